Context: an optimization exercise on an open-source flow, tuned for small area, a short achievable clock period and few clock cycles per item. The choices shown serve that exercise and are no tape-out recipe. At most, simulation tests tie the RTL to the original design; equivalence was not proved. The runs stand in the order in which they began. Some may have run side by side, so a run need not build on the results above it, and the first need not be the original design. The series may have gaps, and a smaller design here may also do less where the tests do not look. No functional check of the RTL was part of runs 1 to 5 and 12. Power and IR drop assume default switching activity.

**flow/run.sh**
```bash
#!/bin/bash
# synth_recipe.tcl (not shown) runs the flow's synth.tcl, then flattens the netlist and writes it again
# the make line also repeats each setting of config.mk as NAME=value (left out here)
make -C /OpenROAD-flow-scripts/flow DESIGN_CONFIG=/design/flow/config.mk WORK_HOME=/design/flow/orfs CLKGATE_MAP_FILE= SYNTH_SCRIPT=/design/flow/synth_recipe.tcl finish
```
**flow/config.mk**
```make
export PLATFORM = sky130hd
export DESIGN_NAME = execTop
export DESIGN_NICKNAME = execTop
export VERILOG_FILES = /design/flow/design.v
export SDC_FILE = /design/flow/constraint.sdc
export NUM_CORES = 4
export LEC_CHECK = 0
export ABC_AREA = 1
export ABC_CLOCK_PERIOD_IN_PS = 3300
export CAP_MARGIN = 20
export CORE_MARGIN = 2
export CORE_UTILIZATION = 40
export SETUP_SLACK_MARGIN = 2.7
export SLEW_MARGIN = 20
```
**flow/constraint.sdc**
```tcl
create_clock -name core_clock -period 6.0 [get_ports {clk}]
set_input_delay 1.2000 -clock core_clock [delete_from_list [all_inputs] [get_ports {clk}]]
set_output_delay 1.2000 -clock core_clock [all_outputs]
set_load 0.01 [all_outputs]
```
**flow/design.v**
```verilog
`default_nettype none
package execPkg;
	localparam int dataWidth = 32;
	localparam int shiftWidth = 5;  
	localparam int mulDigits = 4;
	localparam int mulBits = 2 * mulDigits;
	typedef logic [dataWidth-1:0] word_t;
	typedef enum logic [2:0] {
		opAdd = 3'd0,
		opSub = 3'd1,
		opAnd = 3'd2,
		opOr = 3'd3,
		opSll = 3'd4,
		opSra = 3'd5,
		opMul = 3'd6  
	} aluOp_t;
endpackage
`default_nettype wire
`default_nettype none
module aluUnit (
	input execPkg::word_t opA,
	input execPkg::word_t opB,
	input logic [2:0] op,
	input logic resolve,  
	input execPkg::word_t accSum,
	input execPkg::word_t accCarry,
	output execPkg::word_t aluResult,
	output logic aluNeq,
	output logic aluLt
);
	localparam int W = execPkg::dataWidth;
	logic subSel;
	execPkg::word_t addA;
	execPkg::word_t addB;
	execPkg::word_t sum;
	logic [execPkg::shiftWidth-1:0] shAmt;
	logic shLeft;
	execPkg::word_t shIn;
	execPkg::word_t shOut;
	execPkg::word_t shRev;
	assign subSel = !resolve && (op == execPkg::opSub);
	assign addA = resolve ? accSum : opA;
	assign addB = resolve ? accCarry : (opB ^ {W{subSel}});
	addPrefix adder (
		.a(addA),
		.b(addB),
		.cin(subSel),
		.sum(sum)
	);
	assign shAmt = opB[execPkg::shiftWidth-1:0];  
	assign shLeft = !op[0];
	always_comb begin
		for (int i = 0; i < W; i++) begin
			shIn[i] = shLeft ? opA[W-1-i] : opA[i];
		end
	end
	assign shOut = execPkg::word_t'($signed({!shLeft && opA[W-1], shIn}) >>> shAmt);
	always_comb begin
		for (int i = 0; i < W; i++) begin
			shRev[i] = shLeft ? shOut[W-1-i] : shOut[i];
		end
	end
	always_comb begin
		if (resolve) begin
			aluResult = sum;
		end else begin
			case (op)
				execPkg::opAdd: aluResult = sum;
				execPkg::opSub: aluResult = sum;
				execPkg::opAnd: aluResult = opA & opB;
				execPkg::opOr: aluResult = opA | opB;
				execPkg::opSll: aluResult = shRev;
				execPkg::opSra: aluResult = shRev;
				default: aluResult = '0;  
			endcase
		end
	end
	assign aluNeq = (opA != opB);
	assign aluLt = ($signed(opA) < $signed(opB));
endmodule
module addPrefix (
	input logic [31:0] a,
	input logic [31:0] b,
	input logic cin,
	output logic [31:0] sum
);
	logic [31:0] p;
	logic [31:0] g;
	assign p = a ^ b;
	assign g = a & b;
	logic g0c;
	assign g0c = g[0] | (p[0] & cin);
	logic G0_1;
	assign G0_1 = g[1] | (p[1] & g0c);
	logic G0_3;
	assign G0_3 = g[3] | (p[3] & g[2]);
	logic P0_3;
	assign P0_3 = p[3] & p[2];
	logic G0_5;
	assign G0_5 = g[5] | (p[5] & g[4]);
	logic P0_5;
	assign P0_5 = p[5] & p[4];
	logic G0_7;
	assign G0_7 = g[7] | (p[7] & g[6]);
	logic P0_7;
	assign P0_7 = p[7] & p[6];
	logic G0_9;
	assign G0_9 = g[9] | (p[9] & g[8]);
	logic P0_9;
	assign P0_9 = p[9] & p[8];
	logic G0_11;
	assign G0_11 = g[11] | (p[11] & g[10]);
	logic P0_11;
	assign P0_11 = p[11] & p[10];
	logic G0_13;
	assign G0_13 = g[13] | (p[13] & g[12]);
	logic P0_13;
	assign P0_13 = p[13] & p[12];
	logic G0_15;
	assign G0_15 = g[15] | (p[15] & g[14]);
	logic P0_15;
	assign P0_15 = p[15] & p[14];
	logic G0_17;
	assign G0_17 = g[17] | (p[17] & g[16]);
	logic P0_17;
	assign P0_17 = p[17] & p[16];
	logic G0_19;
	assign G0_19 = g[19] | (p[19] & g[18]);
	logic P0_19;
	assign P0_19 = p[19] & p[18];
	logic G0_21;
	assign G0_21 = g[21] | (p[21] & g[20]);
	logic P0_21;
	assign P0_21 = p[21] & p[20];
	logic G0_23;
	assign G0_23 = g[23] | (p[23] & g[22]);
	logic P0_23;
	assign P0_23 = p[23] & p[22];
	logic G0_25;
	assign G0_25 = g[25] | (p[25] & g[24]);
	logic P0_25;
	assign P0_25 = p[25] & p[24];
	logic G0_27;
	assign G0_27 = g[27] | (p[27] & g[26]);
	logic P0_27;
	assign P0_27 = p[27] & p[26];
	logic G0_29;
	assign G0_29 = g[29] | (p[29] & g[28]);
	logic P0_29;
	assign P0_29 = p[29] & p[28];
	logic G0_31;
	assign G0_31 = g[31] | (p[31] & g[30]);
	logic P0_31;
	assign P0_31 = p[31] & p[30];
	logic G1_3;
	assign G1_3 = G0_3 | (P0_3 & G0_1);
	logic G1_7;
	assign G1_7 = G0_7 | (P0_7 & G0_5);
	logic P1_7;
	assign P1_7 = P0_7 & P0_5;
	logic G1_11;
	assign G1_11 = G0_11 | (P0_11 & G0_9);
	logic P1_11;
	assign P1_11 = P0_11 & P0_9;
	logic G1_15;
	assign G1_15 = G0_15 | (P0_15 & G0_13);
	logic P1_15;
	assign P1_15 = P0_15 & P0_13;
	logic G1_19;
	assign G1_19 = G0_19 | (P0_19 & G0_17);
	logic P1_19;
	assign P1_19 = P0_19 & P0_17;
	logic G1_23;
	assign G1_23 = G0_23 | (P0_23 & G0_21);
	logic P1_23;
	assign P1_23 = P0_23 & P0_21;
	logic G1_27;
	assign G1_27 = G0_27 | (P0_27 & G0_25);
	logic P1_27;
	assign P1_27 = P0_27 & P0_25;
	logic G1_31;
	assign G1_31 = G0_31 | (P0_31 & G0_29);
	logic P1_31;
	assign P1_31 = P0_31 & P0_29;
	logic G2_7;
	assign G2_7 = G1_7 | (P1_7 & G1_3);
	logic G2_15;
	assign G2_15 = G1_15 | (P1_15 & G1_11);
	logic P2_15;
	assign P2_15 = P1_15 & P1_11;
	logic G2_23;
	assign G2_23 = G1_23 | (P1_23 & G1_19);
	logic P2_23;
	assign P2_23 = P1_23 & P1_19;
	logic G2_31;
	assign G2_31 = G1_31 | (P1_31 & G1_27);
	logic P2_31;
	assign P2_31 = P1_31 & P1_27;
	logic G3_15;
	assign G3_15 = G2_15 | (P2_15 & G2_7);
	logic G3_31;
	assign G3_31 = G2_31 | (P2_31 & G2_23);
	logic P3_31;
	assign P3_31 = P2_31 & P2_23;
	logic G4_31;
	assign G4_31 = G3_31 | (P3_31 & G3_15);
	logic G5_23;
	assign G5_23 = G2_23 | (P2_23 & G3_15);
	logic G6_11;
	assign G6_11 = G1_11 | (P1_11 & G2_7);
	logic G6_19;
	assign G6_19 = G1_19 | (P1_19 & G3_15);
	logic G6_27;
	assign G6_27 = G1_27 | (P1_27 & G5_23);
	logic G7_5;
	assign G7_5 = G0_5 | (P0_5 & G1_3);
	logic G7_9;
	assign G7_9 = G0_9 | (P0_9 & G2_7);
	logic G7_13;
	assign G7_13 = G0_13 | (P0_13 & G6_11);
	logic G7_17;
	assign G7_17 = G0_17 | (P0_17 & G3_15);
	logic G7_21;
	assign G7_21 = G0_21 | (P0_21 & G6_19);
	logic G7_25;
	assign G7_25 = G0_25 | (P0_25 & G5_23);
	logic G7_29;
	assign G7_29 = G0_29 | (P0_29 & G6_27);
	logic G8_2;
	assign G8_2 = g[2] | (p[2] & G0_1);
	logic G8_4;
	assign G8_4 = g[4] | (p[4] & G1_3);
	logic G8_6;
	assign G8_6 = g[6] | (p[6] & G7_5);
	logic G8_8;
	assign G8_8 = g[8] | (p[8] & G2_7);
	logic G8_10;
	assign G8_10 = g[10] | (p[10] & G7_9);
	logic G8_12;
	assign G8_12 = g[12] | (p[12] & G6_11);
	logic G8_14;
	assign G8_14 = g[14] | (p[14] & G7_13);
	logic G8_16;
	assign G8_16 = g[16] | (p[16] & G3_15);
	logic G8_18;
	assign G8_18 = g[18] | (p[18] & G7_17);
	logic G8_20;
	assign G8_20 = g[20] | (p[20] & G6_19);
	logic G8_22;
	assign G8_22 = g[22] | (p[22] & G7_21);
	logic G8_24;
	assign G8_24 = g[24] | (p[24] & G5_23);
	logic G8_26;
	assign G8_26 = g[26] | (p[26] & G7_25);
	logic G8_28;
	assign G8_28 = g[28] | (p[28] & G6_27);
	logic G8_30;
	assign G8_30 = g[30] | (p[30] & G7_29);
	logic [31:0] c;
	assign c = {G8_30, G7_29, G8_28, G6_27, G8_26, G7_25, G8_24, G5_23, G8_22, G7_21, G8_20, G6_19, G8_18, G7_17, G8_16, G3_15, G8_14, G7_13, G8_12, G6_11, G8_10, G7_9, G8_8, G2_7, G8_6, G7_5, G8_4, G1_3, G8_2, G0_1, g0c, cin};
	assign sum = p ^ c;
endmodule
`default_nettype wire
`default_nettype none
module mulUnit (
	input logic clk,
	input logic first,  
	input logic step,  
	input execPkg::word_t opA,
	input execPkg::word_t opB,
	input execPkg::word_t accSum,  
	output execPkg::word_t nextSum,
	output execPkg::word_t accCarry,
	output logic last  
);
	localparam int W = execPkg::dataWidth;
	localparam int D = execPkg::mulDigits;
	localparam int NB = execPkg::mulBits;
	execPkg::word_t mcand;  
	execPkg::word_t mplier;  
	logic prevBit;  
	execPkg::word_t mc;
	execPkg::word_t mp;
	logic pb;
	execPkg::word_t s0;
	execPkg::word_t c0;
	assign mc = first ? opA : mcand;
	assign mp = first ? opB : mplier;
	assign pb = !first && prevBit;
	assign s0 = first ? '0 : accSum;
	assign c0 = first ? '0 : accCarry;
	execPkg::word_t pp [D];
	execPkg::word_t negVec;
	execPkg::word_t nextCarry;
	execPkg::word_t mplierNext;
	logic y0, y1, y2, one, two;
	execPkg::word_t sel;
	always_comb begin
		negVec = '0;
		for (int j = 0; j < D; j++) begin
			y0 = (j == 0) ? pb : mp[2*j-1];
			y1 = mp[2*j];
			y2 = mp[2*j+1];
			one = y1 ^ y0;
			two = (y2 & ~y1 & ~y0) | (~y2 & y1 & y0);
			sel = ({W{one}} & mc) | ({W{two}} & {mc[W-2:0], 1'b0});
			pp[j] = (sel ^ {W{y2}}) << (2*j);
			negVec[2*j] = y2;  
		end
	end
	execPkg::word_t r1s, r1c, r2s, r2c, r3s, r3c, r4s, r4c;
	always_comb begin
		r1s = s0 ^ c0 ^ pp[0];
		r1c = ((s0 & c0) | (s0 & pp[0]) | (c0 & pp[0])) << 1;
		r2s = pp[1] ^ pp[2] ^ pp[3];
		r2c = ((pp[1] & pp[2]) | (pp[1] & pp[3]) | (pp[2] & pp[3])) << 1;
		r3s = r1s ^ r1c ^ r2s;
		r3c = ((r1s & r1c) | (r1s & r2s) | (r1c & r2s)) << 1;
		r4s = r3s ^ r3c ^ r2c;
		r4c = ((r3s & r3c) | (r3s & r2c) | (r3c & r2c)) << 1;
		nextSum = r4s ^ r4c ^ negVec;
		nextCarry = ((r4s & r4c) | (r4s & negVec) | (r4c & negVec)) << 1;
	end
	assign mplierNext = execPkg::word_t'($signed(mp) >>> NB);
	assign last = (mplierNext == {W{mp[NB-1]}});
	always_ff @(posedge clk) begin
		mcand <= mc << NB;
		mplier <= mplierNext;
		prevBit <= mp[NB-1];
		accCarry <= nextCarry;
	end
endmodule
`default_nettype wire
`default_nettype none
module execControl (
	input logic clk,
	input logic rst,
	input logic start,
	input logic [2:0] op,
	input execPkg::word_t aluResult,
	input logic aluNeq,
	input logic aluLt,
	input execPkg::word_t nextSum,
	input logic last,
	output logic first,
	output logic step,
	output logic resolve,
	output execPkg::word_t result,
	output logic neq,
	output logic lt,
	output logic done,
	output logic busy
);
	logic accept;
	logic isMul;
	logic addPhase;  
	assign accept = start && !busy && (op != 3'd7);  
	assign isMul = (op == execPkg::opMul);
	assign first = accept && isMul;
	assign step = busy && !addPhase;
	assign resolve = busy && addPhase;
	always_ff @(posedge clk) begin
		if (rst) begin
			busy <= 1'b0;
			done <= 1'b0;
			addPhase <= 1'b0;
		end else begin
			done <= (accept && !isMul) || resolve;
			if (first) begin
				busy <= 1'b1;
				addPhase <= last;
			end else if (resolve) begin
				busy <= 1'b0;
				addPhase <= 1'b0;
			end else if (step && last) begin
				addPhase <= 1'b1;
			end
		end
	end
	always_ff @(posedge clk) begin
		if (first || step) begin
			result <= nextSum;
		end else begin
			result <= aluResult;
		end
		if (accept) begin
			neq <= aluNeq;
			lt <= aluLt;
		end
	end
endmodule
`default_nettype wire
`default_nettype none
module execTop (
	input logic clk,
	input logic rst,
	input logic start,
	input logic [2:0] op,  
	input logic [31:0] opA,
	input logic [31:0] opB,
	output logic [31:0] result,
	output logic neq,
	output logic lt,
	output logic done,
	output logic busy
);
	execPkg::word_t aluResult;
	execPkg::word_t nextSum;
	execPkg::word_t accCarry;
	logic aluNeq;
	logic aluLt;
	logic first;
	logic step;
	logic resolve;
	logic last;
	execControl control (
		.clk(clk),
		.rst(rst),
		.start(start),
		.op(op),
		.aluResult(aluResult),
		.aluNeq(aluNeq),
		.aluLt(aluLt),
		.nextSum(nextSum),
		.last(last),
		.first(first),
		.step(step),
		.resolve(resolve),
		.result(result),
		.neq(neq),
		.lt(lt),
		.done(done),
		.busy(busy)
	);
	aluUnit alu (
		.opA(opA),
		.opB(opB),
		.op(op),
		.resolve(resolve),
		.accSum(result),
		.accCarry(accCarry),
		.aluResult(aluResult),
		.aluNeq(aluNeq),
		.aluLt(aluLt)
	);
	mulUnit mul (
		.clk(clk),
		.first(first),
		.step(step),
		.opA(opA),
		.opB(opB),
		.accSum(result),
		.nextSum(nextSum),
		.accCarry(accCarry),
		.last(last)
	);
endmodule
`default_nettype wire
```
==> flow_metrics.tcl, run 1 <==
set metrics [dict create \
    htreeDepth 4 \
    maxCapViolCount 0 \
    gp_congestion 0.992 \
    dp.cells 3114 \
    dp_hpwl_microns 58100 \
    slew_viol_final 0 \
    cts_root_buf "clkbuf_16" \
    clkSlewWorstSetupHoldPaths_ns 0.07 \
    drt_first_pass_iters 6 \
    multiInputGateArea_sq_mm 0.0146 \
    path_max_fanout 18 \
    worst_slew_pin_slew_ns 0.841 \
    start_util_pct 40.5 \
    area_growth_pct 35.8 \
    hold_class "register to register" \
    layoutNonFillerInstCount 3251 \
    port_buffers 105 \
    cts_hold_buffers 0 \
    synth.most_common_cell "nand2_1" \
    timing.rr.start "control.addPhase$_SDFFE_PP0P_" \
    wl_per_cell_microns 24.3 \
    cp-end-kind "register" \
    r2r-end "control.result[31]$_DFF_P_" \
    min_to "mul.mplier[13]$_DFF_P_" \
    hp-start "mul.mplier[21]$_DFF_P_" \
    synthTopCellsByArea "fa_1 (15%), dfxtp_1 (13%), ha_1 (12%)" \
    synthDistinctLibCells 41 \
    fill_cells 3809 \
    dieWidth_microns 210 \
    avgViaCountPerCell 5.78 \
    cts_max_path_buffers 2 \
    drc_errors 0 \
    ys.flop_type "dfxtp_1" \
    async_flop_share_pct 0 \
    nets 3052 \
    design_area_sq_mm 0.0231 \
    vias 18800 \
    die_h_microns 210 \
    cts_buffers 17 \
    synth_edf_count 2 \
    cts.sinks 116 \
    grt_pass1_wl_microns 114000 \
    cpPeakStageDelay_ns 0.50 \
    synth_warnings 4 \
    synth.yosys.seq_area_share_pct 13.8 \
    hold_viol 0 \
    path_common_cell "nand2_1" \
    critPathTopFamily "adder cells" \
    finalCritPeriodShare_pct 80.6 \
    critPathRequiredTime_ns 6.35 \
    syn_inst 2523 \
    startpoint_type "input port" \
    setup_violations 0 \
    clock_latency_ns 0.45 \
    grt_usage_pct 34.7 \
    relSlewSlack_pct 43.9 \
    design.core.area_sq_mm 0.0419 \
    cp_num_buf_inv 9 \
    clock_skew_ns 0.0102 \
    ff2ff_path_depth 23 \
    io_pins 106 \
    max_freq_mhz 207 \
    path_class "input port to register" \
    cts_tree "done" \
    final_antenna_net_count 0 \
    yosys.area.top_type "fa_1" \
    synth-seq-cells 116 \
    placementRows 75 \
    design.die.area_sq_mm 0.0442 \
    synthTopCellsByCount "nand2_1 (503), inv_1 (364), nand3_1 (291)" \
    cp_data_arrival_time_ns 5.19 \
    synth_fp_nets 2881 \
    hold_depth 2 \
    power.leakage_nw 11.2 \
    grt_pass1_vias 18000 \
    drt_iter0_markers 2165 \
    holdWs_ns 0.480 \
    post-route-min-period_ns 4.83 \
    status "finished clean" \
    synth_top_area_share_pct 15.1 \
    antenna_found_initial 1 \
    tns_ns 0 \
    cpMaxStageDelayCell "fa_1" \
    synth_area_per_cell_sq_um 6.74 \
    rsz0062_at_grt "yes" \
    p_per_area_mw_per_mm2 469 \
    dpl_cell_area_sq_mm 0.0192 \
    netlist_area_sq_mm 0.0170 \
    grt_overflow_total 0 \
    ir_worst_vdd_mv 0.413 \
    r2r_slack_ns 1.45 \
    grt_max_degree 61 \
    layout-drive-gt1-share_pct 22.6 \
    ff_latch_area_sq_mm 0.00234 \
    wirelength_microns 78900 \
]
[stage by stage]
stage / utilization (%) / setup slack [ns] / power [mW]
floorplan: - / 1.14 / 5.17
global placement: 45.8 / 0.237 / 7.01
detailed placement: 45.8 / 0.144 / 7.14
CTS: 52.6 / 1.38 / 9.92
global route: 55.0 / 0.964 / 11.9
finish: 55.0 / 1.17 / 10.8
[final cells by class]
| cell class | count | share of cell area [%] |
|---|---|---|
| flip-flops and latches | 116 | 10.2 |
| repair buffers | 298 | 14.3 |
| diodes | 5 | 0.0542 |
| well taps | 539 | 2.92 |
| clock inverters | 14 | 0.921 |
| inverters | 376 | 6.32 |
| clock buffers | 18 | 1.95 |
| multi-input cells | 1885 | 63.4 |
[worst max path at each step]
stage	startpoint	end	depth (start not counted)
2_1_floorplan	op[0]	control.result[31]$_DFF_P_	29
3_3_place_gp	op[1]	control.result[31]$_DFF_P_	33
3_5_place_dp	op[2]	control.result[19]$_DFF_P_	22
4_1_cts	op[2]	control.result[31]$_DFF_P_	30
5_1_grt	start	control.result[31]$_DFF_P_	32
6_report	start	control.result[31]$_DFF_P_	30
[flip-flops by register name, indices dropped and copies added (netlist names)]
register,cells
control.result,32
mul.accCarry,30
mul.mcand,24
mul.mplier,24
control.addPhase,1
control.busy,1
control.done,1
control.lt,1
control.neq,1
mul.prevBit,1
[where the power goes]
part	total [mW]	switching [mW]	internal (mW)
logic	8.39	4.69	3.70
registers	1.24	0.194	1.05
clock network	1.19	0.460	0.732
[what timing repair did]
action                     in CTS  in global routing
pin swaps                     170                 91
setup endpoints to repair      65                 63
resized for setup             328                165
setup buffers                  49                 34
gates cloned                   17                  0
[metal layers]
layer	share of wire, %	vias to the layer above	global-route usage, %
li1	-	8463	-
met1	42	8997	47.2
met2	43	1104	53.6
met3	9.2	240	6.45
met4	5.7	0	15.2
met5	0	-	0
[worst register-to-register path, cell delays in order (launching register included)]
cell and delay [ns]:
dfxtp_1 0.66, nand2_8 0.29, buf_4 0.43, nor2_1 0.26, a21oi_1 0.06, ha_1 0.37
a21oi_1 0.20, o21ai_0 0.12, buf_4 0.18, a221oi_2 0.31, nand2_4 0.11, inv_2 0.11
o21bai_4 0.06, nand2_1 0.07, nand2_2 0.06, fa_1 0.40, xnor2_1 0.21, nand2_1 0.07
o21ai_0 0.06, o21ai_0 0.09, inv_1 0.09, nand2_1 0.11, nand2_1 0.09, inv_1 0.04
[kinds of logic after synthesis]
logic type / after synthesis / synth area share [%]
AO/OA/AOI/OAI: 406 / 13.9
XOR/XNOR: 144 / 7.42
AND/OR/NAND/NOR: 1042 / 25.6
adder cells (fa/ha/maj): 288 / 26.9
flip-flops: 116 / 13.8
multiplexers: 4 / 0.236
buffers and inverters: 523 / 12.2
[cells in the final DEF, fill, tap and decap left out, drive strengths merged, types with 114 or more instances in the layout]
master,synthesis,routed
dfxtp,114,114
fa,128,128
buf,65,190
o21ai,118,118
nor2,224,224
nand2,508,509
nand3,291,291
o22ai,116,116
xor2,133,133
inv,371,376
ha,160,160
==> run 2, diff against run 1 <==
==> flow/design.v (replaced) <==
`default_nettype none
package execPkg;
	localparam int dataWidth = 32;
	localparam int shiftWidth = 5;  
	localparam int mulDigits = 4;
	localparam int mulBits = 2 * mulDigits;
	typedef logic [dataWidth-1:0] word_t;
	typedef enum logic [2:0] {
		opAdd = 3'd0,
		opSub = 3'd1,
		opAnd = 3'd2,
		opOr = 3'd3,
		opSll = 3'd4,
		opSra = 3'd5,
		opMul = 3'd6  
	} aluOp_t;
endpackage
`default_nettype wire
`default_nettype none
module aluUnit (
	input execPkg::word_t opA,
	input execPkg::word_t opB,
	input logic [2:0] op,
	output execPkg::word_t aluP,  
	output execPkg::word_t aluG,  
	output logic aluCin,  
	output logic aluNeq,
	output logic aluLt
);
	localparam int W = execPkg::dataWidth;
	logic [execPkg::shiftWidth-1:0] shAmt;
	logic shLeft;
	execPkg::word_t shIn;
	execPkg::word_t shOut;
	execPkg::word_t shRev;
	execPkg::word_t axb;
	execPkg::word_t anb;
	assign shAmt = opB[execPkg::shiftWidth-1:0];  
	assign shLeft = !op[0];
	always_comb begin
		for (int i = 0; i < W; i++) begin
			shIn[i] = shLeft ? opA[W-1-i] : opA[i];
		end
	end
	assign shOut = execPkg::word_t'($signed({!shLeft && opA[W-1], shIn}) >>> shAmt);
	always_comb begin
		for (int i = 0; i < W; i++) begin
			shRev[i] = shLeft ? shOut[W-1-i] : shOut[i];
		end
	end
	assign axb = opA ^ opB;
	assign anb = opA & opB;
	always_comb begin
		aluG = '0;
		aluCin = 1'b0;
		case (op)
			execPkg::opAdd: begin
				aluP = axb;
				aluG = anb;
			end
			execPkg::opSub: begin
				aluP = ~axb;  
				aluG = opA & ~opB;
				aluCin = 1'b1;
			end
			execPkg::opAnd: aluP = anb;
			execPkg::opOr: aluP = opA | opB;
			execPkg::opSll: aluP = shRev;
			execPkg::opSra: aluP = shRev;
			default: aluP = '0;  
		endcase
	end
	assign aluNeq = |axb;
	assign aluLt = ($signed(opA) < $signed(opB));
endmodule
module addPG (
	input logic [31:0] p,  
	input logic [31:0] g,  
	input logic cin,
	output logic [31:0] sum
);
	logic g0c;
	assign g0c = g[0] | (p[0] & cin);
	logic G0_1;
	assign G0_1 = g[1] | (p[1] & g0c);
	logic G0_3;
	assign G0_3 = g[3] | (p[3] & g[2]);
	logic P0_3;
	assign P0_3 = p[3] & p[2];
	logic G0_5;
	assign G0_5 = g[5] | (p[5] & g[4]);
	logic P0_5;
	assign P0_5 = p[5] & p[4];
	logic G0_7;
	assign G0_7 = g[7] | (p[7] & g[6]);
	logic P0_7;
	assign P0_7 = p[7] & p[6];
	logic G0_9;
	assign G0_9 = g[9] | (p[9] & g[8]);
	logic P0_9;
	assign P0_9 = p[9] & p[8];
	logic G0_11;
	assign G0_11 = g[11] | (p[11] & g[10]);
	logic P0_11;
	assign P0_11 = p[11] & p[10];
	logic G0_13;
	assign G0_13 = g[13] | (p[13] & g[12]);
	logic P0_13;
	assign P0_13 = p[13] & p[12];
	logic G0_15;
	assign G0_15 = g[15] | (p[15] & g[14]);
	logic P0_15;
	assign P0_15 = p[15] & p[14];
	logic G0_17;
	assign G0_17 = g[17] | (p[17] & g[16]);
	logic P0_17;
	assign P0_17 = p[17] & p[16];
	logic G0_19;
	assign G0_19 = g[19] | (p[19] & g[18]);
	logic P0_19;
	assign P0_19 = p[19] & p[18];
	logic G0_21;
	assign G0_21 = g[21] | (p[21] & g[20]);
	logic P0_21;
	assign P0_21 = p[21] & p[20];
	logic G0_23;
	assign G0_23 = g[23] | (p[23] & g[22]);
	logic P0_23;
	assign P0_23 = p[23] & p[22];
	logic G0_25;
	assign G0_25 = g[25] | (p[25] & g[24]);
	logic P0_25;
	assign P0_25 = p[25] & p[24];
	logic G0_27;
	assign G0_27 = g[27] | (p[27] & g[26]);
	logic P0_27;
	assign P0_27 = p[27] & p[26];
	logic G0_29;
	assign G0_29 = g[29] | (p[29] & g[28]);
	logic P0_29;
	assign P0_29 = p[29] & p[28];
	logic G0_31;
	assign G0_31 = g[31] | (p[31] & g[30]);
	logic P0_31;
	assign P0_31 = p[31] & p[30];
	logic G1_2;
	assign G1_2 = g[2] | (p[2] & G0_1);
	logic G1_3;
	assign G1_3 = G0_3 | (P0_3 & G0_1);
	logic G1_6;
	assign G1_6 = g[6] | (p[6] & G0_5);
	logic P1_6;
	assign P1_6 = p[6] & P0_5;
	logic G1_7;
	assign G1_7 = G0_7 | (P0_7 & G0_5);
	logic P1_7;
	assign P1_7 = P0_7 & P0_5;
	logic G1_10;
	assign G1_10 = g[10] | (p[10] & G0_9);
	logic P1_10;
	assign P1_10 = p[10] & P0_9;
	logic G1_11;
	assign G1_11 = G0_11 | (P0_11 & G0_9);
	logic P1_11;
	assign P1_11 = P0_11 & P0_9;
	logic G1_14;
	assign G1_14 = g[14] | (p[14] & G0_13);
	logic P1_14;
	assign P1_14 = p[14] & P0_13;
	logic G1_15;
	assign G1_15 = G0_15 | (P0_15 & G0_13);
	logic P1_15;
	assign P1_15 = P0_15 & P0_13;
	logic G1_18;
	assign G1_18 = g[18] | (p[18] & G0_17);
	logic P1_18;
	assign P1_18 = p[18] & P0_17;
	logic G1_19;
	assign G1_19 = G0_19 | (P0_19 & G0_17);
	logic P1_19;
	assign P1_19 = P0_19 & P0_17;
	logic G1_22;
	assign G1_22 = g[22] | (p[22] & G0_21);
	logic P1_22;
	assign P1_22 = p[22] & P0_21;
	logic G1_23;
	assign G1_23 = G0_23 | (P0_23 & G0_21);
	logic P1_23;
	assign P1_23 = P0_23 & P0_21;
	logic G1_26;
	assign G1_26 = g[26] | (p[26] & G0_25);
	logic P1_26;
	assign P1_26 = p[26] & P0_25;
	logic G1_27;
	assign G1_27 = G0_27 | (P0_27 & G0_25);
	logic P1_27;
	assign P1_27 = P0_27 & P0_25;
	logic G1_30;
	assign G1_30 = g[30] | (p[30] & G0_29);
	logic P1_30;
	assign P1_30 = p[30] & P0_29;
	logic G1_31;
	assign G1_31 = G0_31 | (P0_31 & G0_29);
	logic P1_31;
	assign P1_31 = P0_31 & P0_29;
	logic G2_4;
	assign G2_4 = g[4] | (p[4] & G1_3);
	logic G2_5;
	assign G2_5 = G0_5 | (P0_5 & G1_3);
	logic G2_6;
	assign G2_6 = G1_6 | (P1_6 & G1_3);
	logic G2_7;
	assign G2_7 = G1_7 | (P1_7 & G1_3);
	logic G2_12;
	assign G2_12 = g[12] | (p[12] & G1_11);
	logic P2_12;
	assign P2_12 = p[12] & P1_11;
	logic G2_13;
	assign G2_13 = G0_13 | (P0_13 & G1_11);
	logic P2_13;
	assign P2_13 = P0_13 & P1_11;
	logic G2_14;
	assign G2_14 = G1_14 | (P1_14 & G1_11);
	logic P2_14;
	assign P2_14 = P1_14 & P1_11;
	logic G2_15;
	assign G2_15 = G1_15 | (P1_15 & G1_11);
	logic P2_15;
	assign P2_15 = P1_15 & P1_11;
	logic G2_20;
	assign G2_20 = g[20] | (p[20] & G1_19);
	logic P2_20;
	assign P2_20 = p[20] & P1_19;
	logic G2_21;
	assign G2_21 = G0_21 | (P0_21 & G1_19);
	logic P2_21;
	assign P2_21 = P0_21 & P1_19;
	logic G2_22;
	assign G2_22 = G1_22 | (P1_22 & G1_19);
	logic P2_22;
	assign P2_22 = P1_22 & P1_19;
	logic G2_23;
	assign G2_23 = G1_23 | (P1_23 & G1_19);
	logic P2_23;
	assign P2_23 = P1_23 & P1_19;
	logic G2_28;
	assign G2_28 = g[28] | (p[28] & G1_27);
	logic P2_28;
	assign P2_28 = p[28] & P1_27;
	logic G2_29;
	assign G2_29 = G0_29 | (P0_29 & G1_27);
	logic P2_29;
	assign P2_29 = P0_29 & P1_27;
	logic G2_30;
	assign G2_30 = G1_30 | (P1_30 & G1_27);
	logic P2_30;
	assign P2_30 = P1_30 & P1_27;
	logic G2_31;
	assign G2_31 = G1_31 | (P1_31 & G1_27);
	logic P2_31;
	assign P2_31 = P1_31 & P1_27;
	logic G3_8;
	assign G3_8 = g[8] | (p[8] & G2_7);
	logic G3_9;
	assign G3_9 = G0_9 | (P0_9 & G2_7);
	logic G3_10;
	assign G3_10 = G1_10 | (P1_10 & G2_7);
	logic G3_11;
	assign G3_11 = G1_11 | (P1_11 & G2_7);
	logic G3_12;
	assign G3_12 = G2_12 | (P2_12 & G2_7);
	logic G3_13;
	assign G3_13 = G2_13 | (P2_13 & G2_7);
	logic G3_14;
	assign G3_14 = G2_14 | (P2_14 & G2_7);
	logic G3_15;
	assign G3_15 = G2_15 | (P2_15 & G2_7);
	logic G3_24;
	assign G3_24 = g[24] | (p[24] & G2_23);
	logic P3_24;
	assign P3_24 = p[24] & P2_23;
	logic G3_25;
	assign G3_25 = G0_25 | (P0_25 & G2_23);
	logic P3_25;
	assign P3_25 = P0_25 & P2_23;
	logic G3_26;
	assign G3_26 = G1_26 | (P1_26 & G2_23);
	logic P3_26;
	assign P3_26 = P1_26 & P2_23;
	logic G3_27;
	assign G3_27 = G1_27 | (P1_27 & G2_23);
	logic P3_27;
	assign P3_27 = P1_27 & P2_23;
	logic G3_28;
	assign G3_28 = G2_28 | (P2_28 & G2_23);
	logic P3_28;
	assign P3_28 = P2_28 & P2_23;
	logic G3_29;
	assign G3_29 = G2_29 | (P2_29 & G2_23);
	logic P3_29;
	assign P3_29 = P2_29 & P2_23;
	logic G3_30;
	assign G3_30 = G2_30 | (P2_30 & G2_23);
	logic P3_30;
	assign P3_30 = P2_30 & P2_23;
	logic G3_31;
	assign G3_31 = G2_31 | (P2_31 & G2_23);
	logic P3_31;
	assign P3_31 = P2_31 & P2_23;
	logic G4_16;
	assign G4_16 = g[16] | (p[16] & G3_15);
	logic G4_17;
	assign G4_17 = G0_17 | (P0_17 & G3_15);
	logic G4_18;
	assign G4_18 = G1_18 | (P1_18 & G3_15);
	logic G4_19;
	assign G4_19 = G1_19 | (P1_19 & G3_15);
	logic G4_20;
	assign G4_20 = G2_20 | (P2_20 & G3_15);
	logic G4_21;
	assign G4_21 = G2_21 | (P2_21 & G3_15);
	logic G4_22;
	assign G4_22 = G2_22 | (P2_22 & G3_15);
	logic G4_23;
	assign G4_23 = G2_23 | (P2_23 & G3_15);
	logic G4_24;
	assign G4_24 = G3_24 | (P3_24 & G3_15);
	logic G4_25;
	assign G4_25 = G3_25 | (P3_25 & G3_15);
	logic G4_26;
	assign G4_26 = G3_26 | (P3_26 & G3_15);
	logic G4_27;
	assign G4_27 = G3_27 | (P3_27 & G3_15);
	logic G4_28;
	assign G4_28 = G3_28 | (P3_28 & G3_15);
	logic G4_29;
	assign G4_29 = G3_29 | (P3_29 & G3_15);
	logic G4_30;
	assign G4_30 = G3_30 | (P3_30 & G3_15);
	logic G4_31;
	assign G4_31 = G3_31 | (P3_31 & G3_15);
	logic [31:0] c;
	assign c = {G4_30, G4_29, G4_28, G4_27, G4_26, G4_25, G4_24, G4_23, G4_22, G4_21, G4_20, G4_19, G4_18, G4_17, G4_16, G3_15, G3_14, G3_13, G3_12, G3_11, G3_10, G3_9, G3_8, G2_7, G2_6, G2_5, G2_4, G1_3, G1_2, G0_1, g0c, cin};
	assign sum = p ^ c;
endmodule
`default_nettype wire
`default_nettype none
module mulUnit (
	input execPkg::word_t mcand,  
	input execPkg::word_t mplier,  
	input logic [execPkg::mulDigits-1:0] digOne,  
	input logic [execPkg::mulDigits-1:0] digTwo,
	input logic [execPkg::mulDigits-1:0] digNeg,
	input execPkg::word_t accSum,  
	input execPkg::word_t accCarry,
	output execPkg::word_t nextSum,
	output execPkg::word_t nextCarry,
	output logic last  
);
	localparam int W = execPkg::dataWidth;
	localparam int NB = execPkg::mulBits;
	boothStep tree (
		.mc(mcand),
		.one(digOne),
		.two(digTwo),
		.neg(digNeg),
		.s(accSum),
		.c(accCarry),
		.os(nextSum),
		.oc(nextCarry)
	);
	assign last = (mplier[W-1:NB] == {(W-NB){mplier[NB-1]}});
endmodule
module boothStep (
	input logic [31:0] mc,  
	input logic [3:0] one,  
	input logic [3:0] two,  
	input logic [3:0] neg,  
	input logic [31:0] s,
	input logic [31:0] c,
	output logic [31:0] os,
	output logic [31:0] oc
);
	logic one0, two0, neg0;
	logic [31:0] pp0;
	logic one1, two1, neg1;
	logic [31:2] pp1;
	logic one2, two2, neg2;
	logic [31:4] pp2;
	logic one3, two3, neg3;
	logic [31:6] pp3;
	logic fs1;
	logic fc2;
	logic fs3;
	logic fc4;
	logic fs5;
	logic fc6;
	logic fs7;
	logic fc8;
	logic fs9;
	logic fc10;
	logic fs11;
	logic fc12;
	logic fs13;
	logic fc14;
	logic fs15;
	logic fc16;
	logic fs17;
	logic fc18;
	logic fs19;
	logic fc20;
	logic fs21;
	logic fc22;
	logic fs23;
	logic fc24;
	logic fs25;
	logic fc26;
	logic fs27;
	logic fc28;
	logic fs29;
	logic fc30;
	logic fs31;
	logic fc32;
	logic fs33;
	logic fc34;
	logic fs35;
	logic fc36;
	logic fs37;
	logic fc38;
	logic fs39;
	logic fc40;
	logic fs41;
	logic fc42;
	logic fs43;
	logic fc44;
	logic fs45;
	logic fc46;
	logic fs47;
	logic fc48;
	logic fs49;
	logic fc50;
	logic fs51;
	logic fc52;
	logic fs53;
	logic fc54;
	logic fs55;
	logic fc56;
	logic fs57;
	logic fc58;
	logic fs59;
	logic fc60;
	logic fs61;
	logic fc62;
	logic fs63;
	logic fc64;
	logic fs65;
	logic fc66;
	logic fs67;
	logic fc68;
	logic fs69;
	logic fc70;
	logic fs71;
	logic fc72;
	logic fs73;
	logic fc74;
	logic fs75;
	logic fc76;
	logic fs77;
	logic fc78;
	logic fs79;
	logic fc80;
	logic fs81;
	logic fc82;
	logic fs83;
	logic fc84;
	logic fs85;
	logic fc86;
	logic fs87;
	logic fc88;
	logic fs89;
	logic fc90;
	logic fs91;
	logic fc92;
	logic fs93;
	logic fc94;
	logic fs95;
	logic fc96;
	logic fs97;
	logic fc98;
	logic fs99;
	logic fc100;
	logic fs101;
	logic fc102;
	logic fs103;
	logic fc104;
	logic fs105;
	logic fc106;
	logic fs107;
	logic fc108;
	logic fs109;
	logic fc110;
	logic fs111;
	logic fc112;
	logic fs113;
	logic fc114;
	logic fs115;
	logic fc116;
	logic fs117;
	logic fc118;
	logic fs119;
	logic fc120;
	logic fs121;
	logic fc122;
	logic fs123;
	logic fc124;
	logic fs125;
	logic fc126;
	logic fs127;
	logic fc128;
	logic fs129;
	logic fc130;
	logic fs131;
	logic fc132;
	logic fs133;
	logic fc134;
	logic fs135;
	logic fc136;
	logic fs137;
	logic fc138;
	logic fs139;
	logic fc140;
	logic fs141;
	logic fc142;
	logic fs143;
	logic fc144;
	logic fs145;
	logic fc146;
	logic fs147;
	logic fc148;
	logic fs149;
	logic fc150;
	logic fs151;
	logic fc152;
	logic fs153;
	logic fc154;
	logic fs155;
	logic fc156;
	logic fs157;
	logic fc158;
	logic fs159;
	logic fc160;
	logic fs161;
	logic fc162;
	logic fs163;
	logic fc164;
	logic fs165;
	logic fc166;
	logic fs167;
	logic fc168;
	logic fs169;
	logic fc170;
	logic fs171;
	logic fc172;
	logic fs173;
	logic fc174;
	logic fs175;
	logic fc176;
	logic fs177;
	logic fc178;
	logic fs179;
	logic fc180;
	logic fs181;
	logic fc182;
	logic fs183;
	logic fc184;
	logic fs185;
	logic fc186;
	logic fs187;
	logic fc188;
	logic fs189;
	logic fc190;
	logic fs191;
	logic fc192;
	logic fs193;
	logic fc194;
	logic fs195;
	logic fc196;
	logic fs197;
	logic fc198;
	logic fs199;
	logic fc200;
	logic fs201;
	logic fc202;
	logic fs203;
	logic fc204;
	logic fs205;
	logic fc206;
	logic fs207;
	logic fc208;
	logic fs209;
	logic fc210;
	logic fs211;
	logic fc212;
	logic fs213;
	logic fc214;
	logic fs215;
	logic fc216;
	logic fs217;
	logic fc218;
	logic fs219;
	logic fc220;
	logic fs221;
	logic fc222;
	logic fs223;
	logic fc224;
	logic fs225;
	logic fs226;
	logic fs227;
	logic fs228;
	assign one0 = one[0];
	assign two0 = two[0];
	assign neg0 = neg[0];
	assign pp0[0] = (one0 & mc[0]) ^ neg0;
	assign pp0[1] = ((one0 & mc[1]) | (two0 & mc[0])) ^ neg0;
	assign pp0[2] = ((one0 & mc[2]) | (two0 & mc[1])) ^ neg0;
	assign pp0[3] = ((one0 & mc[3]) | (two0 & mc[2])) ^ neg0;
	assign pp0[4] = ((one0 & mc[4]) | (two0 & mc[3])) ^ neg0;
	assign pp0[5] = ((one0 & mc[5]) | (two0 & mc[4])) ^ neg0;
	assign pp0[6] = ((one0 & mc[6]) | (two0 & mc[5])) ^ neg0;
	assign pp0[7] = ((one0 & mc[7]) | (two0 & mc[6])) ^ neg0;
	assign pp0[8] = ((one0 & mc[8]) | (two0 & mc[7])) ^ neg0;
	assign pp0[9] = ((one0 & mc[9]) | (two0 & mc[8])) ^ neg0;
	assign pp0[10] = ((one0 & mc[10]) | (two0 & mc[9])) ^ neg0;
	assign pp0[11] = ((one0 & mc[11]) | (two0 & mc[10])) ^ neg0;
	assign pp0[12] = ((one0 & mc[12]) | (two0 & mc[11])) ^ neg0;
	assign pp0[13] = ((one0 & mc[13]) | (two0 & mc[12])) ^ neg0;
	assign pp0[14] = ((one0 & mc[14]) | (two0 & mc[13])) ^ neg0;
	assign pp0[15] = ((one0 & mc[15]) | (two0 & mc[14])) ^ neg0;
	assign pp0[16] = ((one0 & mc[16]) | (two0 & mc[15])) ^ neg0;
	assign pp0[17] = ((one0 & mc[17]) | (two0 & mc[16])) ^ neg0;
	assign pp0[18] = ((one0 & mc[18]) | (two0 & mc[17])) ^ neg0;
	assign pp0[19] = ((one0 & mc[19]) | (two0 & mc[18])) ^ neg0;
	assign pp0[20] = ((one0 & mc[20]) | (two0 & mc[19])) ^ neg0;
	assign pp0[21] = ((one0 & mc[21]) | (two0 & mc[20])) ^ neg0;
	assign pp0[22] = ((one0 & mc[22]) | (two0 & mc[21])) ^ neg0;
	assign pp0[23] = ((one0 & mc[23]) | (two0 & mc[22])) ^ neg0;
	assign pp0[24] = ((one0 & mc[24]) | (two0 & mc[23])) ^ neg0;
	assign pp0[25] = ((one0 & mc[25]) | (two0 & mc[24])) ^ neg0;
	assign pp0[26] = ((one0 & mc[26]) | (two0 & mc[25])) ^ neg0;
	assign pp0[27] = ((one0 & mc[27]) | (two0 & mc[26])) ^ neg0;
	assign pp0[28] = ((one0 & mc[28]) | (two0 & mc[27])) ^ neg0;
	assign pp0[29] = ((one0 & mc[29]) | (two0 & mc[28])) ^ neg0;
	assign pp0[30] = ((one0 & mc[30]) | (two0 & mc[29])) ^ neg0;
	assign pp0[31] = ((one0 & mc[31]) | (two0 & mc[30])) ^ neg0;
	assign one1 = one[1];
	assign two1 = two[1];
	assign neg1 = neg[1];
	assign pp1[2] = (one1 & mc[0]) ^ neg1;
	assign pp1[3] = ((one1 & mc[1]) | (two1 & mc[0])) ^ neg1;
	assign pp1[4] = ((one1 & mc[2]) | (two1 & mc[1])) ^ neg1;
	assign pp1[5] = ((one1 & mc[3]) | (two1 & mc[2])) ^ neg1;
	assign pp1[6] = ((one1 & mc[4]) | (two1 & mc[3])) ^ neg1;
	assign pp1[7] = ((one1 & mc[5]) | (two1 & mc[4])) ^ neg1;
	assign pp1[8] = ((one1 & mc[6]) | (two1 & mc[5])) ^ neg1;
	assign pp1[9] = ((one1 & mc[7]) | (two1 & mc[6])) ^ neg1;
	assign pp1[10] = ((one1 & mc[8]) | (two1 & mc[7])) ^ neg1;
	assign pp1[11] = ((one1 & mc[9]) | (two1 & mc[8])) ^ neg1;
	assign pp1[12] = ((one1 & mc[10]) | (two1 & mc[9])) ^ neg1;
	assign pp1[13] = ((one1 & mc[11]) | (two1 & mc[10])) ^ neg1;
	assign pp1[14] = ((one1 & mc[12]) | (two1 & mc[11])) ^ neg1;
	assign pp1[15] = ((one1 & mc[13]) | (two1 & mc[12])) ^ neg1;
	assign pp1[16] = ((one1 & mc[14]) | (two1 & mc[13])) ^ neg1;
	assign pp1[17] = ((one1 & mc[15]) | (two1 & mc[14])) ^ neg1;
	assign pp1[18] = ((one1 & mc[16]) | (two1 & mc[15])) ^ neg1;
	assign pp1[19] = ((one1 & mc[17]) | (two1 & mc[16])) ^ neg1;
	assign pp1[20] = ((one1 & mc[18]) | (two1 & mc[17])) ^ neg1;
	assign pp1[21] = ((one1 & mc[19]) | (two1 & mc[18])) ^ neg1;
	assign pp1[22] = ((one1 & mc[20]) | (two1 & mc[19])) ^ neg1;
	assign pp1[23] = ((one1 & mc[21]) | (two1 & mc[20])) ^ neg1;
	assign pp1[24] = ((one1 & mc[22]) | (two1 & mc[21])) ^ neg1;
	assign pp1[25] = ((one1 & mc[23]) | (two1 & mc[22])) ^ neg1;
	assign pp1[26] = ((one1 & mc[24]) | (two1 & mc[23])) ^ neg1;
	assign pp1[27] = ((one1 & mc[25]) | (two1 & mc[24])) ^ neg1;
	assign pp1[28] = ((one1 & mc[26]) | (two1 & mc[25])) ^ neg1;
	assign pp1[29] = ((one1 & mc[27]) | (two1 & mc[26])) ^ neg1;
	assign pp1[30] = ((one1 & mc[28]) | (two1 & mc[27])) ^ neg1;
	assign pp1[31] = ((one1 & mc[29]) | (two1 & mc[28])) ^ neg1;
	assign one2 = one[2];
	assign two2 = two[2];
	assign neg2 = neg[2];
	assign pp2[4] = (one2 & mc[0]) ^ neg2;
	assign pp2[5] = ((one2 & mc[1]) | (two2 & mc[0])) ^ neg2;
	assign pp2[6] = ((one2 & mc[2]) | (two2 & mc[1])) ^ neg2;
	assign pp2[7] = ((one2 & mc[3]) | (two2 & mc[2])) ^ neg2;
	assign pp2[8] = ((one2 & mc[4]) | (two2 & mc[3])) ^ neg2;
	assign pp2[9] = ((one2 & mc[5]) | (two2 & mc[4])) ^ neg2;
	assign pp2[10] = ((one2 & mc[6]) | (two2 & mc[5])) ^ neg2;
	assign pp2[11] = ((one2 & mc[7]) | (two2 & mc[6])) ^ neg2;
	assign pp2[12] = ((one2 & mc[8]) | (two2 & mc[7])) ^ neg2;
	assign pp2[13] = ((one2 & mc[9]) | (two2 & mc[8])) ^ neg2;
	assign pp2[14] = ((one2 & mc[10]) | (two2 & mc[9])) ^ neg2;
	assign pp2[15] = ((one2 & mc[11]) | (two2 & mc[10])) ^ neg2;
	assign pp2[16] = ((one2 & mc[12]) | (two2 & mc[11])) ^ neg2;
	assign pp2[17] = ((one2 & mc[13]) | (two2 & mc[12])) ^ neg2;
	assign pp2[18] = ((one2 & mc[14]) | (two2 & mc[13])) ^ neg2;
	assign pp2[19] = ((one2 & mc[15]) | (two2 & mc[14])) ^ neg2;
	assign pp2[20] = ((one2 & mc[16]) | (two2 & mc[15])) ^ neg2;
	assign pp2[21] = ((one2 & mc[17]) | (two2 & mc[16])) ^ neg2;
	assign pp2[22] = ((one2 & mc[18]) | (two2 & mc[17])) ^ neg2;
	assign pp2[23] = ((one2 & mc[19]) | (two2 & mc[18])) ^ neg2;
	assign pp2[24] = ((one2 & mc[20]) | (two2 & mc[19])) ^ neg2;
	assign pp2[25] = ((one2 & mc[21]) | (two2 & mc[20])) ^ neg2;
	assign pp2[26] = ((one2 & mc[22]) | (two2 & mc[21])) ^ neg2;
	assign pp2[27] = ((one2 & mc[23]) | (two2 & mc[22])) ^ neg2;
	assign pp2[28] = ((one2 & mc[24]) | (two2 & mc[23])) ^ neg2;
	assign pp2[29] = ((one2 & mc[25]) | (two2 & mc[24])) ^ neg2;
	assign pp2[30] = ((one2 & mc[26]) | (two2 & mc[25])) ^ neg2;
	assign pp2[31] = ((one2 & mc[27]) | (two2 & mc[26])) ^ neg2;
	assign one3 = one[3];
	assign two3 = two[3];
	assign neg3 = neg[3];
	assign pp3[6] = (one3 & mc[0]) ^ neg3;
	assign pp3[7] = ((one3 & mc[1]) | (two3 & mc[0])) ^ neg3;
	assign pp3[8] = ((one3 & mc[2]) | (two3 & mc[1])) ^ neg3;
	assign pp3[9] = ((one3 & mc[3]) | (two3 & mc[2])) ^ neg3;
	assign pp3[10] = ((one3 & mc[4]) | (two3 & mc[3])) ^ neg3;
	assign pp3[11] = ((one3 & mc[5]) | (two3 & mc[4])) ^ neg3;
	assign pp3[12] = ((one3 & mc[6]) | (two3 & mc[5])) ^ neg3;
	assign pp3[13] = ((one3 & mc[7]) | (two3 & mc[6])) ^ neg3;
	assign pp3[14] = ((one3 & mc[8]) | (two3 & mc[7])) ^ neg3;
	assign pp3[15] = ((one3 & mc[9]) | (two3 & mc[8])) ^ neg3;
	assign pp3[16] = ((one3 & mc[10]) | (two3 & mc[9])) ^ neg3;
	assign pp3[17] = ((one3 & mc[11]) | (two3 & mc[10])) ^ neg3;
	assign pp3[18] = ((one3 & mc[12]) | (two3 & mc[11])) ^ neg3;
	assign pp3[19] = ((one3 & mc[13]) | (two3 & mc[12])) ^ neg3;
	assign pp3[20] = ((one3 & mc[14]) | (two3 & mc[13])) ^ neg3;
	assign pp3[21] = ((one3 & mc[15]) | (two3 & mc[14])) ^ neg3;
	assign pp3[22] = ((one3 & mc[16]) | (two3 & mc[15])) ^ neg3;
	assign pp3[23] = ((one3 & mc[17]) | (two3 & mc[16])) ^ neg3;
	assign pp3[24] = ((one3 & mc[18]) | (two3 & mc[17])) ^ neg3;
	assign pp3[25] = ((one3 & mc[19]) | (two3 & mc[18])) ^ neg3;
	assign pp3[26] = ((one3 & mc[20]) | (two3 & mc[19])) ^ neg3;
	assign pp3[27] = ((one3 & mc[21]) | (two3 & mc[20])) ^ neg3;
	assign pp3[28] = ((one3 & mc[22]) | (two3 & mc[21])) ^ neg3;
	assign pp3[29] = ((one3 & mc[23]) | (two3 & mc[22])) ^ neg3;
	assign pp3[30] = ((one3 & mc[24]) | (two3 & mc[23])) ^ neg3;
	assign pp3[31] = ((one3 & mc[25]) | (two3 & mc[24])) ^ neg3;
	assign fs1 = neg0 ^ s[0] ^ c[0];
	assign fc2 = (neg0 & s[0]) | (neg0 & c[0]) | (s[0] & c[0]);
	assign fs3 = s[1] ^ c[1] ^ fc2;
	assign fc4 = (s[1] & c[1]) | (s[1] & fc2) | (c[1] & fc2);
	assign fs5 = neg1 ^ s[2] ^ c[2];
	assign fc6 = (neg1 & s[2]) | (neg1 & c[2]) | (s[2] & c[2]);
	assign fs7 = pp0[2] ^ pp1[2] ^ fs5;
	assign fc8 = (pp0[2] & pp1[2]) | (pp0[2] & fs5) | (pp1[2] & fs5);
	assign fs9 = s[3] ^ c[3] ^ fc6;
	assign fc10 = (s[3] & c[3]) | (s[3] & fc6) | (c[3] & fc6);
	assign fs11 = pp0[3] ^ pp1[3] ^ fc8;
	assign fc12 = (pp0[3] & pp1[3]) | (pp0[3] & fc8) | (pp1[3] & fc8);
	assign fs13 = neg2 ^ s[4] ^ c[4];
	assign fc14 = (neg2 & s[4]) | (neg2 & c[4]) | (s[4] & c[4]);
	assign fs15 = pp0[4] ^ pp1[4] ^ pp2[4];
	assign fc16 = (pp0[4] & pp1[4]) | (pp0[4] & pp2[4]) | (pp1[4] & pp2[4]);
	assign fs17 = fs13 ^ fc10 ^ fs15;
	assign fc18 = (fs13 & fc10) | (fs13 & fs15) | (fc10 & fs15);
	assign fs19 = s[5] ^ c[5] ^ fc14;
	assign fc20 = (s[5] & c[5]) | (s[5] & fc14) | (c[5] & fc14);
	assign fs21 = pp0[5] ^ pp1[5] ^ pp2[5];
	assign fc22 = (pp0[5] & pp1[5]) | (pp0[5] & pp2[5]) | (pp1[5] & pp2[5]);
	assign fs23 = fc16 ^ fs19 ^ fs21;
	assign fc24 = (fc16 & fs19) | (fc16 & fs21) | (fs19 & fs21);
	assign fs25 = neg3 ^ s[6] ^ c[6];
	assign fc26 = (neg3 & s[6]) | (neg3 & c[6]) | (s[6] & c[6]);
	assign fs27 = pp0[6] ^ pp1[6] ^ pp2[6];
	assign fc28 = (pp0[6] & pp1[6]) | (pp0[6] & pp2[6]) | (pp1[6] & pp2[6]);
	assign fs29 = pp3[6] ^ fs25 ^ fc20;
	assign fc30 = (pp3[6] & fs25) | (pp3[6] & fc20) | (fs25 & fc20);
	assign fs31 = fc22 ^ fs27 ^ fs29;
	assign fc32 = (fc22 & fs27) | (fc22 & fs29) | (fs27 & fs29);
	assign fs33 = s[7] ^ c[7] ^ fc26;
	assign fc34 = (s[7] & c[7]) | (s[7] & fc26) | (c[7] & fc26);
	assign fs35 = pp0[7] ^ pp1[7] ^ pp2[7];
	assign fc36 = (pp0[7] & pp1[7]) | (pp0[7] & pp2[7]) | (pp1[7] & pp2[7]);
	assign fs37 = pp3[7] ^ fc28 ^ fs33;
	assign fc38 = (pp3[7] & fc28) | (pp3[7] & fs33) | (fc28 & fs33);
	assign fs39 = fs35 ^ fc30 ^ fs37;
	assign fc40 = (fs35 & fc30) | (fs35 & fs37) | (fc30 & fs37);
	assign fs41 = s[8] ^ c[8] ^ pp0[8];
	assign fc42 = (s[8] & c[8]) | (s[8] & pp0[8]) | (c[8] & pp0[8]);
	assign fs43 = pp1[8] ^ pp2[8] ^ pp3[8];
	assign fc44 = (pp1[8] & pp2[8]) | (pp1[8] & pp3[8]) | (pp2[8] & pp3[8]);
	assign fs45 = fc34 ^ fc36 ^ fs41;
	assign fc46 = (fc34 & fc36) | (fc34 & fs41) | (fc36 & fs41);
	assign fs47 = fs43 ^ fc38 ^ fs45;
	assign fc48 = (fs43 & fc38) | (fs43 & fs45) | (fc38 & fs45);
	assign fs49 = s[9] ^ c[9] ^ pp0[9];
	assign fc50 = (s[9] & c[9]) | (s[9] & pp0[9]) | (c[9] & pp0[9]);
	assign fs51 = pp1[9] ^ pp2[9] ^ pp3[9];
	assign fc52 = (pp1[9] & pp2[9]) | (pp1[9] & pp3[9]) | (pp2[9] & pp3[9]);
	assign fs53 = fc42 ^ fc44 ^ fs49;
	assign fc54 = (fc42 & fc44) | (fc42 & fs49) | (fc44 & fs49);
	assign fs55 = fs51 ^ fc46 ^ fs53;
	assign fc56 = (fs51 & fc46) | (fs51 & fs53) | (fc46 & fs53);
	assign fs57 = s[10] ^ c[10] ^ pp0[10];
	assign fc58 = (s[10] & c[10]) | (s[10] & pp0[10]) | (c[10] & pp0[10]);
	assign fs59 = pp1[10] ^ pp2[10] ^ pp3[10];
	assign fc60 = (pp1[10] & pp2[10]) | (pp1[10] & pp3[10]) | (pp2[10] & pp3[10]);
	assign fs61 = fc50 ^ fc52 ^ fs57;
	assign fc62 = (fc50 & fc52) | (fc50 & fs57) | (fc52 & fs57);
	assign fs63 = fs59 ^ fc54 ^ fs61;
	assign fc64 = (fs59 & fc54) | (fs59 & fs61) | (fc54 & fs61);
	assign fs65 = s[11] ^ c[11] ^ pp0[11];
	assign fc66 = (s[11] & c[11]) | (s[11] & pp0[11]) | (c[11] & pp0[11]);
	assign fs67 = pp1[11] ^ pp2[11] ^ pp3[11];
	assign fc68 = (pp1[11] & pp2[11]) | (pp1[11] & pp3[11]) | (pp2[11] & pp3[11]);
	assign fs69 = fc58 ^ fc60 ^ fs65;
	assign fc70 = (fc58 & fc60) | (fc58 & fs65) | (fc60 & fs65);
	assign fs71 = fs67 ^ fc62 ^ fs69;
	assign fc72 = (fs67 & fc62) | (fs67 & fs69) | (fc62 & fs69);
	assign fs73 = s[12] ^ c[12] ^ pp0[12];
	assign fc74 = (s[12] & c[12]) | (s[12] & pp0[12]) | (c[12] & pp0[12]);
	assign fs75 = pp1[12] ^ pp2[12] ^ pp3[12];
	assign fc76 = (pp1[12] & pp2[12]) | (pp1[12] & pp3[12]) | (pp2[12] & pp3[12]);
	assign fs77 = fc66 ^ fc68 ^ fs73;
	assign fc78 = (fc66 & fc68) | (fc66 & fs73) | (fc68 & fs73);
	assign fs79 = fs75 ^ fc70 ^ fs77;
	assign fc80 = (fs75 & fc70) | (fs75 & fs77) | (fc70 & fs77);
	assign fs81 = s[13] ^ c[13] ^ pp0[13];
	assign fc82 = (s[13] & c[13]) | (s[13] & pp0[13]) | (c[13] & pp0[13]);
	assign fs83 = pp1[13] ^ pp2[13] ^ pp3[13];
	assign fc84 = (pp1[13] & pp2[13]) | (pp1[13] & pp3[13]) | (pp2[13] & pp3[13]);
	assign fs85 = fc74 ^ fc76 ^ fs81;
	assign fc86 = (fc74 & fc76) | (fc74 & fs81) | (fc76 & fs81);
	assign fs87 = fs83 ^ fc78 ^ fs85;
	assign fc88 = (fs83 & fc78) | (fs83 & fs85) | (fc78 & fs85);
	assign fs89 = s[14] ^ c[14] ^ pp0[14];
	assign fc90 = (s[14] & c[14]) | (s[14] & pp0[14]) | (c[14] & pp0[14]);
	assign fs91 = pp1[14] ^ pp2[14] ^ pp3[14];
	assign fc92 = (pp1[14] & pp2[14]) | (pp1[14] & pp3[14]) | (pp2[14] & pp3[14]);
	assign fs93 = fc82 ^ fc84 ^ fs89;
	assign fc94 = (fc82 & fc84) | (fc82 & fs89) | (fc84 & fs89);
	assign fs95 = fs91 ^ fc86 ^ fs93;
	assign fc96 = (fs91 & fc86) | (fs91 & fs93) | (fc86 & fs93);
	assign fs97 = s[15] ^ c[15] ^ pp0[15];
	assign fc98 = (s[15] & c[15]) | (s[15] & pp0[15]) | (c[15] & pp0[15]);
	assign fs99 = pp1[15] ^ pp2[15] ^ pp3[15];
	assign fc100 = (pp1[15] & pp2[15]) | (pp1[15] & pp3[15]) | (pp2[15] & pp3[15]);
	assign fs101 = fc90 ^ fc92 ^ fs97;
	assign fc102 = (fc90 & fc92) | (fc90 & fs97) | (fc92 & fs97);
	assign fs103 = fs99 ^ fc94 ^ fs101;
	assign fc104 = (fs99 & fc94) | (fs99 & fs101) | (fc94 & fs101);
	assign fs105 = s[16] ^ c[16] ^ pp0[16];
	assign fc106 = (s[16] & c[16]) | (s[16] & pp0[16]) | (c[16] & pp0[16]);
	assign fs107 = pp1[16] ^ pp2[16] ^ pp3[16];
	assign fc108 = (pp1[16] & pp2[16]) | (pp1[16] & pp3[16]) | (pp2[16] & pp3[16]);
	assign fs109 = fc98 ^ fc100 ^ fs105;
	assign fc110 = (fc98 & fc100) | (fc98 & fs105) | (fc100 & fs105);
	assign fs111 = fs107 ^ fc102 ^ fs109;
	assign fc112 = (fs107 & fc102) | (fs107 & fs109) | (fc102 & fs109);
	assign fs113 = s[17] ^ c[17] ^ pp0[17];
	assign fc114 = (s[17] & c[17]) | (s[17] & pp0[17]) | (c[17] & pp0[17]);
	assign fs115 = pp1[17] ^ pp2[17] ^ pp3[17];
	assign fc116 = (pp1[17] & pp2[17]) | (pp1[17] & pp3[17]) | (pp2[17] & pp3[17]);
	assign fs117 = fc106 ^ fc108 ^ fs113;
	assign fc118 = (fc106 & fc108) | (fc106 & fs113) | (fc108 & fs113);
	assign fs119 = fs115 ^ fc110 ^ fs117;
	assign fc120 = (fs115 & fc110) | (fs115 & fs117) | (fc110 & fs117);
	assign fs121 = s[18] ^ c[18] ^ pp0[18];
	assign fc122 = (s[18] & c[18]) | (s[18] & pp0[18]) | (c[18] & pp0[18]);
	assign fs123 = pp1[18] ^ pp2[18] ^ pp3[18];
	assign fc124 = (pp1[18] & pp2[18]) | (pp1[18] & pp3[18]) | (pp2[18] & pp3[18]);
	assign fs125 = fc114 ^ fc116 ^ fs121;
	assign fc126 = (fc114 & fc116) | (fc114 & fs121) | (fc116 & fs121);
	assign fs127 = fs123 ^ fc118 ^ fs125;
	assign fc128 = (fs123 & fc118) | (fs123 & fs125) | (fc118 & fs125);
	assign fs129 = s[19] ^ c[19] ^ pp0[19];
	assign fc130 = (s[19] & c[19]) | (s[19] & pp0[19]) | (c[19] & pp0[19]);
	assign fs131 = pp1[19] ^ pp2[19] ^ pp3[19];
	assign fc132 = (pp1[19] & pp2[19]) | (pp1[19] & pp3[19]) | (pp2[19] & pp3[19]);
	assign fs133 = fc122 ^ fc124 ^ fs129;
	assign fc134 = (fc122 & fc124) | (fc122 & fs129) | (fc124 & fs129);
	assign fs135 = fs131 ^ fc126 ^ fs133;
	assign fc136 = (fs131 & fc126) | (fs131 & fs133) | (fc126 & fs133);
	assign fs137 = s[20] ^ c[20] ^ pp0[20];
	assign fc138 = (s[20] & c[20]) | (s[20] & pp0[20]) | (c[20] & pp0[20]);
	assign fs139 = pp1[20] ^ pp2[20] ^ pp3[20];
	assign fc140 = (pp1[20] & pp2[20]) | (pp1[20] & pp3[20]) | (pp2[20] & pp3[20]);
	assign fs141 = fc130 ^ fc132 ^ fs137;
	assign fc142 = (fc130 & fc132) | (fc130 & fs137) | (fc132 & fs137);
	assign fs143 = fs139 ^ fc134 ^ fs141;
	assign fc144 = (fs139 & fc134) | (fs139 & fs141) | (fc134 & fs141);
	assign fs145 = s[21] ^ c[21] ^ pp0[21];
	assign fc146 = (s[21] & c[21]) | (s[21] & pp0[21]) | (c[21] & pp0[21]);
	assign fs147 = pp1[21] ^ pp2[21] ^ pp3[21];
	assign fc148 = (pp1[21] & pp2[21]) | (pp1[21] & pp3[21]) | (pp2[21] & pp3[21]);
	assign fs149 = fc138 ^ fc140 ^ fs145;
	assign fc150 = (fc138 & fc140) | (fc138 & fs145) | (fc140 & fs145);
	assign fs151 = fs147 ^ fc142 ^ fs149;
	assign fc152 = (fs147 & fc142) | (fs147 & fs149) | (fc142 & fs149);
	assign fs153 = s[22] ^ c[22] ^ pp0[22];
	assign fc154 = (s[22] & c[22]) | (s[22] & pp0[22]) | (c[22] & pp0[22]);
	assign fs155 = pp1[22] ^ pp2[22] ^ pp3[22];
	assign fc156 = (pp1[22] & pp2[22]) | (pp1[22] & pp3[22]) | (pp2[22] & pp3[22]);
	assign fs157 = fc146 ^ fc148 ^ fs153;
	assign fc158 = (fc146 & fc148) | (fc146 & fs153) | (fc148 & fs153);
	assign fs159 = fs155 ^ fc150 ^ fs157;
	assign fc160 = (fs155 & fc150) | (fs155 & fs157) | (fc150 & fs157);
	assign fs161 = s[23] ^ c[23] ^ pp0[23];
	assign fc162 = (s[23] & c[23]) | (s[23] & pp0[23]) | (c[23] & pp0[23]);
	assign fs163 = pp1[23] ^ pp2[23] ^ pp3[23];
	assign fc164 = (pp1[23] & pp2[23]) | (pp1[23] & pp3[23]) | (pp2[23] & pp3[23]);
	assign fs165 = fc154 ^ fc156 ^ fs161;
	assign fc166 = (fc154 & fc156) | (fc154 & fs161) | (fc156 & fs161);
	assign fs167 = fs163 ^ fc158 ^ fs165;
	assign fc168 = (fs163 & fc158) | (fs163 & fs165) | (fc158 & fs165);
	assign fs169 = s[24] ^ c[24] ^ pp0[24];
	assign fc170 = (s[24] & c[24]) | (s[24] & pp0[24]) | (c[24] & pp0[24]);
	assign fs171 = pp1[24] ^ pp2[24] ^ pp3[24];
	assign fc172 = (pp1[24] & pp2[24]) | (pp1[24] & pp3[24]) | (pp2[24] & pp3[24]);
	assign fs173 = fc162 ^ fc164 ^ fs169;
	assign fc174 = (fc162 & fc164) | (fc162 & fs169) | (fc164 & fs169);
	assign fs175 = fs171 ^ fc166 ^ fs173;
	assign fc176 = (fs171 & fc166) | (fs171 & fs173) | (fc166 & fs173);
	assign fs177 = s[25] ^ c[25] ^ pp0[25];
	assign fc178 = (s[25] & c[25]) | (s[25] & pp0[25]) | (c[25] & pp0[25]);
	assign fs179 = pp1[25] ^ pp2[25] ^ pp3[25];
	assign fc180 = (pp1[25] & pp2[25]) | (pp1[25] & pp3[25]) | (pp2[25] & pp3[25]);
	assign fs181 = fc170 ^ fc172 ^ fs177;
	assign fc182 = (fc170 & fc172) | (fc170 & fs177) | (fc172 & fs177);
	assign fs183 = fs179 ^ fc174 ^ fs181;
	assign fc184 = (fs179 & fc174) | (fs179 & fs181) | (fc174 & fs181);
	assign fs185 = s[26] ^ c[26] ^ pp0[26];
	assign fc186 = (s[26] & c[26]) | (s[26] & pp0[26]) | (c[26] & pp0[26]);
	assign fs187 = pp1[26] ^ pp2[26] ^ pp3[26];
	assign fc188 = (pp1[26] & pp2[26]) | (pp1[26] & pp3[26]) | (pp2[26] & pp3[26]);
	assign fs189 = fc178 ^ fc180 ^ fs185;
	assign fc190 = (fc178 & fc180) | (fc178 & fs185) | (fc180 & fs185);
	assign fs191 = fs187 ^ fc182 ^ fs189;
	assign fc192 = (fs187 & fc182) | (fs187 & fs189) | (fc182 & fs189);
	assign fs193 = s[27] ^ c[27] ^ pp0[27];
	assign fc194 = (s[27] & c[27]) | (s[27] & pp0[27]) | (c[27] & pp0[27]);
	assign fs195 = pp1[27] ^ pp2[27] ^ pp3[27];
	assign fc196 = (pp1[27] & pp2[27]) | (pp1[27] & pp3[27]) | (pp2[27] & pp3[27]);
	assign fs197 = fc186 ^ fc188 ^ fs193;
	assign fc198 = (fc186 & fc188) | (fc186 & fs193) | (fc188 & fs193);
	assign fs199 = fs195 ^ fc190 ^ fs197;
	assign fc200 = (fs195 & fc190) | (fs195 & fs197) | (fc190 & fs197);
	assign fs201 = s[28] ^ c[28] ^ pp0[28];
	assign fc202 = (s[28] & c[28]) | (s[28] & pp0[28]) | (c[28] & pp0[28]);
	assign fs203 = pp1[28] ^ pp2[28] ^ pp3[28];
	assign fc204 = (pp1[28] & pp2[28]) | (pp1[28] & pp3[28]) | (pp2[28] & pp3[28]);
	assign fs205 = fc194 ^ fc196 ^ fs201;
	assign fc206 = (fc194 & fc196) | (fc194 & fs201) | (fc196 & fs201);
	assign fs207 = fs203 ^ fc198 ^ fs205;
	assign fc208 = (fs203 & fc198) | (fs203 & fs205) | (fc198 & fs205);
	assign fs209 = s[29] ^ c[29] ^ pp0[29];
	assign fc210 = (s[29] & c[29]) | (s[29] & pp0[29]) | (c[29] & pp0[29]);
	assign fs211 = pp1[29] ^ pp2[29] ^ pp3[29];
	assign fc212 = (pp1[29] & pp2[29]) | (pp1[29] & pp3[29]) | (pp2[29] & pp3[29]);
	assign fs213 = fc202 ^ fc204 ^ fs209;
	assign fc214 = (fc202 & fc204) | (fc202 & fs209) | (fc204 & fs209);
	assign fs215 = fs211 ^ fc206 ^ fs213;
	assign fc216 = (fs211 & fc206) | (fs211 & fs213) | (fc206 & fs213);
	assign fs217 = s[30] ^ c[30] ^ pp0[30];
	assign fc218 = (s[30] & c[30]) | (s[30] & pp0[30]) | (c[30] & pp0[30]);
	assign fs219 = pp1[30] ^ pp2[30] ^ pp3[30];
	assign fc220 = (pp1[30] & pp2[30]) | (pp1[30] & pp3[30]) | (pp2[30] & pp3[30]);
	assign fs221 = fc210 ^ fc212 ^ fs217;
	assign fc222 = (fc210 & fc212) | (fc210 & fs217) | (fc212 & fs217);
	assign fs223 = fs219 ^ fc214 ^ fs221;
	assign fc224 = (fs219 & fc214) | (fs219 & fs221) | (fc214 & fs221);
	assign fs225 = s[31] ^ c[31] ^ pp0[31];
	assign fs226 = pp1[31] ^ pp2[31] ^ pp3[31];
	assign fs227 = fc218 ^ fc220 ^ fs225;
	assign fs228 = fs226 ^ fc222 ^ fs227;
	assign os = {fc224, fc216, fc208, fc200, fc192, fc184, fc176, fc168, fc160, fc152, fc144, fc136, fc128, fc120, fc112, fc104, fc96, fc88, fc80, fc72, fc64, fc56, fc48, fc40, fc32, fc24, fc18, fc12, fs9, fc4, pp0[1], pp0[0]};
	assign oc = {fs228, fs223, fs215, fs207, fs199, fs191, fs183, fs175, fs167, fs159, fs151, fs143, fs135, fs127, fs119, fs111, fs103, fs95, fs87, fs79, fs71, fs63, fs55, fs47, fs39, fs31, fs23, fs17, fs11, fs7, fs3, fs1};
endmodule
`default_nettype wire
`default_nettype none
module execControl (
	input logic clk,
	input logic rst,
	input logic start,
	input logic [2:0] op,
	input execPkg::word_t opA,
	input execPkg::word_t opB,
	output execPkg::word_t latA,
	output execPkg::word_t latB,
	output logic [2:0] latOp,
	output logic [execPkg::mulDigits-1:0] digOne,  
	output logic [execPkg::mulDigits-1:0] digTwo,
	output logic [execPkg::mulDigits-1:0] digNeg,
	input execPkg::word_t aluP,
	input execPkg::word_t aluG,
	input logic aluCin,
	input logic aluNeq,
	input logic aluLt,
	input execPkg::word_t nextSum,
	input execPkg::word_t nextCarry,
	input logic last,
	output execPkg::word_t accSum,
	output execPkg::word_t accCarry,
	output logic firstStep,
	output execPkg::word_t result,
	output logic neq,
	output logic lt,
	output logic done,
	output logic busy
);
	localparam int NB = execPkg::mulBits;
	localparam int D = execPkg::mulDigits;
	logic accept;
	logic valid;  
	logic more;  
	logic stepping;  
	logic shift;  
	logic accCin;
	execPkg::word_t accP;
	execPkg::word_t accG;
	logic [NB:0] digBits;  
	logic [D-1:0] nextOne;
	logic [D-1:0] nextTwo;
	logic [D-1:0] nextNeg;
	assign firstStep = valid && (latOp == execPkg::opMul);
	assign stepping = firstStep || more;
	assign shift = stepping && !last;
	assign busy = shift;
	assign accept = start && !busy && (op != 3'd7);  
	always_ff @(posedge clk) begin
		if (rst) begin
			valid <= 1'b0;
			more <= 1'b0;
			done <= 1'b0;
		end else begin
			valid <= accept;
			more <= shift;
			done <= (valid && !firstStep) || (stepping && last);
		end
	end
	always_ff @(posedge clk) begin
		if (shift) begin
			latA <= latA << NB;
			latB <= execPkg::word_t'($signed(latB) >>> NB);
		end else begin
			latA <= opA;
			latB <= opB;
			latOp <= op;
		end
	end
	assign digBits = shift ? latB[2*NB-1:NB-1] : {opB[NB-1:0], 1'b0};
	always_comb begin
		for (int j = 0; j < D; j++) begin
			nextOne[j] = digBits[2*j+1] ^ digBits[2*j];
			nextTwo[j] = (digBits[2*j+2] && !digBits[2*j+1] && !digBits[2*j])
				|| (!digBits[2*j+2] && digBits[2*j+1] && digBits[2*j]);
			nextNeg[j] = digBits[2*j+2];
		end
	end
	always_ff @(posedge clk) begin
		digOne <= nextOne;
		digTwo <= nextTwo;
		digNeg <= nextNeg;
	end
	always_ff @(posedge clk) begin
		if (stepping) begin
			accP <= nextSum ^ nextCarry;
			accG <= nextSum & nextCarry;
			accCin <= 1'b0;
		end else begin
			accP <= aluP;
			accG <= aluG;
			accCin <= aluCin;
		end
		if (valid) begin
			neq <= aluNeq;
			lt <= aluLt;
		end
	end
	assign accSum = accP;
	assign accCarry = {accG[execPkg::dataWidth-2:0], 1'b0};
	addPG adder (
		.p(accP),
		.g(accG),
		.cin(accCin),
		.sum(result)
	);
endmodule
`default_nettype wire
`default_nettype none
module execTop (
	input logic clk,
	input logic rst,
	input logic start,
	input logic [2:0] op,  
	input logic [31:0] opA,
	input logic [31:0] opB,
	output logic [31:0] result,
	output logic neq,
	output logic lt,
	output logic done,
	output logic busy
);
	execPkg::word_t latA;
	execPkg::word_t latB;
	logic [2:0] latOp;
	logic [execPkg::mulDigits-1:0] digOne;
	logic [execPkg::mulDigits-1:0] digTwo;
	logic [execPkg::mulDigits-1:0] digNeg;
	execPkg::word_t aluP;
	execPkg::word_t aluG;
	logic aluCin;
	logic aluNeq;
	logic aluLt;
	execPkg::word_t nextSum;
	execPkg::word_t nextCarry;
	execPkg::word_t accSum;
	execPkg::word_t accCarry;
	logic firstStep;
	logic last;
	execControl control (
		.clk(clk),
		.rst(rst),
		.start(start),
		.op(op),
		.opA(opA),
		.opB(opB),
		.latA(latA),
		.latB(latB),
		.latOp(latOp),
		.digOne(digOne),
		.digTwo(digTwo),
		.digNeg(digNeg),
		.aluP(aluP),
		.aluG(aluG),
		.aluCin(aluCin),
		.aluNeq(aluNeq),
		.aluLt(aluLt),
		.nextSum(nextSum),
		.nextCarry(nextCarry),
		.last(last),
		.accSum(accSum),
		.accCarry(accCarry),
		.firstStep(firstStep),
		.result(result),
		.neq(neq),
		.lt(lt),
		.done(done),
		.busy(busy)
	);
	aluUnit alu (
		.opA(latA),
		.opB(latB),
		.op(latOp),
		.aluP(aluP),
		.aluG(aluG),
		.aluCin(aluCin),
		.aluNeq(aluNeq),
		.aluLt(aluLt)
	);
	mulUnit mul (
		.mcand(latA),
		.mplier(latB),
		.digOne(digOne),
		.digTwo(digTwo),
		.digNeg(digNeg),
		.accSum(firstStep ? '0 : accSum),
		.accCarry(firstStep ? '0 : accCarry),
		.nextSum(nextSum),
		.nextCarry(nextCarry),
		.last(last)
	);
endmodule
`default_nettype wire
--- a/flow/config.mk
+++ b/flow/config.mk
@@ -7,8 +7,6 @@
 export LEC_CHECK = 0
 export ABC_AREA = 1
-export ABC_CLOCK_PERIOD_IN_PS = 3300
 export CAP_MARGIN = 20
 export CORE_MARGIN = 2
 export CORE_UTILIZATION = 40
-export SETUP_SLACK_MARGIN = 2.7
 export SLEW_MARGIN = 20
==> run 2 against run 1 <==
Net effect: maximum frequency increased by 1.9%; clock-buffer cell count decreased by 1; power decreased by 43%; critical path type is now register to output port; hold slack improved by 0.057 ns; critical path depth decreased by 13; critical endpoint is now result[17]; design area decreased by 20%; sequential power increased by 3%; synthesized area decreased by 3.1%.
==> flow_metrics.tcl, run 2 <==
set metrics [dict create \
    design_area_sq_mm 0.0184 \
    synth_warnings 2 \
    hold_depth 0 \
    synth-xor-area-share_pct 7.02 \
    rsz0062_at_grt "no" \
    ff2ff_path_depth 10 \
    final_cell_mix "nand2_1 (633), nand3_1 (338), inv_1 (244), o22ai_1 (154), dfxtp_1 (138)" \
    grt_pass1_wl_microns 99000 \
    ys.flop_type "dfxtp_1" \
    syn_inst 2374 \
    postCtsSetupBuffers 0 \
    yosys.area.top_type "dfxtp_1" \
    synth_fa_ha_area_share_pct 23.8 \
    io_pins 106 \
    clkSlewWorstSetupHoldPaths_ns 0.08 \
    synth_compound_area_share_pct 12.6 \
    cpPeakStageDelay_ns 0.55 \
    setup_violations 0 \
    antenna_found_initial 0 \
    synth_edf_count 6 \
    max_freq_mhz 211 \
    die_h_microns 207 \
    layout-drive-gt1-share_pct 3.70 \
    hold_class "register to register" \
    cp_data_arrival_time_ns 3.54 \
    post-route-min-period_ns 4.74 \
    cts_max_path_buffers 2 \
    synth.most_common_cell "nand2_1" \
    clock_latency_ns 0.47 \
    ir_worst_vdd_mv 0.221 \
    netlist_area_sq_mm 0.0165 \
    wl_per_cell_microns 22.2 \
    cpMaxStageDelayCell "clkdlybuf4s50_1" \
    hold_viol 0 \
    synth_fp_nets 2690 \
    num_antenna_cells 0 \
    slew_viol_final 0 \
    cts.sinks 144 \
    tns_ns 0 \
    reg_top3 "control.accP (32), control.latA (32), control.accG (31)" \
    cts_hold_buffers 0 \
    dieWidth_microns 207 \
    cts_root_buf "clkbuf_16" \
    dp_slack_ns 1.68 \
    synthTopCellsByArea "dfxtp_1 (17%), nand2_1 (14%), fa_1 (13%)" \
    design.core.area_sq_mm 0.0407 \
    grt_pass1_vias 16200 \
    vias 16800 \
    drc_errors 0 \
    path_common_cell "nand2_1" \
    dp_hpwl_microns 50100 \
    startpoint_type "register" \
    grt_usage_pct 31.0 \
    final_common_cell "nand2_1" \
    synth_area_per_cell_sq_um 6.93 \
    nets 2710 \
    synth.area.mux_share_pct 0 \
    area_growth_pct 11.7 \
    finalCritPeriodShare_pct 79.1 \
    cts_tree "done" \
    synth.yosys.seq_area_share_pct 17.9 \
    synthTopCellsByCount "nand2_1 (634), nand3_1 (338), inv_1 (245)" \
    gp_congestion 1.01 \
    avgViaCountPerCell 5.71 \
    fin_util_pct 45.1 \
    htreeDepth 4 \
    grt_overflow_total 0 \
    relSlewSlack_pct 23.1 \
    async_flop_share_pct 0 \
    wirelength_microns 65200 \
    p_per_area_mw_per_mm2 335 \
    cts_buffers 17 \
    synthDistinctLibCells 46 \
    path_class "register to output port" \
    port_buffers 105 \
    placementRows 74 \
    setup_slack_ns 1.26 \
    dpl_cell_area_sq_mm 0.0177 \
    start_util_pct 40.4 \
    synth_top_area_share_pct 16.8 \
    yosys.area_share.simple_pct 28.4 \
    worst_slew_pin_slew_ns 1.14 \
    grt_max_degree 107 \
    final_antenna_net_count 0 \
    synth-seq-cells 144 \
    design.die.area_sq_mm 0.0428 \
    crit_chain "ha_1, or2_2, ha_1, inv_1, nand2_1, a21oi_1, o21bai_2, nand2_1, nand2_1, nand3_1, nand2_2, nand2_1, nand2_2, ha_1, nor2_1, xnor2_1, clkdlybuf4s50_1" \
    synth_comb_area_leader "simple AND/OR/NAND/NOR gates" \
    total_power_mw 6.16 \
    critPathRequiredTime_ns 4.80 \
    power.leakage_nw 9.03 \
    cp-end-kind "output port" \
    path_max_fanout 15 \
    drt_first_pass_iters 6 \
    clock_skew_ns 0.0189 \
    drt_iter0_markers 2119 \
    status "finished clean" \
    ctsResizeCount 0 \
    maxCapViolCount 0 \
]
-- run 2: cell count changes in the layout (fill, tap and decap cells not counted), sizes merged, moves of 18 or more --
cell,previous run,this run
clkinv,10,37
o22ai,116,154
clkdlybuf4s50,80,105
nand3,291,339
dfxtp,114,138
buf,190,25
inv,376,261
o21a,18,0
nand2,509,646
ha,160,135
a21oi,110,72
nor2,224,78
o21ai,118,62
-- run 2: cell type report --
cell class                 count  area, sq um
clock buffer                  17          425
clock inverter                15          189
fill                        4227        22400
inverter                     283         1060
multi-input combinational   1818        11800
sequential                   144         2940
tap                          532          666
timing repair buffer         130         1280
-- run 2: where the power goes --
| group | internal, mW | leakage, nW | switching [mW] |
|---|---|---|---|
| Sequential | 1.10 | 1.21 | 0.185 |
| Combinational | 1.55 | 7.52 | 2.18 |
| Clock | 0.567 | 0.297 | 0.582 |
| Total | 3.22 | 9.03 | 2.94 |
-- run 2: metal layers --
metal	up-vias	global-route usage (%)	share of wire, %	routed length, microns
li1	7855	-	-	-
met3	107	6.73	9.5	6160
met2	840	44.4	41	26800
met5	-	0	0	0
met1	7983	44.4	45	29300
met4	0	14.1	4.5	2940
-- run 2: cells by family after synthesis --
| group | after synthesis |
|---|---|
| xor+xnor | 132 |
| flops | 144 |
| fa+ha+maj | 246 |
| compound gates | 342 |
| simple gates | 1098 |
| buf+inv | 412 |
-- run 2: worst max-delay path, delay by kind of cell (launching register included) --
| family | cells | cell delay, ns |
|---|---|---|
| XOR/XNOR | 1 | 0.12 |
| AND/OR/NAND/NOR | 9 | 1.14 |
| adder cells (fa/ha/maj) | 3 | 0.63 |
| AO/OA/AOI/OAI | 2 | 0.26 |
| flip-flops | 1 | 0.32 |
| buffers and inverters | 2 | 0.60 |
-- run 2: per-stage QoR --
stage / instances / hold WS (ns)
2_1_floorplan: 2374 / 0.485
3_3_place_gp: 2905 / 0.534
3_5_place_dp: 2906 / 0.535
4_1_cts: 2938 / 0.537
5_1_grt: 2939 / 0.537
6_report: 2939 / 0.537
-- run 2: worst paths after layout --
check / startpoint / end / slack [ns]
setup / recovery: control.accP[0]$_DFF_P_ / result[17] / 1.26
hold / removal: control.valid$_SDFF_PP0_ / control.lt$_DFFE_PP_ / 0.54
setup reg to reg: control.digOne[2]$_DFF_P_ / control.accG[17]$_DFF_P_ / 1.86
hold reg to reg: control.valid$_SDFF_PP0_ / control.lt$_DFFE_PP_ / 0.54
==> run 3, diff against run 2 <==
--- a/flow/design.v
+++ b/flow/design.v
@@ -22,6 +22,6 @@
 	input execPkg::word_t opB,
 	input logic [2:0] op,
-	output execPkg::word_t aluP,  
-	output execPkg::word_t aluG,  
+	output execPkg::word_t aluSum,  
+	output execPkg::word_t aluCarry,  
 	output logic aluCin,  
 	output logic aluNeq,
@@ -35,5 +35,4 @@
 	execPkg::word_t shRev;
 	execPkg::word_t axb;
-	execPkg::word_t anb;
 	assign shAmt = opB[execPkg::shiftWidth-1:0];  
 	assign shLeft = !op[0];
@@ -50,23 +49,22 @@
 	end
 	assign axb = opA ^ opB;
-	assign anb = opA & opB;
 	always_comb begin
-		aluG = '0;
+		aluCarry = '0;
 		aluCin = 1'b0;
 		case (op)
 			execPkg::opAdd: begin
-				aluP = axb;
-				aluG = anb;
+				aluSum = opA;
+				aluCarry = opB;
 			end
 			execPkg::opSub: begin
-				aluP = ~axb;  
-				aluG = opA & ~opB;
+				aluSum = opA;  
+				aluCarry = ~opB;
 				aluCin = 1'b1;
 			end
-			execPkg::opAnd: aluP = anb;
-			execPkg::opOr: aluP = opA | opB;
-			execPkg::opSll: aluP = shRev;
-			execPkg::opSra: aluP = shRev;
-			default: aluP = '0;  
+			execPkg::opAnd: aluSum = opA & opB;
+			execPkg::opOr: aluSum = opA | opB;
+			execPkg::opSll: aluSum = shRev;
+			execPkg::opSra: aluSum = shRev;
+			default: aluSum = '0;  
 		endcase
 	end
@@ -74,10 +72,14 @@
 	assign aluLt = ($signed(opA) < $signed(opB));
 endmodule
-module addPG (
-	input logic [31:0] p,  
-	input logic [31:0] g,  
+module addPrefix (
+	input logic [31:0] a,
+	input logic [31:0] b,
 	input logic cin,
 	output logic [31:0] sum
 );
+	logic [31:0] p;
+	logic [31:0] g;
+	assign p = a ^ b;
+	assign g = a & b;
 	logic g0c;
 	assign g0c = g[0] | (p[0] & cin);
@@ -348,5 +350,4 @@
 module mulUnit (
 	input execPkg::word_t mcand,  
-	input execPkg::word_t mplier,  
 	input logic [execPkg::mulDigits-1:0] digOne,  
 	input logic [execPkg::mulDigits-1:0] digTwo,
@@ -355,9 +356,6 @@
 	input execPkg::word_t accCarry,
 	output execPkg::word_t nextSum,
-	output execPkg::word_t nextCarry,
-	output logic last  
+	output execPkg::word_t nextCarry
 );
-	localparam int W = execPkg::dataWidth;
-	localparam int NB = execPkg::mulBits;
 	boothStep tree (
 		.mc(mcand),
@@ -370,5 +368,4 @@
 		.oc(nextCarry)
 	);
-	assign last = (mplier[W-1:NB] == {(W-NB){mplier[NB-1]}});
 endmodule
 module boothStep (
@@ -992,6 +989,6 @@
 	output logic [execPkg::mulDigits-1:0] digTwo,
 	output logic [execPkg::mulDigits-1:0] digNeg,
-	input execPkg::word_t aluP,
-	input execPkg::word_t aluG,
+	input execPkg::word_t aluSum,
+	input execPkg::word_t aluCarry,
 	input logic aluCin,
 	input logic aluNeq,
@@ -999,5 +996,4 @@
 	input execPkg::word_t nextSum,
 	input execPkg::word_t nextCarry,
-	input logic last,
 	output execPkg::word_t accSum,
 	output execPkg::word_t accCarry,
@@ -1009,4 +1005,5 @@
 	output logic busy
 );
+	localparam int W = execPkg::dataWidth;
 	localparam int NB = execPkg::mulBits;
 	localparam int D = execPkg::mulDigits;
@@ -1014,9 +1011,13 @@
 	logic valid;  
 	logic more;  
+	logic last;  
+	logic nextLast;
 	logic stepping;  
 	logic shift;  
+	logic rowsDone;  
 	logic accCin;
-	execPkg::word_t accP;
-	execPkg::word_t accG;
+	logic rowNeq;  
+	logic rowLt;
+	execPkg::word_t sum;
 	logic [NB:0] digBits;  
 	logic [D-1:0] nextOne;
@@ -1032,9 +1033,11 @@
 			valid <= 1'b0;
 			more <= 1'b0;
+			rowsDone <= 1'b0;
 			done <= 1'b0;
 		end else begin
 			valid <= accept;
 			more <= shift;
-			done <= (valid && !firstStep) || (stepping && last);
+			rowsDone <= (valid && !firstStep) || (stepping && last);
+			done <= rowsDone;
 		end
 	end
@@ -1050,4 +1053,6 @@
 	end
 	assign digBits = shift ? latB[2*NB-1:NB-1] : {opB[NB-1:0], 1'b0};
+	assign nextLast = shift ? (latB[W-1:2*NB-1] == {(W-2*NB+1){latB[W-1]}})
+		: (opB[W-1:NB-1] == {(W-NB+1){opB[W-1]}});
 	always_comb begin
 		for (int j = 0; j < D; j++) begin
@@ -1062,27 +1067,29 @@
 		digTwo <= nextTwo;
 		digNeg <= nextNeg;
+		last <= nextLast;
 	end
 	always_ff @(posedge clk) begin
 		if (stepping) begin
-			accP <= nextSum ^ nextCarry;
-			accG <= nextSum & nextCarry;
+			accSum <= nextSum;
+			accCarry <= nextCarry;
 			accCin <= 1'b0;
 		end else begin
-			accP <= aluP;
-			accG <= aluG;
+			accSum <= aluSum;
+			accCarry <= aluCarry;
 			accCin <= aluCin;
 		end
 		if (valid) begin
-			neq <= aluNeq;
-			lt <= aluLt;
+			rowNeq <= aluNeq;
+			rowLt <= aluLt;
 		end
+		result <= sum;
+		neq <= rowNeq;
+		lt <= rowLt;
 	end
-	assign accSum = accP;
-	assign accCarry = {accG[execPkg::dataWidth-2:0], 1'b0};
-	addPG adder (
-		.p(accP),
-		.g(accG),
+	addPrefix adder (
+		.a(accSum),
+		.b(accCarry),
 		.cin(accCin),
-		.sum(result)
+		.sum(sum)
 	);
 endmodule
@@ -1108,6 +1115,6 @@
 	logic [execPkg::mulDigits-1:0] digTwo;
 	logic [execPkg::mulDigits-1:0] digNeg;
-	execPkg::word_t aluP;
-	execPkg::word_t aluG;
+	execPkg::word_t aluSum;
+	execPkg::word_t aluCarry;
 	logic aluCin;
 	logic aluNeq;
@@ -1118,5 +1125,4 @@
 	execPkg::word_t accCarry;
 	logic firstStep;
-	logic last;
 	execControl control (
 		.clk(clk),
@@ -1132,6 +1138,6 @@
 		.digTwo(digTwo),
 		.digNeg(digNeg),
-		.aluP(aluP),
-		.aluG(aluG),
+		.aluSum(aluSum),
+		.aluCarry(aluCarry),
 		.aluCin(aluCin),
 		.aluNeq(aluNeq),
@@ -1139,5 +1145,4 @@
 		.nextSum(nextSum),
 		.nextCarry(nextCarry),
-		.last(last),
 		.accSum(accSum),
 		.accCarry(accCarry),
@@ -1153,6 +1158,6 @@
 		.opB(latB),
 		.op(latOp),
-		.aluP(aluP),
-		.aluG(aluG),
+		.aluSum(aluSum),
+		.aluCarry(aluCarry),
 		.aluCin(aluCin),
 		.aluNeq(aluNeq),
@@ -1161,5 +1166,4 @@
 	mulUnit mul (
 		.mcand(latA),
-		.mplier(latB),
 		.digOne(digOne),
 		.digTwo(digTwo),
@@ -1168,6 +1172,5 @@
 		.accCarry(firstStep ? '0 : accCarry),
 		.nextSum(nextSum),
-		.nextCarry(nextCarry),
-		.last(last)
+		.nextCarry(nextCarry)
 	);
 endmodule
==> run 3 against run 2 <==
Net effect: sequential share of layout area up 3.6 points; non-clock buffer count shrank 1; clock skew barely moved; still clean; final cell count down 1.2%; critical endpoint is now busy; first-iteration DRC count shrank 12%; hold slack worse by 0.17 ns; synthesized cell count down 1.3%.
==> flow_metrics.tcl, run 3 <==
set metrics [dict create \
    status "finished clean" \
    nets 2665 \
    final_common_cell "nand2_1" \
    grt_pass1_wl_microns 94300 \
    synth-seq-cells 181 \
    htreeDepth 4 \
    antenna_found_initial 0 \
    drt_iter0_markers 1855 \
    cts_hold_buffers 0 \
    grt_usage_pct 28.2 \
    ir_worst_vdd_mv 0.220 \
    final_cell_mix "nand2_1 (557), nand3_1 (299), inv_1 (244), dfxtp_1 (175), xor2_1 (131)" \
    critPathRequiredTime_ns 4.80 \
    avgViaCountPerCell 5.61 \
    clkSlewWorstSetupHoldPaths_ns 0.08 \
    relSlewSlack_pct 18.6 \
    maxCapViolCount 0 \
    wl_per_cell_microns 20.9 \
    multiInputGateArea_sq_mm 0.0116 \
    ys.flop_type "dfxtp_1" \
    grt_max_degree 88 \
    gp_congestion 0.992 \
    layoutNonFillerInstCount 2904 \
    synthTopCellsByArea "dfxtp_1 (21%), fa_1 (14%), nand2_1 (12%)" \
    p_per_area_mw_per_mm2 319 \
    grt_pass1_vias 15800 \
    cp-end-kind "output port" \
    post-route-min-period_ns 4.13 \
    drc_errors 0 \
    cts.sinks 181 \
    fill_cells 4259 \
    synthTopCellsByCount "nand2_1 (557), nand3_1 (299), inv_1 (245)" \
    final_antenna_net_count 0 \
    path_class "register to output port" \
    drt_first_pass_iters 7 \
    hold_class "register to register" \
    io_pins 106 \
    clock_skew_ns 0.0192 \
    synth.yosys.seq_area_share_pct 21.8 \
    startpoint_type "register" \
    yosys.area.top_type "dfxtp_1" \
    design.die.area_sq_mm 0.0439 \
    finalCritPeriodShare_pct 68.9 \
    dieWidth_microns 209 \
    dp_hpwl_microns 46300 \
    slew_viol_final 0 \
    synth_warnings 2 \
    setup_violations 0 \
    cp_data_arrival_time_ns 2.93 \
    max_freq_mhz 242 \
    clock_latency_ns 0.50 \
    worst_slew_pin_slew_ns 1.22 \
    synth_top_area_share_pct 20.7 \
    syn_inst 2344 \
    cts_max_path_buffers 2 \
    port_buffers 105 \
    vias 16300 \
    synth.most_common_cell "nand2_1" \
    async_flop_share_pct 0 \
    layout-drive-gt1-share_pct 3.85 \
    synth_area_per_cell_sq_um 7.21 \
    power.leakage_nw 9.14 \
    ctsResizeCount 0 \
    hold_viol 0 \
    dp.cells 2871 \
    cts_root_buf "clkbuf_16" \
    netlist_area_sq_mm 0.0169 \
    start_util_pct 40.4 \
    grt_overflow_total 0 \
    num_antenna_cells 0 \
    cts_buffers 17 \
    rsz0062_at_grt "no" \
    cts_tree "done" \
    die_h_microns 209 \
    area_growth_pct 11.3 \
    path_max_fanout 35 \
    wirelength_microns 60800 \
    synthDistinctLibCells 46 \
    design.core.area_sq_mm 0.0419 \
    tns_ns 0 \
    synth_edf_count 6 \
    ff_latch_area_sq_mm 0.00368 \
    synth_fp_nets 2657 \
    placementRows 75 \
    postCtsSetupBuffers 0 \
]
==> run 3: cell types whose count changed after synthesis, moves of 28 or more <==
cell	before	now
nand2_1	634	557
o21ai_0	59	129
nand3_1	338	299
dfxtp_1	138	175
clkbuf_1	54	85
o22ai_1	154	126
==> run 3: final timing paths <==
check	to	from	slack, ns	cells past startpoint
worst max-delay path	busy	control.latOp[1]$_DFFE_PN_	1.87	5
worst min-delay path	control.lt$_DFF_P_	control.rowLt$_DFFE_PP_	0.36	0
worst max register to register	control.accCarry[7]$_DFF_P_	control.latOp[1]$_DFFE_PN_	2.31	10
worst min register to register	control.lt$_DFF_P_	control.rowLt$_DFFE_PP_	0.36	0
==> run 3: logic make-up (layout without fill, tap and decap cells) <==
logic type	count (synthesis)	after routing	synth area share, %
flops	181	181	21.8
xor+xnor	141	141	7.31
fa+ha+maj	243	243	23.2
buf+inv	415	436	9.57
simple gates	975	975	24.7
compound gates	389	389	13.4
==> run 3: where the power goes <==
group / internal [mW] / switching (mW)
clock network: 0.558 / 0.594
logic: 1.32 / 1.90
registers: 1.46 / 0.168
total: 3.33 / 2.67
==> run 3: final cells by class <==
class / instances / share of cell area (%)
clock buffers: 18 / 2.28
clock inverters: 14 / 0.832
flip-flops and latches: 181 / 19.6
inverters: 275 / 5.49
repair buffers: 129 / 6.59
well taps: 539 / 3.59
multi-input cells: 1748 / 61.6
==> run 3: layer usage <==
metal / global-route usage, % / share of wire [%] / vias up
met5: 0 / 0 / -
met4: 9.39 / 2.5 / 0
met3: 4.70 / 8.3 / 84
met2: 42.9 / 43 / 792
met1: 40.6 / 46 / 7725
li1: - / - / 7686
==> run 3: critical path, stage by stage (launching register included) <==
cell             delay [ns]
edfxtp_1               0.47
nand4_4                0.15
nand2_4                0.19
inv_2                  0.30
nor2_4                 0.65
clkdlybuf4s50_1        0.67
==> run 3: through the flow <==
stage | power (mW) | util, % | setup WS [ns] | instance area (sq um) | hold WS [ns]
3_5_place_dp | 4.86 | 43.5 | 2.30 | 18200 | 0.333
5_1_grt | 6.57 | 44.9 | 1.66 | 18800 | 0.386
3_3_place_gp | 4.79 | 43.5 | 2.38 | 18200 | 0.348
6_report | 6.00 | 44.9 | 1.87 | 18800 | 0.362
2_1_floorplan | 3.87 | - | 2.88 | 16900 | 0.323
4_1_cts | 6.03 | 44.9 | 1.86 | 18800 | 0.365
==> run 4, diff against run 3 <==
--- a/flow/config.mk
+++ b/flow/config.mk
@@ -6,5 +6,4 @@
 export NUM_CORES = 4
 export LEC_CHECK = 0
-export ABC_AREA = 1
 export CAP_MARGIN = 20
 export CORE_MARGIN = 2
==> run 4 against run 3 <==
Net effect: still clean; hold slack improved by 0.021 ns; final cell count fell by 12%; wire length increased by 1.7%; register-to-register slack worse by 0.52 ns; sequential share of layout area decreased by 0.32 points; core utilization is 0.21 points lower; design area rose by 1.8%; clock power is essentially flat; die area is 1.9% higher; sequential power is 4% higher; largest power group unchanged; highest routed layer unchanged.
==> flow_metrics.tcl, run 4 <==
set metrics [dict create \
    grt_pass1_wl_microns 93300 \
    startpoint_type "register" \
    placementRows 76 \
    nets 2316 \
    cts.sinks 181 \
    synth.most_common_cell "nand2_1" \
    wl_per_cell_microns 24.2 \
    synth_fp_nets 2304 \
    post-route-min-period_ns 4.38 \
    synth_edf_count 6 \
    hold_viol 0 \
    cp-end-kind "output port" \
    area_growth_pct 11.1 \
    tns_ns 0 \
    syn_inst 1991 \
    critPathRequiredTime_ns 4.80 \
    synthTopCellsByArea "dfxtp_1 (20%), fa_1 (14%), ha_1 (9.1%)" \
    start_util_pct 40.2 \
    ys.flop_type "dfxtp_1" \
    power.leakage_nw 8.22 \
    setup_violations 0 \
    wirelength_microns 61900 \
    dieWidth_microns 211 \
    status "finished clean" \
    drt_first_pass_iters 7 \
    design.die.area_sq_mm 0.0447 \
    io_pins 106 \
    antenna_found_initial 2 \
    slew_viol_final 0 \
    path_class "register to output port" \
    path_max_fanout 17 \
    synth.yosys.seq_area_share_pct 21.4 \
    synthTopCellsByCount "nand2_1 (222), inv_1 (205), dfxtp_1 (175)" \
    clkSlewWorstSetupHoldPaths_ns 0.09 \
    max_freq_mhz 228 \
    cts_tree "done" \
    vias 14900 \
    fill_cells 4240 \
    clock_skew_ns 0.0168 \
    synth-seq-cells 181 \
    gp_congestion 1.01 \
    ir_worst_vdd_mv 0.208 \
    clock_latency_ns 0.48 \
    drc_errors 0 \
    synthDistinctLibCells 77 \
    port_buffers 105 \
    design.core.area_sq_mm 0.0428 \
    worst_slew_pin_slew_ns 1.14 \
    synth_area_per_cell_sq_um 8.65 \
    hold_class "register to register" \
    drt_iter0_markers 1548 \
    async_flop_share_pct 0 \
    dp_hpwl_microns 46600 \
    yosys.area.top_type "dfxtp_1" \
    final_antenna_net_count 0 \
    htreeDepth 4 \
    ctsResizeCount 0 \
    synth_warnings 2 \
    die_h_microns 211 \
    grt_usage_pct 28.2 \
    cts_root_buf "clkbuf_16" \
    holdWs_ns 0.383 \
    grt_overflow_total 0 \
    maxCapViolCount 0 \
    grt_max_degree 100 \
    num_antenna_cells 0 \
    final_common_cell "nand2_1" \
    cts_max_path_buffers 2 \
    cts_hold_buffers 0 \
    relSlewSlack_pct 23.5 \
    grt_pass1_vias 14900 \
    rsz0062_at_grt "no" \
    synth_top_area_share_pct 20.3 \
    layout-drive-gt1-share_pct 6.85 \
    p_per_area_mw_per_mm2 317 \
    cts_buffers 17 \
    final_cell_mix "nand2_1 (222), inv_1 (205), dfxtp_1 (172), xnor2_1 (161), ha_1 (125)" \
    postCtsSetupBuffers 0 \
    finalCritPeriodShare_pct 73.0 \
    netlist_area_sq_mm 0.0172 \
    avgViaCountPerCell 5.82 \
    cp_data_arrival_time_ns 3.18 \
]
-- run 4: kinds of logic after synthesis --
| family | Yosys count | share of synthesized area [%] |
|---|---|---|
| AOI/OAI and AO/OA | 465 | 17.8 |
| xor gates and xnor gates | 182 | 9.26 |
| adders and majority gates | 243 | 22.8 |
| buffers and inverters | 362 | 8.78 |
| DFF | 181 | 21.4 |
| muxes | 104 | 8.52 |
| and+or+nand+nor | 454 | 11.4 |
-- run 4: layout make-up --
cell class,instances,area (sq um),share of cell area [%]
Sequential cell,181,3690,19.3
Clock buffer,18,439,2.29
Clock inverter,14,159,0.830
Timing Repair Buffer,144,1340,7.02
Tap cell,546,683,3.57
Multi-Input combinational cell,1448,12000,62.9
Inverter,211,792,4.14
-- run 4: where the power goes --
group	internal (mW)	total, mW	switching (mW)
Combinational	1.43	3.23	1.80
Sequential	1.44	1.68	0.235
Clock	0.569	1.15	0.582
-- run 4: per-stage QoR --
| step | utilization, % | cells | cell area, sq um | setup slack (ns) | power (mW) |
|---|---|---|---|---|---|
| 2_1_floorplan | - | 1991 | 17200 | 2.31 | 3.76 |
| 3_3_place_gp | 43.3 | 2530 | 18500 | 1.91 | 4.85 |
| 3_5_place_dp | 43.3 | 2530 | 18500 | 1.82 | 4.90 |
| 4_1_cts | 44.7 | 2562 | 19100 | 1.62 | 6.08 |
| 5_1_grt | 44.7 | 2562 | 19100 | 1.36 | 6.55 |
| 6_report | 44.7 | 2562 | 19100 | 1.62 | 6.06 |
-- run 4: path summary, 6_finish.rpt --
kind | cells after the start | start | slack (ns) | endpoint
setup / recovery | 5 | control.latOp[2]$_DFFE_PN_ | 1.62 | busy
hold / removal | 0 | control.rowNeq$_DFFE_PP_ | 0.38 | control.neq$_DFF_P_
setup reg to reg | 12 | control.latOp[2]$_DFFE_PN_ | 1.79 | control.accSum[9]$_DFF_P_
hold reg to reg | 0 | control.rowNeq$_DFFE_PP_ | 0.38 | control.neq$_DFF_P_
-- run 4: worst max-delay path: stages (launching register included) --
cell and delay, ns:
edfxtp_1 0.54, nor2b_1 0.43, a31oi_1 0.36, or2_2 0.41, inv_2 0.32, clkdlybuf4s50_1 0.62
-- run 4: metal layers --
metal  up-vias  GRT usage (%)  wire length, microns
met4         0           12.9                  2510
met3       140           5.40                  5340
li1       6785              -                     -
met2       761           44.9                 28300
met1      7227           37.1                 25700
met5         -              0                     0
==> run 5, diff against run 4 <==
--- a/flow/design.v
+++ b/flow/design.v
@@ -1010,9 +1010,11 @@
 	logic accept;
 	logic valid;  
-	logic more;  
 	logic last;  
 	logic nextLast;
 	logic stepping;  
 	logic shift;  
+	logic shiftQ;
+	logic mulAccept;
+	logic nextStepping;
 	logic rowsDone;  
 	logic accCin;
@@ -1024,18 +1026,22 @@
 	logic [D-1:0] nextTwo;
 	logic [D-1:0] nextNeg;
-	assign firstStep = valid && (latOp == execPkg::opMul);
-	assign stepping = firstStep || more;
-	assign shift = stepping && !last;
-	assign busy = shift;
+	assign shift = shiftQ;
+	assign busy = shiftQ;
 	assign accept = start && !busy && (op != 3'd7);  
+	assign mulAccept = accept && (op == execPkg::opMul);
+	assign nextStepping = mulAccept || shift;
 	always_ff @(posedge clk) begin
 		if (rst) begin
 			valid <= 1'b0;
-			more <= 1'b0;
+			firstStep <= 1'b0;
+			stepping <= 1'b0;
+			shiftQ <= 1'b0;
 			rowsDone <= 1'b0;
 			done <= 1'b0;
 		end else begin
 			valid <= accept;
-			more <= shift;
+			firstStep <= mulAccept;
+			stepping <= nextStepping;
+			shiftQ <= nextStepping && !nextLast;
 			rowsDone <= (valid && !firstStep) || (stepping && last);
 			done <= rowsDone;
--- a/flow/config.mk
+++ b/flow/config.mk
@@ -6,4 +6,5 @@
 export NUM_CORES = 4
 export LEC_CHECK = 0
+export ABC_AREA = 1
 export CAP_MARGIN = 20
 export CORE_MARGIN = 2
==> run 5 against run 4 <==
Net effect: critical path depth increased by 7; core utilization up 0.16 points; wire length increased by 3.7%; global-route usage up 1.3 points; first-iteration DRC count up 25%; critical endpoint is now control.accCarry[31]$_DFF_P_; final cell count increased by 11%; clock-buffer cell count unchanged; design area decreased by 2.1%; clock skew is 0.0020 ns lower; largest power group unchanged; flip-flop and latch count is 2 higher; combinational power decreased by 11%; via count up 9.1%.
==> flow_metrics.tcl, run 5 <==
set metrics [dict create \
    cts_root_buf "clkbuf_16" \
    cp_data_arrival_time_ns 4.07 \
    fill_cells 4201 \
    critPathRequiredTime_ns 6.38 \
    worst_slew_pin_slew_ns 1.13 \
    synth_edf_count 6 \
    dieWidth_microns 209 \
    gp_congestion 0.955 \
    final_antenna_net_count 0 \
    multiInputGateArea_sq_mm 0.0116 \
    tns_ns 0 \
    synthTopCellsByCount "nand2_1 (470), nand3_1 (294), inv_1 (218)" \
    vias 16300 \
    port_buffers 105 \
    netlist_area_sq_mm 0.0169 \
    wl_per_cell_microns 22.6 \
    hold_class "register to register" \
    htreeDepth 4 \
    start_util_pct 40.4 \
    path_max_fanout 31 \
    synth-seq-cells 183 \
    placementRows 75 \
    clock_latency_ns 0.48 \
    cp-endpoint "control.accCarry[31]$_DFF_P_" \
    synthTopCellsByArea "dfxtp_1 (21%), fa_1 (14%), nand2_1 (10%)" \
    status "finished clean" \
    grt_pass1_vias 15800 \
    dp_hpwl_microns 47700 \
    clkSlewWorstSetupHoldPaths_ns 0.09 \
    area_growth_pct 11.0 \
    ir_worst_vdd_mv 0.232 \
    grt_usage_pct 29.5 \
    dp.cells 2811 \
    cts_buffers 17 \
    avgViaCountPerCell 5.72 \
    cts_tree "done" \
    setup_violations 0 \
    hold_viol 0 \
    maxCapViolCount 0 \
    startpoint_type "register" \
    final_cell_mix "nand2_1 (469), nand3_1 (294), inv_1 (215), dfxtp_1 (173), nor2_1 (133)" \
    cts_max_path_buffers 2 \
    nets 2605 \
    io_pins 106 \
    ctsResizeCount 0 \
    design.core.area_sq_mm 0.0418 \
    timing.rr.start "control.digTwo[0]$_DFF_P_" \
    cts_hold_buffers 0 \
    drc_errors 0 \
    synthDistinctLibCells 49 \
    num_antenna_cells 0 \
    postCtsSetupBuffers 0 \
    cts.sinks 183 \
    r2r_slack_ns 2.31 \
    grt_pass1_wl_microns 97400 \
    wirelength_microns 64200 \
    setup_slack_ns 2.31 \
    synth.most_common_cell "nand2_1" \
    die_h_microns 209 \
    path_class "register to register" \
    r2r-end "control.accCarry[31]$_DFF_P_" \
    power.leakage_nw 8.89 \
    total_power_mw 5.64 \
    grt_max_degree 69 \
    slew_viol_final 0 \
    post-route-min-period_ns 3.69 \
    layout-drive-gt1-share_pct 4.21 \
    finalCritPeriodShare_pct 61.5 \
    ys.flop_type "dfxtp_1" \
    layoutNonFillerInstCount 2843 \
    crit_start "control.digTwo[0]$_DFF_P_" \
    synth_fp_nets 2601 \
    drt_first_pass_iters 6 \
    drt_iter0_markers 1935 \
    rsz0062_at_grt "no" \
    synth_area_per_cell_sq_um 7.38 \
    synth.yosys.seq_area_share_pct 22.1 \
    antenna_found_initial 0 \
    design.die.area_sq_mm 0.0439 \
    async_flop_share_pct 0 \
    holdWs_ns 0.360 \
    syn_inst 2288 \
    synth_warnings 2 \
    relSlewSlack_pct 24.5 \
    clock_skew_ns 0.0148 \
    max_freq_mhz 271 \
    grt_overflow_total 0 \
    ff_latch_area_sq_mm 0.00373 \
    final_common_cell "nand2_1" \
    ff2ff_path_depth 12 \
    synth_top_area_share_pct 21.0 \
    cp-end-kind "register" \
    p_per_area_mw_per_mm2 301 \
    yosys.area.top_type "dfxtp_1" \
    dp_slack_ns 2.59 \
]
## run 5: worst min-delay path by stage
stage,start,to,slack [ns],cells after the start
after floorplan,control.rowLt$_DFFE_PP_,control.lt$_DFF_P_,0.32,0
after global placement,control.rowNeq$_DFFE_PP_,control.neq$_DFF_P_,0.33,0
after detailed placement,control.rowNeq$_DFFE_PP_,control.neq$_DFF_P_,0.33,0
after CTS,control.rowNeq$_DFFE_PP_,control.neq$_DFF_P_,0.36,0
after global routing,control.rowNeq$_DFFE_PP_,control.neq$_DFF_P_,0.37,0
final,control.rowNeq$_DFFE_PP_,control.neq$_DFF_P_,0.36,0
## run 5: kinds of logic after synthesis
group           synth area share (%)
simple gates                    24.5
buf+inv                         9.27
compound gates                  13.9
fa+ha+maj                       23.3
flops                           22.1
xor+xnor                        7.11
## run 5: per-stage QoR
stage               utilization (%)  instance area (sq um)
floorplan                         -                  16900
global placement               43.4                  18100
detailed placement             43.4                  18100
CTS                            44.9                  18700
global route                   44.9                  18700
finish                         44.9                  18700
## run 5: cell type report
type | instances | area share (%)
multi-input combinational | 1720 | 61.9
sequential | 183 | 19.9
timing repair buffer | 127 | 6.53
inverter | 243 | 4.91
tap | 539 | 3.60
clock buffer | 18 | 2.40
clock inverter | 13 | 0.788
## run 5: critical path, stage by stage, from the launching register on
cell	delay (ns)
dfxtp_1	0.32
clkinv_1	0.84
o22ai_1	0.43
xor2_1	0.23
fa_1	0.47
fa_1	0.39
xor2_1	0.18
xor2_1	0.17
or2_2	0.31
nand2_1	0.07
nand2_1	0.05
nand3_1	0.07
nand2_1	0.05
## run 5: routing by layer
| metal | global-route usage (%) | part of all wire (%) | vias up |
|---|---|---|---|
| met3 | 6.55 | 9.4 | 121 |
| met4 | 14.0 | 4.7 | 0 |
| li1 | - | - | 7570 |
| met1 | 40.9 | 44 | 7689 |
| met2 | 43.7 | 42 | 883 |
| met5 | 0 | 0 | - |
## run 5: power by group
part           switching, mW  internal [mW]  total, mW  leakage, nW
clock network          0.587          0.581       1.17        0.291
registers              0.172           1.43       1.60         1.54
logic                   1.68           1.19       2.87         7.06
total                   2.44           3.20       5.64         8.89
==> run 6, diff against run 5 <==
--- a/flow/design.v
+++ b/flow/design.v
@@ -33,4 +33,6 @@
 	execPkg::word_t shIn;
 	execPkg::word_t shOut;
+	logic shFill;
+	execPkg::word_t shStage [execPkg::shiftWidth+1];
 	execPkg::word_t shRev;
 	execPkg::word_t axb;
@@ -42,5 +44,12 @@
 		end
 	end
-	assign shOut = execPkg::word_t'($signed({!shLeft && opA[W-1], shIn}) >>> shAmt);
+	assign shFill = !shLeft && opA[W-1];
+	assign shStage[0] = shIn;
+	for (genvar i = 0; i < execPkg::shiftWidth; i++) begin : gShift
+		assign shStage[i+1] = shAmt[i]
+			? {{(2**i){shFill}}, shStage[i][W-1:2**i]}
+			: shStage[i];
+	end
+	assign shOut = shStage[execPkg::shiftWidth];
 	always_comb begin
 		for (int i = 0; i < W; i++) begin
@@ -70,5 +79,5 @@
 	end
 	assign aluNeq = |axb;
-	assign aluLt = ($signed(opA) < $signed(opB));
+	assign aluLt = (opA[W-1] != opB[W-1]) ? opA[W-1] : (opA[W-2:0] < opB[W-2:0]);
 endmodule
 module addPrefix (
@@ -1051,5 +1060,5 @@
 		if (shift) begin
 			latA <= latA << NB;
-			latB <= execPkg::word_t'($signed(latB) >>> NB);
+			latB <= {{NB{latB[W-1]}}, latB[W-1:NB]};  
 		end else begin
 			latA <= opA;
==> run 6 against run 5 <==
Net effect: synthesized cell count is 0.79% lower; still clean; non-clock buffer count is 3 higher; wire length is 2.1% higher; core utilization is 0.14 points lower.
==> flow_metrics.tcl, run 6 <==
set metrics [dict create \
    grt_max_degree 92 \
    async_flop_share_pct 0 \
    setup_violations 0 \
    clkSlewWorstSetupHoldPaths_ns 0.07 \
    cts_hold_buffers 0 \
    nets 2591 \
    ys.flop_type "dfxtp_1" \
    postCtsSetupBuffers 0 \
    tns_ns 0 \
    drt_iter0_markers 1894 \
    rsz0062_at_grt "no" \
    layout-drive-gt1-share_pct 4.33 \
    relSlewSlack_pct 25.0 \
    dieWidth_microns 210 \
    cp-endpoint "control.accCarry[23]$_DFF_P_" \
    netlist_area_sq_mm 0.0169 \
    status "finished clean" \
    crit_start "control.digTwo[2]$_DFF_P_" \
    r2r_slack_ns 2.38 \
    synth_edf_count 6 \
    ir_worst_vdd_mv 0.240 \
    dp_hpwl_microns 48500 \
    synthTopCellsByArea "dfxtp_1 (21%), fa_1 (14%), nand2_1 (9.8%)" \
    synthTopCellsByCount "nand2_1 (439), nand3_1 (281), inv_1 (214)" \
    gp_congestion 1.02 \
    syn_inst 2270 \
    wirelength_microns 65500 \
    drc_errors 0 \
    startpoint_type "register" \
    synthDistinctLibCells 54 \
    grt_pass1_vias 16000 \
    port_buffers 105 \
    fin_util_pct 44.8 \
    synth_fp_nets 2582 \
    clock_skew_ns 0.0240 \
    design.die.area_sq_mm 0.0439 \
    area_growth_pct 10.9 \
    clock_latency_ns 0.51 \
    ff2ff_path_depth 7 \
    finalCritPeriodShare_pct 60.3 \
    synth.most_common_cell "nand2_1" \
    r2r-end "control.accCarry[23]$_DFF_P_" \
    synth_area_per_cell_sq_um 7.44 \
    ctsResizeCount 0 \
    multiInputGateArea_sq_mm 0.0116 \
    grt_pass1_wl_microns 99000 \
    design.core.area_sq_mm 0.0419 \
    die_h_microns 210 \
    synth_top_area_share_pct 21.0 \
    cts_root_buf "clkbuf_16" \
    avgViaCountPerCell 5.82 \
    swShare_pct 42.4 \
    switchingPower_mw 2.36 \
    cp_data_arrival_time_ns 4.00 \
    cts_tree "done" \
    power.leakage_nw 8.81 \
    max_freq_mhz 276 \
    start_util_pct 40.4 \
    cp-end-kind "register" \
    fill_cells 4295 \
    final_antenna_net_count 0 \
    p_per_area_mw_per_mm2 297 \
    cts_buffers 17 \
    pwr-share-clk_pct 20.9 \
    timing.rr.start "control.digTwo[2]$_DFF_P_" \
    seqPwrFrac_pct 28.3 \
    path_max_fanout 27 \
    synth-seq-cells 183 \
    internal-power_mw 3.20 \
    hold_class "register to register" \
    synth.yosys.seq_area_share_pct 22.0 \
    grt_overflow_total 0 \
    hold_viol 0 \
    drt_first_pass_iters 6 \
    antenna_found_initial 3 \
    wl_per_cell_microns 23.2 \
    worst_slew_pin_slew_ns 1.12 \
    combPwrFrac_pct 50.8 \
    cts.sinks 183 \
    path_class "register to register" \
    num_antenna_cells 0 \
    critPathRequiredTime_ns 6.38 \
    htreeDepth 4 \
    vias 16500 \
    slew_viol_final 0 \
    cts_max_path_buffers 2 \
    placementRows 75 \
    io_pins 106 \
    ff_latch_area_sq_mm 0.00373 \
    maxCapViolCount 0 \
    post-route-min-period_ns 3.62 \
    final_common_cell "nand2_1" \
    grt_usage_pct 30.3 \
    final_cell_mix "nand2_1 (438), nand3_1 (280), inv_1 (213), dfxtp_1 (175), nor2_1 (143)" \
    yosys.area.top_type "dfxtp_1" \
    synth_warnings 3 \
]
-- run 6: worst min-delay path by stage --
stage | from | end | slack (ns) | depth (start not counted)
after floorplan | control.rowLt$_DFFE_PP_ | control.lt$_DFF_P_ | 0.32 | 0
after detailed placement | control.rowNeq$_DFFE_PP_ | control.neq$_DFF_P_ | 0.34 | 0
final | control.rowNeq$_DFFE_PP_ | control.neq$_DFF_P_ | 0.35 | 0
after CTS | control.rowNeq$_DFFE_PP_ | control.neq$_DFF_P_ | 0.35 | 0
after global routing | control.rowNeq$_DFFE_PP_ | control.neq$_DFF_P_ | 0.36 | 0
after global placement | control.rowNeq$_DFFE_PP_ | control.neq$_DFF_P_ | 0.33 | 0
-- run 6: cells by family after synthesis --
logic type	Yosys count	synth area share [%]
AOI/OAI and AO/OA	395	14.3
xor gates and xnor gates	145	7.61
adders and majority gates	242	23.2
buffers and inverters	378	9.15
DFF	183	22.0
and+or+nand+nor	927	23.8
-- run 6: routing by layer --
layer  vias up  part of all wire (%)  GRT usage (%)
li1       7527                     -              -
met1      7931                    42           39.7
met2       825                    45           47.6
met3       179                   8.4           6.30
met4         6                   5.0           15.0
met5         -                  0.14           1.11
-- run 6: through the flow --
step / hold slack (ns) / worst slack, ns / cell area [sq um] / std cells / power (mW)
3_3_place_gp: 0.334 / 2.53 / 18200 / 2799 / 4.30
5_1_grt: 0.358 / 2.29 / 18700 / 2828 / 5.97
4_1_cts: 0.352 / 2.39 / 18700 / 2828 / 5.58
2_1_floorplan: 0.323 / 3.03 / 16900 / 2270 / 3.45
3_5_place_dp: 0.335 / 2.41 / 18200 / 2799 / 4.39
6_report: 0.351 / 2.38 / 18700 / 2828 / 5.56
-- run 6: area by class of cell --
cell class | count | area share (%)
multi-input cells | 1709 | 62.1
flip-flops and latches | 183 | 19.9
repair buffers | 130 | 6.61
inverters | 238 | 4.82
well taps | 539 | 3.60
clock buffers | 21 | 2.40
clock inverters | 8 | 0.548
-- run 6: power by group through the flow --
stage / registers [mW] / clock network (mW) / logic [mW]
2_1_floorplan: 1.58 / 0 / 1.87
3_3_place_gp: 1.59 / 0 / 2.71
3_5_place_dp: 1.60 / 0 / 2.79
4_1_cts: 1.57 / 1.19 / 2.82
5_1_grt: 1.59 / 1.24 / 3.14
6_report: 1.58 / 1.16 / 2.82
-- run 6: critical path, stage by stage (launching register included) --
cell and delay [ns]:
dfxtp_1 0.32, clkinv_1 0.85, o22ai_1 0.54, xor2_1 0.14
fa_1 0.45, fa_1 0.54, fa_1 0.42, o22a_1 0.22
Testbench counts for the RTL of run 6, summed over its fixed seeds: cycles 15,655, ops 12,000.
==> run 7, diff against run 6 <==
--- a/flow/config.mk
+++ b/flow/config.mk
@@ -10,3 +10,4 @@
 export CORE_MARGIN = 2
 export CORE_UTILIZATION = 40
+export SETUP_SLACK_MARGIN = 2.6
 export SLEW_MARGIN = 20
==> run 7 against run 6 <==
Net effect: still clean on timing, DRC and antenna; non-clock buffer count rose by 4; maximum frequency rose by 10%; first-iteration DRC count fell by 5.9%; die area did not move; critical path type unchanged; highest routed layer unchanged.
==> flow_metrics.tcl, run 7 <==
set metrics [dict create \
    status "finished clean" \
    cts_buffers 17 \
    cts_tree "done" \
    worst_slew_pin_slew_ns 1.06 \
    cp_data_arrival_time_ns 3.69 \
    grt_max_degree 92 \
    cts_root_buf "clkbuf_16" \
    cp-end-kind "register" \
    avgViaCountPerCell 5.79 \
    synth_area_per_cell_sq_um 7.44 \
    dp_hpwl_microns 48500 \
    area_growth_pct 11.2 \
    final_common_cell "nand2_1" \
    design.die.area_sq_mm 0.0439 \
    clock_latency_ns 0.51 \
    placementRows 75 \
    htreeDepth 4 \
    hold_class "register to register" \
    num_antenna_cells 0 \
    grt_pass1_vias 16000 \
    design_area_sq_mm 0.0188 \
    synthDistinctLibCells 54 \
    start_util_pct 40.4 \
    drt_iter0_markers 1783 \
    post-route-min-period_ns 3.29 \
    synth_top_area_share_pct 21.0 \
    synthTopCellsByCount "nand2_1 (439), nand3_1 (281), inv_1 (214)" \
    clock_skew_ns 0.0204 \
    synth-seq-cells 183 \
    path_class "register to register" \
    final_antenna_net_count 0 \
    gp_congestion 1.02 \
    synth_fp_nets 2582 \
    ys.flop_type "dfxtp_1" \
    async_flop_share_pct 0 \
    synth_warnings 3 \
    dp_slack_ns 2.41 \
    finalCritPeriodShare_pct 54.9 \
    synth_compound_area_share_pct 14.3 \
    cts.sinks 183 \
    startpoint_type "register" \
    synth_edf_count 6 \
    cts_max_path_buffers 2 \
    wl_per_cell_microns 23.1 \
    synth.area.mux_share_pct 0 \
    yosys.area_share.simple_pct 23.8 \
    setup_violations 0 \
    netlist_area_sq_mm 0.0169 \
    tns_ns 0 \
    rsz0062_at_grt "no" \
    yosys.area.top_type "dfxtp_1" \
    wirelength_microns 65500 \
    maxCapViolCount 0 \
    syn_inst 2270 \
    port_buffers 105 \
    p_per_area_mw_per_mm2 296 \
    nets 2595 \
    drt_first_pass_iters 6 \
    vias 16400 \
    drc_errors 0 \
    dieWidth_microns 210 \
    synth.most_common_cell "nand2_1" \
    synth_fa_ha_area_share_pct 23.2 \
    grt_usage_pct 30.4 \
    max_freq_mhz 304 \
    antenna_found_initial 3 \
    ir_worst_vdd_mv 0.239 \
    power.leakage_nw 8.83 \
    slew_viol_final 0 \
    design.core.area_sq_mm 0.0419 \
    setup_slack_ns 2.71 \
    relSlewSlack_pct 29.5 \
    grt_pass1_wl_microns 99000 \
    final_cell_mix "nand2_1 (438), nand3_1 (280), inv_1 (212), dfxtp_1 (175), nor2_1 (143)" \
    clkSlewWorstSetupHoldPaths_ns 0.07 \
    dpl_cell_area_sq_mm 0.0182 \
    synth_comb_area_leader "simple AND/OR/NAND/NOR gates" \
    hold_viol 0 \
    die_h_microns 210 \
    io_pins 106 \
    layout-drive-gt1-share_pct 4.84 \
    fill_cells 4294 \
    critPathRequiredTime_ns 6.40 \
    synth.yosys.seq_area_share_pct 22.0 \
    synth-xor-area-share_pct 7.61 \
    grt_overflow_total 0 \
    synthTopCellsByArea "dfxtp_1 (21%), fa_1 (14%), nand2_1 (9.8%)" \
    path_max_fanout 10 \
]
==> run 7: cell counts after synthesis <==
No cell type changed its count.
==> run 7: layout make-up <==
class / instances / area [sq um] / area share (%)
flip-flops and latches: 183 / 3730 / 19.9
well taps: 539 / 674 / 3.59
clock inverters: 8 / 103 / 0.546
clock buffers: 21 / 450 / 2.40
inverters: 238 / 920 / 4.90
repair buffers: 134 / 1270 / 6.76
multi-input cells: 1709 / 11600 / 61.9
==> run 7: kinds of logic after synthesis <==
family,Yosys count
AOI/OAI and AO/OA,395
and+or+nand+nor,927
adders and majority gates,242
buffers and inverters,378
xor gates and xnor gates,145
DFF,183
==> run 7: path summary, 6_finish.rpt <==
path                             from                            to  slack, ns  cells past startpoint
max          control.latA[11]$_DFF_P_  control.accCarry[11]$_DFF_P_       2.71                      7
min          control.rowNeq$_DFFE_PP_           control.neq$_DFF_P_       0.35                      0
max reg2reg  control.latA[11]$_DFF_P_  control.accCarry[11]$_DFF_P_       2.71                      7
min reg2reg  control.rowNeq$_DFFE_PP_           control.neq$_DFF_P_       0.35                      0
==> run 7: timing repair <==
item,4_1_cts,5_1_grt
setup buffers,4,0
endpoints found under the setup margin,25,18
gates resized for setup,7,3
hold buffers,0,0
==> run 7: power by group <==
part / total, mW / internal [mW] / switching (mW)
combinational: 2.83 / 1.17 / 1.66
clock: 1.16 / 0.616 / 0.543
sequential: 1.57 / 1.42 / 0.157
==> run 7: critical path, stage by stage (launching register included) <==
cell and delay (ns):
dfxtp_1 0.50, clkinv_1 0.49, o22ai_1 0.39, xor2_1 0.21, fa_1 0.46, fa_1 0.52, fa_1 0.42, o22a_1 0.20
==> run 7: stage by stage <==
| stage | utilization [%] | cells | total power, mW | hold slack, ns |
|---|---|---|---|---|
| finish | 44.9 | 2832 | 5.56 | 0.352 |
| global route | 44.9 | 2832 | 5.97 | 0.358 |
| detailed placement | 43.4 | 2799 | 4.39 | 0.335 |
| CTS | 44.9 | 2832 | 5.58 | 0.352 |
| global placement | 43.4 | 2799 | 4.30 | 0.334 |
| floorplan | - | 2270 | 3.45 | 0.323 |
==> run 7: metal layers <==
metal | share of wire, % | vias up | track usage, % | wire, microns
met5 | 0.041 | - | 0 | 27
met4 | 5.1 | 4 | 15.2 | 3320
met3 | 8.7 | 176 | 6.60 | 5730
met2 | 44 | 852 | 47.2 | 29100
met1 | 42 | 7827 | 40.0 | 27400
li1 | - | 7538 | - | -
==> run 8, diff against run 7 <==
--- a/flow/config.mk
+++ b/flow/config.mk
@@ -10,4 +10,4 @@
 export CORE_MARGIN = 2
 export CORE_UTILIZATION = 40
-export SETUP_SLACK_MARGIN = 2.6
+export SETUP_SLACK_MARGIN = 3.3
 export SLEW_MARGIN = 20
==> run 8 against run 7 <==
Net effect: highest routed layer is now met4; sequential power hardly changed; critical path depth rose by 1; synthesized area did not move; critical endpoint is now control.accCarry[23]$_DFF_P_; clock skew is 0.0044 ns lower; first-iteration DRC count up 19%.
==> flow_metrics.tcl, run 8 <==
set metrics [dict create \
    status "finished clean" \
    synthDistinctLibCells 54 \
    drt_first_pass_iters 6 \
    worst_slew_pin_slew_ns 1.03 \
    final_cell_mix "nand2_1 (435), nand3_1 (281), inv_1 (186), nor2_1 (140), dfxtp_1 (133)" \
    relSlewSlack_pct 31.6 \
    dp_slack_ns 2.48 \
    clock_latency_ns 0.50 \
    cpPeakStageDelay_ns 0.52 \
    wl_per_cell_microns 24.1 \
    syn_inst 2270 \
    design.die.area_sq_mm 0.0439 \
    seqPwrFrac_pct 26.7 \
    finalCritPeriodShare_pct 46.8 \
    final_common_cell "nand2_1" \
    critPathRequiredTime_ns 6.39 \
    slew_viol_final 0 \
    cts_max_path_buffers 2 \
    synth_warnings 3 \
    dpl_cell_area_sq_mm 0.0182 \
    io_pins 106 \
    ys.flop_type "dfxtp_1" \
    multiInputGateArea_sq_mm 0.0123 \
    gp_congestion 0.965 \
    maxCapViolCount 0 \
    synth_fp_nets 2582 \
    clkSlewWorstSetupHoldPaths_ns 0.07 \
    path_max_fanout 5 \
    drt_iter0_markers 2130 \
    cp-end-kind "register" \
    cts_root_buf "clkbuf_16" \
    grt_overflow_total 0 \
    dp.cells 2796 \
    design_area_sq_mm 0.0211 \
    grt_pass1_vias 16400 \
    avgViaCountPerCell 5.88 \
    dieWidth_microns 210 \
    path_class "register to register" \
    cts_buffers 17 \
    rsz0062_at_grt "yes" \
    start_util_pct 40.4 \
    setup_slack_ns 3.19 \
    clock_skew_ns 0.0159 \
    vias 17300 \
    max_freq_mhz 356 \
    design.core.area_sq_mm 0.0419 \
    startpoint_type "register" \
    crit_chain "clkinvlp_4, buf_6, o22ai_4, xor2_2, fa_1, fa_1, fa_1, o22a_1" \
    p_per_area_mw_per_mm2 282 \
    async_flop_share_pct 0 \
    cts.sinks 183 \
    antenna_found_initial 2 \
    combPwrFrac_pct 52.9 \
    synth_edf_count 6 \
    synth_area_per_cell_sq_um 7.44 \
    placementRows 75 \
    grt_max_degree 92 \
    synth_top_area_share_pct 21.0 \
    wirelength_microns 70900 \
    fill_cells 3939 \
    port_buffers 105 \
    cp_data_arrival_time_ns 3.20 \
    htreeDepth 4 \
    drc_errors 0 \
    synth.yosys.seq_area_share_pct 22.0 \
    synthTopCellsByCount "nand2_1 (439), nand3_1 (281), inv_1 (214)" \
    synthTopCellsByArea "dfxtp_1 (21%), fa_1 (14%), nand2_1 (9.8%)" \
    synth-seq-cells 183 \
    synth.most_common_cell "nand2_1" \
    post-route-min-period_ns 2.81 \
    ff_latch_area_sq_mm 0.00387 \
    power.leakage_nw 9.61 \
    final_antenna_net_count 0 \
    tns_ns 0 \
    dp_hpwl_microns 47300 \
    ir_worst_vdd_mv 0.236 \
    die_h_microns 210 \
    cpMaxStageDelayCell "fa_1" \
    grt_pass1_wl_microns 102000 \
    path_common_cell "fa_1" \
    area_growth_pct 24.9 \
    swShare_pct 42.2 \
    pwr-share-clk_pct 20.4 \
    setup_violations 0 \
    hold_viol 0 \
    switchingPower_mw 2.50 \
    yosys.area.top_type "dfxtp_1" \
    internal-power_mw 3.44 \
    netlist_area_sq_mm 0.0169 \
    nets 2697 \
    layout-drive-gt1-share_pct 16.9 \
    grt_usage_pct 31.6 \
    cts_tree "done" \
    hold_class "register to register" \
    layoutNonFillerInstCount 2938 \
]
==> run 8: cell count changes in the layout (fill, tap and decap cells not counted), moves of 34 or more <==
cell / before / now
buf_4: 29 / 86
dfxtp_4: 2 / 36
o22ai_2: 0 / 34
fa_1: 118 / 84
o22ai_1: 133 / 84
fa_2: 0 / 34
dfxtp_1: 175 / 133
==> run 8: cell families (layout without fill, tap and decap cells) <==
| family | after synthesis | count (layout) | synth area share [%] |
|---|---|---|---|
| adders and majority gates | 242 | 242 | 23.2 |
| buffers and inverters | 378 | 506 | 9.15 |
| AOI/OAI and AO/OA | 395 | 395 | 14.3 |
| other | 0 | 1 | 0 |
| DFF | 183 | 183 | 22.0 |
| xor gates and xnor gates | 145 | 145 | 7.61 |
| and+or+nand+nor | 927 | 927 | 23.8 |
==> run 8: metrics by stage <==
step	hold slack (ns)	util [%]	power [mW]
floorplan	0.323	-	3.46
global route	0.348	50.4	6.34
CTS	0.336	48.2	5.78
detailed placement	0.327	43.4	4.36
global placement	0.327	43.4	4.27
finish	0.332	50.4	5.94
==> run 8: layer usage <==
metal,global-route usage [%],vias up,wire length [microns]
met2,48.9,1057,31100
met1,40.6,8231,28100
li1,-,7738,-
met3,6.96,261,7140
met4,18.7,0,4640
met5,0,-,0
==> run 8: worst max-delay path: cells and delay by family (launching register included) <==
family,cells,cell delay (ns)
buffers and inverters,2,0.34
AO/OA/AOI/OAI,2,0.31
XOR/XNOR,1,0.21
adder cells (fa/ha/maj),3,1.42
flip-flops,1,0.42
==> run 8: power groups by stage <==
stage / sequential (mW) / combinational, mW / clock [mW]
2_1_floorplan: 1.58 / 1.88 / 0
3_3_place_gp: 1.60 / 2.67 / 0
3_5_place_dp: 1.60 / 2.76 / 0
4_1_cts: 1.58 / 2.97 / 1.23
5_1_grt: 1.60 / 3.47 / 1.27
6_report: 1.58 / 3.14 / 1.21
==> run 8: final timing paths <==
check	slack (ns)	depth (start not counted)	to	from
worst min-delay path	0.33	0	control.neq$_DFF_P_	control.rowNeq$_DFFE_PP_
worst max-delay path	3.19	8	control.accCarry[23]$_DFF_P_	control.latA[22]$_DFF_P_
worst max register to register	3.19	8	control.accCarry[23]$_DFF_P_	control.latA[22]$_DFF_P_
worst min register to register	0.33	0	control.neq$_DFF_P_	control.rowNeq$_DFFE_PP_
==> run 8: layout make-up <==
type	instances	share of cell area, %
multi-input cells	1709	58.4
flip-flops and latches	183	18.3
repair buffers	231	11.6
inverters	238	5.42
well taps	539	3.20
clock buffers	20	2.12
clock inverters	12	0.724
repair inverters	5	0.160
diodes	1	0.0119
==> run 8: repair_timing <==
item                                   CTS  global route
setup buffers                           72            23
hold buffers                             0             0
resized for setup                      199           138
setup endpoints to repair               81            78
endpoints found under the hold margin    0             0
gates cloned                            10             4
pin swaps                               29            51
==> run 9, diff against run 8 <==
--- a/flow/config.mk
+++ b/flow/config.mk
@@ -10,4 +10,4 @@
 export CORE_MARGIN = 2
 export CORE_UTILIZATION = 40
-export SETUP_SLACK_MARGIN = 3.3
+export SETUP_SLACK_MARGIN = 3.6
 export SLEW_MARGIN = 20
==> run 9 against run 8 <==
Net effect: setup slack got worse by 0.012 ns; still clean; clock skew down 0.0033 ns; via count rose by 0.32%; critical endpoint is now control.accCarry[8]$_DFF_P_; wire length rose by 2.9%; first-iteration DRC count shrank 3.0%; non-clock buffer count rose by 8; maximum frequency fell by 0.42%; clock power down 7%; synthesized cell count unchanged.
==> flow_metrics.tcl, run 9 <==
set metrics [dict create \
    path_class "register to register" \
    power.leakage_nw 10.0 \
    grt_overflow_total 0 \
    area_growth_pct 29.7 \
    grt_pass1_vias 16900 \
    relSlewSlack_pct 29.2 \
    swShare_pct 43.4 \
    pwr-share-clk_pct 18.8 \
    grt_max_degree 92 \
    gp_congestion 0.949 \
    netlist_area_sq_mm 0.0169 \
    drt_iter0_markers 2066 \
    design.core.area_sq_mm 0.0419 \
    synth_area_per_cell_sq_um 7.44 \
    ff_latch_area_sq_mm 0.00387 \
    synth_warnings 3 \
    startpoint_type "register" \
    crit_start "control.latA[8]$_DFF_P_" \
    dpl_cell_area_sq_mm 0.0184 \
    internal-power_mw 3.40 \
    critPathTopFamily "adder cells" \
    final_antenna_net_count 0 \
    async_flop_share_pct 0 \
    antenna_found_initial 1 \
    wl_per_cell_microns 24.8 \
    hold_viol 0 \
    ys.flop_type "dfxtp_1" \
    setup_violations 0 \
    synth_top_area_share_pct 21.0 \
    tns_ns 0 \
    num_antenna_cells 0 \
    crit_chain "clkinvlp_4, o22ai_4, xor2_2, fa_2, fa_2, fa_2, o22a_1" \
    clock_latency_ns 0.51 \
    p_per_area_mw_per_mm2 274 \
    clock_skew_ns 0.0126 \
    synthDistinctLibCells 54 \
    design.die.area_sq_mm 0.0439 \
    layoutNonFillerInstCount 2944 \
    wirelength_microns 73000 \
    drt_first_pass_iters 6 \
    port_buffers 105 \
    combPwrFrac_pct 55.0 \
    avgViaCountPerCell 5.89 \
    critPathRequiredTime_ns 6.40 \
    fin_util_pct 52.4 \
    cts_tree "done" \
    path_max_fanout 4 \
    multiInputGateArea_sq_mm 0.0129 \
    synth.most_common_cell "nand2_1" \
    synth-seq-cells 183 \
    layout-drive-gt1-share_pct 21.9 \
    placementRows 75 \
    hold_class "register to register" \
    dp_hpwl_microns 47900 \
    clkSlewWorstSetupHoldPaths_ns 0.07 \
    start_util_pct 40.4 \
    design_area_sq_mm 0.0219 \
    dp.cells 2796 \
    finalCritPeriodShare_pct 47.0 \
    cts_hold_buffers 0 \
    io_pins 106 \
    synthTopCellsByCount "nand2_1 (439), nand3_1 (281), inv_1 (214)" \
    htreeDepth 4 \
    synth.yosys.seq_area_share_pct 22.0 \
    seqPwrFrac_pct 26.3 \
    slew_viol_final 0 \
    final_cell_mix "nand2_1 (415), nand3_1 (268), inv_1 (180), dfxtp_1 (131), ha_1 (123)" \
    yosys.area.top_type "dfxtp_1" \
    die_h_microns 210 \
    cpMaxStageDelayCell "fa_2" \
    total_power_mw 6.01 \
    max_freq_mhz 355 \
    final_common_cell "nand2_1" \
    syn_inst 2270 \
    path_common_cell "fa_2" \
    switchingPower_mw 2.61 \
    cts_max_path_buffers 2 \
    cp_num_buf_inv 1 \
    drc_errors 0 \
    cpPeakStageDelay_ns 0.56 \
    grt_pass1_wl_microns 107000 \
    worst_slew_pin_slew_ns 1.06 \
    status "finished clean" \
    grt_usage_pct 33.0 \
    cts_buffers 17 \
    timing.rr.start "control.latA[8]$_DFF_P_" \
    maxCapViolCount 0 \
    post-route-min-period_ns 2.82 \
    synthTopCellsByArea "dfxtp_1 (21%), fa_1 (14%), nand2_1 (9.8%)" \
    synth_edf_count 6 \
    cts.sinks 183 \
    fill_cells 3969 \
    ir_worst_vdd_mv 0.228 \
    dieWidth_microns 210 \
    synth_fp_nets 2582 \
    vias 17300 \
    cp_data_arrival_time_ns 3.21 \
    cts_root_buf "clkbuf_16" \
    cp-end-kind "register" \
    nets 2704 \
    rsz0062_at_grt "yes" \
    hp-start "control.rowNeq$_DFFE_PP_" \
]
## run 9: final timing paths
check                                endpoint  slack (ns)  cells after the start
setup / recovery  control.accCarry[8]$_DFF_P_        3.18                      7
hold / removal            control.neq$_DFF_P_        0.35                      0
setup reg to reg  control.accCarry[8]$_DFF_P_        3.18                      7
hold reg to reg           control.neq$_DFF_P_        0.35                      0
## run 9: area by class of cell
class                           count  share of cell area (%)
Clock inverter                     14                   0.560
Multi-Input combinational cell   1709                    59.1
Clock buffer                       18                    1.96
Timing Repair inverter              4                   0.228
Inverter                          238                    5.44
Timing Repair Buffer              239                    12.0
Sequential cell                   183                    17.7
Tap cell                          539                    3.08
## run 9: metal layers
metal	up-vias	part of all wire [%]	track usage (%)
met5	-	0.012	0
met4	2	6.4	19.4
met3	225	9.4	7.20
met2	981	44	50.1
met1	8376	40	43.2
li1	7758	-	-
## run 9: repair_timing
action                     4_1_cts  5_1_grt
setup buffers                   80       19
cloned                          12        5
setup endpoints to repair      122       82
pin swaps                       59       54
gates resized for setup        362      133
hold endpoints to repair         0        0
## run 9: kinds of logic (layout without fill, tap and decap cells)
group / after synthesis / after routing / synth area share (%)
DFF: 183 / 183 / 22.0
and+or+nand+nor: 927 / 927 / 23.8
adders and majority gates: 242 / 242 / 23.2
xor gates and xnor gates: 145 / 145 / 7.61
buffers and inverters: 378 / 513 / 9.15
AOI/OAI and AO/OA: 395 / 395 / 14.3
## run 9: worst register-to-register path, stage by stage, from the launching register on
cell        delay, ns
dfxtp_4          0.37
clkinvlp_4       0.23
o22ai_4          0.26
xor2_2           0.16
fa_2             0.49
fa_2             0.56
fa_2             0.43
o22a_1           0.20
## run 9: metrics by stage
step	setup slack (ns)	hold WS (ns)
floorplan	3.31	0.323
finish	3.18	0.349
CTS	3.21	0.351
detailed placement	2.25	0.334
global placement	2.27	0.337
global route	3.14	0.361
## run 9: power by group through the flow
stage / registers (mW) / logic, mW / clock network (mW)
3_5_place_dp: 1.60 / 2.84 / 0
2_1_floorplan: 1.58 / 1.95 / 0
3_3_place_gp: 1.59 / 2.77 / 0
6_report: 1.58 / 3.30 / 1.13
4_1_cts: 1.57 / 3.12 / 1.15
5_1_grt: 1.60 / 3.66 / 1.19
==> run 10, diff against run 9 <==
--- a/flow/config.mk
+++ b/flow/config.mk
@@ -7,7 +7,7 @@
 export LEC_CHECK = 0
 export ABC_AREA = 1
-export CAP_MARGIN = 20
+export CAP_MARGIN = 10
 export CORE_MARGIN = 2
 export CORE_UTILIZATION = 40
-export SETUP_SLACK_MARGIN = 3.6
-export SLEW_MARGIN = 20
+export SETUP_SLACK_MARGIN = 3.0
+export SLEW_MARGIN = 10
==> run 10 against run 9 <==
Net effect: critical path depth did not move; clock-buffer cell count rose by 3; hold slack improved by 0.0020 ns; die area did not move; clock skew rose by 0.0080 ns; non-clock buffer count fell by 58; synthesized area did not move; flip-flop and latch count did not move; synthesized cell count did not move; core utilization fell by 5.9 points; critical path type unchanged; largest power group unchanged.
==> flow_metrics.tcl, run 10 <==
set metrics [dict create \
    cts_buffers 17 \
    setup_violations 0 \
    cts_max_path_buffers 2 \
    p_per_area_mw_per_mm2 291 \
    grt_usage_pct 31.0 \
    final_antenna_net_count 0 \
    drt_iter0_markers 1847 \
    grt_overflow_total 0 \
    yosys.area.top_type "dfxtp_1" \
    critPathRequiredTime_ns 6.40 \
    synth.most_common_cell "nand2_1" \
    multiInputGateArea_sq_mm 0.0116 \
    path_class "register to register" \
    worst_slew_pin_slew_ns 1.01 \
    nets 2643 \
    grt_pass1_wl_microns 101000 \
    synthTopCellsByArea "dfxtp_1 (21%), fa_1 (14%), nand2_1 (9.8%)" \
    grt_max_degree 92 \
    final_common_cell "nand2_1" \
    cp_data_arrival_time_ns 3.36 \
    async_flop_share_pct 0 \
    design_area_sq_mm 0.0194 \
    final_cell_mix "nand2_1 (436), nand3_1 (280), inv_1 (197), dfxtp_1 (154), nor2_1 (143)" \
    die_h_microns 210 \
    gp_congestion 1.02 \
    synth.yosys.seq_area_share_pct 22.0 \
    clkSlewWorstSetupHoldPaths_ns 0.08 \
    synth_edf_count 6 \
    design.core.area_sq_mm 0.0419 \
    clock_skew_ns 0.0206 \
    tns_ns 0 \
    ys.flop_type "dfxtp_1" \
    wl_per_cell_microns 23.5 \
    placementRows 75 \
    path_max_fanout 6 \
    synth_warnings 3 \
    vias 16700 \
    syn_inst 2270 \
    cts_root_buf "clkbuf_16" \
    avgViaCountPerCell 5.81 \
    dpl_cell_area_sq_mm 0.0182 \
    max_freq_mhz 339 \
    synth_area_per_cell_sq_um 7.44 \
    ff_latch_area_sq_mm 0.00376 \
    startpoint_type "register" \
    dp_hpwl_microns 48500 \
    relSlewSlack_pct 32.9 \
    antenna_found_initial 1 \
    ir_worst_vdd_mv 0.241 \
    port_buffers 105 \
    cts_tree "done" \
    synth_fp_nets 2582 \
    hold_class "register to register" \
    cts_hold_buffers 0 \
    hold_viol 0 \
    clock_latency_ns 0.51 \
    layout-drive-gt1-share_pct 8.84 \
    netlist_area_sq_mm 0.0169 \
    design.die.area_sq_mm 0.0439 \
    cts.sinks 183 \
    htreeDepth 4 \
    synthDistinctLibCells 54 \
    maxCapViolCount 0 \
    status "finished clean" \
    synthTopCellsByCount "nand2_1 (439), nand3_1 (281), inv_1 (214)" \
    grt_pass1_vias 16100 \
    finalCritPeriodShare_pct 49.2 \
    dieWidth_microns 210 \
    rsz0062_at_grt "yes" \
    total_power_mw 5.65 \
    cp-end-kind "register" \
    synth-seq-cells 183 \
    power.leakage_nw 9.08 \
    slew_viol_final 0 \
    num_antenna_cells 0 \
    area_growth_pct 15.1 \
    post-route-min-period_ns 2.95 \
    fill_cells 4226 \
    wirelength_microns 67700 \
    drt_first_pass_iters 6 \
    start_util_pct 40.4 \
    drc_errors 0 \
    io_pins 106 \
    synth_top_area_share_pct 21.0 \
]
## run 10: cell counts after synthesis
Identical to the previous run, type by type.
## run 10: power by group
part	switching [mW]	total, mW	internal [mW]
Clock	0.546	1.16	0.616
Sequential	0.160	1.58	1.42
Combinational	1.69	2.91	1.22
## run 10: area by class of cell
| cell class | instances | share of cell area (%) |
|---|---|---|
| multi-input cells | 1709 | 59.9 |
| flip-flops and latches | 183 | 19.4 |
| repair buffers | 181 | 9.18 |
| inverters | 238 | 5.20 |
| well taps | 539 | 3.47 |
| clock buffers | 21 | 2.32 |
| clock inverters | 8 | 0.528 |
| repair inverters | 1 | 0.0386 |
## run 10: cell families after synthesis
family          share of synthesized area, %
buf+inv                                 9.15
fa+ha+maj                               23.2
simple gates                            23.8
xor+xnor                                7.61
compound gates                          14.3
flops                                   22.0
## run 10: worst max-delay path: stages, from the launching register on
cell and delay [ns]:
dfxtp_1 0.54, inv_1 0.22, o22ai_1 0.22, xor2_1 0.25
fa_1 0.48, fa_1 0.51, fa_1 0.42, o22a_1 0.20
## run 10: per-stage QoR
| stage | util (%) | hold WS (ns) | worst slack [ns] | instances |
|---|---|---|---|---|
| after global placement | 43.4 | 0.334 | 2.53 | 2799 |
| final | 46.5 | 0.351 | 3.05 | 2880 |
| after global routing | 46.5 | 0.358 | 2.99 | 2880 |
| after detailed placement | 43.4 | 0.335 | 2.41 | 2799 |
| after CTS | 45.7 | 0.352 | 2.96 | 2857 |
| after floorplan | - | 0.323 | 3.03 | 2270 |
## run 10: worst paths after layout
path / start / end / slack [ns] / depth (start not counted)
worst max-delay path: control.latA[28]$_DFF_P_ / control.accCarry[28]$_DFF_P_ / 3.05 / 7
worst min-delay path: control.rowNeq$_DFFE_PP_ / control.neq$_DFF_P_ / 0.35 / 0
worst max register to register: control.latA[28]$_DFF_P_ / control.accCarry[28]$_DFF_P_ / 3.05 / 7
worst min register to register: control.rowNeq$_DFFE_PP_ / control.neq$_DFF_P_ / 0.35 / 0
## run 10: timing repair
| item | CTS | global route |
|---|---|---|
| setup buffers | 27 | 22 |
| pin swaps | 1 | 1 |
| endpoints found under the setup margin | 57 | 54 |
| resized for setup | 49 | 41 |
| cloned | 2 | 1 |
## run 10: routing by layer
layer	vias up	GRT usage (%)	part of all wire (%)
met5	-	1.11	0.10
met4	4	15.2	5.2
met3	184	6.25	9.2
met2	910	48.2	45
met1	8011	41.2	41
li1	7633	-	-
==> run 11, diff against run 10 <==
--- a/flow/config.mk
+++ b/flow/config.mk
@@ -7,7 +7,7 @@
 export LEC_CHECK = 0
 export ABC_AREA = 1
-export CAP_MARGIN = 10
+export CAP_MARGIN = 20
 export CORE_MARGIN = 2
-export CORE_UTILIZATION = 40
+export CORE_UTILIZATION = 55
 export SETUP_SLACK_MARGIN = 3.0
-export SLEW_MARGIN = 10
+export SLEW_MARGIN = 20
==> run 11 against run 10 <==
Net effect: maximum frequency is 1.8% lower; power down 0.86%; core utilization is 17 points higher; synthesized area unchanged; global-route usage up 8.9 points; wire length shrank 4.3%; setup slack worse by 0.054 ns; clock power about the same; non-clock buffer count rose by 13; combinational power decreased by 2%; final cell count is 4.4% lower; sequential share of layout area rose by 0.18 points; critical endpoint is now control.accCarry[12]$_DFF_P_.
==> flow_metrics.tcl, run 11 <==
set metrics [dict create \
    synth_area_per_cell_sq_um 7.44 \
    critPathRequiredTime_ns 6.36 \
    synthDistinctLibCells 54 \
    drt_iter0_markers 2281 \
    avgViaCountPerCell 6.23 \
    dp_slack_ns 2.50 \
    setup_slack_ns 2.99 \
    area_growth_pct 14.5 \
    clock_skew_ns 0.0215 \
    synth_warnings 3 \
    ys.flop_type "dfxtp_1" \
    fill_cells 2765 \
    cp-end-kind "register" \
    grt_pass1_vias 15700 \
    cts_buffers 17 \
    post-route-min-period_ns 3.01 \
    rsz0062_at_grt "yes" \
    slew_viol_final 0 \
    design.core.area_sq_mm 0.0304 \
    clock_latency_ns 0.48 \
    num_antenna_cells 0 \
    start_util_pct 55.5 \
    final_cell_mix "nand2_1 (439), nand3_1 (280), inv_1 (197), dfxtp_1 (147), nor2_1 (143)" \
    drt_first_pass_iters 9 \
    setup_violations 0 \
    design.die.area_sq_mm 0.0321 \
    synthTopCellsByArea "dfxtp_1 (21%), fa_1 (14%), nand2_1 (9.8%)" \
    relSlewSlack_pct 36.3 \
    path_max_fanout 6 \
    r2r_slack_ns 2.99 \
    syn_inst 2270 \
    final_common_cell "nand2_1" \
    cts.sinks 183 \
    dieWidth_microns 179 \
    htreeDepth 4 \
    antenna_found_initial 3 \
    dp_hpwl_microns 46300 \
    hold_class "register to register" \
    cp_data_arrival_time_ns 3.36 \
    cts_tree "done" \
    synth.yosys.seq_area_share_pct 22.0 \
    port_buffers 105 \
    netlist_area_sq_mm 0.0169 \
    status "finished clean" \
    synth.most_common_cell "nand2_1" \
    max_freq_mhz 332 \
    layout-drive-gt1-share_pct 9.75 \
    p_per_area_mw_per_mm2 290 \
    synth-seq-cells 183 \
    vias 17100 \
    wirelength_microns 64800 \
    final_antenna_net_count 0 \
    grt_usage_pct 40.0 \
    ir_worst_vdd_mv 0.219 \
    yosys.area.top_type "dfxtp_1" \
    finalCritPeriodShare_pct 50.1 \
    grt_overflow_total 0 \
    synthTopCellsByCount "nand2_1 (439), nand3_1 (281), inv_1 (214)" \
    drc_errors 0 \
    worst_slew_pin_slew_ns 0.955 \
    clkSlewWorstSetupHoldPaths_ns 0.08 \
    hold_viol 0 \
    synth_fp_nets 2582 \
    io_pins 106 \
    total_power_mw 5.61 \
    synth_top_area_share_pct 21.0 \
    gp_congestion 0.988 \
    grt_max_degree 92 \
    tns_ns 0 \
    path_class "register to register" \
    async_flop_share_pct 0 \
    cts_root_buf "clkbuf_16" \
    cts_max_path_buffers 2 \
    nets 2657 \
    wl_per_cell_microns 23.5 \
    maxCapViolCount 0 \
    die_h_microns 179 \
    grt_pass1_wl_microns 94300 \
    power.leakage_nw 9.13 \
    synth_edf_count 6 \
    placementRows 64 \
    startpoint_type "register" \
]
[run 11: kinds of logic after synthesis]
logic type      after synthesis  share of synthesized area (%)
compound gates              395                           14.3
fa+ha+maj                   242                           23.2
simple gates                927                           23.8
flops                       183                           22.0
xor+xnor                    145                           7.61
buf+inv                     378                           9.15
[run 11: through the flow]
| step | hold slack, ns | instances | cell area, sq um | util (%) |
|---|---|---|---|---|
| after floorplan | 0.323 | 2270 | 16900 | - |
| after global placement | 0.378 | 2656 | 18000 | 59.1 |
| after detailed placement | 0.353 | 2656 | 18000 | 59.1 |
| after CTS | 0.386 | 2717 | 18900 | 62.2 |
| after global routing | 0.411 | 2754 | 19400 | 63.6 |
| final | 0.384 | 2754 | 19400 | 63.6 |
[run 11: layer usage]
metal / wire length, microns / part of all wire [%] / track usage (%) / vias to the layer above
li1: - / - / - / 7663
met1: 25200 / 39 / 51.2 / 8129
met2: 28100 / 43 / 60.9 / 1086
met3: 7680 / 12 / 12.0 / 267
met4: 3740 / 5.8 / 20.1 / 4
met5: 29 / 0.045 / 0 / -
[run 11: final timing paths]
kind | startpoint | endpoint | cells after the start
worst max-delay path | control.latA[4]$_SDFF_PP0_ | control.accCarry[12]$_DFF_P_ | 7
worst min-delay path | control.rowLt$_DFFE_PP_ | control.lt$_DFF_P_ | 0
worst max register to register | control.latA[4]$_SDFF_PP0_ | control.accCarry[12]$_DFF_P_ | 7
worst min register to register | control.rowLt$_DFFE_PP_ | control.lt$_DFF_P_ | 0
[run 11: power breakdown]
group | internal [mW] | switching (mW) | total (mW)
Sequential | 1.42 | 0.172 | 1.59
Clock | 0.559 | 0.597 | 1.16
Combinational | 1.21 | 1.65 | 2.86
[run 11: critical path: stages (launching register included)]
cell,delay [ns]
dfxtp_2,0.46
clkinvlp_2,0.42
o22ai_1,0.29
xor2_1,0.12
fa_1,0.42
fa_1,0.54
fa_1,0.42
o22a_1,0.21
[run 11: area by class of cell]
type | count | area [sq um] | area share, %
clock buffers | 18 | 429 | 2.22
clock inverters | 14 | 146 | 0.756
inverters | 238 | 1010 | 5.21
multi-input cells | 1709 | 11600 | 60.2
flip-flops and latches | 183 | 3780 | 19.5
well taps | 396 | 495 | 2.56
repair buffers | 194 | 1840 | 9.50
repair inverters | 2 | 12.5 | 0.0647
[run 11: timing repair]
action | 4_1_cts | 5_1_grt
hold buffers | 0 | 0
setup buffers | 28 | 35
cloned | 1 | 2
resized for setup | 49 | 41
setup endpoints to repair | 55 | 38
pin swaps | 0 | 1
==> run 12, diff against run 11 <==
--- a/flow/design.v
+++ b/flow/design.v
@@ -359,7 +359,8 @@
 module mulUnit (
 	input execPkg::word_t mcand,  
-	input logic [execPkg::mulDigits-1:0] digOne,  
-	input logic [execPkg::mulDigits-1:0] digTwo,
-	input logic [execPkg::mulDigits-1:0] digNeg,
+	input logic [execPkg::mulDigits-1:0] digPOne,  
+	input logic [execPkg::mulDigits-1:0] digPTwo,  
+	input logic [execPkg::mulDigits-1:0] digNOne,
+	input logic [execPkg::mulDigits-1:0] digNTwo,
 	input execPkg::word_t accSum,  
 	input execPkg::word_t accCarry,
@@ -369,7 +370,8 @@
 	boothStep tree (
 		.mc(mcand),
-		.one(digOne),
-		.two(digTwo),
-		.neg(digNeg),
+		.pOne(digPOne),
+		.pTwo(digPTwo),
+		.nOne(digNOne),
+		.nTwo(digNTwo),
 		.s(accSum),
 		.c(accCarry),
@@ -380,7 +382,8 @@
 module boothStep (
 	input logic [31:0] mc,  
-	input logic [3:0] one,  
-	input logic [3:0] two,  
-	input logic [3:0] neg,  
+	input logic [3:0] pOne,  
+	input logic [3:0] pTwo,  
+	input logic [3:0] nOne,  
+	input logic [3:0] nTwo,  
 	input logic [31:0] s,
 	input logic [31:0] c,
@@ -624,132 +627,124 @@
 	logic fs227;
 	logic fs228;
-	assign one0 = one[0];
-	assign two0 = two[0];
-	assign neg0 = neg[0];
-	assign pp0[0] = (one0 & mc[0]) ^ neg0;
-	assign pp0[1] = ((one0 & mc[1]) | (two0 & mc[0])) ^ neg0;
-	assign pp0[2] = ((one0 & mc[2]) | (two0 & mc[1])) ^ neg0;
-	assign pp0[3] = ((one0 & mc[3]) | (two0 & mc[2])) ^ neg0;
-	assign pp0[4] = ((one0 & mc[4]) | (two0 & mc[3])) ^ neg0;
-	assign pp0[5] = ((one0 & mc[5]) | (two0 & mc[4])) ^ neg0;
-	assign pp0[6] = ((one0 & mc[6]) | (two0 & mc[5])) ^ neg0;
-	assign pp0[7] = ((one0 & mc[7]) | (two0 & mc[6])) ^ neg0;
-	assign pp0[8] = ((one0 & mc[8]) | (two0 & mc[7])) ^ neg0;
-	assign pp0[9] = ((one0 & mc[9]) | (two0 & mc[8])) ^ neg0;
-	assign pp0[10] = ((one0 & mc[10]) | (two0 & mc[9])) ^ neg0;
-	assign pp0[11] = ((one0 & mc[11]) | (two0 & mc[10])) ^ neg0;
-	assign pp0[12] = ((one0 & mc[12]) | (two0 & mc[11])) ^ neg0;
-	assign pp0[13] = ((one0 & mc[13]) | (two0 & mc[12])) ^ neg0;
-	assign pp0[14] = ((one0 & mc[14]) | (two0 & mc[13])) ^ neg0;
-	assign pp0[15] = ((one0 & mc[15]) | (two0 & mc[14])) ^ neg0;
-	assign pp0[16] = ((one0 & mc[16]) | (two0 & mc[15])) ^ neg0;
-	assign pp0[17] = ((one0 & mc[17]) | (two0 & mc[16])) ^ neg0;
-	assign pp0[18] = ((one0 & mc[18]) | (two0 & mc[17])) ^ neg0;
-	assign pp0[19] = ((one0 & mc[19]) | (two0 & mc[18])) ^ neg0;
-	assign pp0[20] = ((one0 & mc[20]) | (two0 & mc[19])) ^ neg0;
-	assign pp0[21] = ((one0 & mc[21]) | (two0 & mc[20])) ^ neg0;
-	assign pp0[22] = ((one0 & mc[22]) | (two0 & mc[21])) ^ neg0;
-	assign pp0[23] = ((one0 & mc[23]) | (two0 & mc[22])) ^ neg0;
-	assign pp0[24] = ((one0 & mc[24]) | (two0 & mc[23])) ^ neg0;
-	assign pp0[25] = ((one0 & mc[25]) | (two0 & mc[24])) ^ neg0;
-	assign pp0[26] = ((one0 & mc[26]) | (two0 & mc[25])) ^ neg0;
-	assign pp0[27] = ((one0 & mc[27]) | (two0 & mc[26])) ^ neg0;
-	assign pp0[28] = ((one0 & mc[28]) | (two0 & mc[27])) ^ neg0;
-	assign pp0[29] = ((one0 & mc[29]) | (two0 & mc[28])) ^ neg0;
-	assign pp0[30] = ((one0 & mc[30]) | (two0 & mc[29])) ^ neg0;
-	assign pp0[31] = ((one0 & mc[31]) | (two0 & mc[30])) ^ neg0;
-	assign one1 = one[1];
-	assign two1 = two[1];
-	assign neg1 = neg[1];
-	assign pp1[2] = (one1 & mc[0]) ^ neg1;
-	assign pp1[3] = ((one1 & mc[1]) | (two1 & mc[0])) ^ neg1;
-	assign pp1[4] = ((one1 & mc[2]) | (two1 & mc[1])) ^ neg1;
-	assign pp1[5] = ((one1 & mc[3]) | (two1 & mc[2])) ^ neg1;
-	assign pp1[6] = ((one1 & mc[4]) | (two1 & mc[3])) ^ neg1;
-	assign pp1[7] = ((one1 & mc[5]) | (two1 & mc[4])) ^ neg1;
-	assign pp1[8] = ((one1 & mc[6]) | (two1 & mc[5])) ^ neg1;
-	assign pp1[9] = ((one1 & mc[7]) | (two1 & mc[6])) ^ neg1;
-	assign pp1[10] = ((one1 & mc[8]) | (two1 & mc[7])) ^ neg1;
-	assign pp1[11] = ((one1 & mc[9]) | (two1 & mc[8])) ^ neg1;
-	assign pp1[12] = ((one1 & mc[10]) | (two1 & mc[9])) ^ neg1;
-	assign pp1[13] = ((one1 & mc[11]) | (two1 & mc[10])) ^ neg1;
-	assign pp1[14] = ((one1 & mc[12]) | (two1 & mc[11])) ^ neg1;
-	assign pp1[15] = ((one1 & mc[13]) | (two1 & mc[12])) ^ neg1;
-	assign pp1[16] = ((one1 & mc[14]) | (two1 & mc[13])) ^ neg1;
-	assign pp1[17] = ((one1 & mc[15]) | (two1 & mc[14])) ^ neg1;
-	assign pp1[18] = ((one1 & mc[16]) | (two1 & mc[15])) ^ neg1;
-	assign pp1[19] = ((one1 & mc[17]) | (two1 & mc[16])) ^ neg1;
-	assign pp1[20] = ((one1 & mc[18]) | (two1 & mc[17])) ^ neg1;
-	assign pp1[21] = ((one1 & mc[19]) | (two1 & mc[18])) ^ neg1;
-	assign pp1[22] = ((one1 & mc[20]) | (two1 & mc[19])) ^ neg1;
-	assign pp1[23] = ((one1 & mc[21]) | (two1 & mc[20])) ^ neg1;
-	assign pp1[24] = ((one1 & mc[22]) | (two1 & mc[21])) ^ neg1;
-	assign pp1[25] = ((one1 & mc[23]) | (two1 & mc[22])) ^ neg1;
-	assign pp1[26] = ((one1 & mc[24]) | (two1 & mc[23])) ^ neg1;
-	assign pp1[27] = ((one1 & mc[25]) | (two1 & mc[24])) ^ neg1;
-	assign pp1[28] = ((one1 & mc[26]) | (two1 & mc[25])) ^ neg1;
-	assign pp1[29] = ((one1 & mc[27]) | (two1 & mc[26])) ^ neg1;
-	assign pp1[30] = ((one1 & mc[28]) | (two1 & mc[27])) ^ neg1;
-	assign pp1[31] = ((one1 & mc[29]) | (two1 & mc[28])) ^ neg1;
-	assign one2 = one[2];
-	assign two2 = two[2];
-	assign neg2 = neg[2];
-	assign pp2[4] = (one2 & mc[0]) ^ neg2;
-	assign pp2[5] = ((one2 & mc[1]) | (two2 & mc[0])) ^ neg2;
-	assign pp2[6] = ((one2 & mc[2]) | (two2 & mc[1])) ^ neg2;
-	assign pp2[7] = ((one2 & mc[3]) | (two2 & mc[2])) ^ neg2;
-	assign pp2[8] = ((one2 & mc[4]) | (two2 & mc[3])) ^ neg2;
-	assign pp2[9] = ((one2 & mc[5]) | (two2 & mc[4])) ^ neg2;
-	assign pp2[10] = ((one2 & mc[6]) | (two2 & mc[5])) ^ neg2;
-	assign pp2[11] = ((one2 & mc[7]) | (two2 & mc[6])) ^ neg2;
-	assign pp2[12] = ((one2 & mc[8]) | (two2 & mc[7])) ^ neg2;
-	assign pp2[13] = ((one2 & mc[9]) | (two2 & mc[8])) ^ neg2;
-	assign pp2[14] = ((one2 & mc[10]) | (two2 & mc[9])) ^ neg2;
-	assign pp2[15] = ((one2 & mc[11]) | (two2 & mc[10])) ^ neg2;
-	assign pp2[16] = ((one2 & mc[12]) | (two2 & mc[11])) ^ neg2;
-	assign pp2[17] = ((one2 & mc[13]) | (two2 & mc[12])) ^ neg2;
-	assign pp2[18] = ((one2 & mc[14]) | (two2 & mc[13])) ^ neg2;
-	assign pp2[19] = ((one2 & mc[15]) | (two2 & mc[14])) ^ neg2;
-	assign pp2[20] = ((one2 & mc[16]) | (two2 & mc[15])) ^ neg2;
-	assign pp2[21] = ((one2 & mc[17]) | (two2 & mc[16])) ^ neg2;
-	assign pp2[22] = ((one2 & mc[18]) | (two2 & mc[17])) ^ neg2;
-	assign pp2[23] = ((one2 & mc[19]) | (two2 & mc[18])) ^ neg2;
-	assign pp2[24] = ((one2 & mc[20]) | (two2 & mc[19])) ^ neg2;
-	assign pp2[25] = ((one2 & mc[21]) | (two2 & mc[20])) ^ neg2;
-	assign pp2[26] = ((one2 & mc[22]) | (two2 & mc[21])) ^ neg2;
-	assign pp2[27] = ((one2 & mc[23]) | (two2 & mc[22])) ^ neg2;
-	assign pp2[28] = ((one2 & mc[24]) | (two2 & mc[23])) ^ neg2;
-	assign pp2[29] = ((one2 & mc[25]) | (two2 & mc[24])) ^ neg2;
-	assign pp2[30] = ((one2 & mc[26]) | (two2 & mc[25])) ^ neg2;
-	assign pp2[31] = ((one2 & mc[27]) | (two2 & mc[26])) ^ neg2;
-	assign one3 = one[3];
-	assign two3 = two[3];
-	assign neg3 = neg[3];
-	assign pp3[6] = (one3 & mc[0]) ^ neg3;
-	assign pp3[7] = ((one3 & mc[1]) | (two3 & mc[0])) ^ neg3;
-	assign pp3[8] = ((one3 & mc[2]) | (two3 & mc[1])) ^ neg3;
-	assign pp3[9] = ((one3 & mc[3]) | (two3 & mc[2])) ^ neg3;
-	assign pp3[10] = ((one3 & mc[4]) | (two3 & mc[3])) ^ neg3;
-	assign pp3[11] = ((one3 & mc[5]) | (two3 & mc[4])) ^ neg3;
-	assign pp3[12] = ((one3 & mc[6]) | (two3 & mc[5])) ^ neg3;
-	assign pp3[13] = ((one3 & mc[7]) | (two3 & mc[6])) ^ neg3;
-	assign pp3[14] = ((one3 & mc[8]) | (two3 & mc[7])) ^ neg3;
-	assign pp3[15] = ((one3 & mc[9]) | (two3 & mc[8])) ^ neg3;
-	assign pp3[16] = ((one3 & mc[10]) | (two3 & mc[9])) ^ neg3;
-	assign pp3[17] = ((one3 & mc[11]) | (two3 & mc[10])) ^ neg3;
-	assign pp3[18] = ((one3 & mc[12]) | (two3 & mc[11])) ^ neg3;
-	assign pp3[19] = ((one3 & mc[13]) | (two3 & mc[12])) ^ neg3;
-	assign pp3[20] = ((one3 & mc[14]) | (two3 & mc[13])) ^ neg3;
-	assign pp3[21] = ((one3 & mc[15]) | (two3 & mc[14])) ^ neg3;
-	assign pp3[22] = ((one3 & mc[16]) | (two3 & mc[15])) ^ neg3;
-	assign pp3[23] = ((one3 & mc[17]) | (two3 & mc[16])) ^ neg3;
-	assign pp3[24] = ((one3 & mc[18]) | (two3 & mc[17])) ^ neg3;
-	assign pp3[25] = ((one3 & mc[19]) | (two3 & mc[18])) ^ neg3;
-	assign pp3[26] = ((one3 & mc[20]) | (two3 & mc[19])) ^ neg3;
-	assign pp3[27] = ((one3 & mc[21]) | (two3 & mc[20])) ^ neg3;
-	assign pp3[28] = ((one3 & mc[22]) | (two3 & mc[21])) ^ neg3;
-	assign pp3[29] = ((one3 & mc[23]) | (two3 & mc[22])) ^ neg3;
-	assign pp3[30] = ((one3 & mc[24]) | (two3 & mc[23])) ^ neg3;
-	assign pp3[31] = ((one3 & mc[25]) | (two3 & mc[24])) ^ neg3;
+	assign neg0 = nOne[0] | nTwo[0];  
+	assign pp0[0] = (pOne[0] & mc[0]) | (nOne[0] & ~mc[0]) | nTwo[0];
+	assign pp0[1] = (pOne[0] & mc[1]) | (pTwo[0] & mc[0]) | (nOne[0] & ~mc[1]) | (nTwo[0] & ~mc[0]);
+	assign pp0[2] = (pOne[0] & mc[2]) | (pTwo[0] & mc[1]) | (nOne[0] & ~mc[2]) | (nTwo[0] & ~mc[1]);
+	assign pp0[3] = (pOne[0] & mc[3]) | (pTwo[0] & mc[2]) | (nOne[0] & ~mc[3]) | (nTwo[0] & ~mc[2]);
+	assign pp0[4] = (pOne[0] & mc[4]) | (pTwo[0] & mc[3]) | (nOne[0] & ~mc[4]) | (nTwo[0] & ~mc[3]);
+	assign pp0[5] = (pOne[0] & mc[5]) | (pTwo[0] & mc[4]) | (nOne[0] & ~mc[5]) | (nTwo[0] & ~mc[4]);
+	assign pp0[6] = (pOne[0] & mc[6]) | (pTwo[0] & mc[5]) | (nOne[0] & ~mc[6]) | (nTwo[0] & ~mc[5]);
+	assign pp0[7] = (pOne[0] & mc[7]) | (pTwo[0] & mc[6]) | (nOne[0] & ~mc[7]) | (nTwo[0] & ~mc[6]);
+	assign pp0[8] = (pOne[0] & mc[8]) | (pTwo[0] & mc[7]) | (nOne[0] & ~mc[8]) | (nTwo[0] & ~mc[7]);
+	assign pp0[9] = (pOne[0] & mc[9]) | (pTwo[0] & mc[8]) | (nOne[0] & ~mc[9]) | (nTwo[0] & ~mc[8]);
+	assign pp0[10] = (pOne[0] & mc[10]) | (pTwo[0] & mc[9]) | (nOne[0] & ~mc[10]) | (nTwo[0] & ~mc[9]);
+	assign pp0[11] = (pOne[0] & mc[11]) | (pTwo[0] & mc[10]) | (nOne[0] & ~mc[11]) | (nTwo[0] & ~mc[10]);
+	assign pp0[12] = (pOne[0] & mc[12]) | (pTwo[0] & mc[11]) | (nOne[0] & ~mc[12]) | (nTwo[0] & ~mc[11]);
+	assign pp0[13] = (pOne[0] & mc[13]) | (pTwo[0] & mc[12]) | (nOne[0] & ~mc[13]) | (nTwo[0] & ~mc[12]);
+	assign pp0[14] = (pOne[0] & mc[14]) | (pTwo[0] & mc[13]) | (nOne[0] & ~mc[14]) | (nTwo[0] & ~mc[13]);
+	assign pp0[15] = (pOne[0] & mc[15]) | (pTwo[0] & mc[14]) | (nOne[0] & ~mc[15]) | (nTwo[0] & ~mc[14]);
+	assign pp0[16] = (pOne[0] & mc[16]) | (pTwo[0] & mc[15]) | (nOne[0] & ~mc[16]) | (nTwo[0] & ~mc[15]);
+	assign pp0[17] = (pOne[0] & mc[17]) | (pTwo[0] & mc[16]) | (nOne[0] & ~mc[17]) | (nTwo[0] & ~mc[16]);
+	assign pp0[18] = (pOne[0] & mc[18]) | (pTwo[0] & mc[17]) | (nOne[0] & ~mc[18]) | (nTwo[0] & ~mc[17]);
+	assign pp0[19] = (pOne[0] & mc[19]) | (pTwo[0] & mc[18]) | (nOne[0] & ~mc[19]) | (nTwo[0] & ~mc[18]);
+	assign pp0[20] = (pOne[0] & mc[20]) | (pTwo[0] & mc[19]) | (nOne[0] & ~mc[20]) | (nTwo[0] & ~mc[19]);
+	assign pp0[21] = (pOne[0] & mc[21]) | (pTwo[0] & mc[20]) | (nOne[0] & ~mc[21]) | (nTwo[0] & ~mc[20]);
+	assign pp0[22] = (pOne[0] & mc[22]) | (pTwo[0] & mc[21]) | (nOne[0] & ~mc[22]) | (nTwo[0] & ~mc[21]);
+	assign pp0[23] = (pOne[0] & mc[23]) | (pTwo[0] & mc[22]) | (nOne[0] & ~mc[23]) | (nTwo[0] & ~mc[22]);
+	assign pp0[24] = (pOne[0] & mc[24]) | (pTwo[0] & mc[23]) | (nOne[0] & ~mc[24]) | (nTwo[0] & ~mc[23]);
+	assign pp0[25] = (pOne[0] & mc[25]) | (pTwo[0] & mc[24]) | (nOne[0] & ~mc[25]) | (nTwo[0] & ~mc[24]);
+	assign pp0[26] = (pOne[0] & mc[26]) | (pTwo[0] & mc[25]) | (nOne[0] & ~mc[26]) | (nTwo[0] & ~mc[25]);
+	assign pp0[27] = (pOne[0] & mc[27]) | (pTwo[0] & mc[26]) | (nOne[0] & ~mc[27]) | (nTwo[0] & ~mc[26]);
+	assign pp0[28] = (pOne[0] & mc[28]) | (pTwo[0] & mc[27]) | (nOne[0] & ~mc[28]) | (nTwo[0] & ~mc[27]);
+	assign pp0[29] = (pOne[0] & mc[29]) | (pTwo[0] & mc[28]) | (nOne[0] & ~mc[29]) | (nTwo[0] & ~mc[28]);
+	assign pp0[30] = (pOne[0] & mc[30]) | (pTwo[0] & mc[29]) | (nOne[0] & ~mc[30]) | (nTwo[0] & ~mc[29]);
+	assign pp0[31] = (pOne[0] & mc[31]) | (pTwo[0] & mc[30]) | (nOne[0] & ~mc[31]) | (nTwo[0] & ~mc[30]);
+	assign neg1 = nOne[1] | nTwo[1];  
+	assign pp1[2] = (pOne[1] & mc[0]) | (nOne[1] & ~mc[0]) | nTwo[1];
+	assign pp1[3] = (pOne[1] & mc[1]) | (pTwo[1] & mc[0]) | (nOne[1] & ~mc[1]) | (nTwo[1] & ~mc[0]);
+	assign pp1[4] = (pOne[1] & mc[2]) | (pTwo[1] & mc[1]) | (nOne[1] & ~mc[2]) | (nTwo[1] & ~mc[1]);
+	assign pp1[5] = (pOne[1] & mc[3]) | (pTwo[1] & mc[2]) | (nOne[1] & ~mc[3]) | (nTwo[1] & ~mc[2]);
+	assign pp1[6] = (pOne[1] & mc[4]) | (pTwo[1] & mc[3]) | (nOne[1] & ~mc[4]) | (nTwo[1] & ~mc[3]);
+	assign pp1[7] = (pOne[1] & mc[5]) | (pTwo[1] & mc[4]) | (nOne[1] & ~mc[5]) | (nTwo[1] & ~mc[4]);
+	assign pp1[8] = (pOne[1] & mc[6]) | (pTwo[1] & mc[5]) | (nOne[1] & ~mc[6]) | (nTwo[1] & ~mc[5]);
+	assign pp1[9] = (pOne[1] & mc[7]) | (pTwo[1] & mc[6]) | (nOne[1] & ~mc[7]) | (nTwo[1] & ~mc[6]);
+	assign pp1[10] = (pOne[1] & mc[8]) | (pTwo[1] & mc[7]) | (nOne[1] & ~mc[8]) | (nTwo[1] & ~mc[7]);
+	assign pp1[11] = (pOne[1] & mc[9]) | (pTwo[1] & mc[8]) | (nOne[1] & ~mc[9]) | (nTwo[1] & ~mc[8]);
+	assign pp1[12] = (pOne[1] & mc[10]) | (pTwo[1] & mc[9]) | (nOne[1] & ~mc[10]) | (nTwo[1] & ~mc[9]);
+	assign pp1[13] = (pOne[1] & mc[11]) | (pTwo[1] & mc[10]) | (nOne[1] & ~mc[11]) | (nTwo[1] & ~mc[10]);
+	assign pp1[14] = (pOne[1] & mc[12]) | (pTwo[1] & mc[11]) | (nOne[1] & ~mc[12]) | (nTwo[1] & ~mc[11]);
+	assign pp1[15] = (pOne[1] & mc[13]) | (pTwo[1] & mc[12]) | (nOne[1] & ~mc[13]) | (nTwo[1] & ~mc[12]);
+	assign pp1[16] = (pOne[1] & mc[14]) | (pTwo[1] & mc[13]) | (nOne[1] & ~mc[14]) | (nTwo[1] & ~mc[13]);
+	assign pp1[17] = (pOne[1] & mc[15]) | (pTwo[1] & mc[14]) | (nOne[1] & ~mc[15]) | (nTwo[1] & ~mc[14]);
+	assign pp1[18] = (pOne[1] & mc[16]) | (pTwo[1] & mc[15]) | (nOne[1] & ~mc[16]) | (nTwo[1] & ~mc[15]);
+	assign pp1[19] = (pOne[1] & mc[17]) | (pTwo[1] & mc[16]) | (nOne[1] & ~mc[17]) | (nTwo[1] & ~mc[16]);
+	assign pp1[20] = (pOne[1] & mc[18]) | (pTwo[1] & mc[17]) | (nOne[1] & ~mc[18]) | (nTwo[1] & ~mc[17]);
+	assign pp1[21] = (pOne[1] & mc[19]) | (pTwo[1] & mc[18]) | (nOne[1] & ~mc[19]) | (nTwo[1] & ~mc[18]);
+	assign pp1[22] = (pOne[1] & mc[20]) | (pTwo[1] & mc[19]) | (nOne[1] & ~mc[20]) | (nTwo[1] & ~mc[19]);
+	assign pp1[23] = (pOne[1] & mc[21]) | (pTwo[1] & mc[20]) | (nOne[1] & ~mc[21]) | (nTwo[1] & ~mc[20]);
+	assign pp1[24] = (pOne[1] & mc[22]) | (pTwo[1] & mc[21]) | (nOne[1] & ~mc[22]) | (nTwo[1] & ~mc[21]);
+	assign pp1[25] = (pOne[1] & mc[23]) | (pTwo[1] & mc[22]) | (nOne[1] & ~mc[23]) | (nTwo[1] & ~mc[22]);
+	assign pp1[26] = (pOne[1] & mc[24]) | (pTwo[1] & mc[23]) | (nOne[1] & ~mc[24]) | (nTwo[1] & ~mc[23]);
+	assign pp1[27] = (pOne[1] & mc[25]) | (pTwo[1] & mc[24]) | (nOne[1] & ~mc[25]) | (nTwo[1] & ~mc[24]);
+	assign pp1[28] = (pOne[1] & mc[26]) | (pTwo[1] & mc[25]) | (nOne[1] & ~mc[26]) | (nTwo[1] & ~mc[25]);
+	assign pp1[29] = (pOne[1] & mc[27]) | (pTwo[1] & mc[26]) | (nOne[1] & ~mc[27]) | (nTwo[1] & ~mc[26]);
+	assign pp1[30] = (pOne[1] & mc[28]) | (pTwo[1] & mc[27]) | (nOne[1] & ~mc[28]) | (nTwo[1] & ~mc[27]);
+	assign pp1[31] = (pOne[1] & mc[29]) | (pTwo[1] & mc[28]) | (nOne[1] & ~mc[29]) | (nTwo[1] & ~mc[28]);
+	assign neg2 = nOne[2] | nTwo[2];  
+	assign pp2[4] = (pOne[2] & mc[0]) | (nOne[2] & ~mc[0]) | nTwo[2];
+	assign pp2[5] = (pOne[2] & mc[1]) | (pTwo[2] & mc[0]) | (nOne[2] & ~mc[1]) | (nTwo[2] & ~mc[0]);
+	assign pp2[6] = (pOne[2] & mc[2]) | (pTwo[2] & mc[1]) | (nOne[2] & ~mc[2]) | (nTwo[2] & ~mc[1]);
+	assign pp2[7] = (pOne[2] & mc[3]) | (pTwo[2] & mc[2]) | (nOne[2] & ~mc[3]) | (nTwo[2] & ~mc[2]);
+	assign pp2[8] = (pOne[2] & mc[4]) | (pTwo[2] & mc[3]) | (nOne[2] & ~mc[4]) | (nTwo[2] & ~mc[3]);
+	assign pp2[9] = (pOne[2] & mc[5]) | (pTwo[2] & mc[4]) | (nOne[2] & ~mc[5]) | (nTwo[2] & ~mc[4]);
+	assign pp2[10] = (pOne[2] & mc[6]) | (pTwo[2] & mc[5]) | (nOne[2] & ~mc[6]) | (nTwo[2] & ~mc[5]);
+	assign pp2[11] = (pOne[2] & mc[7]) | (pTwo[2] & mc[6]) | (nOne[2] & ~mc[7]) | (nTwo[2] & ~mc[6]);
+	assign pp2[12] = (pOne[2] & mc[8]) | (pTwo[2] & mc[7]) | (nOne[2] & ~mc[8]) | (nTwo[2] & ~mc[7]);
+	assign pp2[13] = (pOne[2] & mc[9]) | (pTwo[2] & mc[8]) | (nOne[2] & ~mc[9]) | (nTwo[2] & ~mc[8]);
+	assign pp2[14] = (pOne[2] & mc[10]) | (pTwo[2] & mc[9]) | (nOne[2] & ~mc[10]) | (nTwo[2] & ~mc[9]);
+	assign pp2[15] = (pOne[2] & mc[11]) | (pTwo[2] & mc[10]) | (nOne[2] & ~mc[11]) | (nTwo[2] & ~mc[10]);
+	assign pp2[16] = (pOne[2] & mc[12]) | (pTwo[2] & mc[11]) | (nOne[2] & ~mc[12]) | (nTwo[2] & ~mc[11]);
+	assign pp2[17] = (pOne[2] & mc[13]) | (pTwo[2] & mc[12]) | (nOne[2] & ~mc[13]) | (nTwo[2] & ~mc[12]);
+	assign pp2[18] = (pOne[2] & mc[14]) | (pTwo[2] & mc[13]) | (nOne[2] & ~mc[14]) | (nTwo[2] & ~mc[13]);
+	assign pp2[19] = (pOne[2] & mc[15]) | (pTwo[2] & mc[14]) | (nOne[2] & ~mc[15]) | (nTwo[2] & ~mc[14]);
+	assign pp2[20] = (pOne[2] & mc[16]) | (pTwo[2] & mc[15]) | (nOne[2] & ~mc[16]) | (nTwo[2] & ~mc[15]);
+	assign pp2[21] = (pOne[2] & mc[17]) | (pTwo[2] & mc[16]) | (nOne[2] & ~mc[17]) | (nTwo[2] & ~mc[16]);
+	assign pp2[22] = (pOne[2] & mc[18]) | (pTwo[2] & mc[17]) | (nOne[2] & ~mc[18]) | (nTwo[2] & ~mc[17]);
+	assign pp2[23] = (pOne[2] & mc[19]) | (pTwo[2] & mc[18]) | (nOne[2] & ~mc[19]) | (nTwo[2] & ~mc[18]);
+	assign pp2[24] = (pOne[2] & mc[20]) | (pTwo[2] & mc[19]) | (nOne[2] & ~mc[20]) | (nTwo[2] & ~mc[19]);
+	assign pp2[25] = (pOne[2] & mc[21]) | (pTwo[2] & mc[20]) | (nOne[2] & ~mc[21]) | (nTwo[2] & ~mc[20]);
+	assign pp2[26] = (pOne[2] & mc[22]) | (pTwo[2] & mc[21]) | (nOne[2] & ~mc[22]) | (nTwo[2] & ~mc[21]);
+	assign pp2[27] = (pOne[2] & mc[23]) | (pTwo[2] & mc[22]) | (nOne[2] & ~mc[23]) | (nTwo[2] & ~mc[22]);
+	assign pp2[28] = (pOne[2] & mc[24]) | (pTwo[2] & mc[23]) | (nOne[2] & ~mc[24]) | (nTwo[2] & ~mc[23]);
+	assign pp2[29] = (pOne[2] & mc[25]) | (pTwo[2] & mc[24]) | (nOne[2] & ~mc[25]) | (nTwo[2] & ~mc[24]);
+	assign pp2[30] = (pOne[2] & mc[26]) | (pTwo[2] & mc[25]) | (nOne[2] & ~mc[26]) | (nTwo[2] & ~mc[25]);
+	assign pp2[31] = (pOne[2] & mc[27]) | (pTwo[2] & mc[26]) | (nOne[2] & ~mc[27]) | (nTwo[2] & ~mc[26]);
+	assign neg3 = nOne[3] | nTwo[3];  
+	assign pp3[6] = (pOne[3] & mc[0]) | (nOne[3] & ~mc[0]) | nTwo[3];
+	assign pp3[7] = (pOne[3] & mc[1]) | (pTwo[3] & mc[0]) | (nOne[3] & ~mc[1]) | (nTwo[3] & ~mc[0]);
+	assign pp3[8] = (pOne[3] & mc[2]) | (pTwo[3] & mc[1]) | (nOne[3] & ~mc[2]) | (nTwo[3] & ~mc[1]);
+	assign pp3[9] = (pOne[3] & mc[3]) | (pTwo[3] & mc[2]) | (nOne[3] & ~mc[3]) | (nTwo[3] & ~mc[2]);
+	assign pp3[10] = (pOne[3] & mc[4]) | (pTwo[3] & mc[3]) | (nOne[3] & ~mc[4]) | (nTwo[3] & ~mc[3]);
+	assign pp3[11] = (pOne[3] & mc[5]) | (pTwo[3] & mc[4]) | (nOne[3] & ~mc[5]) | (nTwo[3] & ~mc[4]);
+	assign pp3[12] = (pOne[3] & mc[6]) | (pTwo[3] & mc[5]) | (nOne[3] & ~mc[6]) | (nTwo[3] & ~mc[5]);
+	assign pp3[13] = (pOne[3] & mc[7]) | (pTwo[3] & mc[6]) | (nOne[3] & ~mc[7]) | (nTwo[3] & ~mc[6]);
+	assign pp3[14] = (pOne[3] & mc[8]) | (pTwo[3] & mc[7]) | (nOne[3] & ~mc[8]) | (nTwo[3] & ~mc[7]);
+	assign pp3[15] = (pOne[3] & mc[9]) | (pTwo[3] & mc[8]) | (nOne[3] & ~mc[9]) | (nTwo[3] & ~mc[8]);
+	assign pp3[16] = (pOne[3] & mc[10]) | (pTwo[3] & mc[9]) | (nOne[3] & ~mc[10]) | (nTwo[3] & ~mc[9]);
+	assign pp3[17] = (pOne[3] & mc[11]) | (pTwo[3] & mc[10]) | (nOne[3] & ~mc[11]) | (nTwo[3] & ~mc[10]);
+	assign pp3[18] = (pOne[3] & mc[12]) | (pTwo[3] & mc[11]) | (nOne[3] & ~mc[12]) | (nTwo[3] & ~mc[11]);
+	assign pp3[19] = (pOne[3] & mc[13]) | (pTwo[3] & mc[12]) | (nOne[3] & ~mc[13]) | (nTwo[3] & ~mc[12]);
+	assign pp3[20] = (pOne[3] & mc[14]) | (pTwo[3] & mc[13]) | (nOne[3] & ~mc[14]) | (nTwo[3] & ~mc[13]);
+	assign pp3[21] = (pOne[3] & mc[15]) | (pTwo[3] & mc[14]) | (nOne[3] & ~mc[15]) | (nTwo[3] & ~mc[14]);
+	assign pp3[22] = (pOne[3] & mc[16]) | (pTwo[3] & mc[15]) | (nOne[3] & ~mc[16]) | (nTwo[3] & ~mc[15]);
+	assign pp3[23] = (pOne[3] & mc[17]) | (pTwo[3] & mc[16]) | (nOne[3] & ~mc[17]) | (nTwo[3] & ~mc[16]);
+	assign pp3[24] = (pOne[3] & mc[18]) | (pTwo[3] & mc[17]) | (nOne[3] & ~mc[18]) | (nTwo[3] & ~mc[17]);
+	assign pp3[25] = (pOne[3] & mc[19]) | (pTwo[3] & mc[18]) | (nOne[3] & ~mc[19]) | (nTwo[3] & ~mc[18]);
+	assign pp3[26] = (pOne[3] & mc[20]) | (pTwo[3] & mc[19]) | (nOne[3] & ~mc[20]) | (nTwo[3] & ~mc[19]);
+	assign pp3[27] = (pOne[3] & mc[21]) | (pTwo[3] & mc[20]) | (nOne[3] & ~mc[21]) | (nTwo[3] & ~mc[20]);
+	assign pp3[28] = (pOne[3] & mc[22]) | (pTwo[3] & mc[21]) | (nOne[3] & ~mc[22]) | (nTwo[3] & ~mc[21]);
+	assign pp3[29] = (pOne[3] & mc[23]) | (pTwo[3] & mc[22]) | (nOne[3] & ~mc[23]) | (nTwo[3] & ~mc[22]);
+	assign pp3[30] = (pOne[3] & mc[24]) | (pTwo[3] & mc[23]) | (nOne[3] & ~mc[24]) | (nTwo[3] & ~mc[23]);
+	assign pp3[31] = (pOne[3] & mc[25]) | (pTwo[3] & mc[24]) | (nOne[3] & ~mc[25]) | (nTwo[3] & ~mc[24]);
 	assign fs1 = neg0 ^ s[0] ^ c[0];
 	assign fc2 = (neg0 & s[0]) | (neg0 & c[0]) | (s[0] & c[0]);
@@ -995,7 +990,8 @@
 	output execPkg::word_t latB,
 	output logic [2:0] latOp,
-	output logic [execPkg::mulDigits-1:0] digOne,  
-	output logic [execPkg::mulDigits-1:0] digTwo,
-	output logic [execPkg::mulDigits-1:0] digNeg,
+	output logic [execPkg::mulDigits-1:0] digPOne,  
+	output logic [execPkg::mulDigits-1:0] digPTwo,
+	output logic [execPkg::mulDigits-1:0] digNOne,
+	output logic [execPkg::mulDigits-1:0] digNTwo,
 	input execPkg::word_t aluSum,
 	input execPkg::word_t aluCarry,
@@ -1079,7 +1075,8 @@
 	end
 	always_ff @(posedge clk) begin
-		digOne <= nextOne;
-		digTwo <= nextTwo;
-		digNeg <= nextNeg;
+		digPOne <= nextOne & ~nextNeg;
+		digPTwo <= nextTwo & ~nextNeg;
+		digNOne <= nextOne & nextNeg;
+		digNTwo <= nextTwo & nextNeg;
 		last <= nextLast;
 	end
@@ -1127,7 +1124,8 @@
 	execPkg::word_t latB;
 	logic [2:0] latOp;
-	logic [execPkg::mulDigits-1:0] digOne;
-	logic [execPkg::mulDigits-1:0] digTwo;
-	logic [execPkg::mulDigits-1:0] digNeg;
+	logic [execPkg::mulDigits-1:0] digPOne;
+	logic [execPkg::mulDigits-1:0] digPTwo;
+	logic [execPkg::mulDigits-1:0] digNOne;
+	logic [execPkg::mulDigits-1:0] digNTwo;
 	execPkg::word_t aluSum;
 	execPkg::word_t aluCarry;
@@ -1150,7 +1148,8 @@
 		.latB(latB),
 		.latOp(latOp),
-		.digOne(digOne),
-		.digTwo(digTwo),
-		.digNeg(digNeg),
+		.digPOne(digPOne),
+		.digPTwo(digPTwo),
+		.digNOne(digNOne),
+		.digNTwo(digNTwo),
 		.aluSum(aluSum),
 		.aluCarry(aluCarry),
@@ -1181,7 +1180,8 @@
 	mulUnit mul (
 		.mcand(latA),
-		.digOne(digOne),
-		.digTwo(digTwo),
-		.digNeg(digNeg),
+		.digPOne(digPOne),
+		.digPTwo(digPTwo),
+		.digNOne(digNOne),
+		.digNTwo(digNTwo),
 		.accSum(firstStep ? '0 : accSum),
 		.accCarry(firstStep ? '0 : accCarry),
--- a/flow/config.mk
+++ b/flow/config.mk
@@ -9,5 +9,5 @@
 export CAP_MARGIN = 20
 export CORE_MARGIN = 2
-export CORE_UTILIZATION = 55
+export CORE_UTILIZATION = 40
 export SETUP_SLACK_MARGIN = 3.0
 export SLEW_MARGIN = 20
==> run 12 against run 11 <==
Net effect: still clean; hold slack better by 0.035 ns; setup slack improved by 0.0018 ns; power shrank 4.6%; non-clock buffer count is 9 higher; synthesized cell count is 6.4% higher; first-iteration DRC count is 19% higher; combinational power fell by 13%; final cell count up 11%; die area rose by 40%; maximum frequency hardly changed; synthesized area rose by 2.6%; sequential power increased by 4%; critical path type unchanged; critical endpoint is now control.accCarry[21]$_DFF_P_.
==> flow_metrics.tcl, run 12 <==
set metrics [dict create \
    status "finished clean" \
    internal-power_mw 3.09 \
    grt_pass1_wl_microns 105000 \
    synth_warnings 3 \
    dpl_cell_area_sq_mm 0.0186 \
    hold_class "register to register" \
    ir_worst_vdd_mv 0.271 \
    grt_overflow_total 0 \
    holdWs_ns 0.418 \
    port_buffers 105 \
    dp_slack_ns 2.38 \
    synth.most_common_cell "nand2_1" \
    drt_first_pass_iters 7 \
    async_flop_share_pct 0 \
    path_class "register to register" \
    layout-drive-gt1-share_pct 9.83 \
    htreeDepth 4 \
    cpMaxStageDelayCell "dfxtp_2" \
    cts_tree "done" \
    max_freq_mhz 333 \
    avgViaCountPerCell 5.97 \
    combPwrFrac_pct 46.4 \
    design_area_sq_mm 0.0202 \
    total_power_mw 5.35 \
    cpPeakStageDelay_ns 0.53 \
    drc_errors 0 \
    hp-start "control.rowsDone$_SDFF_PP0_" \
    swShare_pct 42.2 \
    seqPwrFrac_pct 30.9 \
    die_h_microns 212 \
    post-route-min-period_ns 3.01 \
    start_util_pct 40.4 \
    design.core.area_sq_mm 0.0429 \
    final_common_cell "nand2_1" \
    antenna_found_initial 0 \
    synth_fp_nets 2727 \
    tns_ns 0 \
    hold_viol 0 \
    cts.sinks 191 \
    cp_data_arrival_time_ns 3.40 \
    cp_num_buf_inv 3 \
    final_cell_mix "nand2_1 (532), nand3_1 (295), inv_1 (241), dfxtp_1 (146), o22ai_1 (131)" \
    critPathRequiredTime_ns 6.39 \
    slew_viol_final 0 \
    cp-end-kind "register" \
    placementRows 76 \
    synth.yosys.seq_area_share_pct 22.4 \
    design.die.area_sq_mm 0.0450 \
    dp_hpwl_microns 51700 \
    layoutNonFillerInstCount 3069 \
    crit_start "control.latA[21]$_DFF_P_" \
    clock_skew_ns 0.0100 \
    syn_inst 2415 \
    wl_per_cell_microns 23.4 \
    dieWidth_microns 212 \
    setup_slack_ns 2.99 \
    worst_slew_pin_slew_ns 0.881 \
    relSlewSlack_pct 41.1 \
    synth_area_per_cell_sq_um 7.18 \
    yosys.area.top_type "dfxtp_1" \
    dp.cells 2959 \
    rsz0062_at_grt "yes" \
    synthDistinctLibCells 47 \
    finalCritPeriodShare_pct 50.1 \
    timing.rr.start "control.latA[21]$_DFF_P_" \
    synth_top_area_share_pct 21.4 \
    drt_iter0_markers 2718 \
    synthTopCellsByArea "dfxtp_1 (21%), fa_1 (14%), nand2_1 (12%)" \
    grt_max_degree 81 \
    vias 18300 \
    io_pins 106 \
    cts_root_buf "clkbuf_16" \
    path_max_fanout 10 \
    setup_violations 0 \
    switchingPower_mw 2.26 \
    startpoint_type "register" \
    netlist_area_sq_mm 0.0173 \
    grt_usage_pct 31.3 \
    power.leakage_nw 9.37 \
    synthTopCellsByCount "nand2_1 (532), nand3_1 (295), inv_1 (271)" \
    p_per_area_mw_per_mm2 265 \
    crit_chain "clkinvlp_4, buf_4, o22ai_1, a221oi_2, fa_1, inv_1, fa_1, fa_1, o22a_1" \
    final_antenna_net_count 0 \
    clkSlewWorstSetupHoldPaths_ns 0.08 \
    cts_max_path_buffers 2 \
    wirelength_microns 71700 \
    critPathTopFamily "adder cells" \
    grt_pass1_vias 17000 \
    synth-seq-cells 191 \
    ys.flop_type "dfxtp_1" \
    clock_latency_ns 0.50 \
    nets 2782 \
    area_growth_pct 16.4 \
    gp_congestion 0.980 \
    maxCapViolCount 0 \
    pwr-share-clk_pct 22.7 \
    path_common_cell "fa_1" \
    cts_buffers 17 \
    fin_util_pct 47.0 \
    synth_edf_count 6 \
]
==> run 12: cell types whose count changed after synthesis, sizes merged, moves of 8 or more <==
| cell | before | now |
|---|---|---|
| a21oi | 80 | 94 |
| a221oi | 10 | 114 |
| clkbuf | 77 | 109 |
| dfxtp | 177 | 185 |
| inv | 221 | 277 |
| nand2 | 453 | 537 |
| nand3 | 285 | 295 |
| nor2 | 145 | 122 |
| o21ai | 113 | 121 |
| xor2 | 135 | 12 |
==> run 12: worst reg2reg max path, stage by stage (launching register included) <==
cell	delay, ns
dfxtp_2	0.53
clkinvlp_4	0.25
buf_4	0.21
o22ai_1	0.19
a221oi_2	0.06
fa_1	0.50
inv_1	0.05
fa_1	0.49
fa_1	0.41
o22a_1	0.20
==> run 12: cell families after synthesis <==
group	after synthesis	synth area share, %
and+or+nand+nor	997	24.3
AOI/OAI and AO/OA	508	19.3
adders and majority gates	242	22.6
DFF	191	22.4
buffers and inverters	458	10.5
xor gates and xnor gates	19	0.960
==> run 12: timing repair <==
item,4_1_cts,5_1_grt
resized for setup,67,64
setup buffers,41,32
pin swaps,1,3
endpoints found under the setup margin,73,50
gates cloned,0,4
hold buffers,0,0
==> run 12: cell type report <==
cell class | count | area [sq um]
Antenna cell | 1 | 2.50
Timing Repair Buffer | 203 | 1900
Clock inverter | 15 | 176
Clock buffer | 17 | 425
Multi-Input combinational cell | 1766 | 11700
Sequential cell | 191 | 3990
Fill cell | 4346 | 22700
Inverter | 288 | 1250
Timing Repair inverter | 3 | 18.8
Tap cell | 585 | 732
==> run 12: final timing paths <==
check / end / slack [ns] / cells after the start
worst min-delay path: control.done$_SDFF_PP0_ / 0.42 / 2
worst min register to register: control.done$_SDFF_PP0_ / 0.42 / 2
worst max-delay path: control.accCarry[21]$_DFF_P_ / 2.99 / 9
worst max register to register: control.accCarry[21]$_DFF_P_ / 2.99 / 9
==> run 12: power by group through the flow <==
| stage | combinational (mW) | sequential [mW] | clock [mW] |
|---|---|---|---|
| after floorplan | 1.57 | 1.62 | 0 |
| after global placement | 2.28 | 1.67 | 0 |
| after detailed placement | 2.35 | 1.68 | 0 |
| after CTS | 2.41 | 1.64 | 1.24 |
| after global routing | 2.78 | 1.66 | 1.29 |
| final | 2.48 | 1.65 | 1.22 |
==> run 12: metal layers <==
layer  vias to the layer above  track usage [%]  share of wire [%]
met5                         -                0                  0
met4                         0             16.8                5.9
met3                       221             7.62                 11
met2                      1104             47.0                 43
met1                      8696             41.5                 41
li1                       8311                -                  -
==> run 13, diff against run 12 <==
==> flow/design.v: back to that of run 6 <==
==> run 13 against run 12 <==
Net effect: wire length fell by 5.6%; flip-flop and latch count shrank 8; maximum frequency is 1.8% higher; power grew 5.7%; synthesized area is 2.5% lower; clock skew up 0.011 ns; synthesized cell count down 6.0%; sequential power decreased by 4%; critical path depth down 2; highest routed layer is now met5.
==> flow_metrics.tcl, run 13 <==
set metrics [dict create \
    status "finished clean" \
    use_met3_pct 6.25 \
    grt_pass1_vias 16100 \
    holdWs_ns 0.351 \
    cts.sinks 183 \
    min_to "control.neq$_DFF_P_" \
    dieWidth_microns 210 \
    post-route-min-period_ns 2.95 \
    yosys.area.top_type "dfxtp_1" \
    tns_ns 0 \
    nets 2643 \
    layout-drive-gt1-share_pct 8.84 \
    finalCritPeriodShare_pct 49.2 \
    hold_viol 0 \
    timing.rr.start "control.latA[28]$_DFF_P_" \
    pwr-share-clk_pct 20.6 \
    hold_depth 0 \
    clock_latency_ns 0.51 \
    slew_viol_final 0 \
    cts_tree "done" \
    synth_area_per_cell_sq_um 7.44 \
    met1_usage_pct 41.2 \
    synth.yosys.seq_area_share_pct 22.0 \
    critPathRequiredTime_ns 6.40 \
    internal-power_mw 3.26 \
    wl_per_cell_microns 23.5 \
    final_cell_mix "nand2_1 (436), nand3_1 (280), inv_1 (197), dfxtp_1 (154), nor2_1 (143)" \
    hp-start "control.rowNeq$_DFFE_PP_" \
    cts_buffers 17 \
    design.core.area_sq_mm 0.0419 \
    grtUsageMet2_pct 48.2 \
    grt_usage_pct 31.0 \
    netlist_area_sq_mm 0.0169 \
    setup_violations 0 \
    power.leakage_nw 9.08 \
    synthTopCellsByCount "nand2_1 (439), nand3_1 (281), inv_1 (214)" \
    avgViaCountPerCell 5.81 \
    clkSlewWorstSetupHoldPaths_ns 0.08 \
    synth.most_common_cell "nand2_1" \
    htreeDepth 4 \
    synthTopCellsByArea "dfxtp_1 (21%), fa_1 (14%), nand2_1 (9.8%)" \
    cp_data_arrival_time_ns 3.36 \
    ys.flop_type "dfxtp_1" \
    crit_start "control.latA[28]$_DFF_P_" \
    clock_skew_ns 0.0206 \
    cts_root_buf "clkbuf_16" \
    r2r_slack_ns 3.05 \
    fill_cells 4226 \
    num_antenna_cells 0 \
    maxCapViolCount 0 \
    cts_max_path_buffers 2 \
    io_pins 106 \
    placementRows 75 \
    antenna_found_initial 1 \
    total_power_mw 5.65 \
    startpoint_type "register" \
    die_h_microns 210 \
    design.die.area_sq_mm 0.0439 \
    async_flop_share_pct 0 \
    synth_edf_count 6 \
    p_per_area_mw_per_mm2 291 \
    syn_inst 2270 \
    relSlewSlack_pct 32.9 \
    drt_first_pass_iters 6 \
    grt_pass1_wl_microns 101000 \
    vias 16700 \
    synth_top_area_share_pct 21.0 \
    ff2ff_path_depth 7 \
    swShare_pct 42.4 \
    start_util_pct 40.4 \
    synthDistinctLibCells 54 \
    synth_warnings 3 \
    cts_hold_buffers 0 \
    top_usage_layer "met2" \
    switchingPower_mw 2.40 \
    final_common_cell "nand2_1" \
    area_growth_pct 15.1 \
    drc_errors 0 \
    path_max_fanout 6 \
    r2r-end "control.accCarry[28]$_DFF_P_" \
    final_antenna_net_count 0 \
    dp_hpwl_microns 48500 \
    ir_worst_vdd_mv 0.241 \
    synth-seq-cells 183 \
    wirelength_microns 67700 \
    rsz0062_at_grt "yes" \
    grt_max_degree 92 \
    combPwrFrac_pct 51.5 \
    max_freq_mhz 339 \
    synth_fp_nets 2582 \
    path_class "register to register" \
    hold_class "register to register" \
    port_buffers 105 \
    seqPwrFrac_pct 27.9 \
    cp-end-kind "register" \
    grt_overflow_total 0 \
    gp_congestion 1.02 \
    drt_iter0_markers 1847 \
    worst_slew_pin_slew_ns 1.01 \
]
[run 13: cell count changes after synthesis, sizes merged, moves of 10 or more]
cell,delta
clkbuf,-32
nand3,-10
a21oi,-14
inv,-56
nand2,-84
xor2,+123
nor2,+23
a221oi,-104
[run 13: final cells by class]
cell class / count / area [sq um] / area share [%]
clock inverters: 8 / 103 / 0.528
repair inverters: 1 / 7.51 / 0.0386
multi-input cells: 1709 / 11600 / 59.9
clock buffers: 21 / 450 / 2.32
flip-flops and latches: 183 / 3760 / 19.4
well taps: 539 / 674 / 3.47
repair buffers: 181 / 1780 / 9.18
inverters: 238 / 1010 / 5.20
[run 13: worst max-delay path by stage]
stage	endpoint	slack, ns
floorplan	control.accCarry[7]$_DFF_P_	3.03
global placement	control.accCarry[7]$_DFF_P_	2.53
detailed placement	control.accCarry[7]$_DFF_P_	2.41
CTS	control.accCarry[7]$_DFF_P_	2.96
global route	control.accCarry[7]$_DFF_P_	2.99
finish	control.accCarry[28]$_DFF_P_	3.05
[run 13: per-stage QoR]
step                cell area [sq um]  worst slack (ns)  util (%)  cells
floorplan                       16900              3.03         -   2270
global placement                18200              2.53      43.4   2799
global route                    19400              2.99      46.5   2880
CTS                             19100              2.96      45.7   2857
detailed placement              18200              2.41      43.4   2799
finish                          19400              3.05      46.5   2880
[run 13: logic make-up (layout without fill, tap and decap cells)]
group,count (synthesis),in the layout,synth area share [%]
AND/OR/NAND/NOR,927,927,23.8
XOR/XNOR,145,145,7.61
flip-flops,183,183,22.0
adder cells (fa/ha/maj),242,242,23.2
buffers and inverters,378,449,9.15
AO/OA/AOI/OAI,395,395,14.3
[run 13: power groups by stage]
stage	logic (mW)	clock network (mW)	registers [mW]
after floorplan	1.87	0	1.58
after global placement	2.71	0	1.59
after detailed placement	2.79	0	1.60
after CTS	2.87	1.19	1.57
after global routing	3.22	1.24	1.60
final	2.91	1.16	1.58
[run 13: timing repair]
action	4_1_cts	5_1_grt
endpoints found under the hold margin	0	0
gates resized for setup	49	41
gates cloned	2	1
setup buffers	27	22
pin swaps	1	1
setup endpoints to repair	57	54
[run 13: routing by layer]
| metal | share of wire [%] | up-vias |
|---|---|---|
| met5 | 0.10 | - |
| met4 | 5.2 | 4 |
| met3 | 9.2 | 184 |
| met2 | 45 | 910 |
| met1 | 41 | 8011 |
| li1 | - | 7633 |
[run 13: critical path, cell delays in order (launching register included)]
cell	delay, ns
dfxtp_1	0.54
inv_1	0.22
o22ai_1	0.22
xor2_1	0.25
fa_1	0.48
fa_1	0.51
fa_1	0.42
o22a_1	0.20
Testbench counts for the RTL of run 13, summed over its fixed seeds: cycles 15,655, ops 12,000.
==> run 14, diff against run 13 <==
--- a/flow/config.mk
+++ b/flow/config.mk
@@ -10,4 +10,5 @@
 export CORE_MARGIN = 2
 export CORE_UTILIZATION = 40
-export SETUP_SLACK_MARGIN = 3.0
+export SETUP_SLACK_MARGIN = 3.1
 export SLEW_MARGIN = 20
+export TNS_END_PERCENT = 5
==> run 14 against run 13 <==
Net effect: still clean; sequential share of layout area about the same; flip-flop and latch count stayed put; maximum frequency decreased by 0.44%; synthesized cell count is the same; critical path depth unchanged; wire length down 0.21%; synthesized area unchanged; power hardly changed; first-iteration DRC count up 2.8%; design area up 0.51%; combinational power about the same; setup slack got worse by 0.013 ns; critical path type unchanged.
==> flow_metrics.tcl, run 14 <==
set metrics [dict create \
    status "finished clean" \
    cp-end-kind "register" \
    grt_max_degree 92 \
    dpl_cell_area_sq_mm 0.0181 \
    grt_pass1_vias 15900 \
    cts.sinks 183 \
    fin_util_pct 46.7 \
    vias 16800 \
    io_pins 106 \
    cts_hold_buffers 0 \
    ff_latch_area_sq_mm 0.00377 \
    seqPwrFrac_pct 28.0 \
    swShare_pct 43.1 \
    multiInputGateArea_sq_mm 0.0117 \
    synthTopCellsByArea "dfxtp_1 (21%), fa_1 (14%), nand2_1 (9.8%)" \
    clock_latency_ns 0.51 \
    design.core.area_sq_mm 0.0419 \
    cts_max_path_buffers 2 \
    pwr-share-clk_pct 21.0 \
    synth-seq-cells 183 \
    post-route-min-period_ns 2.97 \
    drc_errors 0 \
    crit_chain "clkinvlp_4, o22ai_1, xor2_1, fa_1, fa_1, fa_1, o22a_1" \
    synth_top_area_share_pct 21.0 \
    hold_viol 0 \
    synthDistinctLibCells 54 \
    drt_iter0_markers 1899 \
    path_common_cell "fa_1" \
    finalCritPeriodShare_pct 49.5 \
    cpPeakStageDelay_ns 0.52 \
    cp_data_arrival_time_ns 3.35 \
    antenna_found_initial 0 \
    design.die.area_sq_mm 0.0439 \
    wl_per_cell_microns 23.4 \
    synth_fp_nets 2582 \
    p_per_area_mw_per_mm2 289 \
    num_antenna_cells 0 \
    gp_congestion 1.00 \
    slew_viol_final 0 \
    tns_ns 0 \
    area_growth_pct 15.7 \
    cts_tree "done" \
    port_buffers 105 \
    cts_root_buf "clkbuf_16" \
    startpoint_type "register" \
    dieWidth_microns 210 \
    path_max_fanout 5 \
    critPathRequiredTime_ns 6.39 \
    max_freq_mhz 337 \
    avgViaCountPerCell 5.81 \
    synth_warnings 3 \
    combPwrFrac_pct 51.0 \
    wirelength_microns 67600 \
    synthTopCellsByCount "nand2_1 (439), nand3_1 (281), inv_1 (214)" \
    path_class "register to register" \
    htreeDepth 4 \
    yosys.area.top_type "dfxtp_1" \
    grt_overflow_total 0 \
    cts_buffers 17 \
    clkSlewWorstSetupHoldPaths_ns 0.08 \
    ir_worst_vdd_mv 0.227 \
    syn_inst 2270 \
    synth.most_common_cell "nand2_1" \
    ys.flop_type "dfxtp_1" \
    die_h_microns 210 \
    layout-drive-gt1-share_pct 9.74 \
    worst_slew_pin_slew_ns 1.03 \
    switchingPower_mw 2.43 \
    synth_area_per_cell_sq_um 7.44 \
    final_common_cell "nand2_1" \
    clock_skew_ns 0.0199 \
    dp.cells 2795 \
    fill_cells 4229 \
    placementRows 75 \
    power.leakage_nw 9.12 \
    nets 2651 \
    rsz0062_at_grt "yes" \
    layoutNonFillerInstCount 2891 \
    dp_hpwl_microns 48000 \
    internal-power_mw 3.22 \
    setup_violations 0 \
    async_flop_share_pct 0 \
    start_util_pct 40.4 \
    synth.yosys.seq_area_share_pct 22.0 \
    final_cell_mix "nand2_1 (436), nand3_1 (280), inv_1 (195), dfxtp_1 (148), nor2_1 (143)" \
    cpMaxStageDelayCell "fa_1" \
    design_area_sq_mm 0.0195 \
    netlist_area_sq_mm 0.0169 \
    hold_class "register to register" \
    relSlewSlack_pct 29.9 \
    drt_first_pass_iters 6 \
    grt_usage_pct 30.7 \
    grt_pass1_wl_microns 99600 \
    maxCapViolCount 0 \
    final_antenna_net_count 0 \
    synth_edf_count 6 \
]
run 14: cell counts after synthesis:
Identical to the previous run, type by type.
run 14: timing repair:
action                     CTS  global route
resized for setup           59            39
setup buffers               27            32
pin swaps                    2             4
setup endpoints to repair   62            57
gates cloned                 4             1
run 14: metal layers:
| layer | track usage (%) | vias to the layer above | part of all wire, % |
|---|---|---|---|
| met4 | 15.2 | 0 | 5.3 |
| li1 | - | 7665 | - |
| met5 | 0 | - | 0 |
| met2 | 48.5 | 883 | 45 |
| met1 | 40.0 | 8065 | 41 |
| met3 | 6.33 | 197 | 9.0 |
run 14: final timing paths:
check                           startpoint                           end  slack, ns  cells after the start
hold / removal    control.rowNeq$_DFFE_PP_           control.neq$_DFF_P_       0.35                      0
hold reg to reg   control.rowNeq$_DFFE_PP_           control.neq$_DFF_P_       0.35                      0
setup / recovery  control.latA[10]$_DFF_P_  control.accCarry[10]$_DFF_P_       3.03                      7
setup reg to reg  control.latA[10]$_DFF_P_  control.accCarry[10]$_DFF_P_       3.03                      7
run 14: cell type report:
type / instances / share of cell area (%)
Clock inverter: 15 / 0.813
Clock buffer: 17 / 2.18
Inverter: 238 / 5.23
Tap cell: 539 / 3.45
Multi-Input combinational cell: 1709 / 59.7
Sequential cell: 183 / 19.3
Timing Repair inverter: 3 / 0.115
Timing Repair Buffer: 187 / 9.24
run 14: logic make-up after synthesis:
kind of cell	count (synthesis)	synth area share, %
compound gates	395	14.3
xor+xnor	145	7.61
fa+ha+maj	242	23.2
buf+inv	378	9.15
flops	183	22.0
simple gates	927	23.8
run 14: metrics by stage:
step	hold WS, ns	setup slack [ns]	power, mW
final	0.351	3.03	5.65
after global routing	0.363	2.99	6.08
after CTS	0.360	2.98	5.64
after detailed placement	0.333	2.32	4.37
after global placement	0.332	2.39	4.28
after floorplan	0.323	3.07	3.45
run 14: power groups by stage:
| stage | Clock [mW] | Combinational [mW] | Sequential [mW] |
|---|---|---|---|
| after floorplan | 0 | 1.87 | 1.58 |
| after global placement | 0 | 2.69 | 1.59 |
| after detailed placement | 0 | 2.77 | 1.59 |
| after CTS | 1.21 | 2.85 | 1.57 |
| after global routing | 1.26 | 3.23 | 1.60 |
| final | 1.19 | 2.88 | 1.58 |
run 14: worst max-delay path: cells and delay by family (launching register included):
| kind | cells | cell delay (ns) |
|---|---|---|
| AOI/OAI and AO/OA | 2 | 0.43 |
| buffers and inverters | 1 | 0.23 |
| xor gates and xnor gates | 1 | 0.29 |
| adders and majority gates | 3 | 1.42 |
| DFF | 1 | 0.48 |
==> run 15, diff against run 14 <==
--- a/flow/config.mk
+++ b/flow/config.mk
@@ -10,5 +10,5 @@
 export CORE_MARGIN = 2
 export CORE_UTILIZATION = 40
-export SETUP_SLACK_MARGIN = 3.1
+export SETUP_SLACK_MARGIN = 3.0
 export SLEW_MARGIN = 20
 export TNS_END_PERCENT = 5
==> run 15 against run 14 <==
Net effect: flip-flop and latch count did not move; power fell by 0.78%; global-route usage rose by 0.24 points; wire length fell by 1.1%; design area fell by 2.5%; setup slack got worse by 0.21 ns; clock skew rose by 0.0017 ns; via count fell by 1.5%.
==> flow_metrics.tcl, run 15 <==
set metrics [dict create \
    htreeDepth 4 \
    cts.sinks 183 \
    antenna_found_initial 1 \
    max_freq_mhz 315 \
    layoutNonFillerInstCount 2849 \
    area_growth_pct 12.8 \
    synthTopCellsByArea "dfxtp_1 (21%), fa_1 (14%), nand2_1 (9.8%)" \
    synth_area_per_cell_sq_um 7.44 \
    crit_chain "inv_1, o22ai_1, xor2_1, fa_1, fa_1, fa_1, o22a_1" \
    ys.flop_type "dfxtp_1" \
    worst_slew_pin_slew_ns 1.01 \
    drt_iter0_markers 1866 \
    path_max_fanout 11 \
    synth_fp_nets 2582 \
    synth-seq-cells 183 \
    design.die.area_sq_mm 0.0439 \
    path_common_cell "fa_1" \
    dp_hpwl_microns 48500 \
    total_power_mw 5.61 \
    layout-drive-gt1-share_pct 6.15 \
    grt_overflow_total 0 \
    cts_hold_buffers 0 \
    r2r-end "control.accCarry[22]$_DFF_P_" \
    async_flop_share_pct 0 \
    power.leakage_nw 8.95 \
    port_buffers 105 \
    gp_congestion 1.02 \
    slew_viol_final 0 \
    synth.most_common_cell "nand2_1" \
    cp-end-kind "register" \
    final_common_cell "nand2_1" \
    status "finished clean" \
    synthTopCellsByCount "nand2_1 (439), nand3_1 (281), inv_1 (214)" \
    tns_ns 0 \
    grt_max_degree 92 \
    dp_slack_ns 2.41 \
    synth_edf_count 6 \
    grt_usage_pct 30.9 \
    yosys.area.top_type "dfxtp_1" \
    ir_worst_vdd_mv 0.239 \
    start_util_pct 40.4 \
    wl_per_cell_microns 23.5 \
    avgViaCountPerCell 5.81 \
    grt_pass1_wl_microns 101000 \
    io_pins 106 \
    cpMaxStageDelayCell "fa_1" \
    synth_warnings 3 \
    hp-start "control.rowNeq$_DFFE_PP_" \
    path_class "register to register" \
    design.core.area_sq_mm 0.0419 \
    critPathRequiredTime_ns 6.39 \
    synth.yosys.seq_area_share_pct 22.0 \
    nets 2611 \
    post-route-min-period_ns 3.18 \
    grt_pass1_vias 16100 \
    cp-endpoint "control.accCarry[22]$_DFF_P_" \
    cpPeakStageDelay_ns 0.54 \
    crit_start "control.latA[22]$_DFF_P_" \
    startpoint_type "register" \
    r2r_slack_ns 2.82 \
    cts_max_path_buffers 2 \
    synth_top_area_share_pct 21.0 \
    hold_class "register to register" \
    maxCapViolCount 0 \
    placementRows 75 \
    drc_errors 0 \
    cts_buffers 17 \
    fill_cells 4274 \
    drt_first_pass_iters 6 \
    final_cell_mix "nand2_1 (438), nand3_1 (280), inv_1 (208), dfxtp_1 (172), nor2_1 (143)" \
    p_per_area_mw_per_mm2 294 \
    netlist_area_sq_mm 0.0169 \
    dieWidth_microns 210 \
    setup_slack_ns 2.82 \
    clock_skew_ns 0.0216 \
    clock_latency_ns 0.51 \
    vias 16600 \
    cp_data_arrival_time_ns 3.56 \
    ff2ff_path_depth 7 \
    cts_root_buf "clkbuf_16" \
    final_antenna_net_count 0 \
    rsz0062_at_grt "yes" \
    clkSlewWorstSetupHoldPaths_ns 0.08 \
    hold_viol 0 \
    dp.cells 2799 \
    cts_tree "done" \
    synthDistinctLibCells 54 \
    relSlewSlack_pct 32.9 \
    die_h_microns 210 \
    setup_violations 0 \
    wirelength_microns 66900 \
    timing.rr.start "control.latA[22]$_DFF_P_" \
    syn_inst 2270 \
    finalCritPeriodShare_pct 52.9 \
]
run 15: cell counts after synthesis:
Identical to the previous run, type by type.
run 15: layout make-up:
class                           instances  area, sq um  area share, %
Antenna cell                            1         2.50         0.0131
Clock buffer                           21          450           2.36
Clock inverter                          8          103          0.539
Inverter                              238          955           5.01
Multi-Input combinational cell       1709        11600           61.1
Sequential cell                       183         3740           19.6
Tap cell                              539          674           3.54
Timing Repair Buffer                  149         1490           7.81
Timing Repair inverter                  1         7.51         0.0394
run 15: cell families (layout without fill, tap and decap cells):
family / count (synthesis) / count (layout) / share of synthesized area, %
xor gates and xnor gates: 145 / 145 / 7.61
and+or+nand+nor: 927 / 927 / 23.8
other: 0 / 1 / 0
buffers and inverters: 378 / 417 / 9.15
adders and majority gates: 242 / 242 / 23.2
DFF: 183 / 183 / 22.0
AOI/OAI and AO/OA: 395 / 395 / 14.3
run 15: stage by stage:
stage / area [sq um] / util, % / hold WS (ns)
after floorplan: 16900 / - / 0.323
after global placement: 18200 / 43.4 / 0.334
after detailed placement: 18200 / 43.4 / 0.335
after CTS: 19000 / 45.4 / 0.352
after global routing: 19000 / 45.5 / 0.358
final: 19100 / 45.5 / 0.350
run 15: how the worst min path moves through the flow:
stage	endpoint	cells after the start	slack, ns
floorplan	control.lt$_DFF_P_	0	0.32
global placement	control.neq$_DFF_P_	0	0.33
detailed placement	control.neq$_DFF_P_	0	0.34
CTS	control.neq$_DFF_P_	0	0.35
global route	control.neq$_DFF_P_	0	0.36
finish	control.neq$_DFF_P_	0	0.35
run 15: where the power goes:
group	internal, mW	switching (mW)	leakage [nW]
Sequential	1.42	0.157	1.54
Combinational	1.19	1.68	7.14
Clock	0.616	0.544	0.265
Total	3.23	2.38	8.95
run 15: what timing repair did:
action | CTS | global route
cloned | 2 | 0
resized for setup | 37 | 6
pin swaps | 0 | 1
setup endpoints to repair | 57 | 66
setup buffers | 16 | 2
run 15: routing by layer:
| metal | GRT usage, % | share of wire, % |
|---|---|---|
| met1 | 40.8 | 42 |
| met4 | 14.7 | 4.6 |
| met3 | 6.45 | 8.7 |
| met5 | 0 | 0.013 |
| met2 | 48.5 | 45 |
run 15: worst max-delay path, delay by kind of cell, from the launching register on:
family,cells,cell delay [ns]
xor gates and xnor gates,1,0.20
buffers and inverters,1,0.38
adders and majority gates,3,1.45
DFF,1,0.51
AOI/OAI and AO/OA,2,0.52
==> run 16, diff against run 15 <==
--- a/flow/design.v
+++ b/flow/design.v
@@ -155,202 +155,110 @@
 	logic P0_31;
 	assign P0_31 = p[31] & p[30];
-	logic G1_2;
-	assign G1_2 = g[2] | (p[2] & G0_1);
 	logic G1_3;
 	assign G1_3 = G0_3 | (P0_3 & G0_1);
-	logic G1_6;
-	assign G1_6 = g[6] | (p[6] & G0_5);
-	logic P1_6;
-	assign P1_6 = p[6] & P0_5;
 	logic G1_7;
 	assign G1_7 = G0_7 | (P0_7 & G0_5);
 	logic P1_7;
 	assign P1_7 = P0_7 & P0_5;
-	logic G1_10;
-	assign G1_10 = g[10] | (p[10] & G0_9);
-	logic P1_10;
-	assign P1_10 = p[10] & P0_9;
 	logic G1_11;
 	assign G1_11 = G0_11 | (P0_11 & G0_9);
 	logic P1_11;
 	assign P1_11 = P0_11 & P0_9;
-	logic G1_14;
-	assign G1_14 = g[14] | (p[14] & G0_13);
-	logic P1_14;
-	assign P1_14 = p[14] & P0_13;
 	logic G1_15;
 	assign G1_15 = G0_15 | (P0_15 & G0_13);
 	logic P1_15;
 	assign P1_15 = P0_15 & P0_13;
-	logic G1_18;
-	assign G1_18 = g[18] | (p[18] & G0_17);
-	logic P1_18;
-	assign P1_18 = p[18] & P0_17;
 	logic G1_19;
 	assign G1_19 = G0_19 | (P0_19 & G0_17);
 	logic P1_19;
 	assign P1_19 = P0_19 & P0_17;
-	logic G1_22;
-	assign G1_22 = g[22] | (p[22] & G0_21);
-	logic P1_22;
-	assign P1_22 = p[22] & P0_21;
 	logic G1_23;
 	assign G1_23 = G0_23 | (P0_23 & G0_21);
 	logic P1_23;
 	assign P1_23 = P0_23 & P0_21;
-	logic G1_26;
-	assign G1_26 = g[26] | (p[26] & G0_25);
-	logic P1_26;
-	assign P1_26 = p[26] & P0_25;
 	logic G1_27;
 	assign G1_27 = G0_27 | (P0_27 & G0_25);
 	logic P1_27;
 	assign P1_27 = P0_27 & P0_25;
-	logic G1_30;
-	assign G1_30 = g[30] | (p[30] & G0_29);
-	logic P1_30;
-	assign P1_30 = p[30] & P0_29;
 	logic G1_31;
 	assign G1_31 = G0_31 | (P0_31 & G0_29);
 	logic P1_31;
 	assign P1_31 = P0_31 & P0_29;
-	logic G2_4;
-	assign G2_4 = g[4] | (p[4] & G1_3);
-	logic G2_5;
-	assign G2_5 = G0_5 | (P0_5 & G1_3);
-	logic G2_6;
-	assign G2_6 = G1_6 | (P1_6 & G1_3);
 	logic G2_7;
 	assign G2_7 = G1_7 | (P1_7 & G1_3);
-	logic G2_12;
-	assign G2_12 = g[12] | (p[12] & G1_11);
-	logic P2_12;
-	assign P2_12 = p[12] & P1_11;
-	logic G2_13;
-	assign G2_13 = G0_13 | (P0_13 & G1_11);
-	logic P2_13;
-	assign P2_13 = P0_13 & P1_11;
-	logic G2_14;
-	assign G2_14 = G1_14 | (P1_14 & G1_11);
-	logic P2_14;
-	assign P2_14 = P1_14 & P1_11;
 	logic G2_15;
 	assign G2_15 = G1_15 | (P1_15 & G1_11);
 	logic P2_15;
 	assign P2_15 = P1_15 & P1_11;
-	logic G2_20;
-	assign G2_20 = g[20] | (p[20] & G1_19);
-	logic P2_20;
-	assign P2_20 = p[20] & P1_19;
-	logic G2_21;
-	assign G2_21 = G0_21 | (P0_21 & G1_19);
-	logic P2_21;
-	assign P2_21 = P0_21 & P1_19;
-	logic G2_22;
-	assign G2_22 = G1_22 | (P1_22 & G1_19);
-	logic P2_22;
-	assign P2_22 = P1_22 & P1_19;
 	logic G2_23;
 	assign G2_23 = G1_23 | (P1_23 & G1_19);
 	logic P2_23;
 	assign P2_23 = P1_23 & P1_19;
-	logic G2_28;
-	assign G2_28 = g[28] | (p[28] & G1_27);
-	logic P2_28;
-	assign P2_28 = p[28] & P1_27;
-	logic G2_29;
-	assign G2_29 = G0_29 | (P0_29 & G1_27);
-	logic P2_29;
-	assign P2_29 = P0_29 & P1_27;
-	logic G2_30;
-	assign G2_30 = G1_30 | (P1_30 & G1_27);
-	logic P2_30;
-	assign P2_30 = P1_30 & P1_27;
 	logic G2_31;
 	assign G2_31 = G1_31 | (P1_31 & G1_27);
 	logic P2_31;
 	assign P2_31 = P1_31 & P1_27;
-	logic G3_8;
-	assign G3_8 = g[8] | (p[8] & G2_7);
-	logic G3_9;
-	assign G3_9 = G0_9 | (P0_9 & G2_7);
-	logic G3_10;
-	assign G3_10 = G1_10 | (P1_10 & G2_7);
-	logic G3_11;
-	assign G3_11 = G1_11 | (P1_11 & G2_7);
-	logic G3_12;
-	assign G3_12 = G2_12 | (P2_12 & G2_7);
-	logic G3_13;
-	assign G3_13 = G2_13 | (P2_13 & G2_7);
-	logic G3_14;
-	assign G3_14 = G2_14 | (P2_14 & G2_7);
 	logic G3_15;
 	assign G3_15 = G2_15 | (P2_15 & G2_7);
-	logic G3_24;
-	assign G3_24 = g[24] | (p[24] & G2_23);
-	logic P3_24;
-	assign P3_24 = p[24] & P2_23;
-	logic G3_25;
-	assign G3_25 = G0_25 | (P0_25 & G2_23);
-	logic P3_25;
-	assign P3_25 = P0_25 & P2_23;
-	logic G3_26;
-	assign G3_26 = G1_26 | (P1_26 & G2_23);
-	logic P3_26;
-	assign P3_26 = P1_26 & P2_23;
-	logic G3_27;
-	assign G3_27 = G1_27 | (P1_27 & G2_23);
-	logic P3_27;
-	assign P3_27 = P1_27 & P2_23;
-	logic G3_28;
-	assign G3_28 = G2_28 | (P2_28 & G2_23);
-	logic P3_28;
-	assign P3_28 = P2_28 & P2_23;
-	logic G3_29;
-	assign G3_29 = G2_29 | (P2_29 & G2_23);
-	logic P3_29;
-	assign P3_29 = P2_29 & P2_23;
-	logic G3_30;
-	assign G3_30 = G2_30 | (P2_30 & G2_23);
-	logic P3_30;
-	assign P3_30 = P2_30 & P2_23;
 	logic G3_31;
 	assign G3_31 = G2_31 | (P2_31 & G2_23);
 	logic P3_31;
 	assign P3_31 = P2_31 & P2_23;
-	logic G4_16;
-	assign G4_16 = g[16] | (p[16] & G3_15);
-	logic G4_17;
-	assign G4_17 = G0_17 | (P0_17 & G3_15);
-	logic G4_18;
-	assign G4_18 = G1_18 | (P1_18 & G3_15);
-	logic G4_19;
-	assign G4_19 = G1_19 | (P1_19 & G3_15);
-	logic G4_20;
-	assign G4_20 = G2_20 | (P2_20 & G3_15);
-	logic G4_21;
-	assign G4_21 = G2_21 | (P2_21 & G3_15);
-	logic G4_22;
-	assign G4_22 = G2_22 | (P2_22 & G3_15);
-	logic G4_23;
-	assign G4_23 = G2_23 | (P2_23 & G3_15);
-	logic G4_24;
-	assign G4_24 = G3_24 | (P3_24 & G3_15);
-	logic G4_25;
-	assign G4_25 = G3_25 | (P3_25 & G3_15);
-	logic G4_26;
-	assign G4_26 = G3_26 | (P3_26 & G3_15);
-	logic G4_27;
-	assign G4_27 = G3_27 | (P3_27 & G3_15);
-	logic G4_28;
-	assign G4_28 = G3_28 | (P3_28 & G3_15);
-	logic G4_29;
-	assign G4_29 = G3_29 | (P3_29 & G3_15);
-	logic G4_30;
-	assign G4_30 = G3_30 | (P3_30 & G3_15);
 	logic G4_31;
 	assign G4_31 = G3_31 | (P3_31 & G3_15);
+	logic G5_23;
+	assign G5_23 = G2_23 | (P2_23 & G3_15);
+	logic G6_11;
+	assign G6_11 = G1_11 | (P1_11 & G2_7);
+	logic G6_19;
+	assign G6_19 = G1_19 | (P1_19 & G3_15);
+	logic G6_27;
+	assign G6_27 = G1_27 | (P1_27 & G5_23);
+	logic G7_5;
+	assign G7_5 = G0_5 | (P0_5 & G1_3);
+	logic G7_9;
+	assign G7_9 = G0_9 | (P0_9 & G2_7);
+	logic G7_13;
+	assign G7_13 = G0_13 | (P0_13 & G6_11);
+	logic G7_17;
+	assign G7_17 = G0_17 | (P0_17 & G3_15);
+	logic G7_21;
+	assign G7_21 = G0_21 | (P0_21 & G6_19);
+	logic G7_25;
+	assign G7_25 = G0_25 | (P0_25 & G5_23);
+	logic G7_29;
+	assign G7_29 = G0_29 | (P0_29 & G6_27);
+	logic G8_2;
+	assign G8_2 = g[2] | (p[2] & G0_1);
+	logic G8_4;
+	assign G8_4 = g[4] | (p[4] & G1_3);
+	logic G8_6;
+	assign G8_6 = g[6] | (p[6] & G7_5);
+	logic G8_8;
+	assign G8_8 = g[8] | (p[8] & G2_7);
+	logic G8_10;
+	assign G8_10 = g[10] | (p[10] & G7_9);
+	logic G8_12;
+	assign G8_12 = g[12] | (p[12] & G6_11);
+	logic G8_14;
+	assign G8_14 = g[14] | (p[14] & G7_13);
+	logic G8_16;
+	assign G8_16 = g[16] | (p[16] & G3_15);
+	logic G8_18;
+	assign G8_18 = g[18] | (p[18] & G7_17);
+	logic G8_20;
+	assign G8_20 = g[20] | (p[20] & G6_19);
+	logic G8_22;
+	assign G8_22 = g[22] | (p[22] & G7_21);
+	logic G8_24;
+	assign G8_24 = g[24] | (p[24] & G5_23);
+	logic G8_26;
+	assign G8_26 = g[26] | (p[26] & G7_25);
+	logic G8_28;
+	assign G8_28 = g[28] | (p[28] & G6_27);
+	logic G8_30;
+	assign G8_30 = g[30] | (p[30] & G7_29);
 	logic [31:0] c;
-	assign c = {G4_30, G4_29, G4_28, G4_27, G4_26, G4_25, G4_24, G4_23, G4_22, G4_21, G4_20, G4_19, G4_18, G4_17, G4_16, G3_15, G3_14, G3_13, G3_12, G3_11, G3_10, G3_9, G3_8, G2_7, G2_6, G2_5, G2_4, G1_3, G1_2, G0_1, g0c, cin};
+	assign c = {G8_30, G7_29, G8_28, G6_27, G8_26, G7_25, G8_24, G5_23, G8_22, G7_21, G8_20, G6_19, G8_18, G7_17, G8_16, G3_15, G8_14, G7_13, G8_12, G6_11, G8_10, G7_9, G8_8, G2_7, G8_6, G7_5, G8_4, G1_3, G8_2, G0_1, g0c, cin};
 	assign sum = p ^ c;
 endmodule
@@ -1021,4 +929,5 @@
 	logic last;  
 	logic nextLast;
+	execPkg::word_t nextB;  
 	logic stepping;  
 	logic shift;  
@@ -1057,17 +966,16 @@
 		end
 	end
+	assign nextB = shift ? {{NB{latB[W-1]}}, latB[W-1:NB]} : opB;  
 	always_ff @(posedge clk) begin
 		if (shift) begin
 			latA <= latA << NB;
-			latB <= {{NB{latB[W-1]}}, latB[W-1:NB]};  
 		end else begin
 			latA <= opA;
-			latB <= opB;
 			latOp <= op;
 		end
+		latB <= nextB;
 	end
-	assign digBits = shift ? latB[2*NB-1:NB-1] : {opB[NB-1:0], 1'b0};
-	assign nextLast = shift ? (latB[W-1:2*NB-1] == {(W-2*NB+1){latB[W-1]}})
-		: (opB[W-1:NB-1] == {(W-NB+1){opB[W-1]}});
+	assign digBits = {nextB[NB-1:0], shift && latB[NB-1]};
+	assign nextLast = (nextB[W-1:NB-1] == {(W-NB+1){nextB[W-1]}});
 	always_comb begin
 		for (int j = 0; j < D; j++) begin
--- a/flow/config.mk
+++ b/flow/config.mk
@@ -12,3 +12,2 @@
 export SETUP_SLACK_MARGIN = 3.0
 export SLEW_MARGIN = 20
-export TNS_END_PERCENT = 5
==> run 16 against run 15 <==
Net effect: still clean on timing, DRC and antenna; first-iteration DRC count shrank 7.1%; non-clock buffer count grew 48; sequential share of layout area shrank 0.14 points; die area shrank 1.1%; clock power is essentially flat; largest cell class unchanged; highest routed layer unchanged.
==> flow_metrics.tcl, run 16 <==
set metrics [dict create \
    synthDistinctLibCells 49 \
    hold_viol 0 \
    worst_slew_pin_slew_ns 0.944 \
    final_antenna_net_count 0 \
    cp-end-kind "register" \
    combPwrFrac_pct 51.3 \
    min_to "control.lt$_DFF_P_" \
    cts_max_path_buffers 2 \
    maxCapViolCount 0 \
    cts_root_buf "clkbuf_16" \
    dieWidth_microns 208 \
    r2r-end "control.accCarry[25]$_DFF_P_" \
    cp_data_arrival_time_ns 3.33 \
    netlist_area_sq_mm 0.0167 \
    ir_worst_vdd_mv 0.193 \
    post-route-min-period_ns 2.96 \
    p_per_area_mw_per_mm2 292 \
    drt_iter0_markers 1733 \
    grt_overflow_total 0 \
    placementRows 74 \
    yosys.area_share.simple_pct 23.3 \
    synth_area_per_cell_sq_um 7.54 \
    drc_errors 0 \
    synth.most_common_cell "nand2_1" \
    grt_max_degree 71 \
    clock_skew_ns 0.0172 \
    htreeDepth 4 \
    cts_hold_buffers 0 \
    nets 2615 \
    clock_latency_ns 0.48 \
    cts_buffers 17 \
    path_class "register to register" \
    swShare_pct 41.9 \
    pwr-share-clk_pct 20.4 \
    synth.area.mux_share_pct 0 \
    dp.cells 2727 \
    synthTopCellsByCount "nand2_1 (451), nand3_1 (262), inv_1 (204)" \
    critPathRequiredTime_ns 6.37 \
    seqPwrFrac_pct 28.3 \
    tns_ns 0 \
    design.core.area_sq_mm 0.0410 \
    grt_usage_pct 29.7 \
    cts_tree "done" \
    path_max_fanout 8 \
    layoutNonFillerInstCount 2838 \
    synth_fp_nets 2539 \
    synthTopCellsByArea "dfxtp_1 (21%), fa_1 (15%), nand2_1 (10%)" \
    slew_viol_final 0 \
    grt_pass1_wl_microns 97900 \
    switchingPower_mw 2.38 \
    hp-start "control.rowLt$_DFFE_PP_" \
    setup_violations 0 \
    hold_depth 0 \
    start_util_pct 40.7 \
    startpoint_type "register" \
    dp_hpwl_microns 46100 \
    grt_pass1_vias 16000 \
    port_buffers 105 \
    synth_fa_ha_area_share_pct 24.7 \
    syn_inst 2217 \
    timing.rr.start "control.latA[25]$_DFF_P_" \
    gp_congestion 0.984 \
    synth_compound_area_share_pct 13.3 \
    final_cell_mix "nand2_1 (446), nand3_1 (262), inv_1 (182), dfxtp_1 (147), o22ai_1 (136)" \
    area_growth_pct 16.3 \
    avgViaCountPerCell 5.77 \
    status "finished clean" \
    synth_edf_count 5 \
    die_h_microns 208 \
    vias 16400 \
    io_pins 106 \
    rsz0062_at_grt "yes" \
    ys.flop_type "dfxtp_1" \
    hold_class "register to register" \
    layout-drive-gt1-share_pct 10.4 \
    r2r_slack_ns 3.04 \
    design.die.area_sq_mm 0.0434 \
    final_common_cell "nand2_1" \
    dp_slack_ns 2.53 \
    synth_top_area_share_pct 21.3 \
    synth.yosys.seq_area_share_pct 22.2 \
    wl_per_cell_microns 22.7 \
    antenna_found_initial 2 \
    power.leakage_nw 9.06 \
    clkSlewWorstSetupHoldPaths_ns 0.07 \
    finalCritPeriodShare_pct 49.4 \
    setup_slack_ns 3.04 \
    ff2ff_path_depth 7 \
    synth_warnings 3 \
    cts.sinks 183 \
    synth-seq-cells 183 \
    relSlewSlack_pct 36.7 \
    async_flop_share_pct 0 \
    max_freq_mhz 337 \
    synth_comb_area_leader "adder cells" \
    num_antenna_cells 0 \
    yosys.area.top_type "dfxtp_1" \
    drt_first_pass_iters 8 \
    wirelength_microns 64400 \
    internal-power_mw 3.30 \
    synth-xor-area-share_pct 7.29 \
]
[run 16: changes by cell type in the layout (fill, tap and decap cells not counted), sizes merged, moves of 12 or more]
cell,change
inv,-17
buf,+47
nand3,-12
clkinvlp,+25
o21ai,-22
[run 16: critical path: stages, from the launching register on]
cell and delay, ns:
dfxtp_1 0.60, inv_2 0.19, o22ai_1 0.27, xor2_1 0.22, fa_1 0.45, fa_1 0.51
fa_1 0.42, o22a_1 0.20
[run 16: power by group through the flow]
stage | clock, mW | sequential, mW | combinational (mW)
6_report | 1.16 | 1.61 | 2.91
5_1_grt | 1.23 | 1.63 | 3.27
4_1_cts | 1.18 | 1.61 | 2.86
3_5_place_dp | 0 | 1.62 | 2.77
3_3_place_gp | 0 | 1.61 | 2.69
2_1_floorplan | 0 | 1.60 | 1.89
[run 16: kinds of logic after synthesis]
group	after synthesis
adders and majority gates	252
buffers and inverters	372
xor gates and xnor gates	139
AOI/OAI and AO/OA	370
DFF	183
and+or+nand+nor	901
[run 16: through the flow]
step	hold slack (ns)	utilization, %	instance area (sq um)	power (mW)
5_1_grt	0.366	47.4	19400	6.13
2_1_floorplan	0.323	-	16700	3.49
3_3_place_gp	0.345	43.7	17900	4.31
4_1_cts	0.354	46.4	19000	5.65
6_report	0.353	47.4	19400	5.68
3_5_place_dp	0.336	43.7	17900	4.39
[run 16: per-layer routing]
layer,vias to the layer above,wire (microns),global-route usage [%]
li1,7446,-,-
met1,7892,27700,41.1
met2,890,28400,45.8
met3,155,5840,5.39
met4,2,2540,12.0
met5,-,11,0
[run 16: worst max path at each step]
stage	slack (ns)	cells after the start	endpoint	startpoint
after floorplan	3.06	14	control.accCarry[31]$_DFF_P_	control.digNeg[0]$_DFF_P_
after global placement	2.55	17	control.result[30]$_DFF_P_	control.accSum[0]$_DFF_P_
after detailed placement	2.53	17	control.result[30]$_DFF_P_	control.accSum[0]$_DFF_P_
after CTS	3.00	8	control.accCarry[19]$_DFF_P_	control.latA[18]$_DFF_P_
after global routing	2.94	13	control.accCarry[31]$_DFF_P_	control.latA[30]$_DFF_P_
final	3.04	7	control.accCarry[25]$_DFF_P_	control.latA[25]$_DFF_P_
[run 16: what timing repair did]
action	4_1_cts	5_1_grt
hold endpoints to repair	0	0
gates resized for setup	54	52
endpoints found under the setup margin	63	55
gates cloned	5	2
pin swaps	1	3
setup buffers	41	31
[run 16: final cells by class]
cell class / instances / area [sq um]
clock inverter: 12 / 141
multi-input combinational: 1662 / 11500
tap: 532 / 666
inverter: 226 / 950
fill: 4096 / 21600
clock buffer: 20 / 437
timing repair buffer: 197 / 1890
sequential: 183 / 3780
timing repair inverter: 6 / 42.5
Testbench counts for the RTL of run 16, summed over its fixed seeds: cycles 15,655, ops 12,000.
==> run 17, diff against run 16 <==
--- a/flow/config.mk
+++ b/flow/config.mk
@@ -10,4 +10,4 @@
 export CORE_MARGIN = 2
 export CORE_UTILIZATION = 40
-export SETUP_SLACK_MARGIN = 3.0
+export SETUP_SLACK_MARGIN = 2.9
 export SLEW_MARGIN = 20
==> run 17 against run 16 <==
Net effect: flip-flop and latch count did not move; non-clock buffer count fell by 20; via count fell by 0.70%; sequential power barely moved; register-to-register slack got worse by 0.05 ns; largest power group unchanged; final cell count fell by 0.78%; global-route usage fell by 0.28 points; clock power barely moved; clock-buffer cell count did not move; setup slack got worse by 0.046 ns.
==> flow_metrics.tcl, run 17 <==
set metrics [dict create \
    status "finished clean" \
    yosys.area_share.simple_pct 23.3 \
    worst_slew_pin_slew_ns 0.965 \
    design.core.area_sq_mm 0.0410 \
    syn_inst 2217 \
    critPathTopFamily "adder cells" \
    tns_ns 0 \
    combPwrFrac_pct 51.0 \
    fin_util_pct 46.7 \
    start_util_pct 40.7 \
    async_flop_share_pct 0 \
    path_common_cell "fa_1" \
    num_antenna_cells 0 \
    area_growth_pct 14.7 \
    synth_warnings 3 \
    layout-drive-gt1-share_pct 8.76 \
    swShare_pct 41.9 \
    rsz0062_at_grt "yes" \
    critPathRequiredTime_ns 6.37 \
    setup_violations 0 \
    max_freq_mhz 332 \
    design.die.area_sq_mm 0.0434 \
    p_per_area_mw_per_mm2 294 \
    switchingPower_mw 2.37 \
    ir_worst_vdd_mv 0.194 \
    synth-xor-area-share_pct 7.29 \
    cts_root_buf "clkbuf_16" \
    cp-end-kind "register" \
    wirelength_microns 63600 \
    io_pins 106 \
    startpoint_type "register" \
    cpPeakStageDelay_ns 0.54 \
    clock_skew_ns 0.0165 \
    cts.sinks 183 \
    vias 16300 \
    relSlewSlack_pct 35.3 \
    synth_compound_area_share_pct 13.3 \
    htreeDepth 4 \
    internal-power_mw 3.28 \
    synth.yosys.seq_area_share_pct 22.2 \
    cp_num_buf_inv 1 \
    antenna_found_initial 1 \
    cpMaxStageDelayCell "fa_1" \
    design_area_sq_mm 0.0192 \
    avgViaCountPerCell 5.78 \
    cts_tree "done" \
    gp_congestion 0.984 \
    port_buffers 105 \
    grt_pass1_vias 16000 \
    placementRows 74 \
    drc_errors 0 \
    synthTopCellsByArea "dfxtp_1 (21%), fa_1 (15%), nand2_1 (10%)" \
    post-route-min-period_ns 3.01 \
    ys.flop_type "dfxtp_1" \
    synth_fa_ha_area_share_pct 24.7 \
    grt_usage_pct 29.4 \
    synth_top_area_share_pct 21.3 \
    grt_max_degree 71 \
    cts_buffers 17 \
    die_h_microns 208 \
    hold_viol 0 \
    cp_data_arrival_time_ns 3.38 \
    hold_class "register to register" \
    power.leakage_nw 8.96 \
    pwr-share-clk_pct 20.5 \
    dp_hpwl_microns 46100 \
    clkSlewWorstSetupHoldPaths_ns 0.07 \
    final_antenna_net_count 0 \
    synth.most_common_cell "nand2_1" \
    seqPwrFrac_pct 28.5 \
    yosys.area.top_type "dfxtp_1" \
    finalCritPeriodShare_pct 50.1 \
    synth_edf_count 5 \
    netlist_area_sq_mm 0.0167 \
    synth_comb_area_leader "adder cells" \
    dieWidth_microns 208 \
    final_common_cell "nand2_1" \
    slew_viol_final 0 \
    path_class "register to register" \
    nets 2593 \
    path_max_fanout 10 \
    grt_pass1_wl_microns 97000 \
    synth_fp_nets 2539 \
    final_cell_mix "nand2_1 (447), nand3_1 (262), inv_1 (187), dfxtp_1 (152), o22ai_1 (139)" \
    drt_iter0_markers 1828 \
    crit_chain "clkinvlp_4, o22ai_1, xor2_1, fa_1, fa_1, fa_1, o22a_1" \
    synth-seq-cells 183 \
    maxCapViolCount 0 \
    synthDistinctLibCells 49 \
    synthTopCellsByCount "nand2_1 (451), nand3_1 (262), inv_1 (204)" \
    synth_area_per_cell_sq_um 7.54 \
    dpl_cell_area_sq_mm 0.0179 \
    clock_latency_ns 0.48 \
    cts_max_path_buffers 2 \
    fill_cells 4110 \
    drt_first_pass_iters 8 \
    grt_overflow_total 0 \
    wl_per_cell_microns 22.6 \
    synth.area.mux_share_pct 0 \
]
-- run 17: cell counts after synthesis --
Identical to the previous run, type by type.
-- run 17: logic make-up (layout without fill, tap and decap cells) --
kind of cell,after synthesis,in the layout
AOI/OAI and AO/OA,370,370
xor gates and xnor gates,139,139
adders and majority gates,252,252
buffers and inverters,372,439
DFF,183,183
and+or+nand+nor,901,901
-- run 17: power by group through the flow --
stage          Combinational, mW  Clock, mW  Sequential, mW
2_1_floorplan               1.89          0            1.60
3_3_place_gp                2.69          0            1.61
3_5_place_dp                2.77          0            1.62
4_1_cts                     2.86       1.18            1.60
5_1_grt                     3.24       1.23            1.63
6_report                    2.88       1.16            1.61
-- run 17: path summary, 6_finish.rpt --
path                              start                          end  slack (ns)  cells after the start
max reg2reg  control.latA[2]$_SDFF_PP0_  control.accCarry[9]$_DFF_P_        2.99                      7
min reg2reg     control.rowLt$_DFFE_PP_           control.lt$_DFF_P_        0.36                      0
min             control.rowLt$_DFFE_PP_           control.lt$_DFF_P_        0.36                      0
max          control.latA[2]$_SDFF_PP0_  control.accCarry[9]$_DFF_P_        2.99                      7
-- run 17: cell type report --
type | instances | area (sq um) | area share, %
Sequential cell | 183 | 3760 | 19.6
Multi-Input combinational cell | 1662 | 11500 | 60.0
Clock inverter | 12 | 141 | 0.738
Tap cell | 532 | 666 | 3.47
Timing Repair inverter | 4 | 30.0 | 0.157
Inverter | 226 | 933 | 4.87
Clock buffer | 20 | 437 | 2.28
Timing Repair Buffer | 177 | 1710 | 8.90
-- run 17: what timing repair did --
item / 4_1_cts / 5_1_grt
gates cloned: 4 / 1
endpoints found under the setup margin: 59 / 62
setup buffers: 35 / 17
hold buffers: 0 / 0
pin swaps: 1 / 0
resized for setup: 32 / 43
-- run 17: stage by stage --
stage                     worst slack, ns  power, mW  hold slack [ns]  cells
final                                2.99       5.64            0.356   2816
after detailed placement             2.53       4.39            0.336   2727
after floorplan                      3.06       3.49            0.323   2217
after global routing                 2.87       6.10            0.367   2816
after CTS                            2.90       5.64            0.354   2798
after global placement               2.55       4.31            0.345   2727
-- run 17: metal layers --
| layer | track usage [%] | wire [microns] |
|---|---|---|
| met1 | 40.6 | 27000 |
| met2 | 45.4 | 27800 |
| met3 | 5.24 | 6140 |
| met4 | 12.2 | 2660 |
| met5 | 0 | 0 |
==> run 18, diff against run 17 <==
==> flow/design.v: back to that of run 6 <==
--- a/flow/config.mk
+++ b/flow/config.mk
@@ -10,4 +10,5 @@
 export CORE_MARGIN = 2
 export CORE_UTILIZATION = 40
-export SETUP_SLACK_MARGIN = 2.9
+export CTS_BUF_LIST = sky130_fd_sc_hd__clkbuf_4 sky130_fd_sc_hd__clkbuf_8
+export SETUP_SLACK_MARGIN = 3.0
 export SLEW_MARGIN = 20
==> run 18 against run 17 <==
Net effect: design area increased by 0.57%; still clean on timing, DRC and antenna; power decreased by 4.5%; largest cell class unchanged; critical endpoint is now control.accCarry[7]$_DFF_P_; maximum frequency increased by 0.27%; synthesized cell count increased by 2.4%; sequential power about the same.
==> flow_metrics.tcl, run 18 <==
set metrics [dict create \
    synthDistinctLibCells 54 \
    slew_viol_final 0 \
    ys.flop_type "dfxtp_1" \
    final_cell_mix "nand2_1 (436), nand3_1 (280), inv_1 (196), dfxtp_1 (153), nor2_1 (143)" \
    dp_hpwl_microns 48500 \
    area_growth_pct 14.1 \
    grt_pass1_wl_microns 101000 \
    die_h_microns 210 \
    layout-drive-gt1-share_pct 9.09 \
    dp_slack_ns 2.41 \
    final_antenna_net_count 0 \
    port_buffers 105 \
    final_common_cell "nand2_1" \
    gp_congestion 1.02 \
    antenna_found_initial 2 \
    placementRows 75 \
    design.core.area_sq_mm 0.0419 \
    combPwrFrac_pct 54.1 \
    grt_usage_pct 31.0 \
    drt_first_pass_iters 6 \
    holdWs_ns 0.358 \
    dieWidth_microns 210 \
    ff_latch_area_sq_mm 0.00376 \
    internal-power_mw 3.03 \
    cpPeakStageDelay_ns 0.53 \
    clock_latency_ns 0.60 \
    worst_slew_pin_slew_ns 0.997 \
    synth_area_per_cell_sq_um 7.44 \
    synth_warnings 3 \
    path_common_cell "fa_1" \
    synth-seq-cells 183 \
    switchingPower_mw 2.36 \
    cts_root_buf "clkbuf_8" \
    hold_class "register to register" \
    syn_inst 2270 \
    finalCritPeriodShare_pct 50.0 \
    p_per_area_mw_per_mm2 280 \
    critPathRequiredTime_ns 6.47 \
    multiInputGateArea_sq_mm 0.0117 \
    start_util_pct 40.4 \
    cp_data_arrival_time_ns 3.47 \
    seqPwrFrac_pct 29.3 \
    wirelength_microns 67800 \
    vias 16800 \
    grt_max_degree 92 \
    hold_viol 0 \
    path_max_fanout 6 \
    wl_per_cell_microns 23.5 \
    netlist_area_sq_mm 0.0169 \
    synth.yosys.seq_area_share_pct 22.0 \
    grt_pass1_vias 16200 \
    yosys.area.top_type "dfxtp_1" \
    avgViaCountPerCell 5.84 \
    cp-end-kind "register" \
    drt_iter0_markers 1845 \
    cts_tree "done" \
    ir_worst_vdd_mv 0.201 \
    maxCapViolCount 0 \
    clkSlewWorstSetupHoldPaths_ns 0.10 \
    synthTopCellsByCount "nand2_1 (439), nand3_1 (281), inv_1 (214)" \
    io_pins 106 \
    htreeDepth 4 \
    power.leakage_nw 9.01 \
    synth.most_common_cell "nand2_1" \
    post-route-min-period_ns 3.00 \
    crit_chain "buf_12, clkinvlp_4, buf_6, nand2_4, fa_2, fa_1, inv_2, fa_1, fa_1, o22a_1" \
    synth_edf_count 6 \
    max_freq_mhz 333 \
    synthTopCellsByArea "dfxtp_1 (21%), fa_1 (14%), nand2_1 (9.8%)" \
    synth_top_area_share_pct 21.0 \
    swShare_pct 43.8 \
    startpoint_type "register" \
    setup_slack_ns 3.00 \
    synth_fp_nets 2582 \
    tns_ns 0 \
    cts_max_path_buffers 2 \
    clock_skew_ns 0.0262 \
    cts_buffers 17 \
    nets 2644 \
    design_area_sq_mm 0.0193 \
    grt_overflow_total 0 \
    status "finished clean" \
    design.die.area_sq_mm 0.0439 \
    cpMaxStageDelayCell "fa_1" \
    async_flop_share_pct 0 \
    relSlewSlack_pct 32.9 \
    fill_cells 4243 \
    drc_errors 0 \
    pwr-share-clk_pct 16.6 \
    setup_violations 0 \
    rsz0062_at_grt "yes" \
    dpl_cell_area_sq_mm 0.0182 \
    path_class "register to register" \
    cts.sinks 183 \
]
-- run 18: cell count changes after synthesis, sizes merged, moves of 8 or more --
cell and change:
nor2 +11, fa -11, nand3 +12, inv +8, o21ai +22, buf -10
-- run 18: logic make-up after synthesis --
family,share of synthesized area [%]
xor gates and xnor gates,7.61
AOI/OAI and AO/OA,14.3
buffers and inverters,9.15
DFF,22.0
adders and majority gates,23.2
and+or+nand+nor,23.8
-- run 18: through the flow --
step                total power [mW]  instances  utilization (%)
floorplan                       3.45       2270                -
global placement                4.30       2799             43.4
detailed placement              4.39       2799             43.4
CTS                             5.36       2859             45.3
global route                    5.79       2882             46.1
finish                          5.39       2883             46.1
-- run 18: area by class of cell --
| cell class | instances | area share (%) |
|---|---|---|
| inverters | 238 | 5.23 |
| well taps | 539 | 3.50 |
| clock buffers | 21 | 1.40 |
| repair inverters | 1 | 0.0389 |
| diodes | 2 | 0.0260 |
| repair buffers | 182 | 9.29 |
| flip-flops and latches | 183 | 19.5 |
| clock inverters | 8 | 0.532 |
| multi-input cells | 1709 | 60.5 |
-- run 18: path summary, 6_finish.rpt --
path                            depth (start not counted)  slack [ns]                           to                          from
worst max-delay path                                   10        3.00  control.accCarry[7]$_DFF_P_  control.firstStep$_SDFF_PP0_
worst min-delay path                                    0        0.36          control.neq$_DFF_P_      control.rowNeq$_DFFE_PP_
worst max register to register                         10        3.00  control.accCarry[7]$_DFF_P_  control.firstStep$_SDFF_PP0_
worst min register to register                          0        0.36          control.neq$_DFF_P_      control.rowNeq$_DFFE_PP_
-- run 18: critical path: cells and delay by family (launching register included) --
| kind | cells | cell delay (ns) |
|---|---|---|
| buffers and inverters | 4 | 0.37 |
| flip-flops | 1 | 0.38 |
| AND/OR/NAND/NOR | 1 | 0.06 |
| AO/OA/AOI/OAI | 1 | 0.21 |
| adder cells (fa/ha/maj) | 4 | 1.86 |
-- run 18: power groups by stage --
stage          clock [mW]  sequential (mW)  combinational (mW)
2_1_floorplan           0             1.58                1.87
5_1_grt             0.966             1.60                3.23
3_5_place_dp            0             1.60                2.79
6_report            0.896             1.58                2.92
3_3_place_gp            0             1.59                2.71
4_1_cts             0.922             1.57                2.87
-- run 18: what timing repair did --
action,in CTS,in global routing
endpoints found under the hold margin,0,0
pin swaps,1,4
resized for setup,49,44
cloned,2,1
setup endpoints to repair,57,53
setup buffers,29,21
hold buffers,0,0
-- run 18: routing by layer --
layer	share of wire (%)	GRT usage, %	wire, microns
met1	41	40.8	27600
met2	45	48.7	30500
met3	9.2	6.28	6230
met4	5.2	15.4	3530
met5	0.019	0	13
Testbench counts for the RTL of run 18, summed over its fixed seeds: cycles 15,655, ops 12,000.
==> run 19, diff against run 18 <==
--- a/flow/config.mk
+++ b/flow/config.mk
@@ -10,5 +10,6 @@
 export CORE_MARGIN = 2
 export CORE_UTILIZATION = 40
-export CTS_BUF_LIST = sky130_fd_sc_hd__clkbuf_4 sky130_fd_sc_hd__clkbuf_8
+export CTS_CLUSTER_DIAMETER = 100
+export CTS_CLUSTER_SIZE = 40
 export SETUP_SLACK_MARGIN = 3.0
 export SLEW_MARGIN = 20
==> run 19 against run 18 <==
Net effect: final cell count shrank 0.10%; critical path depth shrank 3; die area unchanged; synthesized area did not move; clock skew down 0.0055 ns; power up 4.9%; largest cell class unchanged; critical path type unchanged; highest routed layer unchanged; first-iteration DRC count increased by 0.11%; setup slack better by 0.047 ns; clock-buffer cell count did not move; combinational power barely moved; non-clock buffer count is 1 lower.
==> flow_metrics.tcl, run 19 <==
set metrics [dict create \
    fin_util_pct 46.5 \
    cts_buffers 17 \
    synth-xor-area-share_pct 7.61 \
    grt_pass1_wl_microns 101000 \
    grt_max_degree 92 \
    hold_class "register to register" \
    cts_hold_buffers 0 \
    status "finished clean" \
    synth-seq-cells 183 \
    synth_fa_ha_area_share_pct 23.2 \
    swShare_pct 42.4 \
    antenna_found_initial 1 \
    max_freq_mhz 339 \
    num_antenna_cells 0 \
    combPwrFrac_pct 51.5 \
    path_max_fanout 6 \
    clock_skew_ns 0.0206 \
    design.die.area_sq_mm 0.0439 \
    cts_tree "done" \
    synth_warnings 3 \
    grt_usage_pct 31.0 \
    tns_ns 0 \
    switchingPower_mw 2.40 \
    synth_fp_nets 2582 \
    post-route-min-period_ns 2.95 \
    seqPwrFrac_pct 27.9 \
    final_common_cell "nand2_1" \
    critPathRequiredTime_ns 6.40 \
    ir_worst_vdd_mv 0.241 \
    final_antenna_net_count 0 \
    syn_inst 2270 \
    synth_top_area_share_pct 21.0 \
    dieWidth_microns 210 \
    synthDistinctLibCells 54 \
    netlist_area_sq_mm 0.0169 \
    clock_latency_ns 0.51 \
    wl_per_cell_microns 23.5 \
    final_cell_mix "nand2_1 (436), nand3_1 (280), inv_1 (197), dfxtp_1 (154), nor2_1 (143)" \
    clkSlewWorstSetupHoldPaths_ns 0.08 \
    ff_latch_area_sq_mm 0.00376 \
    worst_slew_pin_slew_ns 1.01 \
    wirelength_microns 67700 \
    setup_violations 0 \
    dp_hpwl_microns 48500 \
    holdWs_ns 0.351 \
    internal-power_mw 3.26 \
    placementRows 75 \
    design_area_sq_mm 0.0194 \
    cts_max_path_buffers 2 \
    synth.most_common_cell "nand2_1" \
    relSlewSlack_pct 32.9 \
    area_growth_pct 15.1 \
    rsz0062_at_grt "yes" \
    cts.sinks 183 \
    hold_viol 0 \
    yosys.area.top_type "dfxtp_1" \
    path_class "register to register" \
    layout-drive-gt1-share_pct 8.84 \
    nets 2643 \
    cp_data_arrival_time_ns 3.36 \
    design.core.area_sq_mm 0.0419 \
    async_flop_share_pct 0 \
    io_pins 106 \
    startpoint_type "register" \
    maxCapViolCount 0 \
    port_buffers 105 \
    die_h_microns 210 \
    synth_edf_count 6 \
    synthTopCellsByArea "dfxtp_1 (21%), fa_1 (14%), nand2_1 (9.8%)" \
    fill_cells 4226 \
    synthTopCellsByCount "nand2_1 (439), nand3_1 (281), inv_1 (214)" \
    synth_comb_area_leader "simple AND/OR/NAND/NOR gates" \
    cts_root_buf "clkbuf_16" \
    synth_area_per_cell_sq_um 7.44 \
    slew_viol_final 0 \
    drt_first_pass_iters 6 \
    cp-end-kind "register" \
    start_util_pct 40.4 \
    synth_compound_area_share_pct 14.3 \
    grt_overflow_total 0 \
    htreeDepth 4 \
    gp_congestion 1.02 \
    total_power_mw 5.65 \
    vias 16700 \
    dpl_cell_area_sq_mm 0.0182 \
    power.leakage_nw 9.08 \
    yosys.area_share.simple_pct 23.8 \
    ys.flop_type "dfxtp_1" \
    synth.area.mux_share_pct 0 \
    drt_iter0_markers 1847 \
    avgViaCountPerCell 5.81 \
    multiInputGateArea_sq_mm 0.0116 \
    drc_errors 0 \
    grt_pass1_vias 16100 \
    finalCritPeriodShare_pct 49.2 \
    p_per_area_mw_per_mm2 291 \
    synth.yosys.seq_area_share_pct 22.0 \
    pwr-share-clk_pct 20.6 \
]
[run 19: cell counts after synthesis]
No cell type changed its count.
[run 19: repair_timing]
| action | 4_1_cts | 5_1_grt |
|---|---|---|
| setup endpoints to repair | 57 | 54 |
| pin swaps | 1 | 1 |
| cloned | 2 | 1 |
| setup buffers | 27 | 22 |
| gates resized for setup | 49 | 41 |
[run 19: path summary, 6_finish.rpt]
check / from / end / slack [ns] / cells past startpoint
setup / recovery: control.latA[28]$_DFF_P_ / control.accCarry[28]$_DFF_P_ / 3.05 / 7
hold reg to reg: control.rowNeq$_DFFE_PP_ / control.neq$_DFF_P_ / 0.35 / 0
setup reg to reg: control.latA[28]$_DFF_P_ / control.accCarry[28]$_DFF_P_ / 3.05 / 7
hold / removal: control.rowNeq$_DFFE_PP_ / control.neq$_DFF_P_ / 0.35 / 0
[run 19: per-layer routing]
layer / vias to the layer above / part of all wire, % / track usage (%)
met4: 4 / 5.2 / 15.2
met1: 8011 / 41 / 41.2
li1: 7633 / - / -
met3: 184 / 9.2 / 6.25
met5: - / 0.10 / 1.11
met2: 910 / 45 / 48.2
[run 19: logic make-up (layout without fill, tap and decap cells)]
kind of cell	count (synthesis)	in the layout
and+or+nand+nor	927	927
AOI/OAI and AO/OA	395	395
buffers and inverters	378	449
adders and majority gates	242	242
DFF	183	183
xor gates and xnor gates	145	145
[run 19: final cells by class]
cell class / count / share of cell area (%)
clock inverter: 8 / 0.528
tap: 539 / 3.47
timing repair inverter: 1 / 0.0386
sequential: 183 / 19.4
inverter: 238 / 5.20
clock buffer: 21 / 2.32
multi-input combinational: 1709 / 59.9
timing repair buffer: 181 / 9.18
[run 19: power groups by stage]
stage	clock network [mW]	registers [mW]	logic [mW]
after global placement	0	1.59	2.71
after floorplan	0	1.58	1.87
after global routing	1.24	1.60	3.22
after detailed placement	0	1.60	2.79
after CTS	1.19	1.57	2.87
final	1.16	1.58	2.91
[run 19: metrics by stage]
stage | instances | setup slack [ns]
2_1_floorplan | 2270 | 3.03
3_3_place_gp | 2799 | 2.53
3_5_place_dp | 2799 | 2.41
4_1_cts | 2857 | 2.96
5_1_grt | 2880 | 2.99
6_report | 2880 | 3.05
[run 19: worst max-delay path, cell delays in order, from the launching register on]
cell and delay, ns:
dfxtp_1 0.54, inv_1 0.22, o22ai_1 0.22, xor2_1 0.25, fa_1 0.48, fa_1 0.51, fa_1 0.42, o22a_1 0.20
==> run 20, diff against run 19 <==
--- a/flow/config.mk
+++ b/flow/config.mk
@@ -6,10 +6,7 @@
 export NUM_CORES = 4
 export LEC_CHECK = 0
-export ABC_AREA = 1
 export CAP_MARGIN = 20
 export CORE_MARGIN = 2
 export CORE_UTILIZATION = 40
-export CTS_CLUSTER_DIAMETER = 100
-export CTS_CLUSTER_SIZE = 40
 export SETUP_SLACK_MARGIN = 3.0
 export SLEW_MARGIN = 20
==> run 20 against run 19 <==
Net effect: final cell count shrank 14%; core utilization increased by 0.68 points; critical path type unchanged; clock-buffer cell count is 2 lower; highest routed layer unchanged; global-route usage shrank 2.6 points; largest power group unchanged; critical endpoint is now control.rowLt$_DFFE_PP_.
==> flow_metrics.tcl, run 20 <==
set metrics [dict create \
    status "finished clean" \
    ys.flop_type "dfxtp_1" \
    hold_class "register to register" \
    grt_overflow_total 0 \
    maxCapViolCount 0 \
    yosys.area.top_type "dfxtp_1" \
    relSlewSlack_pct 33.8 \
    start_util_pct 40.4 \
    dp.cells 2426 \
    layout-drive-gt1-share_pct 15.7 \
    num_antenna_cells 0 \
    grt_pass1_vias 14600 \
    ff_latch_area_sq_mm 0.00382 \
    crit_chain "inv_1, ha_1, nor4_1, nand2_1, nor3_2, o21ai_0, a32oi_1, o21ai_0" \
    synthDistinctLibCells 70 \
    synth_fp_nets 2156 \
    synthTopCellsByArea "dfxtp_1 (20%), fa_1 (14%), ha_1 (9.0%)" \
    slew_viol_final 0 \
    path_common_cell "o21ai_0" \
    total_power_mw 6.14 \
    cp_num_buf_inv 1 \
    grt_max_degree 73 \
    avgViaCountPerCell 5.94 \
    cpMaxStageDelayCell "dfxtp_1" \
    setup_violations 0 \
    cpPeakStageDelay_ns 0.61 \
    finalCritPeriodShare_pct 49.9 \
    antenna_found_initial 1 \
    grt_pass1_wl_microns 94200 \
    cts_hold_buffers 0 \
    synth_edf_count 6 \
    final_common_cell "dfxtp_1" \
    dieWidth_microns 212 \
    critPathRequiredTime_ns 6.18 \
    synth.most_common_cell "dfxtp_1" \
    internal-power_mw 3.56 \
    wl_per_cell_microns 25.6 \
    io_pins 106 \
    clock_latency_ns 0.47 \
    swShare_pct 42.0 \
    post-route-min-period_ns 2.99 \
    synth_top_area_share_pct 20.5 \
    dp_hpwl_microns 45700 \
    worst_slew_pin_slew_ns 0.991 \
    design.core.area_sq_mm 0.0429 \
    wirelength_microns 63800 \
    rsz0062_at_grt "yes" \
    pwr-share-clk_pct 18.8 \
    p_per_area_mw_per_mm2 304 \
    placementRows 76 \
    synthTopCellsByCount "dfxtp_1 (177), xnor2_1 (141), inv_1 (127)" \
    vias 14800 \
    tns_ns 0 \
    cts_root_buf "clkbuf_16" \
    cts_tree "done" \
    final_antenna_net_count 0 \
    layoutNonFillerInstCount 2491 \
    synth-seq-cells 183 \
    drt_first_pass_iters 6 \
    cts_max_path_buffers 2 \
    clkSlewWorstSetupHoldPaths_ns 0.08 \
    drc_errors 0 \
    path_max_fanout 6 \
    synth_area_per_cell_sq_um 9.38 \
    holdWs_ns 0.357 \
    grt_usage_pct 28.4 \
    switchingPower_mw 2.58 \
    seqPwrFrac_pct 27.4 \
    final_cell_mix "dfxtp_1 (142), xnor2_1 (137), ha_1 (124), inv_1 (122), nor2_1 (116)" \
    cp_data_arrival_time_ns 3.17 \
    async_flop_share_pct 0 \
    critPathTopFamily "simple AND/OR/NAND/NOR gates" \
    gp_congestion 0.973 \
    ir_worst_vdd_mv 0.206 \
    clock_skew_ns 0.0183 \
    netlist_area_sq_mm 0.0173 \
    cts_buffers 17 \
    synth.yosys.seq_area_share_pct 21.5 \
    cts.sinks 183 \
    drt_iter0_markers 2044 \
    nets 2205 \
    cp-end-kind "register" \
    area_growth_pct 16.8 \
    die_h_microns 212 \
    fill_cells 4122 \
    startpoint_type "register" \
    port_buffers 105 \
    multiInputGateArea_sq_mm 0.0127 \
    combPwrFrac_pct 53.7 \
    design.die.area_sq_mm 0.0449 \
    syn_inst 1844 \
    hold_viol 0 \
    power.leakage_nw 8.33 \
    max_freq_mhz 334 \
    path_class "register to register" \
    synth_warnings 3 \
    htreeDepth 4 \
]
-- run 20: final cells by class --
class	instances	share of cell area [%]
Sequential cell	183	18.9
Multi-Input combinational cell	1384	62.8
Tap cell	585	3.62
Clock inverter	13	0.644
Clock buffer	19	2.19
Inverter	129	2.44
Timing Repair Buffer	178	9.38
-- run 20: what timing repair did --
action,in CTS,in global routing
setup buffers,19,11
pin swaps,8,14
endpoints found under the hold margin,0,0
setup endpoints to repair,74,34
gates cloned,1,2
resized for setup,84,64
-- run 20: routing by layer --
metal | vias to the layer above | global-route usage, % | part of all wire (%) | routed length (microns)
li1 | 6565 | - | - | -
met1 | 7202 | 38.7 | 41 | 26400
met2 | 855 | 42.2 | 44 | 27800
met3 | 178 | 5.55 | 9.2 | 5880
met4 | 2 | 15.9 | 5.7 | 3650
met5 | - | 0 | 0.028 | 18
-- run 20: worst paths after layout --
path,cells past startpoint,to,startpoint,slack (ns)
max,8,control.rowLt$_DFFE_PP_,control.latB[30]$_DFF_P_,3.01
min,0,control.neq$_DFF_P_,control.rowNeq$_DFFE_PP_,0.36
max reg2reg,8,control.rowLt$_DFFE_PP_,control.latB[30]$_DFF_P_,3.01
min reg2reg,0,control.neq$_DFF_P_,control.rowNeq$_DFFE_PP_,0.36
-- run 20: power groups by stage --
stage	Sequential (mW)	Clock, mW	Combinational, mW
after floorplan	1.63	0	2.09
after global placement	1.72	0	3.05
after detailed placement	1.72	0	3.10
after CTS	1.68	1.18	3.21
after global routing	1.70	1.22	3.61
final	1.68	1.16	3.30
-- run 20: kinds of logic (layout without fill, tap and decap cells) --
logic type	after synthesis	after routing	share of synthesized area, %
mux	167	167	13.1
buf+inv	277	339	6.39
compound gates	436	436	17.2
fa+ha+maj	242	242	22.6
xor+xnor	182	182	9.21
simple gates	357	357	10.0
flops	183	183	21.5
-- run 20: per-stage QoR --
stage	setup WS, ns	utilization [%]	area, sq um
floorplan	3.01	-	17400
global placement	2.19	43.8	18800
detailed placement	2.16	43.8	18800
CTS	2.94	46.3	19900
finish	3.01	47.1	20200
global route	2.91	47.1	20200
==> run 21, diff against run 20 <==
--- a/flow/config.mk
+++ b/flow/config.mk
@@ -6,7 +6,10 @@
 export NUM_CORES = 4
 export LEC_CHECK = 0
+export ABC_AREA = 1
 export CAP_MARGIN = 20
 export CORE_MARGIN = 2
 export CORE_UTILIZATION = 40
+export CTS_BUF_LIST = sky130_fd_sc_hd__clkbuf_4 sky130_fd_sc_hd__clkbuf_8
+export PLACE_DENSITY = 0.75
 export SETUP_SLACK_MARGIN = 3.0
 export SLEW_MARGIN = 20
==> run 21 against run 20 <==
Net effect: via count grew 16%; global-route usage rose by 1.4 points; critical path depth did not move; register-to-register slack improved by 0.04 ns; clock skew grew 0.0047 ns; hold slack improved by 0.0090 ns; critical path type unchanged; critical endpoint is now control.accCarry[9]$_DFF_P_.
==> flow_metrics.tcl, run 21 <==
set metrics [dict create \
    worst_slew_pin_slew_ns 1.06 \
    clock_skew_ns 0.0229 \
    io_pins 106 \
    antenna_found_initial 2 \
    grt_pass1_wl_microns 98900 \
    critPathTopFamily "adder cells" \
    clkSlewWorstSetupHoldPaths_ns 0.12 \
    avgViaCountPerCell 5.92 \
    path_class "register to register" \
    synthTopCellsByArea "dfxtp_1 (21%), fa_1 (14%), nand2_1 (9.8%)" \
    port_buffers 105 \
    cts_tree "done" \
    synth_warnings 3 \
    cts_max_path_buffers 2 \
    slew_viol_final 0 \
    cp_data_arrival_time_ns 3.37 \
    status "finished clean" \
    clock_latency_ns 0.51 \
    placementRows 75 \
    total_power_mw 5.41 \
    start_util_pct 40.4 \
    startpoint_type "register" \
    synthDistinctLibCells 54 \
    power.leakage_nw 9.08 \
    drt_iter0_markers 2448 \
    critPathRequiredTime_ns 6.41 \
    p_per_area_mw_per_mm2 277 \
    grt_pass1_vias 16300 \
    grt_usage_pct 29.9 \
    finalCritPeriodShare_pct 49.3 \
    synth_top_area_share_pct 21.0 \
    final_antenna_net_count 0 \
    final_cell_mix "nand2_1 (437), nand3_1 (280), inv_1 (192), nor2_1 (143), dfxtp_1 (143)" \
    hold_viol 0 \
    cpPeakStageDelay_ns 0.55 \
    cp_num_buf_inv 2 \
    wirelength_microns 66300 \
    design.core.area_sq_mm 0.0419 \
    cts.sinks 183 \
    ys.flop_type "dfxtp_1" \
    cts_buffers 17 \
    multiInputGateArea_sq_mm 0.0117 \
    cts_root_buf "clkbuf_8" \
    nets 2664 \
    post-route-min-period_ns 2.96 \
    layout-drive-gt1-share_pct 10.5 \
    setup_violations 0 \
    gp_congestion 1.06 \
    synth-seq-cells 183 \
    synthTopCellsByCount "nand2_1 (439), nand3_1 (281), inv_1 (214)" \
    wl_per_cell_microns 22.8 \
    fin_util_pct 46.6 \
    drt_first_pass_iters 11 \
    netlist_area_sq_mm 0.0169 \
    max_freq_mhz 338 \
    crit_chain "clkinvlp_4, buf_4, o22ai_1, xor2_1, fa_1, fa_1, fa_1, o22a_1" \
    synth_fp_nets 2582 \
    final_common_cell "nand2_1" \
    die_h_microns 210 \
    synth_edf_count 6 \
    synth_area_per_cell_sq_um 7.44 \
    area_growth_pct 15.3 \
    setup_slack_ns 3.04 \
    yosys.area.top_type "dfxtp_1" \
    drc_errors 0 \
    hold_class "register to register" \
    holdWs_ns 0.366 \
    vias 17200 \
    fill_cells 4088 \
    ir_worst_vdd_mv 0.167 \
    synth.most_common_cell "nand2_1" \
    maxCapViolCount 0 \
    cpMaxStageDelayCell "fa_1" \
    cp-end-kind "register" \
    synth.yosys.seq_area_share_pct 22.0 \
    htreeDepth 4 \
    grt_overflow_total 0 \
    relSlewSlack_pct 29.1 \
    rsz0062_at_grt "yes" \
    cts_hold_buffers 0 \
    syn_inst 2270 \
    design.die.area_sq_mm 0.0439 \
    path_common_cell "fa_1" \
    tns_ns 0 \
    dieWidth_microns 210 \
    dp_slack_ns 2.51 \
    ff_latch_area_sq_mm 0.00378 \
    path_max_fanout 6 \
    dp_hpwl_microns 46700 \
    grt_max_degree 92 \
    async_flop_share_pct 0 \
]
[run 21: kinds of logic (layout without fill, tap and decap cells)]
logic type	after synthesis	count (layout)	share of synthesized area [%]
adder cells (fa/ha/maj)	242	242	23.2
AO/OA/AOI/OAI	395	395	14.3
XOR/XNOR	145	145	7.61
buffers and inverters	378	473	9.15
other	0	1	0
flip-flops	183	183	22.0
AND/OR/NAND/NOR	927	927	23.8
[run 21: report_power, final]
group          internal (mW)  switching [mW]
combinational           1.24            1.70
clock                  0.351           0.527
sequential              1.42           0.168
[run 21: timing repair]
action | in CTS | in global routing
pin swaps | 0 | 5
setup buffers | 32 | 38
resized for setup | 47 | 54
cloned | 7 | 0
endpoints found under the setup margin | 59 | 60
[run 21: metrics by stage]
| step | std cells | instance area (sq um) |
|---|---|---|
| detailed placement | 2795 | 18100 |
| finish | 2905 | 19500 |
| floorplan | 2270 | 16900 |
| global route | 2904 | 19500 |
| CTS | 2866 | 19000 |
| global placement | 2795 | 18100 |
[run 21: metal layers]
metal  up-vias  GRT usage, %  share of wire [%]
met3       259          7.21                 11
met1      8081          39.0                 39
met5         -             0               0.15
met4         2          15.7                6.4
met2      1175          45.9                 43
li1       7682             -                  -
[run 21: worst paths after layout]
check,start,endpoint,slack [ns],cells past startpoint
setup / recovery,control.digOne[3]$_DFF_P_,control.accCarry[9]$_DFF_P_,3.04,8
hold / removal,control.rowNeq$_DFFE_PP_,control.neq$_DFF_P_,0.37,0
setup reg to reg,control.digOne[3]$_DFF_P_,control.accCarry[9]$_DFF_P_,3.04,8
hold reg to reg,control.rowNeq$_DFFE_PP_,control.neq$_DFF_P_,0.37,0
[run 21: final cells by class]
type                       count  share of cell area [%]
timing repair inverter         5                   0.193
tap                          539                    3.46
multi-input combinational   1709                    59.9
sequential                   183                    19.4
inverter                     238                    5.25
timing repair buffer         198                    9.83
clock buffer                  19                    1.28
antenna                        1                  0.0128
clock inverter                13                   0.694
==> run 22, diff against run 21 <==
==> flow/design.v: back to that of run 16 <==
--- a/flow/config.mk
+++ b/flow/config.mk
@@ -11,5 +11,4 @@
 export CORE_UTILIZATION = 40
 export CTS_BUF_LIST = sky130_fd_sc_hd__clkbuf_4 sky130_fd_sc_hd__clkbuf_8
-export PLACE_DENSITY = 0.75
 export SETUP_SLACK_MARGIN = 3.0
 export SLEW_MARGIN = 20
==> run 22 against run 21 <==
Net effect: sequential power about the same; critical endpoint is now control.accCarry[25]$_DFF_P_; power increased by 0.20%; core utilization increased by 0.49 points; final cell count decreased by 2.3%; critical path depth decreased by 1; synthesized area decreased by 1.1%; synthesized cell count decreased by 2.3%; clock power increased by 1%; clock-buffer cell count increased by 1; hold slack got worse by 0.0076 ns; wire length decreased by 2.9%; via count decreased by 5.2%.
==> flow_metrics.tcl, run 22 <==
set metrics [dict create \
    design.die.area_sq_mm 0.0434 \
    startpoint_type "register" \
    layout-drive-gt1-share_pct 10.7 \
    drt_iter0_markers 1816 \
    p_per_area_mw_per_mm2 281 \
    netlist_area_sq_mm 0.0167 \
    gp_congestion 0.984 \
    nets 2615 \
    ir_worst_vdd_mv 0.143 \
    worst_slew_pin_slew_ns 0.959 \
    finalCritPeriodShare_pct 49.2 \
    grt_pass1_wl_microns 98000 \
    dp_hpwl_microns 46100 \
    synthDistinctLibCells 49 \
    port_buffers 105 \
    cp-end-kind "register" \
    synth.most_common_cell "nand2_1" \
    io_pins 106 \
    cp_data_arrival_time_ns 3.39 \
    final_common_cell "nand2_1" \
    path_class "register to register" \
    slew_viol_final 0 \
    cts.sinks 183 \
    clock_latency_ns 0.55 \
    max_freq_mhz 339 \
    rsz0062_at_grt "yes" \
    syn_inst 2217 \
    power.leakage_nw 8.99 \
    tns_ns 0 \
    synthTopCellsByCount "nand2_1 (451), nand3_1 (262), inv_1 (204)" \
    final_cell_mix "nand2_1 (446), nand3_1 (262), inv_1 (181), dfxtp_1 (144), o22ai_1 (137)" \
    hold_viol 0 \
    cts_tree "done" \
    synth_warnings 3 \
    path_max_fanout 8 \
    post-route-min-period_ns 2.95 \
    fin_util_pct 47.0 \
    avgViaCountPerCell 5.75 \
    clock_skew_ns 0.0292 \
    synth_fp_nets 2539 \
    grt_pass1_vias 16000 \
    htreeDepth 4 \
    vias 16300 \
    synth_edf_count 5 \
    synth.yosys.seq_area_share_pct 22.2 \
    synth_top_area_share_pct 21.3 \
    setup_violations 0 \
    cts_max_path_buffers 2 \
    grt_usage_pct 29.7 \
    design.core.area_sq_mm 0.0410 \
    critPathRequiredTime_ns 6.44 \
    clkSlewWorstSetupHoldPaths_ns 0.10 \
    dieWidth_microns 208 \
    die_h_microns 208 \
    synthTopCellsByArea "dfxtp_1 (21%), fa_1 (15%), nand2_1 (10%)" \
    wirelength_microns 64300 \
    status "finished clean" \
    yosys.area.top_type "dfxtp_1" \
    antenna_found_initial 1 \
    placementRows 74 \
    async_flop_share_pct 0 \
    grt_overflow_total 0 \
    synth-seq-cells 183 \
    ys.flop_type "dfxtp_1" \
    num_antenna_cells 0 \
    relSlewSlack_pct 35.7 \
    start_util_pct 40.7 \
    drc_errors 0 \
    grt_max_degree 71 \
    hold_class "register to register" \
    cts_buffers 17 \
    final_antenna_net_count 0 \
    area_growth_pct 15.5 \
    maxCapViolCount 0 \
    synth_area_per_cell_sq_um 7.54 \
    drt_first_pass_iters 8 \
    wl_per_cell_microns 22.7 \
    cts_root_buf "clkbuf_8" \
]
run 22: timing repair:
item / in CTS / in global routing
setup buffers: 41 / 31
resized for setup: 57 / 57
hold endpoints to repair: 0 / 0
cloned: 5 / 2
pin swaps: 1 / 3
hold buffers: 0 / 0
endpoints found under the setup margin: 64 / 57
run 22: routing by layer:
layer  track usage [%]  share of wire, %
met2              45.9                44
met1              41.6                43
met5                 0                 0
met4              12.2               3.7
met3              4.50               8.8
run 22: stage by stage:
stage / setup slack [ns] / total power, mW / hold WS (ns) / cell area (sq um) / cells
6_report: 3.05 / 5.42 / 0.358 / 19300 / 2838
4_1_cts: 3.00 / 5.39 / 0.351 / 18900 / 2805
5_1_grt: 2.93 / 5.86 / 0.368 / 19300 / 2838
2_1_floorplan: 3.06 / 3.49 / 0.323 / 16700 / 2217
3_3_place_gp: 2.55 / 4.31 / 0.345 / 17900 / 2727
3_5_place_dp: 2.53 / 4.39 / 0.336 / 17900 / 2727
run 22: kinds of logic after synthesis:
logic type,count (synthesis),share of synthesized area [%]
AOI/OAI and AO/OA,370,13.3
xor gates and xnor gates,139,7.29
DFF,183,22.2
and+or+nand+nor,901,23.3
adders and majority gates,252,24.7
buffers and inverters,372,9.20
run 22: power by group:
part / switching [mW] / total (mW) / internal [mW]
logic: 1.67 / 2.92 / 1.25
registers: 0.178 / 1.61 / 1.43
clock network: 0.502 / 0.890 / 0.389
total: 2.35 / 5.42 / 3.07
run 22: layout make-up:
class,instances,area (sq um)
tap,532,666
clock buffer,20,256
sequential,183,3800
multi-input combinational,1662,11500
clock inverter,12,141
timing repair inverter,6,40.0
timing repair buffer,197,1910
inverter,226,956
fill,4126,21700
run 22: worst paths after layout:
| path | startpoint | end | slack [ns] | cells past startpoint |
|---|---|---|---|---|
| setup / recovery | control.latA[25]$_DFF_P_ | control.accCarry[25]$_DFF_P_ | 3.05 | 7 |
| hold / removal | control.rowLt$_DFFE_PP_ | control.lt$_DFF_P_ | 0.36 | 0 |
| setup reg to reg | control.latA[25]$_DFF_P_ | control.accCarry[25]$_DFF_P_ | 3.05 | 7 |
| hold reg to reg | control.rowLt$_DFFE_PP_ | control.lt$_DFF_P_ | 0.36 | 0 |
run 22: critical path: stages, from the launching register on:
cell	delay, ns
dfxtp_1	0.62
inv_2	0.19
o22ai_1	0.23
xor2_1	0.21
fa_1	0.46
fa_1	0.51
fa_1	0.42
o22a_1	0.20
Testbench counts for the RTL of run 22, summed over its fixed seeds: cycles 15,655, ops 12,000.
==> run 23, diff against run 22 <==
--- a/flow/config.mk
+++ b/flow/config.mk
@@ -11,4 +11,4 @@
 export CORE_UTILIZATION = 40
 export CTS_BUF_LIST = sky130_fd_sc_hd__clkbuf_4 sky130_fd_sc_hd__clkbuf_8
-export SETUP_SLACK_MARGIN = 3.0
+export SETUP_SLACK_MARGIN = 3.1
 export SLEW_MARGIN = 20
==> run 23 against run 22 <==
Net effect: critical endpoint is now control.accCarry[16]$_DFF_P_; global-route usage increased by 0.86 points; power increased by 0.16%; wire length increased by 4.2%.
==> flow_metrics.tcl, run 23 <==
set metrics [dict create \
    synth.most_common_cell "nand2_1" \
    grt_usage_pct 30.6 \
    max_freq_mhz 345 \
    syn_inst 2217 \
    post-route-min-period_ns 2.90 \
    ys.flop_type "dfxtp_1" \
    synth_top_area_share_pct 21.3 \
    hold_viol 0 \
    wirelength_microns 67000 \
    yosys.area.top_type "dfxtp_1" \
    hold_class "register to register" \
    port_buffers 105 \
    startpoint_type "register" \
    clkSlewWorstSetupHoldPaths_ns 0.11 \
    path_max_fanout 10 \
    grt_max_degree 93 \
    relSlewSlack_pct 30.6 \
    vias 16500 \
    finalCritPeriodShare_pct 48.3 \
    holdWs_ns 0.370 \
    layout-drive-gt1-share_pct 13.0 \
    final_antenna_net_count 0 \
    design.die.area_sq_mm 0.0434 \
    crit_start "control.latA[16]$_DFF_P_" \
    synthDistinctLibCells 49 \
    nets 2635 \
    io_pins 106 \
    grt_overflow_total 0 \
    synthTopCellsByCount "nand2_1 (451), nand3_1 (262), inv_1 (204)" \
    cts_root_buf "clkbuf_8" \
    cpPeakStageDelay_ns 0.52 \
    cts_tree "done" \
    async_flop_share_pct 0 \
    synth-seq-cells 183 \
    slew_viol_final 0 \
    status "finished clean" \
    design_area_sq_mm 0.0197 \
    worst_slew_pin_slew_ns 1.04 \
    grt_pass1_vias 15800 \
    timing.rr.start "control.latA[16]$_DFF_P_" \
    setup_violations 0 \
    synth_area_per_cell_sq_um 7.54 \
    path_class "register to register" \
    netlist_area_sq_mm 0.0167 \
    die_h_microns 208 \
    final_common_cell "nand2_1" \
    path_common_cell "fa_1" \
    design.core.area_sq_mm 0.0410 \
    clock_latency_ns 0.56 \
    ir_worst_vdd_mv 0.148 \
    tns_ns 0 \
    p_per_area_mw_per_mm2 276 \
    cp_data_arrival_time_ns 3.35 \
    hp-start "control.rowLt$_DFFE_PP_" \
    cp-end-kind "register" \
    num_antenna_cells 0 \
    cpMaxStageDelayCell "fa_1" \
    synth_edf_count 5 \
    start_util_pct 40.7 \
    htreeDepth 4 \
    synth_warnings 3 \
    critPathRequiredTime_ns 6.45 \
    synth.yosys.seq_area_share_pct 22.2 \
    dp_hpwl_microns 47100 \
    dpl_cell_area_sq_mm 0.0179 \
    avgViaCountPerCell 5.77 \
    synthTopCellsByArea "dfxtp_1 (21%), fa_1 (15%), nand2_1 (10%)" \
    wl_per_cell_microns 23.5 \
    drt_first_pass_iters 7 \
    cts_max_path_buffers 2 \
    area_growth_pct 17.6 \
    cts_hold_buffers 0 \
    synth_fp_nets 2539 \
    rsz0062_at_grt "yes" \
    cts.sinks 183 \
    power.leakage_nw 9.16 \
    clock_skew_ns 0.0197 \
    drc_errors 0 \
    antenna_found_initial 0 \
    placementRows 74 \
    crit_chain "clkinvlp_4, buf_4, o22ai_1, xor2_1, fa_1, fa_1, fa_1, o22a_1" \
    cts_buffers 17 \
    dieWidth_microns 208 \
    maxCapViolCount 0 \
    final_cell_mix "nand2_1 (443), nand3_1 (262), inv_1 (177), dfxtp_1 (138), nor2_1 (132)" \
    grt_pass1_wl_microns 99400 \
    gp_congestion 0.965 \
    drt_iter0_markers 1853 \
]
run 23: worst paths after layout:
path,end,slack (ns),cells past startpoint
max,control.accCarry[16]$_DFF_P_,3.10,8
min,control.lt$_DFF_P_,0.37,0
max reg2reg,control.accCarry[16]$_DFF_P_,3.10,8
min reg2reg,control.lt$_DFF_P_,0.37,0
run 23: where the power goes:
part	leakage [nW]	switching (mW)	total [mW]	internal [mW]
registers	1.55	0.179	1.61	1.43
clock network	0.181	0.527	0.851	0.324
logic	7.43	1.69	2.97	1.28
run 23: area by class of cell:
| type | count | area [sq um] |
|---|---|---|
| Fill cell | 4107 | 21400 |
| Multi-Input combinational cell | 1662 | 11700 |
| Sequential cell | 183 | 3830 |
| Timing Repair Buffer | 216 | 2100 |
| Inverter | 226 | 988 |
| Tap cell | 532 | 666 |
| Clock buffer | 21 | 277 |
| Clock inverter | 11 | 88.8 |
| Timing Repair inverter | 7 | 45.0 |
run 23: kinds of logic (layout without fill, tap and decap cells):
kind of cell,after synthesis,in the layout,share of synthesized area (%)
buf+inv,372,481,9.20
fa+ha+maj,252,252,24.7
simple gates,901,901,23.3
compound gates,370,370,13.3
flops,183,183,22.2
xor+xnor,139,139,7.29
run 23: worst max-delay path, delay by kind of cell, from the launching register on:
family | cells | cell delay [ns]
flops | 1 | 0.44
buf+inv | 2 | 0.29
xor+xnor | 1 | 0.20
compound gates | 2 | 0.43
fa+ha+maj | 3 | 1.42
run 23: timing repair:
item	4_1_cts	5_1_grt
setup buffers	61	30
endpoints found under the setup margin	74	54
resized for setup	92	96
cloned	7	2
pin swaps	1	11
run 23: layer usage:
layer | vias up | track usage [%] | part of all wire [%]
li1 | 7492 | - | -
met2 | 959 | 46.1 | 43
met4 | 0 | 13.8 | 4.7
met3 | 153 | 6.46 | 10
met5 | - | 0 | 0
met1 | 7895 | 42.1 | 43
run 23: through the flow:
| stage | util, % | instances | power, mW | worst slack, ns |
|---|---|---|---|---|
| floorplan | - | 2217 | 3.49 | 3.08 |
| global placement | 43.6 | 2726 | 4.33 | 2.53 |
| detailed placement | 43.6 | 2726 | 4.40 | 2.42 |
| CTS | 46.6 | 2826 | 5.37 | 3.05 |
| global route | 47.9 | 2858 | 5.87 | 3.02 |
| finish | 47.9 | 2858 | 5.42 | 3.10 |
==> run 24, diff against run 23 <==
--- a/flow/design.v
+++ b/flow/design.v
@@ -22,4 +22,6 @@
 	input execPkg::word_t opB,
 	input logic [2:0] op,
+	input execPkg::word_t cmpA,  
+	input execPkg::word_t cmpB,
 	output execPkg::word_t aluSum,  
 	output execPkg::word_t aluCarry,  
@@ -30,32 +32,12 @@
 	localparam int W = execPkg::dataWidth;
 	logic [execPkg::shiftWidth-1:0] shAmt;
-	logic shLeft;
-	execPkg::word_t shIn;
-	execPkg::word_t shOut;
-	logic shFill;
 	execPkg::word_t shStage [execPkg::shiftWidth+1];
-	execPkg::word_t shRev;
-	execPkg::word_t axb;
 	assign shAmt = opB[execPkg::shiftWidth-1:0];  
-	assign shLeft = !op[0];
-	always_comb begin
-		for (int i = 0; i < W; i++) begin
-			shIn[i] = shLeft ? opA[W-1-i] : opA[i];
-		end
-	end
-	assign shFill = !shLeft && opA[W-1];
-	assign shStage[0] = shIn;
+	assign shStage[0] = opA;
 	for (genvar i = 0; i < execPkg::shiftWidth; i++) begin : gShift
 		assign shStage[i+1] = shAmt[i]
-			? {{(2**i){shFill}}, shStage[i][W-1:2**i]}
+			? {{(2**i){opA[W-1]}}, shStage[i][W-1:2**i]}
 			: shStage[i];
 	end
-	assign shOut = shStage[execPkg::shiftWidth];
-	always_comb begin
-		for (int i = 0; i < W; i++) begin
-			shRev[i] = shLeft ? shOut[W-1-i] : shOut[i];
-		end
-	end
-	assign axb = opA ^ opB;
 	always_comb begin
 		aluCarry = '0;
@@ -73,11 +55,10 @@
 			execPkg::opAnd: aluSum = opA & opB;
 			execPkg::opOr: aluSum = opA | opB;
-			execPkg::opSll: aluSum = shRev;
-			execPkg::opSra: aluSum = shRev;
+			execPkg::opSra: aluSum = shStage[execPkg::shiftWidth];
 			default: aluSum = '0;  
 		endcase
 	end
-	assign aluNeq = |axb;
-	assign aluLt = (opA[W-1] != opB[W-1]) ? opA[W-1] : (opA[W-2:0] < opB[W-2:0]);
+	assign aluNeq = (cmpA != cmpB);
+	assign aluLt = (cmpA[W-1] != cmpB[W-1]) ? cmpA[W-1] : (cmpA[W-2:0] < cmpB[W-2:0]);
 endmodule
 module addPrefix (
@@ -934,4 +915,7 @@
 	logic shiftQ;
 	logic mulAccept;
+	logic isSll;  
+	logic capNeq;  
+	logic capLt;
 	logic nextStepping;
 	logic rowsDone;  
@@ -947,5 +931,6 @@
 	assign busy = shiftQ;
 	assign accept = start && !busy && (op != 3'd7);  
-	assign mulAccept = accept && (op == execPkg::opMul);
+	assign isSll = (op == execPkg::opSll);
+	assign mulAccept = accept && (op == execPkg::opMul || isSll);
 	assign nextStepping = mulAccept || shift;
 	always_ff @(posedge clk) begin
@@ -971,5 +956,5 @@
 			latA <= latA << NB;
 		end else begin
-			latA <= opA;
+			latA <= isSll ? opA << {opB[execPkg::shiftWidth-1:3], 3'b000} : opA;
 			latOp <= op;
 		end
@@ -977,11 +962,17 @@
 	end
 	assign digBits = {nextB[NB-1:0], shift && latB[NB-1]};
-	assign nextLast = (nextB[W-1:NB-1] == {(W-NB+1){nextB[W-1]}});
+	assign nextLast = (!shift && isSll) || (nextB[W-1:NB-1] == {(W-NB+1){nextB[W-1]}});
 	always_comb begin
 		for (int j = 0; j < D; j++) begin
-			nextOne[j] = digBits[2*j+1] ^ digBits[2*j];
-			nextTwo[j] = (digBits[2*j+2] && !digBits[2*j+1] && !digBits[2*j])
-				|| (!digBits[2*j+2] && digBits[2*j+1] && digBits[2*j]);
-			nextNeg[j] = digBits[2*j+2];
+			if (!shift && isSll) begin
+				nextOne[j] = (opB[2:1] == j) && !opB[0];
+				nextTwo[j] = (opB[2:1] == j) && opB[0];
+				nextNeg[j] = 1'b0;
+			end else begin
+				nextOne[j] = digBits[2*j+1] ^ digBits[2*j];
+				nextTwo[j] = (digBits[2*j+2] && !digBits[2*j+1] && !digBits[2*j])
+					|| (!digBits[2*j+2] && digBits[2*j+1] && digBits[2*j]);
+				nextNeg[j] = digBits[2*j+2];
+			end
 		end
 	end
@@ -1002,7 +993,11 @@
 			accCin <= aluCin;
 		end
+		if (accept) begin
+			capNeq <= aluNeq;
+			capLt <= aluLt;
+		end
 		if (valid) begin
-			rowNeq <= aluNeq;
-			rowLt <= aluLt;
+			rowNeq <= capNeq;
+			rowLt <= capLt;
 		end
 		result <= sum;
@@ -1081,4 +1076,6 @@
 		.opB(latB),
 		.op(latOp),
+		.cmpA(opA),
+		.cmpB(opB),
 		.aluSum(aluSum),
 		.aluCarry(aluCarry),
--- a/flow/config.mk
+++ b/flow/config.mk
@@ -11,4 +11,4 @@
 export CORE_UTILIZATION = 40
 export CTS_BUF_LIST = sky130_fd_sc_hd__clkbuf_4 sky130_fd_sc_hd__clkbuf_8
-export SETUP_SLACK_MARGIN = 3.1
+export SETUP_SLACK_MARGIN = 3.0
 export SLEW_MARGIN = 20
==> run 24 against run 23 <==
Net effect: hold slack lost 0.0056 ns; largest power group unchanged; largest cell class unchanged; clock power grew 7.1%; final cell count shrank 3.0%; clock skew grew 0.0028 ns; clock-buffer cell count shrank 4.
==> flow_metrics.tcl, run 24 <==
set metrics [dict create \
    post-route-min-period_ns 3.00 \
    layout-drive-gt1-share_pct 9.61 \
    rsz0062_at_grt "yes" \
    port_buffers 105 \
    cts_max_path_buffers 2 \
    wirelength_microns 59600 \
    grt_usage_pct 28.4 \
    hold_class "register to register" \
    slew_viol_final 0 \
    cp_data_arrival_time_ns 3.43 \
    total_power_mw 6.01 \
    hold_viol 0 \
    status "finished clean" \
    power.leakage_nw 8.60 \
    crit_start "control.digTwo[1]$_DFF_P_" \
    drt_first_pass_iters 5 \
    cts_root_buf "clkbuf_8" \
    hp-start "control.rowNeq$_DFFE_PP_" \
    grt_max_degree 84 \
    placementRows 73 \
    wl_per_cell_microns 21.5 \
    path_max_fanout 15 \
    startpoint_type "register" \
    dp_hpwl_microns 45400 \
    cts_buffers 17 \
    grt_overflow_total 0 \
    ys.flop_type "dfxtp_1" \
    max_freq_mhz 334 \
    nets 2492 \
    synth.yosys.seq_area_share_pct 23.6 \
    drt_iter0_markers 1715 \
    io_pins 106 \
    worst_slew_pin_slew_ns 1.00 \
    fin_util_pct 46.3 \
    setup_violations 0 \
    syn_inst 2192 \
    yosys.area.top_type "dfxtp_1" \
    cts_tree "done" \
    num_antenna_cells 0 \
    antenna_found_initial 0 \
    dpl_cell_area_sq_mm 0.0175 \
    synth_top_area_share_pct 22.4 \
    design_area_sq_mm 0.0185 \
    start_util_pct 40.7 \
    fill_cells 4099 \
    synth_edf_count 7 \
    synth_area_per_cell_sq_um 7.44 \
    path_class "register to register" \
    synthTopCellsByCount "nand2_1 (474), inv_1 (228), nand3_1 (210)" \
    final_cell_mix "nand2_1 (467), inv_1 (218), nand3_1 (210), dfxtp_1 (169), nor2_1 (136)" \
    grt_pass1_wl_microns 90800 \
    synth_warnings 3 \
    cp-end-kind "register" \
    synthDistinctLibCells 47 \
    cts.sinks 189 \
    relSlewSlack_pct 33.2 \
    netlist_area_sq_mm 0.0163 \
    holdWs_ns 0.364 \
    critPathRequiredTime_ns 6.43 \
    synthTopCellsByArea "dfxtp_1 (22%), fa_1 (16%), nand2_1 (11%)" \
    final_common_cell "nand2_1" \
    timing.rr.start "control.digTwo[1]$_DFF_P_" \
    synth_fp_nets 2450 \
    ir_worst_vdd_mv 0.172 \
    maxCapViolCount 0 \
    async_flop_share_pct 0 \
    design.core.area_sq_mm 0.0400 \
    drc_errors 0 \
    gp_congestion 0.987 \
    p_per_area_mw_per_mm2 325 \
    tns_ns 0 \
    finalCritPeriodShare_pct 49.9 \
    final_antenna_net_count 0 \
    design.die.area_sq_mm 0.0424 \
    vias 15700 \
    synth-seq-cells 189 \
    htreeDepth 4 \
    avgViaCountPerCell 5.65 \
    clock_latency_ns 0.54 \
    grt_pass1_vias 15200 \
    area_growth_pct 13.5 \
    clkSlewWorstSetupHoldPaths_ns 0.12 \
    synth.most_common_cell "nand2_1" \
    clock_skew_ns 0.0225 \
    die_h_microns 206 \
    dieWidth_microns 206 \
]
run 24: cell types whose count changed after synthesis, sizes merged, moves of 18 or more:
cell    before  now
o22a        30    0
a31oi        3   36
nand3      273  235
a21oi       86   55
o211ai       1   32
nand2      457  486
ha         123   59
clkbuf      73   55
o21ai       91  124
inv        213  238
run 24: final timing paths:
path | slack, ns | end | cells past startpoint
setup / recovery | 3.00 | control.accCarry[9]$_DFF_P_ | 9
hold / removal | 0.36 | control.neq$_DFF_P_ | 0
hold reg to reg | 0.36 | control.neq$_DFF_P_ | 0
setup reg to reg | 3.00 | control.accCarry[9]$_DFF_P_ | 9
run 24: routing by layer:
| layer | vias up | part of all wire (%) | routed length (microns) | GRT usage, % |
|---|---|---|---|---|
| li1 | 7299 | - | - | - |
| met3 | 153 | 7.7 | 4560 | 4.46 |
| met4 | 0 | 4.8 | 2840 | 13.0 |
| met5 | - | 0 | 0 | 0 |
| met1 | 7455 | 43 | 25700 | 38.2 |
| met2 | 767 | 45 | 26600 | 45.0 |
run 24: kinds of logic (layout without fill, tap and decap cells):
logic type      after synthesis  count (layout)  share of synthesized area, %
compound gates              399             399                          14.8
xor+xnor                    134             134                          7.20
fa+ha+maj                   188             188                          20.4
buf+inv                     392             447                          10.1
flops                       189             189                          23.6
mux                           1               1                        0.0614
simple gates                889             889                          23.8
run 24: power breakdown:
part | total [mW] | switching (mW) | internal (mW)
clock | 0.911 | 0.561 | 0.350
sequential | 1.70 | 0.188 | 1.51
combinational | 3.40 | 1.94 | 1.45
total | 6.01 | 2.69 | 3.31
run 24: per-stage QoR:
step           cells  worst slack [ns]
4_1_cts         2760              2.95
5_1_grt         2772              2.97
6_report        2772              3.00
3_5_place_dp    2716              2.38
2_1_floorplan   2192              3.13
3_3_place_gp    2716              2.35
run 24: layout make-up:
| type | instances | area (sq um) | area share (%) |
|---|---|---|---|
| clock inverter | 15 | 170 | 0.920 |
| clock buffer | 17 | 234 | 1.26 |
| sequential | 189 | 3890 | 21.0 |
| multi-input combinational | 1611 | 11000 | 59.3 |
| tap | 525 | 657 | 3.55 |
| timing repair inverter | 4 | 26.3 | 0.142 |
| inverter | 266 | 1090 | 5.88 |
| timing repair buffer | 145 | 1470 | 7.92 |
run 24: critical path: stages, from the launching register on:
cell and delay, ns:
dfxtp_2 0.44, clkinvlp_4 0.13, buf_12 0.17, o22ai_1 0.20, xor2_1 0.13, fa_1 0.48, fa_1 0.50, fa_1 0.50
nor2_1 0.06, a31oi_1 0.28
run 24: what timing repair did:
item / in CTS / in global routing
pin swaps: 0 / 13
setup buffers: 10 / 9
setup endpoints to repair: 60 / 37
gates cloned: 2 / 3
hold buffers: 0 / 0
gates resized for setup: 57 / 63
Testbench counts for the RTL of run 24, summed over its fixed seeds: cycles 15,655, ops 12,000.
==> run 25, diff against run 24 <==
--- a/flow/config.mk
+++ b/flow/config.mk
@@ -10,5 +10,4 @@
 export CORE_MARGIN = 2
 export CORE_UTILIZATION = 40
-export CTS_BUF_LIST = sky130_fd_sc_hd__clkbuf_4 sky130_fd_sc_hd__clkbuf_8
-export SETUP_SLACK_MARGIN = 3.0
+export SETUP_SLACK_MARGIN = 3.1
 export SLEW_MARGIN = 20
==> run 25 against run 24 <==
Net effect: still clean on timing, DRC and antenna; synthesized area is the same; die area is the same; global-route usage grew 0.55 points; core utilization grew 1.4 points; setup slack gained 0.018 ns; clock-buffer cell count is the same; combinational power grew 1%; final cell count grew 0.83%; design area grew 2.9%; non-clock buffer count grew 23; register-to-register slack gained 0.02 ns; critical path type unchanged; critical endpoint is now control.accCarry[12]$_DFF_P_; largest power group unchanged.
==> flow_metrics.tcl, run 25 <==
set metrics [dict create \
    status "finished clean" \
    cts_hold_buffers 0 \
    num_antenna_cells 0 \
    clock_skew_ns 0.0133 \
    maxCapViolCount 0 \
    design.core.area_sq_mm 0.0400 \
    cts_buffers 17 \
    hold_depth 0 \
    synthTopCellsByCount "nand2_1 (474), inv_1 (228), nand3_1 (210)" \
    grt_pass1_wl_microns 92300 \
    final_antenna_net_count 0 \
    grt_overflow_total 0 \
    dieWidth_microns 206 \
    drc_errors 0 \
    tns_ns 0 \
    hold_viol 0 \
    layout-drive-gt1-share_pct 11.7 \
    vias 16000 \
    worst_slew_pin_slew_ns 0.992 \
    die_h_microns 206 \
    htreeDepth 4 \
    power.leakage_nw 8.83 \
    path_class "register to register" \
    relSlewSlack_pct 33.8 \
    placementRows 73 \
    final_common_cell "nand2_1" \
    start_util_pct 40.7 \
    cp_data_arrival_time_ns 3.36 \
    post-route-min-period_ns 2.98 \
    dp_slack_ns 2.38 \
    design.die.area_sq_mm 0.0424 \
    layoutNonFillerInstCount 2795 \
    path_max_fanout 21 \
    combPwrFrac_pct 54.4 \
    cp-end-kind "register" \
    hp-start "control.rowNeq$_DFFE_PP_" \
    grt_usage_pct 29.0 \
    gp_congestion 0.987 \
    finalCritPeriodShare_pct 49.6 \
    swShare_pct 43.4 \
    ys.flop_type "dfxtp_1" \
    timing.rr.start "control.digTwo[0]$_DFF_P_" \
    slew_viol_final 0 \
    dp_hpwl_microns 45400 \
    cts.sinks 189 \
    synth.most_common_cell "nand2_1" \
    synth_edf_count 7 \
    grt_pass1_vias 15400 \
    r2r_slack_ns 3.02 \
    seqPwrFrac_pct 26.8 \
    netlist_area_sq_mm 0.0163 \
    setup_violations 0 \
    synthDistinctLibCells 47 \
    holdWs_ns 0.357 \
    io_pins 106 \
    drt_iter0_markers 1982 \
    area_growth_pct 16.9 \
    p_per_area_mw_per_mm2 333 \
    antenna_found_initial 0 \
    fin_util_pct 47.6 \
    cts_tree "done" \
    synth_top_area_share_pct 22.4 \
    internal-power_mw 3.59 \
    wirelength_microns 60700 \
    r2r-end "control.accCarry[12]$_DFF_P_" \
    switchingPower_mw 2.76 \
    wl_per_cell_microns 21.7 \
    critPathRequiredTime_ns 6.39 \
    synth.yosys.seq_area_share_pct 23.6 \
    port_buffers 105 \
    drt_first_pass_iters 6 \
    yosys.area.top_type "dfxtp_1" \
    async_flop_share_pct 0 \
    rsz0062_at_grt "yes" \
    final_cell_mix "nand2_1 (466), inv_1 (217), nand3_1 (209), dfxtp_1 (156), nor2_1 (132)" \
    max_freq_mhz 336 \
    synth_area_per_cell_sq_um 7.44 \
    synthTopCellsByArea "dfxtp_1 (22%), fa_1 (16%), nand2_1 (11%)" \
    cts_max_path_buffers 2 \
    grt_max_degree 84 \
    clkSlewWorstSetupHoldPaths_ns 0.08 \
    cts_root_buf "clkbuf_16" \
    synth_warnings 3 \
    clock_latency_ns 0.48 \
    ff2ff_path_depth 9 \
    setup_slack_ns 3.02 \
    startpoint_type "register" \
    syn_inst 2192 \
    ir_worst_vdd_mv 0.220 \
    pwr-share-clk_pct 18.8 \
    dp.cells 2716 \
    hold_class "register to register" \
    min_to "control.neq$_DFF_P_" \
    synth_fp_nets 2450 \
    nets 2515 \
    avgViaCountPerCell 5.73 \
    synth-seq-cells 189 \
]
-- run 25: changes by cell type in the layout (fill, tap and decap cells not counted), moves of 4 or more --
cell,delta
clkbuf_8,-17
nor2_2,+4
dfxtp_1,-13
nor2_1,-4
clkinv_4,+15
clkbuf_16,+17
inv_4,-14
buf_4,+20
dfxtp_2,+11
-- run 25: worst max path at each step --
stage                            startpoint                      endpoint  slack [ns]  cells past startpoint
6_report          control.digTwo[0]$_DFF_P_  control.accCarry[12]$_DFF_P_        3.02                      9
5_1_grt           control.digTwo[0]$_DFF_P_  control.accCarry[12]$_DFF_P_        2.95                      9
4_1_cts            control.latA[13]$_DFF_P_  control.accCarry[18]$_DFF_P_        3.02                      8
3_5_place_dp                         opB[3]       control.capLt$_DFFE_PP_        2.38                     10
3_3_place_gp                         opB[3]       control.capLt$_DFFE_PP_        2.35                     10
2_1_floorplan  control.firstStep$_SDFF_PP0_   control.accCarry[7]$_DFF_P_        3.13                      9
-- run 25: repair_timing --
| action | in CTS | in global routing |
|---|---|---|
| gates resized for setup | 112 | 51 |
| gates cloned | 6 | 1 |
| endpoints found under the setup margin | 73 | 36 |
| endpoints found under the hold margin | 0 | 0 |
| setup buffers | 19 | 21 |
| pin swaps | 14 | 12 |
-- run 25: cells by family (layout without fill, tap and decap cells) --
kind of cell    count (synthesis)  in the layout  synth area share (%)
compound gates                399            399                  14.8
xor+xnor                      134            134                  7.20
fa+ha+maj                     188            188                  20.4
buf+inv                       392            470                  10.1
flops                         189            189                  23.6
mux                             1              1                0.0614
simple gates                  889            889                  23.8
-- run 25: metrics by stage --
| stage | cell area [sq um] | total power, mW |
|---|---|---|
| after CTS | 18700 | 6.31 |
| after detailed placement | 17500 | 5.00 |
| after global placement | 17500 | 4.91 |
| after floorplan | 16300 | 3.96 |
| after global routing | 19000 | 6.88 |
| final | 19000 | 6.34 |
-- run 25: critical path: stages, from the launching register on --
cell and delay, ns:
dfxtp_2 0.35, clkinvlp_4 0.13, buf_12 0.18, o22ai_1 0.24
xor2_1 0.23, fa_1 0.48, fa_1 0.46, fa_1 0.50
nor2_1 0.05, a31oi_1 0.25
-- run 25: per-layer routing --
| metal | GRT usage [%] | vias up | part of all wire, % |
|---|---|---|---|
| li1 | - | 7360 | - |
| met1 | 38.8 | 7635 | 43 |
| met2 | 46.5 | 894 | 46 |
| met3 | 4.56 | 129 | 7.8 |
| met4 | 12.1 | 0 | 3.8 |
| met5 | 0 | - | 0 |
-- run 25: power by group through the flow --
stage	clock network (mW)	registers, mW	logic (mW)
finish	1.20	1.70	3.45
global route	1.25	1.73	3.91
CTS	1.21	1.70	3.41
detailed placement	0	1.71	3.29
global placement	0	1.71	3.21
floorplan	0	1.70	2.26
-- run 25: layout make-up --
class                   count  area (sq um)
inverters                 266          1130
well taps                 525           657
repair inverters            4          26.3
multi-input cells        1611         11000
flip-flops and latches    189          3910
clock buffers              17           425
clock inverters            15           170
repair buffers            168          1690
fillers                  4040         21000
==> run 26, diff against run 25 <==
--- a/flow/config.mk
+++ b/flow/config.mk
@@ -10,4 +10,4 @@
 export CORE_MARGIN = 2
 export CORE_UTILIZATION = 40
-export SETUP_SLACK_MARGIN = 3.1
+export SETUP_SLACK_MARGIN = 3.0
 export SLEW_MARGIN = 20
==> run 26 against run 25 <==
Net effect: global-route usage is 0.67 points lower; largest power group unchanged; synthesized cell count stayed put; still clean; via count is 1.4% lower; hold slack hardly changed; clock power hardly changed; core utilization is 1.1 points lower; maximum frequency is 0.23% higher.
==> flow_metrics.tcl, run 26 <==
set metrics [dict create \
    status "finished clean" \
    critPathTopFamily "adder cells" \
    dp.cells 2716 \
    cp_data_arrival_time_ns 3.34 \
    slew_viol_final 0 \
    final_common_cell "nand2_1" \
    met1_usage_pct 37.7 \
    rsz0062_at_grt "yes" \
    cp_num_buf_inv 1 \
    p_per_area_mw_per_mm2 337 \
    vias 15800 \
    avgViaCountPerCell 5.71 \
    synth.most_common_cell "nand2_1" \
    synth.yosys.seq_area_share_pct 23.6 \
    clkSlewWorstSetupHoldPaths_ns 0.08 \
    gp_congestion 0.987 \
    worst_slew_pin_slew_ns 0.986 \
    use_met3_pct 4.71 \
    synthTopCellsByArea "dfxtp_1 (22%), fa_1 (16%), nand2_1 (11%)" \
    design_area_sq_mm 0.0186 \
    setup_violations 0 \
    synth-seq-cells 189 \
    io_pins 106 \
    design.core.area_sq_mm 0.0400 \
    path_common_cell "fa_1" \
    synth_warnings 3 \
    synth_area_per_cell_sq_um 7.44 \
    cts_root_buf "clkbuf_16" \
    ir_worst_vdd_mv 0.221 \
    finalCritPeriodShare_pct 49.5 \
    fill_cells 4087 \
    antenna_found_initial 0 \
    maxCapViolCount 0 \
    final_antenna_net_count 0 \
    hold_class "register to register" \
    grt_usage_pct 28.3 \
    cp-end-kind "register" \
    startpoint_type "register" \
    clock_latency_ns 0.48 \
    cts.sinks 189 \
    area_growth_pct 14.1 \
    layoutNonFillerInstCount 2768 \
    cpMaxStageDelayCell "fa_1" \
    max_freq_mhz 337 \
    path_max_fanout 9 \
    cts_tree "done" \
    port_buffers 105 \
    layout-drive-gt1-share_pct 8.87 \
    wl_per_cell_microns 21.5 \
    syn_inst 2192 \
    cts_max_path_buffers 2 \
    yosys.area.top_type "dfxtp_1" \
    netlist_area_sq_mm 0.0163 \
    crit_chain "clkinvlp_4, o22ai_1, xor2_1, fa_1, fa_1, fa_1, nor2_1, a31oi_1" \
    drc_errors 0 \
    htreeDepth 4 \
    top_usage_layer "met2" \
    placementRows 73 \
    drt_iter0_markers 1804 \
    relSlewSlack_pct 34.2 \
    grt_pass1_wl_microns 90500 \
    cpPeakStageDelay_ns 0.50 \
    async_flop_share_pct 0 \
    tns_ns 0 \
    holdWs_ns 0.356 \
    synth_fp_nets 2450 \
    nets 2488 \
    synth_top_area_share_pct 22.4 \
    grt_pass1_vias 15200 \
    final_cell_mix "nand2_1 (467), inv_1 (218), nand3_1 (210), dfxtp_1 (170), nor2_1 (136)" \
    design.die.area_sq_mm 0.0424 \
    num_antenna_cells 0 \
    synthTopCellsByCount "nand2_1 (474), inv_1 (228), nand3_1 (210)" \
    synthDistinctLibCells 47 \
    drt_first_pass_iters 6 \
    power.leakage_nw 8.65 \
    critPathRequiredTime_ns 6.37 \
    grt_overflow_total 0 \
    grt_max_degree 84 \
    ys.flop_type "dfxtp_1" \
    path_class "register to register" \
    die_h_microns 206 \
    start_util_pct 40.7 \
    hold_viol 0 \
    cts_buffers 17 \
    dieWidth_microns 206 \
    post-route-min-period_ns 2.97 \
    dp_hpwl_microns 45400 \
    synth_edf_count 7 \
    wirelength_microns 59600 \
    clock_skew_ns 0.0149 \
    grtUsageMet2_pct 45.1 \
    dpl_cell_area_sq_mm 0.0175 \
]
run 26: final timing paths:
check                                  start                          end  slack, ns  cells past startpoint
hold / removal      control.rowNeq$_DFFE_PP_          control.neq$_DFF_P_       0.36                      0
hold reg to reg     control.rowNeq$_DFFE_PP_          control.neq$_DFF_P_       0.36                      0
setup reg to reg  control.latA[2]$_SDFF_PP0_  control.accCarry[9]$_DFF_P_       3.03                      8
setup / recovery  control.latA[2]$_SDFF_PP0_  control.accCarry[9]$_DFF_P_       3.03                      8
run 26: what timing repair did:
action                                 CTS  global route
pin swaps                                0             8
resized for setup                       57            52
hold buffers                             0             0
setup endpoints to repair               61            33
setup buffers                            4            11
cloned                                   3             2
endpoints found under the hold margin    0             0
run 26: report_power, final:
part	switching (mW)	internal, mW
Clock	0.594	0.595
Sequential	0.188	1.51
Combinational	1.93	1.44
Total	2.72	3.54
run 26: kinds of logic after synthesis:
family | count (synthesis) | share of synthesized area (%)
compound gates | 399 | 14.8
xor+xnor | 134 | 7.20
fa+ha+maj | 188 | 20.4
buf+inv | 392 | 10.1
flops | 189 | 23.6
mux | 1 | 0.0614
simple gates | 889 | 23.8
run 26: layout make-up:
| class | instances | area, sq um | area share, % |
|---|---|---|---|
| timing repair buffer | 141 | 1440 | 7.73 |
| clock inverter | 15 | 170 | 0.915 |
| clock buffer | 17 | 425 | 2.29 |
| sequential | 189 | 3890 | 20.9 |
| multi-input combinational | 1611 | 10900 | 58.6 |
| tap | 525 | 657 | 3.53 |
| timing repair inverter | 4 | 26.3 | 0.141 |
| inverter | 266 | 1090 | 5.86 |
run 26: routing by layer:
metal	routed length, microns	vias up
li1	-	7309
met1	25600	7527
met4	2560	0
met2	26800	836
met3	4610	125
met5	0	-
run 26: through the flow:
stage | total power [mW] | setup slack [ns] | utilization (%)
after floorplan | 3.96 | 3.13 | -
after global placement | 4.91 | 2.35 | 43.8
after detailed placement | 5.00 | 2.38 | 43.8
after CTS | 6.24 | 2.95 | 45.8
after global routing | 6.80 | 2.94 | 46.5
final | 6.26 | 3.03 | 46.5
==> run 27, diff against run 26 <==
--- a/flow/config.mk
+++ b/flow/config.mk
@@ -10,4 +10,5 @@
 export CORE_MARGIN = 2
 export CORE_UTILIZATION = 40
+export CTS_BUF_LIST = sky130_fd_sc_hd__clkbuf_8
 export SETUP_SLACK_MARGIN = 3.0
 export SLEW_MARGIN = 20
==> run 27 against run 26 <==
Net effect: still clean; combinational power is essentially flat; via count is 0.78% lower; non-clock buffer count grew 4; clock power is 23% lower; clock skew up 0.0076 ns; clock-buffer cell count did not move; sequential power is essentially flat; hold slack better by 0.0078 ns; flip-flop and latch count stayed put; largest power group unchanged; highest routed layer unchanged.
==> flow_metrics.tcl, run 27 <==
set metrics [dict create \
    status "finished clean" \
    grt_pass1_vias 15200 \
    synth_comb_area_leader "simple AND/OR/NAND/NOR gates" \
    total_power_mw 6.01 \
    layout-drive-gt1-share_pct 9.61 \
    syn_inst 2192 \
    fin_util_pct 46.3 \
    r2r-end "control.accCarry[9]$_DFF_P_" \
    grt_pass1_wl_microns 90800 \
    dp_hpwl_microns 45400 \
    finalCritPeriodShare_pct 49.9 \
    num_antenna_cells 0 \
    final_antenna_net_count 0 \
    yosys.area_share.simple_pct 23.8 \
    drt_iter0_markers 1715 \
    ir_worst_vdd_mv 0.172 \
    wl_per_cell_microns 21.5 \
    io_pins 106 \
    design.core.area_sq_mm 0.0400 \
    synth_fp_nets 2450 \
    max_freq_mhz 334 \
    critPathRequiredTime_ns 6.43 \
    power.leakage_nw 8.60 \
    hold_class "register to register" \
    start_util_pct 40.7 \
    fill_cells 4099 \
    synth_area_per_cell_sq_um 7.44 \
    cts_buffers 17 \
    grt_max_degree 84 \
    synth-seq-cells 189 \
    hold_depth 0 \
    dieWidth_microns 206 \
    path_max_fanout 15 \
    startpoint_type "register" \
    yosys.area.top_type "dfxtp_1" \
    avgViaCountPerCell 5.65 \
    slew_viol_final 0 \
    setup_violations 0 \
    clkSlewWorstSetupHoldPaths_ns 0.12 \
    cts_root_buf "clkbuf_8" \
    area_growth_pct 13.5 \
    port_buffers 105 \
    p_per_area_mw_per_mm2 325 \
    synth.yosys.seq_area_share_pct 23.6 \
    grt_usage_pct 28.4 \
    design.die.area_sq_mm 0.0424 \
    clock_latency_ns 0.54 \
    synth_top_area_share_pct 22.4 \
    nets 2492 \
    synth_compound_area_share_pct 14.8 \
    htreeDepth 4 \
    min_to "control.neq$_DFF_P_" \
    synth-xor-area-share_pct 7.20 \
    grt_overflow_total 0 \
    cts_hold_buffers 0 \
    r2r_slack_ns 3.00 \
    synthTopCellsByArea "dfxtp_1 (22%), fa_1 (16%), nand2_1 (11%)" \
    tns_ns 0 \
    drc_errors 0 \
    die_h_microns 206 \
    antenna_found_initial 0 \
    cp_data_arrival_time_ns 3.43 \
    clock_skew_ns 0.0225 \
    synthDistinctLibCells 47 \
    cts_max_path_buffers 2 \
    synth.area.mux_share_pct 0.0614 \
    final_common_cell "nand2_1" \
    maxCapViolCount 0 \
    cts_tree "done" \
    rsz0062_at_grt "yes" \
    drt_first_pass_iters 5 \
    async_flop_share_pct 0 \
    worst_slew_pin_slew_ns 1.00 \
    cts.sinks 189 \
    synthTopCellsByCount "nand2_1 (474), inv_1 (228), nand3_1 (210)" \
    gp_congestion 0.987 \
    final_cell_mix "nand2_1 (467), inv_1 (218), nand3_1 (210), dfxtp_1 (169), nor2_1 (136)" \
    hp-start "control.rowNeq$_DFFE_PP_" \
    relSlewSlack_pct 33.2 \
    wirelength_microns 59600 \
    hold_viol 0 \
    ff2ff_path_depth 9 \
    vias 15700 \
    holdWs_ns 0.364 \
    synth_edf_count 7 \
    synth_fa_ha_area_share_pct 20.4 \
    synth_warnings 3 \
    netlist_area_sq_mm 0.0163 \
    synth.most_common_cell "nand2_1" \
    post-route-min-period_ns 3.00 \
    cp-end-kind "register" \
    timing.rr.start "control.digTwo[1]$_DFF_P_" \
    ys.flop_type "dfxtp_1" \
    placementRows 73 \
    path_class "register to register" \
]
[run 27: cell counts after synthesis]
No cell type changed its count.
[run 27: area by class of cell]
class	instances	area, sq um	share of cell area, %
Timing Repair inverter	4	26.3	0.142
Multi-Input combinational cell	1611	11000	59.3
Tap cell	525	657	3.55
Inverter	266	1090	5.88
Clock inverter	15	170	0.920
Sequential cell	189	3890	21.0
Clock buffer	17	234	1.26
Timing Repair Buffer	145	1470	7.92
[run 27: worst max-delay path by stage]
stage,from,end,depth (start not counted)
6_report,control.digTwo[1]$_DFF_P_,control.accCarry[9]$_DFF_P_,9
5_1_grt,control.firstStep$_SDFF_PP0_,control.accCarry[18]$_DFF_P_,9
4_1_cts,control.latA[18]$_DFF_P_,control.accCarry[18]$_DFF_P_,8
3_5_place_dp,opB[3],control.capLt$_DFFE_PP_,10
3_3_place_gp,opB[3],control.capLt$_DFFE_PP_,10
2_1_floorplan,control.firstStep$_SDFF_PP0_,control.accCarry[7]$_DFF_P_,9
[run 27: routing by layer]
metal  global-route usage, %  vias to the layer above  wire length, microns
met1                    38.2                     7455                 25700
met4                    13.0                        0                  2840
met5                       0                        -                     0
met2                    45.0                      767                 26600
met3                    4.46                      153                  4560
li1                        -                     7299                     -
[run 27: timing repair]
| action | 4_1_cts | 5_1_grt |
|---|---|---|
| pin swaps | 0 | 13 |
| gates resized for setup | 57 | 63 |
| gates cloned | 2 | 3 |
| setup endpoints to repair | 60 | 37 |
| endpoints found under the hold margin | 0 | 0 |
| setup buffers | 10 | 9 |
[run 27: logic make-up after synthesis]
group	Yosys count
simple gates	889
fa+ha+maj	188
buf+inv	392
mux	1
compound gates	399
flops	189
xor+xnor	134
[run 27: power breakdown]
group	switching (mW)	internal (mW)	total [mW]	leakage [nW]
registers	0.188	1.51	1.70	1.60
logic	1.94	1.45	3.40	6.80
clock network	0.561	0.350	0.911	0.204
[run 27: through the flow]
step / cells / setup slack, ns / area, sq um
floorplan: 2192 / 3.13 / 16300
global placement: 2716 / 2.35 / 17500
detailed placement: 2716 / 2.38 / 17500
CTS: 2760 / 2.95 / 18200
global route: 2772 / 2.97 / 18500
finish: 2772 / 3.00 / 18500
[run 27: worst max-delay path, cell delays in order (launching register included)]
cell and delay, ns:
dfxtp_2 0.44, clkinvlp_4 0.13, buf_12 0.17, o22ai_1 0.20, xor2_1 0.13, fa_1 0.48, fa_1 0.50, fa_1 0.50
nor2_1 0.06, a31oi_1 0.28
==> run 28, diff against run 27 <==
--- a/flow/config.mk
+++ b/flow/config.mk
@@ -10,5 +10,5 @@
 export CORE_MARGIN = 2
 export CORE_UTILIZATION = 40
-export CTS_BUF_LIST = sky130_fd_sc_hd__clkbuf_8
+export GPL_ROUTABILITY_DRIVEN = 0
 export SETUP_SLACK_MARGIN = 3.0
 export SLEW_MARGIN = 20
==> run 28 against run 27 <==
Net effect: largest cell class unchanged; critical path type unchanged; still clean on timing, DRC and antenna; sequential share of layout area decreased by 0.31 points; die area unchanged; power is 3.4% higher; via count increased by 2.0%.
==> flow_metrics.tcl, run 28 <==
set metrics [dict create \
    io_pins 106 \
    grt_overflow_total 0 \
    num_antenna_cells 0 \
    layout-drive-gt1-share_pct 9.91 \
    synth_fp_nets 2450 \
    max_freq_mhz 337 \
    port_buffers 105 \
    ir_worst_vdd_mv 0.237 \
    design.die.area_sq_mm 0.0424 \
    worst_slew_pin_slew_ns 0.995 \
    critPathRequiredTime_ns 6.38 \
    antenna_found_initial 0 \
    dp_hpwl_microns 43300 \
    avgViaCountPerCell 5.74 \
    slew_viol_final 0 \
    cp_data_arrival_time_ns 3.35 \
    cp.depth 10 \
    drt_iter0_markers 2177 \
    cts_hold_buffers 0 \
    area_growth_pct 14.9 \
    yosys.area.top_type "dfxtp_1" \
    grt_pass1_vias 15500 \
    path_max_fanout 6 \
    synth_edf_count 7 \
    finalCritPeriodShare_pct 49.5 \
    hp-start "control.rowNeq$_DFFE_PP_" \
    ff2ff_path_depth 10 \
    design.core.area_sq_mm 0.0400 \
    clock_latency_ns 0.48 \
    nets 2506 \
    cp_num_buf_inv 3 \
    startpoint_type "register" \
    dieWidth_microns 206 \
    clkSlewWorstSetupHoldPaths_ns 0.09 \
    placementRows 73 \
    netlist_area_sq_mm 0.0163 \
    hold_depth 0 \
    start_util_pct 40.7 \
    synth-seq-cells 189 \
    cts_tree "done" \
    grt_pass1_wl_microns 88700 \
    synthTopCellsByCount "nand2_1 (474), inv_1 (228), nand3_1 (210)" \
    final_common_cell "nand2_1" \
    post-route-min-period_ns 2.97 \
    timing.rr.start "control.digOne[0]$_DFF_P_" \
    p_per_area_mw_per_mm2 331 \
    drc_errors 0 \
    die_h_microns 206 \
    status "finished clean" \
    crit_chain "clkinvlp_4, buf_4, clkbuf_16, o22ai_1, xor2_1, fa_1, fa_1, fa_1, nor2_1, a31oi_1" \
    cts_buffers 17 \
    dp.cells 2714 \
    clock_skew_ns 0.0189 \
    r2r_slack_ns 3.03 \
    hold_class "register to register" \
    cts_max_path_buffers 2 \
    layoutNonFillerInstCount 2786 \
    path_common_cell "fa_1" \
    drt_first_pass_iters 6 \
    cts.sinks 189 \
    wirelength_microns 58000 \
    dpl_cell_area_sq_mm 0.0175 \
    async_flop_share_pct 0 \
    fin_util_pct 46.8 \
    design_area_sq_mm 0.0187 \
    synth_warnings 3 \
    vias 16000 \
    cts_root_buf "clkbuf_16" \
    setup_violations 0 \
    syn_inst 2192 \
    final_antenna_net_count 0 \
    crit_start "control.digOne[0]$_DFF_P_" \
    ys.flop_type "dfxtp_1" \
    critPathTopFamily "adder cells" \
    synth.most_common_cell "nand2_1" \
    synth_top_area_share_pct 22.4 \
    grt_usage_pct 27.4 \
    tns_ns 0 \
    cp-end-kind "register" \
    cpPeakStageDelay_ns 0.49 \
    synth.yosys.seq_area_share_pct 23.6 \
    cpMaxStageDelayCell "fa_1" \
    hold_viol 0 \
    rsz0062_at_grt "yes" \
    power.leakage_nw 8.69 \
    wl_per_cell_microns 20.8 \
    relSlewSlack_pct 33.6 \
    synth_area_per_cell_sq_um 7.44 \
    path_class "register to register" \
    grt_max_degree 83 \
    synthTopCellsByArea "dfxtp_1 (22%), fa_1 (16%), nand2_1 (11%)" \
    final_cell_mix "nand2_1 (465), inv_1 (218), nand3_1 (209), dfxtp_1 (171), nor2_1 (136)" \
    maxCapViolCount 0 \
    htreeDepth 4 \
    synthDistinctLibCells 47 \
]
## run 28: cell counts after synthesis
No cell type changed its count.
## run 28: stage by stage
| stage | power, mW | hold WS, ns | setup WS (ns) |
|---|---|---|---|
| after floorplan | 3.96 | 0.323 | 3.13 |
| after global placement | 4.87 | 0.343 | 2.39 |
| after detailed placement | 4.97 | 0.333 | 2.29 |
| after CTS | 6.16 | 0.356 | 2.94 |
| after global routing | 6.75 | 0.361 | 2.95 |
| final | 6.21 | 0.351 | 3.03 |
## run 28: cell families (layout without fill, tap and decap cells)
logic type / count (synthesis) / count (layout) / share of synthesized area, %
and+or+nand+nor: 889 / 889 / 23.8
AOI/OAI and AO/OA: 399 / 399 / 14.8
buffers and inverters: 392 / 461 / 10.1
DFF: 189 / 189 / 23.6
xor gates and xnor gates: 134 / 134 / 7.20
adders and majority gates: 188 / 188 / 20.4
muxes: 1 / 1 / 0.0614
## run 28: layout make-up
type                    instances  area (sq um)
clock buffers                  17           425
clock inverters                15           136
fillers                      4027         21300
inverters                     266          1080
multi-input cells            1611         10900
flip-flops and latches        189          3880
well taps                     525           657
repair buffers                157          1580
repair inverters                6          42.5
## run 28: what timing repair did
| action | CTS | global route |
|---|---|---|
| endpoints found under the setup margin | 61 | 33 |
| setup buffers | 15 | 16 |
| pin swaps | 0 | 16 |
| cloned | 3 | 6 |
| gates resized for setup | 45 | 60 |
## run 28: where the power goes
| group | total, mW | switching, mW | leakage, nW | internal, mW |
|---|---|---|---|---|
| registers | 1.69 | 0.176 | 1.59 | 1.51 |
| logic | 3.41 | 1.95 | 6.83 | 1.45 |
| clock network | 1.11 | 0.570 | 0.267 | 0.544 |
| total | 6.21 | 2.70 | 8.69 | 3.51 |
## run 28: worst paths after layout
check | to
setup / recovery | control.accCarry[9]$_DFF_P_
hold / removal | control.neq$_DFF_P_
setup reg to reg | control.accCarry[9]$_DFF_P_
hold reg to reg | control.neq$_DFF_P_
## run 28: per-layer routing
layer  part of all wire, %  track usage (%)  vias up
li1                      -                -     7335
met1                    40             36.8     7461
met2                    44             43.3     1003
met3                    10             4.48      185
met4                   5.3             12.5        0
met5                     0                0        -
==> run 29, diff against run 28 <==
--- a/flow/config.mk
+++ b/flow/config.mk
@@ -10,5 +10,5 @@
 export CORE_MARGIN = 2
 export CORE_UTILIZATION = 40
-export GPL_ROUTABILITY_DRIVEN = 0
+export GPL_TIMING_DRIVEN = 0
 export SETUP_SLACK_MARGIN = 3.0
 export SLEW_MARGIN = 20
==> run 29 against run 28 <==
Net effect: global-route usage grew 6.4 points; clock power about the same; critical endpoint is now control.accCarry[28]$_DFF_P_; power increased by 8.5%; combinational power grew 15%; highest routed layer is now met5; non-clock buffer count grew 92.
==> flow_metrics.tcl, run 29 <==
set metrics [dict create \
    layoutNonFillerInstCount 2872 \
    final_antenna_net_count 0 \
    drt_iter0_markers 1680 \
    synth_area_per_cell_sq_um 7.44 \
    tns_ns 0 \
    synth.most_common_cell "nand2_1" \
    critPathRequiredTime_ns 6.41 \
    synthTopCellsByCount "nand2_1 (474), inv_1 (228), nand3_1 (210)" \
    synth_fp_nets 2450 \
    cts.sinks 189 \
    num_antenna_cells 0 \
    io_pins 106 \
    placementRows 73 \
    synth_warnings 3 \
    clkSlewWorstSetupHoldPaths_ns 0.08 \
    cts_hold_buffers 0 \
    cts_tree "done" \
    cts_buffers 17 \
    final_common_cell "nand2_1" \
    p_per_area_mw_per_mm2 346 \
    nets 2592 \
    synth.yosys.seq_area_share_pct 23.6 \
    ys.flop_type "dfxtp_1" \
    slew_viol_final 0 \
    netlist_area_sq_mm 0.0163 \
    clock_latency_ns 0.51 \
    power.leakage_nw 9.04 \
    dp_hpwl_microns 57200 \
    dieWidth_microns 206 \
    grt_pass1_vias 16300 \
    fin_util_pct 48.8 \
    synth_top_area_share_pct 22.4 \
    synthDistinctLibCells 47 \
    worst_slew_pin_slew_ns 0.986 \
    die_h_microns 206 \
    ir_worst_vdd_mv 0.255 \
    path_class "register to register" \
    gp_congestion 1.01 \
    cp_data_arrival_time_ns 3.42 \
    vias 16400 \
    post-route-min-period_ns 3.02 \
    max_freq_mhz 332 \
    syn_inst 2192 \
    yosys.area.top_type "dfxtp_1" \
    dp.cells 2822 \
    drc_errors 0 \
    status "finished clean" \
    grt_max_degree 20 \
    design.die.area_sq_mm 0.0424 \
    port_buffers 105 \
    final_cell_mix "nand2_1 (469), inv_1 (218), nand3_1 (210), dfxtp_1 (163), nor2_1 (134)" \
    design.core.area_sq_mm 0.0400 \
    cts_max_path_buffers 2 \
    cts_root_buf "clkbuf_16" \
    grt_overflow_total 0 \
    start_util_pct 40.7 \
    clock_skew_ns 0.0282 \
    synth_edf_count 7 \
    hold_class "register to register" \
    grt_usage_pct 33.8 \
    cp-end-kind "register" \
    antenna_found_initial 2 \
    wl_per_cell_microns 24.4 \
    area_growth_pct 19.7 \
    htreeDepth 4 \
    synthTopCellsByArea "dfxtp_1 (22%), fa_1 (16%), nand2_1 (11%)" \
    maxCapViolCount 0 \
    grt_pass1_wl_microns 103000 \
    rsz0062_at_grt "yes" \
    drt_first_pass_iters 7 \
    holdWs_ns 0.346 \
    hold_viol 0 \
    total_power_mw 6.74 \
    async_flop_share_pct 0 \
    wirelength_microns 70100 \
    synth-seq-cells 189 \
    finalCritPeriodShare_pct 50.3 \
    avgViaCountPerCell 5.71 \
    path_max_fanout 10 \
    startpoint_type "register" \
    setup_violations 0 \
    layout-drive-gt1-share_pct 13.4 \
    relSlewSlack_pct 34.3 \
]
[run 29: repair_timing]
| item | CTS | global route |
|---|---|---|
| pin swaps | 1 | 23 |
| endpoints found under the setup margin | 61 | 28 |
| gates resized for setup | 134 | 131 |
| hold endpoints to repair | 0 | 0 |
| setup buffers | 2 | 16 |
[run 29: cells by family (layout without fill, tap and decap cells)]
| group | count (synthesis) | after routing | synth area share (%) |
|---|---|---|---|
| and+or+nand+nor | 889 | 889 | 23.8 |
| AOI/OAI and AO/OA | 399 | 399 | 14.8 |
| buffers and inverters | 392 | 547 | 10.1 |
| DFF | 189 | 189 | 23.6 |
| adders and majority gates | 188 | 188 | 20.4 |
| xor gates and xnor gates | 134 | 134 | 7.20 |
| muxes | 1 | 1 | 0.0614 |
[run 29: worst paths after layout]
| kind | start | endpoint | slack, ns | cells after the start |
|---|---|---|---|---|
| max reg2reg | control.digNeg[0]$_SDFF_PP0_ | control.accCarry[28]$_DFF_P_ | 2.98 | 8 |
| max | control.digNeg[0]$_SDFF_PP0_ | control.accCarry[28]$_DFF_P_ | 2.98 | 8 |
| min | control.rowNeq$_DFFE_PP_ | control.neq$_DFF_P_ | 0.35 | 0 |
| min reg2reg | control.rowNeq$_DFFE_PP_ | control.neq$_DFF_P_ | 0.35 | 0 |
[run 29: layout make-up]
| cell class | instances | area [sq um] |
|---|---|---|
| fill | 4038 | 20500 |
| multi-input combinational | 1611 | 11200 |
| sequential | 189 | 3890 |
| timing repair buffer | 123 | 1210 |
| inverter | 266 | 1110 |
| buffer | 126 | 877 |
| tap | 525 | 657 |
| clock buffer | 18 | 429 |
| clock inverter | 14 | 125 |
[run 29: worst max-delay path, stage by stage, from the launching register on]
cell     delay [ns]
dfxtp_2        0.42
buf_6          0.20
buf_8          0.21
xor2_4         0.22
fa_1           0.44
fa_1           0.52
fa_2           0.63
nor2_4         0.05
a31oi_4        0.24
[run 29: layer usage]
metal / up-vias / track usage [%] / wire length (microns)
met5: - / 0 / 13
met4: 2 / 14.6 / 2970
met3: 167 / 7.24 / 5870
met2: 833 / 52.3 / 30800
met1: 7878 / 45.5 / 30400
li1: 7511 / - / -
[run 29: power by group]
part           switching [mW]  total [mW]  internal (mW)
Clock                   0.589        1.14          0.546
Combinational            2.27        3.91           1.64
Sequential              0.180        1.69           1.51
Total                    3.04        6.74           3.70
[run 29: stage by stage]
step	setup WS, ns	instance area, sq um
2_1_floorplan	3.13	16300
3_3_place_gp	1.88	18000
3_5_place_dp	1.89	18000
4_1_cts	2.87	18900
5_1_grt	2.89	19500
6_report	2.98	19500

afterwards: timing with drivers on the ports:
The flow's constraints put no driver on any port. The routed layouts listed below were extracted and timed again, unchanged, in two steps. Step 1, drivers: a clkbuf_16 drives clk and a buf_2 each remaining input, both assumed. Step 2 times the ports against the registers' clock, not the clock port: input delays grow and output delays shrink by t, the midpoint of the rising clock arrivals with the driver on. Three values: ideal ports, drivers, drivers and shift; two values: the first two.
| run | t, ns | slack for setup (ns) | hold WS [ns] | worst register clock-pin slew, ns |
|---|---|---|---|---|
| run 1 | 0.500 | 1.166 / 1.171 / 0.671 | 0.480 / 0.480 / 0.480 | 0.07 / 0.07 |
| run 2 | 0.514 | 1.255 / 1.199 / 1.713 | 0.537 / 0.537 / 0.537 | 0.08 / 0.08 |
| run 3 | 0.543 | 1.868 / 1.810 / 2.309 | 0.362 / 0.362 / 0.362 | 0.09 / 0.09 |
| run 4 | 0.528 | 1.618 / 1.563 / 1.794 | 0.383 / 0.383 / 0.383 | 0.09 / 0.09 |
| run 5 | 0.523 | 2.308 / 2.308 / 2.308 | 0.360 / 0.360 / 0.360 | 0.09 / 0.09 |
| run 6 | 0.561 | 2.379 / 2.379 / 2.379 | 0.351 / 0.351 / 0.351 | 0.08 / 0.08 |
| run 7 | 0.553 | 2.708 / 2.708 / 2.672 | 0.352 / 0.352 / 0.352 | 0.08 / 0.08 |
| run 8 | 0.557 | 3.194 / 3.194 / 3.076 | 0.332 / 0.332 / 0.332 | 0.08 / 0.08 |
| run 9 | 0.563 | 3.182 / 3.182 / 3.056 | 0.349 / 0.349 / 0.349 | 0.08 / 0.08 |
| run 10 | 0.554 | 3.046 / 3.046 / 2.625 | 0.351 / 0.351 / 0.351 | 0.08 / 0.08 |
| run 11 | 0.524 | 2.992 / 2.992 / 2.992 | 0.384 / 0.384 / 0.384 | 0.09 / 0.09 |
| run 12 | 0.557 | 2.994 / 2.994 / 2.926 | 0.418 / 0.418 / 0.418 | 0.08 / 0.08 |
| run 13 | 0.554 | 3.046 / 3.046 / 2.625 | 0.351 / 0.351 / 0.351 | 0.08 / 0.08 |
| run 14 | 0.564 | 3.033 / 3.033 / 2.692 | 0.351 / 0.351 / 0.351 | 0.09 / 0.09 |
| run 15 | 0.555 | 2.823 / 2.823 / 2.675 | 0.350 / 0.350 / 0.350 | 0.08 / 0.08 |
| run 16 | 0.530 | 3.037 / 3.020 / 2.597 | 0.353 / 0.353 / 0.353 | 0.08 / 0.08 |
| run 17 | 0.533 | 2.991 / 2.964 / 2.613 | 0.356 / 0.356 / 0.356 | 0.08 / 0.08 |
| run 18 | 0.635 | 2.999 / 2.999 / 2.648 | 0.358 / 0.358 / 0.358 | 0.11 / 0.11 |
| run 19 | 0.554 | 3.046 / 3.046 / 2.625 | 0.351 / 0.351 / 0.351 | 0.08 / 0.08 |
| run 20 | 0.520 | 3.006 / 3.000 / 2.741 | 0.357 / 0.357 / 0.357 | 0.09 / 0.09 |
| run 21 | 0.560 | 3.045 / 3.045 / 2.774 | 0.366 / 0.366 / 0.366 | 0.12 / 0.12 |
| run 22 | 0.590 | 3.051 / 3.024 / 2.607 | 0.358 / 0.358 / 0.358 | 0.11 / 0.11 |
| run 23 | 0.600 | 3.101 / 3.101 / 2.664 | 0.370 / 0.370 / 0.370 | 0.11 / 0.11 |
| run 24 | 0.583 | 3.005 / 3.005 / 2.608 | 0.364 / 0.364 / 0.364 | 0.12 / 0.12 |
| run 25 | 0.528 | 3.023 / 3.023 / 2.691 | 0.357 / 0.357 / 0.357 | 0.08 / 0.08 |
| run 26 | 0.528 | 3.030 / 3.030 / 2.623 | 0.356 / 0.356 / 0.356 | 0.08 / 0.08 |
| run 27 | 0.583 | 3.005 / 3.005 / 2.608 | 0.364 / 0.364 / 0.364 | 0.12 / 0.12 |
| run 28 | 0.522 | 3.032 / 3.032 / 2.564 | 0.351 / 0.351 / 0.351 | 0.09 / 0.09 |
| run 29 | 0.559 | 2.984 / 2.984 / 2.508 | 0.346 / 0.346 / 0.346 | 0.09 / 0.09 |
After both steps setup and hold are still met in every run listed. The setup slack of run 1, which loses most, moves by +0.005 ns with the drivers and by -0.495 ns with both steps.
